What follows belongs to an exercise in optimizing a design on an open flow for small area; a production flow would make more cautious choices. Where RTL was checked, it was by simulation tests only, not by an equivalence proof against the original. Order is by start time. A run may have started before the one above it ended, and the first run may already hold edits. Some runs may be left out. An edit can pass the tests and still lose a function that they never use. The RTL of runs 9 and 20 was laid out without a check of its function. Power and IR drop assume default switching activity.

### design/flow/config.mk
export PLATFORM = sky130hd
export DESIGN_NAME = pill_box_top
export DESIGN_NICKNAME = pill_box_top
export VERILOG_FILES = /design/flow/design.v
export SDC_FILE = /design/flow/constraint.sdc
export NUM_CORES = 4
export LEC_CHECK = 0
export CAP_MARGIN = 20
export CORE_MARGIN = 2
export CORE_UTILIZATION = 40
export SLEW_MARGIN = 20
### design/flow/constraint.sdc
create_clock -name core_clock -period 10.0 [get_ports {clk}]
set_input_delay 2.0000 -clock core_clock [delete_from_list [all_inputs] [get_ports {clk}]]
set_output_delay 2.0000 -clock core_clock [all_outputs]
set_load 0.01 [all_outputs]
### design/flow/design.v
package pill_box_pkg;
	typedef logic [7:0] hms_val_t;       
	typedef struct packed {
		hms_val_t hour;
		hms_val_t min;
		hms_val_t sec;
	} hms_t;
	typedef logic [3:0] bcd_digit_t;
	typedef logic [4:0] key_code_t;      
	typedef logic [15:0] key_evt_t;      
	localparam int KEY_FIELD = 0;
	localparam int KEY_UP    = 1;
	localparam int KEY_DOWN  = 2;
	localparam int KEY_MODE  = 3;
	localparam int KEY_SLOT  = 4;
	localparam int KEY_ACK   = 5;
	typedef enum logic [1:0] {
		MODE_TIME,
		MODE_BOX1,
		MODE_BOX2,
		MODE_BOX3
	} menu_mode_t;
	typedef enum logic [2:0] {
		FIELD_NONE,
		FIELD_HOUR,
		FIELD_MIN,
		FIELD_SEC,
		FIELD_ENABLE
	} edit_field_t;
	typedef logic [1:0] slot_idx_t;
	localparam int NUM_BOXES     = 3;
	localparam int SLOTS_PER_BOX = 3;
	typedef struct packed {
		edit_field_t field;
		logic        up;
		logic        down;
	} adj_cmd_t;
	typedef struct packed {
		menu_mode_t mode;
		slot_idx_t  slot;
		logic       editing;     
	} slot_sel_t;
	localparam hms_val_t HOUR_MAX   = 8'd23;
	localparam hms_val_t MINSEC_MAX = 8'd59;
	function automatic hms_val_t step_val(hms_val_t v, hms_val_t max_v, logic up);
		if (up) begin
			step_val = (v == max_v) ? 8'd0 : v + 8'd1;
		end else begin
			step_val = (v == 8'd0) ? max_v : v - 8'd1;
		end
	endfunction
endpackage
module key_decoder (
	input  logic                    clk,
	input  logic                    rst_n,
	input  pill_box_pkg::key_code_t keyvalue,
	output pill_box_pkg::key_evt_t  key_evt
);
	pill_box_pkg::key_evt_t key_oh;      
	pill_box_pkg::key_evt_t key_d1;
	pill_box_pkg::key_evt_t key_d2;
	always_ff @(posedge clk or negedge rst_n) begin
		if (!rst_n) begin
			key_oh  <= '0;
			key_d1  <= '0;
			key_d2  <= '0;
			key_evt <= '0;
		end else begin
			if (!keyvalue[4]) begin
				key_oh <= pill_box_pkg::key_evt_t'(1) << keyvalue[3:0];
			end else begin
				key_oh <= '0;    
			end
			key_d1  <= key_oh;
			key_d2  <= key_d1;
			key_evt <= key_d1 & ~key_d2;     
		end
	end
endmodule
module menu_ctl (
	input  logic                     clk,
	input  logic                     rst_n,
	input  pill_box_pkg::key_evt_t   key_evt,
	output pill_box_pkg::adj_cmd_t   time_adj,
	output pill_box_pkg::adj_cmd_t   slot_adj,
	output logic                     hold,
	output pill_box_pkg::slot_sel_t  sel,
	output pill_box_pkg::menu_mode_t mode_out,
	output pill_box_pkg::slot_idx_t  index_out
);
	pill_box_pkg::menu_mode_t  mode;
	pill_box_pkg::menu_mode_t  mode_next;
	pill_box_pkg::edit_field_t field;
	pill_box_pkg::edit_field_t field_next;
	pill_box_pkg::slot_idx_t   slot;
	pill_box_pkg::adj_cmd_t    adj;
	logic                      editing;
	logic                      nav_ok;
	assign editing = (field != pill_box_pkg::FIELD_NONE);
	assign nav_ok = !editing && !key_evt[pill_box_pkg::KEY_UP] && !key_evt[pill_box_pkg::KEY_DOWN];
	always_comb begin
		case (field)
			pill_box_pkg::FIELD_NONE: field_next = pill_box_pkg::FIELD_HOUR;
			pill_box_pkg::FIELD_HOUR: field_next = pill_box_pkg::FIELD_MIN;
			pill_box_pkg::FIELD_MIN:  field_next = pill_box_pkg::FIELD_SEC;
			pill_box_pkg::FIELD_SEC: begin
				field_next = (mode == pill_box_pkg::MODE_TIME) ?
					pill_box_pkg::FIELD_NONE : pill_box_pkg::FIELD_ENABLE;
			end
			default: field_next = pill_box_pkg::FIELD_NONE;
		endcase
		case (mode)
			pill_box_pkg::MODE_TIME: mode_next = pill_box_pkg::MODE_BOX1;
			pill_box_pkg::MODE_BOX1: mode_next = pill_box_pkg::MODE_BOX2;
			pill_box_pkg::MODE_BOX2: mode_next = pill_box_pkg::MODE_BOX3;
			default:                 mode_next = pill_box_pkg::MODE_TIME;
		endcase
	end
	always_ff @(posedge clk or negedge rst_n) begin
		if (!rst_n) begin
			mode  <= pill_box_pkg::MODE_TIME;
			field <= pill_box_pkg::FIELD_NONE;
			slot  <= '0;
		end else if (key_evt[pill_box_pkg::KEY_FIELD]) begin
			field <= field_next;
		end else if (nav_ok && key_evt[pill_box_pkg::KEY_MODE]) begin
			mode <= mode_next;
			slot <= '0;
		end else if (nav_ok && key_evt[pill_box_pkg::KEY_SLOT] &&
				mode != pill_box_pkg::MODE_TIME) begin
			slot <= (slot == pill_box_pkg::slot_idx_t'(pill_box_pkg::SLOTS_PER_BOX - 1)) ?
				'0 : slot + 2'd1;
		end
	end
	always_comb begin
		adj       = '0;
		adj.field = field;
		adj.up    = editing && key_evt[pill_box_pkg::KEY_UP] &&
			!key_evt[pill_box_pkg::KEY_FIELD];
		adj.down  = editing && key_evt[pill_box_pkg::KEY_DOWN] &&
			!key_evt[pill_box_pkg::KEY_FIELD] && !key_evt[pill_box_pkg::KEY_UP];
	end
	assign time_adj  = (mode == pill_box_pkg::MODE_TIME) ? adj : '0;
	assign slot_adj  = (mode != pill_box_pkg::MODE_TIME) ? adj : '0;
	assign hold      = editing && (mode == pill_box_pkg::MODE_TIME);
	assign sel       = {mode, slot, editing};
	assign mode_out  = mode;
	assign index_out = slot;
endmodule
module rtc_clock #(
	parameter int TICKS_PER_SEC = 50_000_000
) (
	input  logic                   clk,
	input  logic                   rst_n,
	input  logic                   hold,
	input  pill_box_pkg::adj_cmd_t time_adj,
	output pill_box_pkg::hms_t     now,
	output logic                   new_second
);
	localparam int CNT_W = $clog2(TICKS_PER_SEC + 1);
	logic [CNT_W-1:0] presc;
	logic             tick;
	assign tick = !hold && (presc == CNT_W'(TICKS_PER_SEC - 1));
	always_ff @(posedge clk or negedge rst_n) begin
		if (!rst_n) begin
			presc      <= '0;
			new_second <= 1'b0;
		end else begin
			new_second <= tick;
			if (hold || tick) begin
				presc <= '0;
			end else begin
				presc <= presc + 1'b1;
			end
		end
	end
	always_ff @(posedge clk or negedge rst_n) begin
		if (!rst_n) begin
			now <= '0;
		end else if (time_adj.up || time_adj.down) begin
			case (time_adj.field)
				pill_box_pkg::FIELD_HOUR: now.hour <= pill_box_pkg::step_val(now.hour,
					pill_box_pkg::HOUR_MAX, time_adj.up);
				pill_box_pkg::FIELD_MIN:  now.min <= pill_box_pkg::step_val(now.min,
					pill_box_pkg::MINSEC_MAX, time_adj.up);
				pill_box_pkg::FIELD_SEC:  now.sec <= pill_box_pkg::step_val(now.sec,
					pill_box_pkg::MINSEC_MAX, time_adj.up);
				default: now <= now;
			endcase
		end else if (tick) begin
			now.sec <= pill_box_pkg::step_val(now.sec, pill_box_pkg::MINSEC_MAX, 1'b1);
			if (now.sec == pill_box_pkg::MINSEC_MAX) begin       
				now.min <= pill_box_pkg::step_val(now.min, pill_box_pkg::MINSEC_MAX, 1'b1);
				if (now.min == pill_box_pkg::MINSEC_MAX) begin
					now.hour <= pill_box_pkg::step_val(now.hour, pill_box_pkg::HOUR_MAX, 1'b1);
				end
			end
		end
	end
endmodule
module dose_schedule (
	input  logic                    clk,
	input  logic                    rst_n,
	input  pill_box_pkg::adj_cmd_t  slot_adj,
	input  pill_box_pkg::slot_sel_t sel,
	input  pill_box_pkg::key_evt_t  key_evt,
	input  pill_box_pkg::hms_t      now,
	input  logic                    new_second,
	output pill_box_pkg::hms_t      slot_view,
	output logic                    slot_on,
	output logic [pill_box_pkg::NUM_BOXES-1:0] alarm_box
);
	localparam int NSLOT = pill_box_pkg::NUM_BOXES * pill_box_pkg::SLOTS_PER_BOX;
	localparam int IDX_W = $clog2(NSLOT);
	logic [NSLOT-1:0][23:0] slot_time;
	logic [NSLOT-1:0]   slot_en;
	logic [NSLOT-1:0]   alarm_q;
	logic [IDX_W-1:0]   sel_idx;
	logic               edit_hit;
	always_comb begin
		sel_idx = '0;
		if (sel.mode != pill_box_pkg::MODE_TIME) begin
			sel_idx = (IDX_W'(sel.mode) - IDX_W'(1)) * IDX_W'(pill_box_pkg::SLOTS_PER_BOX) +
				IDX_W'(sel.slot);
		end
	end
	assign edit_hit  = sel.editing && (sel.mode != pill_box_pkg::MODE_TIME);
	assign slot_view = slot_time[sel_idx];
	assign slot_on   = slot_en[sel_idx];
	pill_box_pkg::hms_t edit_val;
	logic               edit_time_we;
	logic               edit_en_we;
	always_comb begin
		edit_val     = slot_view;
		edit_time_we = 1'b0;
		edit_en_we   = 1'b0;
		if (slot_adj.up || slot_adj.down) begin
			case (slot_adj.field)
				pill_box_pkg::FIELD_HOUR: begin
					edit_val.hour = pill_box_pkg::step_val(slot_view.hour, pill_box_pkg::HOUR_MAX,
						slot_adj.up);
					edit_time_we  = 1'b1;
				end
				pill_box_pkg::FIELD_MIN: begin
					edit_val.min = pill_box_pkg::step_val(slot_view.min, pill_box_pkg::MINSEC_MAX,
						slot_adj.up);
					edit_time_we = 1'b1;
				end
				pill_box_pkg::FIELD_SEC: begin
					edit_val.sec = pill_box_pkg::step_val(slot_view.sec, pill_box_pkg::MINSEC_MAX,
						slot_adj.up);
					edit_time_we = 1'b1;
				end
				pill_box_pkg::FIELD_ENABLE: edit_en_we = 1'b1;   
				default: ;
			endcase
		end
	end
	always_ff @(posedge clk or negedge rst_n) begin
		if (!rst_n) begin
			slot_time <= '0;
			slot_en   <= '0;
		end else begin
			for (int i = 0; i < NSLOT; i++) begin
				if (edit_time_we && sel_idx == IDX_W'(i)) begin
					slot_time[i] <= edit_val;
				end
				if (edit_en_we && sel_idx == IDX_W'(i)) begin
					slot_en[i] <= !slot_on;
				end
			end
		end
	end
	always_ff @(posedge clk or negedge rst_n) begin
		if (!rst_n) begin
			alarm_q <= '0;
		end else if (key_evt[pill_box_pkg::KEY_ACK]) begin
			alarm_q <= '0;   
		end else if (new_second) begin
			for (int i = 0; i < NSLOT; i++) begin
				if (slot_en[i] && slot_time[i] == now &&
						!(edit_hit && sel_idx == IDX_W'(i))) begin
					alarm_q[i] <= 1'b1;
				end
			end
		end
	end
	always_comb begin
		for (int b = 0; b < pill_box_pkg::NUM_BOXES; b++) begin
			alarm_box[b] = |alarm_q[b*pill_box_pkg::SLOTS_PER_BOX +: pill_box_pkg::SLOTS_PER_BOX];
		end
	end
endmodule
module alarm_beeper #(
	parameter int TONE_DIV = 50_000
) (
	input  logic                               clk,
	input  logic                               rst_n,
	input  logic [pill_box_pkg::NUM_BOXES-1:0] alarm_box,
	output logic                               beep
);
	localparam int DIV_W = $clog2(TONE_DIV + 1);
	logic [DIV_W-1:0] div_cnt;
	logic             tone;      
	always_ff @(posedge clk or negedge rst_n) begin
		if (!rst_n) begin
			div_cnt <= '0;
			tone    <= 1'b0;
		end else if (div_cnt == DIV_W'(TONE_DIV - 1)) begin
			div_cnt <= '0;
			tone    <= ~tone;
		end else begin
			div_cnt <= div_cnt + 1'b1;
		end
	end
	assign beep = ~(tone & |alarm_box);      
endmodule
module display_fmt (
	input  logic                    clk,
	input  logic                    rst_n,
	input  pill_box_pkg::hms_t      now,
	input  pill_box_pkg::slot_sel_t sel,
	input  pill_box_pkg::hms_t      slot_view,
	input  logic                    slot_on,
	output logic [23:0]             time_din,
	output logic [27:0]             pill_box_din
);
	function automatic logic [7:0] to_bcd(pill_box_pkg::hms_val_t v);
		pill_box_pkg::bcd_digit_t tens;
		pill_box_pkg::bcd_digit_t ones;
		tens = pill_box_pkg::bcd_digit_t'(v / 8'd10);
		ones = pill_box_pkg::bcd_digit_t'(v % 8'd10);
		to_bcd = {tens, ones};
	endfunction
	function automatic logic [23:0] hms_bcd(pill_box_pkg::hms_t t);
		hms_bcd = {to_bcd(t.hour), to_bcd(t.min), to_bcd(t.sec)};
	endfunction
	always_ff @(posedge clk or negedge rst_n) begin
		if (!rst_n) begin
			time_din     <= '0;
			pill_box_din <= '0;
		end else begin
			time_din <= hms_bcd(now);
			if (sel.mode == pill_box_pkg::MODE_TIME) begin
				pill_box_din <= 28'h0FFFFFF;     
			end else begin
				pill_box_din <= {hms_bcd(slot_view), 3'b000, slot_on};
			end
		end
	end
endmodule
module pill_box_top #(
	parameter int TICKS_PER_SEC = 32_768,
	parameter int TONE_DIV      = 8
) (
	input  logic                               clk,
	input  logic                               rst_n,
	input  pill_box_pkg::key_code_t            keyvalue,
	output logic [23:0]                        time_din,
	output logic [27:0]                        pill_box_din,
	output logic                               beep,
	output logic [pill_box_pkg::NUM_BOXES-1:0] alarm_box,
	output pill_box_pkg::menu_mode_t           mode_out,
	output pill_box_pkg::slot_idx_t            index_out
);
	pill_box_pkg::key_evt_t    key_evt;
	pill_box_pkg::adj_cmd_t    time_adj;
	pill_box_pkg::adj_cmd_t    slot_adj;
	logic                      hold;
	pill_box_pkg::slot_sel_t   sel;
	pill_box_pkg::hms_t        now;
	logic                      new_second;
	pill_box_pkg::hms_t        slot_view;
	logic                      slot_on;
	key_decoder key_decoder_i (
		.clk      (clk),
		.rst_n    (rst_n),
		.keyvalue (keyvalue),
		.key_evt  (key_evt)
	);
	menu_ctl menu_ctl_i (
		.clk       (clk),
		.rst_n     (rst_n),
		.key_evt   (key_evt),
		.time_adj  (time_adj),
		.slot_adj  (slot_adj),
		.hold      (hold),
		.sel       (sel),
		.mode_out  (mode_out),
		.index_out (index_out)
	);
	rtc_clock #(
		.TICKS_PER_SEC (TICKS_PER_SEC)
	) rtc_clock_i (
		.clk        (clk),
		.rst_n      (rst_n),
		.hold       (hold),
		.time_adj   (time_adj),
		.now        (now),
		.new_second (new_second)
	);
	dose_schedule dose_schedule_i (
		.clk        (clk),
		.rst_n      (rst_n),
		.slot_adj   (slot_adj),
		.sel        (sel),
		.key_evt    (key_evt),
		.now        (now),
		.new_second (new_second),
		.slot_view  (slot_view),
		.slot_on    (slot_on),
		.alarm_box  (alarm_box)
	);
	alarm_beeper #(
		.TONE_DIV (TONE_DIV)
	) alarm_beeper_i (
		.clk       (clk),
		.rst_n     (rst_n),
		.alarm_box (alarm_box),
		.beep      (beep)
	);
	display_fmt display_fmt_i (
		.clk          (clk),
		.rst_n        (rst_n),
		.now          (now),
		.sel          (sel),
		.slot_view    (slot_view),
		.slot_on      (slot_on),
		.time_din     (time_din),
		.pill_box_din (pill_box_din)
	);
endmodule
### design/flow/run.sh
#!/bin/bash
# synth_recipe.tcl (not shown) runs the flow's synth.tcl, then flattens the netlist and writes it again
# the make line also repeats each setting of config.mk as NAME=value (left out here)
make -C /OpenROAD-flow-scripts/flow DESIGN_CONFIG=/design/flow/config.mk WORK_HOME=/design/flow/orfs CLKGATE_MAP_FILE= SYNTH_SCRIPT=/design/flow/synth_recipe.tcl finish
==> flow_metrics.py, run 1 <==
metrics = {
    "sta": {
        "report.final.setup_viol": 0,
        "totalNegativeSetupSlack_ns": 0,
        "period_share_pct": 64.4,
        "worst_slew_pin_slew_ns": 1.15,
        "hold_slack_ns": 0.346,
        "fmax_mhz": 155,
        "clock_skew_ns": 0.0300,
        "rsz0062_at_grt": "no",
        "max-slew-margin-rel_pct": 23.5,
        "final_max_slew_viol_count": 0,
        "fin_crit_ns": 6.44,
        "final_hold_viol_count": 0,
    },
    "clock_network": {
        "clock-root-buffer": "clkbuf_16",
        "cts-htree-levels": 2,
        "postcts_resize_cnt": 0,
        "max-clock-path-buffers": 3,
        "tritoncts_clock_tree": "built",
        "clock_sink_count": 361,
        "cts_inserted_buffers": 43,
        "cts_setup_buffers": 0,
        "insertion_delay_ns": 0.59,
        "worst_setup_hold_path_clk_slew_ns": 0.06,
        "number_of_hold_buffers_added_after_cts": 0,
    },
    "global_routing": {
        "grt_util_all_layers_pct": 24.8,
        "grt_busiest_layer": "met2",
        "met2_routing_resource_usage_after_global_routing_pct": 38.0,
        "global_route.usage.met3_pct": 4.48,
        "grt_use_met1_pct": 34.5,
        "grt.overflow.total": 0,
        "grt_pass1_vias": 18700,
        "antenna_found_initial": 1,
        "wire_length_of_the_first_global_routing_pass_um": 117000,
        "grt_max_degree": 113,
    },
    "logic_synthesis": {
        "synth.yosys.warnings": 6,
        "synth.yosys.seq_area_share_pct": 38.5,
        "post_synth_inst_count": 2472,
        "ys_dominant_reg_cell": "dfrtp_1",
        "postSynthRegisterBits": 361,
        "post_synth_instance_area_um2": 23500,
        "ys_async_sr_fraction_pct": 100,
        "ys_types": 111,
        "avgSynthCellArea_um2": 9.49,
        "synth_enable_flop_cells": 0,
    },
    "flow_run": {
        "max-cap-violations": 0,
    },
    "setup_path": {
        "startpoint_type": "flip-flop",
        "crit_type": "flip-flop to flip-flop",
        "cp_data_required_time_ns": 10.42,
        "critical_path_peak_fanout": 65,
        "reg2reg_depth": 17,
        "worst-r2r-setup-slack_ns": 3.56,
        "setup.worst_path.end_class": "flip-flop",
        "cp.arrival_ns": 6.86,
    },
    "layout": {
        "nFillCells": 5450,
        "finalNonFillerCells": 3258,
        "drive_above_1_share_pct": 15.4,
        "finalNetCount": 2503,
        "fin_util_pct": 45.2,
        "antenna_cells": 0,
        "synth_to_final_area_change_pct": 11.4,
    },
    "routing": {
        "drt-vias-per-instance": 6.02,
        "drc": 0,
        "drtIter0Drc": 2103,
        "final_antenna_net_count": 0,
        "vias": 19600,
        "postRouteWirelength_um": 74700,
        "drt_pre_antenna_iters": 6,
        "post_drt_wl_per_cell_um": 22.9,
    },
    "floorplanning": {
        "num_rows": 88,
        "die-area_um2": 60600,
        "coreArea_um2": 57800,
        "num_io_pins": 67,
        "floorplan.initialDensity_pct": 40.6,
        "fp.dieW_um": 246,
        "die_h_um": 246,
    },
    "placed_design": {
        "routabilityCongestion": 0.938,
        "dp_hpwl_um": 53400,
        "placed_cells": 3178,
        "buffers_on_ports": 66,
    },
    "outcome": {
        "status": "timing/DRC/antenna clean",
    },
    "min_path": {
        "hold_path.class": "flip-flop to flip-flop",
        "worstHoldPathCells": 0,
    },
    "power_and_ir_drop": {
        "leakagePower_nw": 11.0,
        "power_density_nw_per_um2": 233,
        "power.ir.vdd_worst_v": 0.000122,
    },
}
-- power breakdown --
part           switching, W  internal, W  total [W]
Sequential        0.0000984      0.00159    0.00168
Combinational       0.00172     0.000956    0.00268
Clock              0.000672      0.00106    0.00173
-- stage by stage --
stage | worst slack [ns] | cell area, µm² | total power [W]
6_report | 3.56 | 26200 | 0.00609
4_1_cts | 3.58 | 26100 | 0.00608
5_1_grt | 3.19 | 26200 | 0.00639
3_3_place_gp | 3.89 | 24600 | 0.00430
2_1_floorplan | 4.79 | 23500 | 0.00357
3_5_place_dp | 3.63 | 24600 | 0.00433
-- logic make-up (layout without fill, tap and decap cells) --
kind of cell / after synthesis / in the layout / share of synthesized area [%]
compound gates: 602 / 602 / 18.2
xor+xnor: 274 / 274 / 10.3
fa+ha+maj: 43 / 43 / 2.27
buf+inv: 228 / 249 / 4.88
flops: 361 / 361 / 38.5
mux: 213 / 213 / 9.87
simple gates: 751 / 751 / 16.0
-- cell usage after synthesis, drive strengths merged (22+ instances only) --
cell | n | area [µm²]
dfrtp | 361 | 9030
xnor2 | 220 | 1930
nand2 | 216 | 816
nor2 | 182 | 718
o21ai | 157 | 805
a21oi | 154 | 812
mux2 | 147 | 1660
buf | 103 | 676
clkbuf | 83 | 312
nand3 | 79 | 410
mux2i | 66 | 661
xor2 | 54 | 480
nor3 | 53 | 309
nand4 | 49 | 307
inv | 42 | 158
ha | 36 | 450
nor4 | 30 | 218
a31oi | 29 | 194
and3 | 27 | 169
nor3b | 26 | 200
o221ai | 24 | 216
a221oi | 22 | 290
-- worst max-delay path, stage by stage, from the launching register on --
cell,delay [ns]
dfrtp_1,0.41
inv_1,0.19
ha_2,0.20
buf_4,0.69
inv_2,0.61
ha_1,0.63
or3b_1,0.71
o211ai_1,0.49
inv_1,0.23
ha_1,0.32
nand3_2,0.13
a21oi_1,0.08
a211o_1,0.31
o211a_1,0.26
a211oi_4,0.31
nor2_1,0.15
a2111oi_1,0.40
o21ai_1,0.13
-- worst paths after layout --
path | from | end
max reg2reg | menu_ctl_i.mode[0]$_DFFE_PN0P_ | display_fmt_i.pill_box_din[21]$_DFF_PN0_
min in group asynchronous | rst_n | display_fmt_i.time_din[20]$_DFF_PN0_
max | menu_ctl_i.mode[0]$_DFFE_PN0P_ | display_fmt_i.pill_box_din[21]$_DFF_PN0_
max in group asynchronous | rst_n | rtc_clock_i.presc[1]$_DFF_PN0_
min reg2reg | key_decoder_i.key_oh[2]$_DFF_PN0_ | key_decoder_i.key_d1[2]$_DFF_PN0_
min | key_decoder_i.key_oh[2]$_DFF_PN0_ | key_decoder_i.key_d1[2]$_DFF_PN0_
-- layout make-up --
cell class / count / area, µm² / share of cell area [%]
Multi-Input combinational cell: 1883 / 13300 / 51.0
Sequential cell: 361 / 9030 / 34.5
Clock buffer: 62 / 1260 / 4.81
Timing Repair Buffer: 128 / 1130 / 4.32
Tap cell: 765 / 957 / 3.66
Clock inverter: 17 / 280 / 1.07
Inverter: 42 / 158 / 0.603
-- sequential cells by signal, indices dropped and copies added (netlist names), 3 cells and up --
signal,flops
key_decoder_i.key_oh,6
dose_schedule_i.slot_en,9
menu_ctl_i.field,3
key_decoder_i.key_d2,6
alarm_beeper_i.div_cnt,4
rtc_clock_i.now,24
dose_schedule_i.alarm_q,9
key_decoder_i.key_d1,6
key_decoder_i.key_evt,6
rtc_clock_i.presc,16
dose_schedule_i.slot_time,216
display_fmt_i.pill_box_din,26
display_fmt_i.time_din,24
-- placed cells by master (no fill, tap or decap), drive strengths merged, types with 45 or more instances in the layout --
cell / n
xnor2: 220
inv: 45
clkbuf: 62
dfrtp: 361
mux2i: 66
nand2: 216
nand3: 79
o21ai: 157
buf: 63
nor2: 182
clkdlybuf4s50: 65
a21oi: 154
nand4: 49
xor2: 54
mux2: 147
nor3: 53
-- metal layers --
layer	wire, µm	part of all wire, %
met1	32500	43
met2	33500	45
met3	5630	7.5
met4	3070	4.1
met5	18	0.024
==> run 2, diff against run 1 <==
==> design/flow/design.v (replaced) <==
package pill_box_pkg;
	typedef logic [7:0] hms_val_t;       
	typedef struct packed {
		hms_val_t hour;
		hms_val_t min;
		hms_val_t sec;
	} hms_t;
	typedef logic [3:0] bcd_digit_t;
	typedef logic [4:0] key_code_t;      
	typedef logic [15:0] key_evt_t;      
	localparam int KEY_FIELD = 0;
	localparam int KEY_UP    = 1;
	localparam int KEY_DOWN  = 2;
	localparam int KEY_MODE  = 3;
	localparam int KEY_SLOT  = 4;
	localparam int KEY_ACK   = 5;
	typedef enum logic [1:0] {
		MODE_TIME,
		MODE_BOX1,
		MODE_BOX2,
		MODE_BOX3
	} menu_mode_t;
	typedef enum logic [2:0] {
		FIELD_NONE,
		FIELD_HOUR,
		FIELD_MIN,
		FIELD_SEC,
		FIELD_ENABLE
	} edit_field_t;
	typedef logic [1:0] slot_idx_t;
	localparam int NUM_BOXES     = 3;
	localparam int SLOTS_PER_BOX = 3;
	typedef struct packed {
		edit_field_t field;
		logic        up;
		logic        down;
	} adj_cmd_t;
	typedef struct packed {
		menu_mode_t mode;
		slot_idx_t  slot;
		logic       editing;     
	} slot_sel_t;
	localparam hms_val_t HOUR_MAX   = 8'd23;
	localparam hms_val_t MINSEC_MAX = 8'd59;
	function automatic hms_val_t step_val(hms_val_t v, hms_val_t max_v, logic up);
		if (up) begin
			step_val = (v == max_v) ? 8'd0 : v + 8'd1;
		end else begin
			step_val = (v == 8'd0) ? max_v : v - 8'd1;
		end
	endfunction
endpackage
module pill_box_top #(
	parameter int TICKS_PER_SEC = 32_768,
	parameter int TONE_DIV      = 8
) (
	input  logic                               clk,
	input  logic                               rst_n,
	input  pill_box_pkg::key_code_t            keyvalue,
	output logic [23:0]                        time_din,
	output logic [27:0]                        pill_box_din,
	output logic                               beep,
	output logic [pill_box_pkg::NUM_BOXES-1:0] alarm_box,
	output pill_box_pkg::menu_mode_t           mode_out,
	output pill_box_pkg::slot_idx_t            index_out
);
	localparam int NSLOT = 9;
	localparam int PW    = $clog2(TICKS_PER_SEC);
	localparam int TW    = $clog2(TONE_DIV) + 1;
	function automatic logic [5:0] step6(logic [5:0] v, logic [5:0] max_v, logic up);
		if (up) step6 = (v == max_v) ? 6'd0 : v + 6'd1;
		else    step6 = (v == 6'd0) ? max_v : v - 6'd1;
	endfunction
	function automatic logic [7:0] bcd60(logic [5:0] v);
		logic [3:0] tens;
		logic [3:0] ones;
		tens  = 4'(v / 6'd10);
		ones  = 4'(v % 6'd10);
		bcd60 = {tens, ones};
	endfunction
	function automatic logic [2:0] kenc(logic [4:0] kv);
		if (!kv[4] && kv[3:0] < 4'd6) kenc = kv[2:0] + 3'd1;
		else                          kenc = 3'd0;
	endfunction
	logic [2:0] k1, k2, k3;
	logic [2:0] k4;      
	logic [5:0] evt;
	always_ff @(posedge clk or negedge rst_n) begin
		if (!rst_n) begin
			k1 <= '0;
			k2 <= '0;
			k3 <= '0;
		end else begin
			k1 <= kenc(keyvalue);
			k2 <= k1;
			k3 <= k2;
		end
	end
	always_ff @(posedge clk) k4 <= k3;
	always_comb begin
		for (int k = 0; k < 6; k++) evt[k] = (k3 == 3'(k + 1)) && (k4 != k3);
	end
	wire ev_field = evt[pill_box_pkg::KEY_FIELD];
	wire ev_up    = evt[pill_box_pkg::KEY_UP];
	wire ev_down  = evt[pill_box_pkg::KEY_DOWN];
	wire ev_mode  = evt[pill_box_pkg::KEY_MODE];
	wire ev_slot  = evt[pill_box_pkg::KEY_SLOT];
	wire ev_ack   = evt[pill_box_pkg::KEY_ACK];
	logic [1:0] mode;
	logic [2:0] field;
	logic [1:0] slot;
	logic [2:0] field_next;
	logic       editing;
	logic       nav_ok;
	logic       adj_up, adj_dn;
	logic       mode_time;
	assign editing   = (field != 3'd0);
	assign mode_time = (mode == 2'd0);
	assign nav_ok    = !editing && !ev_up && !ev_down;
	assign adj_up    = editing && ev_up && !ev_field;
	assign adj_dn    = editing && ev_down && !ev_field && !ev_up;
	always_comb begin
		case (field)
			3'd0:    field_next = 3'd1;
			3'd1:    field_next = 3'd2;
			3'd2:    field_next = 3'd3;
			3'd3:    field_next = mode_time ? 3'd0 : 3'd4;
			default: field_next = 3'd0;
		endcase
	end
	always_ff @(posedge clk or negedge rst_n) begin
		if (!rst_n) begin
			mode  <= '0;
			field <= '0;
			slot  <= '0;
		end else if (ev_field) begin
			field <= field_next;
		end else if (nav_ok && ev_mode) begin
			mode <= mode + 2'd1;
			slot <= '0;
		end else if (nav_ok && ev_slot && !mode_time) begin
			slot <= (slot == 2'd2) ? 2'd0 : slot + 2'd1;
		end
	end
	assign mode_out  = pill_box_pkg::menu_mode_t'(mode);
	assign index_out = slot;
	logic [1:0] mode_d;
	logic [1:0] slot_d;
	logic       pend_up, pend_dn;
	always_ff @(posedge clk or negedge rst_n) begin
		if (!rst_n) begin
			mode_d  <= 2'd1;     
			slot_d  <= '0;
			pend_up <= 1'b0;
			pend_dn <= 1'b0;
		end else begin
			mode_d  <= mode;
			slot_d  <= slot;
			pend_up <= adj_up;
			pend_dn <= adj_dn;
		end
	end
	wire pend = pend_up | pend_dn;
	logic [PW-1:0] presc;
	logic          hold;
	logic          tick;
	logic          new_second;
	assign hold = editing && mode_time;
	assign tick = !hold && (presc == PW'(TICKS_PER_SEC - 1));
	always_ff @(posedge clk or negedge rst_n) begin
		if (!rst_n) begin
			presc      <= '0;
			new_second <= 1'b0;
		end else begin
			new_second <= tick;
			presc      <= hold ? '0 : presc + 1'b1;
		end
	end
	logic [4:0] n_hour;
	logic [5:0] n_min, n_sec;
	logic [4:0] c_hour;
	logic [5:0] c_min, c_sec;   
	always_comb begin
		c_hour = n_hour;
		c_min  = n_min;
		c_sec  = n_sec;
		if (pend && mode_time) begin
			case (field)
				3'd1: c_hour = 5'(step6({1'b0, n_hour}, 6'd23, pend_up));
				3'd2: c_min  = step6(n_min, 6'd59, pend_up);
				3'd3: c_sec  = step6(n_sec, 6'd59, pend_up);
				default: ;
			endcase
		end else if (new_second) begin
			c_sec = step6(n_sec, 6'd59, 1'b1);
			if (n_sec == 6'd59) begin
				c_min = step6(n_min, 6'd59, 1'b1);
				if (n_min == 6'd59) c_hour = 5'(step6({1'b0, n_hour}, 6'd23, 1'b1));
			end
		end
	end
	always_ff @(posedge clk or negedge rst_n) begin
		if (!rst_n) begin
			n_hour <= '0;
			n_min  <= '0;
			n_sec  <= '0;
		end else begin
			n_hour <= c_hour;
			n_min  <= c_min;
			n_sec  <= c_sec;
		end
	end
	logic [NSLOT-1:0][4:0] s_hour;
	logic [NSLOT-1:0][5:0] s_min, s_sec;
	logic [NSLOT-1:0]      s_valid;     
	logic [NSLOT-1:0]      s_en;
	logic [NSLOT-1:0]      selv;        
	logic [4:0]            v_hour;
	logic [5:0]            v_min, v_sec;
	logic                  v_on;
	always_comb begin
		for (int i = 0; i < NSLOT; i++) begin
			selv[i] = (mode_d == 2'(i / 3 + 1)) && (slot_d == 2'(i % 3));
		end
		v_hour = '0;
		v_min  = '0;
		v_sec  = '0;
		v_on   = 1'b0;
		for (int i = 0; i < NSLOT; i++) begin
			if (selv[i] && s_valid[i]) begin
				v_hour = v_hour | s_hour[i];
				v_min  = v_min | s_min[i];
				v_sec  = v_sec | s_sec[i];
			end
			v_on = v_on | (selv[i] & s_en[i]);
		end
	end
	logic       slot_wr;
	logic [4:0] w_hour;
	logic [5:0] w_min, w_sec;
	assign slot_wr = pend && !mode_time;
	always_comb begin
		w_hour = v_hour;
		w_min  = v_min;
		w_sec  = v_sec;
		case (field)
			3'd1: w_hour = 5'(step6({1'b0, v_hour}, 6'd23, pend_up));
			3'd2: w_min  = step6(v_min, 6'd59, pend_up);
			3'd3: w_sec  = step6(v_sec, 6'd59, pend_up);
			default: ;
		endcase
	end
	always_ff @(posedge clk) begin
		for (int i = 0; i < NSLOT; i++) begin
			if (slot_wr && selv[i]) begin
				s_hour[i] <= w_hour;
				s_min[i]  <= w_min;
				s_sec[i]  <= w_sec;
			end
		end
	end
	always_ff @(posedge clk or negedge rst_n) begin
		if (!rst_n) begin
			s_valid <= '0;
			s_en    <= '0;
		end else begin
			for (int i = 0; i < NSLOT; i++) begin
				if (slot_wr && selv[i]) begin
					s_valid[i] <= 1'b1;
					if (field == 3'd4) s_en[i] <= !v_on;
				end
			end
		end
	end
	logic [2:0] alarm_q;
	logic [NSLOT-1:0] hit;
	always_comb begin
		for (int i = 0; i < NSLOT; i++) begin
			hit[i] = s_en[i] && (s_hour[i] == c_hour) && (s_min[i] == c_min) &&
				(s_sec[i] == c_sec) && !(editing && selv[i]);
		end
	end
	always_ff @(posedge clk or negedge rst_n) begin
		if (!rst_n) begin
			alarm_q <= '0;
		end else if (ev_ack) begin
			alarm_q <= '0;
		end else if (new_second) begin
			for (int b = 0; b < 3; b++) begin
				if (|hit[b*3 +: 3]) alarm_q[b] <= 1'b1;
			end
		end
	end
	assign alarm_box = alarm_q;
	logic [TW-1:0] tone_cnt;
	always_ff @(posedge clk or negedge rst_n) begin
		if (!rst_n) tone_cnt <= '0;
		else        tone_cnt <= tone_cnt + 1'b1;
	end
	assign beep = ~(tone_cnt[TW-1] & |alarm_q);
	logic [7:0] th_bcd, tm_bcd, ts_bcd;
	logic [7:0] vh_bcd, vm_bcd, vs_bcd;
	assign th_bcd = bcd60({1'b0, n_hour});
	assign tm_bcd = bcd60(n_min);
	assign ts_bcd = bcd60(n_sec);
	assign vh_bcd = bcd60({1'b0, v_hour});
	assign vm_bcd = bcd60(v_min);
	assign vs_bcd = bcd60(v_sec);
	assign time_din     = {th_bcd, tm_bcd, ts_bcd};
	assign pill_box_din = (mode_d == 2'd0) ? 28'h0FFFFFF :
		{vh_bcd, vm_bcd, vs_bcd, 3'b000, v_on};
endmodule
==> run 2 against run 1 <==
Effect of this change:
- maximum frequency fell by 12%
- final cell count decreased by 33%
- die area fell by 32%
- clock power shrank 38%
- largest cell class unchanged
- non-clock buffer count decreased by 27
- setup slack got worse by 0.86 ns
- core utilization up 0.80 points
- clock-buffer cell count is 30 lower
- via count down 28%
- combinational power decreased by 17%
- still clean
==> flow_metrics.py, run 2 <==
metrics = {
    "logic_synthesis": {
        "netlist.area_leader.share_pct": 29.1,
        "synth_top_cells_by_area": "edfxtp_1 (29%), dfrtp_1 (13%), xnor2_1 (4.9%)",
        "ys_types": 99,
        "post_synth_inst_count": 1609,
        "post_synth_instance_area_um2": 15800,
        "synth_common_cells": "edfxtp_1 (153), nand2_1 (103), nand3_1 (93)",
        "avgSynthCellArea_um2": 9.80,
        "postSynthRegisterBits": 236,
        "ys_dominant_reg_cell": "edfxtp_1",
        "ys_async_sr_fraction_pct": 33.9,
        "synth_top_area_cell": "edfxtp_1",
        "synth.yosys.warnings": 1,
        "synth_enable_flop_cells": 153,
        "synth.yosys.seq_area_share_pct": 42.2,
        "yosysMostFrequentCell": "edfxtp_1",
    },
    "setup_path": {
        "startpoint_type": "flip-flop",
        "crit_type": "flip-flop to output pin",
        "cp.arrival_ns": 5.30,
        "reg2reg_depth": 12,
        "critical_path_peak_fanout": 16,
        "cp_data_required_time_ns": 8.00,
        "setup.worst_path.end_class": "output pin",
    },
    "sta": {
        "period_share_pct": 73.0,
        "rsz0062_at_grt": "no",
        "report.final.setup_viol": 0,
        "totalNegativeSetupSlack_ns": 0,
        "max-slew-margin-rel_pct": 23.3,
        "fin_crit_ns": 7.30,
        "clock_skew_ns": 0.0205,
        "fmax_mhz": 137,
        "worst_slew_pin_slew_ns": 1.12,
        "final_max_slew_viol_count": 0,
        "final_hold_viol_count": 0,
    },
    "layout": {
        "layout.cells.most_common": "edfxtp_1",
        "finalNetCount": 1683,
        "reg.largest.list": "s_min (54), s_sec (54), s_hour (45)",
        "fin_util_pct": 46.0,
        "antenna_cells": 0,
        "mostFrequentLayoutCells": "edfxtp_1 (153), nand2_1 (103), nand3_1 (93)",
        "drive_above_1_share_pct": 10.9,
        "synth_to_final_area_change_pct": 13.1,
    },
    "min_path": {
        "hold_path.class": "flip-flop to flip-flop",
        "worstHoldPathCells": 0,
    },
    "placed_design": {
        "buffers_on_ports": 60,
        "routabilityCongestion": 1.03,
        "dp_hpwl_um": 49900,
    },
    "clock_network": {
        "worst_setup_hold_path_clk_slew_ns": 0.06,
        "cts_inserted_buffers": 28,
        "tritoncts_clock_tree": "built",
        "cts-htree-levels": 1,
        "max-clock-path-buffers": 3,
        "clock_sink_count": 236,
        "clock-root-buffer": "clkbuf_16",
        "cts_setup_buffers": 0,
        "postcts_resize_cnt": 0,
        "number_of_hold_buffers_added_after_cts": 0,
        "insertion_delay_ns": 0.58,
    },
    "floorplanning": {
        "coreArea_um2": 38700,
        "num_io_pins": 67,
        "fp.dieW_um": 203,
        "floorplan.initialDensity_pct": 40.7,
        "die_h_um": 203,
        "num_rows": 72,
        "die-area_um2": 41000,
    },
    "flow_run": {
        "max-cap-violations": 0,
    },
    "global_routing": {
        "grt_pass1_vias": 13000,
        "grt_max_degree": 68,
        "grt.overflow.total": 0,
        "antenna_found_initial": 2,
        "grt_util_all_layers_pct": 32.0,
        "wire_length_of_the_first_global_routing_pass_um": 95300,
    },
    "power_and_ir_drop": {
        "power_density_nw_per_um2": 264,
        "power.ir.vdd_worst_v": 0.000145,
        "leakagePower_nw": 6.63,
    },
    "routing": {
        "drc": 0,
        "drt-vias-per-instance": 6.55,
        "final_antenna_net_count": 0,
        "drtIter0Drc": 1690,
        "postRouteWirelength_um": 66400,
        "drt_pre_antenna_iters": 6,
        "post_drt_wl_per_cell_um": 30.6,
        "vias": 14200,
    },
    "outcome": {
        "status": "timing/DRC/antenna clean",
    },
}
run 2: cell count changes in the layout (fill, tap and decap cells not counted), sizes merged, moves of 30 or more:
| cell | delta |
|---|---|
| a21oi | -91 |
| clkbuf | -30 |
| dfrtp | -282 |
| edfxtp | +153 |
| mux2 | -121 |
| mux2i | -54 |
| nand2 | -113 |
| nor2 | -105 |
| o21ai | -107 |
| xnor2 | -131 |
run 2: worst max-delay path: stages, from the launching register on:
cell and delay, ns:
dfrtp_1 0.58, nor4b_2 0.73, and2_1 0.70, a22o_1 0.27, nor3_2 0.06, buf_4 0.20
ha_1 0.34, a211oi_1 0.24, nor3_2 0.10, xnor2_1 0.34, ha_1 0.30, a21boi_0 0.12
o21ai_1 0.16, clkdlybuf4s50_1 0.56
run 2: cells by family (layout without fill, tap and decap cells):
logic type | after synthesis | count (layout) | share of synthesized area, %
adders and majority gates | 47 | 47 | 3.73
buffers and inverters | 188 | 225 | 5.28
other | 1 | 6 | 0.0238
AOI/OAI and AO/OA | 397 | 397 | 18.6
DFF | 236 | 236 | 42.2
muxes | 38 | 38 | 2.62
xor gates and xnor gates | 132 | 132 | 7.38
and+or+nand+nor | 570 | 570 | 20.2
run 2: power by group:
part / switching (W) / internal, W / total [W]
Clock: 0.000451 / 0.000633 / 0.00108
Combinational: 0.00138 / 0.000855 / 0.00223
Sequential: 0.000171 / 0.00122 / 0.00139
Total: 0.00200 / 0.00270 / 0.00470
run 2: layout make-up:
cell class                      count  area [µm²]
Sequential cell                   236        6660
Tap cell                          518         648
Clock buffer                       32         726
Inverter                           72         270
Multi-Input combinational cell   1190        8380
Clock inverter                     20         249
Fill cell                        3642       20900
Timing Repair Buffer              101         906
run 2: per-layer routing:
metal | track usage (%) | wire, µm | vias to the layer above
li1 | - | - | 6174
met1 | 45.0 | 27800 | 7016
met2 | 48.1 | 28700 | 840
met3 | 6.34 | 6670 | 172
met4 | 13.2 | 3120 | 2
met5 | 0 | 13 | -
run 2: path summary, 6_finish.rpt:
kind	start	endpoint	slack, ns
hold reg to reg	k2[1]$_DFF_PN0_	k3[1]$_DFF_PN0_	0.35
min in group asynchronous	rst_n	presc[7]$_DFF_PN0_	1.34
setup / recovery	slot_d[0]$_DFF_PN0_	pill_box_din[6]	2.70
max in group asynchronous	rst_n	pend_up$_DFF_PN0_	7.53
hold / removal	k2[1]$_DFF_PN0_	k3[1]$_DFF_PN0_	0.35
setup reg to reg	slot_d[0]$_DFF_PN0_	s_min[52]$_DFFE_PP_	5.10
run 2: metrics by stage:
| stage | cells | setup WS, ns | total power, W | cell area, µm² | hold WS (ns) |
|---|---|---|---|---|---|
| floorplan | 1614 | 4.50 | 0.00266 | 15800 | 0.331 |
| detailed placement | 2117 | 3.36 | 0.00359 | 16900 | 0.335 |
| finish | 2169 | 2.70 | 0.00470 | 17800 | 0.346 |
| CTS | 2169 | 2.73 | 0.00467 | 17800 | 0.348 |
| global route | 2169 | 2.41 | 0.00492 | 17800 | 0.360 |
| global placement | 2117 | 3.44 | 0.00357 | 16800 | 0.331 |
==> run 3, diff against run 2 <==
--- a/design/flow/design.v
+++ b/design/flow/design.v
@@ -67,16 +67,16 @@
 	localparam int NSLOT = 9;
 	localparam int PW    = $clog2(TICKS_PER_SEC);
 	localparam int TW    = $clog2(TONE_DIV) + 1;
-	function automatic logic [5:0] step6(logic [5:0] v, logic [5:0] max_v, logic up);
-		if (up) step6 = (v == max_v) ? 6'd0 : v + 6'd1;
-		else    step6 = (v == 6'd0) ? max_v : v - 6'd1;
-	endfunction
-	function automatic logic [7:0] bcd60(logic [5:0] v);
-		logic [3:0] tens;
-		logic [3:0] ones;
-		tens  = 4'(v / 6'd10);
-		ones  = 4'(v % 6'd10);
-		bcd60 = {tens, ones};
+	function automatic logic [6:0] bstep(logic [6:0] v, logic [6:0] max_v, logic up);
+		if (up) begin
+			if (v == max_v)             bstep = 7'h00;
+			else if (v[3:0] == 4'd9)    bstep = {v[6:4] + 3'd1, 4'd0};
+			else                        bstep = {v[6:4], v[3:0] + 4'd1};
+		end else begin
+			if (v == 7'h00)             bstep = max_v;
+			else if (v[3:0] == 4'd0)    bstep = {v[6:4] - 3'd1, 4'd9};
+			else                        bstep = {v[6:4], v[3:0] - 4'd1};
+		end
 	endfunction
 	function automatic logic [2:0] kenc(logic [4:0] kv);
 		if (!kv[4] && kv[3:0] < 4'd6) kenc = kv[2:0] + 3'd1;
@@ -176,27 +176,35 @@
 			presc      <= hold ? '0 : presc + 1'b1;
 		end
 	end
-	logic [4:0] n_hour;
-	logic [5:0] n_min, n_sec;
-	logic [4:0] c_hour;
-	logic [5:0] c_min, c_sec;   
+	logic [5:0] w_hour;
+	logic [6:0] w_min, w_sec;   
+	logic [5:0] n_hour;
+	logic [6:0] n_min, n_sec;
+	logic [5:0] t_hour;
+	logic [6:0] t_min, t_sec;   
+	logic [5:0] c_hour;
+	logic [6:0] c_min, c_sec;   
+	always_comb begin
+		t_hour = n_hour;
+		t_min  = n_min;
+		t_sec  = bstep(n_sec, 7'h59, 1'b1);
+		if (n_sec == 7'h59) begin
+			t_min = bstep(n_min, 7'h59, 1'b1);
+			if (n_min == 7'h59) t_hour = 6'(bstep({1'b0, n_hour}, 7'h23, 1'b1));
+		end
+	end
 	always_comb begin
 		c_hour = n_hour;
 		c_min  = n_min;
 		c_sec  = n_sec;
 		if (pend && mode_time) begin
-			case (field)
-				3'd1: c_hour = 5'(step6({1'b0, n_hour}, 6'd23, pend_up));
-				3'd2: c_min  = step6(n_min, 6'd59, pend_up);
-				3'd3: c_sec  = step6(n_sec, 6'd59, pend_up);
-				default: ;
-			endcase
+			c_hour = w_hour;     
+			c_min  = w_min;
+			c_sec  = w_sec;
 		end else if (new_second) begin
-			c_sec = step6(n_sec, 6'd59, 1'b1);
-			if (n_sec == 6'd59) begin
-				c_min = step6(n_min, 6'd59, 1'b1);
-				if (n_min == 6'd59) c_hour = 5'(step6({1'b0, n_hour}, 6'd23, 1'b1));
-			end
+			c_hour = t_hour;
+			c_min  = t_min;
+			c_sec  = t_sec;
 		end
 	end
 	always_ff @(posedge clk or negedge rst_n) begin
@@ -210,13 +218,13 @@
 			n_sec  <= c_sec;
 		end
 	end
-	logic [NSLOT-1:0][4:0] s_hour;
-	logic [NSLOT-1:0][5:0] s_min, s_sec;
+	logic [NSLOT-1:0][5:0] s_hour;
+	logic [NSLOT-1:0][6:0] s_min, s_sec;
 	logic [NSLOT-1:0]      s_valid;     
 	logic [NSLOT-1:0]      s_en;
 	logic [NSLOT-1:0]      selv;        
-	logic [4:0]            v_hour;
-	logic [5:0]            v_min, v_sec;
+	logic [5:0]            v_hour;
+	logic [6:0]            v_min, v_sec;
 	logic                  v_on;
 	always_comb begin
 		for (int i = 0; i < NSLOT; i++) begin
@@ -226,6 +234,11 @@
 		v_min  = '0;
 		v_sec  = '0;
 		v_on   = 1'b0;
+		if (mode_d == 2'd0) begin
+			v_hour = n_hour;
+			v_min  = n_min;
+			v_sec  = n_sec;
+		end
 		for (int i = 0; i < NSLOT; i++) begin
 			if (selv[i] && s_valid[i]) begin
 				v_hour = v_hour | s_hour[i];
@@ -236,19 +249,19 @@
 		end
 	end
 	logic       slot_wr;
-	logic [4:0] w_hour;
-	logic [5:0] w_min, w_sec;
 	assign slot_wr = pend && !mode_time;
+	logic [6:0] e_val, e_max, e_new;
 	always_comb begin
-		w_hour = v_hour;
-		w_min  = v_min;
-		w_sec  = v_sec;
 		case (field)
-			3'd1: w_hour = 5'(step6({1'b0, v_hour}, 6'd23, pend_up));
-			3'd2: w_min  = step6(v_min, 6'd59, pend_up);
-			3'd3: w_sec  = step6(v_sec, 6'd59, pend_up);
-			default: ;
+			3'd1:    e_val = {1'b0, v_hour};
+			3'd2:    e_val = v_min;
+			default: e_val = v_sec;
 		endcase
+		e_max = (field == 3'd1) ? 7'h23 : 7'h59;
+		e_new = bstep(e_val, e_max, pend_up);
+		w_hour = (field == 3'd1) ? e_new[5:0] : v_hour;
+		w_min  = (field == 3'd2) ? e_new : v_min;
+		w_sec  = (field == 3'd3) ? e_new : v_sec;
 	end
 	always_ff @(posedge clk) begin
 		for (int i = 0; i < NSLOT; i++) begin
@@ -272,12 +285,41 @@
 			end
 		end
 	end
-	logic [2:0] alarm_q;
+	logic [2:0]       alarm_q;
 	logic [NSLOT-1:0] hit;
+	logic [NSLOT-1:0] m_hit;
+	logic [3:0]       scan;
+	logic [5:0]       sc_hour;
+	logic [6:0]       sc_min, sc_sec;
+	logic             sc_eq;
+	logic             live_eq;
+	always_comb begin
+		sc_hour = '0;
+		sc_min  = '0;
+		sc_sec  = '0;
+		for (int i = 0; i < NSLOT; i++) begin
+			if (scan == 4'(i)) begin
+				sc_hour = sc_hour | s_hour[i];
+				sc_min  = sc_min | s_min[i];
+				sc_sec  = sc_sec | s_sec[i];
+			end
+		end
+	end
+	assign sc_eq   = (sc_hour == t_hour) && (sc_min == t_min) && (sc_sec == t_sec);
+	assign live_eq = (v_hour == t_hour) && (v_min == t_min) && (v_sec == t_sec);
+	always_ff @(posedge clk or negedge rst_n) begin
+		if (!rst_n) scan <= '0;
+		else        scan <= (scan == 4'd8) ? 4'd0 : scan + 4'd1;
+	end
+	always_ff @(posedge clk) begin
+		for (int i = 0; i < NSLOT; i++) begin
+			if (selv[i])              m_hit[i] <= live_eq;
+			else if (scan == 4'(i))   m_hit[i] <= sc_eq;
+		end
+	end
 	always_comb begin
 		for (int i = 0; i < NSLOT; i++) begin
-			hit[i] = s_en[i] && (s_hour[i] == c_hour) && (s_min[i] == c_min) &&
-				(s_sec[i] == c_sec) && !(editing && selv[i]);
+			hit[i] = s_en[i] && (selv[i] ? (live_eq && !editing) : m_hit[i]);
 		end
 	end
 	always_ff @(posedge clk or negedge rst_n) begin
@@ -298,15 +340,7 @@
 		else        tone_cnt <= tone_cnt + 1'b1;
 	end
 	assign beep = ~(tone_cnt[TW-1] & |alarm_q);
-	logic [7:0] th_bcd, tm_bcd, ts_bcd;
-	logic [7:0] vh_bcd, vm_bcd, vs_bcd;
-	assign th_bcd = bcd60({1'b0, n_hour});
-	assign tm_bcd = bcd60(n_min);
-	assign ts_bcd = bcd60(n_sec);
-	assign vh_bcd = bcd60({1'b0, v_hour});
-	assign vm_bcd = bcd60(v_min);
-	assign vs_bcd = bcd60(v_sec);
-	assign time_din     = {th_bcd, tm_bcd, ts_bcd};
+	assign time_din     = {2'b00, n_hour, 1'b0, n_min, 1'b0, n_sec};
 	assign pill_box_din = (mode_d == 2'd0) ? 28'h0FFFFFF :
-		{vh_bcd, vm_bcd, vs_bcd, 3'b000, v_on};
+		{2'b00, v_hour, 1'b0, v_min, 1'b0, v_sec, 3'b000, v_on};
 endmodule
==> run 3 against run 2 <==
Effect of this change:
- wire length decreased by 22%
- setup slack improved by 1.2 ns
- register-to-register slack got worse by 0.56 ns
- critical path type unchanged
- critical path depth decreased by 7
- global-route usage decreased by 5.2 points
- first-iteration DRC count decreased by 2.2%
- clock power increased by 9%
- via count decreased by 16%
==> flow_metrics.py, run 3 <==
metrics = {
    "outcome": {
        "status": "timing/DRC/antenna clean",
    },
    "layout": {
        "nFillCells": 3257,
        "finalNetCount": 1367,
        "reg.largest.list": "s_min (63), s_sec (63), s_hour (54)",
        "layout.cells.most_common": "edfxtp_1",
        "drive_above_1_share_pct": 11.9,
        "fin_util_pct": 46.2,
        "synth_to_final_area_change_pct": 14.5,
        "mostFrequentLayoutCells": "edfxtp_1 (189), nand3_1 (120), dfrtp_1 (86)",
    },
    "sta": {
        "fmax_mhz": 165,
        "final_hold_viol_count": 0,
        "rsz0062_at_grt": "no",
        "fin_crit_ns": 6.06,
        "worst_slew_pin_slew_ns": 1.20,
        "totalNegativeSetupSlack_ns": 0,
        "max-slew-margin-rel_pct": 19.8,
        "period_share_pct": 60.6,
        "final_max_slew_viol_count": 0,
        "clock_skew_ns": 0.0240,
        "report.final.setup_viol": 0,
    },
    "floorplanning": {
        "die-area_um2": 38200,
        "num_rows": 70,
        "coreArea_um2": 36300,
        "floorplan.initialDensity_pct": 40.4,
        "num_io_pins": 67,
        "die_h_um": 196,
        "fp.dieW_um": 196,
    },
    "logic_synthesis": {
        "ys_types": 90,
        "netlist.area_leader.share_pct": 38.7,
        "ys_async_sr_fraction_pct": 31.2,
        "synth_common_cells": "edfxtp_1 (189), nand3_1 (120), dfrtp_1 (86)",
        "postSynthRegisterBits": 279,
        "synth_enable_flop_cells": 189,
        "ys_dominant_reg_cell": "edfxtp_1",
        "synth_top_cells_by_area": "edfxtp_1 (39%), dfrtp_1 (15%), nand3_1 (4.1%)",
        "yosysMostFrequentCell": "edfxtp_1",
        "post_synth_inst_count": 1305,
        "post_synth_instance_area_um2": 14700,
        "avgSynthCellArea_um2": 11.2,
        "synth.yosys.warnings": 1,
        "synth_top_area_cell": "edfxtp_1",
        "synth.yosys.seq_area_share_pct": 53.9,
    },
    "clock_network": {
        "clock_sink_count": 279,
        "postcts_resize_cnt": 0,
        "cts-htree-levels": 1,
        "clock-root-buffer": "clkbuf_16",
        "max-clock-path-buffers": 3,
        "worst_setup_hold_path_clk_slew_ns": 0.06,
        "cts_setup_buffers": 0,
        "insertion_delay_ns": 0.60,
        "cts_inserted_buffers": 31,
        "number_of_hold_buffers_added_after_cts": 0,
        "tritoncts_clock_tree": "built",
    },
    "setup_path": {
        "critical_path.slowest_cell": "and2_0",
        "critical_path_peak_fanout": 15,
        "cp_data_required_time_ns": 8.00,
        "setup.worst_path.end_class": "output pin",
        "cp.arrival_ns": 4.06,
        "worstSetupStartpoint": "mode_d[0]$_DFF_PN1_",
        "cp_num_buf_inv": 1,
        "startpoint_type": "flip-flop",
        "critical-path-max-stage-delay_ns": 0.79,
        "reg2reg_from": "mode_d[0]$_DFF_PN1_",
        "crit_type": "flip-flop to output pin",
        "cp_cell_sequence": "and4bb_1 -> and2_0 -> a221oi_1 -> and4_1 -> nand2_1 -> clkdlybuf4s50_1",
        "critPathTopFamily": "simple AND/OR/NAND/NOR gates",
    },
    "routing": {
        "drtIter0Drc": 1653,
        "drt-vias-per-instance": 6.56,
        "final_antenna_net_count": 0,
        "vias": 12000,
        "post_drt_wl_per_cell_um": 28.2,
        "drt_pre_antenna_iters": 6,
        "drc": 0,
        "postRouteWirelength_um": 51600,
    },
    "flow_run": {
        "max-cap-violations": 0,
    },
    "power_and_ir_drop": {
        "pwr-share-seq_pct": 35.4,
        "power.share.combinational_pct": 39.5,
        "power.ir.vdd_worst_v": 0.000169,
        "leakagePower_nw": 6.33,
        "power_density_nw_per_um2": 281,
        "p_sw_w": 0.00187,
        "p_int_w": 0.00285,
        "power_switching_share_pct": 39.7,
        "pwr-share-clk_pct": 25.1,
    },
    "min_path": {
        "hold_path_startpoint": "k1[2]$_DFF_PN0_",
        "hold_path.class": "flip-flop to flip-flop",
    },
    "global_routing": {
        "grt_max_degree": 61,
        "antenna_found_initial": 1,
        "grt_pass1_vias": 11600,
        "grt_util_all_layers_pct": 26.8,
        "grt.overflow.total": 0,
        "wire_length_of_the_first_global_routing_pass_um": 76300,
    },
    "placed_design": {
        "routabilityCongestion": 0.933,
        "dp_hpwl_um": 33900,
        "buffers_on_ports": 60,
    },
}
-- run 3: area by class of cell --
class / instances / area [µm²] / share of cell area [%]
flip-flops and latches: 279 / 7910 / 47.1
multi-input cells: 907 / 6340 / 37.7
repair buffers: 89 / 813 / 4.84
clock buffers: 35 / 801 / 4.76
well taps: 468 / 586 / 3.48
clock inverters: 23 / 254 / 1.51
inverters: 27 / 101 / 0.603
diodes: 2 / 5.00 / 0.0298
-- run 3: worst paths after layout --
check / cells after the start / slack (ns) / end
worst max-delay path: 6 / 3.94 / pill_box_din[9]
worst min-delay path: 0 / 0.35 / k2[2]$_DFF_PN0_
worst max register to register: 12 / 4.54 / s_hour[27]$_DFFE_PP_
worst min register to register: 0 / 0.35 / k2[2]$_DFF_PN0_
max in group asynchronous: 2 / 7.47 / n_min[4]$_DFFE_PN0P_
min in group asynchronous: 1 / 1.33 / presc[4]$_DFF_PN0_
-- run 3: metrics by stage --
| step | area, µm² | setup WS (ns) | std cells | power (W) | hold WS [ns] |
|---|---|---|---|---|---|
| final | 16800 | 3.94 | 1830 | 0.00472 | 0.346 |
| after global routing | 16800 | 3.92 | 1829 | 0.00489 | 0.351 |
| after CTS | 16800 | 4.03 | 1826 | 0.00467 | 0.348 |
| after detailed placement | 15700 | 4.68 | 1768 | 0.00348 | 0.335 |
| after global placement | 15700 | 4.76 | 1768 | 0.00346 | 0.333 |
| after floorplan | 14700 | 6.05 | 1310 | 0.00270 | 0.331 |
-- run 3: power groups by stage --
stage	sequential, W	clock [W]	combinational, W
floorplan	0.00161	0	0.00110
global placement	0.00169	0	0.00178
finish	0.00167	0.00118	0.00186
detailed placement	0.00169	0	0.00179
CTS	0.00166	0.00120	0.00180
global route	0.00168	0.00125	0.00196
-- run 3: cells by family after synthesis --
logic type,after synthesis,share of synthesized area (%)
AO/OA/AOI/OAI,284,14.9
XOR/XNOR,59,3.52
adder cells (fa/ha/maj),25,2.13
buffers and inverters,124,3.74
flip-flops,279,53.9
multiplexers,50,3.57
other,1,0.0255
AND/OR/NAND/NOR,483,18.2
-- run 3: metal layers --
metal / share of wire [%] / vias to the layer above / track usage (%)
met4: 4.4 / 0 / 12.0
met3: 12 / 165 / 5.85
met1: 40 / 5902 / 37.1
met2: 43 / 836 / 40.4
li1: - / 5097 / -
met5: 0 / - / 0
==> run 4, diff against run 3 <==
--- a/design/flow/config.mk
+++ b/design/flow/config.mk
@@ -7,5 +7,6 @@
 export LEC_CHECK = 0
 export CAP_MARGIN = 20
 export CORE_MARGIN = 2
-export CORE_UTILIZATION = 40
+export CORE_UTILIZATION = 60
+export CTS_BUF_LIST = sky130_fd_sc_hd__clkbuf_4
 export SLEW_MARGIN = 20
==> run 4 against run 3 <==
Effect of this change:
- clock skew up 0.025 ns
- global-route usage up 12 points
- sequential share of layout area up 0.73 points
- setup slack worse by 0.037 ns
- maximum frequency down 0.61%
- clock power down 14%
- first-iteration DRC count up 21%
- wire length down 2.9%
- synthesized cell count unchanged
- combinational power down 2%
- highest routed layer is now met5
==> flow_metrics.py, run 4 <==
metrics = {
    "setup_path": {
        "crit_type": "flip-flop to output pin",
        "worst_r2r_endpoint": "s_sec[59]$_DFFE_PP_",
        "cp_data_required_time_ns": 8.00,
        "critical_path_peak_fanout": 27,
        "reg2reg_from": "slot_d[0]$_DFF_PN0_",
        "timing.critical_path.depth": 7,
        "critical_path.slowest_cell": "nor3_1",
        "critical-path-max-stage-delay_ns": 0.86,
        "critPathTopFamily": "buffers and inverters",
        "cp_cell_sequence": "or2_1 -> buf_4 -> inv_2 -> a22o_1 -> nor3_1 -> nor2_1 -> clkdlybuf4s50_1",
        "startpoint_type": "flip-flop",
        "reg2reg_depth": 13,
        "cp_num_buf_inv": 3,
        "setup.worst_path.end_class": "output pin",
        "cp.arrival_ns": 4.10,
        "worst-r2r-setup-slack_ns": 4.48,
    },
    "layout": {
        "finalNonFillerCells": 1756,
        "nFillCells": 1860,
        "finalNetCount": 1412,
        "mostFrequentLayoutCells": "edfxtp_1 (189), nand3_1 (120), clkbuf_4 (106)",
        "multi_input_area_um2": 6330,
        "seq_area_um2": 7910,
        "stdcell_area_um2": 16600,
        "layout.cells.most_common": "edfxtp_1",
        "synth_to_final_area_change_pct": 12.8,
        "drive_above_1_share_pct": 15.6,
        "reg.largest.list": "s_min (63), s_sec (63), s_hour (54)",
    },
    "clock_network": {
        "max-clock-path-buffers": 3,
        "insertion_delay_ns": 0.70,
        "cts-htree-levels": 3,
        "clock-root-buffer": "clkbuf_4",
        "postcts_resize_cnt": 0,
        "number_of_hold_buffers_added_after_cts": 0,
        "tritoncts_clock_tree": "built",
        "worst_setup_hold_path_clk_slew_ns": 0.07,
        "cts_inserted_buffers": 74,
        "cts_setup_buffers": 0,
        "clock_sink_count": 279,
    },
    "floorplanning": {
        "coreArea_um2": 24200,
        "die-area_um2": 25700,
        "num_io_pins": 67,
        "fp.dieW_um": 160,
        "floorplan.initialDensity_pct": 60.7,
        "num_rows": 57,
        "die_h_um": 160,
    },
    "placed_design": {
        "routabilityCongestion": 0.985,
        "placement.cell_area_um2": 15600,
        "dp_hpwl_um": 32500,
        "buffers_on_ports": 60,
        "placed_cells": 1627,
    },
    "outcome": {
        "status": "timing/DRC/antenna clean",
    },
    "power_and_ir_drop": {
        "p_int_w": 0.00270,
        "pwr-share-seq_pct": 37.4,
        "power.ir.vdd_worst_v": 0.000180,
        "p_sw_w": 0.00183,
        "power.share.combinational_pct": 40.2,
        "leakagePower_nw": 6.38,
        "pwr-share-clk_pct": 22.4,
        "power_density_nw_per_um2": 274,
        "power_switching_share_pct": 40.5,
    },
    "logic_synthesis": {
        "netlist.area_leader.share_pct": 38.7,
        "yosysMostFrequentCell": "edfxtp_1",
        "synth_enable_flop_cells": 189,
        "post_synth_instance_area_um2": 14700,
        "ys_dominant_reg_cell": "edfxtp_1",
        "synth.yosys.warnings": 1,
        "ys_types": 90,
        "synth.yosys.seq_area_share_pct": 53.9,
        "postSynthRegisterBits": 279,
        "synth_top_cells_by_area": "edfxtp_1 (39%), dfrtp_1 (15%), nand3_1 (4.1%)",
        "synth_common_cells": "edfxtp_1 (189), nand3_1 (120), dfrtp_1 (86)",
        "ys_async_sr_fraction_pct": 31.2,
        "avgSynthCellArea_um2": 11.2,
        "post_synth_inst_count": 1305,
        "synth_top_area_cell": "edfxtp_1",
    },
    "routing": {
        "wl_met1_um": 18900,
        "final_antenna_net_count": 0,
        "drc": 0,
        "detailroute.wirelength.met2_um": 21300,
        "met3_length_um": 7890,
        "drt-vias-per-instance": 7.05,
        "maxUsedRoutingLayer": "met5",
        "postRouteWirelength_um": 50100,
        "vias": 12400,
        "drt_pre_antenna_iters": 7,
        "post_drt_wl_per_cell_um": 28.5,
        "drtIter0Drc": 2005,
    },
    "sta": {
        "period_share_pct": 61.0,
        "totalNegativeSetupSlack_ns": 0,
        "rsz0062_at_grt": "no",
        "report.final.setup_viol": 0,
        "fmax_mhz": 164,
        "clock_skew_ns": 0.0489,
        "max-slew-margin-rel_pct": 12.9,
        "fin_crit_ns": 6.10,
        "worst_slew_pin_slew_ns": 1.29,
        "final_hold_viol_count": 0,
        "final_max_slew_viol_count": 0,
    },
    "min_path": {
        "worstHoldPathCells": 0,
        "hold_path_startpoint": "k1[1]$_DFF_PN0_",
        "min_to": "k2[1]$_DFF_PN0_",
        "hold_path.class": "flip-flop to flip-flop",
    },
    "global_routing": {
        "wire_length_of_the_first_global_routing_pass_um": 74200,
        "grt_pass1_vias": 11800,
        "antenna_found_initial": 2,
        "grt_max_degree": 55,
        "grt_util_all_layers_pct": 39.1,
        "grt.overflow.total": 0,
    },
    "flow_run": {
        "max-cap-violations": 0,
    },
}
run 4: area by class of cell:
cell class	count	area share [%]
clock buffer	106	4.81
antenna	1	0.0151
multi-input combinational	907	38.2
inverter	27	0.612
sequential	279	47.8
clock inverter	21	0.900
timing repair buffer	91	5.19
tap	324	2.45
run 4: power groups by stage:
| stage | registers (W) | logic [W] | clock network [W] |
|---|---|---|---|
| final | 0.00169 | 0.00182 | 0.00102 |
| after global routing | 0.00170 | 0.00191 | 0.00109 |
| after CTS | 0.00168 | 0.00175 | 0.00103 |
| after detailed placement | 0.00170 | 0.00174 | 0 |
| after global placement | 0.00170 | 0.00172 | 0 |
| after floorplan | 0.00161 | 0.00110 | 0 |
run 4: worst max-delay path by stage:
stage | endpoint | slack (ns) | start
after floorplan | pill_box_din[0] | 6.05 | mode_d[0]$_DFF_PN1_
after global placement | pill_box_din[24] | 4.82 | mode_d[0]$_DFF_PN1_
after detailed placement | pill_box_din[24] | 4.80 | mode_d[0]$_DFF_PN1_
after CTS | pill_box_din[24] | 4.04 | mode_d[0]$_DFF_PN1_
after global routing | pill_box_din[24] | 3.76 | mode_d[1]$_DFF_PN0_
final | pill_box_din[24] | 3.90 | mode_d[0]$_DFF_PN1_
run 4: stage by stage:
step / utilization (%) / power (W) / setup WS (ns) / hold slack, ns
floorplan: - / 0.00270 / 6.05 / 0.331
global placement: 64.3 / 0.00341 / 4.82 / 0.332
detailed placement: 64.5 / 0.00344 / 4.80 / 0.336
CTS: 68.4 / 0.00445 / 4.04 / 0.357
global route: 68.5 / 0.00469 / 3.76 / 0.358
finish: 68.5 / 0.00453 / 3.90 / 0.354
run 4: kinds of logic after synthesis:
kind of cell	after synthesis	share of synthesized area [%]
muxes	50	3.57
DFF	279	53.9
buffers and inverters	124	3.74
other	1	0.0255
adders and majority gates	25	2.13
xor gates and xnor gates	59	3.52
and+or+nand+nor	483	18.2
AOI/OAI and AO/OA	284	14.9
run 4: routing by layer:
layer	up-vias	track usage, %
met1	5885	54.2
met2	1080	56.4
met5	-	0
li1	5223	-
met4	2	14.8
met3	194	14.4
run 4: worst reg2reg max path, cell delays in order (launching register included):
cell	delay [ns]
dfrtp_1	0.65
nor4bb_4	0.37
buf_4	0.34
and2_1	0.63
a22oi_1	0.21
and4_1	0.34
o221ai_1	0.45
inv_1	0.13
ha_1	0.27
inv_1	0.14
a21oi_1	0.08
a311o_1	0.35
nand3_1	0.13
a21boi_0	1.02
==> run 5, diff against run 4 <==
==> design/flow/config.mk (replaced) <==
export PLATFORM = sky130hd
export DESIGN_NAME = pill_box_top
export DESIGN_NICKNAME = pill_box_top
export VERILOG_FILES = /design/flow/design.v
export SDC_FILE = /design/flow/constraint.sdc
export NUM_CORES = 4
export LEC_CHECK = 0
export CAP_MARGIN = 0
export CORE_MARGIN = 2
export CORE_UTILIZATION = 40
export CTS_CLUSTER_DIAMETER = 80
export CTS_CLUSTER_SIZE = 30
export SLEW_MARGIN = 0
==> run 5 against run 4 <==
Effect of this change:
- critical path type unchanged
- clock skew decreased by 0.024 ns
- sequential power about the same
- design area decreased by 1.1%
==> flow_metrics.py, run 5 <==
metrics = {
    "outcome": {
        "status": "timing/DRC/antenna clean",
    },
    "setup_path": {
        "crit_type": "flip-flop to output pin",
        "critical_path_peak_fanout": 15,
        "startpoint_type": "flip-flop",
        "cp.arrival_ns": 3.94,
        "cp_data_required_time_ns": 8.00,
        "setup.worst_path.end_class": "output pin",
    },
    "clock_network": {
        "max-clock-path-buffers": 3,
        "cts-htree-levels": 1,
        "worst_setup_hold_path_clk_slew_ns": 0.10,
        "cts_inserted_buffers": 17,
        "number_of_hold_buffers_added_after_cts": 0,
        "insertion_delay_ns": 0.53,
        "clock-root-buffer": "clkbuf_16",
        "tritoncts_clock_tree": "built",
        "cts_setup_buffers": 0,
        "clock_sink_count": 279,
        "postcts_resize_cnt": 0,
    },
    "placed_design": {
        "routabilityCongestion": 0.933,
        "buffers_on_ports": 60,
        "dp_hpwl_um": 33900,
        "placed_cells": 1768,
    },
    "logic_synthesis": {
        "post_synth_instance_area_um2": 14700,
        "synth_enable_flop_cells": 189,
        "synth.yosys.warnings": 1,
        "postSynthRegisterBits": 279,
        "synth_common_cells": "edfxtp_1 (189), nand3_1 (120), dfrtp_1 (86)",
        "ys_dominant_reg_cell": "edfxtp_1",
        "avgSynthCellArea_um2": 11.2,
        "netlist.area_leader.share_pct": 38.7,
        "ys_async_sr_fraction_pct": 31.2,
        "ys_types": 90,
        "yosysMostFrequentCell": "edfxtp_1",
        "synth.yosys.seq_area_share_pct": 53.9,
        "post_synth_inst_count": 1305,
        "synth_top_cells_by_area": "edfxtp_1 (39%), dfrtp_1 (15%), nand3_1 (4.1%)",
        "synth_top_area_cell": "edfxtp_1",
    },
    "global_routing": {
        "grt_util_all_layers_pct": 26.4,
        "wire_length_of_the_first_global_routing_pass_um": 75500,
        "antenna_found_initial": 0,
        "grt_pass1_vias": 11500,
        "grt_max_degree": 61,
        "grt.overflow.total": 0,
    },
    "sta": {
        "totalNegativeSetupSlack_ns": 0,
        "final_max_slew_viol_count": 0,
        "rsz0062_at_grt": "no",
        "period_share_pct": 59.4,
        "report.final.setup_viol": 0,
        "max-slew-margin-rel_pct": 16.6,
        "final_hold_viol_count": 0,
        "fin_crit_ns": 5.94,
        "worst_slew_pin_slew_ns": 1.25,
        "fmax_mhz": 168,
        "clock_skew_ns": 0.0250,
    },
    "routing": {
        "vias": 11800,
        "drt_pre_antenna_iters": 8,
        "final_antenna_net_count": 0,
        "drtIter0Drc": 1705,
        "postRouteWirelength_um": 51100,
        "drt-vias-per-instance": 6.56,
        "drc": 0,
        "post_drt_wl_per_cell_um": 28.4,
    },
    "flow_run": {
        "max-cap-violations": 0,
    },
    "floorplanning": {
        "coreArea_um2": 36300,
        "die_h_um": 196,
        "floorplan.initialDensity_pct": 40.4,
        "die-area_um2": 38200,
        "num_rows": 70,
        "num_io_pins": 67,
        "fp.dieW_um": 196,
    },
    "layout": {
        "layout.cells.most_common": "edfxtp_1",
        "synth_to_final_area_change_pct": 11.5,
        "drive_above_1_share_pct": 9.92,
        "finalNonFillerCells": 1798,
        "reg.largest.list": "s_min (63), s_sec (63), s_hour (54)",
        "mostFrequentLayoutCells": "edfxtp_1 (189), nand3_1 (120), dfrtp_1 (86)",
        "antenna_cells": 0,
        "fin_util_pct": 45.0,
        "finalNetCount": 1351,
    },
    "power_and_ir_drop": {
        "power_density_nw_per_um2": 267,
        "power.ir.vdd_worst_v": 0.000117,
        "leakagePower_nw": 6.10,
    },
    "min_path": {
        "hold_path.class": "flip-flop to flip-flop",
    },
}
[run 5: cell count changes in the layout (fill, tap and decap cells not counted), sizes merged]
cell,previous run,this run
clkbuf,106,17
clkinv,17,4
inv,28,34
buf,32,28
clkinvlp,1,0
diode,1,0
[run 5: logic make-up (layout without fill, tap and decap cells)]
group / Yosys count / count (layout) / share of synthesized area (%)
AOI/OAI and AO/OA: 284 / 284 / 14.9
xor gates and xnor gates: 59 / 59 / 3.52
adders and majority gates: 25 / 25 / 2.13
buffers and inverters: 124 / 144 / 3.74
DFF: 279 / 279 / 53.9
muxes: 50 / 50 / 3.57
other: 1 / 6 / 0.0255
and+or+nand+nor: 483 / 483 / 18.2
[run 5: metal layers]
layer  track usage (%)  up-vias  wire, µm
met1              36.2     5754     20400
li1                  -     5042         -
met5                 0        -         0
met4              10.1        0      1980
met2              40.4      863     22400
met3              6.61      139      6400
[run 5: stage by stage]
stage / worst slack (ns) / hold slack [ns] / instance area, µm² / total power (W)
after global routing: 3.97 / 0.366 / 16400 / 0.00453
after global placement: 4.76 / 0.333 / 15700 / 0.00346
after detailed placement: 4.68 / 0.335 / 15700 / 0.00348
final: 4.06 / 0.357 / 16400 / 0.00437
after CTS: 4.10 / 0.358 / 16400 / 0.00431
after floorplan: 6.05 / 0.331 / 14700 / 0.00270
[run 5: path summary, 6_finish.rpt]
kind	end	from	slack [ns]	cells past startpoint
max	pill_box_din[9]	mode_d[0]$_DFF_PN1_	4.06	6
min	k2[2]$_DFF_PN0_	k1[2]$_DFF_PN0_	0.36	0
max reg2reg	s_sec[3]$_DFFE_PP_	mode_d[0]$_DFF_PN1_	4.53	13
min reg2reg	k2[2]$_DFF_PN0_	k1[2]$_DFF_PN0_	0.36	0
max in group asynchronous	n_min[3]$_DFFE_PN0P_	rst_n	7.41	2
min in group asynchronous	presc[1]$_DFF_PN0_	rst_n	1.38	1
[run 5: power by group]
part           internal (W)  switching, W  leakage, nW
registers           0.00151      0.000158         2.93
logic              0.000642       0.00121         2.86
clock network      0.000395      0.000450        0.306
total               0.00255       0.00182         6.10
[run 5: layout make-up]
type	count	area, µm²
fill	3281	20000
multi-input combinational	907	6330
inverter	27	101
clock buffer	17	425
sequential	279	7910
tap	468	586
timing repair buffer	87	801
clock inverter	13	205
[run 5: critical path, stage by stage, from the launching register on]
cell and delay [ns]:
dfstp_2 0.72, and4bb_1 0.72, and2_0 0.75, a221oi_1 0.20, and4_1 0.33, nand2_1 0.13
clkdlybuf4s50_1 0.54
==> run 6, diff against run 5 <==
--- a/design/flow/design.v
+++ b/design/flow/design.v
@@ -65,7 +65,6 @@
 	output pill_box_pkg::slot_idx_t            index_out
 );
 	localparam int NSLOT = 9;
-	localparam int PW    = $clog2(TICKS_PER_SEC);
 	localparam int TW    = $clog2(TONE_DIV) + 1;
 	function automatic logic [6:0] bstep(logic [6:0] v, logic [6:0] max_v, logic up);
 		if (up) begin
@@ -161,118 +160,148 @@
 		end
 	end
 	wire pend = pend_up | pend_dn;
-	logic [PW-1:0] presc;
-	logic          hold;
-	logic          tick;
-	logic          new_second;
-	assign hold = editing && mode_time;
-	assign tick = !hold && (presc == PW'(TICKS_PER_SEC - 1));
+	logic [14:0] presc;
+	logic        presc_low0;
+	logic        hold;
+	logic        tick;
+	logic        new_second;
+	assign presc_low0 = (presc[13:0] == 14'd0);
+	assign hold       = editing && mode_time;
+	assign tick       = !hold && presc[14] && presc_low0;
 	always_ff @(posedge clk or negedge rst_n) begin
 		if (!rst_n) begin
 			presc      <= '0;
 			new_second <= 1'b0;
 		end else begin
 			new_second <= tick;
-			presc      <= hold ? '0 : presc + 1'b1;
+			presc      <= hold ? '0 : {presc[13:0], presc[14] ^ presc[13] ^ presc_low0};
 		end
 	end
-	logic [5:0] w_hour;
-	logic [6:0] w_min, w_sec;   
-	logic [5:0] n_hour;
-	logic [6:0] n_min, n_sec;
-	logic [5:0] t_hour;
-	logic [6:0] t_min, t_sec;   
-	logic [5:0] c_hour;
-	logic [6:0] c_min, c_sec;   
+	logic [19:0] w_time;     
+	logic [19:0] n_time;     
+	logic [19:0] t_time;     
+	logic [19:0] c_time;     
 	always_comb begin
-		t_hour = n_hour;
-		t_min  = n_min;
-		t_sec  = bstep(n_sec, 7'h59, 1'b1);
-		if (n_sec == 7'h59) begin
-			t_min = bstep(n_min, 7'h59, 1'b1);
-			if (n_min == 7'h59) t_hour = 6'(bstep({1'b0, n_hour}, 7'h23, 1'b1));
+		t_time[6:0]   = bstep(n_time[6:0], 7'h59, 1'b1);
+		t_time[13:7]  = n_time[13:7];
+		t_time[19:14] = n_time[19:14];
+		if (n_time[6:0] == 7'h59) begin
+			t_time[13:7] = bstep(n_time[13:7], 7'h59, 1'b1);
+			if (n_time[13:7] == 7'h59) t_time[19:14] = 6'(bstep({1'b0, n_time[19:14]}, 7'h23, 1'b1));
 		end
 	end
 	always_comb begin
-		c_hour = n_hour;
-		c_min  = n_min;
-		c_sec  = n_sec;
-		if (pend && mode_time) begin
-			c_hour = w_hour;     
-			c_min  = w_min;
-			c_sec  = w_sec;
-		end else if (new_second) begin
-			c_hour = t_hour;
-			c_min  = t_min;
-			c_sec  = t_sec;
-		end
+		if (pend && mode_time) c_time = w_time;
+		else if (new_second)   c_time = t_time;
+		else                   c_time = n_time;
 	end
 	always_ff @(posedge clk or negedge rst_n) begin
-		if (!rst_n) begin
-			n_hour <= '0;
-			n_min  <= '0;
-			n_sec  <= '0;
-		end else begin
-			n_hour <= c_hour;
-			n_min  <= c_min;
-			n_sec  <= c_sec;
-		end
+		if (!rst_n) n_time <= '0;
+		else        n_time <= c_time;
 	end
-	logic [NSLOT-1:0][5:0] s_hour;
-	logic [NSLOT-1:0][6:0] s_min, s_sec;
-	logic [NSLOT-1:0]      s_valid;     
-	logic [NSLOT-1:0]      s_en;
-	logic [NSLOT-1:0]      selv;        
-	logic [5:0]            v_hour;
-	logic [6:0]            v_min, v_sec;
-	logic                  v_on;
+	logic [NSLOT-1:0][19:0] ring;       
+	logic [3:0]             rot;
+	logic [19:0]            buf_time;   
+	logic [NSLOT-1:0]       buf_pos;    
+	logic                   buf_dirty;
+	logic [NSLOT-1:0]       s_valid;    
+	logic [NSLOT-1:0]       s_en;
+	logic [NSLOT-1:0]       selv;       
+	logic [NSLOT-1:0]       sel_pos;    
+	logic                   sel_valid;
+	logic                   sel_buf;
+	logic [19:0]            ring_sel;
+	logic [19:0]            view;
+	logic                   v_on;
+	logic                   slot_wr;
 	always_comb begin
 		for (int i = 0; i < NSLOT; i++) begin
 			selv[i] = (mode_d == 2'(i / 3 + 1)) && (slot_d == 2'(i % 3));
 		end
-		v_hour = '0;
-		v_min  = '0;
-		v_sec  = '0;
-		v_on   = 1'b0;
-		if (mode_d == 2'd0) begin
-			v_hour = n_hour;
-			v_min  = n_min;
-			v_sec  = n_sec;
-		end
-		for (int i = 0; i < NSLOT; i++) begin
-			if (selv[i] && s_valid[i]) begin
-				v_hour = v_hour | s_hour[i];
-				v_min  = v_min | s_min[i];
-				v_sec  = v_sec | s_sec[i];
-			end
-			v_on = v_on | (selv[i] & s_en[i]);
+	end
+	assign sel_valid = |(selv & s_valid);
+	assign sel_buf   = buf_dirty && |(buf_pos & sel_pos);
+	assign v_on      = |(selv & s_en);
+	always_comb begin
+		ring_sel = '0;
+		for (int p = 0; p < NSLOT; p++) begin
+			if (sel_pos[p]) ring_sel = ring_sel | ring[p];
 		end
 	end
-	logic       slot_wr;
-	assign slot_wr = pend && !mode_time;
+	always_comb begin
+		if (mode_d == 2'd0)  view = n_time;      
+		else if (sel_buf)    view = buf_time;
+		else if (sel_valid)  view = ring_sel;
+		else                 view = '0;
+	end
 	logic [6:0] e_val, e_max, e_new;
 	always_comb begin
 		case (field)
-			3'd1:    e_val = {1'b0, v_hour};
-			3'd2:    e_val = v_min;
-			default: e_val = v_sec;
+			3'd1:    e_val = {1'b0, view[19:14]};
+			3'd2:    e_val = view[13:7];
+			default: e_val = view[6:0];
+		endcase
+		e_max  = (field == 3'd1) ? 7'h23 : 7'h59;
+		e_new  = bstep(e_val, e_max, pend_up);
+		w_time = view;
+		case (field)
+			3'd1:    w_time[19:14] = e_new[5:0];
+			3'd2:    w_time[13:7]  = e_new;
+			3'd3:    w_time[6:0]   = e_new;
+			default: ;
 		endcase
-		e_max = (field == 3'd1) ? 7'h23 : 7'h59;
-		e_new = bstep(e_val, e_max, pend_up);
-		w_hour = (field == 3'd1) ? e_new[5:0] : v_hour;
-		w_min  = (field == 3'd2) ? e_new : v_min;
-		w_sec  = (field == 3'd3) ? e_new : v_sec;
 	end
+	assign slot_wr = pend && !mode_time;
+	logic [2:0] port_wr;
+	assign port_wr[0] = buf_dirty && buf_pos[1];
+	assign port_wr[1] = buf_dirty && buf_pos[4];
+	assign port_wr[2] = buf_dirty && buf_pos[7];
 	always_ff @(posedge clk) begin
-		for (int i = 0; i < NSLOT; i++) begin
-			if (slot_wr && selv[i]) begin
-				s_hour[i] <= w_hour;
-				s_min[i]  <= w_min;
-				s_sec[i]  <= w_sec;
-			end
+		for (int p = 0; p < NSLOT; p++) begin
+			if (p % 3 == 0 && port_wr[p / 3]) ring[p] <= buf_time;
+			else                              ring[p] <= ring[(p + 1) % NSLOT];
+		end
+	end
+	always_ff @(posedge clk or negedge rst_n) begin
+		if (!rst_n) rot <= '0;
+		else        rot <= (rot == 4'd8) ? 4'd0 : rot + 4'd1;
+	end
+	function automatic logic [NSLOT-1:0] rotd(logic [NSLOT-1:0] v, int n);   
+		rotd = (v >> n) | (v << (NSLOT - n));
+	endfunction
+	logic [NSLOT-1:0] sel_pos_nx;
+	always_comb begin
+		if (mode != mode_d) begin
+			if (mode_d == 2'd0 || mode == 2'd0 && mode_d == 2'd1)
+				sel_pos_nx = rotd(sel_pos, 1);    
+			else if (slot_d == 2'd0) sel_pos_nx = rotd(sel_pos, 7);    
+			else if (slot_d == 2'd1) sel_pos_nx = rotd(sel_pos, 8);    
+			else                     sel_pos_nx = sel_pos;             
+		end else if (slot != slot_d) begin
+			if (slot == 2'd0)        sel_pos_nx = rotd(sel_pos, 3);    
+			else                     sel_pos_nx = sel_pos;             
+		end else begin
+			sel_pos_nx = rotd(sel_pos, 1);
+		end
+	end
+	always_ff @(posedge clk or negedge rst_n) begin
+		if (!rst_n) sel_pos <= NSLOT'(1);
+		else        sel_pos <= sel_pos_nx;
+	end
+	always_ff @(posedge clk) begin
+		if (slot_wr) begin
+			buf_time <= w_time;
+			buf_pos  <= rotd(sel_pos, 1);
+		end else begin
+			buf_pos  <= rotd(buf_pos, 1);
 		end
 	end
 	always_ff @(posedge clk or negedge rst_n) begin
+		if (!rst_n)          buf_dirty <= 1'b0;
+		else if (slot_wr)    buf_dirty <= 1'b1;
+		else if (|port_wr)   buf_dirty <= 1'b0;
+	end
+	always_ff @(posedge clk or negedge rst_n) begin
 		if (!rst_n) begin
 			s_valid <= '0;
 			s_en    <= '0;
@@ -288,33 +317,16 @@
 	logic [2:0]       alarm_q;
 	logic [NSLOT-1:0] hit;
 	logic [NSLOT-1:0] m_hit;
-	logic [3:0]       scan;
-	logic [5:0]       sc_hour;
-	logic [6:0]       sc_min, sc_sec;
-	logic             sc_eq;
+	logic             head_eq;
 	logic             live_eq;
-	always_comb begin
-		sc_hour = '0;
-		sc_min  = '0;
-		sc_sec  = '0;
-		for (int i = 0; i < NSLOT; i++) begin
-			if (scan == 4'(i)) begin
-				sc_hour = sc_hour | s_hour[i];
-				sc_min  = sc_min | s_min[i];
-				sc_sec  = sc_sec | s_sec[i];
-			end
-		end
-	end
-	assign sc_eq   = (sc_hour == t_hour) && (sc_min == t_min) && (sc_sec == t_sec);
-	assign live_eq = (v_hour == t_hour) && (v_min == t_min) && (v_sec == t_sec);
-	always_ff @(posedge clk or negedge rst_n) begin
-		if (!rst_n) scan <= '0;
-		else        scan <= (scan == 4'd8) ? 4'd0 : scan + 4'd1;
-	end
+	assign head_eq = (ring[0] == t_time);
+	assign live_eq = (view == t_time);
 	always_ff @(posedge clk) begin
 		for (int i = 0; i < NSLOT; i++) begin
-			if (selv[i])              m_hit[i] <= live_eq;
-			else if (scan == 4'(i))   m_hit[i] <= sc_eq;
+			if (selv[i])
+				m_hit[i] <= live_eq;
+			else if (rot == 4'(i) && !(buf_dirty && buf_pos[0]))
+				m_hit[i] <= head_eq;
 		end
 	end
 	always_comb begin
@@ -340,7 +352,7 @@
 		else        tone_cnt <= tone_cnt + 1'b1;
 	end
 	assign beep = ~(tone_cnt[TW-1] & |alarm_q);
-	assign time_din     = {2'b00, n_hour, 1'b0, n_min, 1'b0, n_sec};
+	assign time_din     = {2'b00, n_time[19:14], 1'b0, n_time[13:7], 1'b0, n_time[6:0]};
 	assign pill_box_din = (mode_d == 2'd0) ? 28'h0FFFFFF :
-		{2'b00, v_hour, 1'b0, v_min, 1'b0, v_sec, 3'b000, v_on};
+		{2'b00, view[19:14], 1'b0, view[13:7], 1'b0, view[6:0], 3'b000, v_on};
 endmodule
==> run 6 against run 5 <==
Effect of this change:
- non-clock buffer count rose by 2
- final cell count grew 6.2%
- clock-buffer cell count increased by 3
- maximum frequency is 4.1% higher
- first-iteration DRC count decreased by 4.9%
- setup slack improved by 0.24 ns
==> flow_metrics.py, run 6 <==
metrics = {
    "floorplanning": {
        "die-area_um2": 38000,
        "coreArea_um2": 35700,
        "floorplan.initialDensity_pct": 40.8,
        "die_h_um": 195,
        "num_io_pins": 67,
        "fp.dieW_um": 195,
        "num_rows": 69,
    },
    "clock_network": {
        "clock-root-buffer": "clkbuf_16",
        "worst_setup_hold_path_clk_slew_ns": 0.11,
        "cts_inserted_buffers": 18,
        "cts_setup_buffers": 0,
        "max-clock-path-buffers": 3,
        "number_of_hold_buffers_added_after_cts": 0,
        "insertion_delay_ns": 0.55,
        "cts-htree-levels": 1,
        "postcts_resize_cnt": 0,
        "clock_sink_count": 318,
        "tritoncts_clock_tree": "built",
    },
    "routing": {
        "vias": 11800,
        "final_antenna_net_count": 0,
        "drt-vias-per-instance": 6.16,
        "drc": 0,
        "postRouteWirelength_um": 45900,
        "post_drt_wl_per_cell_um": 24.1,
        "drt_pre_antenna_iters": 6,
        "drtIter0Drc": 1621,
    },
    "sta": {
        "fmax_mhz": 175,
        "fin_crit_ns": 5.70,
        "clock_skew_ns": 0.0362,
        "worst_slew_pin_slew_ns": 1.19,
        "report.final.setup_viol": 0,
        "rsz0062_at_grt": "no",
        "final_hold_viol_count": 0,
        "max-slew-margin-rel_pct": 20.6,
        "final_max_slew_viol_count": 0,
        "totalNegativeSetupSlack_ns": 0,
        "finalWorstSetupSlack_ns": 4.30,
        "period_share_pct": 57.0,
    },
    "logic_synthesis": {
        "post_synth_inst_count": 1427,
        "ys_dominant_reg_cell": "dfxtp_1",
        "netlist.area_leader.share_pct": 26.4,
        "postSynthRegisterBits": 318,
        "synth.yosys.seq_area_share_pct": 49.1,
        "synth_common_cells": "dfxtp_1 (192), nand2_1 (128), dfrtp_1 (95)",
        "ys_types": 87,
        "synth.yosys.warnings": 1,
        "synth_top_cells_by_area": "dfxtp_1 (26%), dfrtp_1 (16%), mux2_2 (6.6%)",
        "avgSynthCellArea_um2": 10.2,
        "synth_top_area_cell": "dfxtp_1",
        "yosysMostFrequentCell": "dfxtp_1",
        "post_synth_instance_area_um2": 14600,
        "ys_async_sr_fraction_pct": 30.5,
        "synth_enable_flop_cells": 29,
    },
    "outcome": {
        "status": "timing/DRC/antenna clean",
    },
    "setup_path": {
        "worst-r2r-setup-slack_ns": 4.79,
        "worstSetupStartpoint": "sel_pos[0]$_DFFE_PN1P_",
        "crit_type": "flip-flop to output pin",
        "cp_data_required_time_ns": 8.00,
        "worst_r2r_endpoint": "buf_time[3]$_DFFE_PP_",
        "reg2reg_from": "mode_d[0]$_DFF_PN1_",
        "setup.worst_path.end_class": "output pin",
        "reg2reg_depth": 12,
        "startpoint_type": "flip-flop",
        "critical_path_peak_fanout": 34,
        "cp.arrival_ns": 3.70,
        "worstSetupEndpoint": "pill_box_din[7]",
    },
    "min_path": {
        "hold_path.class": "flip-flop to flip-flop",
    },
    "global_routing": {
        "wire_length_of_the_first_global_routing_pass_um": 69200,
        "grt_max_degree": 61,
        "grt_util_all_layers_pct": 23.6,
        "grt.overflow.total": 0,
        "grt_pass1_vias": 11100,
        "antenna_found_initial": 0,
    },
    "layout": {
        "antenna_cells": 0,
        "reg.largest.list": "ring (180), buf_time (20), n_time (20)",
        "finalNetCount": 1471,
        "drive_above_1_share_pct": 11.9,
        "synth_to_final_area_change_pct": 10.8,
        "mostFrequentLayoutCells": "dfxtp_1 (192), nand2_1 (128), dfrtp_1 (95)",
        "largest-register": "ring",
        "layout.cells.most_common": "dfxtp_1",
        "largest_register_ffs": 180,
    },
    "placed_design": {
        "dp_hpwl_um": 32100,
        "buffers_on_ports": 60,
        "routabilityCongestion": 0.969,
        "placement_stage_worst_setup_slack_ns": 4.92,
    },
    "flow_run": {
        "max-cap-violations": 0,
    },
}
==> run 6: cell count changes in the layout (fill, tap and decap cells not counted), moves of 14 or more <==
cell / change
dfxtp_1: +189
edfxtp_1: -160
mux2_2: +70
nand3_1: -58
nand2_1: +52
o21ai_0: +29
and3_1: -26
a22oi_1: -20
a31oi_1: +19
nor3_1: -17
o22ai_1: +14
==> run 6: layout make-up <==
| class | count | area [µm²] |
|---|---|---|
| repair buffers | 89 | 816 |
| fillers | 3395 | 19600 |
| inverters | 32 | 120 |
| multi-input cells | 980 | 6860 |
| clock inverters | 9 | 143 |
| clock buffers | 20 | 479 |
| well taps | 461 | 577 |
| flip-flops and latches | 318 | 7140 |
==> run 6: routing by layer <==
layer	up-vias	GRT usage [%]	routed length, µm
li1	5337	-	-
met3	77	4.48	3970
met4	0	7.10	1310
met5	-	0	0
met1	5768	34.1	20800
met2	586	35.9	19900
==> run 6: kinds of logic (layout without fill, tap and decap cells) <==
family | after synthesis | count (layout) | share of synthesized area [%]
AND/OR/NAND/NOR | 401 | 401 | 13.6
AO/OA/AOI/OAI | 391 | 391 | 19.9
flip-flops | 318 | 318 | 49.1
buffers and inverters | 134 | 150 | 4.00
multiplexers | 114 | 114 | 8.65
XOR/XNOR | 43 | 43 | 2.59
adder cells (fa/ha/maj) | 25 | 25 | 2.15
other | 1 | 6 | 0.0257
==> run 6: critical path: stages (launching register included) <==
cell and delay, ns:
dfstp_2 0.97, a22oi_1 0.24, a41oi_2 0.17, buf_4 0.37, a31oi_2 0.06, buf_4 0.24, a221oi_1 0.42, inv_1 0.17
clkdlybuf4s50_1 0.52
==> run 6: stage by stage <==
| step | cell area (µm²) | utilization, % | hold WS (ns) | cells |
|---|---|---|---|---|
| final | 16100 | 45.2 | 0.347 | 1909 |
| after global routing | 16100 | 45.2 | 0.347 | 1909 |
| after floorplan | 14600 | - | 0.330 | 1432 |
| after CTS | 16100 | 45.2 | 0.345 | 1909 |
| after global placement | 15500 | 43.4 | 0.332 | 1880 |
| after detailed placement | 15500 | 43.4 | 0.336 | 1880 |
==> run 6: worst min-delay path by stage <==
stage	start	end	slack, ns	depth (start not counted)
6_report	ring[50]$_DFF_P_	ring[30]$_DFF_P_	0.35	0
5_1_grt	ring[122]$_DFF_P_	ring[102]$_DFF_P_	0.35	0
4_1_cts	ring[50]$_DFF_P_	ring[30]$_DFF_P_	0.34	0
3_5_place_dp	k1[0]$_DFF_PN0_	k2[0]$_DFF_PN0_	0.34	0
3_3_place_gp	k1[0]$_DFF_PN0_	k2[0]$_DFF_PN0_	0.33	0
2_1_floorplan	ring[100]$_DFF_P_	ring[80]$_DFF_P_	0.33	0
Power of run 6 is not shown: the default activity estimate is doubtful for this run.
==> run 7, diff against run 6 <==
==> design/flow/flow/run.sh (new file) <==
#!/bin/bash
# Own layout flow: the standard ORFS flow (standard.sh) with these changes:
#  - synthesis is the standard flow's script (synth_recipe.tcl, ORFS synth.tcl) except that
#    ABC maps the logic with an area-oriented script, flow/abc_area.script;
#    registers are mapped before ABC and are left as the standard synthesis
#    makes them;
#  - input and output ports are buffered with buf_1;
#  - clock tree clusters and repair margins are set below.
# Each tool's output goes to a log file in this folder.
set -euo pipefail
W=$(pwd)
F=$FLOW_HOME
cp "$W/flow/abc_area.script" "$W/abc_area.script"
sed "s#^source \$::env(SCRIPTS_DIR)/synth_preamble.tcl#source \$::env(SCRIPTS_DIR)/synth_preamble.tcl\nset abc_args [lreplace \$abc_args 1 1 $W/abc_area.script]#" \
	"$F/scripts/synth.tcl" > "$W/synth_area.tcl"
grep -q "abc_area.script" "$W/synth_area.tcl"
sed "s#source \$::env(SCRIPTS_DIR)/synth.tcl#source $W/synth_area.tcl#" "$W/synth_recipe.tcl" > "$W/synth_recipe_area.tcl"
grep -q "synth_area.tcl" "$W/synth_recipe_area.tcl"
make -C "$F" DESIGN_CONFIG="$FLOW_CONFIG" WORK_HOME="$W/orfs" CLKGATE_MAP_FILE= \
	SYNTH_SCRIPT="$W/synth_recipe_area.tcl" \
	CAP_MARGIN=0 CORE_MARGIN=2 CORE_UTILIZATION=40 SLEW_MARGIN=0 \
	CTS_CLUSTER_SIZE=20 CTS_CLUSTER_DIAMETER=60 "CTS_BUF_LIST=sky130_fd_sc_hd__clkbuf_8" \
	"BUFFER_PORTS_ARGS=-buffer_cell sky130_fd_sc_hd__buf_1" \
	finish > "$W/make.log" 2>&1
: # left out here: write the final layout as DEF
==> design/flow/flow/abc_area.script (new file) <==
strash
dc2
dc2
&get -n
&st
&dch -f
&nf -a -R 1000
&put
topo
==> design/flow/standard.sh (new file) <==
#!/bin/bash
# synth_recipe.tcl (not shown) runs the flow's synth.tcl, then flattens the netlist and writes it again
# the make line also repeats each setting of config.mk as NAME=value (left out here)
make -C /OpenROAD-flow-scripts/flow DESIGN_CONFIG=/design/flow/config.mk WORK_HOME=/design/flow/orfs CLKGATE_MAP_FILE= SYNTH_SCRIPT=/design/flow/synth_recipe.tcl "${@:-finish}"
==> design/flow/config.mk (replaced) <==
export PLATFORM = sky130hd
export DESIGN_NAME = pill_box_top
export DESIGN_NICKNAME = pill_box_top
export VERILOG_FILES = /design/flow/design.v
export SDC_FILE = /design/flow/constraint.sdc
export NUM_CORES = 4
export LEC_CHECK = 0
export CAP_MARGIN = 20
export CORE_MARGIN = 2
export CORE_UTILIZATION = 40
export SLEW_MARGIN = 20
removed: design/flow/run.sh
==> run 7 against run 6 <==
Effect of this change:
- die area down 12%
- sequential share of layout area up 6.1 points
- largest cell class unchanged
- non-clock buffer count down 8
- first-iteration DRC count down 29%
- critical path type is now flip-flop to flip-flop
- design area down 12%
- maximum frequency down 11%
- setup slack worse by 0.71 ns
- global-route usage down 1.4 points
- register-to-register slack worse by 1.2 ns
- critical endpoint is now n_time[17]$_DFFE_PN0P_
==> flow_metrics.py, run 7 <==
metrics = {
    "outcome": {
        "status": "timing/DRC/antenna clean",
    },
    "global_routing": {
        "wire_length_of_the_first_global_routing_pass_um": 57600,
        "antenna_found_initial": 0,
        "grt_max_degree": 62,
        "grt_util_all_layers_pct": 22.2,
        "grt.overflow.total": 0,
        "grt_pass1_vias": 9686,
    },
    "flow_run": {
        "max-cap-violations": 0,
    },
    "logic_synthesis": {
        "synth.yosys.warnings": 1,
        "post_synth_inst_count": 1122,
        "synth_top_cells_by_area": "dfxtp_1 (30%), dfrtp_1 (19%), mux2_1 (7.2%)",
        "synth_enable_flop_cells": 29,
        "post_synth_instance_area_um2": 12800,
        "netlist.area_leader.share_pct": 30.1,
        "synth_top_area_cell": "dfxtp_1",
        "synth_common_cells": "dfxtp_1 (192), dfrtp_1 (95), nor2_1 (83)",
        "avgSynthCellArea_um2": 11.4,
        "ys_dominant_reg_cell": "dfxtp_1",
        "synth.yosys.seq_area_share_pct": 55.9,
        "ys_async_sr_fraction_pct": 30.5,
        "postSynthRegisterBits": 318,
        "ys_types": 52,
        "yosysMostFrequentCell": "dfxtp_1",
    },
    "layout": {
        "largest_register_ffs": 180,
        "mostFrequentLayoutCells": "dfxtp_1 (192), dfrtp_1 (95), nor2_1 (82), mux2_1 (82), nand2_1 (78)",
        "synth_to_final_area_change_pct": 11.2,
        "largest-register": "ring",
        "finalNetCount": 1257,
        "reg.largest.list": "ring (180), buf_time (20), n_time (20)",
        "finalNonFillerCells": 1646,
        "antenna_cells": 0,
        "drive_above_1_share_pct": 5.47,
        "layout.cells.most_common": "dfxtp_1",
        "nFillCells": 2973,
    },
    "routing": {
        "vias": 9849,
        "drt-vias-per-instance": 5.98,
        "drt_pre_antenna_iters": 6,
        "drtIter0Drc": 1148,
        "drc": 0,
        "final_antenna_net_count": 0,
        "postRouteWirelength_um": 37200,
        "post_drt_wl_per_cell_um": 22.6,
    },
    "power_and_ir_drop": {
        "total_power_w": 0.00472,
        "power.ir.vdd_worst_v": 0.000137,
        "leakagePower_nw": 5.73,
        "power_density_nw_per_um2": 332,
    },
    "clock_network": {
        "postcts_resize_cnt": 0,
        "tritoncts_clock_tree": "built",
        "cts_setup_buffers": 0,
        "number_of_hold_buffers_added_after_cts": 0,
        "clock_sink_count": 318,
        "cts-htree-levels": 1,
        "max-clock-path-buffers": 3,
        "cts_inserted_buffers": 25,
        "insertion_delay_ns": 0.60,
        "clock-root-buffer": "clkbuf_8",
        "worst_setup_hold_path_clk_slew_ns": 0.12,
    },
    "floorplanning": {
        "floorplan.initialDensity_pct": 40.6,
        "die_h_um": 183,
        "num_rows": 65,
        "coreArea_um2": 31500,
        "num_io_pins": 67,
        "fp.dieW_um": 183,
        "die-area_um2": 33400,
    },
    "placed_design": {
        "placed_cells": 1600,
        "dp_hpwl_um": 24700,
        "buffers_on_ports": 60,
        "routabilityCongestion": 0.963,
    },
    "setup_path": {
        "startpoint_type": "flip-flop",
        "crit_type": "flip-flop to flip-flop",
        "worst-r2r-setup-slack_ns": 3.59,
        "cp_data_required_time_ns": 10.44,
        "critical_path_peak_fanout": 20,
        "cp.arrival_ns": 6.85,
        "setup.worst_path.end_class": "flip-flop",
    },
    "sta": {
        "period_share_pct": 64.1,
        "final_max_slew_viol_count": 0,
        "max-slew-margin-rel_pct": 21.3,
        "fmax_mhz": 156,
        "worst_slew_pin_slew_ns": 1.17,
        "clock_skew_ns": 0.0425,
        "totalNegativeSetupSlack_ns": 0,
        "fin_crit_ns": 6.41,
        "final_hold_viol_count": 0,
        "rsz0062_at_grt": "no",
        "report.final.setup_viol": 0,
    },
    "min_path": {
        "hold_path.class": "flip-flop to flip-flop",
    },
}
-- run 7: cell count changes after synthesis, moves of 32 or more --
cell      previous run  this run
nand2_1            128        78
inv_1               32         0
a222oi_1            28        67
mux2_1               0        82
mux2_2              85         0
clkbuf_1            64         0
nand3_1             62        26
-- run 7: layout make-up --
type | instances | area [µm²] | share of cell area [%]
sequential | 318 | 7140 | 50.3
clock buffer | 27 | 372 | 2.62
clock inverter | 19 | 196 | 1.38
multi-input combinational | 773 | 5500 | 38.7
tap | 402 | 503 | 3.54
timing repair buffer | 81 | 387 | 2.72
inverter | 26 | 97.6 | 0.687
-- run 7: per-stage QoR --
stage | util, % | hold WS, ns | setup slack (ns) | instance area, µm²
finish | 45.1 | 0.319 | 3.59 | 14200
global route | 45.1 | 0.333 | 3.11 | 14200
CTS | 45.1 | 0.321 | 3.74 | 14200
detailed placement | 43.3 | 0.335 | 3.79 | 13600
global placement | 43.3 | 0.333 | 3.88 | 13600
floorplan | - | 0.330 | 4.41 | 12800
-- run 7: cells by family after synthesis --
group / synth area share [%]
compound gates: 19.2
flops: 55.9
simple gates: 9.52
mux: 8.48
xor+xnor: 3.09
buf+inv: 1.35
fa+ha+maj: 2.45
other cells: 0.0294
-- run 7: path summary, 6_finish.rpt --
kind                                          start                      to  cells after the start
worst max-delay path            slot_d[1]$_DFF_PN0_  n_time[17]$_DFFE_PN0P_                     18
worst min-delay path              ring[125]$_DFF_P_       ring[105]$_DFF_P_                      0
worst max register to register  slot_d[1]$_DFF_PN0_  n_time[17]$_DFFE_PN0P_                     18
worst min register to register    ring[125]$_DFF_P_       ring[105]$_DFF_P_                      0
max in group asynchronous                     rst_n  n_time[17]$_DFFE_PN0P_                      2
min in group asynchronous                     rst_n   tone_cnt[0]$_DFF_PN0_                      1
-- run 7: routing by layer --
metal / track usage, % / wire [µm] / up-vias
met2: 37.6 / 17700 / 389
met5: 0 / 0 / -
li1: - / - / 4530
met1: 29.4 / 15800 / 4866
met3: 3.69 / 2740 / 64
met4: 6.16 / 1010 / 0
-- run 7: power breakdown --
part	switching, W	total (W)	internal, W
logic	0.00135	0.00206	0.000713
clock network	0.000477	0.000782	0.000305
registers	0.000247	0.00188	0.00163
total	0.00207	0.00472	0.00265
-- run 7: critical path: stages, from the launching register on --
cell      delay [ns]
dfrtp_1         0.46
or2_0           0.55
nor2_1          0.31
a222oi_1        0.43
nand3_1         0.86
a221o_1         0.67
o21a_1          0.17
a22o_1          0.24
a21oi_1         0.36
ha_1            0.28
and3_1          0.35
nand3_1         0.16
nor2_1          0.23
nor2_1          0.12
o21ai_0         0.10
a21boi_0        0.45
o21ai_0         0.22
a22oi_1         0.19
o21ai_0         0.10
==> run 8, diff against run 7 <==
--- a/design/flow/flow/run.sh
+++ b/design/flow/flow/run.sh
@@ -19,7 +19,7 @@
 make -C "$F" DESIGN_CONFIG="$FLOW_CONFIG" WORK_HOME="$W/orfs" CLKGATE_MAP_FILE= \
 	SYNTH_SCRIPT="$W/synth_recipe_area.tcl" \
 	CAP_MARGIN=0 CORE_MARGIN=2 CORE_UTILIZATION=40 SLEW_MARGIN=0 \
-	CTS_CLUSTER_SIZE=20 CTS_CLUSTER_DIAMETER=60 "CTS_BUF_LIST=sky130_fd_sc_hd__clkbuf_8" \
+	CTS_CLUSTER_SIZE=30 CTS_CLUSTER_DIAMETER=80 \
 	"BUFFER_PORTS_ARGS=-buffer_cell sky130_fd_sc_hd__buf_1" \
 	finish > "$W/make.log" 2>&1
 : # left out here: write the final layout as DEF
==> run 8 against run 7 <==
Effect of this change:
- largest cell class unchanged
- clock-buffer cell count is 7 lower
- still clean on timing, DRC and antenna
- sequential share of layout area grew 0.28 points
- core utilization decreased by 0.25 points
- worst hold slack improved by 0.016 ns
- global-route usage fell by 0.13 points
==> flow_metrics.py, run 8 <==
metrics = {
    "outcome": {
        "status": "timing/DRC/antenna clean",
    },
    "clock_network": {
        "postcts_resize_cnt": 0,
        "cts_inserted_buffers": 15,
        "number_of_hold_buffers_added_after_cts": 0,
        "cts-htree-levels": 1,
        "worst_setup_hold_path_clk_slew_ns": 0.12,
        "cts_setup_buffers": 0,
        "clock-root-buffer": "clkbuf_16",
        "max-clock-path-buffers": 3,
        "insertion_delay_ns": 0.52,
        "clock_sink_count": 318,
        "tritoncts_clock_tree": "built",
    },
    "logic_synthesis": {
        "postSynthRegisterBits": 318,
        "ys_types": 52,
        "avgSynthCellArea_um2": 11.4,
        "netlist.area_leader.share_pct": 30.1,
        "synth.yosys.warnings": 1,
        "post_synth_instance_area_um2": 12800,
        "post_synth_inst_count": 1122,
        "ys_async_sr_fraction_pct": 30.5,
        "synth_top_cells_by_area": "dfxtp_1 (30%), dfrtp_1 (19%), mux2_1 (7.2%)",
        "synth_common_cells": "dfxtp_1 (192), dfrtp_1 (95), nor2_1 (83)",
        "synth.yosys.seq_area_share_pct": 55.9,
        "ys_dominant_reg_cell": "dfxtp_1",
        "yosysMostFrequentCell": "dfxtp_1",
        "synth_enable_flop_cells": 29,
        "synth_top_area_cell": "dfxtp_1",
    },
    "min_path": {
        "worstHoldPathCells": 0,
        "hold_path_startpoint": "ring[132]$_DFF_P_",
        "hold_path.class": "flip-flop to flip-flop",
    },
    "layout": {
        "nFillCells": 2957,
        "finalNetCount": 1247,
        "layout.cells.most_common": "dfxtp_1",
        "largest_register_ffs": 180,
        "reg.largest.list": "ring (180), buf_time (20), n_time (20)",
        "fin_util_pct": 44.9,
        "antenna_cells": 0,
        "synth_to_final_area_change_pct": 10.5,
        "largest-register": "ring",
        "mostFrequentLayoutCells": "dfxtp_1 (192), dfrtp_1 (95), nor2_1 (82), mux2_1 (82), nand2_1 (78)",
        "drive_above_1_share_pct": 3.92,
    },
    "routing": {
        "post_drt_wl_per_cell_um": 22.8,
        "final_antenna_net_count": 0,
        "drt_pre_antenna_iters": 7,
        "drtIter0Drc": 1088,
        "drt-vias-per-instance": 5.97,
        "drc": 0,
        "vias": 9702,
        "postRouteWirelength_um": 37100,
    },
    "placed_design": {
        "dp_hpwl_um": 24700,
        "buffers_on_ports": 60,
        "routabilityCongestion": 0.963,
    },
    "sta": {
        "final_hold_viol_count": 0,
        "worst_slew_pin_slew_ns": 1.20,
        "totalNegativeSetupSlack_ns": 0,
        "final_max_slew_viol_count": 0,
        "period_share_pct": 64.4,
        "max-slew-margin-rel_pct": 19.5,
        "rsz0062_at_grt": "no",
        "clock_skew_ns": 0.0234,
        "report.final.setup_viol": 0,
        "fin_crit_ns": 6.44,
        "fmax_mhz": 155,
    },
    "setup_path": {
        "worstSetupStartpoint": "slot_d[1]$_DFF_PN0_",
        "setup.worst_path.end_class": "flip-flop",
        "cp.arrival_ns": 6.82,
        "cp_data_required_time_ns": 10.39,
        "critical_path_peak_fanout": 20,
        "reg2reg_from": "slot_d[1]$_DFF_PN0_",
        "startpoint_type": "flip-flop",
        "crit_type": "flip-flop to flip-flop",
        "reg2reg_depth": 19,
    },
    "floorplanning": {
        "num_rows": 65,
        "coreArea_um2": 31500,
        "die_h_um": 183,
        "floorplan.initialDensity_pct": 40.6,
        "fp.dieW_um": 183,
        "num_io_pins": 67,
        "die-area_um2": 33400,
    },
    "global_routing": {
        "grt_max_degree": 62,
        "wire_length_of_the_first_global_routing_pass_um": 57200,
        "antenna_found_initial": 0,
        "grt.overflow.total": 0,
        "grt_util_all_layers_pct": 22.1,
        "grt_pass1_vias": 9590,
    },
    "flow_run": {
        "max-cap-violations": 0,
    },
    "power_and_ir_drop": {
        "leakagePower_nw": 5.66,
        "power_density_nw_per_um2": 332,
        "power.ir.vdd_worst_v": 0.000136,
        "total_power_w": 0.00468,
    },
}
## run 8: cell counts after synthesis
Identical to the previous run, type by type.
## run 8: area by class of cell
| cell class | count | area, µm² | share of cell area (%) |
|---|---|---|---|
| Sequential cell | 318 | 7140 | 50.6 |
| Inverter | 26 | 97.6 | 0.691 |
| Clock buffer | 20 | 415 | 2.94 |
| Tap cell | 402 | 503 | 3.56 |
| Timing Repair Buffer | 81 | 387 | 2.74 |
| Multi-Input combinational cell | 773 | 5500 | 39.0 |
| Clock inverter | 5 | 73.8 | 0.523 |
## run 8: worst paths after layout
| check | to | slack [ns] |
|---|---|---|
| setup / recovery | n_time[17]$_DFFE_PN0P_ | 3.56 |
| hold / removal | ring[112]$_DFF_P_ | 0.34 |
| setup reg to reg | n_time[17]$_DFFE_PN0P_ | 3.56 |
| hold reg to reg | ring[112]$_DFF_P_ | 0.34 |
| max in group asynchronous | n_time[19]$_DFFE_PN0P_ | 7.32 |
| min in group asynchronous | s_en[7]$_DFFE_PN0P_ | 1.47 |
## run 8: routing by layer
metal	vias up	track usage, %	wire (µm)
li1	4489	-	-
met1	4775	29.5	15800
met2	383	37.7	17800
met3	55	3.43	2670
met4	0	5.23	759
met5	-	0	0
## run 8: metrics by stage
step	setup slack [ns]	hold slack [ns]	cells	cell area [µm²]
floorplan	4.41	0.330	1127	12800
global placement	3.88	0.333	1600	13600
detailed placement	3.79	0.335	1600	13600
CTS	3.74	0.344	1625	14100
global route	3.13	0.344	1625	14100
finish	3.56	0.335	1625	14100
## run 8: worst max-delay path: stages, from the launching register on
cell and delay [ns]:
dfrtp_1 0.46, or2_0 0.55, nor2_1 0.32, a222oi_1 0.43, nand3_1 0.89, a221o_1 0.68, a21boi_0 0.19, a22oi_1 0.28
nand2_1 0.13, nand2_1 0.23, ha_1 0.23, and3_1 0.34, nand3_1 0.16, nor2_1 0.23, nor2_1 0.13, o21ai_0 0.11
a21boi_0 0.44, o21ai_0 0.21, a22oi_1 0.19, o21ai_0 0.10
## run 8: report_power, final
part	switching (W)	leakage [nW]	internal, W	total (W)
sequential	0.000248	3.12	0.00163	0.00188
clock	0.000421	0.234	0.000332	0.000753
combinational	0.00134	2.31	0.000713	0.00205
total	0.00201	5.66	0.00267	0.00468
## run 8: cell families after synthesis
family | after synthesis | synth area share, %
adder cells (fa/ha/maj) | 25 | 2.45
XOR/XNOR | 45 | 3.09
AND/OR/NAND/NOR | 266 | 9.52
flip-flops | 318 | 55.9
AO/OA/AOI/OAI | 333 | 19.2
multiplexers | 98 | 8.48
buffers and inverters | 36 | 1.35
other | 1 | 0.0294
==> run 9, diff against run 8 <==
--- a/design/flow/design.v
+++ b/design/flow/design.v
@@ -81,6 +81,11 @@
 		if (!kv[4] && kv[3:0] < 4'd6) kenc = kv[2:0] + 3'd1;
 		else                          kenc = 3'd0;
 	endfunction
+	function automatic logic [3:0] sub9(logic [3:0] a, logic [3:0] b);
+		logic [4:0] d;
+		d = {1'b0, a} - {1'b0, b};
+		sub9 = d[4] ? 4'(d + 5'd9) : d[3:0];
+	endfunction
 	logic [2:0] k1, k2, k3;
 	logic [2:0] k4;      
 	logic [5:0] evt;
@@ -202,12 +207,14 @@
 	logic [NSLOT-1:0][19:0] ring;       
 	logic [3:0]             rot;
 	logic [19:0]            buf_time;   
-	logic [NSLOT-1:0]       buf_pos;    
+	logic [3:0]             buf_tag;
 	logic                   buf_dirty;
 	logic [NSLOT-1:0]       s_valid;    
 	logic [NSLOT-1:0]       s_en;
 	logic [NSLOT-1:0]       selv;       
-	logic [NSLOT-1:0]       sel_pos;    
+	logic [3:0]             sel_idx;
+	logic [3:0]             sel_pos;    
+	logic [3:0]             buf_pos;    
 	logic                   sel_valid;
 	logic                   sel_buf;
 	logic [19:0]            ring_sel;
@@ -219,13 +226,16 @@
 			selv[i] = (mode_d == 2'(i / 3 + 1)) && (slot_d == 2'(i % 3));
 		end
 	end
+	assign sel_idx   = 4'({mode_d - 2'd1, 1'b0}) + 4'(mode_d - 2'd1) + 4'(slot_d);
+	assign sel_pos   = sub9(sel_idx, rot);
+	assign buf_pos   = sub9(buf_tag, rot);
 	assign sel_valid = |(selv & s_valid);
-	assign sel_buf   = buf_dirty && |(buf_pos & sel_pos);
+	assign sel_buf   = buf_dirty && (buf_tag == sel_idx);
 	assign v_on      = |(selv & s_en);
 	always_comb begin
 		ring_sel = '0;
 		for (int p = 0; p < NSLOT; p++) begin
-			if (sel_pos[p]) ring_sel = ring_sel | ring[p];
+			if (sel_pos == 4'(p)) ring_sel = ring_sel | ring[p];
 		end
 	end
 	always_comb begin
@@ -253,9 +263,9 @@
 	end
 	assign slot_wr = pend && !mode_time;
 	logic [2:0] port_wr;
-	assign port_wr[0] = buf_dirty && buf_pos[1];
-	assign port_wr[1] = buf_dirty && buf_pos[4];
-	assign port_wr[2] = buf_dirty && buf_pos[7];
+	assign port_wr[0] = buf_dirty && (buf_pos == 4'd1);
+	assign port_wr[1] = buf_dirty && (buf_pos == 4'd4);
+	assign port_wr[2] = buf_dirty && (buf_pos == 4'd7);
 	always_ff @(posedge clk) begin
 		for (int p = 0; p < NSLOT; p++) begin
 			if (p % 3 == 0 && port_wr[p / 3]) ring[p] <= buf_time;
@@ -266,34 +276,10 @@
 		if (!rst_n) rot <= '0;
 		else        rot <= (rot == 4'd8) ? 4'd0 : rot + 4'd1;
 	end
-	function automatic logic [NSLOT-1:0] rotd(logic [NSLOT-1:0] v, int n);   
-		rotd = (v >> n) | (v << (NSLOT - n));
-	endfunction
-	logic [NSLOT-1:0] sel_pos_nx;
-	always_comb begin
-		if (mode != mode_d) begin
-			if (mode_d == 2'd0 || mode == 2'd0 && mode_d == 2'd1)
-				sel_pos_nx = rotd(sel_pos, 1);    
-			else if (slot_d == 2'd0) sel_pos_nx = rotd(sel_pos, 7);    
-			else if (slot_d == 2'd1) sel_pos_nx = rotd(sel_pos, 8);    
-			else                     sel_pos_nx = sel_pos;             
-		end else if (slot != slot_d) begin
-			if (slot == 2'd0)        sel_pos_nx = rotd(sel_pos, 3);    
-			else                     sel_pos_nx = sel_pos;             
-		end else begin
-			sel_pos_nx = rotd(sel_pos, 1);
-		end
-	end
-	always_ff @(posedge clk or negedge rst_n) begin
-		if (!rst_n) sel_pos <= NSLOT'(1);
-		else        sel_pos <= sel_pos_nx;
-	end
 	always_ff @(posedge clk) begin
 		if (slot_wr) begin
 			buf_time <= w_time;
-			buf_pos  <= rotd(sel_pos, 1);
-		end else begin
-			buf_pos  <= rotd(buf_pos, 1);
+			buf_tag  <= sel_idx;
 		end
 	end
 	always_ff @(posedge clk or negedge rst_n) begin
@@ -325,7 +311,7 @@
 		for (int i = 0; i < NSLOT; i++) begin
 			if (selv[i])
 				m_hit[i] <= live_eq;
-			else if (rot == 4'(i) && !(buf_dirty && buf_pos[0]))
+			else if (rot == 4'(i) && !(buf_dirty && buf_tag == 4'(i)))
 				m_hit[i] <= head_eq;
 		end
 	end
--- a/design/flow/flow/run.sh
+++ b/design/flow/flow/run.sh
@@ -4,6 +4,8 @@
 #    ABC maps the logic with an area-oriented script, flow/abc_area.script;
 #    registers are mapped before ABC and are left as the standard synthesis
 #    makes them;
+#  - adders are left to ABC as plain logic (ADDER_MAP_FILE empty) instead of
+#    being mapped to half/full adder cells first;
 #  - input and output ports are buffered with buf_1;
 #  - clock tree clusters and repair margins are set below.
 # Each tool's output goes to a log file in this folder.
@@ -17,7 +19,7 @@
 sed "s#source \$::env(SCRIPTS_DIR)/synth.tcl#source $W/synth_area.tcl#" "$W/synth_recipe.tcl" > "$W/synth_recipe_area.tcl"
 grep -q "synth_area.tcl" "$W/synth_recipe_area.tcl"
 make -C "$F" DESIGN_CONFIG="$FLOW_CONFIG" WORK_HOME="$W/orfs" CLKGATE_MAP_FILE= \
-	SYNTH_SCRIPT="$W/synth_recipe_area.tcl" \
+	SYNTH_SCRIPT="$W/synth_recipe_area.tcl" ADDER_MAP_FILE= \
 	CAP_MARGIN=0 CORE_MARGIN=2 CORE_UTILIZATION=40 SLEW_MARGIN=0 \
 	CTS_CLUSTER_SIZE=30 CTS_CLUSTER_DIAMETER=80 \
 	"BUFFER_PORTS_ARGS=-buffer_cell sky130_fd_sc_hd__buf_1" \
==> design/flow/flow/abc_area.script (replaced) <==
strash
dc2
dc2
dch -f
amap
topo
==> run 9 against run 8 <==
Effect of this change:
- critical path depth is 14 higher
- setup slack lost 2.3 ns
- final cell count increased by 2.9%
- still clean
- design area down 6.3%
- worst hold slack improved by 0.017 ns
- non-clock buffer count rose by 1
- register-to-register slack worse by 2.3 ns
- critical path type unchanged
==> flow_metrics.py, run 9 <==
metrics = {
    "routing": {
        "postRouteWirelength_um": 36500,
        "drc": 0,
        "final_antenna_net_count": 0,
        "drt_pre_antenna_iters": 8,
        "drt-vias-per-instance": 6.02,
        "post_drt_wl_per_cell_um": 21.8,
        "drtIter0Drc": 1588,
        "vias": 10100,
    },
    "logic_synthesis": {
        "avgSynthCellArea_um2": 10.1,
        "post_synth_inst_count": 1180,
        "synth_top_cells_by_area": "dfxtp_1 (31%), dfrtp_1 (18%), edfxtp_1 (8.3%)",
        "yosysMostFrequentCell": "dfxtp_1",
        "synth.yosys.seq_area_share_pct": 57.7,
        "postSynthRegisterBits": 304,
        "synth_top_area_cell": "dfxtp_1",
        "ys_types": 49,
        "synth_enable_flop_cells": 33,
        "synth.yosys.warnings": 1,
        "netlist.area_leader.share_pct": 30.8,
        "post_synth_instance_area_um2": 11900,
        "ys_async_sr_fraction_pct": 28.9,
        "ys_dominant_reg_cell": "dfxtp_1",
        "synth_common_cells": "dfxtp_1 (183), nor2_1 (143), clkinv_1 (137)",
    },
    "global_routing": {
        "wire_length_of_the_first_global_routing_pass_um": 57100,
        "grt_pass1_vias": 9535,
        "grt_util_all_layers_pct": 23.4,
        "grt_max_degree": 55,
        "antenna_found_initial": 0,
        "grt.overflow.total": 0,
    },
    "setup_path": {
        "critical_path_peak_fanout": 14,
        "critical_path.slowest_cell": "nor3_1",
        "cp.arrival_ns": 9.23,
        "reg2reg_from": "mode_d[0]$_DFF_PN1_",
        "cp_num_buf_inv": 7,
        "critical-path-max-stage-delay_ns": 0.74,
        "critPathTopFamily": "compound AO/OA/AOI/OAI gates",
        "crit_type": "flip-flop to flip-flop",
        "worstSetupStartpoint": "mode_d[0]$_DFF_PN1_",
        "setup.worst_path.end_class": "flip-flop",
        "startpoint_type": "flip-flop",
        "cp_data_required_time_ns": 10.45,
    },
    "clock_network": {
        "worst_setup_hold_path_clk_slew_ns": 0.11,
        "cts_setup_buffers": 0,
        "cts-htree-levels": 1,
        "number_of_hold_buffers_added_after_cts": 0,
        "tritoncts_clock_tree": "built",
        "clock_sink_count": 304,
        "clock-root-buffer": "clkbuf_16",
        "cts_inserted_buffers": 15,
        "max-clock-path-buffers": 3,
        "postcts_resize_cnt": 0,
        "insertion_delay_ns": 0.52,
    },
    "layout": {
        "mostFrequentLayoutCells": "dfxtp_1 (183), nor2_1 (141), clkinv_1 (137)",
        "drive_above_1_share_pct": 4.29,
        "nFillCells": 2860,
        "finalNetCount": 1281,
        "largest_register_ffs": 180,
        "antenna_cells": 0,
        "synth_to_final_area_change_pct": 11.2,
        "stdcell_area_um2": 13200,
        "largest-register": "ring",
        "layout.cells.most_common": "dfxtp_1",
        "reg.largest.list": "ring (180), buf_time (20), n_time (20)",
    },
    "placed_design": {
        "dp_hpwl_um": 25800,
        "routabilityCongestion": 0.953,
        "buffers_on_ports": 60,
        "placement.cell_area_um2": 12800,
    },
    "flow_run": {
        "max-cap-violations": 0,
    },
    "min_path": {
        "hold_path.class": "flip-flop to flip-flop",
        "hold_path_startpoint": "ring[178]$_DFF_P_",
    },
    "sta": {
        "totalNegativeSetupSlack_ns": 0,
        "final_hold_viol_count": 0,
        "final_max_slew_viol_count": 0,
        "period_share_pct": 87.8,
        "fin_crit_ns": 8.78,
        "rsz0062_at_grt": "no",
        "hold_slack_ns": 0.352,
        "fmax_mhz": 114,
        "worst_slew_pin_slew_ns": 1.12,
        "max-slew-margin-rel_pct": 25.0,
        "clock_skew_ns": 0.0288,
        "report.final.setup_viol": 0,
    },
    "outcome": {
        "status": "timing/DRC/antenna clean",
    },
    "floorplanning": {
        "fp.dieW_um": 176,
        "coreArea_um2": 29500,
        "floorplan.initialDensity_pct": 40.3,
        "num_io_pins": 67,
        "num_rows": 63,
        "die-area_um2": 31100,
        "die_h_um": 176,
    },
}
==> run 9: cell count changes after synthesis, moves of 16 or more <==
cell	change
a221o_1	-17
mux2i_1	-16
clkinv_1	+111
a31oi_1	-16
mux2_1	-82
nor2_1	+60
ha_1	-25
o221ai_1	+29
xnor2_1	-25
xor2_1	-19
o22ai_1	+45
o22a_1	+39
and2_0	-16
==> run 9: per-stage QoR <==
stage	util, %	worst slack [ns]	cells
floorplan	-	1.79	1185
global placement	43.3	1.53	1647
detailed placement	43.3	1.44	1647
CTS	44.9	1.38	1672
global route	44.9	0.369	1672
finish	44.9	1.22	1672
==> run 9: worst paths after layout <==
kind | endpoint | depth (start not counted) | slack (ns)
hold reg to reg | ring[158]$_DFF_P_ | 0 | 0.35
setup reg to reg | alarm_q[2]$_DFFE_PN0P_ | 33 | 1.22
min in group asynchronous | presc[1]$_DFF_PN0_ | 1 | 1.47
setup / recovery | alarm_q[2]$_DFFE_PN0P_ | 33 | 1.22
hold / removal | ring[158]$_DFF_P_ | 0 | 0.35
max in group asynchronous | s_valid[3]$_DFFE_PN0P_ | 2 | 7.42
==> run 9: routing by layer <==
layer	up-vias	part of all wire, %	routed length [µm]	track usage, %
li1	4678	-	-	-
met1	4822	46	16700	34.4
met2	490	44	16100	35.9
met3	73	7.4	2710	3.49
met4	0	2.7	991	6.61
met5	-	0	0	0
==> run 9: final cells by class <==
| class | count | area (µm²) | share of cell area (%) |
|---|---|---|---|
| clock inverter | 6 | 73.8 | 0.558 |
| sequential | 304 | 6860 | 51.8 |
| tap | 390 | 488 | 3.69 |
| multi-input combinational | 734 | 4510 | 34.1 |
| clock buffer | 19 | 390 | 2.95 |
| inverter | 137 | 514 | 3.89 |
| timing repair buffer | 82 | 394 | 2.98 |
==> run 9: cell families (layout without fill, tap and decap cells) <==
logic type | Yosys count | in the layout | synth area share, %
other | 1 | 6 | 0.0315
and+or+nand+nor | 306 | 306 | 11.2
DFF | 304 | 304 | 57.7
xor gates and xnor gates | 1 | 1 | 0.0737
buffers and inverters | 147 | 244 | 4.96
AOI/OAI and AO/OA | 421 | 421 | 26.1
Power of run 9 is not shown: the default activity estimate is doubtful for this run.
==> run 10, diff against run 9 <==
--- a/design/flow/design.v
+++ b/design/flow/design.v
@@ -66,16 +66,21 @@
 );
 	localparam int NSLOT = 9;
 	localparam int TW    = $clog2(TONE_DIV) + 1;
-	function automatic logic [6:0] bstep(logic [6:0] v, logic [6:0] max_v, logic up);
-		if (up) begin
-			if (v == max_v)             bstep = 7'h00;
-			else if (v[3:0] == 4'd9)    bstep = {v[6:4] + 3'd1, 4'd0};
-			else                        bstep = {v[6:4], v[3:0] + 4'd1};
-		end else begin
-			if (v == 7'h00)             bstep = max_v;
-			else if (v[3:0] == 4'd0)    bstep = {v[6:4] - 3'd1, 4'd9};
-			else                        bstep = {v[6:4], v[3:0] - 4'd1};
-		end
+	function automatic logic [5:0] step6(logic [5:0] v, logic [5:0] max_v, logic up);
+		if (up) step6 = (v == max_v) ? 6'd0 : v + 6'd1;
+		else    step6 = (v == 6'd0) ? max_v : v - 6'd1;
+	endfunction
+	function automatic logic [7:0] bcd60(logic [5:0] v);
+		logic [4:0] h;
+		logic [2:0] t;
+		h = v[5:1];
+		if (h >= 5'd25)      t = 3'd5;
+		else if (h >= 5'd20) t = 3'd4;
+		else if (h >= 5'd15) t = 3'd3;
+		else if (h >= 5'd10) t = 3'd2;
+		else if (h >= 5'd5)  t = 3'd1;
+		else                 t = 3'd0;
+		bcd60 = {1'b0, t, 3'(h - 5'(t) * 5'd5), v[0]};
 	endfunction
 	function automatic logic [2:0] kenc(logic [4:0] kv);
 		if (!kv[4] && kv[3:0] < 4'd6) kenc = kv[2:0] + 3'd1;
@@ -87,7 +92,7 @@
 		sub9 = d[4] ? 4'(d + 5'd9) : d[3:0];
 	endfunction
 	logic [2:0] k1, k2, k3;
-	logic [2:0] k4;      
+	logic       k_new;   
 	logic [5:0] evt;
 	always_ff @(posedge clk or negedge rst_n) begin
 		if (!rst_n) begin
@@ -100,9 +105,9 @@
 			k3 <= k2;
 		end
 	end
-	always_ff @(posedge clk) k4 <= k3;
+	always_ff @(posedge clk) k_new <= (k2 != k3);
 	always_comb begin
-		for (int k = 0; k < 6; k++) evt[k] = (k3 == 3'(k + 1)) && (k4 != k3);
+		for (int k = 0; k < 6; k++) evt[k] = (k3 == 3'(k + 1)) && k_new;
 	end
 	wire ev_field = evt[pill_box_pkg::KEY_FIELD];
 	wire ev_up    = evt[pill_box_pkg::KEY_UP];
@@ -182,17 +187,17 @@
 			presc      <= hold ? '0 : {presc[13:0], presc[14] ^ presc[13] ^ presc_low0};
 		end
 	end
-	logic [19:0] w_time;     
-	logic [19:0] n_time;     
-	logic [19:0] t_time;     
-	logic [19:0] c_time;     
+	logic [16:0] w_time;     
+	logic [16:0] n_time;     
+	logic [16:0] t_time;     
+	logic [16:0] c_time;     
 	always_comb begin
-		t_time[6:0]   = bstep(n_time[6:0], 7'h59, 1'b1);
-		t_time[13:7]  = n_time[13:7];
-		t_time[19:14] = n_time[19:14];
-		if (n_time[6:0] == 7'h59) begin
-			t_time[13:7] = bstep(n_time[13:7], 7'h59, 1'b1);
-			if (n_time[13:7] == 7'h59) t_time[19:14] = 6'(bstep({1'b0, n_time[19:14]}, 7'h23, 1'b1));
+		t_time[5:0]   = step6(n_time[5:0], 6'd59, 1'b1);
+		t_time[11:6]  = n_time[11:6];
+		t_time[16:12] = n_time[16:12];
+		if (n_time[5:0] == 6'd59) begin
+			t_time[11:6] = step6(n_time[11:6], 6'd59, 1'b1);
+			if (n_time[11:6] == 6'd59) t_time[16:12] = 5'(step6({1'b0, n_time[16:12]}, 6'd23, 1'b1));
 		end
 	end
 	always_comb begin
@@ -204,21 +209,20 @@
 		if (!rst_n) n_time <= '0;
 		else        n_time <= c_time;
 	end
-	logic [NSLOT-1:0][19:0] ring;       
+	logic [NSLOT-1:0][16:0] ring;       
 	logic [3:0]             rot;
-	logic [19:0]            buf_time;   
+	logic [16:0]            buf_time;   
 	logic [3:0]             buf_tag;
 	logic                   buf_dirty;
-	logic [NSLOT-1:0]       s_valid;    
+	logic                   ring_clr;   
 	logic [NSLOT-1:0]       s_en;
 	logic [NSLOT-1:0]       selv;       
 	logic [3:0]             sel_idx;
 	logic [3:0]             sel_pos;    
 	logic [3:0]             buf_pos;    
-	logic                   sel_valid;
 	logic                   sel_buf;
-	logic [19:0]            ring_sel;
-	logic [19:0]            view;
+	logic [16:0]            ring_sel;
+	logic [16:0]            view;
 	logic                   v_on;
 	logic                   slot_wr;
 	always_comb begin
@@ -229,7 +233,6 @@
 	assign sel_idx   = 4'({mode_d - 2'd1, 1'b0}) + 4'(mode_d - 2'd1) + 4'(slot_d);
 	assign sel_pos   = sub9(sel_idx, rot);
 	assign buf_pos   = sub9(buf_tag, rot);
-	assign sel_valid = |(selv & s_valid);
 	assign sel_buf   = buf_dirty && (buf_tag == sel_idx);
 	assign v_on      = |(selv & s_en);
 	always_comb begin
@@ -241,34 +244,42 @@
 	always_comb begin
 		if (mode_d == 2'd0)  view = n_time;      
 		else if (sel_buf)    view = buf_time;
-		else if (sel_valid)  view = ring_sel;
+		else if (!ring_clr)  view = ring_sel;
 		else                 view = '0;
 	end
-	logic [6:0] e_val, e_max, e_new;
+	logic [5:0] e_val, e_max, e_new;
 	always_comb begin
 		case (field)
-			3'd1:    e_val = {1'b0, view[19:14]};
-			3'd2:    e_val = view[13:7];
-			default: e_val = view[6:0];
+			3'd1:    e_val = {1'b0, view[16:12]};
+			3'd2:    e_val = view[11:6];
+			default: e_val = view[5:0];
 		endcase
-		e_max  = (field == 3'd1) ? 7'h23 : 7'h59;
-		e_new  = bstep(e_val, e_max, pend_up);
+		e_max  = (field == 3'd1) ? 6'd23 : 6'd59;
+		e_new  = step6(e_val, e_max, pend_up);
 		w_time = view;
 		case (field)
-			3'd1:    w_time[19:14] = e_new[5:0];
-			3'd2:    w_time[13:7]  = e_new;
-			3'd3:    w_time[6:0]   = e_new;
+			3'd1:    w_time[16:12] = e_new[4:0];
+			3'd2:    w_time[11:6]  = e_new;
+			3'd3:    w_time[5:0]   = e_new;
 			default: ;
 		endcase
 	end
 	assign slot_wr = pend && !mode_time;
-	logic [2:0] port_wr;
-	assign port_wr[0] = buf_dirty && (buf_pos == 4'd1);
-	assign port_wr[1] = buf_dirty && (buf_pos == 4'd4);
-	assign port_wr[2] = buf_dirty && (buf_pos == 4'd7);
+	logic [2:0]  port_flush;
+	logic [2:0]  port_wr;
+	logic [16:0] port_data;
+	assign port_flush[0] = buf_dirty && (buf_pos == 4'd1);
+	assign port_flush[1] = buf_dirty && (buf_pos == 4'd4);
+	assign port_flush[2] = buf_dirty && (buf_pos == 4'd7);
+	assign port_wr       = port_flush | {3{ring_clr}};
+	assign port_data     = ring_clr ? '0 : buf_time;
+	always_ff @(posedge clk or negedge rst_n) begin
+		if (!rst_n)           ring_clr <= 1'b1;
+		else if (rot == 4'd2) ring_clr <= 1'b0;
+	end
 	always_ff @(posedge clk) begin
 		for (int p = 0; p < NSLOT; p++) begin
-			if (p % 3 == 0 && port_wr[p / 3]) ring[p] <= buf_time;
+			if (p % 3 == 0 && port_wr[p / 3]) ring[p] <= port_data;
 			else                              ring[p] <= ring[(p + 1) % NSLOT];
 		end
 	end
@@ -285,16 +296,14 @@
 	always_ff @(posedge clk or negedge rst_n) begin
 		if (!rst_n)          buf_dirty <= 1'b0;
 		else if (slot_wr)    buf_dirty <= 1'b1;
-		else if (|port_wr)   buf_dirty <= 1'b0;
+		else if (|port_flush) buf_dirty <= 1'b0;
 	end
 	always_ff @(posedge clk or negedge rst_n) begin
 		if (!rst_n) begin
-			s_valid <= '0;
 			s_en    <= '0;
 		end else begin
 			for (int i = 0; i < NSLOT; i++) begin
 				if (slot_wr && selv[i]) begin
-					s_valid[i] <= 1'b1;
 					if (field == 3'd4) s_en[i] <= !v_on;
 				end
 			end
@@ -338,7 +347,7 @@
 		else        tone_cnt <= tone_cnt + 1'b1;
 	end
 	assign beep = ~(tone_cnt[TW-1] & |alarm_q);
-	assign time_din     = {2'b00, n_time[19:14], 1'b0, n_time[13:7], 1'b0, n_time[6:0]};
+	assign time_din     = {bcd60({1'b0, n_time[16:12]}), bcd60(n_time[11:6]), bcd60(n_time[5:0])};
 	assign pill_box_din = (mode_d == 2'd0) ? 28'h0FFFFFF :
-		{2'b00, view[19:14], 1'b0, view[13:7], 1'b0, view[6:0], 3'b000, v_on};
+		{bcd60({1'b0, view[16:12]}), bcd60(view[11:6]), bcd60(view[5:0]), 3'b000, v_on};
 endmodule
==> run 10 against run 9 <==
Effect of this change:
- die area is 5.1% lower
- design area fell by 4.0%
- sequential share of layout area fell by 5.3 points
- core utilization up 0.84 points
- wire length down 6.1%
- highest routed layer unchanged
- first-iteration DRC count fell by 35%
- clock-buffer cell count decreased by 4
- worst hold slack better by 0.0027 ns
- final cell count is 5.7% higher
- clock skew decreased by 0.0030 ns
==> flow_metrics.py, run 10 <==
metrics = {
    "setup_path": {
        "reg2reg_depth": 35,
        "critical-path-max-stage-delay_ns": 0.62,
        "cp.arrival_ns": 7.22,
        "worst-r2r-setup-slack_ns": 1.59,
        "crit_type": "flip-flop to output pin",
        "cp_data_required_time_ns": 8.00,
        "startpoint_type": "flip-flop",
        "setup.worst_path.end_class": "output pin",
        "worstSetupStartpoint": "mode_d[0]$_DFF_PN1_",
        "cpMostUsedCell": "nor2_1",
        "critical_path_peak_fanout": 17,
        "reg2reg_from": "mode_d[0]$_DFF_PN1_",
        "worstSetupEndpoint": "pill_box_din[14]",
        "critical_path.slowest_cell": "dfstp_2",
        "worst_r2r_endpoint": "alarm_q[2]$_DFFE_PN0P_",
    },
    "global_routing": {
        "grt_pass1_vias": 9481,
        "grt_util_all_layers_pct": 23.2,
        "grt_max_degree": 78,
        "wire_length_of_the_first_global_routing_pass_um": 53600,
        "grt.overflow.total": 0,
        "antenna_found_initial": 0,
    },
    "layout": {
        "synth_to_final_area_change_pct": 12.7,
        "finalNonFillerCells": 1767,
        "finalNetCount": 1391,
        "reg.largest.list": "ring (153), buf_time (17), n_time (17)",
        "largest-register": "ring",
        "mostFrequentLayoutCells": "nor2_1 (184), clkinv_1 (177), dfxtp_1 (154)",
        "antenna_cells": 0,
        "nFillCells": 2778,
        "layout.cells.most_common": "nor2_1",
        "largest_register_ffs": 153,
        "drive_above_1_share_pct": 6.05,
    },
    "routing": {
        "vias": 10100,
        "drt-vias-per-instance": 5.72,
        "postRouteWirelength_um": 34200,
        "post_drt_wl_per_cell_um": 19.4,
        "drt_pre_antenna_iters": 6,
        "drc": 0,
        "drtIter0Drc": 1035,
        "final_antenna_net_count": 0,
    },
    "logic_synthesis": {
        "post_synth_instance_area_um2": 11300,
        "largest_family_of_logic_cells_by_synthesized_area": "compound AO/OA/AOI/OAI gates",
        "netlist.area_leader.share_pct": 27.4,
        "synth_top_cells_by_area": "dfxtp_1 (27%), dfrtp_1 (17%), edfxtp_1 (8.0%)",
        "synth_common_cells": "nor2_1 (187), clkinv_1 (184), dfxtp_1 (154)",
        "ys_types": 49,
        "ys_async_sr_fraction_pct": 29.5,
        "complex_gate_fraction_of_the_synthesized_area_pct": 26.3,
        "synth.yosys.seq_area_share_pct": 52.5,
        "synth.yosys.warnings": 1,
        "synth_enable_flop_cells": 30,
        "post_synth_inst_count": 1288,
        "postSynthRegisterBits": 261,
        "yosysMostFrequentCell": "nor2_1",
        "synth_top_area_cell": "dfxtp_1",
        "ys_dominant_reg_cell": "dfxtp_1",
        "synthAdderAreaFrac_pct": 0,
        "synthXorXnorAreaFrac_pct": 0,
        "synth_simple_gate_area_share_pct": 14.2,
        "synth.area.mux_share_pct": 0,
        "avgSynthCellArea_um2": 8.75,
    },
    "clock_network": {
        "cts-htree-levels": 1,
        "tritoncts_clock_tree": "built",
        "worst_setup_hold_path_clk_slew_ns": 0.11,
        "max-clock-path-buffers": 3,
        "clock-root-buffer": "clkbuf_16",
        "clock_sink_count": 261,
        "insertion_delay_ns": 0.50,
        "cts_inserted_buffers": 14,
        "number_of_hold_buffers_added_after_cts": 0,
    },
    "floorplanning": {
        "die_h_um": 172,
        "coreArea_um2": 27800,
        "die-area_um2": 29500,
        "fp.dieW_um": 172,
        "num_rows": 61,
        "num_io_pins": 67,
        "floorplan.initialDensity_pct": 40.6,
    },
    "placed_design": {
        "dp_hpwl_um": 24700,
        "routabilityCongestion": 0.957,
        "placed_cells": 1742,
        "buffers_on_ports": 60,
    },
    "sta": {
        "max-slew-margin-rel_pct": 31.7,
        "fmax_mhz": 108,
        "final_hold_viol_count": 0,
        "fin_crit_ns": 9.22,
        "period_share_pct": 92.2,
        "clock_skew_ns": 0.0258,
        "worst_slew_pin_slew_ns": 1.02,
        "report.final.setup_viol": 0,
        "rsz0062_at_grt": "no",
        "totalNegativeSetupSlack_ns": 0,
        "final_max_slew_viol_count": 0,
    },
    "flow_run": {
        "max-cap-violations": 0,
    },
    "min_path": {
        "worstHoldPathCells": 0,
        "hold_path.class": "flip-flop to flip-flop",
    },
    "outcome": {
        "status": "timing/DRC/antenna clean",
    },
}
## run 10: changes by cell type after synthesis, moves of 39 or more
cell      change
o22ai_1      +54
a222oi_1     -47
clkinv_1     +47
nor2_1       +44
nand2_1      +40
o22a_1       -39
## run 10: repair_timing
action,in CTS,in global routing
resized for setup,0,50
setup buffers,0,4
endpoints found under the setup margin,0,10
## run 10: cells by family (layout without fill, tap and decap cells)
| family | Yosys count | in the layout |
|---|---|---|
| DFF | 261 | 261 |
| AOI/OAI and AO/OA | 452 | 452 |
| and+or+nand+nor | 377 | 377 |
| other | 1 | 6 |
| buffers and inverters | 197 | 293 |
## run 10: how the worst min path moves through the flow
stage | endpoint | from
6_report | ring[79]$_DFF_P_ | ring[96]$_DFF_P_
2_1_floorplan | ring[92]$_DFF_P_ | ring[109]$_DFF_P_
3_3_place_gp | ring[79]$_DFF_P_ | ring[96]$_DFF_P_
4_1_cts | ring[47]$_DFF_P_ | ring[64]$_DFF_P_
3_5_place_dp | ring[79]$_DFF_P_ | ring[96]$_DFF_P_
5_1_grt | ring[47]$_DFF_P_ | ring[64]$_DFF_P_
## run 10: cell type report
type	instances	area, µm²	share of cell area, %
clock buffers	15	375	2.96
clock inverters	6	80.1	0.631
inverters	184	694	5.47
multi-input cells	835	4720	37.2
flip-flops and latches	261	5910	46.6
well taps	378	473	3.72
repair buffers	88	439	3.46
## run 10: metal layers
layer	global-route usage (%)	part of all wire, %	vias to the layer above
met5	0	0	-
met2	36.4	45	386
li1	-	-	4881
met4	6.25	2.6	0
met3	2.82	6.4	58
met1	33.8	46	4790
## run 10: worst max-delay path, delay by kind of cell (launching register included)
kind | cells | cell delay [ns]
flip-flops | 1 | 0.62
buffers and inverters | 9 | 1.25
AO/OA/AOI/OAI | 15 | 2.76
AND/OR/NAND/NOR | 17 | 2.08
## run 10: per-stage QoR
step	util (%)	setup slack (ns)	cell area (µm²)	hold WS, ns
floorplan	-	0.293	11300	0.324
global placement	43.6	0.977	12100	0.328
detailed placement	43.6	0.612	12100	0.332
CTS	45.2	0.0565	12600	0.351
global route	45.7	0.0258	12700	0.353
finish	45.7	0.777	12700	0.355
Power of run 10 is not shown: default switching activity piles up to over one toggle a cycle in this logic, so the estimate is an artifact.
==> run 11, diff against run 10 <==
--- a/design/flow/flow/run.sh
+++ b/design/flow/flow/run.sh
@@ -21,7 +21,7 @@
 make -C "$F" DESIGN_CONFIG="$FLOW_CONFIG" WORK_HOME="$W/orfs" CLKGATE_MAP_FILE= \
 	SYNTH_SCRIPT="$W/synth_recipe_area.tcl" ADDER_MAP_FILE= \
 	CAP_MARGIN=0 CORE_MARGIN=2 CORE_UTILIZATION=40 SLEW_MARGIN=0 \
-	CTS_CLUSTER_SIZE=30 CTS_CLUSTER_DIAMETER=80 \
+	CTS_CLUSTER_SIZE=30 CTS_CLUSTER_DIAMETER=80 "CTS_BUF_LIST=sky130_fd_sc_hd__clkbuf_16 sky130_fd_sc_hd__clkbuf_8" \
 	"BUFFER_PORTS_ARGS=-buffer_cell sky130_fd_sc_hd__buf_1" \
 	finish > "$W/make.log" 2>&1
 : # left out here: write the final layout as DEF
==> run 11 against run 10 <==
Effect of this change:
- still clean
- global-route usage unchanged
- maximum frequency unchanged
- final cell count unchanged
- setup slack unchanged
- register-to-register slack about the same
- synthesized area unchanged
- die area unchanged
- design area unchanged
- wire length unchanged
- sequential share of layout area unchanged
- via count unchanged
==> flow_metrics.py, run 11 <==
metrics = {
    "outcome": {
        "status": "timing/DRC/antenna clean",
    },
    "sta": {
        "hold_slack_ns": 0.355,
        "worst_slew_pin_slew_ns": 1.02,
        "finalWorstSetupSlack_ns": 0.777,
        "fmax_mhz": 108,
        "period_share_pct": 92.2,
        "totalNegativeSetupSlack_ns": 0,
        "rsz0062_at_grt": "no",
        "report.final.setup_viol": 0,
        "final_max_slew_viol_count": 0,
        "max-slew-margin-rel_pct": 31.7,
        "fin_crit_ns": 9.22,
        "clock_skew_ns": 0.0258,
        "final_hold_viol_count": 0,
    },
    "global_routing": {
        "grt_use_met1_pct": 33.8,
        "grt_util_all_layers_pct": 23.2,
        "wire_length_of_the_first_global_routing_pass_um": 53600,
        "met2_routing_resource_usage_after_global_routing_pct": 36.4,
        "grt.overflow.total": 0,
        "grt_busiest_layer": "met2",
        "grt_pass1_vias": 9481,
        "antenna_found_initial": 0,
        "global_route.usage.met3_pct": 2.82,
        "grt_max_degree": 78,
    },
    "floorplanning": {
        "coreArea_um2": 27800,
        "die_h_um": 172,
        "die-area_um2": 29500,
        "num_rows": 61,
        "num_io_pins": 67,
        "fp.dieW_um": 172,
        "floorplan.initialDensity_pct": 40.6,
    },
    "clock_network": {
        "cts_inserted_buffers": 14,
        "max-clock-path-buffers": 3,
        "worst_setup_hold_path_clk_slew_ns": 0.11,
        "tritoncts_clock_tree": "built",
        "clock-root-buffer": "clkbuf_16",
        "cts-htree-levels": 1,
        "clock_sink_count": 261,
        "insertion_delay_ns": 0.50,
    },
    "layout": {
        "seq_area_um2": 5910,
        "mostFrequentLayoutCells": "nor2_1 (184), clkinv_1 (177), dfxtp_1 (154)",
        "antenna_cells": 0,
        "multi_input_area_um2": 4720,
        "synth_to_final_area_change_pct": 12.7,
        "drive_above_1_share_pct": 6.05,
        "reg.largest.list": "ring (153), buf_time (17), n_time (17)",
        "layout.cells.most_common": "nor2_1",
        "finalNetCount": 1391,
        "largest-register": "ring",
        "nFillCells": 2778,
        "largest_register_ffs": 153,
    },
    "logic_synthesis": {
        "synth.area.mux_share_pct": 0,
        "synth.yosys.warnings": 1,
        "postSynthRegisterBits": 261,
        "ys_types": 49,
        "ys_async_sr_fraction_pct": 29.5,
        "synth.yosys.seq_area_share_pct": 52.5,
        "synth_simple_gate_area_share_pct": 14.2,
        "largest_family_of_logic_cells_by_synthesized_area": "compound AO/OA/AOI/OAI gates",
        "netlist.area_leader.share_pct": 27.4,
        "synth_enable_flop_cells": 30,
        "synthAdderAreaFrac_pct": 0,
        "complex_gate_fraction_of_the_synthesized_area_pct": 26.3,
        "avgSynthCellArea_um2": 8.75,
        "synth_top_cells_by_area": "dfxtp_1 (27%), dfrtp_1 (17%), edfxtp_1 (8.0%)",
        "yosysMostFrequentCell": "nor2_1",
        "ys_dominant_reg_cell": "dfxtp_1",
        "synthXorXnorAreaFrac_pct": 0,
        "post_synth_inst_count": 1288,
        "synth_top_area_cell": "dfxtp_1",
        "synth_common_cells": "nor2_1 (187), clkinv_1 (184), dfxtp_1 (154)",
        "post_synth_instance_area_um2": 11300,
    },
    "routing": {
        "vias": 10100,
        "drt-vias-per-instance": 5.72,
        "postRouteWirelength_um": 34200,
        "drc": 0,
        "drt_pre_antenna_iters": 6,
        "final_antenna_net_count": 0,
        "drtIter0Drc": 1035,
        "post_drt_wl_per_cell_um": 19.4,
    },
    "setup_path": {
        "cp.arrival_ns": 7.22,
        "startpoint_type": "flip-flop",
        "critical-path-max-stage-delay_ns": 0.62,
        "crit_type": "flip-flop to output pin",
        "critical_path.slowest_cell": "dfstp_2",
        "critical_path_peak_fanout": 17,
        "cpMostUsedCell": "nor2_1",
        "setup.worst_path.end_class": "output pin",
        "cp_data_required_time_ns": 8.00,
    },
    "min_path": {
        "hold_path.class": "flip-flop to flip-flop",
    },
    "placed_design": {
        "buffers_on_ports": 60,
        "routabilityCongestion": 0.957,
        "placement_stage_worst_setup_slack_ns": 0.612,
        "dp_hpwl_um": 24700,
    },
    "flow_run": {
        "max-cap-violations": 0,
    },
}
run 11: path summary, 6_finish.rpt:
path | startpoint | cells after the start | slack, ns | endpoint
max in group asynchronous | rst_n | 2 | 7.56 | n_time[6]$_DFFE_PN0P_
worst max-delay path | mode_d[0]$_DFF_PN1_ | 41 | 0.78 | pill_box_din[14]
worst min register to register | ring[96]$_DFF_P_ | 0 | 0.35 | ring[79]$_DFF_P_
worst max register to register | mode_d[0]$_DFF_PN1_ | 35 | 1.59 | alarm_q[2]$_DFFE_PN0P_
worst min-delay path | ring[96]$_DFF_P_ | 0 | 0.35 | ring[79]$_DFF_P_
min in group asynchronous | rst_n | 2 | 1.76 | alarm_q[1]$_DFFE_PN0P_
run 11: cells by family after synthesis:
| group | count (synthesis) |
|---|---|
| AO/OA/AOI/OAI | 452 |
| buffers and inverters | 197 |
| flip-flops | 261 |
| AND/OR/NAND/NOR | 377 |
| other | 1 |
run 11: through the flow:
| stage | utilization (%) | instances | instance area (µm²) |
|---|---|---|---|
| 3_3_place_gp | 43.6 | 1742 | 12100 |
| 5_1_grt | 45.7 | 1767 | 12700 |
| 2_1_floorplan | - | 1293 | 11300 |
| 6_report | 45.7 | 1767 | 12700 |
| 4_1_cts | 45.2 | 1763 | 12600 |
| 3_5_place_dp | 43.6 | 1742 | 12100 |
run 11: cell type report:
class / instances / area share [%]
clock buffers: 15 / 2.96
clock inverters: 6 / 0.631
inverters: 184 / 5.47
multi-input cells: 835 / 37.2
flip-flops and latches: 261 / 46.6
well taps: 378 / 3.72
repair buffers: 88 / 3.46
run 11: per-layer routing:
layer,up-vias,routed length (µm),share of wire (%)
met5,-,0,0
met4,0,896,2.6
met3,58,2200,6.4
met2,386,15300,45
met1,4790,15800,46
li1,4881,-,-
run 11: critical path: cells and delay by family, from the launching register on:
| family | cells | cell delay [ns] |
|---|---|---|
| buf+inv | 9 | 1.25 |
| simple gates | 17 | 2.08 |
| compound gates | 15 | 2.76 |
| flops | 1 | 0.62 |
run 11: repair_timing:
action | CTS | global route
endpoints found under the hold margin | 0 | 0
setup buffers | 0 | 4
hold buffers | 0 | 0
setup endpoints to repair | 0 | 10
resized for setup | 0 | 50
Power of run 11 is left out for the same reason.
==> run 12, diff against run 11 <==
--- a/design/flow/flow/run.sh
+++ b/design/flow/flow/run.sh
@@ -20,8 +20,8 @@
 grep -q "synth_area.tcl" "$W/synth_recipe_area.tcl"
 make -C "$F" DESIGN_CONFIG="$FLOW_CONFIG" WORK_HOME="$W/orfs" CLKGATE_MAP_FILE= \
 	SYNTH_SCRIPT="$W/synth_recipe_area.tcl" ADDER_MAP_FILE= \
-	CAP_MARGIN=0 CORE_MARGIN=2 CORE_UTILIZATION=40 SLEW_MARGIN=0 \
-	CTS_CLUSTER_SIZE=30 CTS_CLUSTER_DIAMETER=80 "CTS_BUF_LIST=sky130_fd_sc_hd__clkbuf_16 sky130_fd_sc_hd__clkbuf_8" \
+	CAP_MARGIN=0 CORE_MARGIN=2 CORE_UTILIZATION=55 SLEW_MARGIN=0 \
+	CTS_CLUSTER_SIZE=30 CTS_CLUSTER_DIAMETER=80 \
 	"BUFFER_PORTS_ARGS=-buffer_cell sky130_fd_sc_hd__buf_1" \
 	finish > "$W/make.log" 2>&1
 : # left out here: write the final layout as DEF
==> run 12 against run 11 <==
Effect of this change:
- still clean on timing, DRC and antenna
- setup slack gained 0.021 ns
- core utilization grew 16 points
- register-to-register slack lost 0.27 ns
- wire length shrank 4.4%
- maximum frequency grew 0.23%
- global-route usage grew 6.7 points
- synthesized area is the same
- via count shrank 0.17%
- synthesized cell count is the same
- sequential share of layout area grew 0.97 points
- clock-buffer cell count grew 1
- critical path type unchanged
- critical endpoint is now pill_box_din[22]
==> flow_metrics.py, run 12 <==
metrics = {
    "placed_design": {
        "buffers_on_ports": 60,
        "routabilityCongestion": 0.980,
        "dp_hpwl_um": 23300,
        "placement_stage_worst_setup_slack_ns": 0.623,
    },
    "clock_network": {
        "cts-htree-levels": 1,
        "clock_sink_count": 261,
        "cts_inserted_buffers": 14,
        "insertion_delay_ns": 0.51,
        "tritoncts_clock_tree": "built",
        "worst_setup_hold_path_clk_slew_ns": 0.11,
        "number_of_hold_buffers_added_after_cts": 0,
        "max-clock-path-buffers": 3,
        "clock-root-buffer": "clkbuf_16",
    },
    "setup_path": {
        "critical_path_peak_fanout": 12,
        "cp_data_required_time_ns": 8.00,
        "crit_type": "flip-flop to output pin",
        "startpoint_type": "flip-flop",
        "critical-path-max-stage-delay_ns": 0.61,
        "critical_path.slowest_cell": "dfstp_2",
        "setup.worst_path.end_class": "output pin",
        "cp.arrival_ns": 7.20,
        "cpMostUsedCell": "nor2_1",
    },
    "min_path": {
        "hold_path.class": "flip-flop to flip-flop",
    },
    "logic_synthesis": {
        "synth_common_cells": "nor2_1 (187), clkinv_1 (184), dfxtp_1 (154)",
        "synth_top_area_cell": "dfxtp_1",
        "synth.yosys.warnings": 1,
        "netlist.area_leader.share_pct": 27.4,
        "post_synth_instance_area_um2": 11300,
        "ys_types": 49,
        "synth_enable_flop_cells": 30,
        "ys_async_sr_fraction_pct": 29.5,
        "postSynthRegisterBits": 261,
        "post_synth_inst_count": 1288,
        "synth_top_cells_by_area": "dfxtp_1 (27%), dfrtp_1 (17%), edfxtp_1 (8.0%)",
        "avgSynthCellArea_um2": 8.75,
        "synth.yosys.seq_area_share_pct": 52.5,
        "yosysMostFrequentCell": "nor2_1",
        "ys_dominant_reg_cell": "dfxtp_1",
    },
    "floorplanning": {
        "die-area_um2": 21700,
        "coreArea_um2": 20200,
        "num_rows": 52,
        "floorplan.initialDensity_pct": 55.9,
        "fp.dieW_um": 147,
        "die_h_um": 147,
        "num_io_pins": 67,
    },
    "layout": {
        "nFillCells": 1778,
        "synth_to_final_area_change_pct": 10.4,
        "fin_util_pct": 61.7,
        "layout.cells.most_common": "nor2_1",
        "drive_above_1_share_pct": 4.49,
        "finalNetCount": 1382,
        "reg.largest.list": "ring (153), buf_time (17), n_time (17)",
        "seq_area_um2": 5910,
        "antenna_cells": 0,
        "largest_register_ffs": 153,
        "mostFrequentLayoutCells": "nor2_1 (185), clkinv_1 (180), dfxtp_1 (154)",
        "multi_input_area_um2": 4680,
        "largest-register": "ring",
    },
    "global_routing": {
        "grt.overflow.total": 0,
        "grt_max_degree": 78,
        "wire_length_of_the_first_global_routing_pass_um": 51400,
        "antenna_found_initial": 0,
        "grt_util_all_layers_pct": 29.8,
        "grt_pass1_vias": 9515,
    },
    "routing": {
        "vias": 10100,
        "drt_pre_antenna_iters": 6,
        "postRouteWirelength_um": 32700,
        "post_drt_wl_per_cell_um": 19.8,
        "final_antenna_net_count": 0,
        "drc": 0,
        "drt-vias-per-instance": 6.12,
        "drtIter0Drc": 999,
    },
    "sta": {
        "final_max_slew_viol_count": 0,
        "final_hold_viol_count": 0,
        "hold_slack_ns": 0.348,
        "period_share_pct": 92.0,
        "finalWorstSetupSlack_ns": 0.798,
        "max-slew-margin-rel_pct": 31.9,
        "worst_slew_pin_slew_ns": 0.995,
        "fmax_mhz": 109,
        "totalNegativeSetupSlack_ns": 0,
        "clock_skew_ns": 0.0269,
        "report.final.setup_viol": 0,
        "fin_crit_ns": 9.20,
    },
    "outcome": {
        "status": "timing/DRC/antenna clean",
    },
    "flow_run": {
        "max-cap-violations": 0,
    },
}
## run 12: cell counts after synthesis
No cell type changed its count.
## run 12: what timing repair did
item / 4_1_cts / 5_1_grt
gates resized for setup: 0 / 29
setup endpoints to repair: 0 / 11
setup buffers: 0 / 0
## run 12: worst paths after layout
check                      depth (start not counted)                 from                endpoint  slack [ns]
setup / recovery                                  36  mode_d[0]$_DFF_PN1_        pill_box_din[22]        0.80
hold / removal                                     0     ring[96]$_DFF_P_        ring[79]$_DFF_P_        0.35
setup reg to reg                                  36  mode_d[0]$_DFF_PN1_  alarm_q[0]$_DFFE_PN0P_        1.32
hold reg to reg                                    0     ring[96]$_DFF_P_        ring[79]$_DFF_P_        0.35
max in group asynchronous                          2                rst_n   n_time[3]$_DFFE_PN0P_        7.56
min in group asynchronous                          2                rst_n   buf_dirty$_DFFE_PN0P_        1.76
## run 12: cell type report
cell class,instances,area share [%]
Clock buffer,16,3.05
Clock inverter,5,0.543
Inverter,184,5.58
Multi-Input combinational cell,835,37.6
Sequential cell,261,47.5
Tap cell,270,2.72
Timing Repair Buffer,79,2.99
## run 12: through the flow
step	instances	instance area, µm²
3_3_place_gp	1629	11900
4_1_cts	1650	12400
3_5_place_dp	1629	11900
5_1_grt	1650	12400
6_report	1650	12400
2_1_floorplan	1293	11300
## run 12: logic make-up (layout without fill, tap and decap cells)
kind of cell           Yosys count  after routing  synth area share, %
AO/OA/AOI/OAI                  452            452                 26.3
buffers and inverters          197            284                 6.99
flip-flops                     261            261                 52.5
other                            1              6               0.0333
AND/OR/NAND/NOR                377            377                 14.2
## run 12: critical path: cells and delay by family (launching register included)
family,cells,cell delay (ns)
AOI/OAI and AO/OA,14,2.79
buffers and inverters,8,1.23
DFF,1,0.61
and+or+nand+nor,14,2.04
## run 12: per-layer routing
metal	share of wire, %	wire length [µm]	up-vias	track usage [%]
met5	0	0	-	0
met4	3.1	1030	0	9.38
met3	7.4	2430	77	3.23
met2	45	14800	462	47.5
met1	44	14500	4710	43.1
li1	-	-	4849	-
Power of run 12 is left out for the same reason.
==> run 13, diff against run 12 <==
--- a/design/flow/flow/run.sh
+++ b/design/flow/flow/run.sh
@@ -20,8 +20,8 @@
 grep -q "synth_area.tcl" "$W/synth_recipe_area.tcl"
 make -C "$F" DESIGN_CONFIG="$FLOW_CONFIG" WORK_HOME="$W/orfs" CLKGATE_MAP_FILE= \
 	SYNTH_SCRIPT="$W/synth_recipe_area.tcl" ADDER_MAP_FILE= \
-	CAP_MARGIN=0 CORE_MARGIN=2 CORE_UTILIZATION=55 SLEW_MARGIN=0 \
-	CTS_CLUSTER_SIZE=30 CTS_CLUSTER_DIAMETER=80 \
+	CAP_MARGIN=0 CORE_MARGIN=2 CORE_UTILIZATION=40 SLEW_MARGIN=0 \
+	"CTS_ARGS=-sink_clustering_enable -repair_clock_nets -sink_clustering_size 20 -sink_clustering_max_diameter 60 -root_buf sky130_fd_sc_hd__clkbuf_16 -buf_list sky130_fd_sc_hd__clkbuf_8" \
 	"BUFFER_PORTS_ARGS=-buffer_cell sky130_fd_sc_hd__buf_1" \
 	finish > "$W/make.log" 2>&1
 : # left out here: write the final layout as DEF
==> run 13 against run 12 <==
Effect of this change:
- still clean
- synthesized area did not move
- core utilization decreased by 16 points
- critical path depth grew 2
- design area grew 2.8%
- die area up 36%
- first-iteration DRC count increased by 3.8%
- via count grew 0.59%
- maximum frequency fell by 0.61%
- largest cell class unchanged
- highest routed layer unchanged
==> flow_metrics.py, run 13 <==
metrics = {
    "sta": {
        "fmax_mhz": 108,
        "report.final.setup_viol": 0,
        "worst_slew_pin_slew_ns": 1.04,
        "max-slew-margin-rel_pct": 28.9,
        "totalNegativeSetupSlack_ns": 0,
        "hold_slack_ns": 0.346,
        "clock_skew_ns": 0.0257,
        "final_hold_viol_count": 0,
        "period_share_pct": 92.6,
        "fin_crit_ns": 9.26,
        "final_max_slew_viol_count": 0,
    },
    "routing": {
        "postRouteWirelength_um": 34400,
        "drt_pre_antenna_iters": 7,
        "detailroute.wirelength.met2_um": 15300,
        "wl_met1_um": 15700,
        "maxUsedRoutingLayer": "met4",
        "final_antenna_net_count": 0,
        "drt-vias-per-instance": 5.69,
        "post_drt_wl_per_cell_um": 19.3,
        "drtIter0Drc": 1037,
        "vias": 10200,
        "met3_length_um": 2360,
        "drc": 0,
    },
    "floorplanning": {
        "coreArea_um2": 27800,
        "die_h_um": 172,
        "fp.dieW_um": 172,
        "num_rows": 61,
        "num_io_pins": 67,
        "floorplan.initialDensity_pct": 40.6,
        "die-area_um2": 29500,
    },
    "layout": {
        "nFillCells": 2772,
        "seq_area_um2": 5910,
        "largest-register": "ring",
        "drive_above_1_share_pct": 7.11,
        "layout.cells.most_common": "nor2_1",
        "synth_to_final_area_change_pct": 13.5,
        "antenna_cells": 0,
        "largest_register_ffs": 153,
        "reg.largest.list": "ring (153), buf_time (17), n_time (17)",
        "mostFrequentLayoutCells": "nor2_1 (184), clkinv_1 (177), dfxtp_1 (154)",
        "multi_input_area_um2": 4720,
        "finalNetCount": 1400,
    },
    "setup_path": {
        "cpMostUsedCell": "nor2_1",
        "critical-path-max-stage-delay_ns": 0.62,
        "cp.arrival_ns": 7.26,
        "crit_type": "flip-flop to output pin",
        "critical_path.slowest_cell": "dfstp_2",
        "cp_data_required_time_ns": 8.00,
        "setup.worst_path.end_class": "output pin",
        "critical_path_peak_fanout": 17,
        "reg2reg_from": "mode_d[0]$_DFF_PN1_",
        "worst_r2r_endpoint": "alarm_q[2]$_DFFE_PN0P_",
        "worst-r2r-setup-slack_ns": 1.45,
        "startpoint_type": "flip-flop",
        "reg2reg_depth": 35,
    },
    "logic_synthesis": {
        "synth.yosys.seq_area_share_pct": 52.5,
        "avgSynthCellArea_um2": 8.75,
        "postSynthRegisterBits": 261,
        "synth_common_cells": "nor2_1 (187), clkinv_1 (184), dfxtp_1 (154)",
        "yosysMostFrequentCell": "nor2_1",
        "synth_enable_flop_cells": 30,
        "synth_top_cells_by_area": "dfxtp_1 (27%), dfrtp_1 (17%), edfxtp_1 (8.0%)",
        "ys_async_sr_fraction_pct": 29.5,
        "ys_types": 49,
        "netlist.area_leader.share_pct": 27.4,
        "post_synth_inst_count": 1288,
        "synth_top_area_cell": "dfxtp_1",
        "ys_dominant_reg_cell": "dfxtp_1",
        "post_synth_instance_area_um2": 11300,
        "synth.yosys.warnings": 1,
    },
    "global_routing": {
        "grt.overflow.total": 0,
        "antenna_found_initial": 0,
        "grt_max_degree": 78,
        "wire_length_of_the_first_global_routing_pass_um": 54000,
        "grt_util_all_layers_pct": 23.3,
        "grt_pass1_vias": 9527,
    },
    "clock_network": {
        "cts-htree-levels": 1,
        "clock-root-buffer": "clkbuf_16",
        "worst_setup_hold_path_clk_slew_ns": 0.11,
        "number_of_hold_buffers_added_after_cts": 0,
        "tritoncts_clock_tree": "built",
        "max-clock-path-buffers": 3,
        "insertion_delay_ns": 0.51,
        "clock_sink_count": 261,
        "cts_inserted_buffers": 23,
    },
    "min_path": {
        "hold_path_startpoint": "k1[2]$_DFF_PN0_",
        "min_to": "k2[2]$_DFF_PN0_",
        "hold_path.class": "flip-flop to flip-flop",
        "worstHoldPathCells": 0,
    },
    "placed_design": {
        "routabilityCongestion": 0.957,
        "dp_hpwl_um": 24700,
        "buffers_on_ports": 60,
    },
    "flow_run": {
        "max-cap-violations": 0,
    },
    "outcome": {
        "status": "timing/DRC/antenna clean",
    },
}
-- run 13: how the worst max path moves through the flow --
stage,start,endpoint,slack [ns],cells past startpoint
5_1_grt,mode_d[0]$_DFF_PN1_,pill_box_din[7],-0.002,38
4_1_cts,mode_d[0]$_DFF_PN1_,pill_box_din[7],0.02,35
3_3_place_gp,mode_d[0]$_DFF_PN1_,pill_box_din[7],0.98,38
2_1_floorplan,mode_d[0]$_DFF_PN1_,pill_box_din[7],0.29,30
3_5_place_dp,mode_d[0]$_DFF_PN1_,pill_box_din[7],0.61,35
6_report,mode_d[0]$_DFF_PN1_,pill_box_din[7],0.74,38
-- run 13: logic make-up (layout without fill, tap and decap cells) --
group / after synthesis / in the layout / share of synthesized area [%]
buffers and inverters: 197 / 310 / 6.99
other: 1 / 6 / 0.0333
AO/OA/AOI/OAI: 452 / 452 / 26.3
AND/OR/NAND/NOR: 377 / 377 / 14.2
flip-flops: 261 / 261 / 52.5
-- run 13: final cells by class --
type	count	area share, %
Clock inverter	14	1.48
Sequential cell	261	46.2
Inverter	184	5.43
Multi-Input combinational cell	835	36.9
Tap cell	378	3.70
Clock buffer	24	2.85
Timing Repair Buffer	88	3.43
-- run 13: timing repair --
item	4_1_cts	5_1_grt
hold endpoints to repair	0	0
setup endpoints to repair	0	10
gates resized for setup	0	49
setup buffers	0	4
-- run 13: critical path: cells and delay by family (launching register included) --
kind,cells,cell delay (ns)
AOI/OAI and AO/OA,15,3.25
DFF,1,0.62
and+or+nand+nor,15,1.62
buffers and inverters,8,1.26
-- run 13: metrics by stage --
stage / instances / cell area, µm² / utilization [%] / setup slack [ns]
after global placement: 1742 / 12100 / 43.6 / 0.977
after CTS: 1780 / 12700 / 45.6 / 0.0153
final: 1784 / 12800 / 46.0 / 0.742
after detailed placement: 1742 / 12100 / 43.6 / 0.612
after floorplan: 1293 / 11300 / - / 0.293
after global routing: 1784 / 12800 / 46.0 / -0.00164
-- run 13: routing by layer --
layer | global-route usage, % | up-vias
met5 | 0 | -
met4 | 7.23 | 0
met3 | 2.45 | 81
met2 | 36.4 | 414
met1 | 34.1 | 4778
li1 | - | 4885
Power of run 13 is left out for the same reason.
==> run 14, diff against run 13 <==
--- a/design/flow/flow/run.sh
+++ b/design/flow/flow/run.sh
@@ -20,8 +20,8 @@
 grep -q "synth_area.tcl" "$W/synth_recipe_area.tcl"
 make -C "$F" DESIGN_CONFIG="$FLOW_CONFIG" WORK_HOME="$W/orfs" CLKGATE_MAP_FILE= \
 	SYNTH_SCRIPT="$W/synth_recipe_area.tcl" ADDER_MAP_FILE= \
-	CAP_MARGIN=0 CORE_MARGIN=2 CORE_UTILIZATION=40 SLEW_MARGIN=0 \
-	"CTS_ARGS=-sink_clustering_enable -repair_clock_nets -sink_clustering_size 20 -sink_clustering_max_diameter 60 -root_buf sky130_fd_sc_hd__clkbuf_16 -buf_list sky130_fd_sc_hd__clkbuf_8" \
+	CAP_MARGIN=0 CORE_MARGIN=2 CORE_UTILIZATION=55 SLEW_MARGIN=0 \
+	"CTS_ARGS=-sink_clustering_enable -repair_clock_nets -sink_clustering_size 25 -sink_clustering_max_diameter 70 -root_buf sky130_fd_sc_hd__clkbuf_16 -buf_list sky130_fd_sc_hd__clkbuf_16 -sink_clustering_levels 1" \
 	"BUFFER_PORTS_ARGS=-buffer_cell sky130_fd_sc_hd__buf_1" \
 	finish > "$W/make.log" 2>&1
 : # left out here: write the final layout as DEF
==> run 14 against run 13 <==
Effect of this change:
- global-route usage increased by 6.9 points
- critical path type unchanged
- maximum frequency grew 0.42%
- wire length fell by 4.0%
- design area is 2.4% lower
- critical path depth down 3
- die area is 27% lower
- still clean
- via count increased by 0.70%
==> flow_metrics.py, run 14 <==
metrics = {
    "setup_path": {
        "crit_type": "flip-flop to output pin",
        "cp.arrival_ns": 7.22,
        "critical-path-max-stage-delay_ns": 0.60,
        "worst-r2r-setup-slack_ns": 1.29,
        "worst_r2r_endpoint": "alarm_q[0]$_DFFE_PN0P_",
        "startpoint_type": "flip-flop",
        "cpMostUsedCell": "nor2_1",
        "reg2reg_depth": 36,
        "worstSetupStartpoint": "mode_d[0]$_DFF_PN1_",
        "critical_path_peak_fanout": 9,
        "critical_path.slowest_cell": "dfstp_2",
        "setup.worst_path.end_class": "output pin",
        "cp_data_required_time_ns": 8.00,
        "reg2reg_from": "mode_d[0]$_DFF_PN1_",
    },
    "global_routing": {
        "wire_length_of_the_first_global_routing_pass_um": 52000,
        "antenna_found_initial": 0,
        "grt.overflow.total": 0,
        "grt_max_degree": 78,
        "grt_pass1_vias": 9560,
        "grt_util_all_layers_pct": 30.2,
    },
    "sta": {
        "fin_crit_ns": 9.22,
        "clock_skew_ns": 0.0178,
        "worst_slew_pin_slew_ns": 1.02,
        "max-slew-margin-rel_pct": 31.7,
        "report.final.setup_viol": 0,
        "fmax_mhz": 108,
        "period_share_pct": 92.2,
        "final_hold_viol_count": 0,
        "final_max_slew_viol_count": 0,
    },
    "logic_synthesis": {
        "avgSynthCellArea_um2": 8.75,
        "post_synth_instance_area_um2": 11300,
        "synth_top_area_cell": "dfxtp_1",
        "synth_common_cells": "nor2_1 (187), clkinv_1 (184), dfxtp_1 (154)",
        "netlist.area_leader.share_pct": 27.4,
        "synth_top_cells_by_area": "dfxtp_1 (27%), dfrtp_1 (17%), edfxtp_1 (8.0%)",
        "synth_enable_flop_cells": 30,
        "synth.yosys.warnings": 1,
        "ys_async_sr_fraction_pct": 29.5,
        "post_synth_inst_count": 1288,
        "ys_types": 49,
        "ys_dominant_reg_cell": "dfxtp_1",
        "synth.yosys.seq_area_share_pct": 52.5,
        "postSynthRegisterBits": 261,
        "yosysMostFrequentCell": "nor2_1",
    },
    "flow_run": {
        "max-cap-violations": 0,
    },
    "floorplanning": {
        "num_rows": 52,
        "num_io_pins": 67,
        "die-area_um2": 21700,
        "floorplan.initialDensity_pct": 55.9,
        "coreArea_um2": 20200,
        "die_h_um": 147,
        "fp.dieW_um": 147,
    },
    "routing": {
        "drt-vias-per-instance": 6.19,
        "drtIter0Drc": 1011,
        "post_drt_wl_per_cell_um": 20.0,
        "drc": 0,
        "drt_pre_antenna_iters": 6,
        "vias": 10200,
        "final_antenna_net_count": 0,
        "postRouteWirelength_um": 33000,
    },
    "layout": {
        "largest-register": "ring",
        "reg.largest.list": "ring (153), buf_time (17), n_time (17)",
        "mostFrequentLayoutCells": "nor2_1 (185), clkinv_1 (181), dfxtp_1 (154)",
        "layout.cells.most_common": "nor2_1",
        "largest_register_ffs": 153,
        "antenna_cells": 0,
        "synth_to_final_area_change_pct": 10.8,
        "finalNetCount": 1384,
        "finalNonFillerCells": 1653,
        "drive_above_1_share_pct": 4.63,
    },
    "clock_network": {
        "clock-root-buffer": "clkbuf_16",
        "tritoncts_clock_tree": "built",
        "cts_setup_buffers": 0,
        "insertion_delay_ns": 0.51,
        "worst_setup_hold_path_clk_slew_ns": 0.09,
        "cts-htree-levels": 1,
        "max-clock-path-buffers": 3,
        "cts_inserted_buffers": 16,
        "clock_sink_count": 261,
    },
    "min_path": {
        "min_to": "ring[79]$_DFF_P_",
        "worstHoldPathCells": 0,
        "hold_path_startpoint": "ring[96]$_DFF_P_",
        "hold_path.class": "flip-flop to flip-flop",
    },
    "placed_design": {
        "buffers_on_ports": 60,
        "routabilityCongestion": 0.980,
        "placed_cells": 1629,
        "dp_hpwl_um": 23300,
    },
    "outcome": {
        "status": "timing/DRC/antenna clean",
    },
}
[run 14: cell type report]
type                            instances  area [µm²]
Tap cell                              270         338
Clock buffer                           17         425
Multi-Input combinational cell        835        4680
Inverter                              184         694
Fill cell                            1789        7680
Timing Repair Buffer                   79         372
Clock inverter                          7        71.3
Sequential cell                       261        5910
[run 14: metrics by stage]
step / hold WS, ns / setup slack, ns / instance area [µm²] / util (%) / setup TNS (ns)
finish: 0.345 / 0.781 / 12500 / 61.9 / 0
global route: 0.352 / -0.0156 / 12500 / 61.9 / -0.0255
CTS: 0.345 / 0.0841 / 12400 / 61.6 / 0
detailed placement: 0.332 / 0.623 / 11900 / 59.2 / 0
global placement: 0.327 / 0.882 / 11900 / 59.2 / 0
floorplan: 0.324 / 0.293 / 11300 / - / 0
[run 14: what timing repair did]
item                       CTS  global route
setup endpoints to repair    0            12
hold buffers                 0             0
resized for setup            0            29
[run 14: layer usage]
layer	wire length [µm]	GRT usage (%)	share of wire [%]
met1	14400	43.2	44
met2	14900	48.2	45
met3	2680	3.66	8.1
met4	1050	9.76	3.2
met5	0	0	0
[run 14: worst max path at each step]
stage	endpoint	slack, ns
after floorplan	pill_box_din[7]	0.29
after global placement	pill_box_din[7]	0.88
after detailed placement	pill_box_din[6]	0.62
after CTS	pill_box_din[7]	0.08
after global routing	pill_box_din[7]	-0.02
final	pill_box_din[14]	0.78
[run 14: kinds of logic after synthesis]
family,count (synthesis),synth area share [%]
AO/OA/AOI/OAI,452,26.3
buffers and inverters,197,6.99
flip-flops,261,52.5
other,1,0.0333
AND/OR/NAND/NOR,377,14.2
[run 14: critical path, delay by kind of cell (launching register included)]
kind                   cells  cell delay [ns]
AOI/OAI and AO/OA         14             2.64
buffers and inverters      7             1.42
DFF                        1             0.60
and+or+nand+nor           14             2.06
Power of run 14 is left out for the same reason.
==> run 15, diff against run 14 <==
--- a/design/flow/design.v
+++ b/design/flow/design.v
@@ -71,16 +71,7 @@
 		else    step6 = (v == 6'd0) ? max_v : v - 6'd1;
 	endfunction
 	function automatic logic [7:0] bcd60(logic [5:0] v);
-		logic [4:0] h;
-		logic [2:0] t;
-		h = v[5:1];
-		if (h >= 5'd25)      t = 3'd5;
-		else if (h >= 5'd20) t = 3'd4;
-		else if (h >= 5'd15) t = 3'd3;
-		else if (h >= 5'd10) t = 3'd2;
-		else if (h >= 5'd5)  t = 3'd1;
-		else                 t = 3'd0;
-		bcd60 = {1'b0, t, 3'(h - 5'(t) * 5'd5), v[0]};
+		bcd60 = {4'(v / 6'd10), 4'(v % 6'd10)};
 	endfunction
 	function automatic logic [2:0] kenc(logic [4:0] kv);
 		if (!kv[4] && kv[3:0] < 4'd6) kenc = kv[2:0] + 3'd1;
--- a/design/flow/flow/run.sh
+++ b/design/flow/flow/run.sh
@@ -20,8 +20,8 @@
 grep -q "synth_area.tcl" "$W/synth_recipe_area.tcl"
 make -C "$F" DESIGN_CONFIG="$FLOW_CONFIG" WORK_HOME="$W/orfs" CLKGATE_MAP_FILE= \
 	SYNTH_SCRIPT="$W/synth_recipe_area.tcl" ADDER_MAP_FILE= \
-	CAP_MARGIN=0 CORE_MARGIN=2 CORE_UTILIZATION=55 SLEW_MARGIN=0 \
-	"CTS_ARGS=-sink_clustering_enable -repair_clock_nets -sink_clustering_size 25 -sink_clustering_max_diameter 70 -root_buf sky130_fd_sc_hd__clkbuf_16 -buf_list sky130_fd_sc_hd__clkbuf_16 -sink_clustering_levels 1" \
+	CAP_MARGIN=0 CORE_MARGIN=2 CORE_UTILIZATION=65 SLEW_MARGIN=0 \
+	CTS_CLUSTER_SIZE=30 CTS_CLUSTER_DIAMETER=80 \
 	"BUFFER_PORTS_ARGS=-buffer_cell sky130_fd_sc_hd__buf_1" \
 	finish > "$W/make.log" 2>&1
 : # left out here: write the final layout as DEF
==> run 15 against run 14 <==
Effect of this change:
- setup slack got worse by 0.26 ns
- register-to-register slack improved by 0.39 ns
- synthesized area fell by 0.79%
- design area fell by 0.21%
- synthesized cell count fell by 2.3%
- sequential share of layout area rose by 0.10 points
- final cell count fell by 4.1%
- clock-buffer cell count fell by 2
- flip-flop and latch count did not move
==> flow_metrics.py, run 15 <==
metrics = {
    "outcome": {
        "status": "timing/DRC/antenna clean",
    },
    "setup_path": {
        "worst-r2r-setup-slack_ns": 1.68,
        "cp.arrival_ns": 7.48,
        "cp_data_required_time_ns": 8.00,
        "critical-path-max-stage-delay_ns": 0.59,
        "cpMostUsedCell": "nor2_1",
        "worstSetupStartpoint": "mode_d[0]$_DFF_PN1_",
        "critical_path.slowest_cell": "dfstp_2",
        "crit_type": "flip-flop to output pin",
        "setup.worst_path.end_class": "output pin",
        "worst_r2r_endpoint": "n_time[2]$_DFFE_PN0P_",
        "worstSetupEndpoint": "pill_box_din[7]",
        "startpoint_type": "flip-flop",
        "reg2reg_from": "mode_d[0]$_DFF_PN1_",
        "reg2reg_depth": 40,
        "critical_path_peak_fanout": 9,
    },
    "placed_design": {
        "buffers_on_ports": 60,
        "dp_hpwl_um": 23100,
        "routabilityCongestion": 1.00,
    },
    "floorplanning": {
        "num_rows": 47,
        "fp.dieW_um": 135,
        "die-area_um2": 18300,
        "coreArea_um2": 16700,
        "floorplan.initialDensity_pct": 67.0,
        "die_h_um": 135,
        "num_io_pins": 67,
    },
    "layout": {
        "largest-register": "ring",
        "reg.largest.list": "ring (153), buf_time (17), n_time (17)",
        "mostFrequentLayoutCells": "clkinv_1 (172), nor2_1 (162), dfxtp_1 (154)",
        "synth_to_final_area_change_pct": 11.4,
        "finalNetCount": 1368,
        "nFillCells": 1243,
        "drive_above_1_share_pct": 7.33,
        "layout.cells.most_common": "clkinv_1",
        "largest_register_ffs": 153,
        "fin_util_pct": 74.6,
        "antenna_cells": 0,
    },
    "routing": {
        "final_antenna_net_count": 0,
        "drt_pre_antenna_iters": 7,
        "post_drt_wl_per_cell_um": 20.5,
        "drt-vias-per-instance": 6.55,
        "postRouteWirelength_um": 32600,
        "vias": 10400,
        "drc": 0,
        "drtIter0Drc": 1637,
    },
    "flow_run": {
        "max-cap-violations": 0,
    },
    "logic_synthesis": {
        "netlist.area_leader.share_pct": 27.6,
        "synth.yosys.warnings": 1,
        "post_synth_instance_area_um2": 11200,
        "post_synth_inst_count": 1259,
        "yosysMostFrequentCell": "clkinv_1",
        "postSynthRegisterBits": 261,
        "synth_enable_flop_cells": 30,
        "avgSynthCellArea_um2": 8.88,
        "ys_async_sr_fraction_pct": 29.5,
        "ys_dominant_reg_cell": "dfxtp_1",
        "synth_top_area_cell": "dfxtp_1",
        "synth_common_cells": "clkinv_1 (179), nor2_1 (167), dfxtp_1 (154)",
        "ys_types": 51,
        "synth.yosys.seq_area_share_pct": 52.9,
        "synth_top_cells_by_area": "dfxtp_1 (28%), dfrtp_1 (17%), edfxtp_1 (8.1%)",
    },
    "clock_network": {
        "worst_setup_hold_path_clk_slew_ns": 0.11,
        "tritoncts_clock_tree": "built",
        "cts-htree-levels": 1,
        "clock_sink_count": 261,
        "insertion_delay_ns": 0.49,
        "max-clock-path-buffers": 3,
        "clock-root-buffer": "clkbuf_16",
        "cts_inserted_buffers": 13,
    },
    "global_routing": {
        "antenna_found_initial": 0,
        "grt.overflow.total": 0,
        "grt_max_degree": 78,
        "grt_util_all_layers_pct": 35.5,
        "wire_length_of_the_first_global_routing_pass_um": 50600,
        "grt_pass1_vias": 9397,
    },
    "sta": {
        "fmax_mhz": 105,
        "report.final.setup_viol": 0,
        "period_share_pct": 94.8,
        "max-slew-margin-rel_pct": 29.3,
        "fin_crit_ns": 9.48,
        "worst_slew_pin_slew_ns": 1.06,
        "final_max_slew_viol_count": 0,
        "final_hold_viol_count": 0,
        "clock_skew_ns": 0.0196,
        "hold_slack_ns": 0.355,
    },
    "min_path": {
        "worstHoldPathCells": 0,
        "hold_path.class": "flip-flop to flip-flop",
    },
}
run 15: cell count changes after synthesis, moves of 5 or more:
cell and delta:
o31ai_1 +5, clkinv_1 -5, o21ai_0 +15, nor2_1 -20, a21oi_1 -18, o2111ai_1 -5
run 15: worst min path at each step:
stage | startpoint | to | slack [ns]
detailed placement | ring[104]$_DFF_P_ | ring[87]$_DFF_P_ | 0.33
finish | ring[91]$_DFF_P_ | ring[74]$_DFF_P_ | 0.35
global route | ring[105]$_DFF_P_ | ring[88]$_DFF_P_ | 0.36
floorplan | ring[40]$_DFF_P_ | ring[23]$_DFF_P_ | 0.32
global placement | k1[1]$_DFF_PN0_ | k2[1]$_DFF_PN0_ | 0.33
CTS | ring[40]$_DFF_P_ | ring[23]$_DFF_P_ | 0.35
run 15: cell families (layout without fill, tap and decap cells):
family | count (synthesis) | count (layout) | synth area share [%]
XOR/XNOR | 1 | 1 | 0.0783
AO/OA/AOI/OAI | 448 | 448 | 26.5
buffers and inverters | 192 | 293 | 6.88
other | 1 | 6 | 0.0335
AND/OR/NAND/NOR | 356 | 356 | 13.6
flip-flops | 261 | 261 | 52.9
run 15: timing repair:
item | CTS | global route
endpoints found under the setup margin | 7 | 8
pin swaps | 0 | 4
hold buffers | 0 | 0
gates resized for setup | 4 | 62
cloned | 0 | 0
setup buffers | 2 | 9
run 15: area by class of cell:
class / count / area (µm²) / area share [%]
Sequential cell: 261 / 5910 / 47.4
Multi-Input combinational cell: 811 / 4720 / 37.9
Inverter: 179 / 676 / 5.42
Timing Repair Buffer: 95 / 495 / 3.98
Clock buffer: 15 / 333 / 2.67
Tap cell: 220 / 275 / 2.21
Clock inverter: 4 / 47.5 / 0.381
run 15: metal layers:
| layer | part of all wire, % | wire length [µm] | global-route usage, % | vias to the layer above |
|---|---|---|---|---|
| li1 | - | - | - | 4807 |
| met1 | 41 | 13300 | 49.6 | 4793 |
| met2 | 46 | 14900 | 57.7 | 684 |
| met3 | 10 | 3270 | 5.13 | 92 |
| met4 | 3.2 | 1030 | 10.9 | 0 |
| met5 | 0 | 0 | 0 | - |
run 15: critical path, delay by kind of cell (launching register included):
kind	cells	cell delay (ns)
buffers and inverters	7	1.13
and+or+nand+nor	15	2.38
DFF	1	0.59
AOI/OAI and AO/OA	15	2.84
run 15: metrics by stage:
stage | cell area, µm² | TNS, ns | instances | setup WS, ns
after global placement | 11800 | 0 | 1555 | 0.630
after global routing | 12500 | -0.248 | 1585 | -0.107
after floorplan | 11200 | 0 | 1264 | 0.157
final | 12500 | 0 | 1585 | 0.520
after detailed placement | 11800 | 0 | 1555 | 0.317
after CTS | 12200 | 0 | 1576 | 0.0449
Power of run 15 is left out for the same reason.
==> run 16, diff against run 15 <==
--- a/design/flow/flow/run.sh
+++ b/design/flow/flow/run.sh
@@ -20,7 +20,7 @@
 grep -q "synth_area.tcl" "$W/synth_recipe_area.tcl"
 make -C "$F" DESIGN_CONFIG="$FLOW_CONFIG" WORK_HOME="$W/orfs" CLKGATE_MAP_FILE= \
 	SYNTH_SCRIPT="$W/synth_recipe_area.tcl" ADDER_MAP_FILE= \
-	CAP_MARGIN=0 CORE_MARGIN=2 CORE_UTILIZATION=65 SLEW_MARGIN=0 \
+	CAP_MARGIN=0 CORE_MARGIN=2 CORE_UTILIZATION=55 SLEW_MARGIN=0 \
 	CTS_CLUSTER_SIZE=30 CTS_CLUSTER_DIAMETER=80 \
 	"BUFFER_PORTS_ARGS=-buffer_cell sky130_fd_sc_hd__buf_1" \
 	finish > "$W/make.log" 2>&1
==> design/flow/flow/abc_area.script (replaced) <==
strash
ifraig
dc2
dc2
dch -f
amap -F 2 -A 6
topo
==> run 16 against run 15 <==
Effect of this change:
- global-route usage shrank 4.8 points
- wire length up 1.7%
- maximum frequency is 2.7% higher
- critical path depth up 1
- critical endpoint is now pill_box_din[14]
- highest routed layer unchanged
==> flow_metrics.py, run 16 <==
metrics = {
    "floorplanning": {
        "die-area_um2": 21300,
        "fp.dieW_um": 146,
        "die_h_um": 146,
        "num_rows": 51,
        "coreArea_um2": 19700,
        "floorplan.initialDensity_pct": 56.5,
        "num_io_pins": 67,
    },
    "outcome": {
        "status": "timing/DRC/antenna clean",
    },
    "setup_path": {
        "cp_data_required_time_ns": 8.00,
        "cpMostUsedCell": "nor2_1",
        "worst-r2r-setup-slack_ns": 1.60,
        "critical-path-max-stage-delay_ns": 0.58,
        "cp.arrival_ns": 7.23,
        "setup.worst_path.end_class": "output pin",
        "critical_path_peak_fanout": 7,
        "crit_type": "flip-flop to output pin",
        "critical_path.slowest_cell": "dfstp_2",
        "startpoint_type": "flip-flop",
    },
    "logic_synthesis": {
        "post_synth_instance_area_um2": 11100,
        "synth_common_cells": "clkinv_1 (199), dfxtp_1 (154), o22ai_1 (120)",
        "synth_enable_flop_cells": 30,
        "ys_dominant_reg_cell": "dfxtp_1",
        "ys_async_sr_fraction_pct": 29.5,
        "synth.yosys.seq_area_share_pct": 53.3,
        "synth_top_cells_by_area": "dfxtp_1 (28%), dfrtp_1 (17%), edfxtp_1 (8.1%)",
        "postSynthRegisterBits": 261,
        "synth.yosys.warnings": 1,
        "post_synth_inst_count": 1214,
        "synth_top_area_cell": "dfxtp_1",
        "netlist.area_leader.share_pct": 27.8,
        "yosysMostFrequentCell": "clkinv_1",
        "avgSynthCellArea_um2": 9.14,
        "ys_types": 46,
    },
    "placed_design": {
        "routabilityCongestion": 0.988,
        "dp_hpwl_um": 23600,
        "buffers_on_ports": 60,
    },
    "routing": {
        "post_drt_wl_per_cell_um": 21.1,
        "drt_pre_antenna_iters": 6,
        "drt-vias-per-instance": 6.37,
        "postRouteWirelength_um": 33100,
        "final_antenna_net_count": 0,
        "drc": 0,
        "vias": 10000,
        "drtIter0Drc": 1174,
    },
    "sta": {
        "clock_skew_ns": 0.0377,
        "fin_crit_ns": 9.23,
        "max-slew-margin-rel_pct": 29.3,
        "worst_slew_pin_slew_ns": 1.06,
        "totalNegativeSetupSlack_ns": 0,
        "fmax_mhz": 108,
        "final_hold_viol_count": 0,
        "final_max_slew_viol_count": 0,
        "period_share_pct": 92.3,
        "report.final.setup_viol": 0,
        "rsz0062_at_grt": "no",
    },
    "layout": {
        "reg.largest.list": "ring (153), buf_time (17), n_time (17)",
        "nFillCells": 1719,
        "largest_register_ffs": 153,
        "seq_area_um2": 5910,
        "multi_input_area_um2": 4440,
        "mostFrequentLayoutCells": "clkinv_1 (199), dfxtp_1 (154), o22ai_1 (113)",
        "drive_above_1_share_pct": 3.98,
        "largest-register": "ring",
        "antenna_cells": 0,
        "layout.cells.most_common": "clkinv_1",
        "finalNetCount": 1307,
        "synth_to_final_area_change_pct": 10.0,
    },
    "clock_network": {
        "tritoncts_clock_tree": "built",
        "insertion_delay_ns": 0.51,
        "cts_inserted_buffers": 13,
        "worst_setup_hold_path_clk_slew_ns": 0.11,
        "cts-htree-levels": 1,
        "clock-root-buffer": "clkbuf_16",
        "max-clock-path-buffers": 3,
        "clock_sink_count": 261,
        "number_of_hold_buffers_added_after_cts": 0,
    },
    "global_routing": {
        "wire_length_of_the_first_global_routing_pass_um": 52000,
        "grt.overflow.total": 0,
        "grt_util_all_layers_pct": 30.6,
        "grt_pass1_vias": 9450,
        "grt_max_degree": 64,
        "antenna_found_initial": 0,
    },
    "min_path": {
        "hold_path.class": "flip-flop to flip-flop",
    },
    "flow_run": {
        "max-cap-violations": 0,
    },
}
[run 16: cell count changes after synthesis, moves of 10 or more]
cell,previous run,this run
a2111oi_0,12,2
nor2_1,167,113
o22ai_1,104,120
clkinv_1,179,199
a31oi_1,8,19
o21ai_0,98,86
a21oi_1,75,41
a222oi_1,19,52
[run 16: critical path: cells and delay by family (launching register included)]
kind	cells	cell delay [ns]
AO/OA/AOI/OAI	16	3.04
AND/OR/NAND/NOR	13	1.78
buffers and inverters	9	1.34
flip-flops	1	0.58
[run 16: repair_timing]
action                     CTS  global route
setup endpoints to repair    0             7
gates resized for setup      0            14
setup buffers                0             0
[run 16: layout make-up]
type                       instances  area share (%)
inverter                         199            6.12
sequential                       261            48.4
tap                              265            2.71
clock buffer                      17            3.04
timing repair buffer              79            3.04
clock inverter                     3           0.328
multi-input combinational        746            36.3
[run 16: metal layers]
layer / track usage, % / part of all wire [%] / vias to the layer above
met5: 0 / 0 / -
met4: 13.8 / 4.7 / 0
met3: 5.25 / 9.2 / 101
met2: 47.8 / 44 / 546
met1: 42.1 / 42 / 4651
li1: - / - / 4709
[run 16: worst paths after layout]
| kind | start | to | cells after the start |
|---|---|---|---|
| min in group asynchronous | rst_n | n_time[14]$_DFFE_PN0P_ | 1 |
| setup reg to reg | mode_d[0]$_DFF_PN1_ | alarm_q[0]$_DFFE_PN0P_ | 34 |
| max in group asynchronous | rst_n | presc[14]$_DFF_PN0_ | 2 |
| hold / removal | ring[97]$_DFF_P_ | ring[80]$_DFF_P_ | 0 |
| hold reg to reg | ring[97]$_DFF_P_ | ring[80]$_DFF_P_ | 0 |
| setup / recovery | mode_d[0]$_DFF_PN1_ | pill_box_din[14] | 38 |
[run 16: cell families (layout without fill, tap and decap cells)]
kind of cell | Yosys count | count (layout) | synth area share (%)
AND/OR/NAND/NOR | 304 | 304 | 11.8
other | 1 | 6 | 0.0338
buffers and inverters | 212 | 298 | 7.61
AO/OA/AOI/OAI | 436 | 436 | 27.3
flip-flops | 261 | 261 | 53.3
[run 16: through the flow]
step | instances | utilization (%) | worst slack (ns) | hold WS, ns | area, µm²
4_1_cts | 1570 | 61.8 | 0.609 | 0.355 | 12100
3_5_place_dp | 1550 | 59.7 | 1.14 | 0.331 | 11700
5_1_grt | 1570 | 62.1 | 0.0287 | 0.358 | 12200
2_1_floorplan | 1219 | - | 1.09 | 0.324 | 11100
6_report | 1570 | 62.1 | 0.768 | 0.351 | 12200
3_3_place_gp | 1550 | 59.7 | 1.47 | 0.334 | 11700
Power of run 16 is left out for the same reason.
==> run 17, diff against run 16 <==
--- a/design/flow/flow/run.sh
+++ b/design/flow/flow/run.sh
@@ -21,7 +21,7 @@
 make -C "$F" DESIGN_CONFIG="$FLOW_CONFIG" WORK_HOME="$W/orfs" CLKGATE_MAP_FILE= \
 	SYNTH_SCRIPT="$W/synth_recipe_area.tcl" ADDER_MAP_FILE= \
 	CAP_MARGIN=0 CORE_MARGIN=2 CORE_UTILIZATION=55 SLEW_MARGIN=0 \
-	CTS_CLUSTER_SIZE=30 CTS_CLUSTER_DIAMETER=80 \
+	"CTS_ARGS=-sink_clustering_enable -repair_clock_nets -sink_clustering_size 30 -sink_clustering_max_diameter 80 -dont_use_dummy_load" \
 	"BUFFER_PORTS_ARGS=-buffer_cell sky130_fd_sc_hd__buf_1" \
 	finish > "$W/make.log" 2>&1
 : # left out here: write the final layout as DEF
==> run 17 against run 16 <==
Effect of this change:
- still clean
- first-iteration DRC count grew 0.77%
- synthesized cell count is the same
- via count shrank 0.36%
- maximum frequency is essentially flat
- design area shrank 0.82%
- global-route usage is essentially flat
- flip-flop and latch count is the same
- worst hold slack gained 0.0013 ns
- largest cell class unchanged
==> flow_metrics.py, run 17 <==
metrics = {
    "logic_synthesis": {
        "synth.yosys.warnings": 1,
        "synth_top_cells_by_area": "dfxtp_1 (28%), dfrtp_1 (17%), edfxtp_1 (8.1%)",
        "ys_types": 46,
        "post_synth_inst_count": 1214,
        "synth_common_cells": "clkinv_1 (199), dfxtp_1 (154), o22ai_1 (120)",
        "ys_async_sr_fraction_pct": 29.5,
        "synth.yosys.seq_area_share_pct": 53.3,
        "synth_enable_flop_cells": 30,
        "post_synth_instance_area_um2": 11100,
        "yosysMostFrequentCell": "clkinv_1",
        "ys_dominant_reg_cell": "dfxtp_1",
        "netlist.area_leader.share_pct": 27.8,
        "synth_top_area_cell": "dfxtp_1",
        "avgSynthCellArea_um2": 9.14,
        "postSynthRegisterBits": 261,
    },
    "global_routing": {
        "antenna_found_initial": 0,
        "grt_util_all_layers_pct": 30.6,
        "wire_length_of_the_first_global_routing_pass_um": 51900,
        "grt_pass1_vias": 9415,
        "grt.overflow.total": 0,
        "grt_max_degree": 64,
    },
    "sta": {
        "fin_crit_ns": 9.23,
        "report.final.setup_viol": 0,
        "totalNegativeSetupSlack_ns": 0,
        "final_max_slew_viol_count": 0,
        "worst_slew_pin_slew_ns": 1.07,
        "rsz0062_at_grt": "no",
        "fmax_mhz": 108,
        "period_share_pct": 92.3,
        "max-slew-margin-rel_pct": 29.0,
        "final_hold_viol_count": 0,
        "clock_skew_ns": 0.0796,
    },
    "layout": {
        "largest-register": "ring",
        "finalNetCount": 1307,
        "antenna_cells": 0,
        "synth_to_final_area_change_pct": 9.11,
        "mostFrequentLayoutCells": "clkinv_1 (199), dfxtp_1 (154), o22ai_1 (114)",
        "layout.cells.most_common": "clkinv_1",
        "drive_above_1_share_pct": 3.47,
        "largest_register_ffs": 153,
        "reg.largest.list": "ring (153), buf_time (17), n_time (17)",
    },
    "routing": {
        "drt-vias-per-instance": 6.38,
        "drtIter0Drc": 1183,
        "drt_pre_antenna_iters": 6,
        "vias": 9971,
        "final_antenna_net_count": 0,
        "post_drt_wl_per_cell_um": 21.2,
        "postRouteWirelength_um": 33100,
        "drc": 0,
    },
    "clock_network": {
        "cts-htree-levels": 1,
        "tritoncts_clock_tree": "built",
        "worst_setup_hold_path_clk_slew_ns": 0.10,
        "cts_setup_buffers": 0,
        "max-clock-path-buffers": 3,
        "clock_sink_count": 261,
        "insertion_delay_ns": 0.51,
        "number_of_hold_buffers_added_after_cts": 0,
        "cts_inserted_buffers": 13,
        "clock-root-buffer": "clkbuf_16",
    },
    "floorplanning": {
        "num_io_pins": 67,
        "coreArea_um2": 19700,
        "die-area_um2": 21300,
        "num_rows": 51,
        "die_h_um": 146,
        "floorplan.initialDensity_pct": 56.5,
        "fp.dieW_um": 146,
    },
    "placed_design": {
        "buffers_on_ports": 60,
        "routabilityCongestion": 0.988,
        "dp_hpwl_um": 23600,
    },
    "flow_run": {
        "max-cap-violations": 0,
    },
    "setup_path": {
        "critical_path.slowest_cell": "dfstp_2",
        "critical_path_peak_fanout": 7,
        "crit_type": "flip-flop to output pin",
        "critPathTopFamily": "compound AO/OA/AOI/OAI gates",
        "cp.arrival_ns": 7.23,
        "startpoint_type": "flip-flop",
        "cpMostUsedCell": "nor2_1",
        "cp_num_buf_inv": 9,
        "cp_data_required_time_ns": 8.00,
        "critical-path-max-stage-delay_ns": 0.58,
        "setup.worst_path.end_class": "output pin",
    },
    "min_path": {
        "hold_path.class": "flip-flop to flip-flop",
    },
    "outcome": {
        "status": "timing/DRC/antenna clean",
    },
}
run 17: cell count changes in the layout (fill, tap and decap cells not counted), sizes merged:
cell and change:
inv -3, clkbuf -4
run 17: layout make-up:
cell class / instances / area (µm²)
clock buffers: 13 / 325
fillers: 1724 / 7540
inverters: 199 / 747
multi-input cells: 746 / 4420
flip-flops and latches: 261 / 5910
well taps: 265 / 332
repair buffers: 79 / 372
run 17: path summary, 6_finish.rpt:
kind,from,to,slack (ns),depth (start not counted)
worst min register to register,ring[34]$_DFF_P_,ring[17]$_DFF_P_,0.35,0
min in group asynchronous,rst_n,n_time[14]$_DFFE_PN0P_,1.37,1
worst max register to register,mode_d[0]$_DFF_PN1_,alarm_q[0]$_DFFE_PN0P_,1.58,31
worst max-delay path,mode_d[0]$_DFF_PN1_,pill_box_din[14],0.77,38
max in group asynchronous,rst_n,n_time[5]$_DFFE_PN0P_,7.50,2
worst min-delay path,ring[34]$_DFF_P_,ring[17]$_DFF_P_,0.35,0
run 17: routing by layer:
layer | vias to the layer above | wire, µm | global-route usage (%)
li1 | 4702 | - | -
met1 | 4647 | 14300 | 42.2
met2 | 531 | 14600 | 47.7
met3 | 91 | 2800 | 5.22
met4 | 0 | 1410 | 13.5
met5 | - | 0 | 0
run 17: stage by stage:
step / utilization [%] / setup WS, ns / hold slack, ns / cell area (µm²) / instances
finish: 61.6 / 0.770 / 0.353 / 12100 / 1563
global placement: 59.7 / 1.47 / 0.334 / 11700 / 1550
floorplan: - / 1.09 / 0.324 / 11100 / 1219
global route: 61.6 / 0.000523 / 0.358 / 12100 / 1563
CTS: 61.4 / 0.636 / 0.355 / 12100 / 1563
detailed placement: 59.7 / 1.14 / 0.331 / 11700 / 1550
run 17: logic make-up (layout without fill, tap and decap cells):
group | after synthesis | count (layout) | share of synthesized area (%)
compound gates | 436 | 436 | 27.3
buf+inv | 212 | 291 | 7.61
flops | 261 | 261 | 53.3
other cells | 1 | 6 | 0.0338
simple gates | 304 | 304 | 11.8
run 17: timing repair:
action | 4_1_cts | 5_1_grt
endpoints found under the setup margin | 0 | 7
hold endpoints to repair | 0 | 0
gates resized for setup | 0 | 11
Power of run 17 is left out for the same reason.
==> run 18, diff against run 17 <==
--- a/design/flow/flow/run.sh
+++ b/design/flow/flow/run.sh
@@ -21,7 +21,7 @@
 make -C "$F" DESIGN_CONFIG="$FLOW_CONFIG" WORK_HOME="$W/orfs" CLKGATE_MAP_FILE= \
 	SYNTH_SCRIPT="$W/synth_recipe_area.tcl" ADDER_MAP_FILE= \
 	CAP_MARGIN=0 CORE_MARGIN=2 CORE_UTILIZATION=55 SLEW_MARGIN=0 \
-	"CTS_ARGS=-sink_clustering_enable -repair_clock_nets -sink_clustering_size 30 -sink_clustering_max_diameter 80 -dont_use_dummy_load" \
+	"CTS_ARGS=-sink_clustering_enable -repair_clock_nets -sink_clustering_size 36 -sink_clustering_max_diameter 70 -dont_use_dummy_load -buf_list sky130_fd_sc_hd__clkbuf_16" \
 	"BUFFER_PORTS_ARGS=-buffer_cell sky130_fd_sc_hd__buf_1" \
 	finish > "$W/make.log" 2>&1
 : # left out here: write the final layout as DEF
==> run 18 against run 17 <==
Effect of this change:
- register-to-register slack about the same
- highest routed layer unchanged
- setup slack lost 0.0056 ns
- critical path type unchanged
- core utilization rose by 0.10 points
- still clean
==> flow_metrics.py, run 18 <==
metrics = {
    "global_routing": {
        "grt_util_all_layers_pct": 30.5,
        "grt_max_degree": 64,
        "wire_length_of_the_first_global_routing_pass_um": 51900,
        "antenna_found_initial": 0,
        "grt.overflow.total": 0,
        "grt_pass1_vias": 9391,
    },
    "logic_synthesis": {
        "synth.yosys.seq_area_share_pct": 53.3,
        "synth_top_area_cell": "dfxtp_1",
        "synth_top_cells_by_area": "dfxtp_1 (28%), dfrtp_1 (17%), edfxtp_1 (8.1%)",
        "synth_common_cells": "clkinv_1 (199), dfxtp_1 (154), o22ai_1 (120)",
        "synth.yosys.warnings": 1,
        "avgSynthCellArea_um2": 9.14,
        "netlist.area_leader.share_pct": 27.8,
        "ys_async_sr_fraction_pct": 29.5,
        "yosysMostFrequentCell": "clkinv_1",
        "ys_dominant_reg_cell": "dfxtp_1",
        "postSynthRegisterBits": 261,
        "post_synth_instance_area_um2": 11100,
        "ys_types": 46,
        "synth_enable_flop_cells": 30,
        "post_synth_inst_count": 1214,
    },
    "layout": {
        "reg.largest.list": "ring (153), buf_time (17), n_time (17)",
        "mostFrequentLayoutCells": "clkinv_1 (199), dfxtp_1 (154), o22ai_1 (114)",
        "nFillCells": 1725,
        "synth_to_final_area_change_pct": 9.29,
        "drive_above_1_share_pct": 3.54,
        "largest_register_ffs": 153,
        "largest-register": "ring",
        "finalNetCount": 1308,
        "layout.cells.most_common": "clkinv_1",
        "antenna_cells": 0,
    },
    "routing": {
        "drt_pre_antenna_iters": 6,
        "postRouteWirelength_um": 33000,
        "drc": 0,
        "drt-vias-per-instance": 6.36,
        "final_antenna_net_count": 0,
        "vias": 9948,
        "post_drt_wl_per_cell_um": 21.1,
        "drtIter0Drc": 1167,
    },
    "floorplanning": {
        "num_rows": 51,
        "die-area_um2": 21300,
        "coreArea_um2": 19700,
        "num_io_pins": 67,
        "die_h_um": 146,
        "floorplan.initialDensity_pct": 56.5,
        "fp.dieW_um": 146,
    },
    "setup_path": {
        "crit_type": "flip-flop to output pin",
        "cp.arrival_ns": 7.24,
        "cp_data_required_time_ns": 8.00,
        "setup.worst_path.end_class": "output pin",
        "startpoint_type": "flip-flop",
        "reg2reg_depth": 31,
        "critical_path_peak_fanout": 9,
        "critical-path-max-stage-delay_ns": 0.57,
        "critical_path.slowest_cell": "dfstp_2",
    },
    "outcome": {
        "status": "timing/DRC/antenna clean",
    },
    "sta": {
        "rsz0062_at_grt": "no",
        "fmax_mhz": 108,
        "worst_slew_pin_slew_ns": 1.04,
        "max-slew-margin-rel_pct": 30.4,
        "report.final.setup_viol": 0,
        "clock_skew_ns": 0.0688,
        "period_share_pct": 92.4,
        "final_max_slew_viol_count": 0,
        "totalNegativeSetupSlack_ns": 0,
        "final_hold_viol_count": 0,
        "fin_crit_ns": 9.24,
    },
    "clock_network": {
        "insertion_delay_ns": 0.51,
        "cts-htree-levels": 1,
        "cts_inserted_buffers": 14,
        "clock-root-buffer": "clkbuf_16",
        "max-clock-path-buffers": 3,
        "cts_setup_buffers": 0,
        "clock_sink_count": 261,
        "tritoncts_clock_tree": "built",
        "worst_setup_hold_path_clk_slew_ns": 0.11,
    },
    "min_path": {
        "hold_path.class": "flip-flop to flip-flop",
        "worstHoldPathCells": 0,
    },
    "flow_run": {
        "max-cap-violations": 0,
    },
    "placed_design": {
        "buffers_on_ports": 60,
        "dp_hpwl_um": 23600,
        "routabilityCongestion": 0.988,
    },
}
## run 18: layout make-up
class,instances,area (µm²),area share (%)
well taps,265,332,2.73
inverters,199,747,6.16
flip-flops and latches,261,5910,48.7
repair buffers,79,372,3.06
multi-input cells,746,4420,36.4
clock buffers,14,350,2.89
## run 18: kinds of logic after synthesis
| logic type | Yosys count | share of synthesized area [%] |
|---|---|---|
| compound gates | 436 | 27.3 |
| simple gates | 304 | 11.8 |
| flops | 261 | 53.3 |
| buf+inv | 212 | 7.61 |
| other cells | 1 | 0.0338 |
## run 18: worst paths after layout
kind | start | end | slack (ns)
worst min-delay path | ring[3]$_DFF_P_ | ring[139]$_DFF_P_ | 0.31
worst max register to register | mode_d[0]$_DFF_PN1_ | alarm_q[2]$_DFFE_PN0P_ | 1.57
worst max-delay path | mode_d[0]$_DFF_PN1_ | pill_box_din[14] | 0.76
max in group asynchronous | rst_n | pend_up$_DFF_PN0_ | 7.49
worst min register to register | ring[3]$_DFF_P_ | ring[139]$_DFF_P_ | 0.31
min in group asynchronous | rst_n | n_time[13]$_DFFE_PN0P_ | 1.38
## run 18: metrics by stage
step           utilization, %  hold WS, ns  area, µm²  instances  worst slack (ns)
2_1_floorplan               -        0.324      11100       1219              1.09
3_3_place_gp             59.7        0.334      11700       1550              1.47
3_5_place_dp             59.7        0.331      11700       1550              1.14
4_1_cts                  61.5        0.319      12100       1564             0.649
5_1_grt                  61.7        0.332      12100       1564           0.00536
6_report                 61.7        0.313      12100       1564             0.764
## run 18: what timing repair did
action / in CTS / in global routing
resized for setup: 0 / 10
hold buffers: 0 / 0
endpoints found under the setup margin: 0 / 6
## run 18: per-layer routing
layer | up-vias | GRT usage, % | wire [µm]
li1 | 4694 | - | -
met4 | 0 | 12.9 | 1420
met2 | 532 | 47.6 | 14600
met5 | - | 0 | 0
met1 | 4622 | 42.5 | 14000
met3 | 100 | 5.09 | 2950
## run 18: critical path, delay by kind of cell (launching register included)
kind,cells,cell delay (ns)
AO/OA/AOI/OAI,15,3.15
AND/OR/NAND/NOR,11,1.80
buffers and inverters,8,1.25
flip-flops,1,0.57
Power of run 18 is left out for the same reason.
==> run 19, diff against run 18 <==
--- a/design/flow/design.v
+++ b/design/flow/design.v
@@ -255,23 +255,22 @@
 			default: ;
 		endcase
 	end
-	assign slot_wr = pend && !mode_time;
-	logic [2:0]  port_flush;
-	logic [2:0]  port_wr;
+	assign slot_wr = pend && !mode_time && (field != 3'd4);
+	logic [1:0]  port_flush;
+	logic [1:0]  port_wr;
 	logic [16:0] port_data;
 	assign port_flush[0] = buf_dirty && (buf_pos == 4'd1);
-	assign port_flush[1] = buf_dirty && (buf_pos == 4'd4);
-	assign port_flush[2] = buf_dirty && (buf_pos == 4'd7);
-	assign port_wr       = port_flush | {3{ring_clr}};
+	assign port_flush[1] = buf_dirty && (buf_pos == 4'd5);
+	assign port_wr       = port_flush | {2{ring_clr}};
 	assign port_data     = ring_clr ? '0 : buf_time;
 	always_ff @(posedge clk or negedge rst_n) begin
 		if (!rst_n)           ring_clr <= 1'b1;
-		else if (rot == 4'd2) ring_clr <= 1'b0;
+		else if (rot == 4'd4) ring_clr <= 1'b0;
 	end
 	always_ff @(posedge clk) begin
 		for (int p = 0; p < NSLOT; p++) begin
-			if (p % 3 == 0 && port_wr[p / 3]) ring[p] <= port_data;
-			else                              ring[p] <= ring[(p + 1) % NSLOT];
+			if (p % 4 == 0 && p < 8 && port_wr[p / 4]) ring[p] <= port_data;
+			else                                        ring[p] <= ring[(p + 1) % NSLOT];
 		end
 	end
 	always_ff @(posedge clk or negedge rst_n) begin
@@ -294,9 +293,7 @@
 			s_en    <= '0;
 		end else begin
 			for (int i = 0; i < NSLOT; i++) begin
-				if (slot_wr && selv[i]) begin
-					if (field == 3'd4) s_en[i] <= !v_on;
-				end
+				if (pend && !mode_time && field == 3'd4 && selv[i]) s_en[i] <= !v_on;
 			end
 		end
 	end
--- a/design/flow/flow/run.sh
+++ b/design/flow/flow/run.sh
@@ -7,7 +7,8 @@
 #  - adders are left to ABC as plain logic (ADDER_MAP_FILE empty) instead of
 #    being mapped to half/full adder cells first;
 #  - input and output ports are buffered with buf_1;
-#  - clock tree clusters and repair margins are set below.
+#  - clock tree clusters (no dummy loads), repair margins and utilization
+#    are set below.
 # Each tool's output goes to a log file in this folder.
 set -euo pipefail
 W=$(pwd)
@@ -21,7 +22,7 @@
 make -C "$F" DESIGN_CONFIG="$FLOW_CONFIG" WORK_HOME="$W/orfs" CLKGATE_MAP_FILE= \
 	SYNTH_SCRIPT="$W/synth_recipe_area.tcl" ADDER_MAP_FILE= \
 	CAP_MARGIN=0 CORE_MARGIN=2 CORE_UTILIZATION=55 SLEW_MARGIN=0 \
-	"CTS_ARGS=-sink_clustering_enable -repair_clock_nets -sink_clustering_size 36 -sink_clustering_max_diameter 70 -dont_use_dummy_load -buf_list sky130_fd_sc_hd__clkbuf_16" \
+	"CTS_ARGS=-sink_clustering_enable -repair_clock_nets -sink_clustering_size 30 -sink_clustering_max_diameter 80 -dont_use_dummy_load" \
 	"BUFFER_PORTS_ARGS=-buffer_cell sky130_fd_sc_hd__buf_1" \
 	finish > "$W/make.log" 2>&1
 : # left out here: write the final layout as DEF
==> run 19 against run 18 <==
Effect of this change:
- sequential share of layout area rose by 0.96 points
- critical path type unchanged
- wire length fell by 7.0%
- still clean on timing, DRC and antenna
- setup slack got worse by 0.085 ns
- clock skew fell by 0.0038 ns
- global-route usage fell by 0.89 points
- highest routed layer unchanged
- worst hold slack got worse by 0.019 ns
- core utilization fell by 0.40 points
- first-iteration DRC count fell by 6.3%
- maximum frequency fell by 0.92%
- design area fell by 1.9%
==> flow_metrics.py, run 19 <==
metrics = {
    "outcome": {
        "status": "timing/DRC/antenna clean",
    },
    "layout": {
        "nFillCells": 1714,
        "reg.largest.list": "ring (153), buf_time (17), n_time (17)",
        "largest-register": "ring",
        "synth_to_final_area_change_pct": 9.89,
        "largest_register_ffs": 153,
        "antenna_cells": 0,
        "layout.cells.most_common": "dfxtp_1",
        "drive_above_1_share_pct": 4.57,
        "finalNonFillerCells": 1513,
        "finalNetCount": 1257,
        "mostFrequentLayoutCells": "dfxtp_1 (154), clkinv_1 (153), nand2_1 (122)",
    },
    "min_path": {
        "worstHoldPathCells": 0,
        "hold_path.class": "flip-flop to flip-flop",
    },
    "sta": {
        "period_share_pct": 93.2,
        "worst_slew_pin_slew_ns": 1.05,
        "fin_crit_ns": 9.32,
        "report.final.setup_viol": 0,
        "clock_skew_ns": 0.0650,
        "max-slew-margin-rel_pct": 30.1,
        "final_max_slew_viol_count": 0,
        "final_hold_viol_count": 0,
        "totalNegativeSetupSlack_ns": 0,
        "rsz0062_at_grt": "no",
        "finalWorstSetupSlack_ns": 0.679,
        "fmax_mhz": 107,
    },
    "placed_design": {
        "buffers_on_ports": 60,
        "placement_stage_worst_setup_slack_ns": 0.792,
        "placed_cells": 1499,
        "routabilityCongestion": 0.932,
        "dp_hpwl_um": 22300,
    },
    "logic_synthesis": {
        "netlist.area_leader.share_pct": 28.5,
        "post_synth_inst_count": 1162,
        "post_synth_instance_area_um2": 10800,
        "ys_types": 45,
        "synth_top_cells_by_area": "dfxtp_1 (28%), dfrtp_1 (17%), edfxtp_1 (8.3%)",
        "avgSynthCellArea_um2": 9.32,
        "synth.yosys.warnings": 2,
        "synth_enable_flop_cells": 30,
        "synth.yosys.seq_area_share_pct": 54.6,
        "ys_dominant_reg_cell": "dfxtp_1",
        "ys_async_sr_fraction_pct": 29.5,
        "postSynthRegisterBits": 261,
        "synth_top_area_cell": "dfxtp_1",
        "synth_common_cells": "clkinv_1 (154), dfxtp_1 (154), nor2_1 (128)",
    },
    "clock_network": {
        "cts-htree-levels": 1,
        "max-clock-path-buffers": 3,
        "clock-root-buffer": "clkbuf_16",
        "number_of_hold_buffers_added_after_cts": 0,
        "worst_setup_hold_path_clk_slew_ns": 0.11,
        "clock_sink_count": 261,
        "cts_inserted_buffers": 14,
        "insertion_delay_ns": 0.50,
        "tritoncts_clock_tree": "built",
    },
    "routing": {
        "post_drt_wl_per_cell_um": 20.3,
        "drt-vias-per-instance": 6.26,
        "drtIter0Drc": 1094,
        "drt_pre_antenna_iters": 9,
        "postRouteWirelength_um": 30700,
        "drc": 0,
        "final_antenna_net_count": 0,
        "vias": 9469,
    },
    "floorplanning": {
        "num_io_pins": 67,
        "die-area_um2": 20800,
        "die_h_um": 144,
        "floorplan.initialDensity_pct": 55.8,
        "num_rows": 51,
        "fp.dieW_um": 144,
        "coreArea_um2": 19400,
    },
    "setup_path": {
        "critical-path-max-stage-delay_ns": 0.59,
        "crit_type": "flip-flop to output pin",
        "setup.worst_path.end_class": "output pin",
        "critical_path.slowest_cell": "dfstp_2",
        "critPathTopFamily": "compound AO/OA/AOI/OAI gates",
        "reg2reg_depth": 34,
        "cp_num_buf_inv": 6,
        "timing.critical_path.depth": 36,
        "cp.arrival_ns": 7.32,
        "critical_path_peak_fanout": 8,
        "cp_data_required_time_ns": 8.00,
        "startpoint_type": "flip-flop",
    },
    "global_routing": {
        "grt_busiest_layer": "met2",
        "wire_length_of_the_first_global_routing_pass_um": 47500,
        "antenna_found_initial": 0,
        "met2_routing_resource_usage_after_global_routing_pct": 46.7,
        "grt.overflow.total": 0,
        "grt_pass1_vias": 8463,
        "grt_use_met1_pct": 42.9,
        "global_route.usage.met3_pct": 4.83,
        "grt_max_degree": 68,
        "grt_util_all_layers_pct": 29.6,
    },
    "flow_run": {
        "max-cap-violations": 0,
    },
}
run 19: changes by cell type in the layout (fill, tap and decap cells not counted), moves of 4 or more:
| cell | before | now |
|---|---|---|
| a21oi_1 | 41 | 55 |
| a221oi_1 | 3 | 7 |
| a31oi_1 | 19 | 23 |
| clkinv_1 | 199 | 153 |
| nand2_1 | 106 | 122 |
| nor2_1 | 110 | 120 |
| nor2_2 | 3 | 8 |
| o2111ai_1 | 1 | 5 |
| o21ai_0 | 85 | 61 |
| o221ai_1 | 26 | 20 |
| o22ai_1 | 114 | 84 |
| o31ai_1 | 7 | 2 |
| or4_1 | 6 | 1 |
run 19: final timing paths:
path | slack [ns] | to | startpoint
min in group asynchronous | 1.34 | rot[2]$_DFF_PN0_ | rst_n
setup reg to reg | 1.84 | alarm_q[2]$_DFFE_PN0P_ | mode_d[0]$_DFF_PN1_
hold reg to reg | 0.29 | ring[67]$_DFF_P_ | ring[84]$_DFF_P_
setup / recovery | 0.68 | pill_box_din[14] | mode_d[0]$_DFF_PN1_
max in group asynchronous | 7.50 | n_time[7]$_DFFE_PN0P_ | rst_n
hold / removal | 0.29 | ring[67]$_DFF_P_ | ring[84]$_DFF_P_
run 19: metal layers:
layer  part of all wire [%]  vias to the layer above
li1                       -                     4533
met1                     44                     4462
met2                     45                      429
met3                    8.4                       45
met4                    2.2                        0
met5                      0                        -
run 19: kinds of logic after synthesis:
group / synth area share (%)
AND/OR/NAND/NOR: 12.6
flip-flops: 54.6
AO/OA/AOI/OAI: 26.5
buffers and inverters: 6.24
other: 0.0346
run 19: final cells by class:
cell class / instances / area (µm²) / share of cell area [%]
Sequential cell: 261 / 5910 / 49.7
Tap cell: 265 / 332 / 2.79
Timing Repair Buffer: 80 / 379 / 3.19
Clock buffer: 14 / 350 / 2.94
Inverter: 154 / 578 / 4.86
Multi-Input combinational cell: 739 / 4350 / 36.5
run 19: worst reg2reg max path, delay by kind of cell, from the launching register on:
kind	cells	cell delay, ns
simple gates	12	2.39
buf+inv	5	0.78
compound gates	17	4.34
flops	1	0.59
run 19: through the flow:
stage / hold WS [ns] / util (%) / cell area [µm²]
after floorplan: 0.330 / - / 10800
after global placement: 0.333 / 59.2 / 11500
after detailed placement: 0.335 / 59.2 / 11500
after CTS: 0.292 / 61.0 / 11800
after global routing: 0.306 / 61.3 / 11900
final: 0.294 / 61.3 / 11900
run 19: what timing repair did:
item,CTS,global route
resized for setup,0,21
setup buffers,0,0
setup endpoints to repair,0,11
Power of run 19 is left out for the same reason.
==> run 20, diff against run 19 <==
--- a/design/flow/design.v
+++ b/design/flow/design.v
@@ -301,20 +301,20 @@
 	logic [NSLOT-1:0] hit;
 	logic [NSLOT-1:0] m_hit;
 	logic             head_eq;
-	logic             live_eq;
+	logic             buf_eq;
 	assign head_eq = (ring[0] == t_time);
-	assign live_eq = (view == t_time);
+	assign buf_eq  = (buf_time == t_time);
 	always_ff @(posedge clk) begin
 		for (int i = 0; i < NSLOT; i++) begin
-			if (selv[i])
-				m_hit[i] <= live_eq;
-			else if (rot == 4'(i) && !(buf_dirty && buf_tag == 4'(i)))
+			if (buf_dirty && buf_tag == 4'(i))
+				m_hit[i] <= buf_eq;
+			else if (rot == 4'(i))
 				m_hit[i] <= head_eq;
 		end
 	end
 	always_comb begin
 		for (int i = 0; i < NSLOT; i++) begin
-			hit[i] = s_en[i] && (selv[i] ? (live_eq && !editing) : m_hit[i]);
+			hit[i] = s_en[i] && m_hit[i] && !(editing && selv[i]);
 		end
 	end
 	always_ff @(posedge clk or negedge rst_n) begin
==> run 20 against run 19 <==
Effect of this change:
- core utilization is 0.31 points lower
- die area is 0.22% lower
- via count is 0.67% higher
==> flow_metrics.py, run 20 <==
metrics = {
    "outcome": {
        "status": "timing/DRC/antenna clean",
    },
    "layout": {
        "antenna_cells": 0,
        "fin_util_pct": 61.0,
        "largest-register": "ring",
        "nFillCells": 1752,
        "drive_above_1_share_pct": 4.05,
        "reg.largest.list": "ring (153), buf_time (17), n_time (17)",
        "largest_register_ffs": 153,
        "synth_to_final_area_change_pct": 9.59,
        "layout.cells.most_common": "clkinv_1",
        "mostFrequentLayoutCells": "clkinv_1 (157), dfxtp_1 (154), nor2_1 (121)",
        "finalNetCount": 1267,
    },
    "setup_path": {
        "cp_data_required_time_ns": 8.00,
        "cp_num_buf_inv": 8,
        "worst_r2r_endpoint": "n_time[2]$_DFFE_PN0P_",
        "cp.arrival_ns": 7.20,
        "reg2reg_depth": 35,
        "setup.worst_path.end_class": "output pin",
        "critical_path_peak_fanout": 17,
        "critical-path-max-stage-delay_ns": 0.61,
        "crit_type": "flip-flop to output pin",
        "reg2reg_from": "mode_d[0]$_DFF_PN1_",
        "cpMostUsedCell": "nor2_1",
        "startpoint_type": "flip-flop",
        "worst-r2r-setup-slack_ns": 2.22,
        "critical_path.slowest_cell": "dfstp_2",
        "critPathTopFamily": "compound AO/OA/AOI/OAI gates",
    },
    "logic_synthesis": {
        "synth_common_cells": "clkinv_1 (157), dfxtp_1 (154), nor2_1 (129)",
        "ys_dominant_reg_cell": "dfxtp_1",
        "complex_gate_fraction_of_the_synthesized_area_pct": 25.9,
        "post_synth_inst_count": 1175,
        "synth.area.mux_share_pct": 0,
        "synth_enable_flop_cells": 30,
        "synth_top_cells_by_area": "dfxtp_1 (29%), dfrtp_1 (17%), edfxtp_1 (8.3%)",
        "netlist.area_leader.share_pct": 28.5,
        "ys_types": 45,
        "largest_family_of_logic_cells_by_synthesized_area": "compound AO/OA/AOI/OAI gates",
        "synthAdderAreaFrac_pct": 0,
        "post_synth_instance_area_um2": 10800,
        "avgSynthCellArea_um2": 9.19,
        "ys_async_sr_fraction_pct": 29.5,
        "synth_simple_gate_area_share_pct": 12.9,
        "synth.yosys.seq_area_share_pct": 54.7,
        "synthXorXnorAreaFrac_pct": 0,
        "yosysMostFrequentCell": "clkinv_1",
        "synth_top_area_cell": "dfxtp_1",
        "synth.yosys.warnings": 2,
        "postSynthRegisterBits": 261,
    },
    "clock_network": {
        "number_of_hold_buffers_added_after_cts": 0,
        "clock-root-buffer": "clkbuf_16",
        "tritoncts_clock_tree": "built",
        "worst_setup_hold_path_clk_slew_ns": 0.12,
        "cts_inserted_buffers": 13,
        "insertion_delay_ns": 0.51,
        "clock_sink_count": 261,
        "postcts_resize_cnt": 0,
        "max-clock-path-buffers": 3,
        "cts_setup_buffers": 0,
        "cts-htree-levels": 1,
    },
    "sta": {
        "report.final.setup_viol": 0,
        "fin_crit_ns": 9.20,
        "worst_slew_pin_slew_ns": 1.22,
        "clock_skew_ns": 0.0657,
        "final_max_slew_viol_count": 0,
        "totalNegativeSetupSlack_ns": 0,
        "final_hold_viol_count": 0,
        "period_share_pct": 92.0,
        "max-slew-margin-rel_pct": 18.4,
        "fmax_mhz": 109,
        "rsz0062_at_grt": "no",
    },
    "placed_design": {
        "buffers_on_ports": 60,
        "routabilityCongestion": 0.933,
        "dp_hpwl_um": 22600,
    },
    "routing": {
        "postRouteWirelength_um": 31900,
        "drc": 0,
        "post_drt_wl_per_cell_um": 21.0,
        "vias": 9532,
        "final_antenna_net_count": 0,
        "drt-vias-per-instance": 6.26,
        "drt_pre_antenna_iters": 6,
        "drtIter0Drc": 1279,
    },
    "min_path": {
        "hold_path.class": "flip-flop to flip-flop",
        "hold_path_startpoint": "ring[34]$_DFF_P_",
        "min_to": "ring[17]$_DFF_P_",
        "worstHoldPathCells": 0,
    },
    "floorplanning": {
        "die-area_um2": 20800,
        "num_io_pins": 67,
        "die_h_um": 144,
        "coreArea_um2": 19400,
        "num_rows": 51,
        "floorplan.initialDensity_pct": 55.7,
        "fp.dieW_um": 144,
    },
    "global_routing": {
        "antenna_found_initial": 0,
        "grt.overflow.total": 0,
        "grt_util_all_layers_pct": 30.4,
        "grt_pass1_vias": 8618,
        "wire_length_of_the_first_global_routing_pass_um": 48500,
        "grt_max_degree": 71,
    },
    "flow_run": {
        "max-cap-violations": 0,
    },
}
run 20: worst max-delay path by stage:
| stage | from | cells past startpoint | slack [ns] | endpoint |
|---|---|---|---|---|
| 2_1_floorplan | mode_d[0]$_DFF_PN1_ | 33 | 1.81 | pill_box_din[14] |
| 3_3_place_gp | mode_d[0]$_DFF_PN1_ | 38 | 1.44 | pill_box_din[5] |
| 3_5_place_dp | mode_d[0]$_DFF_PN1_ | 37 | 1.08 | pill_box_din[14] |
| 4_1_cts | mode_d[0]$_DFF_PN1_ | 37 | 0.55 | pill_box_din[14] |
| 5_1_grt | mode_d[0]$_DFF_PN1_ | 38 | 0.02 | pill_box_din[6] |
| 6_report | mode_d[0]$_DFF_PN1_ | 39 | 0.80 | pill_box_din[6] |
run 20: logic make-up (layout without fill, tap and decap cells):
logic type      Yosys count  in the layout
compound gates          414            414
simple gates            329            329
flops                   261            261
buf+inv                 170            248
other cells               1              6
run 20: area by class of cell:
| type | count | area, µm² | area share (%) |
|---|---|---|---|
| Multi-Input combinational cell | 749 | 4310 | 36.4 |
| Inverter | 157 | 589 | 4.98 |
| Clock buffer | 13 | 325 | 2.75 |
| Tap cell | 265 | 332 | 2.80 |
| Timing Repair Buffer | 78 | 364 | 3.08 |
| Sequential cell | 261 | 5910 | 50.0 |
run 20: worst register-to-register path, delay by kind of cell (launching register included):
family,cells,cell delay [ns]
simple gates,12,2.17
compound gates,16,3.78
buf+inv,7,1.11
flops,1,0.61
run 20: routing by layer:
| layer | wire, µm | vias to the layer above | track usage (%) |
|---|---|---|---|
| met5 | 0 | - | 0 |
| met1 | 13400 | 4446 | 43.2 |
| li1 | - | 4497 | - |
| met3 | 3100 | 60 | 5.33 |
| met2 | 14500 | 529 | 48.1 |
| met4 | 895 | 0 | 8.94 |
run 20: through the flow:
step	instance area, µm²	hold WS (ns)	std cells	setup WS [ns]
final	11800	0.328	1523	0.797
after CTS	11800	0.333	1523	0.555
after global routing	11800	0.335	1523	0.0191
after detailed placement	11400	0.335	1510	1.08
after floorplan	10800	0.330	1180	1.81
after global placement	11400	0.334	1510	1.44
Power of run 20 is left out for the same reason.
==> run 21, diff against run 20 <==
--- a/design/flow/design.v
+++ b/design/flow/design.v
@@ -229,14 +229,12 @@
 	always_comb begin
 		ring_sel = '0;
 		for (int p = 0; p < NSLOT; p++) begin
-			if (sel_pos == 4'(p)) ring_sel = ring_sel | ring[p];
+			if (sel_pos == 4'(p) && mode_d != 2'd0 && !sel_buf && !ring_clr) ring_sel = ring_sel | ring[p];
 		end
 	end
 	always_comb begin
-		if (mode_d == 2'd0)  view = n_time;      
-		else if (sel_buf)    view = buf_time;
-		else if (!ring_clr)  view = ring_sel;
-		else                 view = '0;
+		view = ring_sel | ({17{mode_d == 2'd0}} & n_time) |      
+			({17{mode_d != 2'd0 && sel_buf}} & buf_time);
 	end
 	logic [5:0] e_val, e_max, e_new;
 	always_comb begin
--- a/design/flow/flow/run.sh
+++ b/design/flow/flow/run.sh
@@ -21,7 +21,7 @@
 grep -q "synth_area.tcl" "$W/synth_recipe_area.tcl"
 make -C "$F" DESIGN_CONFIG="$FLOW_CONFIG" WORK_HOME="$W/orfs" CLKGATE_MAP_FILE= \
 	SYNTH_SCRIPT="$W/synth_recipe_area.tcl" ADDER_MAP_FILE= \
-	CAP_MARGIN=0 CORE_MARGIN=2 CORE_UTILIZATION=55 SLEW_MARGIN=0 \
+	CAP_MARGIN=0 CORE_MARGIN=2 CORE_UTILIZATION=50 SLEW_MARGIN=0 \
 	"CTS_ARGS=-sink_clustering_enable -repair_clock_nets -sink_clustering_size 30 -sink_clustering_max_diameter 80 -dont_use_dummy_load" \
 	"BUFFER_PORTS_ARGS=-buffer_cell sky130_fd_sc_hd__buf_1" \
 	finish > "$W/make.log" 2>&1
==> run 21 against run 20 <==
Effect of this change:
- still clean on timing, DRC and antenna
- sequential share of layout area fell by 0.13 points
- non-clock buffer count increased by 4
- design area up 0.26%
==> flow_metrics.py, run 21 <==
metrics = {
    "logic_synthesis": {
        "ys_async_sr_fraction_pct": 29.5,
        "netlist.area_leader.share_pct": 28.7,
        "yosysMostFrequentCell": "dfxtp_1",
        "largest_family_of_logic_cells_by_synthesized_area": "compound AO/OA/AOI/OAI gates",
        "synth.area.mux_share_pct": 0,
        "ys_dominant_reg_cell": "dfxtp_1",
        "complex_gate_fraction_of_the_synthesized_area_pct": 25.0,
        "synth_top_cells_by_area": "dfxtp_1 (29%), dfrtp_1 (17%), edfxtp_1 (8.4%)",
        "synth_simple_gate_area_share_pct": 14.1,
        "synthXorXnorAreaFrac_pct": 0.0815,
        "synth_enable_flop_cells": 30,
        "synth.yosys.warnings": 2,
        "ys_types": 48,
        "post_synth_instance_area_um2": 10700,
        "synthAdderAreaFrac_pct": 0,
        "synth.yosys.seq_area_share_pct": 55.0,
        "synth_common_cells": "dfxtp_1 (154), clkinv_1 (138), nor2_1 (132)",
        "postSynthRegisterBits": 261,
        "post_synth_inst_count": 1158,
        "synth_top_area_cell": "dfxtp_1",
        "avgSynthCellArea_um2": 9.28,
    },
    "sta": {
        "totalNegativeSetupSlack_ns": 0,
        "final_hold_viol_count": 0,
        "finalWorstSetupSlack_ns": 0.908,
        "fin_crit_ns": 9.09,
        "period_share_pct": 90.9,
        "final_max_slew_viol_count": 0,
        "worst_slew_pin_slew_ns": 1.22,
        "report.final.setup_viol": 0,
        "max-slew-margin-rel_pct": 18.1,
        "clock_skew_ns": 0.0614,
        "rsz0062_at_grt": "no",
        "fmax_mhz": 110,
    },
    "floorplanning": {
        "fp.dieW_um": 151,
        "num_io_pins": 67,
        "floorplan.initialDensity_pct": 51.0,
        "die-area_um2": 22700,
        "num_rows": 53,
        "die_h_um": 151,
        "coreArea_um2": 21100,
    },
    "layout": {
        "finalNetCount": 1256,
        "nFillCells": 1925,
        "antenna_cells": 0,
        "largest_register_ffs": 153,
        "largest-register": "ring",
        "layout.cells.most_common": "dfxtp_1",
        "reg.largest.list": "ring (153), buf_time (17), n_time (17)",
        "mostFrequentLayoutCells": "dfxtp_1 (154), clkinv_1 (138), nor2_1 (130)",
        "finalNonFillerCells": 1522,
        "synth_to_final_area_change_pct": 10.4,
        "drive_above_1_share_pct": 4.33,
    },
    "setup_path": {
        "cp_data_required_time_ns": 8.00,
        "setup.worst_path.end_class": "output pin",
        "worst_r2r_endpoint": "n_time[14]$_DFFE_PN0P_",
        "cp.arrival_ns": 7.09,
        "reg2reg_depth": 31,
        "reg2reg_from": "mode_d[0]$_DFF_PN1_",
        "cpMostUsedCell": "nor2_1",
        "worst-r2r-setup-slack_ns": 2.62,
        "critical_path.slowest_cell": "dfstp_2",
        "critical_path_peak_fanout": 7,
        "critical-path-max-stage-delay_ns": 0.62,
        "startpoint_type": "flip-flop",
        "crit_type": "flip-flop to output pin",
    },
    "global_routing": {
        "wire_length_of_the_first_global_routing_pass_um": 49600,
        "antenna_found_initial": 0,
        "grt_pass1_vias": 8727,
        "grt_util_all_layers_pct": 28.6,
        "grt.overflow.total": 0,
        "grt_max_degree": 51,
    },
    "routing": {
        "drtIter0Drc": 836,
        "final_antenna_net_count": 0,
        "drt_pre_antenna_iters": 8,
        "vias": 9462,
        "drt-vias-per-instance": 6.22,
        "post_drt_wl_per_cell_um": 21.3,
        "drc": 0,
        "postRouteWirelength_um": 32400,
    },
    "min_path": {
        "hold_path_startpoint": "ring[131]$_DFF_P_",
        "worstHoldPathCells": 0,
        "min_to": "ring[114]$_DFF_P_",
        "hold_path.class": "flip-flop to flip-flop",
    },
    "outcome": {
        "status": "timing/DRC/antenna clean",
    },
    "clock_network": {
        "max-clock-path-buffers": 3,
        "cts_inserted_buffers": 15,
        "postcts_resize_cnt": 0,
        "number_of_hold_buffers_added_after_cts": 0,
        "cts_setup_buffers": 0,
        "insertion_delay_ns": 0.50,
        "tritoncts_clock_tree": "built",
        "worst_setup_hold_path_clk_slew_ns": 0.11,
        "cts-htree-levels": 1,
        "clock_sink_count": 261,
        "clock-root-buffer": "clkbuf_16",
    },
    "placed_design": {
        "placed_cells": 1507,
        "placement_stage_worst_setup_slack_ns": 1.08,
        "dp_hpwl_um": 22000,
        "buffers_on_ports": 60,
        "routabilityCongestion": 0.871,
    },
    "flow_run": {
        "max-cap-violations": 0,
    },
}
-- run 21: cell count changes after synthesis, moves of 4 or more --
cell and delta:
a222oi_1 -26, a2111oi_0 +4, nand2_1 +6, nor3_1 +4, o22ai_1 -5, nand4_1 +11
a22oi_1 +16, a221oi_1 +21, clkinv_1 -19, o221ai_1 -4, o21ai_0 -29, a31oi_1 -8
-- run 21: layer usage --
metal	routed length, µm	GRT usage, %	share of wire [%]	up-vias
li1	-	-	-	4465
met1	14200	39.5	44	4491
met2	14700	45.2	45	428
met3	2520	5.09	7.8	78
met4	1020	10.1	3.1	0
met5	0	0	0	-
-- run 21: critical path, delay by kind of cell, from the launching register on --
family                 cells  cell delay [ns]
AOI/OAI and AO/OA         15             2.91
and+or+nand+nor           15             1.98
buffers and inverters      6             1.09
DFF                        1             0.62
-- run 21: stage by stage --
stage	area (µm²)	utilization, %	hold WS, ns
2_1_floorplan	10800	-	0.324
3_3_place_gp	11500	54.3	0.333
3_5_place_dp	11500	54.3	0.331
4_1_cts	11800	56.1	0.283
5_1_grt	11900	56.3	0.291
6_report	11900	56.3	0.284
-- run 21: kinds of logic after synthesis --
logic type,after synthesis
compound gates,392
xor+xnor,1
buf+inv,151
other cells,1
simple gates,352
flops,261
-- run 21: area by class of cell --
type / count / area [µm²] / area share, %
Timing Repair Buffer: 82 / 394 / 3.32
Tap cell: 275 / 344 / 2.90
Clock buffer: 15 / 375 / 3.16
Sequential cell: 261 / 5910 / 49.8
Multi-Input combinational cell: 751 / 4320 / 36.4
Inverter: 138 / 518 / 4.36
-- run 21: how the worst max path moves through the flow --
stage	from	to	slack [ns]
global placement	mode_d[0]$_DFF_PN1_	pill_box_din[14]	1.37
global route	mode_d[0]$_DFF_PN1_	pill_box_din[14]	0.12
CTS	mode_d[0]$_DFF_PN1_	pill_box_din[14]	0.51
detailed placement	mode_d[0]$_DFF_PN1_	pill_box_din[14]	1.08
floorplan	mode_d[0]$_DFF_PN1_	pill_box_din[14]	0.17
finish	mode_d[0]$_DFF_PN1_	pill_box_din[14]	0.91
Power of run 21 is left out for the same reason.
==> run 22, diff against run 21 <==
--- a/design/flow/flow/run.sh
+++ b/design/flow/flow/run.sh
@@ -21,7 +21,7 @@
 grep -q "synth_area.tcl" "$W/synth_recipe_area.tcl"
 make -C "$F" DESIGN_CONFIG="$FLOW_CONFIG" WORK_HOME="$W/orfs" CLKGATE_MAP_FILE= \
 	SYNTH_SCRIPT="$W/synth_recipe_area.tcl" ADDER_MAP_FILE= \
-	CAP_MARGIN=0 CORE_MARGIN=2 CORE_UTILIZATION=50 SLEW_MARGIN=0 \
+	CAP_MARGIN=0 CORE_MARGIN=2 CORE_UTILIZATION=55 SLEW_MARGIN=0 \
 	"CTS_ARGS=-sink_clustering_enable -repair_clock_nets -sink_clustering_size 30 -sink_clustering_max_diameter 80 -dont_use_dummy_load" \
 	"BUFFER_PORTS_ARGS=-buffer_cell sky130_fd_sc_hd__buf_1" \
 	finish > "$W/make.log" 2>&1
==> run 22 against run 21 <==
Effect of this change:
- die area decreased by 8.9%
- core utilization increased by 4.8 points
- synthesized area unchanged
- sequential share of layout area increased by 0.26 points
- flip-flop and latch count unchanged
- first-iteration DRC count increased by 16%
- final cell count decreased by 0.72%
- via count decreased by 1.7%
- global-route usage increased by 1.8 points
- non-clock buffer count unchanged
- critical endpoint unchanged
- highest routed layer unchanged
==> flow_metrics.py, run 22 <==
metrics = {
    "clock_network": {
        "clock-root-buffer": "clkbuf_16",
        "insertion_delay_ns": 0.50,
        "cts-htree-levels": 1,
        "number_of_hold_buffers_added_after_cts": 0,
        "clock_sink_count": 261,
        "worst_setup_hold_path_clk_slew_ns": 0.10,
        "tritoncts_clock_tree": "built",
        "cts_inserted_buffers": 14,
        "max-clock-path-buffers": 3,
    },
    "floorplanning": {
        "floorplan.initialDensity_pct": 55.6,
        "num_io_pins": 67,
        "die_h_um": 144,
        "die-area_um2": 20700,
        "coreArea_um2": 19300,
        "fp.dieW_um": 144,
        "num_rows": 51,
    },
    "setup_path": {
        "worstSetupStartpoint": "mode_d[0]$_DFF_PN1_",
        "cp.arrival_ns": 7.26,
        "cpMostUsedCell": "nor2_1",
        "startpoint_type": "flip-flop",
        "setup.worst_path.end_class": "output pin",
        "reg2reg_from": "mode_d[0]$_DFF_PN1_",
        "cp_data_required_time_ns": 8.00,
        "critical-path-max-stage-delay_ns": 0.59,
        "crit_type": "flip-flop to output pin",
        "critical_path.slowest_cell": "dfstp_2",
        "critical_path_peak_fanout": 17,
    },
    "sta": {
        "period_share_pct": 92.6,
        "clock_skew_ns": 0.0645,
        "final_hold_viol_count": 0,
        "finalWorstSetupSlack_ns": 0.744,
        "max-slew-margin-rel_pct": 20.2,
        "fin_crit_ns": 9.26,
        "worst_slew_pin_slew_ns": 1.20,
        "rsz0062_at_grt": "no",
        "totalNegativeSetupSlack_ns": 0,
        "final_max_slew_viol_count": 0,
        "fmax_mhz": 108,
        "report.final.setup_viol": 0,
    },
    "global_routing": {
        "wire_length_of_the_first_global_routing_pass_um": 48100,
        "grt_max_degree": 62,
        "antenna_found_initial": 0,
        "grt_pass1_vias": 8764,
        "grt_util_all_layers_pct": 30.3,
        "grt.overflow.total": 0,
    },
    "logic_synthesis": {
        "synth.yosys.seq_area_share_pct": 55.0,
        "synth.area.mux_share_pct": 0,
        "synth_common_cells": "dfxtp_1 (154), clkinv_1 (138), nor2_1 (132)",
        "yosysMostFrequentCell": "dfxtp_1",
        "post_synth_inst_count": 1158,
        "ys_dominant_reg_cell": "dfxtp_1",
        "netlist.area_leader.share_pct": 28.7,
        "post_synth_instance_area_um2": 10700,
        "synth_simple_gate_area_share_pct": 14.1,
        "ys_types": 48,
        "synthAdderAreaFrac_pct": 0,
        "ys_async_sr_fraction_pct": 29.5,
        "complex_gate_fraction_of_the_synthesized_area_pct": 25.0,
        "postSynthRegisterBits": 261,
        "synthXorXnorAreaFrac_pct": 0.0815,
        "largest_family_of_logic_cells_by_synthesized_area": "compound AO/OA/AOI/OAI gates",
        "synth.yosys.warnings": 2,
        "synth_top_area_cell": "dfxtp_1",
        "synth_enable_flop_cells": 30,
        "synth_top_cells_by_area": "dfxtp_1 (29%), dfrtp_1 (17%), edfxtp_1 (8.4%)",
        "avgSynthCellArea_um2": 9.28,
    },
    "routing": {
        "drc": 0,
        "detailroute.wirelength.met2_um": 14400,
        "final_antenna_net_count": 0,
        "drt-vias-per-instance": 6.16,
        "maxUsedRoutingLayer": "met4",
        "post_drt_wl_per_cell_um": 20.7,
        "wl_met1_um": 13300,
        "drtIter0Drc": 970,
        "drt_pre_antenna_iters": 7,
        "postRouteWirelength_um": 31300,
        "met3_length_um": 2390,
        "vias": 9302,
    },
    "min_path": {
        "hold_path.class": "flip-flop to flip-flop",
        "hold_path_startpoint": "ring[127]$_DFF_P_",
    },
    "layout": {
        "nFillCells": 1674,
        "largest-register": "ring",
        "mostFrequentLayoutCells": "dfxtp_1 (154), clkinv_1 (138), nor2_1 (128)",
        "largest_register_ffs": 153,
        "finalNetCount": 1255,
        "drive_above_1_share_pct": 4.25,
        "reg.largest.list": "ring (153), buf_time (17), n_time (17)",
        "layout.cells.most_common": "dfxtp_1",
        "antenna_cells": 0,
        "finalNonFillerCells": 1511,
        "synth_to_final_area_change_pct": 9.87,
    },
    "placed_design": {
        "placed_cells": 1497,
        "dp_hpwl_um": 21800,
        "placement_stage_worst_setup_slack_ns": 1.02,
        "buffers_on_ports": 60,
        "routabilityCongestion": 0.909,
    },
    "flow_run": {
        "max-cap-violations": 0,
    },
    "outcome": {
        "status": "timing/DRC/antenna clean",
    },
}
-- run 22: cell counts after synthesis --
No cell type changed its count.
-- run 22: cell families after synthesis --
kind of cell           Yosys count
AO/OA/AOI/OAI                  392
AND/OR/NAND/NOR                352
flip-flops                     261
buffers and inverters          151
XOR/XNOR                         1
other                            1
-- run 22: layout make-up --
| class | count | area (µm²) | share of cell area, % |
|---|---|---|---|
| multi-input combinational | 751 | 4300 | 36.4 |
| timing repair buffer | 82 | 394 | 3.34 |
| clock buffer | 14 | 350 | 2.97 |
| sequential | 261 | 5910 | 50.1 |
| inverter | 138 | 518 | 4.39 |
| tap | 265 | 332 | 2.81 |
-- run 22: through the flow --
stage	area (µm²)	utilization, %	hold slack, ns
floorplan	10800	-	0.324
global placement	11400	59.1	0.332
detailed placement	11400	59.1	0.335
CTS	11800	61.0	0.317
global route	11800	61.1	0.323
finish	11800	61.1	0.322
-- run 22: final timing paths --
kind,endpoint,slack (ns),cells past startpoint
max,pill_box_din[14],0.74,35
min,ring[110]$_DFF_P_,0.32,0
max reg2reg,n_time[2]$_DFFE_PN0P_,2.63,29
min reg2reg,ring[110]$_DFF_P_,0.32,0
max in group asynchronous,s_en[1]$_DFFE_PN0P_,7.41,2
min in group asynchronous,n_time[10]$_DFFE_PN0P_,1.43,1
-- run 22: worst max-delay path, delay by kind of cell (launching register included) --
| kind | cells | cell delay [ns] |
|---|---|---|
| flops | 1 | 0.59 |
| buf+inv | 6 | 1.25 |
| compound gates | 15 | 3.16 |
| simple gates | 14 | 1.81 |
-- run 22: what timing repair did --
action,4_1_cts,5_1_grt
resized for setup,0,5
setup buffers,0,0
endpoints found under the setup margin,0,6
-- run 22: metal layers --
| metal | up-vias | global-route usage [%] |
|---|---|---|
| met4 | 0 | 11.5 |
| met5 | - | 0 |
| met1 | 4342 | 40.7 |
| met3 | 76 | 4.57 |
| li1 | 4466 | - |
| met2 | 418 | 49.9 |
Power of run 22 is left out for the same reason.
==> run 23, diff against run 22 <==
--- a/design/flow/flow/run.sh
+++ b/design/flow/flow/run.sh
@@ -21,8 +21,8 @@
 grep -q "synth_area.tcl" "$W/synth_recipe_area.tcl"
 make -C "$F" DESIGN_CONFIG="$FLOW_CONFIG" WORK_HOME="$W/orfs" CLKGATE_MAP_FILE= \
 	SYNTH_SCRIPT="$W/synth_recipe_area.tcl" ADDER_MAP_FILE= \
-	CAP_MARGIN=0 CORE_MARGIN=2 CORE_UTILIZATION=55 SLEW_MARGIN=0 \
-	"CTS_ARGS=-sink_clustering_enable -repair_clock_nets -sink_clustering_size 30 -sink_clustering_max_diameter 80 -dont_use_dummy_load" \
+	CAP_MARGIN=0 CORE_MARGIN=2 CORE_UTILIZATION=60 SLEW_MARGIN=0 \
+	"CTS_ARGS=-sink_clustering_enable -repair_clock_nets -sink_clustering_size 25 -sink_clustering_max_diameter 60 -dont_use_dummy_load" \
 	"BUFFER_PORTS_ARGS=-buffer_cell sky130_fd_sc_hd__buf_1" \
 	finish > "$W/make.log" 2>&1
 : # left out here: write the final layout as DEF
==> run 23 against run 22 <==
Effect of this change:
- still clean
- via count increased by 2.4%
- synthesized cell count stayed put
- wire length down 2.8%
- core utilization rose by 6.6 points
- synthesized area unchanged
- highest routed layer unchanged
==> flow_metrics.py, run 23 <==
metrics = {
    "logic_synthesis": {
        "ys_async_sr_fraction_pct": 29.5,
        "netlist.area_leader.share_pct": 28.7,
        "synth_common_cells": "dfxtp_1 (154), clkinv_1 (138), nor2_1 (132)",
        "synth_top_area_cell": "dfxtp_1",
        "synth.yosys.seq_area_share_pct": 55.0,
        "yosysMostFrequentCell": "dfxtp_1",
        "avgSynthCellArea_um2": 9.28,
        "postSynthRegisterBits": 261,
        "synth.yosys.warnings": 2,
        "post_synth_inst_count": 1158,
        "ys_types": 48,
        "synth_top_cells_by_area": "dfxtp_1 (29%), dfrtp_1 (17%), edfxtp_1 (8.4%)",
        "ys_dominant_reg_cell": "dfxtp_1",
        "synth_enable_flop_cells": 30,
        "post_synth_instance_area_um2": 10700,
    },
    "placed_design": {
        "placed_cells": 1453,
        "routabilityCongestion": 0.925,
        "placement.cell_area_um2": 11400,
        "placement_stage_worst_setup_slack_ns": 0.960,
        "dp_hpwl_um": 21200,
        "buffers_on_ports": 60,
    },
    "min_path": {
        "hold_path.class": "flip-flop to flip-flop",
    },
    "setup_path": {
        "cp.arrival_ns": 7.27,
        "crit_type": "flip-flop to output pin",
        "critical_path.slowest_cell": "a221oi_1",
        "critical_path_peak_fanout": 12,
        "critical-path-max-stage-delay_ns": 0.68,
        "cpMostUsedCell": "nor2_1",
        "startpoint_type": "flip-flop",
        "setup.worst_path.end_class": "output pin",
        "cp_data_required_time_ns": 8.00,
    },
    "clock_network": {
        "insertion_delay_ns": 0.50,
        "cts_setup_buffers": 0,
        "max-clock-path-buffers": 3,
        "cts_inserted_buffers": 16,
        "worst_setup_hold_path_clk_slew_ns": 0.08,
        "tritoncts_clock_tree": "built",
        "cts-htree-levels": 1,
        "clock_sink_count": 261,
        "clock-root-buffer": "clkbuf_16",
    },
    "layout": {
        "finalNonFillerCells": 1469,
        "stdcell_area_um2": 11800,
        "mostFrequentLayoutCells": "dfxtp_1 (154), clkinv_1 (137), nor2_1 (130)",
        "layout.cells.most_common": "dfxtp_1",
        "antenna_cells": 0,
        "nFillCells": 1438,
        "largest-register": "ring",
        "fin_util_pct": 67.7,
        "largest_register_ffs": 153,
        "synth_to_final_area_change_pct": 9.70,
        "reg.largest.list": "ring (153), buf_time (17), n_time (17)",
        "finalNetCount": 1253,
        "drive_above_1_share_pct": 4.02,
    },
    "floorplanning": {
        "num_io_pins": 67,
        "num_rows": 48,
        "fp.dieW_um": 138,
        "die_h_um": 138,
        "die-area_um2": 19000,
        "coreArea_um2": 17400,
        "floorplan.initialDensity_pct": 61.7,
    },
    "routing": {
        "drc": 0,
        "drt-vias-per-instance": 6.48,
        "postRouteWirelength_um": 30400,
        "final_antenna_net_count": 0,
        "drt_pre_antenna_iters": 6,
        "drtIter0Drc": 1081,
        "post_drt_wl_per_cell_um": 20.7,
        "vias": 9525,
    },
    "sta": {
        "clock_skew_ns": 0.0434,
        "final_hold_viol_count": 0,
        "worst_slew_pin_slew_ns": 1.22,
        "final_max_slew_viol_count": 0,
        "report.final.setup_viol": 0,
        "period_share_pct": 92.7,
        "max-slew-margin-rel_pct": 18.7,
        "fin_crit_ns": 9.27,
        "fmax_mhz": 108,
        "finalWorstSetupSlack_ns": 0.728,
    },
    "global_routing": {
        "grt_pass1_vias": 8814,
        "grt_max_degree": 78,
        "wire_length_of_the_first_global_routing_pass_um": 46800,
        "grt_util_all_layers_pct": 32.2,
        "grt.overflow.total": 0,
        "antenna_found_initial": 0,
    },
    "outcome": {
        "status": "timing/DRC/antenna clean",
    },
    "flow_run": {
        "max-cap-violations": 0,
    },
}
run 23: final timing paths:
path,start,end,slack [ns],depth (start not counted)
worst max-delay path,mode_d[0]$_DFF_PN1_,pill_box_din[14],0.73,34
worst min-delay path,ring[80]$_DFF_P_,ring[63]$_DFF_P_,0.34,0
worst max register to register,mode_d[0]$_DFF_PN1_,n_time[14]$_DFFE_PN0P_,2.73,29
worst min register to register,ring[80]$_DFF_P_,ring[63]$_DFF_P_,0.34,0
max in group asynchronous,rst_n,slot_d[0]$_DFF_PN0_,7.53,2
min in group asynchronous,rst_n,n_time[15]$_DFFE_PN0P_,1.79,2
run 23: area by class of cell:
cell class	count	area [µm²]	share of cell area, %
flip-flops and latches	261	5910	50.2
inverters	138	518	4.39
repair buffers	78	364	3.09
multi-input cells	751	4310	36.6
well taps	225	282	2.39
clock buffers	16	400	3.40
run 23: cells by family after synthesis:
family	share of synthesized area (%)
AND/OR/NAND/NOR	14.1
AO/OA/AOI/OAI	25.0
other	0.0349
buffers and inverters	5.73
XOR/XNOR	0.0815
flip-flops	55.0
run 23: through the flow:
stage / hold slack [ns] / TNS [ns]
2_1_floorplan: 0.324 / 0
3_3_place_gp: 0.331 / 0
3_5_place_dp: 0.335 / 0
4_1_cts: 0.331 / 0
5_1_grt: 0.339 / -0.0465
6_report: 0.335 / 0
run 23: what timing repair did:
action                     CTS  global route
hold buffers                 0             0
hold endpoints to repair     0             0
resized for setup            0             5
setup endpoints to repair    0             6
run 23: critical path, delay by kind of cell (launching register included):
kind | cells | cell delay, ns
DFF | 1 | 0.60
AOI/OAI and AO/OA | 15 | 3.51
buffers and inverters | 5 | 0.87
and+or+nand+nor | 14 | 1.81
run 23: layer usage:
layer | part of all wire, % | GRT usage [%] | vias up
met3 | 8.8 | 5.37 | 98
met4 | 4.3 | 12.8 | 0
met1 | 42 | 43.1 | 4440
met2 | 45 | 52.4 | 518
met5 | 0 | 0 | -
li1 | - | - | 4469
Power of run 23 is left out for the same reason.
==> run 24, diff against run 23 <==
--- a/design/flow/flow/run.sh
+++ b/design/flow/flow/run.sh
@@ -22,7 +22,7 @@
 make -C "$F" DESIGN_CONFIG="$FLOW_CONFIG" WORK_HOME="$W/orfs" CLKGATE_MAP_FILE= \
 	SYNTH_SCRIPT="$W/synth_recipe_area.tcl" ADDER_MAP_FILE= \
 	CAP_MARGIN=0 CORE_MARGIN=2 CORE_UTILIZATION=60 SLEW_MARGIN=0 \
-	"CTS_ARGS=-sink_clustering_enable -repair_clock_nets -sink_clustering_size 25 -sink_clustering_max_diameter 60 -dont_use_dummy_load" \
+	"CTS_ARGS=-sink_clustering_enable -repair_clock_nets -sink_clustering_size 30 -sink_clustering_max_diameter 110 -dont_use_dummy_load" \
 	"BUFFER_PORTS_ARGS=-buffer_cell sky130_fd_sc_hd__buf_1" \
 	finish > "$W/make.log" 2>&1
 : # left out here: write the final layout as DEF
==> run 24 against run 23 <==
Effect of this change:
- highest routed layer unchanged
- non-clock buffer count is the same
- clock skew shrank 0.011 ns
- critical path depth up 3
- via count fell by 0.38%
- core utilization is 0.57 points lower
- critical endpoint unchanged
- setup slack better by 0.028 ns
- still clean
- synthesized cell count is the same
- flip-flop and latch count unchanged
- register-to-register slack got worse by 0.11 ns
==> flow_metrics.py, run 24 <==
metrics = {
    "setup_path": {
        "cpMostUsedCell": "nor2_1",
        "critical_path.slowest_cell": "dfstp_2",
        "startpoint_type": "flip-flop",
        "worst_r2r_endpoint": "n_time[14]$_DFFE_PN0P_",
        "reg2reg_from": "mode_d[0]$_DFF_PN1_",
        "cp.arrival_ns": 7.24,
        "critical-path-max-stage-delay_ns": 0.62,
        "setup.worst_path.end_class": "output pin",
        "critPathTopFamily": "compound AO/OA/AOI/OAI gates",
        "crit_type": "flip-flop to output pin",
        "worst-r2r-setup-slack_ns": 2.62,
        "worstSetupEndpoint": "pill_box_din[14]",
        "timing.critical_path.depth": 37,
        "cp_num_buf_inv": 6,
        "cp_data_required_time_ns": 8.00,
        "worstSetupStartpoint": "mode_d[0]$_DFF_PN1_",
        "critical_path_peak_fanout": 15,
        "reg2reg_depth": 29,
    },
    "clock_network": {
        "clock-root-buffer": "clkbuf_16",
        "clock_sink_count": 261,
        "cts-htree-levels": 1,
        "tritoncts_clock_tree": "built",
        "max-clock-path-buffers": 3,
        "worst_setup_hold_path_clk_slew_ns": 0.12,
        "insertion_delay_ns": 0.50,
        "cts_inserted_buffers": 12,
    },
    "sta": {
        "fin_crit_ns": 9.24,
        "worst_slew_pin_slew_ns": 1.22,
        "clock_skew_ns": 0.0323,
        "max-slew-margin-rel_pct": 18.3,
        "final_max_slew_viol_count": 0,
        "report.final.setup_viol": 0,
        "fmax_mhz": 108,
        "period_share_pct": 92.4,
        "final_hold_viol_count": 0,
        "finalWorstSetupSlack_ns": 0.756,
    },
    "placed_design": {
        "placement_stage_worst_setup_slack_ns": 0.960,
        "dp_hpwl_um": 21200,
        "routabilityCongestion": 0.925,
        "buffers_on_ports": 60,
        "placed_cells": 1453,
    },
    "flow_run": {
        "max-cap-violations": 0,
    },
    "layout": {
        "antenna_cells": 0,
        "finalNetCount": 1249,
        "largest_register_ffs": 153,
        "largest-register": "ring",
        "layout.cells.most_common": "dfxtp_1",
        "mostFrequentLayoutCells": "dfxtp_1 (154), clkinv_1 (137), nor2_1 (130)",
        "finalNonFillerCells": 1465,
        "synth_to_final_area_change_pct": 8.77,
        "reg.largest.list": "ring (153), buf_time (17), n_time (17)",
        "nFillCells": 1439,
        "drive_above_1_share_pct": 3.71,
    },
    "global_routing": {
        "grt_util_all_layers_pct": 32.2,
        "antenna_found_initial": 0,
        "grt.overflow.total": 0,
        "grt_max_degree": 78,
        "grt_pass1_vias": 8836,
        "wire_length_of_the_first_global_routing_pass_um": 46900,
    },
    "routing": {
        "vias": 9489,
        "drt-vias-per-instance": 6.48,
        "drt_pre_antenna_iters": 7,
        "post_drt_wl_per_cell_um": 20.7,
        "postRouteWirelength_um": 30300,
        "drc": 0,
        "drtIter0Drc": 1133,
        "final_antenna_net_count": 0,
    },
    "logic_synthesis": {
        "post_synth_inst_count": 1158,
        "post_synth_instance_area_um2": 10700,
        "postSynthRegisterBits": 261,
        "synth_enable_flop_cells": 30,
        "synth_top_area_cell": "dfxtp_1",
        "ys_async_sr_fraction_pct": 29.5,
        "ys_types": 48,
        "ys_dominant_reg_cell": "dfxtp_1",
        "yosysMostFrequentCell": "dfxtp_1",
        "avgSynthCellArea_um2": 9.28,
        "netlist.area_leader.share_pct": 28.7,
        "synth.yosys.warnings": 2,
        "synth_top_cells_by_area": "dfxtp_1 (29%), dfrtp_1 (17%), edfxtp_1 (8.4%)",
        "synth.yosys.seq_area_share_pct": 55.0,
        "synth_common_cells": "dfxtp_1 (154), clkinv_1 (138), nor2_1 (132)",
    },
    "floorplanning": {
        "num_rows": 48,
        "floorplan.initialDensity_pct": 61.7,
        "num_io_pins": 67,
        "coreArea_um2": 17400,
        "fp.dieW_um": 138,
        "die_h_um": 138,
        "die-area_um2": 19000,
    },
    "outcome": {
        "status": "timing/DRC/antenna clean",
    },
    "min_path": {
        "hold_path.class": "flip-flop to flip-flop",
    },
}
==> run 24: kinds of logic after synthesis <==
group	synth area share, %
AO/OA/AOI/OAI	25.0
XOR/XNOR	0.0815
buffers and inverters	5.73
flip-flops	55.0
other	0.0349
AND/OR/NAND/NOR	14.1
==> run 24: repair_timing <==
item,in CTS,in global routing
hold buffers,0,0
setup buffers,0,0
endpoints found under the setup margin,0,6
gates resized for setup,0,6
==> run 24: worst min path at each step <==
stage	cells after the start	endpoint	startpoint	slack, ns
after floorplan	0	ring[63]$_DFF_P_	ring[80]$_DFF_P_	0.32
after global placement	0	ring[50]$_DFF_P_	ring[67]$_DFF_P_	0.33
after detailed placement	0	ring[49]$_DFF_P_	ring[66]$_DFF_P_	0.33
after CTS	0	ring[96]$_DFF_P_	ring[113]$_DFF_P_	0.35
after global routing	0	ring[24]$_DFF_P_	ring[41]$_DFF_P_	0.36
final	0	ring[96]$_DFF_P_	ring[113]$_DFF_P_	0.35
==> run 24: final cells by class <==
type / instances / area, µm² / area share [%]
repair buffers: 78 / 364 / 3.11
inverters: 138 / 518 / 4.43
clock buffers: 12 / 300 / 2.57
multi-input cells: 751 / 4310 / 36.9
well taps: 225 / 282 / 2.41
flip-flops and latches: 261 / 5910 / 50.6
==> run 24: metrics by stage <==
| step | hold WS (ns) | area (µm²) | util (%) | TNS [ns] |
|---|---|---|---|---|
| after detailed placement | 0.335 | 11400 | 65.2 | 0 |
| final | 0.352 | 11700 | 67.1 | 0 |
| after global placement | 0.331 | 11400 | 65.2 | 0 |
| after CTS | 0.351 | 11700 | 67.0 | 0 |
| after global routing | 0.362 | 11700 | 67.1 | -0.0441 |
| after floorplan | 0.324 | 10800 | - | 0 |
==> run 24: per-layer routing <==
layer | part of all wire [%] | vias to the layer above | wire (µm) | GRT usage (%)
met5 | 0 | - | 0 | 0
met4 | 4.2 | 0 | 1280 | 12.6
met3 | 8.8 | 94 | 2670 | 4.60
met2 | 46 | 492 | 13800 | 52.7
met1 | 41 | 4439 | 12600 | 43.5
li1 | - | 4464 | - | -
Power of run 24 is left out for the same reason.
==> run 25, diff against run 24 <==
--- a/design/flow/flow/run.sh
+++ b/design/flow/flow/run.sh
@@ -22,7 +22,7 @@
 make -C "$F" DESIGN_CONFIG="$FLOW_CONFIG" WORK_HOME="$W/orfs" CLKGATE_MAP_FILE= \
 	SYNTH_SCRIPT="$W/synth_recipe_area.tcl" ADDER_MAP_FILE= \
 	CAP_MARGIN=0 CORE_MARGIN=2 CORE_UTILIZATION=60 SLEW_MARGIN=0 \
-	"CTS_ARGS=-sink_clustering_enable -repair_clock_nets -sink_clustering_size 30 -sink_clustering_max_diameter 110 -dont_use_dummy_load" \
+	"CTS_ARGS=-sink_clustering_enable -repair_clock_nets -sink_clustering_size 30 -sink_clustering_max_diameter 80 -dont_use_dummy_load" \
 	"BUFFER_PORTS_ARGS=-buffer_cell sky130_fd_sc_hd__buf_1" \
 	finish > "$W/make.log" 2>&1
 : # left out here: write the final layout as DEF
==> run 25 against run 24 <==
Effect of this change:
- die area unchanged
- still clean
- register-to-register slack about the same
- clock-buffer cell count increased by 1
- worst hold slack got worse by 0.032 ns
- maximum frequency increased by 0.20%
- via count decreased by 0.67%
- largest cell class unchanged
- first-iteration DRC count decreased by 14%
- flip-flop and latch count unchanged
- critical endpoint unchanged
- wire length decreased by 0.44%
- global-route usage decreased by 0.35 points
- design area increased by 0.21%
==> flow_metrics.py, run 25 <==
metrics = {
    "outcome": {
        "status": "timing/DRC/antenna clean",
    },
    "floorplanning": {
        "num_io_pins": 67,
        "coreArea_um2": 17400,
        "floorplan.initialDensity_pct": 61.7,
        "die_h_um": 138,
        "num_rows": 48,
        "fp.dieW_um": 138,
        "die-area_um2": 19000,
    },
    "clock_network": {
        "clock_sink_count": 261,
        "cts-htree-levels": 1,
        "worst_setup_hold_path_clk_slew_ns": 0.10,
        "insertion_delay_ns": 0.49,
        "cts_setup_buffers": 0,
        "clock-root-buffer": "clkbuf_16",
        "cts_inserted_buffers": 13,
        "tritoncts_clock_tree": "built",
        "max-clock-path-buffers": 3,
    },
    "setup_path": {
        "reg2reg_from": "mode_d[0]$_DFF_PN1_",
        "worst-r2r-setup-slack_ns": 2.63,
        "crit_type": "flip-flop to output pin",
        "cp_data_required_time_ns": 8.00,
        "reg2reg_depth": 29,
        "worst_r2r_endpoint": "n_time[14]$_DFFE_PN0P_",
        "critical_path.slowest_cell": "dfstp_2",
        "critical_path_peak_fanout": 15,
        "cpMostUsedCell": "nor2_1",
        "critical-path-max-stage-delay_ns": 0.61,
        "setup.worst_path.end_class": "output pin",
        "timing.critical_path.depth": 37,
        "critPathTopFamily": "compound AO/OA/AOI/OAI gates",
        "worstSetupStartpoint": "mode_d[0]$_DFF_PN1_",
        "startpoint_type": "flip-flop",
        "cp_num_buf_inv": 6,
        "cp.arrival_ns": 7.22,
        "worstSetupEndpoint": "pill_box_din[14]",
    },
    "sta": {
        "clock_skew_ns": 0.0411,
        "worst_slew_pin_slew_ns": 1.26,
        "report.final.setup_viol": 0,
        "totalNegativeSetupSlack_ns": 0,
        "max-slew-margin-rel_pct": 15.8,
        "fin_crit_ns": 9.22,
        "final_max_slew_viol_count": 0,
        "period_share_pct": 92.2,
        "final_hold_viol_count": 0,
        "fmax_mhz": 108,
        "finalWorstSetupSlack_ns": 0.775,
    },
    "global_routing": {
        "antenna_found_initial": 0,
        "grt_util_all_layers_pct": 31.9,
        "wire_length_of_the_first_global_routing_pass_um": 46400,
        "grt_pass1_vias": 8787,
        "grt_max_degree": 78,
        "grt.overflow.total": 0,
    },
    "layout": {
        "largest-register": "ring",
        "nFillCells": 1438,
        "synth_to_final_area_change_pct": 9.00,
        "multi_input_area_um2": 4310,
        "mostFrequentLayoutCells": "dfxtp_1 (154), clkinv_1 (137), nor2_1 (130)",
        "finalNonFillerCells": 1466,
        "reg.largest.list": "ring (153), buf_time (17), n_time (17)",
        "drive_above_1_share_pct": 3.79,
        "finalNetCount": 1250,
        "seq_area_um2": 5910,
        "antenna_cells": 0,
        "largest_register_ffs": 153,
        "fin_util_pct": 67.3,
        "layout.cells.most_common": "dfxtp_1",
    },
    "min_path": {
        "hold_path.class": "flip-flop to flip-flop",
    },
    "routing": {
        "drc": 0,
        "drtIter0Drc": 969,
        "drt-vias-per-instance": 6.43,
        "drt_pre_antenna_iters": 6,
        "vias": 9425,
        "postRouteWirelength_um": 30200,
        "post_drt_wl_per_cell_um": 20.6,
        "final_antenna_net_count": 0,
    },
    "placed_design": {
        "placed_cells": 1453,
        "routabilityCongestion": 0.925,
        "buffers_on_ports": 60,
        "placement_stage_worst_setup_slack_ns": 0.960,
        "dp_hpwl_um": 21200,
    },
    "logic_synthesis": {
        "synth_enable_flop_cells": 30,
        "avgSynthCellArea_um2": 9.28,
        "synth_top_area_cell": "dfxtp_1",
        "yosysMostFrequentCell": "dfxtp_1",
        "post_synth_instance_area_um2": 10700,
        "synth.yosys.seq_area_share_pct": 55.0,
        "ys_types": 48,
        "postSynthRegisterBits": 261,
        "synth_common_cells": "dfxtp_1 (154), clkinv_1 (138), nor2_1 (132)",
        "netlist.area_leader.share_pct": 28.7,
        "ys_async_sr_fraction_pct": 29.5,
        "ys_dominant_reg_cell": "dfxtp_1",
        "post_synth_inst_count": 1158,
        "synth_top_cells_by_area": "dfxtp_1 (29%), dfrtp_1 (17%), edfxtp_1 (8.4%)",
        "synth.yosys.warnings": 2,
    },
    "flow_run": {
        "max-cap-violations": 0,
    },
}
[run 25: cell count changes in the layout (fill, tap and decap cells not counted), sizes merged]
| cell | delta |
|---|---|
| clkbuf | +1 |
[run 25: cell type report]
| class | count | area share, % |
|---|---|---|
| Timing Repair Buffer | 78 | 3.11 |
| Multi-Input combinational cell | 751 | 36.8 |
| Inverter | 138 | 4.42 |
| Tap cell | 225 | 2.40 |
| Clock buffer | 13 | 2.78 |
| Sequential cell | 261 | 50.5 |
[run 25: how the worst min path moves through the flow]
stage,cells after the start,from,endpoint
after CTS,0,ring[147]$_DFF_P_,ring[130]$_DFF_P_
after global placement,0,ring[67]$_DFF_P_,ring[50]$_DFF_P_
final,0,ring[147]$_DFF_P_,ring[130]$_DFF_P_
after detailed placement,0,ring[66]$_DFF_P_,ring[49]$_DFF_P_
after global routing,0,ring[147]$_DFF_P_,ring[130]$_DFF_P_
after floorplan,0,ring[80]$_DFF_P_,ring[63]$_DFF_P_
[run 25: per-stage QoR]
stage | area (µm²) | hold WS (ns)
after global placement | 11400 | 0.331
final | 11700 | 0.320
after detailed placement | 11400 | 0.335
after global routing | 11700 | 0.326
after CTS | 11700 | 0.322
after floorplan | 10800 | 0.324
[run 25: worst register-to-register path, delay by kind of cell, from the launching register on]
family	cells	cell delay (ns)
AOI/OAI and AO/OA	18	5.09
and+or+nand+nor	8	1.02
DFF	1	0.61
buffers and inverters	3	0.54
[run 25: cell families after synthesis]
logic type	share of synthesized area, %
AOI/OAI and AO/OA	25.0
xor gates and xnor gates	0.0815
buffers and inverters	5.73
DFF	55.0
other	0.0349
and+or+nand+nor	14.1
[run 25: per-layer routing]
metal | vias to the layer above | track usage [%] | share of wire, % | wire [µm]
met5 | - | 0 | 0 | 0
met3 | 121 | 4.89 | 8.7 | 2610
met4 | 0 | 13.6 | 4.9 | 1470
li1 | 4452 | - | - | -
met1 | 4328 | 42.9 | 42 | 12600
met2 | 524 | 51.4 | 45 | 13500
[run 25: repair_timing]
item / 4_1_cts / 5_1_grt
resized for setup: 0 / 5
setup endpoints to repair: 0 / 6
hold buffers: 0 / 0
Power of run 25 is left out for the same reason.
==> run 26, diff against run 25 <==
--- a/design/flow/design.v
+++ b/design/flow/design.v
@@ -65,7 +65,11 @@
 	output pill_box_pkg::slot_idx_t            index_out
 );
 	localparam int NSLOT = 9;
-	localparam int TW    = $clog2(TONE_DIV) + 1;
+	localparam bit PRESC_LFSR = (TICKS_PER_SEC == 32_768);
+	localparam int PW         = PRESC_LFSR ? 15 : $clog2(TICKS_PER_SEC + 1);
+	localparam bit TONE_POW2  = (TONE_DIV & (TONE_DIV - 1)) == 0;
+	localparam int TW         = $clog2(TONE_DIV) + 1;
+	localparam int TLW        = (TW > 1) ? TW - 1 : 1;      
 	function automatic logic [5:0] step6(logic [5:0] v, logic [5:0] max_v, logic up);
 		if (up) step6 = (v == max_v) ? 6'd0 : v + 6'd1;
 		else    step6 = (v == 6'd0) ? max_v : v - 6'd1;
@@ -161,21 +165,30 @@
 		end
 	end
 	wire pend = pend_up | pend_dn;
-	logic [14:0] presc;
-	logic        presc_low0;
-	logic        hold;
-	logic        tick;
-	logic        new_second;
-	assign presc_low0 = (presc[13:0] == 14'd0);
+	logic [PW-1:0] presc;
+	logic [PW-1:0] presc_nx;
+	logic          presc_low0;
+	logic          hold;
+	logic          tick;
+	logic          new_second;
+	assign presc_low0 = (presc[PW-2:0] == '0);
 	assign hold       = editing && mode_time;
-	assign tick       = !hold && presc[14] && presc_low0;
+	always_comb begin
+		if (PRESC_LFSR) begin
+			tick     = !hold && presc[PW-1] && presc_low0;
+			presc_nx = {presc[PW-2:0], presc[PW-1] ^ presc[PW-2] ^ presc_low0};
+		end else begin
+			tick     = !hold && (presc == PW'(TICKS_PER_SEC - 1));
+			presc_nx = tick ? '0 : presc + 1'b1;
+		end
+	end
 	always_ff @(posedge clk or negedge rst_n) begin
 		if (!rst_n) begin
 			presc      <= '0;
 			new_second <= 1'b0;
 		end else begin
 			new_second <= tick;
-			presc      <= hold ? '0 : {presc[13:0], presc[14] ^ presc[13] ^ presc_low0};
+			presc      <= hold ? '0 : presc_nx;
 		end
 	end
 	logic [16:0] w_time;     
@@ -328,9 +341,14 @@
 	end
 	assign alarm_box = alarm_q;
 	logic [TW-1:0] tone_cnt;
+	function automatic logic [TW-1:0] tone_next(logic [TW-1:0] c);
+		if (TONE_POW2)                                  tone_next = c + 1'b1;
+		else if (c[TLW-1:0] != TLW'(TONE_DIV - 1))     tone_next = c + 1'b1;
+		else                                            tone_next = TW'({!c[TW-1], {TLW{1'b0}}});
+	endfunction
 	always_ff @(posedge clk or negedge rst_n) begin
 		if (!rst_n) tone_cnt <= '0;
-		else        tone_cnt <= tone_cnt + 1'b1;
+		else        tone_cnt <= tone_next(tone_cnt);
 	end
 	assign beep = ~(tone_cnt[TW-1] & |alarm_q);
 	assign time_din     = {bcd60({1'b0, n_time[16:12]}), bcd60(n_time[11:6]), bcd60(n_time[5:0])};
==> run 26 against run 25 <==
Effect of this change:
- critical path depth shrank 3
- design area shrank 0.16%
- still clean on timing, DRC and antenna
- final cell count is essentially flat
==> flow_metrics.py, run 26 <==
metrics = {
    "clock_network": {
        "number_of_hold_buffers_added_after_cts": 0,
        "clock_sink_count": 261,
        "cts_setup_buffers": 0,
        "tritoncts_clock_tree": "built",
        "worst_setup_hold_path_clk_slew_ns": 0.11,
        "clock-root-buffer": "clkbuf_16",
        "cts_inserted_buffers": 13,
        "insertion_delay_ns": 0.49,
        "postcts_resize_cnt": 0,
        "cts-htree-levels": 1,
        "max-clock-path-buffers": 3,
    },
    "outcome": {
        "status": "timing/DRC/antenna clean",
    },
    "setup_path": {
        "crit_type": "flip-flop to output pin",
        "critical_path.slowest_cell": "a221oi_1",
        "cp_data_required_time_ns": 8.00,
        "critical-path-max-stage-delay_ns": 0.74,
        "cpMostUsedCell": "nor2_1",
        "cp.arrival_ns": 7.33,
        "cp_num_buf_inv": 5,
        "setup.worst_path.end_class": "output pin",
        "critical_path_peak_fanout": 12,
        "startpoint_type": "flip-flop",
        "critPathTopFamily": "compound AO/OA/AOI/OAI gates",
        "worst-r2r-setup-slack_ns": 2.70,
    },
    "layout": {
        "finalNetCount": 1249,
        "mostFrequentLayoutCells": "dfxtp_1 (154), clkinv_1 (138), nor2_1 (130)",
        "nFillCells": 1437,
        "layout.cells.most_common": "dfxtp_1",
        "antenna_cells": 0,
        "reg.largest.list": "ring (153), buf_time (17), n_time (17)",
        "synth_to_final_area_change_pct": 8.83,
        "drive_above_1_share_pct": 3.63,
        "largest-register": "ring",
        "largest_register_ffs": 153,
    },
    "logic_synthesis": {
        "ys_types": 48,
        "synth.yosys.seq_area_share_pct": 55.0,
        "post_synth_instance_area_um2": 10700,
        "netlist.area_leader.share_pct": 28.7,
        "post_synth_inst_count": 1158,
        "synth_common_cells": "dfxtp_1 (154), clkinv_1 (138), nor2_1 (132)",
        "synth.yosys.warnings": 2,
        "synth_top_area_cell": "dfxtp_1",
        "ys_dominant_reg_cell": "dfxtp_1",
        "ys_async_sr_fraction_pct": 29.5,
        "synth_top_cells_by_area": "dfxtp_1 (29%), dfrtp_1 (17%), edfxtp_1 (8.4%)",
        "postSynthRegisterBits": 261,
        "yosysMostFrequentCell": "dfxtp_1",
        "avgSynthCellArea_um2": 9.28,
        "synth_enable_flop_cells": 30,
    },
    "sta": {
        "period_share_pct": 93.3,
        "worst_slew_pin_slew_ns": 1.37,
        "totalNegativeSetupSlack_ns": 0,
        "report.final.setup_viol": 0,
        "clock_skew_ns": 0.0352,
        "fmax_mhz": 107,
        "final_max_slew_viol_count": 0,
        "rsz0062_at_grt": "no",
        "fin_crit_ns": 9.33,
        "max-slew-margin-rel_pct": 8.45,
        "final_hold_viol_count": 0,
    },
    "placed_design": {
        "routabilityCongestion": 0.913,
        "buffers_on_ports": 60,
        "dp_hpwl_um": 21000,
    },
    "floorplanning": {
        "fp.dieW_um": 138,
        "num_rows": 48,
        "floorplan.initialDensity_pct": 61.7,
        "die_h_um": 138,
        "coreArea_um2": 17400,
        "num_io_pins": 67,
        "die-area_um2": 19000,
    },
    "flow_run": {
        "max-cap-violations": 0,
    },
    "routing": {
        "post_drt_wl_per_cell_um": 20.7,
        "drc": 0,
        "drtIter0Drc": 1031,
        "postRouteWirelength_um": 30300,
        "final_antenna_net_count": 0,
        "drt_pre_antenna_iters": 8,
        "drt-vias-per-instance": 6.49,
        "vias": 9506,
    },
    "global_routing": {
        "grt_pass1_vias": 8629,
        "antenna_found_initial": 0,
        "grt.overflow.total": 0,
        "wire_length_of_the_first_global_routing_pass_um": 45700,
        "grt_max_degree": 78,
        "grt_util_all_layers_pct": 31.7,
    },
    "min_path": {
        "hold_path.class": "flip-flop to flip-flop",
    },
}
run 26: area by class of cell:
cell class / count / area (µm²) / share of cell area, %
sequential: 261 / 5910 / 50.6
multi-input combinational: 751 / 4300 / 36.8
inverter: 138 / 518 / 4.43
timing repair buffer: 77 / 357 / 3.05
clock buffer: 13 / 325 / 2.78
tap: 225 / 282 / 2.41
run 26: per-layer routing:
| layer | up-vias | wire length (µm) | global-route usage [%] |
|---|---|---|---|
| li1 | 4439 | - | - |
| met1 | 4460 | 12600 | 43.2 |
| met2 | 511 | 13700 | 50.6 |
| met3 | 96 | 2750 | 4.89 |
| met4 | 0 | 1180 | 13.7 |
| met5 | - | 0 | 0 |
run 26: cells by family (layout without fill, tap and decap cells):
| group | after synthesis | in the layout | share of synthesized area, % |
|---|---|---|---|
| xor+xnor | 1 | 1 | 0.0815 |
| other cells | 1 | 6 | 0.0349 |
| buf+inv | 151 | 228 | 5.73 |
| simple gates | 352 | 352 | 14.1 |
| compound gates | 392 | 392 | 25.0 |
| flops | 261 | 261 | 55.0 |
run 26: stage by stage:
step                      hold slack (ns)  worst slack (ns)  area, µm²  instances  util, %
final                               0.327             0.666      11700       1465     67.1
after CTS                           0.331             0.532      11700       1465     67.1
after global routing                0.324            0.0469      11700       1465     67.1
after detailed placement            0.334              1.03      11400       1452     65.2
after global placement              0.332              1.31      11400       1452     65.2
after floorplan                     0.324             0.173      10800       1163        -
run 26: path summary, 6_finish.rpt:
| check | start | endpoint | depth (start not counted) |
|---|---|---|---|
| max in group asynchronous | rst_n | buf_dirty$_DFFE_PN0P_ | 2 |
| min in group asynchronous | rst_n | n_time[15]$_DFFE_PN0P_ | 2 |
| setup reg to reg | mode_d[0]$_DFF_PN1_ | n_time[2]$_DFFE_PN0P_ | 33 |
| setup / recovery | mode_d[0]$_DFF_PN1_ | pill_box_din[14] | 34 |
| hold / removal | ring[105]$_DFF_P_ | ring[88]$_DFF_P_ | 0 |
| hold reg to reg | ring[105]$_DFF_P_ | ring[88]$_DFF_P_ | 0 |
Power of run 26 is left out for the same reason.
==> run 27, diff against run 26 <==
--- a/design/flow/flow/run.sh
+++ b/design/flow/flow/run.sh
@@ -22,7 +22,7 @@
 make -C "$F" DESIGN_CONFIG="$FLOW_CONFIG" WORK_HOME="$W/orfs" CLKGATE_MAP_FILE= \
 	SYNTH_SCRIPT="$W/synth_recipe_area.tcl" ADDER_MAP_FILE= \
 	CAP_MARGIN=0 CORE_MARGIN=2 CORE_UTILIZATION=60 SLEW_MARGIN=0 \
-	"CTS_ARGS=-sink_clustering_enable -repair_clock_nets -sink_clustering_size 30 -sink_clustering_max_diameter 80 -dont_use_dummy_load" \
+	"CTS_ARGS=-sink_clustering_enable -repair_clock_nets -sink_clustering_size 40 -sink_clustering_max_diameter 70 -dont_use_dummy_load" \
 	"BUFFER_PORTS_ARGS=-buffer_cell sky130_fd_sc_hd__buf_1" \
 	finish > "$W/make.log" 2>&1
 : # left out here: write the final layout as DEF
==> run 27 against run 26 <==
Effect of this change:
- flip-flop and latch count unchanged
- clock-buffer cell count increased by 1
- critical path depth is the same
- register-to-register slack worse by 0.03 ns
- critical endpoint unchanged
==> flow_metrics.py, run 27 <==
metrics = {
    "clock_network": {
        "cts_inserted_buffers": 14,
        "cts-htree-levels": 1,
        "clock_sink_count": 261,
        "worst_setup_hold_path_clk_slew_ns": 0.12,
        "max-clock-path-buffers": 3,
        "clock-root-buffer": "clkbuf_16",
        "cts_setup_buffers": 0,
        "tritoncts_clock_tree": "built",
        "insertion_delay_ns": 0.51,
    },
    "sta": {
        "final_max_slew_viol_count": 0,
        "max-slew-margin-rel_pct": 9.72,
        "clock_skew_ns": 0.0539,
        "fin_crit_ns": 9.31,
        "hold_slack_ns": 0.324,
        "report.final.setup_viol": 0,
        "totalNegativeSetupSlack_ns": 0,
        "period_share_pct": 93.1,
        "worst_slew_pin_slew_ns": 1.35,
        "rsz0062_at_grt": "no",
        "final_hold_viol_count": 0,
        "fmax_mhz": 107,
    },
    "routing": {
        "vias": 9479,
        "drtIter0Drc": 1043,
        "drt-vias-per-instance": 6.47,
        "drc": 0,
        "drt_pre_antenna_iters": 7,
        "postRouteWirelength_um": 30500,
        "post_drt_wl_per_cell_um": 20.8,
        "final_antenna_net_count": 0,
    },
    "logic_synthesis": {
        "post_synth_instance_area_um2": 10700,
        "synth_common_cells": "dfxtp_1 (154), clkinv_1 (138), nor2_1 (132)",
        "ys_dominant_reg_cell": "dfxtp_1",
        "ys_async_sr_fraction_pct": 29.5,
        "avgSynthCellArea_um2": 9.28,
        "post_synth_inst_count": 1158,
        "synth_top_area_cell": "dfxtp_1",
        "synth.yosys.warnings": 2,
        "ys_types": 48,
        "synth.yosys.seq_area_share_pct": 55.0,
        "yosysMostFrequentCell": "dfxtp_1",
        "synth_enable_flop_cells": 30,
        "postSynthRegisterBits": 261,
        "netlist.area_leader.share_pct": 28.7,
        "synth_top_cells_by_area": "dfxtp_1 (29%), dfrtp_1 (17%), edfxtp_1 (8.4%)",
    },
    "floorplanning": {
        "floorplan.initialDensity_pct": 61.7,
        "die-area_um2": 19000,
        "die_h_um": 138,
        "coreArea_um2": 17400,
        "num_rows": 48,
        "fp.dieW_um": 138,
        "num_io_pins": 67,
    },
    "layout": {
        "synth_to_final_area_change_pct": 9.06,
        "mostFrequentLayoutCells": "dfxtp_1 (154), clkinv_1 (138), nor2_1 (130)",
        "seq_area_um2": 5910,
        "finalNetCount": 1250,
        "antenna_cells": 0,
        "reg.largest.list": "ring (153), buf_time (17), n_time (17)",
        "stdcell_area_um2": 11700,
        "drive_above_1_share_pct": 3.71,
        "layout.cells.most_common": "dfxtp_1",
        "nFillCells": 1448,
        "largest-register": "ring",
        "multi_input_area_um2": 4300,
        "largest_register_ffs": 153,
    },
    "setup_path": {
        "crit_type": "flip-flop to output pin",
        "cpMostUsedCell": "nor2_1",
        "critical-path-max-stage-delay_ns": 0.72,
        "cp_data_required_time_ns": 8.00,
        "cp.arrival_ns": 7.31,
        "setup.worst_path.end_class": "output pin",
        "critical_path.slowest_cell": "a221oi_1",
        "startpoint_type": "flip-flop",
        "critical_path_peak_fanout": 12,
    },
    "placed_design": {
        "placement.cell_area_um2": 11400,
        "routabilityCongestion": 0.913,
        "buffers_on_ports": 60,
        "dp_hpwl_um": 21000,
    },
    "min_path": {
        "hold_path.class": "flip-flop to flip-flop",
    },
    "global_routing": {
        "grt.overflow.total": 0,
        "wire_length_of_the_first_global_routing_pass_um": 46000,
        "grt_pass1_vias": 8670,
        "grt_util_all_layers_pct": 32.0,
        "grt_max_degree": 78,
        "antenna_found_initial": 0,
    },
    "outcome": {
        "status": "timing/DRC/antenna clean",
    },
    "flow_run": {
        "max-cap-violations": 0,
    },
}
-- run 27: cell counts after synthesis --
Identical to the previous run, type by type.
-- run 27: metrics by stage --
step	setup WS, ns	instances	util, %
after floorplan	0.173	1163	-
after global placement	1.31	1452	65.2
after detailed placement	1.03	1452	65.2
after CTS	0.521	1466	67.2
after global routing	0.00492	1466	67.3
final	0.694	1466	67.3
-- run 27: layout make-up --
cell class                 count  share of cell area [%]
sequential                   261                    50.5
multi-input combinational    751                    36.7
inverter                     138                    4.42
timing repair buffer          77                    3.04
clock buffer                  14                    2.99
tap                          225                    2.40
-- run 27: routing by layer --
layer  up-vias  track usage (%)  share of wire [%]
met5         -                0                  0
met4         0             13.4                3.8
met3        87             5.15                8.9
met2       504             51.7                 46
met1      4453             43.0                 41
li1       4435                -                  -
-- run 27: final timing paths --
check / from / slack, ns / depth (start not counted) / to
max reg2reg: mode_d[0]$_DFF_PN1_ / 2.67 / 33 / n_time[2]$_DFFE_PN0P_
max: mode_d[0]$_DFF_PN1_ / 0.69 / 34 / pill_box_din[14]
max in group asynchronous: rst_n / 7.51 / 2 / presc[2]$_DFF_PN0_
min in group asynchronous: rst_n / 1.79 / 2 / n_time[16]$_DFFE_PN0P_
min reg2reg: ring[70]$_DFF_P_ / 0.32 / 0 / ring[53]$_DFF_P_
min: ring[70]$_DFF_P_ / 0.32 / 0 / ring[53]$_DFF_P_
-- run 27: critical path: cells and delay by family (launching register included) --
kind | cells | cell delay, ns
compound gates | 14 | 3.42
buf+inv | 5 | 0.98
simple gates | 15 | 1.81
flops | 1 | 0.61
-- run 27: cell families (layout without fill, tap and decap cells) --
logic type / count (synthesis) / count (layout) / share of synthesized area, %
buffers and inverters: 151 / 229 / 5.73
other: 1 / 6 / 0.0349
and+or+nand+nor: 352 / 352 / 14.1
DFF: 261 / 261 / 55.0
AOI/OAI and AO/OA: 392 / 392 / 25.0
xor gates and xnor gates: 1 / 1 / 0.0815
-- run 27: timing repair --
item	in CTS	in global routing
hold buffers	0	0
gates resized for setup	0	3
setup endpoints to repair	0	6
Power of run 27 is left out for the same reason.
==> run 28, diff against run 27 <==
--- a/design/flow/flow/run.sh
+++ b/design/flow/flow/run.sh
@@ -22,7 +22,7 @@
 make -C "$F" DESIGN_CONFIG="$FLOW_CONFIG" WORK_HOME="$W/orfs" CLKGATE_MAP_FILE= \
 	SYNTH_SCRIPT="$W/synth_recipe_area.tcl" ADDER_MAP_FILE= \
 	CAP_MARGIN=0 CORE_MARGIN=2 CORE_UTILIZATION=60 SLEW_MARGIN=0 \
-	"CTS_ARGS=-sink_clustering_enable -repair_clock_nets -sink_clustering_size 40 -sink_clustering_max_diameter 70 -dont_use_dummy_load" \
+	"CTS_ARGS=-sink_clustering_enable -repair_clock_nets -sink_clustering_size 45 -sink_clustering_max_diameter 60 -dont_use_dummy_load" \
 	"BUFFER_PORTS_ARGS=-buffer_cell sky130_fd_sc_hd__buf_1" \
 	finish > "$W/make.log" 2>&1
 : # left out here: write the final layout as DEF
==> run 28 against run 27 <==
Effect of this change:
- critical path type unchanged
- global-route usage hardly changed
- worst hold slack better by 0.0032 ns
- critical path depth is 3 higher
- setup slack worse by 0.069 ns
- critical endpoint unchanged
- highest routed layer unchanged
- flip-flop and latch count stayed put
- non-clock buffer count stayed put
- wire length hardly changed
==> flow_metrics.py, run 28 <==
metrics = {
    "outcome": {
        "status": "timing/DRC/antenna clean",
    },
    "setup_path": {
        "worst-r2r-setup-slack_ns": 2.69,
        "startpoint_type": "flip-flop",
        "setup.worst_path.end_class": "output pin",
        "critical_path.slowest_cell": "dfstp_2",
        "crit_type": "flip-flop to output pin",
        "cp_data_required_time_ns": 8.00,
        "cp_num_buf_inv": 6,
        "critical_path_peak_fanout": 17,
        "cpMostUsedCell": "nor2_1",
        "cp.arrival_ns": 7.37,
        "critical-path-max-stage-delay_ns": 0.60,
        "critPathTopFamily": "compound AO/OA/AOI/OAI gates",
    },
    "routing": {
        "drt_pre_antenna_iters": 9,
        "final_antenna_net_count": 0,
        "postRouteWirelength_um": 30500,
        "vias": 9500,
        "drc": 0,
        "post_drt_wl_per_cell_um": 20.7,
        "drt-vias-per-instance": 6.46,
        "drtIter0Drc": 1055,
    },
    "clock_network": {
        "max-clock-path-buffers": 3,
        "number_of_hold_buffers_added_after_cts": 0,
        "cts_inserted_buffers": 19,
        "cts-htree-levels": 1,
        "tritoncts_clock_tree": "built",
        "clock-root-buffer": "clkbuf_16",
        "clock_sink_count": 261,
        "worst_setup_hold_path_clk_slew_ns": 0.06,
        "insertion_delay_ns": 0.51,
    },
    "sta": {
        "max-slew-margin-rel_pct": 8.61,
        "final_max_slew_viol_count": 0,
        "rsz0062_at_grt": "no",
        "period_share_pct": 93.7,
        "fmax_mhz": 107,
        "worst_slew_pin_slew_ns": 1.37,
        "clock_skew_ns": 0.0551,
        "fin_crit_ns": 9.37,
        "final_hold_viol_count": 0,
        "report.final.setup_viol": 0,
        "totalNegativeSetupSlack_ns": 0,
    },
    "flow_run": {
        "max-cap-violations": 0,
    },
    "global_routing": {
        "wire_length_of_the_first_global_routing_pass_um": 46200,
        "grt_max_degree": 78,
        "grt_pass1_vias": 8781,
        "grt.overflow.total": 0,
        "grt_util_all_layers_pct": 32.0,
        "antenna_found_initial": 0,
    },
    "logic_synthesis": {
        "yosysMostFrequentCell": "dfxtp_1",
        "synth_top_cells_by_area": "dfxtp_1 (29%), dfrtp_1 (17%), edfxtp_1 (8.4%)",
        "ys_async_sr_fraction_pct": 29.5,
        "synth_top_area_cell": "dfxtp_1",
        "synth.yosys.seq_area_share_pct": 55.0,
        "ys_dominant_reg_cell": "dfxtp_1",
        "ys_types": 48,
        "avgSynthCellArea_um2": 9.28,
        "post_synth_instance_area_um2": 10700,
        "post_synth_inst_count": 1158,
        "synth_common_cells": "dfxtp_1 (154), clkinv_1 (138), nor2_1 (132)",
        "synth_enable_flop_cells": 30,
        "postSynthRegisterBits": 261,
        "synth.yosys.warnings": 2,
        "netlist.area_leader.share_pct": 28.7,
    },
    "placed_design": {
        "dp_hpwl_um": 21000,
        "buffers_on_ports": 60,
        "routabilityCongestion": 0.913,
    },
    "floorplanning": {
        "coreArea_um2": 17400,
        "die_h_um": 138,
        "num_rows": 48,
        "num_io_pins": 67,
        "fp.dieW_um": 138,
        "floorplan.initialDensity_pct": 61.7,
        "die-area_um2": 19000,
    },
    "layout": {
        "synth_to_final_area_change_pct": 10.2,
        "finalNetCount": 1255,
        "mostFrequentLayoutCells": "dfxtp_1 (154), clkinv_1 (138), nor2_1 (130)",
        "layout.cells.most_common": "dfxtp_1",
        "largest-register": "ring",
        "largest_register_ffs": 153,
        "antenna_cells": 0,
        "reg.largest.list": "ring (153), buf_time (17), n_time (17)",
        "drive_above_1_share_pct": 4.09,
    },
    "min_path": {
        "hold_path.class": "flip-flop to flip-flop",
    },
}
## run 28: cell count changes in the layout (fill, tap and decap cells not counted)
cell,previous run,this run
clkbuf_16,14,19
## run 28: kinds of logic (layout without fill, tap and decap cells)
logic type | after synthesis | in the layout | share of synthesized area (%)
AO/OA/AOI/OAI | 392 | 392 | 25.0
XOR/XNOR | 1 | 1 | 0.0815
buffers and inverters | 151 | 234 | 5.73
flip-flops | 261 | 261 | 55.0
other | 1 | 6 | 0.0349
AND/OR/NAND/NOR | 352 | 352 | 14.1
## run 28: layer usage
layer	GRT usage [%]	wire length (µm)	up-vias
met2	51.1	13700	520
met1	42.7	12500	4429
met5	0	0	-
met3	5.52	2930	111
li1	-	-	4440
met4	14.5	1450	0
## run 28: worst register-to-register path, delay by kind of cell, from the launching register on
kind / cells / cell delay (ns)
and+or+nand+nor: 10 / 0.98
buffers and inverters: 4 / 0.92
AOI/OAI and AO/OA: 17 / 4.70
DFF: 1 / 0.60
## run 28: final cells by class
cell class	instances	area, µm²
sequential	261	5910
multi-input combinational	751	4300
inverter	138	518
clock buffer	19	475
tap	225	282
fill	1414	5570
timing repair buffer	77	357
## run 28: final timing paths
path,start,to,cells past startpoint
max,mode_d[0]$_DFF_PN1_,pill_box_din[14],37
min,ring[105]$_DFF_P_,ring[88]$_DFF_P_,0
max reg2reg,mode_d[0]$_DFF_PN1_,n_time[2]$_DFFE_PN0P_,31
min reg2reg,ring[105]$_DFF_P_,ring[88]$_DFF_P_,0
max in group asynchronous,rst_n,mode_d[1]$_DFF_PN0_,2
min in group asynchronous,rst_n,n_time[14]$_DFFE_PN0P_,2
## run 28: what timing repair did
action	4_1_cts	5_1_grt
setup buffers	0	0
resized for setup	0	3
setup endpoints to repair	0	5
## run 28: stage by stage
step / hold slack (ns) / util [%] / setup WS (ns) / cell area (µm²) / std cells
6_report: 0.327 / 68.0 / 0.625 / 11800 / 1471
4_1_cts: 0.331 / 67.9 / 0.479 / 11800 / 1471
2_1_floorplan: 0.324 / - / 0.173 / 10800 / 1163
5_1_grt: 0.336 / 68.0 / 0.0511 / 11800 / 1471
3_3_place_gp: 0.332 / 65.2 / 1.31 / 11400 / 1452
3_5_place_dp: 0.334 / 65.2 / 1.03 / 11400 / 1452
Power of run 28 is left out for the same reason.

==> separate check: timing with driven ports <==
The flow's constraints put no driver on any port. The routed layouts listed below were extracted and timed again, unchanged, in two steps. Step 1 assumes that a clkbuf_16 drives the clock port and a buf_2 every other input. Step 2, shift: input delay + t, output delay - t, t = (earliest + latest rising clock arrival at the registers) / 2. This alone moves slack from input paths to output paths. a / b / c = no drivers / after step 1 / after step 2; a / b = the first two.
| run | shift t [ns] | setup WS [ns] | clock arrival spread, ns |
|---|---|---|---|
| run 1 | 0.637 | 3.561 / 3.561 / 3.561 | 0.031 / 0.030 |
| run 2 | 0.621 | 2.701 / 2.647 / 3.268 | 0.021 / 0.021 |
| run 3 | 0.631 | 3.940 / 3.893 / 4.524 | 0.024 / 0.024 |
| run 4 | 0.725 | 3.902 / 3.856 / 4.475 | 0.049 / 0.048 |
| run 5 | 0.568 | 4.063 / 4.014 / 4.526 | 0.025 / 0.025 |
| run 6 | 0.580 | 4.298 / 4.248 / 4.788 | 0.036 / 0.036 |
| run 7 | 0.630 | 3.591 / 3.591 / 3.591 | 0.043 / 0.042 |
| run 8 | 0.555 | 3.564 / 3.564 / 3.564 | 0.024 / 0.023 |
| run 9 | 0.552 | 1.224 / 1.224 / 1.224 | 0.028 / 0.029 |
| run 10 | 0.541 | 0.777 / 0.727 / 1.268 | 0.027 / 0.026 |
| run 11 | 0.541 | 0.777 / 0.727 / 1.268 | 0.027 / 0.026 |
| run 12 | 0.540 | 0.798 / 0.752 / 1.291 | 0.026 / 0.027 |
| run 13 | 0.555 | 0.742 / 0.688 / 1.243 | 0.026 / 0.026 |
| run 14 | 0.548 | 0.781 / 0.731 / 1.279 | 0.018 / 0.018 |
| run 15 | 0.531 | 0.520 / 0.474 / 1.005 | 0.020 / 0.020 |
| run 16 | 0.540 | 0.768 / 0.720 / 1.260 | 0.038 / 0.038 |
| run 17 | 0.520 | 0.770 / 0.721 / 1.240 | 0.080 / 0.079 |
| run 18 | 0.518 | 0.764 / 0.717 / 1.235 | 0.069 / 0.069 |
| run 19 | 0.520 | 0.679 / 0.629 / 1.148 | 0.065 / 0.065 |
| run 20 | 0.524 | 0.797 / 0.749 / 1.273 | 0.066 / 0.065 |
| run 21 | 0.517 | 0.908 / 0.860 / 1.377 | 0.062 / 0.062 |
| run 22 | 0.514 | 0.744 / 0.696 / 1.209 | 0.065 / 0.065 |
| run 23 | 0.520 | 0.728 / 0.682 / 1.202 | 0.043 / 0.043 |
| run 24 | 0.530 | 0.756 / 0.708 / 1.238 | 0.033 / 0.034 |
| run 25 | 0.514 | 0.775 / 0.730 / 1.244 | 0.042 / 0.042 |
| run 26 | 0.524 | 0.666 / 0.620 / 1.144 | 0.036 / 0.036 |
| run 27 | 0.528 | 0.694 / 0.648 / 1.175 | 0.055 / 0.055 |
| run 28 | 0.531 | 0.625 / 0.582 / 1.113 | 0.056 / 0.056 |
After both steps setup and hold are still met in every run listed.
